From an optimization exercise on the open Yosys and OpenROAD flow, aimed at small area and a short achievable clock period; shortcuts taken in it are not production practice.
In this exercise RTL edits were held to simulation tests only and were not proved equivalent to the original.
The runs stand in the order in which they began. Some may have run side by side, so a run need not build on the results above it, and the first need not be the original design.
The series may have gaps, and a smaller design here may also do less where the tests do not look.
No activity file was given, so power comes from the tool's default toggle rates.

## design/flow/config.mk

```make
export PLATFORM = sky130hd
export DESIGN_NAME = conv_out_ctrl
export DESIGN_NICKNAME = conv_out_ctrl
export VERILOG_FILES = /design/flow/design.v
export SDC_FILE = /design/flow/constraint.sdc
export NUM_CORES = 4
export LEC_CHECK = 0
export CAP_MARGIN = 20
export CORE_MARGIN = 2
export CORE_UTILIZATION = 40
export SETUP_SLACK_MARGIN = 0.3
export SLEW_MARGIN = 20
```

## design/flow/constraint.sdc

```tcl
create_clock -name core_clock -period 5.5 [get_ports {clk}]
set_input_delay 1.1000 -clock core_clock [delete_from_list [all_inputs] [get_ports {clk}]]
set_output_delay 1.1000 -clock core_clock [all_outputs]
set_load 0.01 [all_outputs]
```

## design/flow/design.v

```verilog
package conv_pkg;
  function automatic integer sq(input integer n);
    sq = n * n;
  endfunction
  function automatic integer nbits(input integer n);
    nbits = $clog2(n + 1);
  endfunction
  localparam int K_DIM  = 3;
  localparam int I_DIM  = 8;
  localparam int M_BITS = 16;
  localparam int O_DIM  = K_DIM + I_DIM - 1;
  localparam int O_SIZE = sq(O_DIM);
  localparam int O_BITS = nbits(O_DIM);
  localparam int A_BITS = nbits(O_SIZE);
  typedef enum logic [0:0] {FILL, DRAIN} out_state_t;
  typedef logic [A_BITS-1:0] addr_t;
  typedef logic [M_BITS-1:0] word_t;
  typedef logic [O_BITS-1:0] coord_t;
endpackage
module out_frame_buf (
  input  logic  clk,
  input  logic  rst,
  input  logic  we,
  input  conv_pkg::addr_t waddr,
  input  conv_pkg::word_t wdata,
  input  logic  clr,
  input  conv_pkg::addr_t raddr,
  output conv_pkg::word_t rdata,
  output logic  rvalid
);
  conv_pkg::word_t             mem [0:conv_pkg::O_SIZE-1];
  logic [conv_pkg::O_SIZE-1:0] written;
  always_ff @(posedge clk) begin
    if (we) mem[waddr] <= wdata;
  end
  always_ff @(posedge clk) begin
    if (rst || clr) written <= '0;
    else if (we)    written[waddr] <= 1'b1;
  end
  assign rdata  = mem[raddr];
  assign rvalid = written[raddr];
endmodule
module conv_out_ctrl (
  input  logic                clk,
  input  logic                rst,
  input  logic [conv_pkg::M_BITS-1:0] in_data,
  input  logic [2*conv_pkg::O_BITS-1:0] in_user,
  input  logic                in_last,
  input  logic                in_valid,
  output logic                in_ready,
  output logic [conv_pkg::M_BITS-1:0] out_data,
  output logic                out_last,
  output logic                out_valid,
  input  logic                out_ready,
  output logic                err_range,
  output logic                err_miss
);
  conv_pkg::out_state_t state_q, state_d;
  conv_pkg::addr_t      rd_addr_q, rd_addr_d;
  conv_pkg::coord_t row, col;
  logic   in_range;
  conv_pkg::addr_t  wr_addr;
  logic   we, clr;
  conv_pkg::word_t  rdata;
  logic   rvalid;
  logic   is_last;
  assign row      = in_user[2*conv_pkg::O_BITS-1:conv_pkg::O_BITS];
  assign col      = in_user[conv_pkg::O_BITS-1:0];
  assign in_range = (row < conv_pkg::coord_t'(conv_pkg::O_DIM)) &&
                    (col < conv_pkg::coord_t'(conv_pkg::O_DIM));
  assign wr_addr  = conv_pkg::addr_t'(row) * conv_pkg::addr_t'(conv_pkg::O_DIM)
                  + conv_pkg::addr_t'(col);
  assign we       = in_valid && in_ready && in_range;
  assign is_last  = (rd_addr_q == conv_pkg::addr_t'(conv_pkg::O_SIZE - 1));
  out_frame_buf u_buf (
    .clk    (clk),
    .rst    (rst),
    .we     (we),
    .waddr  (wr_addr),
    .wdata  (in_data),
    .clr    (clr),
    .raddr  (rd_addr_q),
    .rdata  (rdata),
    .rvalid (rvalid)
  );
  always_ff @(posedge clk) begin
    if (rst) begin
      state_q   <= conv_pkg::FILL;
      rd_addr_q <= '0;
    end else begin
      state_q   <= state_d;
      rd_addr_q <= rd_addr_d;
    end
  end
  always_comb begin
    state_d   = state_q;
    rd_addr_d = rd_addr_q;
    in_ready  = 1'b0;
    out_valid = 1'b0;
    out_last  = 1'b0;
    out_data  = '0;
    clr       = 1'b0;
    unique case (state_q)
      conv_pkg::FILL: begin
        in_ready = 1'b1;
        if (in_valid && in_last) begin
          state_d   = conv_pkg::DRAIN;
          rd_addr_d = '0;
        end
      end
      conv_pkg::DRAIN: begin
        out_valid = 1'b1;
        out_last  = is_last;
        out_data  = rvalid ? rdata : '0;
        if (out_ready) begin
          if (is_last) begin
            state_d   = conv_pkg::FILL;
            rd_addr_d = '0;
            clr       = 1'b1;
          end else begin
            rd_addr_d = rd_addr_q + conv_pkg::addr_t'(1);
          end
        end
      end
    endcase
  end
  always_ff @(posedge clk) begin
    if (rst) begin
      err_range <= 1'b0;
      err_miss  <= 1'b0;
    end else begin
      if (in_valid && in_ready && !in_range)
        err_range <= 1'b1;
      if (out_valid && out_ready && !rvalid)
        err_miss <= 1'b1;
    end
  end
endmodule
```

## design/flow/run.sh

```bash
#!/bin/bash
# synth_recipe.tcl (not shown) runs the flow's synth.tcl, then flattens the netlist and writes it again
# the make line also repeats each setting of config.mk as NAME=value (left out here)
make -C /OpenROAD-flow-scripts/flow DESIGN_CONFIG=/design/flow/config.mk WORK_HOME=/design/flow/orfs CLKGATE_MAP_FILE= SYNTH_SCRIPT=/design/flow/synth_recipe.tcl finish
```

==> impl_metrics.py, run 1 <==
metrics = {
    "routing": {
        "first_iter_violations": 4205,
        "drc": 0,
        "wl_per_cell_um": 29.7,
        "dr.pass1.iters": 8,
        "vias_per_cell": 5.77,
        "num_vias": 33900,
        "drt_wl_total_um": 175000,
        "drtAntennaViolNets": 0,
    },
    "power_and_ir_drop": {
        "powerDensity_nw_per_um2": 353,
        "p_leak_uw": 0.0241,
        "power.total_uw": 27700,
        "ir_drop_uv": 350,
    },
    "global_routing": {
        "grt.overflow.total": 0,
        "grtUsageTotal": 0.205,
        "grt_max_degree": 114,
        "antenna_found_initial": 5,
        "first_global_vias": 33000,
        "grt_pass1_wl_um": 248000,
    },
    "yosys": {
        "ys_warn_count": 2,
        "yosys_register_bits": 1717,
        "synth-async-reset-ratio": 0,
        "syn_nets": 3243,
        "avgSynthCellArea_um2": 20.9,
        "yosysSeqAreaShare": 0.753,
        "synth_flop_cell": "edfxtp_1",
        "synthDistinctLibCells": 74,
        "synth_edf_count": 1600,
        "netlist_area_um2": 67000,
        "syn_inst": 3204,
    },
    "worst_setup_path": {
        "path_max_fanout": 36,
        "r2r_end": "u_buf.mem[14][3]",
        "start_kind": "register",
        "worstPathArrival_ns": 4.05,
        "worstSetupPathType": "reg -> out",
        "required_ns": 4.40,
        "reg2reg_depth": 7,
        "rr_startpoint": "state_q",
        "worstSetupEndpointType": "output pin",
        "r2r_setup_slack_ns": 2.22,
    },
    "place": {
        "place_inst": 5514,
        "dp.final_hpwl_um": 104000,
        "numPortBuffers": 49,
        "gp_congestion": 0.876,
        "detailedPlace.worstSlack_ns": 0.612,
        "dpl_cell_area_um2": 71900,
    },
    "cts": {
        "root_buffer": "clkbuf_16",
        "clockBufferDepth": 3,
        "clkTransAtPathRegs_ns": 0.06,
        "cts_max_level": 4,
        "holdBufCountCts": 0,
        "clock_latency_ns": 0.81,
        "cts_tree": "built",
        "numCtsBuffers": 173,
        "cts_sinks": 1717,
    },
    "timing": {
        "rsz0062_at_grt": "yes",
        "hold_viol_final": 0,
        "final.setup.worst_slack_ns": 0.350,
        "finalClockSkew_ns": 0.0212,
        "worst_pin_slew_ns": 1.08,
        "fin_tns_setup_ns": 0,
        "slew_headroom": 0.279,
        "max_freq_mhz": 194,
        "setup_viol": 0,
        "min_period_ns": 5.15,
        "slew_violations": 0,
        "finalCritPeriodShare": 0.936,
    },
    "cells_and_area": {
        "area_growth_pct": 17.4,
        "drive_above_1_share": 0.302,
        "final_area_um2": 78600,
        "layout.cells.non_filler": 5876,
        "nets": 3571,
        "fillerInstances": 13800,
    },
    "floorplanning": {
        "die_w_um": 413,
        "ioPinCount": 50,
        "die_y_um": 413,
        "initial_core_util": 0.402,
        "fp-row-count": 150,
        "core_um2": 167000,
        "die_area_um2": 171000,
    },
    "flow_run": {
        "cap_viol_max_count": 0,
    },
    "worst_hold_path": {
        "min_from": "u_buf.written[59]",
        "hp-class": "reg -> reg",
        "min_to": "u_buf.written[59]",
        "whs_path_depth": 2,
    },
    "outcome": {
        "outcome": "timing/DRC/antenna clean",
    },
}
-- layer usage --
layer / vias up / wire length (µm) / global-route usage
met5: - / 0 / 0
met4: 0 / 4440 / 0.0581
met3: 226 / 13100 / 0.0326
met2: 1432 / 82500 / 0.317
met1: 18200 / 74700 / 0.301
li1: 14000 / - / -
-- cells in the mapped netlist, drive strengths merged, types with 9 or more instances --
library cell / n / share of area
clkbuf: 84 / 0.0047
a32o: 20 / 0.0030
a31oi: 23 / 0.0021
dfxtp: 117 / 0.035
xnor2: 18 / 0.0027
nand3: 46 / 0.0034
inv: 15 / 0.00084
nor2: 134 / 0.0076
edfxtp: 1600 / 0.72
nor3: 11 / 0.00099
a211oi: 9 / 0.0011
nor2b: 15 / 0.0014
mux4: 449 / 0.15
and3: 10 / 0.0010
or2: 12 / 0.0011
mux2i: 136 / 0.020
buf: 96 / 0.0089
o221ai: 14 / 0.0018
a21oi: 32 / 0.0024
a22o: 14 / 0.0018
a22oi: 25 / 0.0028
o21ai: 75 / 0.0057
nand2: 140 / 0.0079
-- what timing repair did --
action	CTS	global route
endpoints found under the setup margin	16	7
pin swaps	3	1
gates cloned	11	2
setup buffers	20	14
resized for setup	86	11
-- kinds of logic (layout without fill, tap and decap cells) --
kind of cell	count (synthesis)	in the layout	synth area share
AOI/OAI and AO/OA	264	264	0.0274
xor gates and xnor gates	22	22	0.00338
adders and majority gates	10	10	0.00209
buffers and inverters	195	661	0.0145
DFF	1717	1717	0.753
muxes	589	589	0.172
other	0	2	0
and+or+nand+nor	407	407	0.0278
-- sequential cells by signal, indices dropped and copies added (netlist names), named ones only --
signal,flops
err_range,1
u_buf.mem,1600
u_buf.written,100
err_miss,1
rd_addr_q,7
state_q,1
-- through the flow --
stage	utilization	hold slack, ns
2_1_floorplan	-	0.411
3_3_place_gp	0.431	0.427
3_5_place_dp	0.431	0.436
4_1_cts	0.470	0.451
5_1_grt	0.472	0.472
6_report	0.472	0.449
-- report_power, final --
| group | total [µW] | switching (µW) | internal, µW |
|---|---|---|---|
| combinational | 1780 | 1090 | 691 |
| clock | 11600 | 4990 | 6650 |
| sequential | 14300 | 14.4 | 14300 |
-- layout by cell type (no fill, tap or decap), types with 16 or more instances in the layout --
cell / instances
o21ai_0: 65
clkdlybuf4s50_1: 24
clkinv_2: 19
a22oi_1: 23
nand3_1: 46
clkinv_1: 26
a32o_1: 20
buf_4: 217
buf_12: 52
bufinv_16: 16
mux4_2: 447
edfxtp_1: 1600
dfxtp_1: 108
nor2_1: 99
clkbuf_16: 176
clkbuf_1: 51
xnor2_1: 16
nand2_1: 135
nor2_2: 35
mux2i_1: 124
a21oi_1: 31
-- how the worst max path moves through the flow --
stage	slack, ns	end	start
final	0.35	out_data[13]	register
after global placement	0.63	out_data[4]	register
after CTS	0.29	out_data[4]	register
after detailed placement	0.61	out_data[4]	register
after global routing	0.27	out_data[13]	register
after floorplan	0.72	u_buf.mem[96][0]	in_user[5]
-- cell type report --
cell class                 instances  area (µm²)  area share
clock buffer                     226        4560      0.0580
tap                             2204        2760      0.0351
antenna                            2        5.00   0.0000637
sequential                      1717       50400       0.641
multi-input combinational       1292       16000       0.203
inverter                          15        56.3    0.000716
timing repair buffer             333        3790      0.0482
clock inverter                    87        1040      0.0132
-- critical path: stages, from the launching register on --
cell	delay, ns
dfxtp_4	0.51
buf_12	0.28
bufbuf_16	0.45
mux4_2	0.23
mux2i_1	0.11
a22oi_1	0.41
nand3_1	0.23
a31oi_1	0.24
buf_4	0.18
clkdlybuf4s50_1	0.54
==> run 2: changes to the inputs <==
==> design/flow/design.v (replaced) <==
package conv_pkg;
  function automatic integer sq(input integer n);
    sq = n * n;
  endfunction
  function automatic integer nbits(input integer n);
    nbits = $clog2(n + 1);
  endfunction
  localparam int K_DIM  = 3;
  localparam int I_DIM  = 8;
  localparam int M_BITS = 16;
  localparam int O_DIM  = K_DIM + I_DIM - 1;
  localparam int O_SIZE = sq(O_DIM);
  localparam int O_BITS = nbits(O_DIM);
  localparam int A_BITS = nbits(O_SIZE);
  typedef enum logic [0:0] {FILL, DRAIN} out_state_t;
  typedef logic [A_BITS-1:0] addr_t;
  typedef logic [M_BITS-1:0] word_t;
  typedef logic [O_BITS-1:0] coord_t;
endpackage
module out_frame_buf (
  input  logic  clk,
  input  logic  clr,
  input  logic [conv_pkg::O_SIZE-1:0] we,
  input  conv_pkg::word_t wdata,
  input  logic [conv_pkg::O_DIM-1:0]  rrow,
  input  logic [conv_pkg::O_DIM-1:0]  rcol,
  output conv_pkg::word_t rdata,
  output logic  rvalid
);
  localparam int N = conv_pkg::O_DIM;
  conv_pkg::word_t             mem [0:conv_pkg::O_SIZE-1];
  logic [conv_pkg::O_SIZE-1:0] written;
  always_ff @(posedge clk) begin
    for (int s = 0; s < conv_pkg::O_SIZE; s++)
      if (we[s]) mem[s] <= wdata;
  end
  always_ff @(posedge clk) begin
    if (clr) written <= '0;
    else     written <= written | we;
  end
  conv_pkg::word_t row_data [0:N-1];
  logic [N-1:0]    row_valid;
  always_comb begin
    for (int r = 0; r < N; r++) begin
      row_data[r]  = '0;
      row_valid[r] = 1'b0;
      for (int c = 0; c < N; c++) begin
        row_data[r]  = row_data[r]  | (mem[r*N+c] & {conv_pkg::M_BITS{rcol[c]}});
        row_valid[r] = row_valid[r] | (written[r*N+c] & rcol[c]);
      end
    end
    rdata  = '0;
    rvalid = 1'b0;
    for (int r = 0; r < N; r++) begin
      rdata  = rdata  | (row_data[r] & {conv_pkg::M_BITS{rrow[r]}});
      rvalid = rvalid | (row_valid[r] & rrow[r]);
    end
  end
endmodule
module conv_out_ctrl (
  input  logic                clk,
  input  logic                rst,
  input  logic [conv_pkg::M_BITS-1:0] in_data,
  input  logic [2*conv_pkg::O_BITS-1:0] in_user,
  input  logic                in_last,
  input  logic                in_valid,
  output logic                in_ready,
  output logic [conv_pkg::M_BITS-1:0] out_data,
  output logic                out_last,
  output logic                out_valid,
  input  logic                out_ready,
  output logic                err_range,
  output logic                err_miss
);
  localparam int N = conv_pkg::O_DIM;
  logic            drain_q;       
  logic [N-1:0]    rrow_q;        
  logic [N-1:0]    rcol_q;        
  logic            last_q;        
  logic            shown_valid_q; 
  conv_pkg::word_t dout_q;        
  conv_pkg::coord_t row, col;
  logic [N-1:0]    wrow, wcol;
  logic            acc, in_range;
  logic [conv_pkg::O_SIZE-1:0] we;
  conv_pkg::word_t rdata;
  logic            rvalid;
  logic            hs_out, done, advance;
  assign row = in_user[2*conv_pkg::O_BITS-1:conv_pkg::O_BITS];
  assign col = in_user[conv_pkg::O_BITS-1:0];
  assign acc = in_valid && !drain_q;
  always_comb begin
    for (int i = 0; i < N; i++) begin
      wrow[i] = acc && (row == conv_pkg::coord_t'(i));
      wcol[i] = (col == conv_pkg::coord_t'(i));
    end
    for (int r = 0; r < N; r++)
      for (int c = 0; c < N; c++)
        we[r*N+c] = wrow[r] && wcol[c];
  end
  assign in_range = (row < conv_pkg::coord_t'(N)) && (col < conv_pkg::coord_t'(N));
  assign hs_out  = drain_q && out_ready;
  assign done    = hs_out && last_q;
  assign advance = (acc && in_last) || hs_out;
  out_frame_buf u_buf (
    .clk    (clk),
    .clr    (rst || done),
    .we     (we),
    .wdata  (in_data),
    .rrow   (rrow_q),
    .rcol   (rcol_q),
    .rdata  (rdata),
    .rvalid (rvalid)
  );
  always_ff @(posedge clk) begin
    if (rst || done) begin
      drain_q <= 1'b0;
      rrow_q  <= {{(N-1){1'b0}}, 1'b1};
      rcol_q  <= {{(N-1){1'b0}}, 1'b1};
    end else begin
      if (acc && in_last) drain_q <= 1'b1;
      if (advance) begin
        rcol_q <= {rcol_q[N-2:0], rcol_q[N-1]};
        if (rcol_q[N-1]) rrow_q <= {rrow_q[N-2:0], rrow_q[N-1]};
      end
    end
  end
  always_ff @(posedge clk) begin
    if (!drain_q || out_ready) begin
      dout_q        <= we[0] ? in_data : (rvalid ? rdata : '0);
      shown_valid_q <= we[0] || rvalid;
      last_q        <= drain_q && rrow_q[N-1] && rcol_q[N-1];
    end
  end
  assign in_ready  = !drain_q;
  assign out_valid = drain_q;
  assign out_data  = dout_q;
  assign out_last  = last_q;
  always_ff @(posedge clk) begin
    if (rst) begin
      err_range <= 1'b0;
      err_miss  <= 1'b0;
    end else begin
      if (acc && !in_range)
        err_range <= 1'b1;
      if (hs_out && !shown_valid_q)
        err_miss <= 1'b1;
    end
  end
endmodule
==> impl_metrics.py, run 2 <==
metrics = {
    "worst_setup_path": {
        "startpoint": "rcol_q[4]",
        "cpMaxStageDelayCell": "a222oi_1",
        "path_max_fanout": 65,
        "rr_startpoint": "rcol_q[4]",
        "endpoint": "dout_q[7]",
        "worstPathCellList": "buf_12, a221oi_1, nand4_1, a222oi_1, and3_1, a211oi_2",
        "required_ns": 6.00,
        "worstSetupEndpointType": "register",
        "worstPathArrival_ns": 4.04,
        "worstSetupPathType": "reg -> reg",
        "reg2reg_depth": 6,
        "r2r_end": "dout_q[7]",
        "r2r_setup_slack_ns": 1.95,
        "max_stage_delay_ns": 1.02,
        "start_kind": "register",
    },
    "timing": {
        "hold_viol_final": 0,
        "rsz0062_at_grt": "no",
        "slew_headroom": 0.160,
        "setup_viol": 0,
        "finalClockSkew_ns": 0.0258,
        "worst_pin_slew_ns": 1.26,
        "max_freq_mhz": 282,
        "fin_tns_setup_ns": 0,
        "slew_violations": 0,
        "finalCritPeriodShare": 0.645,
        "min_period_ns": 3.55,
    },
    "cts": {
        "cts_setup_buffers": 0,
        "root_buffer": "clkbuf_16",
        "cts_max_level": 4,
        "clockBufferDepth": 3,
        "numCtsBuffers": 173,
        "cts_tree": "built",
        "cts_sinks": 1741,
        "cts_resized": 0,
        "clkTransAtPathRegs_ns": 0.06,
        "clock_latency_ns": 0.78,
        "holdBufCountCts": 0,
    },
    "floorplanning": {
        "ioPinCount": 50,
        "die_w_um": 400,
        "initial_core_util": 0.402,
        "die_y_um": 400,
        "core_um2": 156000,
        "fp-row-count": 145,
        "die_area_um2": 160000,
    },
    "yosys": {
        "ys_warn_count": 4,
        "netlist_area_um2": 62600,
        "yosys-top-cells-area": "edfxtp_1, a22oi_1, dfxtp_1",
        "yosys.area.top_type": "edfxtp_1",
        "synth_flop_cell": "edfxtp_1",
        "synth-async-reset-ratio": 0,
        "yosys_register_bits": 1741,
        "avgSynthCellArea_um2": 17.9,
        "yosysSeqAreaShare": 0.815,
        "netlist.area_leader.share": 0.776,
        "synthDistinctLibCells": 35,
        "syn_nets": 3528,
        "synth_top_cells_by_count": "edfxtp_1, a22oi_1, nor2_1, a22o_1, a221oi_1",
        "synth_edf_count": 1618,
        "syn_inst": 3499,
        "synth_most_common_cell": "edfxtp_1",
    },
    "routing": {
        "drt_wl_total_um": 184000,
        "drc": 0,
        "num_vias": 36300,
        "first_iter_violations": 5296,
        "drtAntennaViolNets": 0,
        "vias_per_cell": 6.17,
        "wl_per_cell_um": 31.3,
        "dr.pass1.iters": 8,
    },
    "place": {
        "numPortBuffers": 49,
        "gp_congestion": 0.886,
        "dp.final_hpwl_um": 107000,
    },
    "power_and_ir_drop": {
        "p_leak_uw": 0.0222,
        "ir_drop_uv": 254,
        "powerDensity_nw_per_um2": 374,
        "power.total_uw": 27000,
    },
    "cells_and_area": {
        "largest_reg_flops": 1600,
        "drive_above_1_share": 0.144,
        "area_growth_pct": 15.1,
        "layout_commonest_cell": "edfxtp_1",
        "layout_common_cells": "edfxtp_1, a22oi_1, a22o_1, nor2_1, buf_4",
        "fillerInstances": 13100,
        "nets": 3705,
        "fin_util": 0.463,
        "reg_top3": "u_buf.mem (1600), u_buf.written (100), dout_q (16)",
        "top_register": "u_buf.mem",
    },
    "flow_run": {
        "cap_viol_max_count": 0,
    },
    "global_routing": {
        "antenna_found_initial": 13,
        "grtUsageTotal": 0.228,
        "first_global_vias": 34000,
        "grt.overflow.total": 0,
        "grt_max_degree": 92,
        "grt_pass1_wl_um": 260000,
    },
    "outcome": {
        "outcome": "timing/DRC/antenna clean",
    },
    "worst_hold_path": {
        "hp-class": "reg -> reg",
    },
}
==> run 2: cell types whose count changed after synthesis, moves of 36 or more <==
cell      delta
buf_4       -36
clkbuf_1    +36
a221oi_1   +172
a22oi_1    +487
nand4_1    +143
o21ai_0     -67
nand2_1    -116
mux2i_1    -117
buf_1       +48
nand3_1     -37
nor2_1     +147
mux4_2     -446
a22o_1     +184
==> run 2: worst min path at each step <==
stage                       from           endpoint  slack (ns)  depth (start not counted)
3_5_place_dp   u_buf.written[88]  u_buf.written[88]        0.45                          1
3_3_place_gp   u_buf.written[83]  u_buf.written[83]        0.45                          1
6_report       u_buf.written[77]  u_buf.written[77]        0.47                          2
5_1_grt        u_buf.written[19]  u_buf.written[19]        0.48                          2
4_1_cts        u_buf.written[88]  u_buf.written[88]        0.47                          1
2_1_floorplan  u_buf.written[21]  u_buf.written[21]        0.44                          2
==> run 2: area by class of cell <==
type	count	area (µm²)	share of cell area
Clock inverter	80	805	0.0112
Tap cell	2058	2570	0.0357
Inverter	5	18.8	0.000260
Multi-Input combinational cell	1521	10800	0.150
Antenna cell	4	10.0	0.000139
Clock buffer	243	4760	0.0660
Timing Repair Buffer	234	2000	0.0278
Sequential cell	1741	51100	0.709
==> run 2: through the flow <==
stage | hold WS (ns) | instances | setup WS [ns] | instance area, µm²
after global placement | 0.447 | 5558 | 1.31 | 66500
after detailed placement | 0.455 | 5558 | 1.32 | 66500
after CTS | 0.468 | 5881 | 2.06 | 72100
final | 0.468 | 5886 | 1.95 | 72100
after global routing | 0.484 | 5883 | 1.87 | 72100
after floorplan | 0.441 | 3499 | 2.47 | 62600
==> run 2: logic make-up (layout without fill, tap and decap cells) <==
kind of cell           Yosys count  count (layout)  share of synthesized area
muxes                           19              19                    0.00304
AOI/OAI and AO/OA             1002            1002                      0.128
and+or+nand+nor                500             500                     0.0380
DFF                           1741            1741                      0.815
buffers and inverters          237             562                     0.0156
other                            0               4                          0
==> run 2: layer usage <==
| metal | vias to the layer above | global-route usage | wire length, µm |
|---|---|---|---|
| met4 | 18 | 0.0583 | 4420 |
| met2 | 2023 | 0.336 | 82000 |
| met5 | - | 0 | 111 |
| li1 | 15000 | - | - |
| met3 | 245 | 0.0557 | 19600 |
| met1 | 19000 | 0.338 | 78000 |
==> run 2: power by group <==
part	internal (µW)	total, µW	leakage [µW]	switching, µW
Combinational	196	830	0.00389	634
Clock	6670	11600	0.00271	4950
Sequential	14500	14500	0.0156	50.3
Total	21300	27000	0.0222	5640
==> run 2: critical path: cells and delay by family (launching register included) <==
| family | cells | cell delay (ns) |
|---|---|---|
| compound gates | 3 | 1.61 |
| buf+inv | 1 | 0.33 |
| flops | 1 | 0.53 |
| simple gates | 2 | 0.69 |
==> run 3: changes to the inputs <==
--- a/design/flow/config.mk
+++ b/design/flow/config.mk
@@ -8,5 +8,5 @@
 export CAP_MARGIN = 20
 export CORE_MARGIN = 2
 export CORE_UTILIZATION = 40
-export SETUP_SLACK_MARGIN = 0.3
+export SETUP_SLACK_MARGIN = 3.0
 export SLEW_MARGIN = 20
==> impl_metrics.py, run 3 <==
metrics = {
    "yosys": {
        "synthDistinctLibCells": 35,
        "synth_edf_count": 1618,
        "yosys-top-cells-area": "edfxtp_1, a22oi_1, dfxtp_1",
        "yosysSeqAreaShare": 0.815,
        "yosys_register_bits": 1741,
        "ys_warn_count": 4,
        "synth_flop_cell": "edfxtp_1",
        "yosys.area.top_type": "edfxtp_1",
        "syn_nets": 3528,
        "netlist.area_leader.share": 0.776,
        "synth_most_common_cell": "edfxtp_1",
        "synth-async-reset-ratio": 0,
        "synth_top_cells_by_count": "edfxtp_1, a22oi_1, nor2_1, a22o_1, a221oi_1",
        "netlist_area_um2": 62600,
        "avgSynthCellArea_um2": 17.9,
        "syn_inst": 3499,
    },
    "routing": {
        "dr.pass1.iters": 9,
        "first_iter_violations": 5374,
        "num_vias": 37500,
        "wl_per_cell_um": 32.5,
        "drtAntennaViolNets": 0,
        "drt_wl_total_um": 196000,
        "vias_per_cell": 6.23,
        "drc": 0,
    },
    "floorplanning": {
        "initial_core_util": 0.402,
        "die_area_um2": 160000,
        "core_um2": 156000,
        "die_w_um": 400,
        "ioPinCount": 50,
        "fp-row-count": 145,
        "die_y_um": 400,
    },
    "cts": {
        "root_buffer": "clkbuf_16",
        "holdBufCountCts": 0,
        "clkTransAtPathRegs_ns": 0.06,
        "cts_tree": "built",
        "clock_latency_ns": 0.78,
        "numCtsBuffers": 174,
        "cts_sinks": 1741,
        "clockBufferDepth": 3,
        "cts_max_level": 4,
    },
    "outcome": {
        "outcome": "timing/DRC/antenna clean",
    },
    "worst_hold_path": {
        "whs_path_depth": 2,
        "min_from": "u_buf.written[39]",
        "hp-class": "reg -> reg",
    },
    "worst_setup_path": {
        "worstSetupPathType": "reg -> reg",
        "start_kind": "register",
        "required_ns": 6.02,
        "path_max_fanout": 11,
        "rr_startpoint": "rcol_q[2]",
        "reg2reg_depth": 7,
        "cpMaxStageDelayCell": "a222oi_1",
        "worstPathArrival_ns": 3.87,
        "worstPathCellList": "buf_16, a22o_1, a221oi_2, nand4_1, a222oi_1, and3_4, a211oi_2",
        "worstSetupEndpointType": "register",
        "max_stage_delay_ns": 1.22,
        "startpoint": "rcol_q[2]",
    },
    "global_routing": {
        "grt_max_degree": 88,
        "grt_pass1_wl_um": 272000,
        "grt.overflow.total": 0,
        "first_global_vias": 35400,
        "grtUsageTotal": 0.240,
        "antenna_found_initial": 17,
    },
    "power_and_ir_drop": {
        "p_leak_uw": 0.0237,
        "p_int_uw": 21400,
        "combPwrFrac": 0.035,
        "ir_drop_uv": 310,
        "power_frac_clock": 0.430,
        "switching_power_uw": 5650,
        "netSwitchingFraction": 0.209,
        "seq_power_share": 0.535,
        "powerDensity_nw_per_um2": 358,
    },
    "cells_and_area": {
        "area_growth_pct": 20.8,
        "layout_common_cells": "edfxtp_1, a22oi_1, a22o_1, clkbuf_16, buf_4",
        "fillerInstances": 12700,
        "multi_input_area_um2": 11800,
        "layout_commonest_cell": "edfxtp_1",
        "largest_reg_flops": 1600,
        "nets": 3841,
        "drive_above_1_share": 0.208,
        "reg_top3": "u_buf.mem (1600), u_buf.written (100), dout_q (16)",
        "seq_area_um2": 51100,
        "top_register": "u_buf.mem",
    },
    "timing": {
        "max_freq_mhz": 298,
        "rsz0062_at_grt": "yes",
        "min_period_ns": 3.35,
        "fin_tns_setup_ns": 0,
        "whs_ns": 0.471,
        "hold_viol_final": 0,
        "finalClockSkew_ns": 0.0263,
        "slew_violations": 0,
        "worst_pin_slew_ns": 1.40,
        "slew_headroom": 0.0658,
        "finalCritPeriodShare": 0.609,
        "setup_viol": 0,
    },
    "flow_run": {
        "cap_viol_max_count": 0,
    },
    "place": {
        "numPortBuffers": 49,
        "dp.final_hpwl_um": 105000,
        "gp_congestion": 0.893,
    },
}
[run 3: cell counts after synthesis]
No cell type changed its count.
[run 3: power groups by stage]
stage,Sequential [µW],Combinational (µW),Clock [µW]
finish,14500,942,11600
global route,14500,980,12200
CTS,14500,914,11700
detailed placement,14800,814,0
global placement,14800,804,0
floorplan,14800,312,0
[run 3: critical path, delay by kind of cell, from the launching register on]
family / cells / cell delay (ns)
simple gates: 2 / 0.70
flops: 1 / 0.43
buf+inv: 1 / 0.20
compound gates: 4 / 1.70
[run 3: area by class of cell]
cell class / count / area share
Clock buffer: 229 / 0.0626
Inverter: 5 / 0.000281
Sequential cell: 1741 / 0.676
Clock inverter: 92 / 0.0109
Timing Repair Buffer: 368 / 0.0602
Antenna cell: 8 / 0.000265
Multi-Input combinational cell: 1522 / 0.156
Tap cell: 2058 / 0.0340
[run 3: final timing paths]
kind                       end  slack (ns)
max reg2reg          dout_q[7]        2.15
min reg2reg  u_buf.written[39]        0.47
min          u_buf.written[39]        0.47
max                  dout_q[7]        2.15
[run 3: logic make-up after synthesis]
| group | share of synthesized area |
|---|---|
| flip-flops | 0.815 |
| AO/OA/AOI/OAI | 0.128 |
| AND/OR/NAND/NOR | 0.0380 |
| buffers and inverters | 0.0156 |
| multiplexers | 0.00304 |
[run 3: timing repair]
action / in CTS / in global routing
gates cloned: 15 / 4
setup endpoints to repair: 1641 / 810
endpoints found under the hold margin: 0 / 0
setup buffers: 141 / 23
pin swaps: 120 / 39
resized for setup: 284 / 80
[run 3: routing by layer]
| metal | vias to the layer above | global-route usage | wire length (µm) |
|---|---|---|---|
| met4 | 10 | 0.0789 | 6110 |
| met1 | 19600 | 0.339 | 77800 |
| met2 | 2209 | 0.370 | 90000 |
| li1 | 15300 | - | - |
| met3 | 337 | 0.0546 | 21400 |
| met5 | - | 0 | 262 |
[run 3: metrics by stage]
stage          cell area, µm²  worst slack (ns)  total power, µW   util  cells
3_3_place_gp            66300              1.27            15600  0.426   5509
3_5_place_dp            66300              1.16            15600  0.426   5509
5_1_grt                 75600              2.31            27700  0.485   6016
4_1_cts                 75000              2.44            27100  0.481   5986
6_report                75600              2.15            27100  0.485   6023
2_1_floorplan           63000              2.60            15100      -   3499
==> run 4: changes to the inputs <==
--- a/design/flow/config.mk
+++ b/design/flow/config.mk
@@ -7,6 +7,6 @@
 export LEC_CHECK = 0
 export CAP_MARGIN = 20
 export CORE_MARGIN = 2
-export CORE_UTILIZATION = 40
+export CORE_UTILIZATION = 60
 export SETUP_SLACK_MARGIN = 3.0
 export SLEW_MARGIN = 20
==> impl_metrics.py, run 4 <==
metrics = {
    "outcome": {
        "outcome": "timing/DRC/antenna clean",
    },
    "timing": {
        "finalCritPeriodShare": 0.561,
        "slew_headroom": 0.161,
        "worst_pin_slew_ns": 1.26,
        "min_period_ns": 3.09,
        "max_freq_mhz": 324,
        "fin_tns_setup_ns": 0,
        "setup_viol": 0,
        "hold_viol_final": 0,
        "slew_violations": 0,
        "rsz0062_at_grt": "yes",
        "finalClockSkew_ns": 0.0259,
    },
    "floorplanning": {
        "core_um2": 103000,
        "die_w_um": 327,
        "fp-row-count": 118,
        "die_area_um2": 107000,
        "ioPinCount": 50,
        "initial_core_util": 0.605,
        "die_y_um": 327,
    },
    "yosys": {
        "yosysSeqAreaShare": 0.815,
        "netlist_area_um2": 62600,
        "avgSynthCellArea_um2": 17.9,
        "ys_warn_count": 4,
        "synth_edf_count": 1618,
        "synth-async-reset-ratio": 0,
        "netlist.area_leader.share": 0.776,
        "yosys.area.top_type": "edfxtp_1",
        "synthDistinctLibCells": 35,
        "syn_inst": 3499,
        "yosys_register_bits": 1741,
        "synth_top_cells_by_count": "edfxtp_1, a22oi_1, nor2_1, a22o_1, a221oi_1",
        "synth_most_common_cell": "edfxtp_1",
        "yosys-top-cells-area": "edfxtp_1, a22oi_1, dfxtp_1",
        "synth_flop_cell": "edfxtp_1",
        "syn_nets": 3528,
    },
    "power_and_ir_drop": {
        "netSwitchingFraction": 0.208,
        "powerDensity_nw_per_um2": 356,
        "ir_drop_uv": 321,
        "combPwrFrac": 0.040,
        "p_int_uw": 21300,
        "seq_power_share": 0.540,
        "switching_power_uw": 5580,
        "p_leak_uw": 0.0239,
        "power.total_uw": 26800,
        "power_frac_clock": 0.420,
    },
    "cells_and_area": {
        "layout_common_cells": "edfxtp_1, a22oi_1, buf_4, a22o_1, nor2_1",
        "layout_commonest_cell": "edfxtp_1",
        "top_register": "u_buf.mem",
        "reg_top3": "u_buf.mem (1600), u_buf.written (100), dout_q (16)",
        "largest_reg_flops": 1600,
        "nets": 3872,
        "area_growth_pct": 20.3,
        "drive_above_1_share": 0.217,
    },
    "place": {
        "gp_congestion": 0.957,
        "dp.final_hpwl_um": 112000,
        "numPortBuffers": 49,
    },
    "routing": {
        "drc": 0,
        "dr.pass1.iters": 8,
        "wl_per_cell_um": 38.6,
        "vias_per_cell": 7.22,
        "first_iter_violations": 7266,
        "num_vias": 38700,
        "drtAntennaViolNets": 0,
        "drt_wl_total_um": 207000,
    },
    "worst_setup_path": {
        "path_max_fanout": 4,
        "worstSetupEndpointType": "register",
        "worstPathArrival_ns": 3.59,
        "rr_startpoint": "rcol_q[2]",
        "r2r_end": "dout_q[5]",
        "required_ns": 6.00,
        "startpoint": "rcol_q[2]",
        "endpoint": "dout_q[5]",
        "reg2reg_depth": 7,
        "start_kind": "register",
        "r2r_setup_slack_ns": 2.41,
        "worstSetupPathType": "reg -> reg",
    },
    "cts": {
        "cts_tree": "built",
        "cts_sinks": 1741,
        "clkTransAtPathRegs_ns": 0.06,
        "root_buffer": "clkbuf_16",
        "clockBufferDepth": 3,
        "clock_latency_ns": 0.78,
        "cts_max_level": 4,
        "holdBufCountCts": 0,
        "numCtsBuffers": 168,
    },
    "global_routing": {
        "first_global_vias": 36400,
        "grt_max_degree": 79,
        "grtUsageTotal": 0.380,
        "grt_pass1_wl_um": 281000,
        "grt.overflow.total": 0,
        "antenna_found_initial": 11,
    },
    "worst_hold_path": {
        "min_from": "u_buf.written[99]",
        "hp-class": "reg -> reg",
    },
    "flow_run": {
        "cap_viol_max_count": 0,
    },
}
## run 4: cell types whose count changed in the layout (fill, tap and decap cells not counted), sizes merged, moves of 3 or more
cell         before  now
inv              10    7
dlygate4sd2       1    5
diode             8    5
clkbuf          235  231
buf             341  372
clkinv           70   64
## run 4: worst min path at each step
stage                   endpoint  slack [ns]  cells past startpoint
2_1_floorplan  u_buf.written[21]        0.44                      2
3_3_place_gp   u_buf.written[88]        0.45                      1
3_5_place_dp   u_buf.written[83]        0.45                      1
4_1_cts        u_buf.written[83]        0.47                      1
5_1_grt        u_buf.written[29]        0.48                      1
6_report       u_buf.written[99]        0.47                      1
## run 4: power by group through the flow
stage / clock, µW / combinational (µW) / sequential (µW)
2_1_floorplan: 0 / 312 / 14800
3_5_place_dp: 0 / 842 / 14800
5_1_grt: 11800 / 1080 / 14500
4_1_cts: 11300 / 1020 / 14500
6_report: 11300 / 1070 / 14500
3_3_place_gp: 0 / 829 / 14800
## run 4: worst max-delay path, cell delays in order (launching register included)
cell,delay (ns)
dfxtp_4,0.37
buf_8,0.17
a22o_4,0.28
a221oi_4,0.20
nand4_1,0.28
a222oi_1,1.10
and3_1,0.32
a211oi_1,0.08
## run 4: per-stage QoR
step | hold slack [ns] | std cells | cell area, µm² | setup slack, ns | utilization
after CTS | 0.468 | 5322 | 74400 | 2.53 | 0.719
final | 0.471 | 5361 | 75300 | 2.41 | 0.728
after global placement | 0.447 | 4835 | 65400 | 1.16 | 0.632
after floorplan | 0.441 | 3499 | 63000 | 2.60 | -
after detailed placement | 0.455 | 4835 | 65400 | 1.20 | 0.632
after global routing | 0.476 | 5357 | 75300 | 2.48 | 0.728
## run 4: layout make-up
cell class,count,area [µm²]
clock inverter,84,768
inverter,5,20.0
antenna,5,12.5
timing repair buffer,406,5010
tap,1380,1730
fill,6155,28200
multi-input combinational,1521,12100
sequential,1741,51100
clock buffer,219,4550
## run 4: what timing repair did
| action | 4_1_cts | 5_1_grt |
|---|---|---|
| setup buffers | 176 | 21 |
| endpoints found under the setup margin | 1748 | 808 |
| resized for setup | 323 | 89 |
| gates cloned | 8 | 9 |
| pin swaps | 114 | 37 |
## run 4: metal layers
metal / GRT usage / share of wire
met5: 0 / 0.00021
met1: 0.530 / 0.37
met4: 0.168 / 0.051
met3: 0.0897 / 0.12
met2: 0.581 / 0.46
## run 4: kinds of logic (layout without fill, tap and decap cells)
group	after synthesis	count (layout)	synth area share
buffers and inverters	237	714	0.0156
other	0	5	0
and+or+nand+nor	500	500	0.0380
muxes	19	19	0.00304
AOI/OAI and AO/OA	1002	1002	0.128
DFF	1741	1741	0.815
==> run 5: changes to the inputs <==
--- a/design/flow/config.mk
+++ b/design/flow/config.mk
@@ -5,8 +5,9 @@
 export SDC_FILE = /design/flow/constraint.sdc
 export NUM_CORES = 4
 export LEC_CHECK = 0
+export ABC_CLOCK_PERIOD_IN_PS = 2500
 export CAP_MARGIN = 20
 export CORE_MARGIN = 2
 export CORE_UTILIZATION = 60
-export SETUP_SLACK_MARGIN = 3.0
+export SETUP_SLACK_MARGIN = 2.5
 export SLEW_MARGIN = 20
==> impl_metrics.py, run 5 <==
metrics = {
    "global_routing": {
        "antenna_found_initial": 17,
        "grtUsageTotal": 0.359,
        "first_global_vias": 35700,
        "grt_max_degree": 102,
        "grt.overflow.total": 0,
        "grt_pass1_wl_um": 268000,
    },
    "yosys": {
        "syn_nets": 3528,
        "synthDistinctLibCells": 35,
        "yosys_register_bits": 1741,
        "netlist_area_um2": 62600,
        "syn_inst": 3499,
        "ys_warn_count": 4,
        "yosys-top-cells-area": "edfxtp_1, a22oi_1, dfxtp_1",
        "synth_top_cells_by_count": "edfxtp_1, a22oi_1, nor2_1, a22o_1, a221oi_1",
        "netlist.area_leader.share": 0.776,
        "synth-async-reset-ratio": 0,
        "yosysSeqAreaShare": 0.815,
        "yosys.area.top_type": "edfxtp_1",
        "synth_flop_cell": "edfxtp_1",
        "synth_edf_count": 1618,
        "avgSynthCellArea_um2": 17.9,
        "synth_most_common_cell": "edfxtp_1",
    },
    "timing": {
        "hold_viol_final": 0,
        "rsz0062_at_grt": "yes",
        "slew_headroom": 0.190,
        "finalClockSkew_ns": 0.0155,
        "slew_violations": 0,
        "min_period_ns": 3.11,
        "setup_viol": 0,
        "max_freq_mhz": 321,
        "fin_tns_setup_ns": 0,
        "worst_pin_slew_ns": 1.22,
        "finalCritPeriodShare": 0.566,
    },
    "cts": {
        "cts_sinks": 1741,
        "clockBufferDepth": 3,
        "clock_latency_ns": 0.76,
        "numCtsBuffers": 170,
        "root_buffer": "clkbuf_16",
        "holdBufCountCts": 0,
        "cts_max_level": 4,
        "cts_tree": "built",
        "clkTransAtPathRegs_ns": 0.06,
    },
    "floorplanning": {
        "core_um2": 103000,
        "initial_core_util": 0.605,
        "die_w_um": 327,
        "fp-row-count": 118,
        "die_y_um": 327,
        "die_area_um2": 107000,
        "ioPinCount": 50,
    },
    "cells_and_area": {
        "nets": 3752,
        "seq_area_um2": 51100,
        "largest_reg_flops": 1600,
        "top_register": "u_buf.mem",
        "multi_input_area_um2": 11100,
        "layout_commonest_cell": "edfxtp_1",
        "drive_above_1_share": 0.153,
        "reg_top3": "u_buf.mem (1600), u_buf.written (100), dout_q (16)",
        "final_area_um2": 72400,
        "fillerInstances": 6627,
        "area_growth_pct": 15.6,
        "layout_common_cells": "edfxtp_1, a22oi_1, nor2_1, a22o_1, clkbuf_16",
    },
    "place": {
        "dpl_cell_area_um2": 65200,
        "numPortBuffers": 49,
        "gp_congestion": 0.913,
        "dp.final_hpwl_um": 106000,
    },
    "power_and_ir_drop": {
        "powerDensity_nw_per_um2": 369,
        "ir_drop_uv": 303,
        "p_leak_uw": 0.0227,
    },
    "routing": {
        "num_vias": 37700,
        "drt_wl_total_um": 194000,
        "first_iter_violations": 6555,
        "drc": 0,
        "drtAntennaViolNets": 0,
        "vias_per_cell": 7.19,
        "dr.pass1.iters": 7,
        "wl_per_cell_um": 37.0,
    },
    "worst_setup_path": {
        "worstPathArrival_ns": 3.59,
        "worstSetupEndpointType": "register",
        "required_ns": 5.98,
        "path_max_fanout": 24,
        "start_kind": "register",
        "worstSetupPathType": "reg -> reg",
    },
    "worst_hold_path": {
        "hp-class": "reg -> reg",
    },
    "outcome": {
        "outcome": "timing/DRC/antenna clean",
    },
    "flow_run": {
        "cap_viol_max_count": 0,
    },
}
run 5: cell types whose count changed in the layout (fill, tap and decap cells not counted), sizes merged:
cell and change:
buf -127, bufinv -2, dlygate4sd2 -3, clkdlybuf4s15 -1, clkinvlp -1, clkinv -12, clkbuf +15, bufbuf -7
dlymetal6s2s -4, clkdlybuf4s50 +27, inv -2
run 5: path summary, 6_finish.rpt:
path	from	to	slack (ns)	depth (start not counted)
max	rcol_q[3]	dout_q[5]	2.39	6
min reg2reg	u_buf.written[87]	u_buf.written[87]	0.47	1
max reg2reg	rcol_q[3]	dout_q[5]	2.39	6
min	u_buf.written[87]	u_buf.written[87]	0.47	1
run 5: cell type report:
| class | count | area share |
|---|---|---|
| clock buffer | 241 | 0.0658 |
| timing repair buffer | 284 | 0.0421 |
| inverter | 5 | 0.000276 |
| sequential | 1741 | 0.706 |
| tap | 1380 | 0.0238 |
| clock inverter | 67 | 0.00880 |
| antenna | 5 | 0.000173 |
| multi-input combinational | 1521 | 0.153 |
run 5: metrics by stage:
stage / cells / power [µW] / hold WS, ns / util / worst slack, ns
floorplan: 3499 / 15100 / 0.441 / - / 2.47
global placement: 4848 / 15600 / 0.448 / 0.630 / 1.30
detailed placement: 4849 / 15600 / 0.454 / 0.630 / 1.25
CTS: 5202 / 26700 / 0.471 / 0.692 / 2.27
global route: 5240 / 27300 / 0.485 / 0.699 / 2.37
finish: 5244 / 26700 / 0.473 / 0.700 / 2.39
run 5: layer usage:
layer,global-route usage,vias to the layer above,share of wire
met3,0.0799,430,0.12
met4,0.130,16,0.040
met1,0.515,19400,0.38
met2,0.549,2721,0.46
li1,-,15100,-
met5,0,-,0.00054
run 5: power breakdown:
group | leakage, µW | switching, µW | total, µW | internal, µW
Clock | 0.00265 | 4700 | 11300 | 6610
Sequential | 0.0156 | 35.0 | 14500 | 14500
Combinational | 0.00444 | 661 | 874 | 213
Total | 0.0227 | 5390 | 26700 | 21300
run 5: cell families after synthesis:
logic type | count (synthesis) | synth area share
buffers and inverters | 237 | 0.0156
muxes | 19 | 0.00304
AOI/OAI and AO/OA | 1002 | 0.128
and+or+nand+nor | 500 | 0.0380
DFF | 1741 | 0.815
run 5: timing repair:
action                                  in CTS  in global routing
pin swaps                                   33                 35
setup buffers                               44                 32
endpoints found under the setup margin     501                551
gates cloned                                 1                  3
gates resized for setup                     75                 40
run 5: worst max-delay path: stages (launching register included):
cell and delay, ns:
dfxtp_4 0.42, buf_8 0.20, a221oi_2 0.25, nand4_1 0.33, a222oi_1 1.14, and3_1 0.34, a211oi_1 0.09
==> run 6: changes to the inputs <==
--- a/design/flow/config.mk
+++ b/design/flow/config.mk
@@ -10,4 +10,4 @@
 export CORE_MARGIN = 2
 export CORE_UTILIZATION = 60
 export SETUP_SLACK_MARGIN = 2.5
-export SLEW_MARGIN = 20
+export SLEW_MARGIN = 60
==> impl_metrics.py, run 6 <==
metrics = {
    "cells_and_area": {
        "layout_common_cells": "edfxtp_1, a22oi_1, nor2_1, a22o_1, clkbuf_16",
        "area_growth_pct": 15.5,
        "layout_commonest_cell": "edfxtp_1",
        "reg_top3": "u_buf.mem (1600), u_buf.written (100), dout_q (16)",
        "final_area_um2": 72300,
        "nets": 3756,
        "top_register": "u_buf.mem",
        "largest_reg_flops": 1600,
        "fillerInstances": 6642,
        "drive_above_1_share": 0.153,
    },
    "yosys": {
        "synthDistinctLibCells": 35,
        "synth_flop_cell": "edfxtp_1",
        "yosys_register_bits": 1741,
        "netlist_area_um2": 62600,
        "netlist.area_leader.share": 0.776,
        "syn_inst": 3499,
        "ys_warn_count": 4,
        "synth_edf_count": 1618,
        "synth-async-reset-ratio": 0,
        "yosys.area.top_type": "edfxtp_1",
        "synth_most_common_cell": "edfxtp_1",
        "yosysSeqAreaShare": 0.815,
        "synth_top_cells_by_count": "edfxtp_1, a22oi_1, nor2_1, a22o_1, a221oi_1",
        "syn_nets": 3528,
        "avgSynthCellArea_um2": 17.9,
        "yosys-top-cells-area": "edfxtp_1, a22oi_1, dfxtp_1",
    },
    "cts": {
        "cts_sinks": 1741,
        "cts_max_level": 4,
        "clkTransAtPathRegs_ns": 0.06,
        "root_buffer": "clkbuf_16",
        "holdBufCountCts": 0,
        "numCtsBuffers": 171,
        "clockBufferDepth": 3,
        "cts_tree": "built",
        "clock_latency_ns": 0.78,
    },
    "floorplanning": {
        "die_area_um2": 107000,
        "ioPinCount": 50,
        "initial_core_util": 0.605,
        "fp-row-count": 118,
        "die_w_um": 327,
        "die_y_um": 327,
        "core_um2": 103000,
    },
    "routing": {
        "drt_wl_total_um": 185000,
        "first_iter_violations": 5695,
        "wl_per_cell_um": 35.3,
        "drtAntennaViolNets": 0,
        "num_vias": 37200,
        "vias_per_cell": 7.09,
        "drc": 0,
        "dr.pass1.iters": 6,
    },
    "worst_setup_path": {
        "rr_startpoint": "rcol_q[4]",
        "r2r_setup_slack_ns": 2.45,
        "worstSetupPathType": "reg -> reg",
        "start_kind": "register",
        "worstPathArrival_ns": 3.57,
        "path_max_fanout": 21,
        "required_ns": 6.02,
        "worstSetupEndpointType": "register",
        "r2r_end": "dout_q[7]",
        "reg2reg_depth": 10,
    },
    "place": {
        "numPortBuffers": 49,
        "gp_congestion": 0.913,
        "dp.final_hpwl_um": 110000,
        "dpl_cell_area_um2": 66300,
    },
    "worst_hold_path": {
        "hp-class": "reg -> reg",
        "min_from": "u_buf.written[87]",
        "whs_path_depth": 1,
        "min_to": "u_buf.written[87]",
    },
    "timing": {
        "min_period_ns": 3.05,
        "hold_viol_final": 0,
        "max_freq_mhz": 328,
        "fin_tns_setup_ns": 0,
        "finalCritPeriodShare": 0.555,
        "setup_viol": 0,
        "worst_pin_slew_ns": 0.612,
        "finalClockSkew_ns": 0.0220,
        "slew_violations": 0,
        "slew_headroom": 0.592,
        "rsz0062_at_grt": "yes",
    },
    "global_routing": {
        "antenna_found_initial": 9,
        "first_global_vias": 35300,
        "grt_max_degree": 73,
        "grtUsageTotal": 0.345,
        "grt_pass1_wl_um": 261000,
        "grt.overflow.total": 0,
    },
    "outcome": {
        "outcome": "timing/DRC/antenna clean",
    },
    "power_and_ir_drop": {
        "powerDensity_nw_per_um2": 372,
        "ir_drop_uv": 312,
        "p_leak_uw": 0.0227,
    },
    "flow_run": {
        "cap_viol_max_count": 0,
    },
}
[run 6: logic make-up after synthesis]
group | share of synthesized area
simple gates | 0.0380
buf+inv | 0.0156
flops | 0.815
compound gates | 0.128
mux | 0.00304
[run 6: worst max path at each step]
stage / start / endpoint / slack (ns) / cells after the start
floorplan: in_user[5] / u_buf.mem[84][0] / 2.47 / 5
finish: rcol_q[4] / dout_q[7] / 2.45 / 10
CTS: rcol_q[4] / dout_q[6] / 2.50 / 9
global route: in_valid / u_buf.mem[47][9] / 2.36 / 7
detailed placement: in_user[1] / dout_q[13] / 1.66 / 8
global placement: in_user[3] / u_buf.mem[60][14] / 1.30 / 4
[run 6: report_power, final]
part | switching (µW) | leakage (µW) | internal [µW]
clock network | 4790 | 0.00274 | 6690
logic | 660 | 0.00437 | 236
registers | 27.3 | 0.0156 | 14500
[run 6: metrics by stage]
| step | hold slack (ns) | util | power [µW] | cells | worst slack (ns) |
|---|---|---|---|---|---|
| finish | 0.467 | 0.699 | 26900 | 5251 | 2.45 |
| global placement | 0.448 | 0.630 | 15600 | 4848 | 1.30 |
| floorplan | 0.441 | - | 15100 | 3499 | 2.47 |
| detailed placement | 0.454 | 0.640 | 15600 | 4908 | 1.66 |
| global route | 0.483 | 0.699 | 27500 | 5249 | 2.36 |
| CTS | 0.467 | 0.695 | 26900 | 5226 | 2.50 |
[run 6: final cells by class]
cell class,instances,area [µm²],area share
Clock buffer,248,4970,0.0687
Inverter,5,21.3,0.000294
Multi-Input combinational cell,1521,11100,0.153
Clock inverter,67,581,0.00803
Antenna cell,2,5.00,0.0000692
Tap cell,1380,1730,0.0239
Timing Repair Buffer,287,2850,0.0394
Sequential cell,1741,51100,0.707
[run 6: per-layer routing]
metal	up-vias	routed length, µm	GRT usage
met3	313	21600	0.0692
met2	2507	85500	0.523
met4	8	5950	0.117
met1	19300	72200	0.510
li1	15100	-	-
met5	-	57	0
[run 6: timing repair]
item,CTS,global route
setup endpoints to repair,17,161
pin swaps,10,13
endpoints found under the hold margin,0,0
gates resized for setup,18,24
setup buffers,3,8
gates cloned,0,0
[run 6: worst max-delay path, cell delays in order, from the launching register on]
cell      delay, ns
dfxtp_4        0.36
buf_12         0.17
buf_16         0.18
buf_4          0.25
a221oi_1       0.33
nand4_1        0.30
a222oi_1       0.45
clkbuf_2       0.23
buf_2          0.19
and3_1         0.21
a211oi_2       0.08
==> run 7: changes to the inputs <==
--- a/design/flow/config.mk
+++ b/design/flow/config.mk
@@ -8,6 +8,7 @@
 export ABC_CLOCK_PERIOD_IN_PS = 2500
 export CAP_MARGIN = 20
 export CORE_MARGIN = 2
-export CORE_UTILIZATION = 60
+export CORE_UTILIZATION = 75
+export CTS_CLUSTER_SIZE = 25
 export SETUP_SLACK_MARGIN = 2.5
 export SLEW_MARGIN = 60
==> impl_metrics.py, run 7 <==
metrics = {
    "cells_and_area": {
        "top_register": "u_buf.mem",
        "area_growth_pct": 14.4,
        "layout_common_cells": "edfxtp_1, a22oi_1, nor2_1, a22o_1, a221oi_1",
        "drive_above_1_share": 0.148,
        "reg_top3": "u_buf.mem (1600), u_buf.written (100), dout_q (16)",
        "largest_reg_flops": 1600,
        "layout_commonest_cell": "edfxtp_1",
        "nets": 3744,
        "fillerInstances": 3221,
    },
    "worst_setup_path": {
        "reg2reg_depth": 7,
        "worstSetupPathType": "in -> reg",
        "rr_startpoint": "rcol_q[1]",
        "r2r_setup_slack_ns": 2.47,
        "required_ns": 5.91,
        "path_max_fanout": 17,
        "r2r_end": "dout_q[3]",
        "worstSetupEndpointType": "register",
        "worstPathArrival_ns": 3.59,
        "start_kind": "input pin",
    },
    "place": {
        "dp.final_hpwl_um": 104000,
        "detailedPlace.worstSlack_ns": 1.29,
        "numPortBuffers": 49,
        "gp_congestion": 0.916,
    },
    "cts": {
        "clkTransAtPathRegs_ns": 0.06,
        "cts_tree": "built",
        "clock_latency_ns": 0.78,
        "holdBufCountCts": 0,
        "cts_max_level": 4,
        "root_buffer": "clkbuf_16",
        "clockBufferDepth": 3,
        "numCtsBuffers": 160,
        "cts_sinks": 1741,
    },
    "global_routing": {
        "grt.overflow.total": 0,
        "antenna_found_initial": 7,
        "grt_pass1_wl_um": 261000,
        "first_global_vias": 36800,
        "grt_max_degree": 79,
        "grtUsageTotal": 0.433,
    },
    "routing": {
        "drc": 0,
        "first_iter_violations": 7826,
        "drtAntennaViolNets": 0,
        "vias_per_cell": 7.87,
        "num_vias": 38700,
        "dr.pass1.iters": 8,
        "wl_per_cell_um": 37.5,
        "drt_wl_total_um": 185000,
    },
    "floorplanning": {
        "die_w_um": 293,
        "ioPinCount": 50,
        "fp-row-count": 105,
        "die_y_um": 293,
        "core_um2": 82400,
        "die_area_um2": 85800,
        "initial_core_util": 0.760,
    },
    "yosys": {
        "synth_edf_count": 1618,
        "yosys_register_bits": 1741,
        "synth_flop_cell": "edfxtp_1",
        "netlist_area_um2": 62600,
        "syn_nets": 3528,
        "yosysSeqAreaShare": 0.815,
        "synthDistinctLibCells": 35,
        "yosys-top-cells-area": "edfxtp_1, a22oi_1, dfxtp_1",
        "avgSynthCellArea_um2": 17.9,
        "synth-async-reset-ratio": 0,
        "ys_warn_count": 4,
        "synth_most_common_cell": "edfxtp_1",
        "synth_top_cells_by_count": "edfxtp_1, a22oi_1, nor2_1, a22o_1, a221oi_1",
        "netlist.area_leader.share": 0.776,
        "yosys.area.top_type": "edfxtp_1",
        "syn_inst": 3499,
    },
    "outcome": {
        "outcome": "timing/DRC/antenna clean",
    },
    "timing": {
        "final.setup.worst_slack_ns": 2.31,
        "hold_viol_final": 0,
        "rsz0062_at_grt": "yes",
        "fin_tns_setup_ns": 0,
        "finalCritPeriodShare": 0.580,
        "slew_headroom": 0.536,
        "setup_viol": 0,
        "max_freq_mhz": 314,
        "finalClockSkew_ns": 0.0424,
        "min_period_ns": 3.19,
        "worst_pin_slew_ns": 0.694,
        "slew_violations": 0,
    },
    "power_and_ir_drop": {
        "p_leak_uw": 0.0226,
        "ir_drop_uv": 433,
        "power.total_uw": 26800,
        "powerDensity_nw_per_um2": 374,
    },
    "worst_hold_path": {
        "hp-class": "reg -> reg",
        "min_to": "u_buf.written[83]",
        "min_from": "u_buf.written[83]",
        "whs_path_depth": 1,
    },
    "flow_run": {
        "cap_viol_max_count": 0,
    },
}
## run 7: through the flow
step / util / cell area (µm²) / hold WS (ns) / cells
2_1_floorplan: - / 62600 / 0.441 / 3499
3_3_place_gp: 0.788 / 64900 / 0.446 / 4551
3_5_place_dp: 0.797 / 65700 / 0.454 / 4596
4_1_cts: 0.865 / 71200 / 0.470 / 4902
5_1_grt: 0.869 / 71600 / 0.492 / 4919
6_report: 0.869 / 71600 / 0.471 / 4920
## run 7: power breakdown
part | internal [µW] | switching, µW
Combinational | 227 | 659
Sequential | 14500 | 28.9
Clock | 6500 | 4880
## run 7: layer usage
layer	track usage	up-vias	part of all wire
met3	0.111	602	0.16
met1	0.616	19100	0.34
met5	0	-	0.00044
li1	-	15100	-
met2	0.645	3964	0.46
met4	0.201	12	0.052
## run 7: worst max path at each step
| stage | slack [ns] | depth (start not counted) | end | start |
|---|---|---|---|---|
| after floorplan | 2.47 | 5 | u_buf.mem[84][0] | in_user[5] |
| after global placement | 1.26 | 5 | u_buf.mem[68][6] | in_valid |
| after detailed placement | 1.29 | 8 | dout_q[15] | in_valid |
| after CTS | 2.46 | 10 | dout_q[15] | rcol_q[5] |
| after global routing | 2.37 | 6 | u_buf.mem[94][3] | in_valid |
| final | 2.31 | 6 | u_buf.mem[94][0] | in_valid |
## run 7: cell families after synthesis
group | Yosys count | share of synthesized area
AO/OA/AOI/OAI | 1002 | 0.128
buffers and inverters | 237 | 0.0156
multiplexers | 19 | 0.00304
AND/OR/NAND/NOR | 500 | 0.0380
flip-flops | 1741 | 0.815
## run 7: layout make-up
cell class,count,area [µm²],area share
tap,1070,1340,0.0187
clock inverter,87,1050,0.0147
timing repair buffer,286,2840,0.0396
inverter,5,18.8,0.000262
sequential,1741,51100,0.713
multi-input combinational,1521,10900,0.152
clock buffer,209,4360,0.0609
antenna,1,2.50,0.0000349
## run 7: worst max-delay path, cell delays in order
cell             delay [ns]
clkdlybuf4s50_1        0.49
nand2b_1               0.27
nor4b_2                0.69
nand2_2                0.37
nor2_1                 0.28
buf_4                  0.38
## run 7: what timing repair did
| action | CTS | global route |
|---|---|---|
| gates cloned | 0 | 1 |
| resized for setup | 20 | 29 |
| endpoints found under the setup margin | 109 | 564 |
| setup buffers | 10 | 6 |
| pin swaps | 7 | 11 |
==> run 8: changes to the inputs <==
--- a/design/flow/design.v
+++ b/design/flow/design.v
@@ -74,6 +74,7 @@
 );
   localparam int N = conv_pkg::O_DIM;
   logic            drain_q;       
+  logic            fill_q;        
   logic [N-1:0]    rrow_q;        
   logic [N-1:0]    rcol_q;        
   logic            last_q;        
@@ -115,10 +116,14 @@
   always_ff @(posedge clk) begin
     if (rst || done) begin
       drain_q <= 1'b0;
+      fill_q  <= 1'b1;
       rrow_q  <= {{(N-1){1'b0}}, 1'b1};
       rcol_q  <= {{(N-1){1'b0}}, 1'b1};
     end else begin
-      if (acc && in_last) drain_q <= 1'b1;
+      if (acc && in_last) begin
+        drain_q <= 1'b1;
+        fill_q  <= 1'b0;
+      end
       if (advance) begin
         rcol_q <= {rcol_q[N-2:0], rcol_q[N-1]};
         if (rcol_q[N-1]) rrow_q <= {rrow_q[N-2:0], rrow_q[N-1]};
@@ -132,7 +137,7 @@
       last_q        <= drain_q && rrow_q[N-1] && rcol_q[N-1];
     end
   end
-  assign in_ready  = !drain_q;
+  assign in_ready  = fill_q;
   assign out_valid = drain_q;
   assign out_data  = dout_q;
   assign out_last  = last_q;
==> design/flow/flow/run.sh (new file) <==
#!/bin/bash
# Standard ORFS layout, except that the port buffers start as buf_4
# (resizable within the buf footprint) instead of the default pick.
set -euo pipefail
bash standard.sh BUFFER_PORTS_ARGS="-buffer_cell sky130_fd_sc_hd__buf_4" finish > orfs_make.log 2>&1
==> design/flow/standard.sh (new file) <==
#!/bin/bash
# synth_recipe.tcl (not shown) runs the flow's synth.tcl, then flattens the netlist and writes it again
# the make line also repeats each setting of config.mk as NAME=value (left out here)
make -C /OpenROAD-flow-scripts/flow DESIGN_CONFIG=/design/flow/config.mk WORK_HOME=/design/flow/orfs CLKGATE_MAP_FILE= SYNTH_SCRIPT=/design/flow/synth_recipe.tcl "${@:-finish}"
--- a/design/flow/config.mk
+++ b/design/flow/config.mk
@@ -8,7 +8,6 @@
 export ABC_CLOCK_PERIOD_IN_PS = 2500
 export CAP_MARGIN = 20
 export CORE_MARGIN = 2
-export CORE_UTILIZATION = 75
-export CTS_CLUSTER_SIZE = 25
+export CORE_UTILIZATION = 60
 export SETUP_SLACK_MARGIN = 2.5
 export SLEW_MARGIN = 60
removed: design/flow/run.sh
==> impl_metrics.py, run 8 <==
metrics = {
    "cells_and_area": {
        "fin_util": 0.704,
        "drive_above_1_share": 0.175,
        "reg_top3": "u_buf.mem (1600), u_buf.written (100), dout_q (16)",
        "layout_commonest_cell": "edfxtp_1",
        "final_area_um2": 72800,
        "top_register": "u_buf.mem",
        "largest_reg_flops": 1600,
        "layout_common_cells": "edfxtp_1, a22oi_1, a22o_1, clkbuf_16, buf_4",
        "area_growth_pct": 16.2,
        "nets": 3782,
    },
    "yosys": {
        "yosys.area.top_type": "edfxtp_1",
        "yosysSeqAreaShare": 0.815,
        "synth_top_cells_by_count": "edfxtp_1, a22oi_1, nor2_1, a22o_1, a221oi_1",
        "synth_mux_area_frac": 0,
        "synth_xor_area_frac": 0,
        "syn_nets": 3528,
        "yosys_register_bits": 1742,
        "avgSynthCellArea_um2": 17.9,
        "yosys-top-cells-area": "edfxtp_1, a22oi_1, dfxtp_1",
        "syn_inst": 3499,
        "synth-compound-area-share": 0.132,
        "synth-async-reset-ratio": 0,
        "ys_warn_count": 4,
        "synthDistinctLibCells": 37,
        "synth_flop_cell": "edfxtp_1",
        "synth_edf_count": 1618,
        "netlist_area_um2": 62600,
        "synth-adder-area-share": 0,
        "yosys.area_share.simple": 0.0370,
        "synth_comb_area_leader": "compound AO/OA/AOI/OAI gates",
        "netlist.area_leader.share": 0.776,
        "synth_most_common_cell": "edfxtp_1",
    },
    "worst_setup_path": {
        "worstPathArrival_ns": 3.49,
        "startpoint": "rcol_q[2]",
        "required_ns": 6.00,
        "path_max_fanout": 13,
        "start_kind": "register",
        "worstSetupEndpointType": "register",
        "rr_startpoint": "rcol_q[2]",
        "worstSetupPathType": "reg -> reg",
    },
    "routing": {
        "dr.pass1.iters": 6,
        "first_iter_violations": 5695,
        "vias_per_cell": 7.05,
        "drtAntennaViolNets": 0,
        "drc": 0,
        "drt_wl_total_um": 188000,
        "wl_per_cell_um": 35.6,
        "num_vias": 37200,
    },
    "global_routing": {
        "busiest_layer": "met2",
        "use_met1": 0.493,
        "antenna_found_initial": 10,
        "first_global_vias": 35200,
        "grtUsageTotal": 0.348,
        "grt.overflow.total": 0,
        "met3_usage": 0.0856,
        "grt_use_met2": 0.525,
        "grt_max_degree": 80,
        "grt_pass1_wl_um": 262000,
    },
    "cts": {
        "cts_max_level": 4,
        "clock_latency_ns": 0.77,
        "clkTransAtPathRegs_ns": 0.06,
        "holdBufCountCts": 0,
        "clockBufferDepth": 3,
        "root_buffer": "clkbuf_16",
        "cts_sinks": 1742,
        "cts_tree": "built",
        "numCtsBuffers": 169,
    },
    "timing": {
        "slew_headroom": 0.575,
        "min_period_ns": 2.99,
        "max_freq_mhz": 334,
        "fin_tns_setup_ns": 0,
        "worst_pin_slew_ns": 0.638,
        "setup_viol": 0,
        "finalClockSkew_ns": 0.0239,
        "hold_viol_final": 0,
        "finalCritPeriodShare": 0.545,
        "rsz0062_at_grt": "yes",
        "slew_violations": 0,
    },
    "floorplanning": {
        "die_y_um": 327,
        "die_area_um2": 107000,
        "ioPinCount": 50,
        "core_um2": 103000,
        "fp-row-count": 118,
        "initial_core_util": 0.605,
        "die_w_um": 327,
    },
    "power_and_ir_drop": {
        "ir_drop_uv": 333,
        "p_leak_uw": 0.0227,
        "powerDensity_nw_per_um2": 364,
    },
    "worst_hold_path": {
        "min_from": "fill_q",
        "hp-class": "reg -> reg",
    },
    "outcome": {
        "outcome": "timing/DRC/antenna clean",
    },
    "flow_run": {
        "cap_viol_max_count": 0,
    },
    "place": {
        "dpl_cell_area_um2": 66700,
        "numPortBuffers": 49,
        "dp.final_hpwl_um": 113000,
        "gp_congestion": 0.903,
    },
}
## run 8: final timing paths
kind,to,cells past startpoint,slack [ns]
max,dout_q[4],11,2.51
min,fill_q,2,0.45
max reg2reg,dout_q[4],11,2.51
min reg2reg,fill_q,2,0.45
## run 8: per-layer routing
| metal | share of wire | wire, µm |
|---|---|---|
| met4 | 0.043 | 8090 |
| met2 | 0.46 | 86500 |
| met1 | 0.38 | 72100 |
| met5 | 0.00095 | 178 |
| met3 | 0.11 | 21300 |
## run 8: critical path, cell delays in order, from the launching register on
cell,delay (ns)
dfxtp_4,0.40
buf_12,0.19
buf_16,0.18
a22o_4,0.26
a221oi_2,0.17
nand4_1,0.35
a22o_1,0.37
nor4_4,0.24
buf_4,0.16
clkbuf_4,0.17
buf_4,0.15
a211oi_1,0.06
## run 8: cells by family (layout without fill, tap and decap cells)
logic type / Yosys count / after routing
AND/OR/NAND/NOR: 478 / 478
other: 0 / 4
AO/OA/AOI/OAI: 1042 / 1042
flip-flops: 1742 / 1742
buffers and inverters: 237 / 633
## run 8: layout make-up
cell class / count / area, µm²
Sequential cell: 1742 / 51100
Fill cell: 6628 / 30700
Multi-Input combinational cell: 1520 / 11300
Clock buffer: 227 / 4680
Timing Repair Buffer: 317 / 3350
Tap cell: 1380 / 1730
Clock inverter: 86 / 627
Inverter: 3 / 13.8
Antenna cell: 4 / 10.0
## run 8: stage by stage
| stage | worst slack [ns] | total power, µW | std cells | hold WS, ns |
|---|---|---|---|---|
| floorplan | 2.45 | 15100 | 3499 | 0.441 |
| global placement | 1.48 | 15600 | 4831 | 0.440 |
| detailed placement | 1.52 | 15600 | 4915 | 0.440 |
| CTS | 2.43 | 26500 | 5234 | 0.447 |
| global route | 2.45 | 27100 | 5275 | 0.460 |
| finish | 2.51 | 26500 | 5279 | 0.447 |
## run 8: timing repair
| action | in CTS | in global routing |
|---|---|---|
| setup buffers | 6 | 11 |
| pin swaps | 6 | 18 |
| setup endpoints to repair | 26 | 92 |
| resized for setup | 13 | 27 |
| gates cloned | 0 | 4 |
## run 8: power breakdown
part | switching (µW) | leakage [µW] | internal (µW)
Sequential | 24.3 | 0.0156 | 14500
Clock | 4760 | 0.00259 | 6340
Combinational | 665 | 0.00451 | 239
==> run 9: changes to the inputs <==
==> design/flow/config.mk (replaced) <==
export PLATFORM = sky130hd
export DESIGN_NAME = conv_out_ctrl
export DESIGN_NICKNAME = conv_out_ctrl
export VERILOG_FILES = /design/flow/design.v
export SDC_FILE = /design/flow/constraint.sdc
export NUM_CORES = 4
export LEC_CHECK = 0
export ABC_CLOCK_PERIOD_IN_PS = 2200
export CAP_MARGIN = 20
export CORE_MARGIN = 2
export CORE_UTILIZATION = 60
export SETUP_SLACK_MARGIN = 3.2
export SLEW_MARGIN = 60
==> impl_metrics.py, run 9 <==
metrics = {
    "outcome": {
        "outcome": "timing/DRC/antenna clean",
    },
    "yosys": {
        "netlist_area_um2": 62600,
        "syn_nets": 3528,
        "yosys-top-cells-area": "edfxtp_1, a22oi_1, dfxtp_1",
        "ys_warn_count": 4,
        "yosys.area.top_type": "edfxtp_1",
        "yosysSeqAreaShare": 0.815,
        "synth_most_common_cell": "edfxtp_1",
        "synth_flop_cell": "edfxtp_1",
        "yosys_register_bits": 1742,
        "syn_inst": 3499,
        "synth_edf_count": 1618,
        "avgSynthCellArea_um2": 17.9,
        "synth-async-reset-ratio": 0,
        "synthDistinctLibCells": 37,
        "netlist.area_leader.share": 0.776,
        "synth_top_cells_by_count": "edfxtp_1, a22oi_1, nor2_1, a22o_1, a221oi_1",
    },
    "floorplanning": {
        "ioPinCount": 50,
        "core_um2": 103000,
        "die_y_um": 327,
        "die_area_um2": 107000,
        "die_w_um": 327,
        "initial_core_util": 0.605,
        "fp-row-count": 118,
    },
    "cells_and_area": {
        "layout_commonest_cell": "edfxtp_1",
        "top_register": "u_buf.mem",
        "seq_area_um2": 51100,
        "drive_above_1_share": 0.229,
        "fillerInstances": 6170,
        "reg_top3": "u_buf.mem (1600), u_buf.written (100), dout_q (16)",
        "nets": 3904,
        "area_growth_pct": 21.0,
        "largest_reg_flops": 1600,
        "multi_input_area_um2": 12200,
        "layout_common_cells": "edfxtp_1, a22oi_1, a22o_1, buf_4, clkbuf_16",
    },
    "worst_hold_path": {
        "hp-class": "reg -> reg",
        "whs_path_depth": 2,
    },
    "timing": {
        "worst_pin_slew_ns": 0.636,
        "rsz0062_at_grt": "yes",
        "slew_violations": 0,
        "hold_viol_final": 0,
        "min_period_ns": 2.76,
        "finalCritPeriodShare": 0.501,
        "slew_headroom": 0.576,
        "setup_viol": 0,
        "finalClockSkew_ns": 0.0173,
        "whs_ns": 0.453,
        "fin_tns_setup_ns": 0,
        "final.setup.worst_slack_ns": 2.74,
        "max_freq_mhz": 363,
    },
    "routing": {
        "wl_per_cell_um": 36.1,
        "drc": 0,
        "first_iter_violations": 6362,
        "drtAntennaViolNets": 0,
        "vias_per_cell": 7.06,
        "drt_wl_total_um": 195000,
        "num_vias": 38100,
        "dr.pass1.iters": 7,
    },
    "global_routing": {
        "grtUsageTotal": 0.363,
        "grt_pass1_wl_um": 271000,
        "grt.overflow.total": 0,
        "antenna_found_initial": 15,
        "grt_max_degree": 86,
        "first_global_vias": 36000,
    },
    "power_and_ir_drop": {
        "powerDensity_nw_per_um2": 348,
        "ir_drop_uv": 294,
        "p_leak_uw": 0.0239,
    },
    "worst_setup_path": {
        "path_max_fanout": 22,
        "worstSetupEndpointType": "register",
        "r2r_setup_slack_ns": 2.74,
        "reg2reg_depth": 8,
        "worstPathArrival_ns": 3.26,
        "required_ns": 6.01,
        "start_kind": "register",
        "worstSetupPathType": "reg -> reg",
    },
    "place": {
        "numPortBuffers": 49,
        "detailedPlace.worstSlack_ns": 1.81,
        "dp.final_hpwl_um": 113000,
        "gp_congestion": 0.929,
    },
    "cts": {
        "clkTransAtPathRegs_ns": 0.06,
        "clockBufferDepth": 3,
        "root_buffer": "clkbuf_16",
        "cts_tree": "built",
        "holdBufCountCts": 0,
        "clock_latency_ns": 0.78,
        "numCtsBuffers": 166,
        "cts_max_level": 4,
        "cts_sinks": 1742,
    },
    "flow_run": {
        "cap_viol_max_count": 0,
    },
}
run 9: final cells by class:
cell class                 instances  area share
antenna                            5    0.000165
clock inverter                    73     0.00688
inverter                           3    0.000215
timing repair buffer             442      0.0734
multi-input combinational       1520       0.161
clock buffer                     227      0.0610
tap                             1380      0.0228
sequential                      1742       0.674
run 9: power by group:
group	internal, µW	total [µW]	switching [µW]
sequential	14500	14500	25.6
clock	6190	10900	4690
combinational	263	959	696
run 9: kinds of logic (layout without fill, tap and decap cells):
| family | after synthesis | in the layout | synth area share |
|---|---|---|---|
| simple gates | 478 | 478 | 0.0370 |
| other cells | 0 | 5 | 0 |
| buf+inv | 237 | 745 | 0.0155 |
| compound gates | 1042 | 1042 | 0.132 |
| flops | 1742 | 1742 | 0.815 |
run 9: final timing paths:
path                             endpoint      start
worst max-delay path            dout_q[6]  rcol_q[3]
worst min-delay path               fill_q     fill_q
worst max register to register  dout_q[6]  rcol_q[3]
worst min register to register     fill_q     fill_q
run 9: metrics by stage:
stage	std cells	util	power, µW	instance area (µm²)
after floorplan	3499	-	15100	63600
after global placement	4766	0.632	15600	65400
after detailed placement	4902	0.651	15600	67400
after CTS	5341	0.725	26400	75000
after global routing	5388	0.732	26900	75800
final	5392	0.732	26300	75800
run 9: critical path, cell delays in order, from the launching register on:
cell      delay (ns)
dfxtp_4         0.44
buf_12          0.19
buf_12          0.18
buf_4           0.24
a221oi_2        0.32
nand4_1         0.32
a222oi_1        0.42
and3_1          0.24
a211oi_2        0.08
run 9: timing repair:
item | 4_1_cts | 5_1_grt
gates cloned | 19 | 1
setup endpoints to repair | 829 | 281
setup buffers | 120 | 35
gates resized for setup | 144 | 34
pin swaps | 98 | 52
run 9: metal layers:
layer / track usage / wire length [µm] / vias up
met3: 0.0881 / 22900 / 364
met5: 0 / 125 / -
li1: - / - / 15500
met4: 0.154 / 8310 / 18
met1: 0.508 / 72600 / 19600
met2: 0.554 / 90800 / 2650
==> run 10: changes to the inputs <==
--- a/design/flow/design.v
+++ b/design/flow/design.v
@@ -20,7 +20,8 @@
 module out_frame_buf (
   input  logic  clk,
   input  logic  clr,
-  input  logic [conv_pkg::O_SIZE-1:0] we,
+  input  logic [conv_pkg::O_DIM-1:0]  wrow,
+  input  logic [conv_pkg::O_DIM-1:0]  wcol,
   input  conv_pkg::word_t wdata,
   input  logic [conv_pkg::O_DIM-1:0]  rrow,
   input  logic [conv_pkg::O_DIM-1:0]  rcol,
@@ -30,6 +31,12 @@
   localparam int N = conv_pkg::O_DIM;
   conv_pkg::word_t             mem [0:conv_pkg::O_SIZE-1];
   logic [conv_pkg::O_SIZE-1:0] written;
+  logic [conv_pkg::O_SIZE-1:0] we;
+  always_comb begin
+    for (int r = 0; r < N; r++)
+      for (int c = 0; c < N; c++)
+        we[r*N+c] = wrow[r] && wcol[c];
+  end
   always_ff @(posedge clk) begin
     for (int s = 0; s < conv_pkg::O_SIZE; s++)
       if (we[s]) mem[s] <= wdata;
@@ -80,10 +87,11 @@
   logic            last_q;        
   logic            shown_valid_q; 
   conv_pkg::word_t dout_q;        
+  logic [N-1:0]    wrow_q, wcol_q;
+  conv_pkg::word_t wdata_q;
   conv_pkg::coord_t row, col;
   logic [N-1:0]    wrow, wcol;
-  logic            acc, in_range;
-  logic [conv_pkg::O_SIZE-1:0] we;
+  logic            acc, in_range, in_hit0, pend_hit;
   conv_pkg::word_t rdata;
   logic            rvalid;
   logic            hs_out, done, advance;
@@ -95,19 +103,28 @@
       wrow[i] = acc && (row == conv_pkg::coord_t'(i));
       wcol[i] = (col == conv_pkg::coord_t'(i));
     end
-    for (int r = 0; r < N; r++)
-      for (int c = 0; c < N; c++)
-        we[r*N+c] = wrow[r] && wcol[c];
   end
   assign in_range = (row < conv_pkg::coord_t'(N)) && (col < conv_pkg::coord_t'(N));
+  assign in_hit0  = wrow[0] && wcol[0];
+  assign pend_hit = wrow_q[0] && (drain_q ? wcol_q[1] : wcol_q[0]);
   assign hs_out  = drain_q && out_ready;
   assign done    = hs_out && last_q;
   assign advance = (acc && in_last) || hs_out;
+  always_ff @(posedge clk) begin
+    if (rst) begin
+      wrow_q <= '0;
+    end else begin
+      wrow_q <= wrow;
+    end
+    wcol_q  <= wcol;
+    wdata_q <= in_data;
+  end
   out_frame_buf u_buf (
     .clk    (clk),
     .clr    (rst || done),
-    .we     (we),
-    .wdata  (in_data),
+    .wrow   (wrow_q),
+    .wcol   (wcol_q),
+    .wdata  (wdata_q),
     .rrow   (rrow_q),
     .rcol   (rcol_q),
     .rdata  (rdata),
@@ -132,8 +149,8 @@
   end
   always_ff @(posedge clk) begin
     if (!drain_q || out_ready) begin
-      dout_q        <= we[0] ? in_data : (rvalid ? rdata : '0);
-      shown_valid_q <= we[0] || rvalid;
+      dout_q        <= in_hit0 ? in_data : pend_hit ? wdata_q : (rvalid ? rdata : '0);
+      shown_valid_q <= in_hit0 || pend_hit || rvalid;
       last_q        <= drain_q && rrow_q[N-1] && rcol_q[N-1];
     end
   end
==> design/flow/config.mk (replaced) <==
export PLATFORM = sky130hd
export DESIGN_NAME = conv_out_ctrl
export DESIGN_NICKNAME = conv_out_ctrl
export VERILOG_FILES = /design/flow/design.v
export SDC_FILE = /design/flow/constraint.sdc
export NUM_CORES = 4
export LEC_CHECK = 0
export ABC_CLOCK_PERIOD_IN_PS = 2500
export CAP_MARGIN = 20
export CORE_MARGIN = 2
export CORE_UTILIZATION = 60
export SETUP_SLACK_MARGIN = 2.5
export SLEW_MARGIN = 60
==> impl_metrics.py, run 10 <==
metrics = {
    "global_routing": {
        "met3_usage": 0.104,
        "grtUsageTotal": 0.353,
        "busiest_layer": "met2",
        "grt.overflow.total": 0,
        "grt_max_degree": 82,
        "use_met1": 0.514,
        "antenna_found_initial": 5,
        "first_global_vias": 35700,
        "grt_use_met2": 0.518,
        "grt_pass1_wl_um": 268000,
    },
    "timing": {
        "min_period_ns": 3.06,
        "rsz0062_at_grt": "yes",
        "finalClockSkew_ns": 0.0240,
        "finalCritPeriodShare": 0.556,
        "final.setup.worst_slack_ns": 2.44,
        "setup_viol": 0,
        "max_freq_mhz": 327,
        "slew_violations": 0,
        "worst_pin_slew_ns": 0.686,
        "hold_viol_final": 0,
        "fin_tns_setup_ns": 0,
        "slew_headroom": 0.542,
    },
    "cts": {
        "clockBufferDepth": 3,
        "cts_sinks": 1778,
        "holdBufCountCts": 0,
        "cts_max_level": 4,
        "numCtsBuffers": 173,
        "cts_tree": "built",
        "root_buffer": "clkbuf_16",
        "clkTransAtPathRegs_ns": 0.06,
        "clock_latency_ns": 0.78,
    },
    "yosys": {
        "yosysSeqAreaShare": 0.811,
        "synth_edf_count": 1618,
        "yosys-top-cells-area": "edfxtp_1, a22oi_1, dfxtp_1",
        "netlist_area_um2": 63800,
        "synth_flop_cell": "edfxtp_1",
        "yosys.area.top_type": "edfxtp_1",
        "synth_top_cells_by_count": "edfxtp_1, a22oi_1, nor2_1, a22o_1, nand4_1",
        "avgSynthCellArea_um2": 17.7,
        "synth_most_common_cell": "edfxtp_1",
        "netlist.area_leader.share": 0.761,
        "syn_nets": 3643,
        "ys_warn_count": 4,
        "synthDistinctLibCells": 33,
        "syn_inst": 3614,
        "synth-async-reset-ratio": 0,
        "yosys_register_bits": 1778,
    },
    "routing": {
        "dr.pass1.iters": 27,
        "drt_wl_total_um": 193000,
        "drtAntennaViolNets": 0,
        "wl_per_cell_um": 36.6,
        "vias_per_cell": 7.15,
        "first_iter_violations": 5919,
        "drc": 0,
        "num_vias": 37700,
    },
    "floorplanning": {
        "ioPinCount": 50,
        "fp-row-count": 119,
        "initial_core_util": 0.606,
        "die_w_um": 330,
        "die_area_um2": 109000,
        "core_um2": 105000,
        "die_y_um": 330,
    },
    "place": {
        "detailedPlace.worstSlack_ns": 2.15,
        "gp_congestion": 0.899,
        "numPortBuffers": 49,
        "dp.final_hpwl_um": 108000,
        "place_inst": 4926,
    },
    "cells_and_area": {
        "drive_above_1_share": 0.160,
        "largest_reg_flops": 1600,
        "layout_common_cells": "edfxtp_1, a22oi_1, nor2_1, clkbuf_16",
        "reg_top3": "u_buf.mem (1600), u_buf.written (100)",
        "layout_commonest_cell": "edfxtp_1",
        "top_register": "u_buf.mem",
        "layout.cells.non_filler": 5275,
        "fillerInstances": 6809,
        "area_growth_pct": 14.3,
        "nets": 3764,
    },
    "worst_setup_path": {
        "start_kind": "register",
        "worstPathArrival_ns": 3.58,
        "worstSetupEndpointType": "register",
        "worstSetupPathType": "reg -> reg",
        "path_max_fanout": 20,
        "required_ns": 6.03,
    },
    "power_and_ir_drop": {
        "powerDensity_nw_per_um2": 374,
        "ir_drop_uv": 323,
        "p_leak_uw": 0.0229,
    },
    "flow_run": {
        "cap_viol_max_count": 0,
    },
    "outcome": {
        "outcome": "timing/DRC/antenna clean",
    },
    "worst_hold_path": {
        "hp-class": "reg -> reg",
    },
}
run 10: report_power, final:
part           leakage [µW]  switching (µW)  internal [µW]
Combinational       0.00426             587            247
Sequential           0.0159             100          14700
Clock               0.00272            4920           6720
Total                0.0229            5600          21700
run 10: critical path, cell delays in order, from the launching register on:
cell	delay, ns
dfxtp_4	0.49
buf_16	0.28
a22o_1	0.24
a221oi_1	0.24
nand4_1	0.27
a22oi_1	0.55
and3_1	0.31
a311oi_1	0.12
o22a_1	0.24
run 10: final cells by class:
cell class                      instances  area, µm²  share of cell area
Clock buffer                          247       4910              0.0672
Antenna cell                            5       12.5            0.000171
Clock inverter                         72        652             0.00893
Multi-Input combinational cell       1596      11400               0.156
Tap cell                             1391       1740              0.0238
Sequential cell                      1778      51900               0.712
Timing Repair Buffer                  186       2330              0.0319
run 10: path summary, 6_finish.rpt:
| kind | start | endpoint | slack, ns | depth (start not counted) |
|---|---|---|---|---|
| min reg2reg | u_buf.written[94] | u_buf.written[94] | 0.48 | 2 |
| max | rcol_q[1] | dout_q[14] | 2.44 | 8 |
| max reg2reg | rcol_q[1] | dout_q[14] | 2.44 | 8 |
| min | u_buf.written[94] | u_buf.written[94] | 0.48 | 2 |
run 10: repair_timing:
action	CTS	global route
pin swaps	12	14
endpoints found under the hold margin	0	0
setup buffers	7	3
gates cloned	2	1
resized for setup	27	13
setup endpoints to repair	16	16
run 10: logic make-up after synthesis:
group,synth area share
multiplexers,0.000157
AND/OR/NAND/NOR,0.0471
flip-flops,0.811
AO/OA/AOI/OAI,0.125
buffers and inverters,0.0162
run 10: stage by stage:
stage	utilization	area [µm²]	power [µW]	hold slack [ns]
after floorplan	-	63800	15400	0.441
after global placement	0.622	65600	15800	0.449
after detailed placement	0.633	66800	15900	0.461
after CTS	0.689	72600	27300	0.446
after global routing	0.692	73000	27900	0.464
final	0.692	73000	27300	0.477
run 10: layer usage:
layer  vias up  wire (µm)  part of all wire
met5         -         13          0.000067
met4         2       6810             0.035
met3       380      25000              0.13
met2      2599      86100              0.45
met1     19400      75100              0.39
li1      15300          -                 -
==> run 11: changes to the inputs <==
--- a/design/flow/design.v
+++ b/design/flow/design.v
@@ -23,8 +23,7 @@
   input  logic [conv_pkg::O_DIM-1:0]  wrow,
   input  logic [conv_pkg::O_DIM-1:0]  wcol,
   input  conv_pkg::word_t wdata,
-  input  logic [conv_pkg::O_DIM-1:0]  rrow,
-  input  logic [conv_pkg::O_DIM-1:0]  rcol,
+  input  logic [conv_pkg::O_SIZE-1:0] rsel,
   output conv_pkg::word_t rdata,
   output logic  rvalid
 );
@@ -45,22 +44,12 @@
     if (clr) written <= '0;
     else     written <= written | we;
   end
-  conv_pkg::word_t row_data [0:N-1];
-  logic [N-1:0]    row_valid;
   always_comb begin
-    for (int r = 0; r < N; r++) begin
-      row_data[r]  = '0;
-      row_valid[r] = 1'b0;
-      for (int c = 0; c < N; c++) begin
-        row_data[r]  = row_data[r]  | (mem[r*N+c] & {conv_pkg::M_BITS{rcol[c]}});
-        row_valid[r] = row_valid[r] | (written[r*N+c] & rcol[c]);
-      end
-    end
     rdata  = '0;
     rvalid = 1'b0;
-    for (int r = 0; r < N; r++) begin
-      rdata  = rdata  | (row_data[r] & {conv_pkg::M_BITS{rrow[r]}});
-      rvalid = rvalid | (row_valid[r] & rrow[r]);
+    for (int s = 0; s < conv_pkg::O_SIZE; s++) begin
+      rdata  = rdata  | (mem[s] & {conv_pkg::M_BITS{rsel[s]}});
+      rvalid = rvalid | (written[s] & rsel[s]);
     end
   end
 endmodule
@@ -82,8 +71,7 @@
   localparam int N = conv_pkg::O_DIM;
   logic            drain_q;       
   logic            fill_q;        
-  logic [N-1:0]    rrow_q;        
-  logic [N-1:0]    rcol_q;        
+  logic [conv_pkg::O_SIZE-1:0] rsel_q;  
   logic            last_q;        
   logic            shown_valid_q; 
   conv_pkg::word_t dout_q;        
@@ -125,8 +113,7 @@
     .wrow   (wrow_q),
     .wcol   (wcol_q),
     .wdata  (wdata_q),
-    .rrow   (rrow_q),
-    .rcol   (rcol_q),
+    .rsel   (rsel_q),
     .rdata  (rdata),
     .rvalid (rvalid)
   );
@@ -134,24 +121,20 @@
     if (rst || done) begin
       drain_q <= 1'b0;
       fill_q  <= 1'b1;
-      rrow_q  <= {{(N-1){1'b0}}, 1'b1};
-      rcol_q  <= {{(N-1){1'b0}}, 1'b1};
+      rsel_q  <= {{(conv_pkg::O_SIZE-1){1'b0}}, 1'b1};
     end else begin
       if (acc && in_last) begin
         drain_q <= 1'b1;
         fill_q  <= 1'b0;
       end
-      if (advance) begin
-        rcol_q <= {rcol_q[N-2:0], rcol_q[N-1]};
-        if (rcol_q[N-1]) rrow_q <= {rrow_q[N-2:0], rrow_q[N-1]};
-      end
+      if (advance) rsel_q <= {rsel_q[conv_pkg::O_SIZE-2:0], rsel_q[conv_pkg::O_SIZE-1]};
     end
   end
   always_ff @(posedge clk) begin
     if (!drain_q || out_ready) begin
       dout_q        <= in_hit0 ? in_data : pend_hit ? wdata_q : (rvalid ? rdata : '0);
       shown_valid_q <= in_hit0 || pend_hit || rvalid;
-      last_q        <= drain_q && rrow_q[N-1] && rcol_q[N-1];
+      last_q        <= drain_q && rsel_q[conv_pkg::O_SIZE-1];
     end
   end
   assign in_ready  = fill_q;
==> impl_metrics.py, run 11 <==
metrics = {
    "outcome": {
        "outcome": "timing/DRC/antenna clean",
    },
    "yosys": {
        "synth_most_common_cell": "edfxtp_1",
        "synth_mux_area_frac": 0.000171,
        "synth_top_cells_by_count": "edfxtp_1, a22oi_1, dfxtp_1, nor2_1, nand2_1",
        "yosys.area_share.simple": 0.0620,
        "synth_flop_cell": "edfxtp_1",
        "syn_nets": 3966,
        "netlist_area_um2": 65900,
        "yosysSeqAreaShare": 0.811,
        "avgSynthCellArea_um2": 16.7,
        "synth_edf_count": 1618,
        "synth-async-reset-ratio": 0,
        "synth_comb_area_leader": "compound AO/OA/AOI/OAI gates",
        "syn_inst": 3937,
        "synthDistinctLibCells": 29,
        "yosys_register_bits": 1858,
        "yosys-top-cells-area": "edfxtp_1, dfxtp_1, a22oi_1",
        "netlist.area_leader.share": 0.738,
        "synth-compound-area-share": 0.113,
        "synth-adder-area-share": 0,
        "ys_warn_count": 3,
        "synth_xor_area_frac": 0,
        "yosys.area.top_type": "edfxtp_1",
    },
    "timing": {
        "min_period_ns": 3.25,
        "worst_pin_slew_ns": 0.731,
        "slew_headroom": 0.513,
        "hold_viol_final": 0,
        "finalCritPeriodShare": 0.592,
        "fin_tns_setup_ns": 0,
        "rsz0062_at_grt": "yes",
        "finalClockSkew_ns": 0.0271,
        "slew_violations": 0,
        "setup_viol": 0,
        "max_freq_mhz": 307,
    },
    "global_routing": {
        "grt.overflow.total": 0,
        "grt_max_degree": 98,
        "grtUsageTotal": 0.580,
        "grt_pass1_wl_um": 414000,
        "first_global_vias": 43400,
        "antenna_found_initial": 29,
    },
    "place": {
        "dpl_cell_area_um2": 70500,
        "numPortBuffers": 49,
        "dp.final_hpwl_um": 199000,
        "gp_congestion": 1.07,
    },
    "cts": {
        "numCtsBuffers": 178,
        "holdBufCountCts": 0,
        "cts_sinks": 1858,
        "clock_latency_ns": 0.82,
        "root_buffer": "clkbuf_16",
        "clkTransAtPathRegs_ns": 0.06,
        "cts_tree": "built",
        "cts_max_level": 4,
        "clockBufferDepth": 3,
    },
    "floorplanning": {
        "core_um2": 109000,
        "die_w_um": 335,
        "die_y_um": 335,
        "ioPinCount": 50,
        "initial_core_util": 0.605,
        "die_area_um2": 112000,
        "fp-row-count": 121,
    },
    "cells_and_area": {
        "top_register": "u_buf.mem",
        "final_area_um2": 76900,
        "layout_common_cells": "edfxtp_1, a22oi_1, buf_4, nor2_1, nand2_1",
        "drive_above_1_share": 0.180,
        "largest_reg_flops": 1600,
        "layout_commonest_cell": "edfxtp_1",
        "area_growth_pct": 16.7,
        "reg_top3": "u_buf.mem (1600), rsel_q (100), u_buf.written (100)",
        "fin_util": 0.706,
        "nets": 4287,
    },
    "routing": {
        "vias_per_cell": 8.46,
        "drc": 0,
        "drt_wl_total_um": 328000,
        "first_iter_violations": 13000,
        "wl_per_cell_um": 56.1,
        "drtAntennaViolNets": 0,
        "num_vias": 49400,
        "dr.pass1.iters": 13,
    },
    "worst_hold_path": {
        "hp-class": "in -> reg",
        "whs_path_depth": 1,
    },
    "power_and_ir_drop": {
        "combPwrFrac": 0.022,
        "switching_power_uw": 5820,
        "power.total_uw": 28000,
        "p_leak_uw": 0.0249,
        "p_int_uw": 22200,
        "ir_drop_uv": 329,
        "power_frac_clock": 0.428,
        "powerDensity_nw_per_um2": 364,
        "seq_power_share": 0.551,
        "netSwitchingFraction": 0.208,
    },
    "worst_setup_path": {
        "worstSetupPathType": "reg -> reg",
        "path_common_cell": "nand3_1",
        "reg2reg_depth": 7,
        "path_max_fanout": 18,
        "required_ns": 6.06,
        "worstSetupEndpointType": "register",
        "cpMaxStageDelayCell": "nor4_2",
        "worstPathArrival_ns": 3.81,
        "max_stage_delay_ns": 0.59,
        "start_kind": "register",
        "worstPathCellList": "buf_4, a22oi_1, nand4_1, nor4_2, nand3_1, nand3_1, a31oi_1",
    },
    "flow_run": {
        "cap_viol_max_count": 0,
    },
}
[run 11: cell count changes in the layout (fill, tap and decap cells not counted), moves of 27 or more]
cell      delta
a22oi_1     -43
clkbuf_1    +27
nand4_1     -31
dfxtp_2     +34
nand3_1     +67
buf_4      +157
and2_1      +54
and2_2      -29
buf_6       +28
nand2_1    +181
a21oi_1     +81
dfxtp_1     +62
[run 11: final cells by class]
type,instances,area [µm²]
well taps,1414,1770
multi-input cells,1827,12100
clock inverters,35,255
fillers,6998,32000
flip-flops and latches,1858,53500
clock buffers,293,5330
diodes,23,57.6
repair buffers,393,3860
[run 11: per-stage QoR]
| stage | worst slack [ns] | hold slack (ns) | std cells |
|---|---|---|---|
| 3_3_place_gp | 1.49 | 0.440 | 5400 |
| 5_1_grt | 2.45 | 0.404 | 5821 |
| 6_report | 2.25 | 0.394 | 5843 |
| 4_1_cts | 2.51 | 0.387 | 5788 |
| 3_5_place_dp | 1.93 | 0.460 | 5460 |
| 2_1_floorplan | 3.12 | 0.441 | 3937 |
[run 11: path summary, 6_finish.rpt]
check	from	end	slack [ns]
min	in_data[9]	wdata_q[9]	0.39
max reg2reg	rsel_q[50]	dout_q[6]	2.25
max	rsel_q[50]	dout_q[6]	2.25
min reg2reg	fill_q	fill_q	0.47
[run 11: power by group through the flow]
stage	Clock [µW]	Sequential, µW	Combinational, µW
after detailed placement	0	15700	522
after floorplan	0	15700	109
final	12000	15400	602
after CTS	11800	15400	523
after global routing	12300	15400	574
after global placement	0	15700	446
[run 11: kinds of logic (layout without fill, tap and decap cells)]
family,count (synthesis),after routing
DFF,1858,1858
AOI/OAI and AO/OA,971,971
and+or+nand+nor,855,855
buffers and inverters,252,721
muxes,1,1
other,0,23
[run 11: critical path, delay by kind of cell, from the launching register on]
| family | cells | cell delay [ns] |
|---|---|---|
| and+or+nand+nor | 4 | 1.75 |
| buffers and inverters | 1 | 0.30 |
| AOI/OAI and AO/OA | 2 | 0.61 |
| DFF | 1 | 0.32 |
[run 11: layer usage]
metal  global-route usage  share of wire  up-vias  routed length (µm)
met5               0.0187         0.0017        -                 555
met4                0.469           0.11       32               36100
met3                0.342           0.21     1873               69600
met2                0.747           0.38     6822              125000
met1                0.693           0.29    24100               96100
li1                     -              -    16600                   -
[run 11: timing repair]
| action | CTS | global route |
|---|---|---|
| setup buffers | 0 | 5 |
| resized for setup | 24 | 37 |
| endpoints found under the setup margin | 17 | 10 |
| pin swaps | 8 | 12 |
==> run 12: changes to the inputs <==
==> design/flow/design.v: back to that of run 8 <==
==> design/flow/config.mk (replaced) <==
export PLATFORM = sky130hd
export DESIGN_NAME = conv_out_ctrl
export DESIGN_NICKNAME = conv_out_ctrl
export VERILOG_FILES = /design/flow/design.v
export SDC_FILE = /design/flow/constraint.sdc
export NUM_CORES = 4
export LEC_CHECK = 0
export ABC_CLOCK_PERIOD_IN_PS = 2200
export CAP_MARGIN = 20
export CORE_MARGIN = 2
export CORE_UTILIZATION = 60
export CTS_BUF_LIST = sky130_fd_sc_hd__clkbuf_8
export SETUP_SLACK_MARGIN = 3.2
export SLEW_MARGIN = 60
==> impl_metrics.py, run 12 <==
metrics = {
    "outcome": {
        "outcome": "timing/DRC/antenna clean",
    },
    "cts": {
        "clkTransAtPathRegs_ns": 0.06,
        "cts_max_level": 5,
        "cts_sinks": 1742,
        "clock_latency_ns": 0.95,
        "clockBufferDepth": 4,
        "root_buffer": "clkbuf_8",
        "cts_tree": "built",
        "numCtsBuffers": 291,
    },
    "timing": {
        "max_freq_mhz": 359,
        "min_period_ns": 2.78,
        "hold_viol_final": 0,
        "final.setup.worst_slack_ns": 2.72,
        "slew_violations": 0,
        "fin_tns_setup_ns": 0,
        "finalCritPeriodShare": 0.506,
        "rsz0062_at_grt": "yes",
        "slew_headroom": 0.594,
        "finalClockSkew_ns": 0.0376,
        "whs_ns": 0.377,
        "setup_viol": 0,
        "worst_pin_slew_ns": 0.606,
    },
    "worst_setup_path": {
        "worstPathArrival_ns": 3.44,
        "required_ns": 6.16,
        "worstSetupPathType": "reg -> reg",
        "path_max_fanout": 63,
        "r2r_end": "dout_q[6]",
        "r2r_setup_slack_ns": 2.72,
        "reg2reg_depth": 8,
        "rr_startpoint": "rcol_q[1]",
        "start_kind": "register",
        "worstSetupEndpointType": "register",
    },
    "routing": {
        "wl_per_cell_um": 35.0,
        "drt_wl_total_um": 195000,
        "vias_per_cell": 6.91,
        "first_iter_violations": 6252,
        "drtAntennaViolNets": 0,
        "drc": 0,
        "num_vias": 38400,
        "dr.pass1.iters": 7,
    },
    "global_routing": {
        "first_global_vias": 37100,
        "antenna_found_initial": 9,
        "grt_max_degree": 72,
        "grt.overflow.total": 0,
        "grtUsageTotal": 0.364,
        "grt_pass1_wl_um": 272000,
    },
    "cells_and_area": {
        "layout_common_cells": "edfxtp_1, a22oi_1, clkbuf_8, a22o_1, buf_4",
        "top_register": "u_buf.mem",
        "reg_top3": "u_buf.mem (1600), u_buf.written (100), dout_q (16)",
        "layout_commonest_cell": "edfxtp_1",
        "area_growth_pct": 20.1,
        "nets": 3998,
        "largest_reg_flops": 1600,
        "drive_above_1_share": 0.236,
    },
    "place": {
        "numPortBuffers": 49,
        "gp_congestion": 0.929,
        "detailedPlace.worstSlack_ns": 1.81,
        "dp.final_hpwl_um": 113000,
    },
    "yosys": {
        "avgSynthCellArea_um2": 17.9,
        "yosys-top-cells-area": "edfxtp_1, a22oi_1, dfxtp_1",
        "ys_warn_count": 4,
        "yosysSeqAreaShare": 0.815,
        "synth_top_cells_by_count": "edfxtp_1, a22oi_1, nor2_1, a22o_1, a221oi_1",
        "yosys.area.top_type": "edfxtp_1",
        "synth_most_common_cell": "edfxtp_1",
        "yosys_register_bits": 1742,
        "synth-async-reset-ratio": 0,
        "netlist.area_leader.share": 0.776,
        "syn_nets": 3528,
        "synth_edf_count": 1618,
        "synth_flop_cell": "edfxtp_1",
        "netlist_area_um2": 62600,
        "synthDistinctLibCells": 37,
        "syn_inst": 3499,
    },
    "power_and_ir_drop": {
        "combPwrFrac": 0.037,
        "p_leak_uw": 0.0242,
        "p_int_uw": 19900,
        "ir_drop_uv": 344,
        "netSwitchingFraction": 0.219,
        "powerDensity_nw_per_um2": 339,
        "switching_power_uw": 5600,
        "power_frac_clock": 0.394,
        "seq_power_share": 0.568,
    },
    "worst_hold_path": {
        "min_to": "err_range",
        "whs_path_depth": 2,
        "hp-class": "in -> reg",
        "min_from": "rst",
    },
    "floorplanning": {
        "fp-row-count": 118,
        "initial_core_util": 0.605,
        "ioPinCount": 50,
        "die_y_um": 327,
        "die_area_um2": 107000,
        "die_w_um": 327,
        "core_um2": 103000,
    },
    "flow_run": {
        "cap_viol_max_count": 0,
    },
}
==> run 12: cell types whose count changed in the layout (fill, tap and decap cells not counted), moves of 75 or more <==
cell / before / now
clkbuf_16: 186 / 1
nand2_1: 222 / 41
nor2_1: 232 / 109
a21oi_1: 101 / 26
clkbuf_1: 80 / 0
buf_4: 251 / 155
inv_1: 0 / 113
clkbuf_8: 31 / 310
nor2_4: 0 / 101
==> run 12: stage by stage <==
stage               cells   util  cell area (µm²)  total power (µW)
finish               5566  0.727            75300             25500
global route         5562  0.727            75300             26200
detailed placement   4902  0.651            67400             15600
CTS                  5522  0.722            74700             25600
global placement     4766  0.632            65400             15600
floorplan            3499      -            63600             15100
==> run 12: area by class of cell <==
class	instances	area, µm²
tap	1380	1730
inverter	3	16.3
clock buffer	307	4230
sequential	1742	51100
antenna	6	15.0
multi-input combinational	1520	12100
clock inverter	197	830
fill	6309	28200
timing repair buffer	411	5200
==> run 12: power groups by stage <==
stage	clock, µW	combinational [µW]	sequential, µW
after floorplan	0	319	14800
after global placement	0	776	14800
after detailed placement	0	840	14800
after CTS	10200	917	14500
after global routing	10800	982	14500
final	10100	953	14500
==> run 12: worst max-delay path by stage <==
stage,from,to,slack [ns],depth (start not counted)
2_1_floorplan,in_valid,u_buf.mem[14][0],2.61,4
3_3_place_gp,in_valid,u_buf.mem[4][6],1.68,5
3_5_place_dp,in_valid,dout_q[4],1.81,9
4_1_cts,dout_q[9],out_data[9],2.70,1
5_1_grt,rcol_q[3],dout_q[8],2.71,8
6_report,rcol_q[1],dout_q[6],2.72,8
==> run 12: worst max-delay path, cell delays in order, from the launching register on <==
cell and delay (ns):
dfxtp_4 0.36, buf_12 0.17, buf_12 0.19, a22oi_1 0.40, nand4_1 0.25, a22o_1 0.31
nor4_4 0.41, buf_4 0.23, a211oi_2 0.06
==> run 12: logic make-up (layout without fill, tap and decap cells) <==
family,count (synthesis),count (layout),synth area share
AOI/OAI and AO/OA,1042,1042,0.132
buffers and inverters,237,918,0.0155
DFF,1742,1742,0.815
other,0,6,0
and+or+nand+nor,478,478,0.0370
==> run 12: repair_timing <==
item                       CTS  global route
setup endpoints to repair  673           104
hold endpoints to repair     0             0
resized for setup          138            19
pin swaps                   92            32
hold buffers                 0             0
cloned                      18             1
setup buffers               98            25
==> run 12: metal layers <==
layer | part of all wire | track usage | up-vias
met3 | 0.11 | 0.0910 | 385
li1 | - | - | 15700
met2 | 0.46 | 0.549 | 2659
met4 | 0.047 | 0.164 | 10
met1 | 0.38 | 0.509 | 19700
met5 | 0.00031 | 0 | -
==> run 13: changes to the inputs <==
--- a/design/flow/config.mk
+++ b/design/flow/config.mk
@@ -9,6 +9,6 @@
 export CAP_MARGIN = 20
 export CORE_MARGIN = 2
 export CORE_UTILIZATION = 60
-export CTS_BUF_LIST = sky130_fd_sc_hd__clkbuf_8
 export SETUP_SLACK_MARGIN = 3.2
 export SLEW_MARGIN = 60
+export TNS_END_PERCENT = 5
==> impl_metrics.py, run 13 <==
metrics = {
    "floorplanning": {
        "core_um2": 103000,
        "initial_core_util": 0.605,
        "die_w_um": 327,
        "die_area_um2": 107000,
        "die_y_um": 327,
        "ioPinCount": 50,
        "fp-row-count": 118,
    },
    "cells_and_area": {
        "area_growth_pct": 21.4,
        "fillerInstances": 6151,
        "layout_commonest_cell": "edfxtp_1",
        "reg_top3": "u_buf.mem (1600), u_buf.written (100), dout_q (16)",
        "nets": 3871,
        "drive_above_1_share": 0.234,
        "layout.cells.non_filler": 5374,
        "layout_common_cells": "edfxtp_1, a22oi_1, clkbuf_16, a22o_1, buf_4",
        "largest_reg_flops": 1600,
        "top_register": "u_buf.mem",
    },
    "yosys": {
        "syn_inst": 3499,
        "synth-async-reset-ratio": 0,
        "synthDistinctLibCells": 37,
        "yosysSeqAreaShare": 0.815,
        "synth_flop_cell": "edfxtp_1",
        "synth_top_cells_by_count": "edfxtp_1, a22oi_1, nor2_1, a22o_1, a221oi_1",
        "synth_edf_count": 1618,
        "syn_nets": 3528,
        "ys_warn_count": 4,
        "yosys-top-cells-area": "edfxtp_1, a22oi_1, dfxtp_1",
        "yosys_register_bits": 1742,
        "netlist.area_leader.share": 0.776,
        "avgSynthCellArea_um2": 17.9,
        "synth_most_common_cell": "edfxtp_1",
        "yosys.area.top_type": "edfxtp_1",
        "netlist_area_um2": 62600,
    },
    "timing": {
        "setup_viol": 0,
        "hold_viol_final": 0,
        "worst_pin_slew_ns": 0.665,
        "rsz0062_at_grt": "yes",
        "slew_headroom": 0.555,
        "slew_violations": 0,
        "final.setup.worst_slack_ns": 2.66,
        "max_freq_mhz": 352,
        "min_period_ns": 2.84,
        "fin_tns_setup_ns": 0,
        "finalCritPeriodShare": 0.516,
        "finalClockSkew_ns": 0.0295,
    },
    "worst_setup_path": {
        "r2r_end": "dout_q[13]",
        "worstSetupPathType": "reg -> reg",
        "path_max_fanout": 27,
        "required_ns": 6.00,
        "rr_startpoint": "rcol_q[1]",
        "worstSetupEndpointType": "register",
        "reg2reg_depth": 8,
        "worstPathArrival_ns": 3.34,
        "r2r_setup_slack_ns": 2.66,
        "start_kind": "register",
    },
    "cts": {
        "clkTransAtPathRegs_ns": 0.06,
        "numCtsBuffers": 170,
        "clockBufferDepth": 3,
        "cts_max_level": 4,
        "holdBufCountCts": 0,
        "cts_tree": "built",
        "cts_sinks": 1742,
        "root_buffer": "clkbuf_16",
        "clock_latency_ns": 0.78,
    },
    "global_routing": {
        "grtUsageTotal": 0.366,
        "grt_max_degree": 78,
        "first_global_vias": 36100,
        "grt.overflow.total": 0,
        "grt_pass1_wl_um": 273000,
        "antenna_found_initial": 13,
    },
    "routing": {
        "vias_per_cell": 7.10,
        "wl_per_cell_um": 37.1,
        "drc": 0,
        "drtAntennaViolNets": 0,
        "first_iter_violations": 6928,
        "dr.pass1.iters": 8,
        "drt_wl_total_um": 199000,
        "num_vias": 38200,
    },
    "power_and_ir_drop": {
        "p_leak_uw": 0.0240,
        "ir_drop_uv": 290,
        "powerDensity_nw_per_um2": 361,
    },
    "place": {
        "place_inst": 4875,
        "dp.final_hpwl_um": 113000,
        "gp_congestion": 0.927,
        "numPortBuffers": 49,
        "detailedPlace.worstSlack_ns": 1.64,
    },
    "flow_run": {
        "cap_viol_max_count": 0,
    },
    "worst_hold_path": {
        "min_to": "fill_q",
        "min_from": "fill_q",
        "hp-class": "reg -> reg",
        "whs_path_depth": 2,
    },
    "outcome": {
        "outcome": "timing/DRC/antenna clean",
    },
}
-- run 13: timing repair --
action | 4_1_cts | 5_1_grt
gates resized for setup | 173 | 94
gates cloned | 19 | 11
setup endpoints to repair | 1433 | 1034
pin swaps | 86 | 59
setup buffers | 73 | 42
-- run 13: critical path: stages (launching register included) --
cell,delay (ns)
dfxtp_4,0.36
buf_12,0.16
buf_8,0.21
a22o_1,0.23
a221oi_2,0.28
nand4_1,0.59
a22o_1,0.38
nor3_1,0.22
a211oi_2,0.10
-- run 13: through the flow --
stage / power (µW) / utilization / area (µm²) / hold slack (ns)
after floorplan: 15100 / - / 63000 / 0.441
after global placement: 15600 / 0.629 / 65100 / 0.436
after detailed placement: 15600 / 0.643 / 66600 / 0.444
after CTS: 27400 / 0.719 / 74500 / 0.453
after global routing: 28000 / 0.735 / 76000 / 0.471
final: 27400 / 0.735 / 76000 / 0.455
-- run 13: metal layers --
layer / GRT usage / vias up / part of all wire
met5: 0 / - / 0.00063
met2: 0.558 / 2617 / 0.47
li1: - / 15500 / -
met1: 0.506 / 19700 / 0.37
met4: 0.179 / 14 / 0.052
met3: 0.0823 / 423 / 0.11
-- run 13: worst max-delay path by stage --
stage,start,endpoint
after global routing,rcol_q[4],dout_q[4]
final,rcol_q[1],dout_q[13]
after floorplan,in_user[5],u_buf.mem[84][0]
after CTS,rcol_q[0],dout_q[15]
after detailed placement,in_valid,dout_q[15]
after global placement,in_valid,dout_q[8]
-- run 13: cells by family after synthesis --
family | synth area share
compound gates | 0.132
buf+inv | 0.0155
flops | 0.815
simple gates | 0.0370
-- run 13: final cells by class --
class                           count  area [µm²]  share of cell area
Antenna cell                        5        12.5            0.000165
Timing Repair Buffer              405        5120              0.0673
Sequential cell                  1742       51100               0.672
Multi-Input combinational cell   1520       12300               0.161
Clock buffer                      236        4860              0.0640
Clock inverter                     83         902              0.0119
Inverter                            3        16.3            0.000214
Tap cell                         1380        1730              0.0227
-- run 13: report_power, final --
group / total (µW) / internal, µW / leakage, µW / switching [µW]
combinational: 1040 / 308 / 0.00559 / 735
sequential: 14500 / 14500 / 0.0156 / 21.7
clock: 11900 / 7060 / 0.00282 / 4810
total: 27400 / 21800 / 0.0240 / 5560
==> run 14: changes to the inputs <==
--- a/design/flow/config.mk
+++ b/design/flow/config.mk
@@ -9,6 +9,5 @@
 export CAP_MARGIN = 20
 export CORE_MARGIN = 2
 export CORE_UTILIZATION = 60
-export SETUP_SLACK_MARGIN = 3.2
+export SETUP_SLACK_MARGIN = 2.85
 export SLEW_MARGIN = 60
-export TNS_END_PERCENT = 5
==> impl_metrics.py, run 14 <==
metrics = {
    "timing": {
        "slew_violations": 0,
        "fin_tns_setup_ns": 0,
        "final.setup.worst_slack_ns": 2.67,
        "worst_pin_slew_ns": 0.660,
        "whs_ns": 0.451,
        "max_freq_mhz": 353,
        "setup_viol": 0,
        "min_period_ns": 2.83,
        "finalCritPeriodShare": 0.515,
        "finalClockSkew_ns": 0.0194,
        "slew_headroom": 0.558,
        "rsz0062_at_grt": "yes",
        "hold_viol_final": 0,
    },
    "routing": {
        "drt_wl_total_um": 193000,
        "num_vias": 37700,
        "drtAntennaViolNets": 0,
        "drc": 0,
        "wl_per_cell_um": 36.4,
        "vias_per_cell": 7.10,
        "first_iter_violations": 6866,
        "dr.pass1.iters": 9,
    },
    "cells_and_area": {
        "largest_reg_flops": 1600,
        "fillerInstances": 6331,
        "layout_common_cells": "edfxtp_1, a22oi_1, a22o_1, clkbuf_16, nand4_1",
        "seq_area_um2": 51100,
        "area_growth_pct": 18.8,
        "layout_commonest_cell": "edfxtp_1",
        "nets": 3805,
        "drive_above_1_share": 0.204,
        "top_register": "u_buf.mem",
        "reg_top3": "u_buf.mem (1600), u_buf.written (100), dout_q (16)",
        "multi_input_area_um2": 12100,
        "layout.cells.non_filler": 5304,
    },
    "power_and_ir_drop": {
        "p_int_uw": 21400,
        "switching_power_uw": 5540,
        "netSwitchingFraction": 0.206,
        "power_frac_clock": 0.426,
        "p_leak_uw": 0.0233,
        "ir_drop_uv": 295,
        "combPwrFrac": 0.036,
        "seq_power_share": 0.538,
        "powerDensity_nw_per_um2": 362,
    },
    "yosys": {
        "synth-compound-area-share": 0.132,
        "netlist.area_leader.share": 0.776,
        "yosys_register_bits": 1742,
        "yosys.area_share.simple": 0.0370,
        "synth_most_common_cell": "edfxtp_1",
        "synth_edf_count": 1618,
        "avgSynthCellArea_um2": 17.9,
        "synth_comb_area_leader": "compound AO/OA/AOI/OAI gates",
        "netlist_area_um2": 62600,
        "synth_xor_area_frac": 0,
        "yosysSeqAreaShare": 0.815,
        "synth-adder-area-share": 0,
        "ys_warn_count": 4,
        "synth_mux_area_frac": 0,
        "synthDistinctLibCells": 37,
        "yosys-top-cells-area": "edfxtp_1, a22oi_1, dfxtp_1",
        "yosys.area.top_type": "edfxtp_1",
        "syn_nets": 3528,
        "synth_top_cells_by_count": "edfxtp_1, a22oi_1, nor2_1, a22o_1, a221oi_1",
        "synth_flop_cell": "edfxtp_1",
        "synth-async-reset-ratio": 0,
        "syn_inst": 3499,
    },
    "cts": {
        "numCtsBuffers": 170,
        "cts_sinks": 1742,
        "root_buffer": "clkbuf_16",
        "holdBufCountCts": 0,
        "clkTransAtPathRegs_ns": 0.06,
        "clockBufferDepth": 3,
        "cts_max_level": 4,
        "cts_tree": "built",
        "clock_latency_ns": 0.78,
    },
    "floorplanning": {
        "fp-row-count": 118,
        "die_area_um2": 107000,
        "ioPinCount": 50,
        "die_w_um": 327,
        "initial_core_util": 0.605,
        "core_um2": 103000,
        "die_y_um": 327,
    },
    "place": {
        "gp_congestion": 0.935,
        "dp.final_hpwl_um": 115000,
        "numPortBuffers": 49,
        "detailedPlace.worstSlack_ns": 1.84,
        "place_inst": 4880,
    },
    "global_routing": {
        "met3_usage": 0.0781,
        "use_met1": 0.515,
        "first_global_vias": 35400,
        "antenna_found_initial": 8,
        "grt.overflow.total": 0,
        "grt_pass1_wl_um": 269000,
        "busiest_layer": "met2",
        "grtUsageTotal": 0.361,
        "grt_max_degree": 72,
        "grt_use_met2": 0.545,
    },
    "worst_hold_path": {
        "hp-class": "reg -> reg",
    },
    "worst_setup_path": {
        "worstSetupEndpointType": "register",
        "worstSetupPathType": "reg -> reg",
        "worstPathArrival_ns": 3.36,
        "start_kind": "register",
        "required_ns": 6.03,
        "path_max_fanout": 44,
    },
    "outcome": {
        "outcome": "timing/DRC/antenna clean",
    },
    "flow_run": {
        "cap_viol_max_count": 0,
    },
}
-- run 14: cell count changes in the layout (fill, tap and decap cells not counted), sizes merged --
| cell | change |
|---|---|
| bufinv | -8 |
| bufbuf | -3 |
| clkbuf | -11 |
| clkinvlp | +1 |
| clkinv | +3 |
| dlymetal6s2s | +1 |
| diode | -1 |
| buf | -53 |
| inv | +1 |
-- run 14: critical path, cell delays in order (launching register included) --
cell and delay, ns:
dfxtp_4 0.41, buf_4 0.18, buf_6 0.23, a22o_1 0.28
a221oi_2 0.29, nand4_1 0.43, a22oi_2 0.42, and3_1 0.24
a211oi_2 0.08
-- run 14: kinds of logic (layout without fill, tap and decap cells) --
group | Yosys count | after routing
AND/OR/NAND/NOR | 478 | 478
flip-flops | 1742 | 1742
buffers and inverters | 237 | 658
other | 0 | 4
AO/OA/AOI/OAI | 1042 | 1042
-- run 14: final timing paths --
| kind | start | slack, ns | cells past startpoint | endpoint |
|---|---|---|---|---|
| max | rcol_q[3] | 2.67 | 8 | dout_q[12] |
| min | fill_q | 0.45 | 2 | fill_q |
| max reg2reg | rcol_q[3] | 2.67 | 8 | dout_q[12] |
| min reg2reg | fill_q | 0.45 | 2 | fill_q |
-- run 14: final cells by class --
cell class / count / area share
diodes: 4 / 0.000134
clock buffers: 236 / 0.0650
clock inverters: 80 / 0.00921
inverters: 3 / 0.000218
multi-input cells: 1520 / 0.162
flip-flops and latches: 1742 / 0.687
well taps: 1380 / 0.0232
repair buffers: 339 / 0.0534
-- run 14: power by group through the flow --
stage	clock (µW)	sequential, µW	combinational [µW]
finish	11500	14500	968
global route	12100	14500	995
CTS	11500	14500	934
detailed placement	0	14800	853
global placement	0	14800	774
floorplan	0	14800	304
-- run 14: metrics by stage --
stage	total power (µW)	utilization	instance area, µm²
detailed placement	15600	0.645	66700
finish	27000	0.719	74400
global route	27600	0.719	74400
floorplan	15100	-	63200
CTS	27000	0.713	73700
global placement	15600	0.629	65100
-- run 14: per-layer routing --
layer	up-vias	part of all wire
met3	390	0.12
met5	-	0.00012
met2	2606	0.46
met1	19400	0.38
li1	15300	-
met4	4	0.049
-- run 14: what timing repair did --
item,CTS,global route
endpoints found under the hold margin,0,0
pin swaps,49,36
gates resized for setup,121,24
setup buffers,43,18
cloned,12,0
setup endpoints to repair,26,162
==> run 15: changes to the inputs <==
==> design/flow/config.mk (replaced) <==
export PLATFORM = sky130hd
export DESIGN_NAME = conv_out_ctrl
export DESIGN_NICKNAME = conv_out_ctrl
export VERILOG_FILES = /design/flow/design.v
export SDC_FILE = /design/flow/constraint.sdc
export NUM_CORES = 4
export LEC_CHECK = 0
export CAP_MARGIN = 20
export CORE_MARGIN = 2
export CORE_UTILIZATION = 60
export CTS_CLUSTER_DIAMETER = 45
export CTS_CLUSTER_SIZE = 20
export SETUP_SLACK_MARGIN = 3.2
export SLEW_MARGIN = 60
==> impl_metrics.py, run 15 <==
metrics = {
    "worst_setup_path": {
        "required_ns": 6.01,
        "worstSetupEndpointType": "register",
        "path_max_fanout": 5,
        "cpMaxStageDelayCell": "a222oi_1",
        "worstSetupPathType": "reg -> reg",
        "r2r_setup_slack_ns": 2.70,
        "r2r_end": "dout_q[8]",
        "max_stage_delay_ns": 0.39,
        "start_kind": "register",
        "reg2reg_depth": 10,
        "worstPathCellList": "buf_12, buf_4, clkbuf_16, a22o_1, a221oi_2, nand4_1, a222oi_1, dlymetal6s2s_1, and3_1, a211oi_2",
        "worstPathArrival_ns": 3.31,
        "rr_startpoint": "rcol_q[2]",
    },
    "timing": {
        "whs_ns": 0.472,
        "setup_viol": 0,
        "slew_violations": 0,
        "final.setup.worst_slack_ns": 2.70,
        "max_freq_mhz": 357,
        "worst_pin_slew_ns": 0.665,
        "min_period_ns": 2.80,
        "finalCritPeriodShare": 0.510,
        "rsz0062_at_grt": "yes",
        "finalClockSkew_ns": 0.0211,
        "hold_viol_final": 0,
        "fin_tns_setup_ns": 0,
        "slew_headroom": 0.555,
    },
    "yosys": {
        "synth_edf_count": 1618,
        "syn_inst": 3499,
        "netlist.area_leader.share": 0.776,
        "synth-async-reset-ratio": 0,
        "synth_most_common_cell": "edfxtp_1",
        "yosys.area.top_type": "edfxtp_1",
        "synth_flop_cell": "edfxtp_1",
        "yosys_register_bits": 1742,
        "ys_warn_count": 4,
        "avgSynthCellArea_um2": 17.9,
        "yosys-top-cells-area": "edfxtp_1, a22oi_1, dfxtp_1",
        "netlist_area_um2": 62600,
        "syn_nets": 3528,
        "yosysSeqAreaShare": 0.815,
        "synthDistinctLibCells": 37,
        "synth_top_cells_by_count": "edfxtp_1, a22oi_1, nor2_1, a22o_1, a221oi_1",
    },
    "cells_and_area": {
        "layout_commonest_cell": "edfxtp_1",
        "layout.cells.non_filler": 5405,
        "multi_input_area_um2": 12500,
        "reg_top3": "u_buf.mem (1600), u_buf.written (100), dout_q (16)",
        "area_growth_pct": 22.4,
        "nets": 3926,
        "top_register": "u_buf.mem",
        "seq_area_um2": 51100,
        "layout_common_cells": "edfxtp_1, a22oi_1, buf_4, a22o_1, clkbuf_16",
        "fillerInstances": 5992,
        "drive_above_1_share": 0.256,
        "final_area_um2": 76700,
        "largest_reg_flops": 1600,
    },
    "routing": {
        "num_vias": 38600,
        "drt_wl_total_um": 198000,
        "drtAntennaViolNets": 0,
        "wl_per_cell_um": 36.7,
        "vias_per_cell": 7.15,
        "first_iter_violations": 6105,
        "drc": 0,
        "dr.pass1.iters": 8,
    },
    "power_and_ir_drop": {
        "powerDensity_nw_per_um2": 349,
        "p_leak_uw": 0.0243,
        "ir_drop_uv": 318,
    },
    "place": {
        "dp.final_hpwl_um": 113000,
        "detailedPlace.worstSlack_ns": 1.81,
        "numPortBuffers": 49,
        "gp_congestion": 0.929,
        "dpl_cell_area_um2": 67400,
        "place_inst": 4902,
    },
    "cts": {
        "clockBufferDepth": 3,
        "numCtsBuffers": 153,
        "clock_latency_ns": 0.77,
        "root_buffer": "clkbuf_16",
        "clkTransAtPathRegs_ns": 0.07,
        "cts_tree": "built",
        "holdBufCountCts": 0,
        "cts_max_level": 4,
        "cts_sinks": 1742,
    },
    "global_routing": {
        "first_global_vias": 36000,
        "grt.overflow.total": 0,
        "antenna_found_initial": 11,
        "grt_max_degree": 86,
        "grt_pass1_wl_um": 272000,
        "grtUsageTotal": 0.366,
    },
    "worst_hold_path": {
        "hp-class": "reg -> reg",
        "min_to": "u_buf.written[63]",
        "min_from": "u_buf.written[63]",
        "whs_path_depth": 1,
    },
    "floorplanning": {
        "initial_core_util": 0.605,
        "fp-row-count": 118,
        "die_w_um": 327,
        "ioPinCount": 50,
        "core_um2": 103000,
        "die_area_um2": 107000,
        "die_y_um": 327,
    },
    "flow_run": {
        "cap_viol_max_count": 0,
    },
    "outcome": {
        "outcome": "timing/DRC/antenna clean",
    },
}
==> run 15: cell types whose count changed in the layout (fill, tap and decap cells not counted), moves of 12 or more <==
cell	delta
a221oi_1	-17
a221oi_2	+18
a22oi_1	-13
a22oi_2	+13
buf_12	+31
buf_4	+64
buf_6	+23
clkbuf_1	-34
clkbuf_8	-12
clkinv_1	-23
clkinv_2	-19
clkinv_4	+14
inv_6	+28
inv_8	+15
==> run 15: worst max-delay path by stage <==
| stage | startpoint | endpoint | cells after the start |
|---|---|---|---|
| final | rcol_q[2] | dout_q[8] | 10 |
| after floorplan | in_valid | u_buf.mem[14][0] | 4 |
| after global placement | in_valid | u_buf.mem[4][6] | 5 |
| after CTS | rcol_q[2] | dout_q[0] | 9 |
| after global routing | rcol_q[8] | dout_q[8] | 10 |
| after detailed placement | in_valid | dout_q[4] | 9 |
==> run 15: metal layers <==
layer | routed length, µm | up-vias | part of all wire | GRT usage
li1 | - | 15600 | - | -
met1 | 74100 | 19900 | 0.37 | 0.518
met2 | 91800 | 2739 | 0.46 | 0.560
met3 | 22100 | 445 | 0.11 | 0.0748
met4 | 10400 | 12 | 0.052 | 0.162
met5 | 87 | - | 0.00044 | 0
==> run 15: logic make-up (layout without fill, tap and decap cells) <==
| family | after synthesis | after routing | synth area share |
|---|---|---|---|
| AOI/OAI and AO/OA | 1042 | 1042 | 0.132 |
| other | 0 | 5 | 0 |
| buffers and inverters | 237 | 758 | 0.0155 |
| DFF | 1742 | 1742 | 0.815 |
| and+or+nand+nor | 478 | 478 | 0.0370 |
==> run 15: where the power goes <==
group	switching, µW	internal (µW)
clock	5070	6190
sequential	22.0	14500
combinational	709	266
total	5800	20900
==> run 15: worst max-delay path, delay by kind of cell (launching register included) <==
kind	cells	cell delay (ns)
flip-flops	1	0.36
AND/OR/NAND/NOR	2	0.54
AO/OA/AOI/OAI	4	0.89
buffers and inverters	4	0.73
==> run 15: timing repair <==
item / CTS / global route
setup endpoints to repair: 838 / 276
resized for setup: 164 / 73
cloned: 20 / 5
setup buffers: 135 / 53
hold endpoints to repair: 0 / 0
pin swaps: 104 / 97
==> run 15: final cells by class <==
cell class | instances | area share
sequential | 1742 | 0.667
multi-input combinational | 1520 | 0.163
tap | 1380 | 0.0225
clock inverter | 104 | 0.0150
antenna | 5 | 0.000163
timing repair buffer | 477 | 0.0782
clock buffer | 174 | 0.0543
inverter | 3 | 0.000212
==> run 15: through the flow <==
step                      total power, µW   util
after floorplan                     15100      -
after global placement              15600  0.632
after detailed placement            15600  0.651
after CTS                           26700  0.729
after global routing                27300  0.741
final                               26700  0.741
==> run 16: changes to the inputs <==
--- a/design/flow/config.mk
+++ b/design/flow/config.mk
@@ -7,8 +7,6 @@
 export LEC_CHECK = 0
 export CAP_MARGIN = 20
 export CORE_MARGIN = 2
-export CORE_UTILIZATION = 60
-export CTS_CLUSTER_DIAMETER = 45
-export CTS_CLUSTER_SIZE = 20
-export SETUP_SLACK_MARGIN = 3.2
+export CORE_UTILIZATION = 72
+export SETUP_SLACK_MARGIN = 2.85
 export SLEW_MARGIN = 60
==> impl_metrics.py, run 16 <==
metrics = {
    "yosys": {
        "ys_warn_count": 4,
        "synth_xor_area_frac": 0,
        "netlist.area_leader.share": 0.776,
        "yosys.area.top_type": "edfxtp_1",
        "avgSynthCellArea_um2": 17.9,
        "synthDistinctLibCells": 37,
        "syn_inst": 3499,
        "synth_flop_cell": "edfxtp_1",
        "yosys_register_bits": 1742,
        "synth_top_cells_by_count": "edfxtp_1, a22oi_1, nor2_1, a22o_1, a221oi_1",
        "synth_most_common_cell": "edfxtp_1",
        "synth-async-reset-ratio": 0,
        "yosysSeqAreaShare": 0.815,
        "yosys-top-cells-area": "edfxtp_1, a22oi_1, dfxtp_1",
        "netlist_area_um2": 62600,
        "synth_mux_area_frac": 0,
        "synth_edf_count": 1618,
        "synth-adder-area-share": 0,
        "yosys.area_share.simple": 0.0370,
        "synth-compound-area-share": 0.132,
        "syn_nets": 3528,
        "synth_comb_area_leader": "compound AO/OA/AOI/OAI gates",
    },
    "cts": {
        "clockBufferDepth": 3,
        "root_buffer": "clkbuf_16",
        "numCtsBuffers": 162,
        "cts_max_level": 4,
        "cts_sinks": 1742,
        "clkTransAtPathRegs_ns": 0.07,
        "clock_latency_ns": 0.78,
        "cts_tree": "built",
        "holdBufCountCts": 0,
    },
    "global_routing": {
        "grt_pass1_wl_um": 267000,
        "antenna_found_initial": 12,
        "grtUsageTotal": 0.428,
        "first_global_vias": 36600,
        "grt.overflow.total": 0,
        "grt_max_degree": 80,
    },
    "place": {
        "detailedPlace.worstSlack_ns": 1.75,
        "numPortBuffers": 49,
        "dp.final_hpwl_um": 110000,
        "gp_congestion": 0.960,
    },
    "timing": {
        "finalClockSkew_ns": 0.0264,
        "finalCritPeriodShare": 0.518,
        "setup_viol": 0,
        "min_period_ns": 2.85,
        "hold_viol_final": 0,
        "rsz0062_at_grt": "yes",
        "fin_tns_setup_ns": 0,
        "final.setup.worst_slack_ns": 2.65,
        "slew_headroom": 0.521,
        "worst_pin_slew_ns": 0.718,
        "max_freq_mhz": 351,
        "slew_violations": 0,
    },
    "cells_and_area": {
        "area_growth_pct": 18.5,
        "layout_common_cells": "edfxtp_1, a22oi_1, a22o_1, clkbuf_16, nand4_1",
        "drive_above_1_share": 0.211,
        "top_register": "u_buf.mem",
        "nets": 3800,
        "layout_commonest_cell": "edfxtp_1",
        "reg_top3": "u_buf.mem (1600), u_buf.written (100), dout_q (16)",
        "largest_reg_flops": 1600,
    },
    "routing": {
        "wl_per_cell_um": 39.5,
        "first_iter_violations": 7861,
        "drtAntennaViolNets": 0,
        "vias_per_cell": 7.89,
        "drt_wl_total_um": 200000,
        "drc": 0,
        "dr.pass1.iters": 8,
        "num_vias": 40000,
    },
    "power_and_ir_drop": {
        "ir_drop_uv": 463,
        "p_leak_uw": 0.0233,
        "powerDensity_nw_per_um2": 362,
    },
    "worst_setup_path": {
        "required_ns": 6.02,
        "start_kind": "register",
        "worstSetupPathType": "reg -> reg",
        "path_max_fanout": 47,
        "worstSetupEndpointType": "register",
        "worstPathArrival_ns": 3.37,
    },
    "flow_run": {
        "cap_viol_max_count": 0,
    },
    "floorplanning": {
        "die_w_um": 299,
        "initial_core_util": 0.724,
        "fp-row-count": 108,
        "core_um2": 86500,
        "ioPinCount": 50,
        "die_area_um2": 89400,
        "die_y_um": 299,
    },
    "worst_hold_path": {
        "hp-class": "reg -> reg",
    },
    "outcome": {
        "outcome": "timing/DRC/antenna clean",
    },
}
run 16: cell counts after synthesis:
Identical to the previous run, type by type.
run 16: final cells by class:
type	count	area (µm²)
clock inverters	85	778
flip-flops and latches	1742	51100
fillers	3616	12300
inverters	3	11.3
clock buffers	217	4590
well taps	1155	1450
repair buffers	342	4140
multi-input cells	1520	12100
diodes	3	7.51
run 16: final timing paths:
| kind | depth (start not counted) | to | from | slack (ns) |
|---|---|---|---|---|
| max reg2reg | 7 | dout_q[2] | rcol_q[6] | 2.65 |
| min reg2reg | 1 | u_buf.written[73] | u_buf.written[73] | 0.47 |
| min | 1 | u_buf.written[73] | u_buf.written[73] | 0.47 |
| max | 7 | dout_q[2] | rcol_q[6] | 2.65 |
run 16: report_power, final:
part	switching, µW	internal, µW
clock network	4800	6560
registers	28.8	14500
logic	734	270
total	5560	21300
run 16: cell families after synthesis:
family,Yosys count
simple gates,478
buf+inv,237
flops,1742
compound gates,1042
run 16: timing repair:
action                     CTS  global route
cloned                       4            15
pin swaps                   42            87
setup buffers               35            28
hold endpoints to repair     0             0
setup endpoints to repair  214            17
resized for setup           70           150
run 16: metal layers:
metal / track usage / vias up / share of wire
met4: 0.206 / 16 / 0.065
met2: 0.646 / 4260 / 0.46
met3: 0.102 / 675 / 0.15
li1: - / 15300 / -
met5: 0 / - / 0.00058
met1: 0.601 / 19700 / 0.32
run 16: stage by stage:
step	instances	utilization	area (µm²)	hold slack (ns)	power (µW)
4_1_cts	4996	0.839	72500	0.458	26600
3_5_place_dp	4655	0.767	66300	0.450	15600
6_report	5067	0.858	74200	0.471	26900
5_1_grt	5066	0.858	74200	0.483	27300
3_3_place_gp	4546	0.749	64800	0.440	15600
2_1_floorplan	3499	-	63200	0.441	15100
run 16: critical path: stages (launching register included):
cell	delay, ns
dfxtp_4	0.44
buf_16	0.23
a22oi_1	0.47
nand4_1	0.45
a222oi_1	0.45
buf_2	0.23
and3_1	0.18
a211oi_2	0.07
==> run 17: changes to the inputs <==
--- a/design/flow/design.v
+++ b/design/flow/design.v
@@ -20,16 +20,23 @@
 module out_frame_buf (
   input  logic  clk,
   input  logic  clr,
-  input  logic [conv_pkg::O_SIZE-1:0] we,
+  input  logic [conv_pkg::O_DIM-1:0]  wrow,
+  input  logic [conv_pkg::O_DIM-1:0]  wcol,
   input  conv_pkg::word_t wdata,
   input  logic [conv_pkg::O_DIM-1:0]  rrow,
-  input  logic [conv_pkg::O_DIM-1:0]  rcol,
+  input  logic [conv_pkg::O_DIM/2-1:0][conv_pkg::O_DIM-1:0] rcsel,
   output conv_pkg::word_t rdata,
   output logic  rvalid
 );
   localparam int N = conv_pkg::O_DIM;
   conv_pkg::word_t             mem [0:conv_pkg::O_SIZE-1];
   logic [conv_pkg::O_SIZE-1:0] written;
+  logic [conv_pkg::O_SIZE-1:0] we;
+  always_comb begin
+    for (int r = 0; r < N; r++)
+      for (int c = 0; c < N; c++)
+        we[r*N+c] = wrow[r] && wcol[c];
+  end
   always_ff @(posedge clk) begin
     for (int s = 0; s < conv_pkg::O_SIZE; s++)
       if (we[s]) mem[s] <= wdata;
@@ -45,8 +52,8 @@
       row_data[r]  = '0;
       row_valid[r] = 1'b0;
       for (int c = 0; c < N; c++) begin
-        row_data[r]  = row_data[r]  | (mem[r*N+c] & {conv_pkg::M_BITS{rcol[c]}});
-        row_valid[r] = row_valid[r] | (written[r*N+c] & rcol[c]);
+        row_data[r]  = row_data[r]  | (mem[r*N+c] & {conv_pkg::M_BITS{rcsel[r/2][c]}});
+        row_valid[r] = row_valid[r] | (written[r*N+c] & rcsel[r/2][c]);
       end
     end
     rdata  = '0;
@@ -77,13 +84,18 @@
   logic            fill_q;        
   logic [N-1:0]    rrow_q;        
   logic [N-1:0]    rcol_q;        
+  logic [N/2-1:0][N-1:0] rcsel_q; 
+  logic [N-1:0]    rrow_n, rcol_n;
   logic            last_q;        
   logic            shown_valid_q; 
   conv_pkg::word_t dout_q;        
+  conv_pkg::word_t dout_h_q;      
+  logic            last_h_q;      
+  logic [N-1:0]    wrow_q, wcol_q;
+  conv_pkg::word_t wdata_q;
   conv_pkg::coord_t row, col;
   logic [N-1:0]    wrow, wcol;
-  logic            acc, in_range;
-  logic [conv_pkg::O_SIZE-1:0] we;
+  logic            acc, in_range, in_hit0, pend_hit;
   conv_pkg::word_t rdata;
   logic            rvalid;
   logic            hs_out, done, advance;
@@ -95,47 +107,71 @@
       wrow[i] = acc && (row == conv_pkg::coord_t'(i));
       wcol[i] = (col == conv_pkg::coord_t'(i));
     end
-    for (int r = 0; r < N; r++)
-      for (int c = 0; c < N; c++)
-        we[r*N+c] = wrow[r] && wcol[c];
   end
   assign in_range = (row < conv_pkg::coord_t'(N)) && (col < conv_pkg::coord_t'(N));
+  assign in_hit0  = wrow[0] && wcol[0];
+  assign pend_hit = wrow_q[0] && (drain_q ? wcol_q[1] : wcol_q[0]);
   assign hs_out  = drain_q && out_ready;
   assign done    = hs_out && last_q;
   assign advance = (acc && in_last) || hs_out;
+  always_ff @(posedge clk) begin
+    if (rst) begin
+      wrow_q <= '0;
+    end else begin
+      wrow_q <= wrow;
+    end
+    wcol_q  <= wcol;
+    wdata_q <= in_data;
+  end
   out_frame_buf u_buf (
     .clk    (clk),
     .clr    (rst || done),
-    .we     (we),
-    .wdata  (in_data),
+    .wrow   (wrow_q),
+    .wcol   (wcol_q),
+    .wdata  (wdata_q),
     .rrow   (rrow_q),
-    .rcol   (rcol_q),
+    .rcsel  (rcsel_q),
     .rdata  (rdata),
     .rvalid (rvalid)
   );
+  always_comb begin
+    rrow_n = rrow_q;
+    rcol_n = rcol_q;
+    if (rst || done) begin
+      rrow_n = {{(N-1){1'b0}}, 1'b1};
+      rcol_n = {{(N-1){1'b0}}, 1'b1};
+    end else if (advance) begin
+      rcol_n = {rcol_q[N-2:0], rcol_q[N-1]};
+      if (rcol_q[N-1]) rrow_n = {rrow_q[N-2:0], rrow_q[N-1]};
+    end
+  end
   always_ff @(posedge clk) begin
+    rrow_q <= rrow_n;
+    rcol_q <= rcol_n;
+    for (int g = 0; g < N/2; g++)
+      rcsel_q[g] <= rcol_n & {N{rrow_n[2*g] || rrow_n[2*g+1]}};
     if (rst || done) begin
       drain_q <= 1'b0;
       fill_q  <= 1'b1;
-      rrow_q  <= {{(N-1){1'b0}}, 1'b1};
-      rcol_q  <= {{(N-1){1'b0}}, 1'b1};
-    end else begin
-      if (acc && in_last) begin
-        drain_q <= 1'b1;
-        fill_q  <= 1'b0;
-      end
-      if (advance) begin
-        rcol_q <= {rcol_q[N-2:0], rcol_q[N-1]};
-        if (rcol_q[N-1]) rrow_q <= {rrow_q[N-2:0], rrow_q[N-1]};
-      end
+    end else if (acc && in_last) begin
+      drain_q <= 1'b1;
+      fill_q  <= 1'b0;
     end
   end
+  logic            load;
+  conv_pkg::word_t dout_n;
+  logic            last_n;
+  assign load   = !drain_q || out_ready;
+  assign dout_n = in_hit0 ? in_data : pend_hit ? wdata_q : (rvalid ? rdata : '0);
+  assign last_n = drain_q && rrow_q[N-1] && rcol_q[N-1];
   always_ff @(posedge clk) begin
-    if (!drain_q || out_ready) begin
-      dout_q        <= we[0] ? in_data : (rvalid ? rdata : '0);
-      shown_valid_q <= we[0] || rvalid;
-      last_q        <= drain_q && rrow_q[N-1] && rcol_q[N-1];
+    if (load) begin
+      dout_h_q      <= dout_n;
+      last_h_q      <= last_n;
+      shown_valid_q <= in_hit0 || pend_hit || rvalid;
     end
+    dout_q <= load ? dout_n : dout_h_q;
+    last_q <= load ? last_n : last_h_q;
   end
   assign in_ready  = fill_q;
   assign out_valid = drain_q;
--- a/design/flow/config.mk
+++ b/design/flow/config.mk
@@ -7,6 +7,6 @@
 export LEC_CHECK = 0
 export CAP_MARGIN = 20
 export CORE_MARGIN = 2
-export CORE_UTILIZATION = 72
-export SETUP_SLACK_MARGIN = 2.85
+export CORE_UTILIZATION = 60
+export SETUP_SLACK_MARGIN = 3.0
 export SLEW_MARGIN = 60
==> impl_metrics.py, run 17 <==
metrics = {
    "timing": {
        "min_period_ns": 2.57,
        "setup_viol": 0,
        "rsz0062_at_grt": "yes",
        "hold_viol_final": 0,
        "slew_violations": 0,
        "worst_pin_slew_ns": 0.679,
        "fin_tns_setup_ns": 0,
        "finalClockSkew_ns": 0.0217,
        "finalCritPeriodShare": 0.468,
        "max_freq_mhz": 388,
        "slew_headroom": 0.547,
        "final.setup.worst_slack_ns": 2.93,
    },
    "global_routing": {
        "first_global_vias": 36000,
        "grt_max_degree": 83,
        "antenna_found_initial": 13,
        "grt_pass1_wl_um": 264000,
        "grt.overflow.total": 0,
        "grtUsageTotal": 0.335,
    },
    "routing": {
        "num_vias": 37600,
        "drc": 0,
        "first_iter_violations": 5049,
        "drt_wl_total_um": 188000,
        "vias_per_cell": 6.94,
        "drtAntennaViolNets": 0,
        "dr.pass1.iters": 5,
        "wl_per_cell_um": 34.6,
    },
    "worst_setup_path": {
        "worstSetupPathType": "reg -> out",
        "path_max_fanout": 1,
        "worstPathArrival_ns": 1.47,
        "worstSetupEndpointType": "output pin",
        "rr_startpoint": "rcsel_q[46]",
        "crit_buf_inv": 1,
        "crit_family": "flip-flops",
        "required_ns": 4.40,
        "max_stage_delay_ns": 0.51,
        "startpoint": "dout_h_q[15]",
        "worstPathCellList": "buf_6",
        "cpMaxStageDelayCell": "edfxtp_1",
        "start_kind": "register",
    },
    "cts": {
        "clock_latency_ns": 0.79,
        "cts_max_level": 4,
        "cts_sinks": 1828,
        "clockBufferDepth": 3,
        "cts_tree": "built",
        "root_buffer": "clkbuf_16",
        "clkTransAtPathRegs_ns": 0.06,
        "numCtsBuffers": 175,
    },
    "flow_run": {
        "cap_viol_max_count": 0,
    },
    "yosys": {
        "ys_warn_count": 4,
        "synth-async-reset-ratio": 0,
        "netlist_area_um2": 65300,
        "synth_flop_cell": "edfxtp_1",
        "yosys_register_bits": 1828,
        "netlist.area_leader.share": 0.744,
        "avgSynthCellArea_um2": 17.4,
        "yosys-top-cells-area": "edfxtp_1, a22oi_1, dfxtp_1",
        "synthDistinctLibCells": 36,
        "yosys.area.top_type": "edfxtp_1",
        "synth_top_cells_by_count": "edfxtp_1, a22oi_1, dfxtp_1, clkbuf_1, a22o_1",
        "syn_inst": 3748,
        "synth_edf_count": 1618,
        "yosysSeqAreaShare": 0.808,
        "syn_nets": 3777,
        "synth_most_common_cell": "edfxtp_1",
    },
    "cells_and_area": {
        "nets": 3883,
        "layout_common_cells": "edfxtp_1, a22oi_1, clkbuf_16, dfxtp_1, a22o_1",
        "layout_commonest_cell": "edfxtp_1",
        "top_register": "u_buf.mem",
        "area_growth_pct": 15.0,
        "largest_reg_flops": 1600,
        "layout.cells.non_filler": 5414,
        "reg_top3": "u_buf.mem (1600), u_buf.written (100), rcsel_q (50)",
        "fillerInstances": 6891,
        "drive_above_1_share": 0.168,
    },
    "floorplanning": {
        "ioPinCount": 50,
        "initial_core_util": 0.603,
        "core_um2": 108000,
        "die_w_um": 334,
        "fp-row-count": 121,
        "die_area_um2": 112000,
        "die_y_um": 334,
    },
    "place": {
        "place_inst": 5061,
        "gp_congestion": 0.924,
        "detailedPlace.worstSlack_ns": 1.86,
        "numPortBuffers": 49,
        "dp.final_hpwl_um": 107000,
    },
    "worst_hold_path": {
        "hp-class": "in -> reg",
        "min_from": "in_data[9]",
    },
    "power_and_ir_drop": {
        "ir_drop_uv": 342,
        "p_leak_uw": 0.0242,
        "powerDensity_nw_per_um2": 370,
        "power.total_uw": 27800,
    },
    "outcome": {
        "outcome": "timing/DRC/antenna clean",
    },
}
## run 17: cell count changes after synthesis, moves of 50 or more
cell      delta
clkbuf_1    +63
a22oi_1    +142
a22o_1      -50
o21ai_0     +66
buf_1       -52
dfxtp_1     +86
nand3_1     +52
and2_1     +139
nor2_1     -159
a221oi_1    -82
## run 17: area by class of cell
type | instances | area [µm²] | share of cell area
timing repair buffer | 179 | 2320 | 0.0309
clock inverter | 80 | 906 | 0.0121
antenna | 3 | 7.51 | 0.0000999
sequential | 1828 | 52900 | 0.705
clock buffer | 240 | 4890 | 0.0651
tap | 1414 | 1770 | 0.0235
multi-input combinational | 1665 | 12300 | 0.164
inverter | 5 | 18.8 | 0.000250
## run 17: metrics by stage
| stage | cell area [µm²] | hold slack, ns | utilization |
|---|---|---|---|
| final | 75100 | 0.462 | 0.693 |
| after global routing | 75100 | 0.444 | 0.693 |
| after CTS | 74200 | 0.422 | 0.685 |
| after detailed placement | 68000 | 0.454 | 0.627 |
| after global placement | 67000 | 0.447 | 0.618 |
| after floorplan | 65300 | 0.441 | - |
## run 17: final timing paths
kind | depth (start not counted) | slack [ns] | to
worst min register to register | 1 | 0.47 | u_buf.written[69]
worst max-delay path | 1 | 2.93 | out_data[15]
worst min-delay path | 1 | 0.46 | wdata_q[9]
worst max register to register | 7 | 3.01 | dout_h_q[9]
## run 17: timing repair
action,CTS,global route
cloned,0,3
gates resized for setup,120,120
hold buffers,0,0
pin swaps,34,54
hold endpoints to repair,0,0
endpoints found under the setup margin,85,65
setup buffers,8,6
## run 17: power breakdown
| part | total (µW) | switching [µW] | leakage [µW] | internal [µW] |
|---|---|---|---|---|
| logic | 491 | 349 | 0.00510 | 142 |
| registers | 15200 | 92.0 | 0.0163 | 15100 |
| clock network | 12100 | 4970 | 0.00283 | 7140 |
| total | 27800 | 5410 | 0.0242 | 22400 |
## run 17: kinds of logic (layout without fill, tap and decap cells)
group           count (synthesis)  count (layout)  share of synthesized area
flops                        1828            1828                      0.808
compound gates               1117            1117                      0.130
simple gates                  528             528                     0.0432
buf+inv                       255             504                     0.0160
mux                            20              20                    0.00306
other cells                     0               3                          0
## run 17: per-layer routing
metal  vias to the layer above  global-route usage  part of all wire
met3                       346              0.0804              0.11
met1                     19400               0.480              0.40
li1                      15600                   -                 -
met2                      2196               0.507              0.46
met5                         -                   0           0.00034
met4                        12               0.121             0.035
==> run 18: changes to the inputs <==
--- a/design/flow/design.v
+++ b/design/flow/design.v
@@ -170,8 +170,13 @@
       last_h_q      <= last_n;
       shown_valid_q <= in_hit0 || pend_hit || rvalid;
     end
-    dout_q <= load ? dout_n : dout_h_q;
-    last_q <= load ? last_n : last_h_q;
+    if (rst) begin
+      dout_q <= '0;
+      last_q <= 1'b0;
+    end else begin
+      dout_q <= load ? dout_n : dout_h_q;
+      last_q <= load ? last_n : last_h_q;
+    end
   end
   assign in_ready  = fill_q;
   assign out_valid = drain_q;
==> impl_metrics.py, run 18 <==
metrics = {
    "outcome": {
        "outcome": "timing/DRC/antenna clean",
    },
    "routing": {
        "vias_per_cell": 6.95,
        "dr.pass1.iters": 6,
        "drtAntennaViolNets": 0,
        "num_vias": 39200,
        "drt_wl_total_um": 195000,
        "drc": 0,
        "wl_per_cell_um": 34.5,
        "first_iter_violations": 6252,
    },
    "timing": {
        "worst_pin_slew_ns": 0.672,
        "finalClockSkew_ns": 0.0220,
        "final.setup.worst_slack_ns": 2.84,
        "max_freq_mhz": 376,
        "fin_tns_setup_ns": 0,
        "slew_headroom": 0.549,
        "slew_violations": 0,
        "min_period_ns": 2.66,
        "hold_viol_final": 0,
        "setup_viol": 0,
        "finalCritPeriodShare": 0.483,
        "rsz0062_at_grt": "yes",
    },
    "yosys": {
        "netlist.area_leader.share": 0.727,
        "yosysSeqAreaShare": 0.801,
        "synth_most_common_cell": "edfxtp_1",
        "synth_flop_cell": "edfxtp_1",
        "ys_warn_count": 4,
        "avgSynthCellArea_um2": 16.7,
        "syn_inst": 3953,
        "synth_top_cells_by_count": "edfxtp_1, a22oi_1, dfxtp_1, clkbuf_1, nand2_1",
        "yosys.area.top_type": "edfxtp_1",
        "netlist_area_um2": 66100,
        "synthDistinctLibCells": 39,
        "yosys-top-cells-area": "edfxtp_1, a22oi_1, dfxtp_1",
        "synth_edf_count": 1601,
        "synth-async-reset-ratio": 0,
        "syn_nets": 3982,
        "yosys_register_bits": 1845,
    },
    "cells_and_area": {
        "reg_top3": "u_buf.mem (1600), u_buf.written (100), rcsel_q (50)",
        "largest_reg_flops": 1600,
        "area_growth_pct": 14.4,
        "layout_commonest_cell": "edfxtp_1",
        "nets": 4085,
        "layout_common_cells": "edfxtp_1, a22oi_1, dfxtp_1, clkbuf_16, nand2_1",
        "drive_above_1_share": 0.164,
        "top_register": "u_buf.mem",
        "final_area_um2": 75700,
    },
    "power_and_ir_drop": {
        "powerDensity_nw_per_um2": 372,
        "p_leak_uw": 0.0247,
        "ir_drop_uv": 360,
    },
    "worst_hold_path": {
        "hp-class": "in -> reg",
        "min_from": "in_data[10]",
        "min_to": "wdata_q[10]",
        "whs_path_depth": 1,
    },
    "global_routing": {
        "first_global_vias": 36900,
        "grt.overflow.total": 0,
        "grt_pass1_wl_um": 273000,
        "grt_max_degree": 86,
        "antenna_found_initial": 13,
        "grtUsageTotal": 0.345,
    },
    "cts": {
        "holdBufCountCts": 0,
        "cts_sinks": 1845,
        "clock_latency_ns": 0.79,
        "numCtsBuffers": 179,
        "clockBufferDepth": 3,
        "root_buffer": "clkbuf_16",
        "clkTransAtPathRegs_ns": 0.07,
        "cts_max_level": 4,
        "cts_tree": "built",
    },
    "worst_setup_path": {
        "reg2reg_depth": 8,
        "worstSetupEndpointType": "register",
        "r2r_setup_slack_ns": 2.84,
        "path_max_fanout": 18,
        "required_ns": 6.14,
        "crit_family": "simple AND/OR/NAND/NOR gates",
        "start_kind": "register",
        "worstPathCellList": "buf_4, buf_16, a22oi_1, nand2_1, o21ai_1, nand4_1, nor3_2, o41ai_1",
        "crit_buf_inv": 2,
        "worstPathArrival_ns": 3.30,
        "cpMaxStageDelayCell": "nand4_1",
        "rr_startpoint": "rcsel_q[11]",
        "max_stage_delay_ns": 0.64,
        "r2r_end": "dout_q[9]",
        "worstSetupPathType": "reg -> reg",
    },
    "place": {
        "numPortBuffers": 49,
        "gp_congestion": 0.919,
        "detailedPlace.worstSlack_ns": 2.14,
        "dp.final_hpwl_um": 114000,
        "dpl_cell_area_um2": 68900,
    },
    "floorplanning": {
        "initial_core_util": 0.607,
        "die_w_um": 336,
        "die_area_um2": 113000,
        "core_um2": 109000,
        "die_y_um": 336,
        "ioPinCount": 50,
        "fp-row-count": 121,
    },
    "flow_run": {
        "cap_viol_max_count": 0,
    },
}
run 18: cell count changes after synthesis, sizes merged, moves of 64 or more:
cell	before	now
a22oi	654	782
a22o	148	51
nand3	73	155
o21ai	74	140
a221oi	98	34
nand2	97	161
run 18: layout make-up:
cell class,instances,area [µm²]
Inverter,3,11.3
Multi-Input combinational cell,1848,12600
Antenna cell,21,52.6
Fill cell,7040,33300
Clock inverter,77,828
Sequential cell,1845,53100
Timing Repair Buffer,179,2070
Tap cell,1414,1770
Clock buffer,261,5170
run 18: how the worst max path moves through the flow:
| stage | to | slack, ns | startpoint | cells after the start |
|---|---|---|---|---|
| 2_1_floorplan | dout_q[10] | 3.01 | in_user[0] | 8 |
| 3_3_place_gp | rcsel_q[4] | 2.16 | out_ready | 8 |
| 3_5_place_dp | rcsel_q[4] | 2.14 | out_ready | 8 |
| 4_1_cts | dout_q[11] | 2.95 | rcsel_q[49] | 8 |
| 5_1_grt | dout_q[8] | 2.98 | rcsel_q[49] | 9 |
| 6_report | dout_q[9] | 2.84 | rcsel_q[11] | 8 |
run 18: what timing repair did:
action,4_1_cts,5_1_grt
hold endpoints to repair,0,0
endpoints found under the setup margin,91,34
gates resized for setup,41,77
pin swaps,8,13
gates cloned,0,3
setup buffers,2,4
run 18: layer usage:
metal	wire length, µm	global-route usage
met4	6090	0.115
met1	76900	0.501
met5	57	0
met3	23300	0.0870
met2	88400	0.516
run 18: cells by family after synthesis:
logic type | after synthesis | synth area share
buf+inv | 260 | 0.0160
compound gates | 1166 | 0.129
simple gates | 662 | 0.0505
mux | 20 | 0.00303
flops | 1845 | 0.801
run 18: stage by stage:
| stage | instances | hold WS, ns | power [µW] | util |
|---|---|---|---|---|
| after detailed placement | 5268 | 0.454 | 16100 | 0.632 |
| after CTS | 5608 | 0.400 | 28200 | 0.688 |
| after floorplan | 3953 | 0.441 | 15800 | - |
| after global placement | 5243 | 0.447 | 16000 | 0.623 |
| final | 5648 | 0.437 | 28200 | 0.694 |
| after global routing | 5631 | 0.426 | 28800 | 0.694 |
run 18: report_power, final:
| group | total [µW] | leakage (µW) | switching (µW) | internal [µW] |
|---|---|---|---|---|
| clock network | 12400 | 0.00295 | 5120 | 7280 |
| logic | 501 | 0.00539 | 363 | 138 |
| registers | 15300 | 0.0164 | 73.3 | 15200 |
| total | 28200 | 0.0247 | 5560 | 22600 |
==> run 19: changes to the inputs <==
--- a/design/flow/config.mk
+++ b/design/flow/config.mk
@@ -8,5 +8,5 @@
 export CAP_MARGIN = 20
 export CORE_MARGIN = 2
 export CORE_UTILIZATION = 60
-export SETUP_SLACK_MARGIN = 3.0
+export SETUP_SLACK_MARGIN = 3.15
 export SLEW_MARGIN = 60
==> impl_metrics.py, run 19 <==
metrics = {
    "outcome": {
        "outcome": "timing/DRC/antenna clean",
    },
    "yosys": {
        "yosys-top-cells-area": "edfxtp_1, a22oi_1, dfxtp_1",
        "synth_edf_count": 1601,
        "synth_flop_cell": "edfxtp_1",
        "netlist_area_um2": 66100,
        "yosys_register_bits": 1845,
        "yosys.area.top_type": "edfxtp_1",
        "syn_inst": 3953,
        "avgSynthCellArea_um2": 16.7,
        "synthDistinctLibCells": 39,
        "netlist.area_leader.share": 0.727,
        "synth_most_common_cell": "edfxtp_1",
        "syn_nets": 3982,
        "synth-async-reset-ratio": 0,
        "ys_warn_count": 4,
        "synth_top_cells_by_count": "edfxtp_1, a22oi_1, dfxtp_1, clkbuf_1, nand2_1",
        "yosysSeqAreaShare": 0.801,
    },
    "routing": {
        "drt_wl_total_um": 199000,
        "num_vias": 39700,
        "wl_per_cell_um": 35.1,
        "drtAntennaViolNets": 0,
        "first_iter_violations": 5532,
        "dr.pass1.iters": 6,
        "drc": 0,
        "vias_per_cell": 7.01,
    },
    "cts": {
        "cts_max_level": 4,
        "cts_sinks": 1845,
        "clock_latency_ns": 0.78,
        "clockBufferDepth": 3,
        "root_buffer": "clkbuf_16",
        "numCtsBuffers": 178,
        "holdBufCountCts": 0,
        "cts_tree": "built",
        "clkTransAtPathRegs_ns": 0.06,
    },
    "timing": {
        "worst_pin_slew_ns": 0.652,
        "fin_tns_setup_ns": 0,
        "rsz0062_at_grt": "yes",
        "min_period_ns": 2.53,
        "max_freq_mhz": 395,
        "finalCritPeriodShare": 0.460,
        "whs_ns": 0.458,
        "finalClockSkew_ns": 0.0228,
        "setup_viol": 0,
        "hold_viol_final": 0,
        "slew_headroom": 0.565,
        "slew_violations": 0,
    },
    "worst_setup_path": {
        "worstSetupEndpointType": "register",
        "path_common_cell": "buf_12",
        "crit_family": "simple AND/OR/NAND/NOR gates",
        "max_stage_delay_ns": 0.43,
        "worstPathCellList": "buf_12, buf_12, buf_2, a22oi_1, nand3_1, o21ai_2, nand4_1, nor3_2, o41ai_1",
        "start_kind": "register",
        "required_ns": 6.11,
        "crit_buf_inv": 3,
        "worstPathArrival_ns": 3.15,
        "worstSetupPathType": "reg -> reg",
        "path_max_fanout": 6,
        "cpMaxStageDelayCell": "nor3_2",
    },
    "cells_and_area": {
        "top_register": "u_buf.mem",
        "nets": 4106,
        "layout_common_cells": "edfxtp_1, a22oi_1, dfxtp_1, clkbuf_16, nand2_1",
        "reg_top3": "u_buf.mem (1600), u_buf.written (100), rcsel_q (50)",
        "area_growth_pct": 15.2,
        "layout_commonest_cell": "edfxtp_1",
        "largest_reg_flops": 1600,
        "drive_above_1_share": 0.178,
    },
    "power_and_ir_drop": {
        "powerDensity_nw_per_um2": 363,
        "power_frac_clock": 0.427,
        "switching_power_uw": 5460,
        "p_leak_uw": 0.0249,
        "p_int_uw": 22200,
        "ir_drop_uv": 304,
        "seq_power_share": 0.553,
        "combPwrFrac": 0.020,
        "netSwitchingFraction": 0.197,
    },
    "floorplanning": {
        "core_um2": 109000,
        "initial_core_util": 0.607,
        "die_w_um": 336,
        "fp-row-count": 121,
        "ioPinCount": 50,
        "die_y_um": 336,
        "die_area_um2": 113000,
    },
    "place": {
        "gp_congestion": 0.876,
        "dp.final_hpwl_um": 112000,
        "numPortBuffers": 49,
    },
    "global_routing": {
        "grt_pass1_wl_um": 277000,
        "antenna_found_initial": 14,
        "grtUsageTotal": 0.351,
        "first_global_vias": 37300,
        "grt_max_degree": 82,
        "grt.overflow.total": 0,
    },
    "flow_run": {
        "cap_viol_max_count": 0,
    },
    "worst_hold_path": {
        "hp-class": "in -> reg",
    },
}
==> run 19: cell counts after synthesis <==
No cell type changed its count.
==> run 19: metrics by stage <==
step                worst slack (ns)  std cells  instance area (µm²)  power [µW]  utilization
CTS                             3.06       5627                75400       27700        0.692
global route                    3.01       5645                76200       28300        0.699
global placement                1.92       5252                68000       16000        0.624
detailed placement              2.27       5263                68700       16100        0.630
finish                          2.97       5655                76200       27700        0.699
floorplan                       3.06       3953                66200       15800            -
==> run 19: power groups by stage <==
| stage | combinational [µW] | clock (µW) | sequential (µW) |
|---|---|---|---|
| after floorplan | 125 | 0 | 15600 |
| after global placement | 417 | 0 | 15600 |
| after detailed placement | 478 | 0 | 15600 |
| after CTS | 515 | 11900 | 15300 |
| after global routing | 578 | 12500 | 15300 |
| final | 559 | 11800 | 15300 |
==> run 19: layout make-up <==
cell class / instances / area [µm²]
flip-flops and latches: 1845 / 53100
fillers: 7016 / 32800
multi-input cells: 1848 / 13200
clock buffers: 272 / 5210
repair buffers: 201 / 2420
well taps: 1414 / 1770
clock inverters: 62 / 458
diodes: 10 / 25.0
inverters: 3 / 11.3
==> run 19: final timing paths <==
kind / from / to / slack, ns / cells after the start
setup / recovery: rcsel_q[1] / dout_q[10] / 2.97 / 9
hold / removal: in_data[0] / wdata_q[0] / 0.46 / 1
setup reg to reg: rcsel_q[1] / dout_q[10] / 2.97 / 9
hold reg to reg: u_buf.written[16] / u_buf.written[16] / 0.47 / 1
==> run 19: cells by family (layout without fill, tap and decap cells) <==
family                 count (synthesis)  after routing  share of synthesized area
AO/OA/AOI/OAI                       1166           1166                      0.129
other                                  0             10                          0
flip-flops                          1845           1845                      0.801
multiplexers                          20             20                    0.00303
AND/OR/NAND/NOR                      662            662                     0.0505
buffers and inverters                260            538                     0.0160
==> run 19: layer usage <==
metal  global-route usage  wire (µm)  up-vias
met1                0.512      78200    20400
met4                0.118       7040       10
li1                     -          -    16200
met3               0.0784      23300      358
met5                    0         65        -
met2                0.529      90100     2629
==> run 19: worst reg2reg max path, cell delays in order, from the launching register on <==
cell	delay, ns
dfxtp_4	0.36
buf_12	0.14
buf_12	0.14
buf_2	0.17
a22oi_1	0.20
nand3_1	0.16
o21ai_2	0.33
nand4_1	0.33
nor3_2	0.43
o41ai_1	0.14
==> run 19: timing repair <==
item	CTS	global route
endpoints found under the setup margin	64	41
resized for setup	202	104
setup buffers	24	10
pin swaps	32	44
gates cloned	6	1
==> run 20: changes to the inputs <==
--- a/design/flow/design.v
+++ b/design/flow/design.v
@@ -95,7 +95,11 @@
   conv_pkg::word_t wdata_q;
   conv_pkg::coord_t row, col;
   logic [N-1:0]    wrow, wcol;
-  logic            acc, in_range, in_hit0, pend_hit;
+  logic            acc, in_range, in_hit0;
+  logic            pend_sel_q;    
+  logic [1:0]      hide;          
+  conv_pkg::word_t rdata_all;
+  logic            rvalid_all;
   conv_pkg::word_t rdata;
   logic            rvalid;
   logic            hs_out, done, advance;
@@ -110,7 +114,15 @@
   end
   assign in_range = (row < conv_pkg::coord_t'(N)) && (col < conv_pkg::coord_t'(N));
   assign in_hit0  = wrow[0] && wcol[0];
-  assign pend_hit = wrow_q[0] && (drain_q ? wcol_q[1] : wcol_q[0]);
+  always_comb begin
+    for (int c = 0; c < 2; c++)
+      hide[c] = !rst && wrow[0] && wcol[c];
+  end
+  always_ff @(posedge clk) begin
+    pend_sel_q <= !rst && wrow[0] && (in_last ? wcol[1] : wcol[0]);
+  end
+  assign rdata_all  = rdata | (wdata_q & {conv_pkg::M_BITS{pend_sel_q}});
+  assign rvalid_all = rvalid || pend_sel_q;
   assign hs_out  = drain_q && out_ready;
   assign done    = hs_out && last_q;
   assign advance = (acc && in_last) || hs_out;
@@ -149,7 +161,8 @@
     rrow_q <= rrow_n;
     rcol_q <= rcol_n;
     for (int g = 0; g < N/2; g++)
-      rcsel_q[g] <= rcol_n & {N{rrow_n[2*g] || rrow_n[2*g+1]}};
+      rcsel_q[g] <= rcol_n & {N{rrow_n[2*g] || rrow_n[2*g+1]}}
+                    & ~((g == 0) ? {{(N-2){1'b0}}, hide} : {N{1'b0}});
     if (rst || done) begin
       drain_q <= 1'b0;
       fill_q  <= 1'b1;
@@ -162,13 +175,13 @@
   conv_pkg::word_t dout_n;
   logic            last_n;
   assign load   = !drain_q || out_ready;
-  assign dout_n = in_hit0 ? in_data : pend_hit ? wdata_q : (rvalid ? rdata : '0);
+  assign dout_n = in_hit0 ? in_data : (rvalid_all ? rdata_all : '0);
   assign last_n = drain_q && rrow_q[N-1] && rcol_q[N-1];
   always_ff @(posedge clk) begin
     if (load) begin
       dout_h_q      <= dout_n;
       last_h_q      <= last_n;
-      shown_valid_q <= in_hit0 || pend_hit || rvalid;
+      shown_valid_q <= in_hit0 || rvalid_all;
     end
     if (rst) begin
       dout_q <= '0;
==> impl_metrics.py, run 20 <==
metrics = {
    "power_and_ir_drop": {
        "p_leak_uw": 0.0241,
        "powerDensity_nw_per_um2": 364,
        "ir_drop_uv": 283,
    },
    "worst_setup_path": {
        "cpMaxStageDelayCell": "and4bb_4",
        "crit_family": "simple AND/OR/NAND/NOR gates",
        "worstSetupPathType": "reg -> reg",
        "start_kind": "register",
        "crit_buf_inv": 2,
        "worstPathArrival_ns": 3.50,
        "max_stage_delay_ns": 0.56,
        "worstSetupEndpointType": "register",
        "path_max_fanout": 18,
        "worstPathCellList": "buf_4, a22oi_1, nand3_1, o21ai_2, nand4_1, and4bb_4, buf_12, nand2_4, and2_4",
        "r2r_setup_slack_ns": 2.66,
        "required_ns": 6.16,
    },
    "yosys": {
        "avgSynthCellArea_um2": 17.6,
        "synth_top_cells_by_count": "edfxtp_1, a22oi_1, dfxtp_1, clkbuf_1, and2_1",
        "synthDistinctLibCells": 43,
        "yosys.area.top_type": "edfxtp_1",
        "synth-async-reset-ratio": 0,
        "yosys_register_bits": 1846,
        "syn_nets": 3765,
        "synth_xor_area_frac": 0,
        "yosys-top-cells-area": "edfxtp_1, dfxtp_1, a22oi_1",
        "synth_edf_count": 1601,
        "synth-adder-area-share": 0,
        "synth_mux_area_frac": 0.00137,
        "synth_most_common_cell": "edfxtp_1",
        "synth-compound-area-share": 0.130,
        "yosysSeqAreaShare": 0.806,
        "synth_comb_area_leader": "compound AO/OA/AOI/OAI gates",
        "synth_flop_cell": "edfxtp_1",
        "ys_warn_count": 4,
        "netlist.area_leader.share": 0.732,
        "netlist_area_um2": 65700,
        "syn_inst": 3736,
        "yosys.area_share.simple": 0.0462,
    },
    "timing": {
        "rsz0062_at_grt": "yes",
        "setup_viol": 0,
        "max_freq_mhz": 352,
        "min_period_ns": 2.84,
        "fin_tns_setup_ns": 0,
        "worst_pin_slew_ns": 0.689,
        "final.setup.worst_slack_ns": 2.66,
        "finalClockSkew_ns": 0.0245,
        "finalCritPeriodShare": 0.516,
        "slew_violations": 0,
        "slew_headroom": 0.539,
        "hold_viol_final": 0,
    },
    "outcome": {
        "outcome": "timing/DRC/antenna clean",
    },
    "routing": {
        "wl_met2_um": 90600,
        "num_vias": 38500,
        "drt_wl_total_um": 196000,
        "dr.pass1.iters": 9,
        "drc": 0,
        "drtAntennaViolNets": 0,
        "wl_met3_um": 22100,
        "first_iter_violations": 5713,
        "wl_per_cell_um": 35.7,
        "vias_per_cell": 7.03,
        "drt-met1-wl_um": 75200,
        "highest_layer": "met5",
    },
    "cells_and_area": {
        "top_register": "u_buf.mem",
        "nets": 3933,
        "largest_reg_flops": 1600,
        "fillerInstances": 7007,
        "layout_common_cells": "edfxtp_1, a22oi_1, clkbuf_16, dfxtp_1, a22o_1",
        "layout.cells.non_filler": 5483,
        "layout_commonest_cell": "edfxtp_1",
        "area_growth_pct": 14.7,
        "fin_util": 0.693,
        "drive_above_1_share": 0.176,
        "reg_top3": "u_buf.mem (1600), u_buf.written (100), rcsel_q (50)",
    },
    "cts": {
        "cts_tree": "built",
        "root_buffer": "clkbuf_16",
        "clockBufferDepth": 3,
        "clkTransAtPathRegs_ns": 0.06,
        "cts_max_level": 4,
        "numCtsBuffers": 176,
        "cts_sinks": 1846,
        "clock_latency_ns": 0.78,
    },
    "worst_hold_path": {
        "hp-class": "reg -> reg",
    },
    "place": {
        "detailedPlace.worstSlack_ns": 2.36,
        "dp.final_hpwl_um": 112000,
        "numPortBuffers": 49,
        "gp_congestion": 0.923,
        "place_inst": 5088,
    },
    "floorplanning": {
        "initial_core_util": 0.604,
        "fp-row-count": 121,
        "ioPinCount": 50,
        "core_um2": 109000,
        "die_area_um2": 112000,
        "die_y_um": 335,
        "die_w_um": 335,
    },
    "global_routing": {
        "antenna_found_initial": 13,
        "grt_pass1_wl_um": 274000,
        "grt_max_degree": 82,
        "grt.overflow.total": 0,
        "grtUsageTotal": 0.349,
        "first_global_vias": 36600,
    },
    "flow_run": {
        "cap_viol_max_count": 0,
    },
}
run 20: changes by cell type in the layout (fill, tap and decap cells not counted), sizes merged, moves of 78 or more:
| cell | previous run | this run |
|---|---|---|
| a22oi | 782 | 562 |
| nand3 | 155 | 6 |
| a221oi | 34 | 168 |
| o21ai | 140 | 8 |
| a22o | 51 | 168 |
| nand4 | 69 | 165 |
| nand2 | 161 | 83 |
run 20: kinds of logic after synthesis:
family                 Yosys count
flip-flops                    1846
AO/OA/AOI/OAI                 1092
AND/OR/NAND/NOR                529
buffers and inverters          260
multiplexers                     9
run 20: worst paths after layout:
kind                startpoint                end  cells past startpoint
max                rcsel_q[40]        dout_h_q[5]                      9
min          u_buf.written[60]  u_buf.written[60]                      1
max reg2reg        rcsel_q[40]        dout_h_q[5]                      9
min reg2reg  u_buf.written[60]  u_buf.written[60]                      1
run 20: power breakdown:
part           switching [µW]  total, µW  internal [µW]  leakage [µW]
logic                     380        541            161       0.00497
clock network            4970      11600           6680       0.00272
registers                75.9      15300          15200        0.0164
total                    5430      27500          22000        0.0241
run 20: routing by layer:
layer	vias to the layer above	global-route usage
met2	2445	0.532
met5	-	0.00564
met4	14	0.137
met1	19800	0.493
li1	15800	-
met3	414	0.0811
run 20: through the flow:
stage / power, µW / instance area, µm² / hold slack [ns]
finish: 27500 / 75400 / 0.469
global route: 28100 / 75300 / 0.455
CTS: 27500 / 74900 / 0.429
detailed placement: 16100 / 68500 / 0.453
global placement: 16000 / 67600 / 0.447
floorplan: 15800 / 65700 / 0.441
run 20: final cells by class:
cell class	instances	area [µm²]	area share
sequential	1846	53200	0.705
clock inverter	67	495	0.00657
multi-input combinational	1632	12200	0.161
clock buffer	257	5050	0.0670
antenna	19	47.5	0.000631
inverter	5	18.8	0.000249
tap	1414	1770	0.0235
timing repair buffer	243	2680	0.0356
run 20: repair_timing:
item	CTS	global route
pin swaps	40	17
cloned	5	1
hold endpoints to repair	0	0
setup buffers	26	9
hold buffers	0	0
setup endpoints to repair	86	100
gates resized for setup	144	21
==> run 21: changes to the inputs <==
--- a/design/flow/config.mk
+++ b/design/flow/config.mk
@@ -8,5 +8,5 @@
 export CAP_MARGIN = 20
 export CORE_MARGIN = 2
 export CORE_UTILIZATION = 60
-export SETUP_SLACK_MARGIN = 3.15
+export SETUP_SLACK_MARGIN = 3.3
 export SLEW_MARGIN = 60
==> impl_metrics.py, run 21 <==
metrics = {
    "place": {
        "dpl_cell_area_um2": 68400,
        "dp.final_hpwl_um": 108000,
        "numPortBuffers": 49,
        "gp_congestion": 0.896,
    },
    "yosys": {
        "netlist.area_leader.share": 0.732,
        "yosys-top-cells-area": "edfxtp_1, dfxtp_1, a22oi_1",
        "syn_nets": 3765,
        "netlist_area_um2": 65700,
        "synth_most_common_cell": "edfxtp_1",
        "syn_inst": 3736,
        "synth_edf_count": 1601,
        "avgSynthCellArea_um2": 17.6,
        "yosys.area.top_type": "edfxtp_1",
        "synthDistinctLibCells": 43,
        "ys_warn_count": 4,
        "synth_flop_cell": "edfxtp_1",
        "yosysSeqAreaShare": 0.806,
        "yosys_register_bits": 1846,
        "synth_top_cells_by_count": "edfxtp_1, a22oi_1, dfxtp_1, clkbuf_1, and2_1",
        "synth-async-reset-ratio": 0,
    },
    "cts": {
        "clock_latency_ns": 0.79,
        "cts_tree": "built",
        "clkTransAtPathRegs_ns": 0.06,
        "cts_sinks": 1846,
        "root_buffer": "clkbuf_16",
        "holdBufCountCts": 0,
        "cts_max_level": 4,
        "numCtsBuffers": 179,
        "clockBufferDepth": 3,
    },
    "cells_and_area": {
        "area_growth_pct": 15.3,
        "drive_above_1_share": 0.184,
        "layout_common_cells": "edfxtp_1, a22oi_1, clkbuf_16, dfxtp_1, a22o_1",
        "final_area_um2": 75700,
        "fin_util": 0.697,
        "nets": 3913,
        "layout_commonest_cell": "edfxtp_1",
        "reg_top3": "u_buf.mem (1600), u_buf.written (100), rcsel_q (50)",
        "largest_reg_flops": 1600,
        "seq_area_um2": 53200,
        "fillerInstances": 6929,
        "top_register": "u_buf.mem",
        "multi_input_area_um2": 12400,
    },
    "outcome": {
        "outcome": "timing/DRC/antenna clean",
    },
    "floorplanning": {
        "ioPinCount": 50,
        "initial_core_util": 0.604,
        "die_w_um": 335,
        "die_area_um2": 112000,
        "core_um2": 109000,
        "die_y_um": 335,
        "fp-row-count": 121,
    },
    "worst_setup_path": {
        "worstSetupPathType": "reg -> reg",
        "start_kind": "register",
        "worstSetupEndpointType": "register",
        "crit_buf_inv": 1,
        "r2r_setup_slack_ns": 2.65,
        "crit_family": "compound AO/OA/AOI/OAI gates",
        "required_ns": 6.17,
        "max_stage_delay_ns": 0.70,
        "startpoint": "rcsel_q[10]",
        "path_max_fanout": 5,
        "rr_startpoint": "rcsel_q[10]",
        "worstPathCellList": "buf_12, a22o_1, a221oi_2, nand4_1, a222oi_1, and3_4, a21oi_2, and2_1",
        "worstPathArrival_ns": 3.52,
        "cpMaxStageDelayCell": "a222oi_1",
    },
    "global_routing": {
        "grtUsageTotal": 0.346,
        "antenna_found_initial": 12,
        "grt.overflow.total": 0,
        "first_global_vias": 36500,
        "grt_pass1_wl_um": 272000,
        "grt_max_degree": 72,
    },
    "worst_hold_path": {
        "hp-class": "in -> reg",
        "min_from": "in_data[11]",
    },
    "routing": {
        "dr.pass1.iters": 6,
        "wl_per_cell_um": 35.8,
        "drtAntennaViolNets": 0,
        "first_iter_violations": 5621,
        "drc": 0,
        "drt_wl_total_um": 195000,
        "num_vias": 38600,
        "vias_per_cell": 7.09,
    },
    "timing": {
        "setup_viol": 0,
        "min_period_ns": 2.85,
        "hold_viol_final": 0,
        "finalClockSkew_ns": 0.0273,
        "slew_violations": 0,
        "max_freq_mhz": 351,
        "finalCritPeriodShare": 0.518,
        "rsz0062_at_grt": "yes",
        "worst_pin_slew_ns": 0.641,
        "slew_headroom": 0.568,
        "fin_tns_setup_ns": 0,
    },
    "power_and_ir_drop": {
        "p_leak_uw": 0.0242,
        "powerDensity_nw_per_um2": 367,
        "ir_drop_uv": 270,
    },
    "flow_run": {
        "cap_viol_max_count": 0,
    },
}
==> run 21: layout make-up <==
class,count,share of cell area
sequential,1846,0.702
timing repair buffer,220,0.0350
clock buffer,244,0.0661
multi-input combinational,1632,0.163
inverter,5,0.000248
antenna,5,0.000165
clock inverter,83,0.00963
tap,1414,0.0234
==> run 21: cells by family after synthesis <==
group           synth area share
flops                      0.806
compound gates             0.130
simple gates              0.0462
buf+inv                   0.0161
mux                      0.00137
==> run 21: worst register-to-register path, delay by kind of cell (launching register included) <==
kind,cells,cell delay (ns)
flip-flops,1,0.39
AND/OR/NAND/NOR,3,0.97
AO/OA/AOI/OAI,4,1.21
buffers and inverters,1,0.16
==> run 21: per-stage QoR <==
step	cells	power, µW	hold slack (ns)	setup WS [ns]
detailed placement	5054	16100	0.454	2.28
global route	5445	28500	0.435	2.68
global placement	5021	16000	0.446	2.03
CTS	5426	27900	0.408	2.76
finish	5449	27800	0.453	2.65
floorplan	3736	15800	0.441	2.82
==> run 21: metal layers <==
layer | track usage | routed length [µm]
met5 | 0 | 59
met4 | 0.134 | 7820
met3 | 0.0820 | 21700
met2 | 0.528 | 90300
met1 | 0.488 | 75000
==> run 21: where the power goes <==
part,leakage (µW),switching [µW],internal (µW)
clock,0.00281,4990,6990
sequential,0.0164,86.0,15200
combinational,0.00495,382,167
total,0.0242,5460,22400
==> run 21: final timing paths <==
check | end | cells past startpoint
setup / recovery | dout_h_q[5] | 8
hold / removal | wdata_q[11] | 1
setup reg to reg | dout_h_q[5] | 8
hold reg to reg | u_buf.written[26] | 1
==> run 21: what timing repair did <==
item,CTS,global route
setup endpoints to repair,104,75
setup buffers,35,9
resized for setup,188,21
gates cloned,10,1
pin swaps,48,17
==> run 22: changes to the inputs <==
--- a/design/flow/design.v
+++ b/design/flow/design.v
@@ -95,11 +95,7 @@
   conv_pkg::word_t wdata_q;
   conv_pkg::coord_t row, col;
   logic [N-1:0]    wrow, wcol;
-  logic            acc, in_range, in_hit0;
-  logic            pend_sel_q;    
-  logic [1:0]      hide;          
-  conv_pkg::word_t rdata_all;
-  logic            rvalid_all;
+  logic            acc, in_range, in_hit0, pend_hit;
   conv_pkg::word_t rdata;
   logic            rvalid;
   logic            hs_out, done, advance;
@@ -114,15 +110,7 @@
   end
   assign in_range = (row < conv_pkg::coord_t'(N)) && (col < conv_pkg::coord_t'(N));
   assign in_hit0  = wrow[0] && wcol[0];
-  always_comb begin
-    for (int c = 0; c < 2; c++)
-      hide[c] = !rst && wrow[0] && wcol[c];
-  end
-  always_ff @(posedge clk) begin
-    pend_sel_q <= !rst && wrow[0] && (in_last ? wcol[1] : wcol[0]);
-  end
-  assign rdata_all  = rdata | (wdata_q & {conv_pkg::M_BITS{pend_sel_q}});
-  assign rvalid_all = rvalid || pend_sel_q;
+  assign pend_hit = wrow_q[0] && (drain_q ? wcol_q[1] : wcol_q[0]);
   assign hs_out  = drain_q && out_ready;
   assign done    = hs_out && last_q;
   assign advance = (acc && in_last) || hs_out;
@@ -161,8 +149,7 @@
     rrow_q <= rrow_n;
     rcol_q <= rcol_n;
     for (int g = 0; g < N/2; g++)
-      rcsel_q[g] <= rcol_n & {N{rrow_n[2*g] || rrow_n[2*g+1]}}
-                    & ~((g == 0) ? {{(N-2){1'b0}}, hide} : {N{1'b0}});
+      rcsel_q[g] <= rcol_n & {N{rrow_n[2*g] || rrow_n[2*g+1]}};
     if (rst || done) begin
       drain_q <= 1'b0;
       fill_q  <= 1'b1;
@@ -175,21 +162,16 @@
   conv_pkg::word_t dout_n;
   logic            last_n;
   assign load   = !drain_q || out_ready;
-  assign dout_n = in_hit0 ? in_data : (rvalid_all ? rdata_all : '0);
+  assign dout_n = in_hit0 ? in_data : pend_hit ? wdata_q : (rvalid ? rdata : '0);
   assign last_n = drain_q && rrow_q[N-1] && rcol_q[N-1];
   always_ff @(posedge clk) begin
     if (load) begin
       dout_h_q      <= dout_n;
       last_h_q      <= last_n;
-      shown_valid_q <= in_hit0 || rvalid_all;
+      shown_valid_q <= in_hit0 || pend_hit || rvalid;
     end
-    if (rst) begin
-      dout_q <= '0;
-      last_q <= 1'b0;
-    end else begin
-      dout_q <= load ? dout_n : dout_h_q;
-      last_q <= load ? last_n : last_h_q;
-    end
+    dout_q <= load ? dout_n : dout_h_q;
+    last_q <= load ? last_n : last_h_q;
   end
   assign in_ready  = fill_q;
   assign out_valid = drain_q;
--- a/design/flow/config.mk
+++ b/design/flow/config.mk
@@ -8,5 +8,5 @@
 export CAP_MARGIN = 20
 export CORE_MARGIN = 2
 export CORE_UTILIZATION = 60
-export SETUP_SLACK_MARGIN = 3.3
+export SETUP_SLACK_MARGIN = 3.05
 export SLEW_MARGIN = 60
==> impl_metrics.py, run 22 <==
metrics = {
    "floorplanning": {
        "ioPinCount": 50,
        "core_um2": 108000,
        "initial_core_util": 0.603,
        "fp-row-count": 121,
        "die_y_um": 334,
        "die_w_um": 334,
        "die_area_um2": 112000,
    },
    "global_routing": {
        "first_global_vias": 35900,
        "grt_max_degree": 73,
        "grtUsageTotal": 0.334,
        "antenna_found_initial": 13,
        "grt.overflow.total": 0,
        "grt_pass1_wl_um": 263000,
    },
    "timing": {
        "slew_headroom": 0.442,
        "rsz0062_at_grt": "yes",
        "worst_pin_slew_ns": 0.837,
        "fin_tns_setup_ns": 0,
        "finalClockSkew_ns": 0.0228,
        "slew_violations": 0,
        "min_period_ns": 2.60,
        "setup_viol": 0,
        "finalCritPeriodShare": 0.472,
        "max_freq_mhz": 385,
        "hold_viol_final": 0,
    },
    "worst_setup_path": {
        "worstPathArrival_ns": 1.50,
        "required_ns": 4.40,
        "worstPathCellList": "buf_6",
        "path_max_fanout": 2,
        "crit_family": "flip-flops",
        "cpMaxStageDelayCell": "edfxtp_1",
        "crit_buf_inv": 1,
        "max_stage_delay_ns": 0.53,
        "worstSetupPathType": "reg -> out",
        "worstSetupEndpointType": "output pin",
        "start_kind": "register",
    },
    "yosys": {
        "synth_edf_count": 1618,
        "yosysSeqAreaShare": 0.808,
        "synthDistinctLibCells": 36,
        "netlist.area_leader.share": 0.744,
        "synth-async-reset-ratio": 0,
        "avgSynthCellArea_um2": 17.4,
        "synth_top_cells_by_count": "edfxtp_1, a22oi_1, dfxtp_1, clkbuf_1, a22o_1",
        "syn_inst": 3748,
        "yosys-top-cells-area": "edfxtp_1, a22oi_1, dfxtp_1",
        "yosys.area.top_type": "edfxtp_1",
        "yosys_register_bits": 1828,
        "syn_nets": 3777,
        "synth_most_common_cell": "edfxtp_1",
        "synth_flop_cell": "edfxtp_1",
        "netlist_area_um2": 65300,
        "ys_warn_count": 4,
    },
    "routing": {
        "drt_wl_total_um": 191000,
        "drt-met1-wl_um": 74800,
        "first_iter_violations": 5482,
        "vias_per_cell": 6.95,
        "highest_layer": "met5",
        "wl_met3_um": 21600,
        "num_vias": 37900,
        "wl_per_cell_um": 35.0,
        "drc": 0,
        "drtAntennaViolNets": 0,
        "wl_met2_um": 88200,
        "dr.pass1.iters": 8,
    },
    "power_and_ir_drop": {
        "ir_drop_uv": 307,
        "power.total_uw": 27600,
        "power_frac_clock": 0.430,
        "netSwitchingFraction": 0.195,
        "combPwrFrac": 0.018,
        "switching_power_uw": 5360,
        "p_leak_uw": 0.0244,
        "seq_power_share": 0.551,
        "powerDensity_nw_per_um2": 364,
        "p_int_uw": 22200,
    },
    "cells_and_area": {
        "nets": 3902,
        "reg_top3": "u_buf.mem (1600), u_buf.written (100), rcsel_q (50)",
        "top_register": "u_buf.mem",
        "fin_util": 0.698,
        "seq_area_um2": 52900,
        "multi_input_area_um2": 12600,
        "layout_commonest_cell": "edfxtp_1",
        "largest_reg_flops": 1600,
        "area_growth_pct": 15.7,
        "drive_above_1_share": 0.177,
        "fillerInstances": 6875,
        "layout_common_cells": "edfxtp_1, a22oi_1, clkbuf_16, dfxtp_1, a22o_1",
    },
    "cts": {
        "root_buffer": "clkbuf_16",
        "numCtsBuffers": 175,
        "cts_tree": "built",
        "clkTransAtPathRegs_ns": 0.06,
        "clock_latency_ns": 0.78,
        "cts_sinks": 1828,
        "clockBufferDepth": 3,
        "cts_max_level": 4,
    },
    "place": {
        "gp_congestion": 0.903,
        "numPortBuffers": 49,
        "dp.final_hpwl_um": 106000,
    },
    "outcome": {
        "outcome": "timing/DRC/antenna clean",
    },
    "flow_run": {
        "cap_viol_max_count": 0,
    },
    "worst_hold_path": {
        "hp-class": "in -> reg",
    },
}
-- run 22: cell count changes after synthesis, moves of 32 or more --
cell	change
dfxtp_1	-35
a22oi_1	+92
and3_1	-32
nand3_1	+67
and2_1	-33
o21ai_0	+65
nand4_1	-49
a221oi_1	-68
-- run 22: cell type report --
cell class | count | area share
Antenna cell | 12 | 0.000397
Clock buffer | 247 | 0.0659
Clock inverter | 77 | 0.00956
Inverter | 5 | 0.000248
Multi-Input combinational cell | 1666 | 0.166
Sequential cell | 1828 | 0.700
Tap cell | 1414 | 0.0234
Timing Repair Buffer | 197 | 0.0344
-- run 22: kinds of logic after synthesis --
family / after synthesis / synth area share
multiplexers: 20 / 0.00306
buffers and inverters: 255 / 0.0160
AND/OR/NAND/NOR: 528 / 0.0432
AO/OA/AOI/OAI: 1117 / 0.130
flip-flops: 1828 / 0.808
-- run 22: timing repair --
| item | 4_1_cts | 5_1_grt |
|---|---|---|
| hold buffers | 0 | 0 |
| pin swaps | 42 | 80 |
| resized for setup | 131 | 188 |
| setup buffers | 3 | 26 |
| cloned | 0 | 9 |
| setup endpoints to repair | 46 | 63 |
-- run 22: stage by stage --
step           hold slack (ns)  worst slack [ns]  cell area, µm²  cells
6_report                 0.459              2.90           75600   5446
5_1_grt                  0.440              2.90           75600   5435
4_1_cts                  0.420              2.91           74200   5393
3_5_place_dp             0.454              2.24           68000   5066
3_3_place_gp             0.447              1.73           67100   5035
2_1_floorplan            0.441              3.07           65300   3748
-- run 22: worst paths after layout --
check,startpoint,end,slack [ns],depth (start not counted)
setup / recovery,last_h_q,out_last,2.90,1
setup reg to reg,rcsel_q[31],dout_h_q[6],2.96,7
hold / removal,in_data[0],wdata_q[0],0.46,1
hold reg to reg,u_buf.written[73],u_buf.written[73],0.47,1
-- run 22: routing by layer --
layer / GRT usage / up-vias
met3: 0.0705 / 323
met5: 0 / -
li1: - / 15700
met1: 0.485 / 19500
met2: 0.511 / 2292
met4: 0.113 / 6
-- run 22: power groups by stage --
stage          clock network [µW]  registers, µW  logic (µW)
4_1_cts                     12000          15200         457
5_1_grt                     12500          15200         521
3_5_place_dp                    0          15500         443
3_3_place_gp                    0          15600         301
2_1_floorplan                   0          15500         103
6_report                    11900          15200         500
==> run 23: changes to the inputs <==
--- a/design/flow/config.mk
+++ b/design/flow/config.mk
@@ -7,6 +7,6 @@
 export LEC_CHECK = 0
 export CAP_MARGIN = 20
 export CORE_MARGIN = 2
-export CORE_UTILIZATION = 60
-export SETUP_SLACK_MARGIN = 3.05
+export CORE_UTILIZATION = 68
+export SETUP_SLACK_MARGIN = 3.0
 export SLEW_MARGIN = 60
==> impl_metrics.py, run 23 <==
metrics = {
    "global_routing": {
        "grt.overflow.total": 0,
        "grtUsageTotal": 0.371,
        "grt_pass1_wl_um": 258000,
        "antenna_found_initial": 10,
        "grt_max_degree": 92,
        "first_global_vias": 36800,
    },
    "yosys": {
        "synth_flop_cell": "edfxtp_1",
        "synth_top_cells_by_count": "edfxtp_1, a22oi_1, dfxtp_1, clkbuf_1, a22o_1",
        "ys_warn_count": 4,
        "syn_inst": 3748,
        "synth_edf_count": 1618,
        "yosys_register_bits": 1828,
        "yosys-top-cells-area": "edfxtp_1, a22oi_1, dfxtp_1",
        "avgSynthCellArea_um2": 17.4,
        "netlist.area_leader.share": 0.744,
        "yosysSeqAreaShare": 0.808,
        "netlist_area_um2": 65300,
        "syn_nets": 3777,
        "yosys.area.top_type": "edfxtp_1",
        "synthDistinctLibCells": 36,
        "synth-async-reset-ratio": 0,
        "synth_most_common_cell": "edfxtp_1",
    },
    "power_and_ir_drop": {
        "p_leak_uw": 0.0243,
        "power_frac_clock": 0.429,
        "netSwitchingFraction": 0.196,
        "powerDensity_nw_per_um2": 366,
        "seq_power_share": 0.553,
        "p_int_uw": 22100,
        "combPwrFrac": 0.018,
        "power.total_uw": 27500,
        "switching_power_uw": 5400,
        "ir_drop_uv": 307,
    },
    "floorplanning": {
        "die_w_um": 314,
        "core_um2": 95200,
        "initial_core_util": 0.687,
        "die_area_um2": 98600,
        "die_y_um": 314,
        "fp-row-count": 113,
        "ioPinCount": 50,
    },
    "timing": {
        "setup_viol": 0,
        "fin_tns_setup_ns": 0,
        "rsz0062_at_grt": "yes",
        "hold_viol_final": 0,
        "final.setup.worst_slack_ns": 2.83,
        "finalCritPeriodShare": 0.486,
        "min_period_ns": 2.67,
        "slew_headroom": 0.558,
        "whs_ns": 0.446,
        "max_freq_mhz": 374,
        "slew_violations": 0,
        "finalClockSkew_ns": 0.0199,
        "worst_pin_slew_ns": 0.664,
    },
    "cts": {
        "cts_tree": "built",
        "clockBufferDepth": 3,
        "cts_sinks": 1828,
        "holdBufCountCts": 0,
        "clock_latency_ns": 0.78,
        "root_buffer": "clkbuf_16",
        "numCtsBuffers": 173,
        "cts_max_level": 4,
        "clkTransAtPathRegs_ns": 0.06,
    },
    "cells_and_area": {
        "reg_top3": "u_buf.mem (1600), u_buf.written (100), rcsel_q (50)",
        "area_growth_pct": 14.9,
        "nets": 3892,
        "fillerInstances": 4905,
        "layout_common_cells": "edfxtp_1, a22oi_1, clkbuf_16, dfxtp_1, a22o_1",
        "layout_commonest_cell": "edfxtp_1",
        "largest_reg_flops": 1600,
        "top_register": "u_buf.mem",
        "drive_above_1_share": 0.170,
    },
    "place": {
        "gp_congestion": 0.891,
        "detailedPlace.worstSlack_ns": 1.85,
        "dp.final_hpwl_um": 103000,
        "numPortBuffers": 49,
    },
    "worst_hold_path": {
        "hp-class": "in -> reg",
    },
    "routing": {
        "wl_per_cell_um": 35.1,
        "drtAntennaViolNets": 0,
        "first_iter_violations": 6378,
        "dr.pass1.iters": 6,
        "drc": 0,
        "num_vias": 38700,
        "drt_wl_total_um": 185000,
        "vias_per_cell": 7.32,
    },
    "worst_setup_path": {
        "worstPathArrival_ns": 3.18,
        "worstSetupPathType": "reg -> reg",
        "path_max_fanout": 11,
        "worstSetupEndpointType": "register",
        "required_ns": 6.01,
        "start_kind": "register",
    },
    "flow_run": {
        "cap_viol_max_count": 0,
    },
    "outcome": {
        "outcome": "timing/DRC/antenna clean",
    },
}
## run 23: per-stage QoR
stage          instance area, µm²  instances   util
2_1_floorplan               65300       3748      -
3_3_place_gp                66800       4879  0.702
3_5_place_dp                67800       4913  0.713
4_1_cts                     74100       5239  0.779
5_1_grt                     75000       5273  0.789
6_report                    75100       5280  0.789
## run 23: cell families (layout without fill, tap and decap cells)
| kind of cell | Yosys count | count (layout) | synth area share |
|---|---|---|---|
| and+or+nand+nor | 528 | 528 | 0.0432 |
| AOI/OAI and AO/OA | 1117 | 1117 | 0.130 |
| muxes | 20 | 20 | 0.00306 |
| other | 0 | 7 | 0 |
| buffers and inverters | 255 | 515 | 0.0160 |
| DFF | 1828 | 1828 | 0.808 |
## run 23: worst paths after layout
path                from      endpoint  slack [ns]  cells after the start
min reg2reg       fill_q        fill_q        0.45                      2
min           in_data[3]    wdata_q[3]        0.45                      1
max          rcsel_q[24]  dout_h_q[13]        2.83                      8
max reg2reg  rcsel_q[24]  dout_h_q[13]        2.83                      8
## run 23: final cells by class
cell class	instances	area (µm²)	area share
clock inverter	90	832	0.0111
multi-input combinational	1665	12300	0.164
sequential	1828	52900	0.705
antenna	7	17.5	0.000233
tap	1265	1580	0.0211
timing repair buffer	190	2540	0.0338
inverter	5	18.8	0.000250
clock buffer	230	4820	0.0642
## run 23: power by group through the flow
stage	clock network (µW)	logic [µW]	registers, µW
6_report	11800	500	15200
5_1_grt	12400	517	15200
4_1_cts	11900	454	15200
3_5_place_dp	0	434	15500
3_3_place_gp	0	255	15600
2_1_floorplan	0	103	15500
## run 23: what timing repair did
item / 4_1_cts / 5_1_grt
setup buffers: 4 / 17
pin swaps: 44 / 51
setup endpoints to repair: 85 / 48
gates cloned: 2 / 9
endpoints found under the hold margin: 0 / 0
gates resized for setup: 142 / 106
## run 23: metal layers
layer	GRT usage	vias to the layer above	wire length, µm
met5	0	-	48
met4	0.163	8	8320
met3	0.0927	471	25400
met2	0.564	3101	85400
met1	0.521	19500	66200
li1	-	15600	-
## run 23: worst max-delay path, stage by stage, from the launching register on
cell	delay (ns)
dfxtp_2	0.34
buf_12	0.15
buf_12	0.15
a22o_1	0.21
a221oi_1	0.35
nand4_1	0.30
a22o_1	0.34
nor4_4	0.44
o31ai_1	0.12
==> run 24: changes to the inputs <==
--- a/design/flow/design.v
+++ b/design/flow/design.v
@@ -170,8 +170,13 @@
       last_h_q      <= last_n;
       shown_valid_q <= in_hit0 || pend_hit || rvalid;
     end
-    dout_q <= load ? dout_n : dout_h_q;
-    last_q <= load ? last_n : last_h_q;
+    if (rst) begin
+      dout_q <= '0;
+      last_q <= 1'b0;
+    end else begin
+      dout_q <= load ? dout_n : dout_h_q;
+      last_q <= load ? last_n : last_h_q;
+    end
   end
   assign in_ready  = fill_q;
   assign out_valid = drain_q;
--- a/design/flow/config.mk
+++ b/design/flow/config.mk
@@ -7,6 +7,7 @@
 export LEC_CHECK = 0
 export CAP_MARGIN = 20
 export CORE_MARGIN = 2
-export CORE_UTILIZATION = 68
-export SETUP_SLACK_MARGIN = 3.0
+export CORE_UTILIZATION = 60
+export PLACE_DENSITY = 0.8
+export SETUP_SLACK_MARGIN = 3.1
 export SLEW_MARGIN = 60
==> impl_metrics.py, run 24 <==
metrics = {
    "yosys": {
        "avgSynthCellArea_um2": 16.7,
        "syn_inst": 3953,
        "yosys.area.top_type": "edfxtp_1",
        "yosysSeqAreaShare": 0.801,
        "synth_top_cells_by_count": "edfxtp_1, a22oi_1, dfxtp_1, clkbuf_1, nand2_1",
        "synth_most_common_cell": "edfxtp_1",
        "syn_nets": 3982,
        "synth_edf_count": 1601,
        "synth-async-reset-ratio": 0,
        "yosys-top-cells-area": "edfxtp_1, a22oi_1, dfxtp_1",
        "netlist.area_leader.share": 0.727,
        "synth_flop_cell": "edfxtp_1",
        "synthDistinctLibCells": 39,
        "ys_warn_count": 4,
        "yosys_register_bits": 1845,
        "netlist_area_um2": 66100,
    },
    "routing": {
        "vias_per_cell": 7.22,
        "num_vias": 40600,
        "wl_per_cell_um": 33.5,
        "dr.pass1.iters": 9,
        "first_iter_violations": 7931,
        "drc": 0,
        "drt_wl_total_um": 189000,
        "drtAntennaViolNets": 0,
    },
    "cts": {
        "holdBufCountCts": 0,
        "cts_tree": "built",
        "cts_max_level": 4,
        "root_buffer": "clkbuf_16",
        "cts_sinks": 1845,
        "clkTransAtPathRegs_ns": 0.07,
        "numCtsBuffers": 171,
        "clock_latency_ns": 0.82,
        "clockBufferDepth": 3,
    },
    "global_routing": {
        "grt_pass1_wl_um": 265000,
        "antenna_found_initial": 20,
        "grt.overflow.total": 0,
        "first_global_vias": 38700,
        "grtUsageTotal": 0.327,
        "grt_max_degree": 101,
    },
    "worst_setup_path": {
        "start_kind": "register",
        "worstSetupPathType": "reg -> reg",
        "worstPathCellList": "buf_12, a22oi_1, nand3_1, o21ai_1, nand4_1, nor3_2, o41ai_1",
        "cpMaxStageDelayCell": "nand4_1",
        "startpoint": "rcsel_q[14]",
        "required_ns": 6.16,
        "rr_startpoint": "rcsel_q[14]",
        "path_max_fanout": 29,
        "max_stage_delay_ns": 0.53,
        "worstPathArrival_ns": 3.22,
        "worstSetupEndpointType": "register",
    },
    "timing": {
        "max_freq_mhz": 390,
        "slew_violations": 0,
        "slew_headroom": 0.421,
        "rsz0062_at_grt": "yes",
        "hold_viol_final": 0,
        "finalCritPeriodShare": 0.466,
        "min_period_ns": 2.56,
        "finalClockSkew_ns": 0.0444,
        "setup_viol": 0,
        "worst_pin_slew_ns": 0.859,
        "fin_tns_setup_ns": 0,
    },
    "power_and_ir_drop": {
        "powerDensity_nw_per_um2": 365,
        "power.total_uw": 27400,
        "p_leak_uw": 0.0245,
        "ir_drop_uv": 247,
    },
    "floorplanning": {
        "initial_core_util": 0.607,
        "fp-row-count": 121,
        "die_area_um2": 113000,
        "die_w_um": 336,
        "die_y_um": 336,
        "core_um2": 109000,
        "ioPinCount": 50,
    },
    "cells_and_area": {
        "largest_reg_flops": 1600,
        "final_area_um2": 75200,
        "layout_commonest_cell": "edfxtp_1",
        "fillerInstances": 6381,
        "area_growth_pct": 13.7,
        "top_register": "u_buf.mem",
        "layout_common_cells": "edfxtp_1, a22oi_1, dfxtp_1, clkbuf_16, nand2_1",
        "drive_above_1_share": 0.165,
        "reg_top3": "u_buf.mem (1600), u_buf.written (100), rcsel_q (50)",
        "nets": 4072,
    },
    "worst_hold_path": {
        "min_from": "in_data[1]",
        "hp-class": "in -> reg",
    },
    "place": {
        "dp.final_hpwl_um": 106000,
        "dpl_cell_area_um2": 68500,
        "gp_congestion": 0.966,
        "numPortBuffers": 49,
    },
    "flow_run": {
        "cap_viol_max_count": 0,
    },
    "outcome": {
        "outcome": "timing/DRC/antenna clean",
    },
}
==> run 24: cell count changes in the layout (fill, tap and decap cells not counted), sizes merged, moves of 34 or more <==
cell	previous run	this run
nand3	73	155
a221oi	98	34
nand2	97	161
o21ai	74	140
dfxtp	210	244
a22o	148	51
nand4	116	69
a22oi	654	782
==> run 24: cell type report <==
class	count	area, µm²	area share
inverter	3	11.3	0.000150
sequential	1845	53100	0.707
tap	1414	1770	0.0235
antenna	16	40.0	0.000533
clock inverter	88	782	0.0104
multi-input combinational	1848	12700	0.169
timing repair buffer	174	1990	0.0265
clock buffer	233	4720	0.0628
==> run 24: timing repair <==
action,in CTS,in global routing
gates resized for setup,92,122
endpoints found under the hold margin,0,0
gates cloned,0,2
setup buffers,4,14
endpoints found under the setup margin,60,40
pin swaps,12,30
==> run 24: cell families (layout without fill, tap and decap cells) <==
logic type,Yosys count,after routing,share of synthesized area
other,0,16,0
AOI/OAI and AO/OA,1166,1166,0.129
muxes,20,20,0.00303
and+or+nand+nor,662,662,0.0505
DFF,1845,1845,0.801
buffers and inverters,260,498,0.0160
==> run 24: final timing paths <==
| check | to | slack [ns] | cells past startpoint |
|---|---|---|---|
| worst max-delay path | dout_q[6] | 2.94 | 7 |
| worst min-delay path | wdata_q[1] | 0.43 | 1 |
| worst max register to register | dout_q[6] | 2.94 | 7 |
| worst min register to register | u_buf.written[19] | 0.47 | 1 |
==> run 24: stage by stage <==
stage | cells | setup WS, ns | util | hold WS (ns)
after floorplan | 3953 | 3.06 | - | 0.441
after global placement | 5241 | 2.16 | 0.623 | 0.446
after detailed placement | 5254 | 2.29 | 0.628 | 0.454
after CTS | 5579 | 3.07 | 0.681 | 0.406
after global routing | 5609 | 2.96 | 0.689 | 0.421
final | 5621 | 2.94 | 0.690 | 0.431
==> run 24: power breakdown <==
part	internal, µW	switching [µW]	total, µW
registers	15200	90.4	15300
clock network	6520	5160	11700
logic	130	349	480
==> run 24: routing by layer <==
layer  share of wire  up-vias  GRT usage
li1                -    16100          -
met1            0.34    20200      0.437
met2            0.46     3617      0.489
met3            0.16      602      0.109
met4           0.048        8      0.155
met5         0.00025        -          0
==> run 24: critical path: cells and delay by family (launching register included) <==
| family | cells | cell delay (ns) |
|---|---|---|
| flip-flops | 1 | 0.38 |
| AO/OA/AOI/OAI | 3 | 0.75 |
| buffers and inverters | 1 | 0.20 |
| AND/OR/NAND/NOR | 3 | 1.08 |
==> run 25: changes to the inputs <==
--- a/design/flow/design.v
+++ b/design/flow/design.v
@@ -170,13 +170,8 @@
       last_h_q      <= last_n;
       shown_valid_q <= in_hit0 || pend_hit || rvalid;
     end
-    if (rst) begin
-      dout_q <= '0;
-      last_q <= 1'b0;
-    end else begin
-      dout_q <= load ? dout_n : dout_h_q;
-      last_q <= load ? last_n : last_h_q;
-    end
+    dout_q <= load ? dout_n : dout_h_q;
+    last_q <= load ? last_n : last_h_q;
   end
   assign in_ready  = fill_q;
   assign out_valid = drain_q;
--- a/design/flow/config.mk
+++ b/design/flow/config.mk
@@ -9,5 +9,5 @@
 export CORE_MARGIN = 2
 export CORE_UTILIZATION = 60
 export PLACE_DENSITY = 0.8
-export SETUP_SLACK_MARGIN = 3.1
+export SETUP_SLACK_MARGIN = 3.0
 export SLEW_MARGIN = 60
==> impl_metrics.py, run 25 <==
metrics = {
    "routing": {
        "dr.pass1.iters": 7,
        "num_vias": 39400,
        "first_iter_violations": 7376,
        "drtAntennaViolNets": 0,
        "vias_per_cell": 7.31,
        "drc": 0,
        "drt_wl_total_um": 186000,
        "wl_per_cell_um": 34.5,
    },
    "yosys": {
        "synth_mux_area_frac": 0.00306,
        "avgSynthCellArea_um2": 17.4,
        "yosysSeqAreaShare": 0.808,
        "yosys.area_share.simple": 0.0432,
        "synth_most_common_cell": "edfxtp_1",
        "syn_nets": 3777,
        "synthDistinctLibCells": 36,
        "synth-compound-area-share": 0.130,
        "synth_comb_area_leader": "compound AO/OA/AOI/OAI gates",
        "syn_inst": 3748,
        "ys_warn_count": 4,
        "synth_top_cells_by_count": "edfxtp_1, a22oi_1, dfxtp_1, clkbuf_1, a22o_1",
        "synth_xor_area_frac": 0,
        "netlist_area_um2": 65300,
        "yosys-top-cells-area": "edfxtp_1, a22oi_1, dfxtp_1",
        "netlist.area_leader.share": 0.744,
        "yosys_register_bits": 1828,
        "yosys.area.top_type": "edfxtp_1",
        "synth_flop_cell": "edfxtp_1",
        "synth-adder-area-share": 0,
        "synth_edf_count": 1618,
        "synth-async-reset-ratio": 0,
    },
    "power_and_ir_drop": {
        "p_leak_uw": 0.0240,
        "powerDensity_nw_per_um2": 364,
        "ir_drop_uv": 274,
    },
    "cells_and_area": {
        "layout_commonest_cell": "edfxtp_1",
        "layout.cells.non_filler": 5397,
        "nets": 3866,
        "reg_top3": "u_buf.mem (1600), u_buf.written (100), rcsel_q (50)",
        "area_growth_pct": 13.9,
        "drive_above_1_share": 0.163,
        "largest_reg_flops": 1600,
        "fillerInstances": 6166,
        "layout_common_cells": "edfxtp_1, a22oi_1, clkbuf_16, dfxtp_1, a22o_1",
        "top_register": "u_buf.mem",
        "fin_util": 0.687,
    },
    "timing": {
        "finalClockSkew_ns": 0.0444,
        "final.setup.worst_slack_ns": 2.61,
        "max_freq_mhz": 346,
        "worst_pin_slew_ns": 0.731,
        "hold_viol_final": 0,
        "slew_violations": 0,
        "rsz0062_at_grt": "yes",
        "setup_viol": 0,
        "finalCritPeriodShare": 0.526,
        "slew_headroom": 0.512,
        "fin_tns_setup_ns": 0,
        "min_period_ns": 2.89,
    },
    "worst_setup_path": {
        "reg2reg_depth": 7,
        "worstSetupEndpointType": "register",
        "required_ns": 5.98,
        "startpoint": "in_user[0]",
        "start_kind": "input pin",
        "rr_startpoint": "rcsel_q[46]",
        "worstPathArrival_ns": 3.38,
        "worstSetupPathType": "in -> reg",
        "path_max_fanout": 49,
    },
    "cts": {
        "clockBufferDepth": 3,
        "cts_max_level": 4,
        "holdBufCountCts": 0,
        "cts_tree": "built",
        "root_buffer": "clkbuf_16",
        "numCtsBuffers": 161,
        "clkTransAtPathRegs_ns": 0.07,
        "clock_latency_ns": 0.79,
        "cts_sinks": 1828,
    },
    "worst_hold_path": {
        "whs_path_depth": 1,
        "hp-class": "in -> reg",
        "min_from": "in_data[13]",
    },
    "floorplanning": {
        "fp-row-count": 121,
        "initial_core_util": 0.603,
        "die_y_um": 334,
        "ioPinCount": 50,
        "core_um2": 108000,
        "die_w_um": 334,
        "die_area_um2": 112000,
    },
    "global_routing": {
        "grt_max_degree": 62,
        "grt_pass1_wl_um": 261000,
        "grt.overflow.total": 0,
        "first_global_vias": 38000,
        "antenna_found_initial": 9,
        "grtUsageTotal": 0.325,
    },
    "outcome": {
        "outcome": "timing/DRC/antenna clean",
    },
    "place": {
        "place_inst": 5066,
        "gp_congestion": 0.920,
        "detailedPlace.worstSlack_ns": 2.22,
        "dp.final_hpwl_um": 103000,
        "numPortBuffers": 49,
    },
    "flow_run": {
        "cap_viol_max_count": 0,
    },
}
==> run 25: cell count changes in the layout (fill, tap and decap cells not counted), sizes merged, moves of 17 or more <==
cell,change
a22oi,-128
nand3,-82
nand2,-64
a22o,+97
dfxtp,-34
edfxtp,+17
o21ai,-66
clkbuf,-27
a221oi,+64
nand4,+47
nor3,-18
==> run 25: worst max-delay path, cell delays in order <==
cell and delay (ns):
buf_4 0.13, nor4_1 0.58, and4_4 0.73, nor2_1 0.18, a21oi_1 0.45, o31ai_1 0.17
==> run 25: final timing paths <==
path / slack, ns / endpoint
worst min-delay path: 0.43 / wdata_q[13]
worst min register to register: 0.47 / u_buf.written[82]
worst max-delay path: 2.61 / dout_h_q[10]
worst max register to register: 2.87 / dout_h_q[13]
==> run 25: cells by family (layout without fill, tap and decap cells) <==
kind of cell | Yosys count | in the layout
DFF | 1828 | 1828
AOI/OAI and AO/OA | 1117 | 1117
and+or+nand+nor | 528 | 528
buffers and inverters | 255 | 484
muxes | 20 | 20
other | 0 | 6
==> run 25: final cells by class <==
| cell class | instances | area [µm²] | area share |
|---|---|---|---|
| Clock inverter | 94 | 930 | 0.0125 |
| Sequential cell | 1828 | 52900 | 0.711 |
| Tap cell | 1414 | 1770 | 0.0238 |
| Clock buffer | 209 | 4450 | 0.0598 |
| Inverter | 5 | 18.8 | 0.000252 |
| Antenna cell | 6 | 15.0 | 0.000202 |
| Multi-Input combinational cell | 1665 | 12200 | 0.163 |
| Timing Repair Buffer | 176 | 2160 | 0.0290 |
==> run 25: power by group <==
part	switching, µW	internal (µW)	total [µW]
sequential	87.9	15100	15200
combinational	343	143	486
clock	5010	6430	11400
total	5440	21700	27100
==> run 25: through the flow <==
| stage | hold slack [ns] | total power (µW) | instance area, µm² |
|---|---|---|---|
| after floorplan | 0.441 | 15600 | 65300 |
| after global placement | 0.432 | 15800 | 67000 |
| final | 0.431 | 27100 | 74400 |
| after CTS | 0.409 | 27000 | 73700 |
| after detailed placement | 0.454 | 15900 | 68000 |
| after global routing | 0.419 | 27600 | 74400 |
==> run 25: timing repair <==
item,CTS,global route
resized for setup,79,105
pin swaps,24,43
endpoints found under the setup margin,59,51
endpoints found under the hold margin,0,0
cloned,0,4
setup buffers,5,12
==> run 25: per-layer routing <==
metal,share of wire,track usage
met1,0.33,0.419
met2,0.45,0.486
met3,0.16,0.115
met4,0.061,0.177
met5,0.00012,0
==> run 26: changes to the inputs <==
--- a/design/flow/config.mk
+++ b/design/flow/config.mk
@@ -8,6 +8,5 @@
 export CAP_MARGIN = 20
 export CORE_MARGIN = 2
 export CORE_UTILIZATION = 60
-export PLACE_DENSITY = 0.8
 export SETUP_SLACK_MARGIN = 3.0
-export SLEW_MARGIN = 60
+export SLEW_MARGIN = 30
==> impl_metrics.py, run 26 <==
metrics = {
    "yosys": {
        "netlist_area_um2": 65300,
        "synth-async-reset-ratio": 0,
        "yosys_register_bits": 1828,
        "synth_top_cells_by_count": "edfxtp_1, a22oi_1, dfxtp_1, clkbuf_1, a22o_1",
        "netlist.area_leader.share": 0.744,
        "synth_edf_count": 1618,
        "yosysSeqAreaShare": 0.808,
        "yosys.area.top_type": "edfxtp_1",
        "yosys-top-cells-area": "edfxtp_1, a22oi_1, dfxtp_1",
        "avgSynthCellArea_um2": 17.4,
        "synthDistinctLibCells": 36,
        "syn_inst": 3748,
        "synth_most_common_cell": "edfxtp_1",
        "syn_nets": 3777,
        "synth_flop_cell": "edfxtp_1",
        "ys_warn_count": 4,
    },
    "timing": {
        "hold_viol_final": 0,
        "slew_violations": 0,
        "whs_ns": 0.468,
        "rsz0062_at_grt": "yes",
        "min_period_ns": 2.62,
        "setup_viol": 0,
        "worst_pin_slew_ns": 1.02,
        "slew_headroom": 0.320,
        "fin_tns_setup_ns": 0,
        "finalClockSkew_ns": 0.0218,
        "finalCritPeriodShare": 0.477,
        "max_freq_mhz": 381,
    },
    "cells_and_area": {
        "top_register": "u_buf.mem",
        "drive_above_1_share": 0.157,
        "largest_reg_flops": 1600,
        "layout_commonest_cell": "edfxtp_1",
        "area_growth_pct": 13.8,
        "multi_input_area_um2": 12200,
        "fin_util": 0.686,
        "seq_area_um2": 52900,
        "nets": 3856,
        "layout_common_cells": "edfxtp_1, a22oi_1, clkbuf_16, dfxtp_1, a22o_1",
        "fillerInstances": 6952,
        "reg_top3": "u_buf.mem (1600), u_buf.written (100), rcsel_q (50)",
    },
    "floorplanning": {
        "die_area_um2": 112000,
        "die_y_um": 334,
        "die_w_um": 334,
        "initial_core_util": 0.603,
        "ioPinCount": 50,
        "fp-row-count": 121,
        "core_um2": 108000,
    },
    "worst_setup_path": {
        "crit_buf_inv": 1,
        "required_ns": 6.00,
        "rr_startpoint": "rcsel_q[14]",
        "worstPathCellList": "buf_6, a22o_1, a221oi_1, nand4_1, a22o_1, nor4_1, o31ai_1",
        "max_stage_delay_ns": 0.43,
        "startpoint": "rcsel_q[14]",
        "start_kind": "register",
        "cpMaxStageDelayCell": "nand4_1",
        "worstPathArrival_ns": 3.12,
        "worstSetupPathType": "reg -> reg",
        "crit_family": "compound AO/OA/AOI/OAI gates",
        "r2r_setup_slack_ns": 2.88,
        "path_common_cell": "a22o_1",
        "path_max_fanout": 34,
        "reg2reg_depth": 7,
        "cp.depth": 7,
        "worstSetupEndpointType": "register",
        "r2r_end": "dout_h_q[10]",
        "endpoint": "dout_h_q[10]",
    },
    "routing": {
        "vias_per_cell": 6.98,
        "wl_per_cell_um": 34.8,
        "first_iter_violations": 5175,
        "drc": 0,
        "num_vias": 37700,
        "dr.pass1.iters": 5,
        "drtAntennaViolNets": 0,
        "drt_wl_total_um": 188000,
    },
    "outcome": {
        "outcome": "timing/DRC/antenna clean",
    },
    "power_and_ir_drop": {
        "ir_drop_uv": 299,
        "power.total_uw": 27500,
        "powerDensity_nw_per_um2": 370,
        "p_leak_uw": 0.0239,
    },
    "place": {
        "gp_congestion": 0.924,
        "dp.final_hpwl_um": 104000,
        "numPortBuffers": 49,
    },
    "global_routing": {
        "grt.overflow.total": 0,
        "grt_max_degree": 102,
        "grt_pass1_wl_um": 263000,
        "antenna_found_initial": 22,
        "first_global_vias": 35700,
        "grtUsageTotal": 0.334,
    },
    "cts": {
        "clkTransAtPathRegs_ns": 0.06,
        "cts_tree": "built",
        "root_buffer": "clkbuf_16",
        "cts_max_level": 4,
        "cts_sinks": 1828,
        "clockBufferDepth": 3,
        "numCtsBuffers": 175,
        "clock_latency_ns": 0.78,
    },
    "worst_hold_path": {
        "hp-class": "reg -> reg",
    },
    "flow_run": {
        "cap_viol_max_count": 0,
    },
}
-- run 26: layout make-up --
class                           count  share of cell area
Sequential cell                  1828               0.711
Tap cell                         1414              0.0238
Clock inverter                     68             0.00740
Multi-Input combinational cell   1665               0.163
Timing Repair Buffer              152              0.0238
Clock buffer                      255              0.0697
Antenna cell                        9            0.000303
Inverter                            5            0.000252
-- run 26: routing by layer --
layer  track usage  vias up  part of all wire
met5             0        -           0.00037
met4         0.135       12             0.035
met3        0.0751      337              0.11
met2         0.495     2290              0.45
met1         0.485    19500              0.40
li1              -    15600                 -
-- run 26: cell families (layout without fill, tap and decap cells) --
| group | Yosys count | after routing | share of synthesized area |
|---|---|---|---|
| mux | 20 | 20 | 0.00306 |
| simple gates | 528 | 528 | 0.0432 |
| flops | 1828 | 1828 | 0.808 |
| buf+inv | 255 | 480 | 0.0160 |
| other cells | 0 | 9 | 0 |
| compound gates | 1117 | 1117 | 0.130 |
-- run 26: worst min-delay path by stage --
stage	from	to	slack [ns]	cells past startpoint
final	u_buf.written[83]	u_buf.written[83]	0.47	1
after CTS	in_data[0]	wdata_q[0]	0.43	1
after global placement	u_buf.written[70]	u_buf.written[70]	0.45	1
after global routing	in_data[10]	wdata_q[10]	0.45	1
after floorplan	u_buf.written[11]	u_buf.written[11]	0.44	1
after detailed placement	u_buf.written[83]	u_buf.written[83]	0.45	1
-- run 26: what timing repair did --
item / CTS / global route
hold endpoints to repair: 0 / 0
setup endpoints to repair: 88 / 136
gates resized for setup: 151 / 149
setup buffers: 3 / 14
hold buffers: 0 / 0
pin swaps: 33 / 52
cloned: 0 / 2
-- run 26: metrics by stage --
| stage | setup WS, ns | instances | instance area, µm² |
|---|---|---|---|
| floorplan | 3.05 | 3748 | 65300 |
| global placement | 1.74 | 5030 | 67000 |
| detailed placement | 1.74 | 5040 | 67300 |
| CTS | 2.86 | 5366 | 73500 |
| global route | 2.86 | 5391 | 74400 |
| finish | 2.88 | 5396 | 74400 |
-- run 26: power by group --
group	leakage, µW	total [µW]	switching, µW	internal, µW
Sequential	0.0163	15200	132	15100
Combinational	0.00478	401	298	103
Clock	0.00282	11900	4960	6940
Total	0.0239	27500	5390	22200
==> run 27: changes to the inputs <==
--- a/design/flow/design.v
+++ b/design/flow/design.v
@@ -170,8 +170,13 @@
       last_h_q      <= last_n;
       shown_valid_q <= in_hit0 || pend_hit || rvalid;
     end
-    dout_q <= load ? dout_n : dout_h_q;
-    last_q <= load ? last_n : last_h_q;
+    if (rst) begin
+      dout_q <= '0;
+      last_q <= 1'b0;
+    end else begin
+      dout_q <= load ? dout_n : dout_h_q;
+      last_q <= load ? last_n : last_h_q;
+    end
   end
   assign in_ready  = fill_q;
   assign out_valid = drain_q;
--- a/design/flow/config.mk
+++ b/design/flow/config.mk
@@ -8,5 +8,6 @@
 export CAP_MARGIN = 20
 export CORE_MARGIN = 2
 export CORE_UTILIZATION = 60
-export SETUP_SLACK_MARGIN = 3.0
-export SLEW_MARGIN = 30
+export PLACE_DENSITY = 0.5
+export SETUP_SLACK_MARGIN = 3.05
+export SLEW_MARGIN = 40
==> impl_metrics.py, run 27 <==
metrics = {
    "place": {
        "dp.final_hpwl_um": 110000,
        "numPortBuffers": 49,
        "detailedPlace.worstSlack_ns": 2.26,
        "gp_congestion": 0.907,
    },
    "global_routing": {
        "grt_max_degree": 91,
        "antenna_found_initial": 10,
        "first_global_vias": 37200,
        "grt_pass1_wl_um": 272000,
        "grt_use_met2": 0.513,
        "met3_usage": 0.0886,
        "grtUsageTotal": 0.345,
        "grt.overflow.total": 0,
        "use_met1": 0.500,
        "busiest_layer": "met2",
    },
    "yosys": {
        "synth_top_cells_by_count": "edfxtp_1, a22oi_1, dfxtp_1, clkbuf_1, nand2_1",
        "ys_warn_count": 4,
        "yosys-top-cells-area": "edfxtp_1, a22oi_1, dfxtp_1",
        "yosysSeqAreaShare": 0.801,
        "synth_edf_count": 1601,
        "yosys.area.top_type": "edfxtp_1",
        "avgSynthCellArea_um2": 16.7,
        "syn_inst": 3953,
        "syn_nets": 3982,
        "netlist.area_leader.share": 0.727,
        "synth_flop_cell": "edfxtp_1",
        "netlist_area_um2": 66100,
        "synth_most_common_cell": "edfxtp_1",
        "yosys_register_bits": 1845,
        "synth-async-reset-ratio": 0,
        "synthDistinctLibCells": 39,
    },
    "cts": {
        "cts_tree": "built",
        "numCtsBuffers": 177,
        "clkTransAtPathRegs_ns": 0.06,
        "cts_sinks": 1845,
        "clock_latency_ns": 0.79,
        "clockBufferDepth": 3,
        "cts_max_level": 4,
        "root_buffer": "clkbuf_16",
    },
    "power_and_ir_drop": {
        "power.total_uw": 27900,
        "p_leak_uw": 0.0245,
        "combPwrFrac": 0.016,
        "p_int_uw": 22400,
        "power_frac_clock": 0.435,
        "powerDensity_nw_per_um2": 371,
        "netSwitchingFraction": 0.196,
        "ir_drop_uv": 341,
        "seq_power_share": 0.549,
        "switching_power_uw": 5470,
    },
    "floorplanning": {
        "die_w_um": 336,
        "die_area_um2": 113000,
        "die_y_um": 336,
        "initial_core_util": 0.607,
        "fp-row-count": 121,
        "core_um2": 109000,
        "ioPinCount": 50,
    },
    "cells_and_area": {
        "fillerInstances": 7037,
        "largest_reg_flops": 1600,
        "layout_common_cells": "edfxtp_1, a22oi_1, dfxtp_1, clkbuf_16, nand2_1",
        "multi_input_area_um2": 12700,
        "layout_commonest_cell": "edfxtp_1",
        "area_growth_pct": 13.7,
        "drive_above_1_share": 0.159,
        "nets": 4082,
        "reg_top3": "u_buf.mem (1600), u_buf.written (100), rcsel_q (50)",
        "seq_area_um2": 53100,
        "top_register": "u_buf.mem",
    },
    "timing": {
        "slew_violations": 0,
        "whs_ns": 0.436,
        "setup_viol": 0,
        "finalCritPeriodShare": 0.463,
        "worst_pin_slew_ns": 0.940,
        "finalClockSkew_ns": 0.0205,
        "fin_tns_setup_ns": 0,
        "min_period_ns": 2.55,
        "slew_headroom": 0.369,
        "final.setup.worst_slack_ns": 2.95,
        "max_freq_mhz": 392,
        "rsz0062_at_grt": "yes",
        "hold_viol_final": 0,
    },
    "worst_setup_path": {
        "start_kind": "register",
        "worstSetupPathType": "reg -> reg",
        "required_ns": 6.15,
        "worstSetupEndpointType": "register",
        "worstPathArrival_ns": 3.19,
        "path_max_fanout": 34,
    },
    "flow_run": {
        "cap_viol_max_count": 0,
    },
    "routing": {
        "first_iter_violations": 5907,
        "vias_per_cell": 6.92,
        "drt_wl_total_um": 196000,
        "drtAntennaViolNets": 0,
        "dr.pass1.iters": 8,
        "drc": 0,
        "wl_per_cell_um": 34.8,
        "num_vias": 39000,
    },
    "worst_hold_path": {
        "hp-class": "in -> reg",
    },
    "outcome": {
        "outcome": "timing/DRC/antenna clean",
    },
}
==> run 27: final timing paths <==
| check | from | endpoint | slack [ns] | depth (start not counted) |
|---|---|---|---|---|
| worst max register to register | rcsel_q[36] | dout_q[8] | 2.95 | 7 |
| worst max-delay path | rcsel_q[36] | dout_q[8] | 2.95 | 7 |
| worst min-delay path | in_data[0] | wdata_q[0] | 0.44 | 1 |
| worst min register to register | u_buf.written[82] | u_buf.written[82] | 0.47 | 1 |
==> run 27: worst max-delay path, stage by stage, from the launching register on <==
cell	delay, ns
dfxtp_1	0.31
buf_6	0.22
a22oi_1	0.24
nand3_1	0.22
o21ai_1	0.47
nand4_1	0.35
nor3_2	0.44
o41ai_1	0.13
==> run 27: timing repair <==
item,in CTS,in global routing
pin swaps,13,23
hold buffers,0,0
gates cloned,0,7
setup buffers,2,20
endpoints found under the setup margin,87,65
gates resized for setup,123,134
==> run 27: area by class of cell <==
class	instances	area share
clock inverters	70	0.00869
multi-input cells	1848	0.169
well taps	1414	0.0235
clock buffers	261	0.0689
flip-flops and latches	1845	0.706
diodes	17	0.000566
repair buffers	178	0.0235
inverters	3	0.000150
==> run 27: power groups by stage <==
stage | clock network [µW] | logic, µW | registers (µW)
4_1_cts | 12200 | 408 | 15300
3_5_place_dp | 0 | 399 | 15600
3_3_place_gp | 0 | 385 | 15600
2_1_floorplan | 0 | 123 | 15600
6_report | 12200 | 435 | 15300
5_1_grt | 12800 | 453 | 15300
==> run 27: metrics by stage <==
stage | cell area, µm² | instances | util
floorplan | 66100 | 3953 | -
global placement | 68000 | 5257 | 0.624
detailed placement | 68200 | 5258 | 0.626
CTS | 74300 | 5591 | 0.682
global route | 75200 | 5622 | 0.689
finish | 75200 | 5636 | 0.690
==> run 27: routing by layer <==
layer / wire length, µm / vias to the layer above
met5: 11 / -
li1: - / 16200
met3: 23800 / 330
met4: 6750 / 2
met1: 76900 / 20000
met2: 88700 / 2515
==> run 27: cells by family after synthesis <==
group / synth area share
and+or+nand+nor: 0.0505
DFF: 0.801
AOI/OAI and AO/OA: 0.129
buffers and inverters: 0.0160
muxes: 0.00303
==> run 28: changes to the inputs <==
--- a/design/flow/design.v
+++ b/design/flow/design.v
@@ -83,9 +83,11 @@
   logic            drain_q;       
   logic            fill_q;        
   logic [N-1:0]    rrow_q;        
-  logic [N-1:0]    rcol_q;        
   logic [N/2-1:0][N-1:0] rcsel_q; 
-  logic [N-1:0]    rrow_n, rcol_n;
+  logic [N-1:0]    rcol;          
+  logic [N-1:0]    rrow_adv, rcol_adv;
+  logic [N/2-1:0][N-1:0] rcsel_adv;
+  logic            restart;
   logic            last_q;        
   logic            shown_valid_q; 
   conv_pkg::word_t dout_q;        
@@ -135,22 +137,23 @@
     .rvalid (rvalid)
   );
   always_comb begin
-    rrow_n = rrow_q;
-    rcol_n = rcol_q;
-    if (rst || done) begin
-      rrow_n = {{(N-1){1'b0}}, 1'b1};
-      rcol_n = {{(N-1){1'b0}}, 1'b1};
+    rcol = '0;
+    for (int g = 0; g < N/2; g++) rcol = rcol | rcsel_q[g];
+    rcol_adv = {rcol[N-2:0], rcol[N-1]};
+    rrow_adv = rcol[N-1] ? {rrow_q[N-2:0], rrow_q[N-1]} : rrow_q;
+    for (int g = 0; g < N/2; g++)
+      rcsel_adv[g] = rcol_adv & {N{rrow_adv[2*g] || rrow_adv[2*g+1]}};
+  end
+  assign restart = rst || done;
+  always_ff @(posedge clk) begin
+    if (restart) begin
+      rrow_q  <= {{(N-1){1'b0}}, 1'b1};
+      rcsel_q <= {{(N*N/2-1){1'b0}}, 1'b1};
     end else if (advance) begin
-      rcol_n = {rcol_q[N-2:0], rcol_q[N-1]};
-      if (rcol_q[N-1]) rrow_n = {rrow_q[N-2:0], rrow_q[N-1]};
+      rrow_q  <= rrow_adv;
+      rcsel_q <= rcsel_adv;
     end
-  end
-  always_ff @(posedge clk) begin
-    rrow_q <= rrow_n;
-    rcol_q <= rcol_n;
-    for (int g = 0; g < N/2; g++)
-      rcsel_q[g] <= rcol_n & {N{rrow_n[2*g] || rrow_n[2*g+1]}};
-    if (rst || done) begin
+    if (restart) begin
       drain_q <= 1'b0;
       fill_q  <= 1'b1;
     end else if (acc && in_last) begin
@@ -163,7 +166,7 @@
   logic            last_n;
   assign load   = !drain_q || out_ready;
   assign dout_n = in_hit0 ? in_data : pend_hit ? wdata_q : (rvalid ? rdata : '0);
-  assign last_n = drain_q && rrow_q[N-1] && rcol_q[N-1];
+  assign last_n = drain_q && rrow_q[N-1] && rcsel_q[N/2-1][N-1];
   always_ff @(posedge clk) begin
     if (load) begin
       dout_h_q      <= dout_n;
--- a/design/flow/config.mk
+++ b/design/flow/config.mk
@@ -8,6 +8,5 @@
 export CAP_MARGIN = 20
 export CORE_MARGIN = 2
 export CORE_UTILIZATION = 60
-export PLACE_DENSITY = 0.5
-export SETUP_SLACK_MARGIN = 3.05
-export SLEW_MARGIN = 40
+export SETUP_SLACK_MARGIN = 3.1
+export SLEW_MARGIN = 60
==> impl_metrics.py, run 28 <==
metrics = {
    "worst_setup_path": {
        "worstPathArrival_ns": 1.33,
        "max_stage_delay_ns": 0.43,
        "cpMaxStageDelayCell": "dfxtp_4",
        "path_max_fanout": 1,
        "cp.depth": 1,
        "required_ns": 4.40,
        "crit_family": "flip-flops",
        "reg2reg_depth": 7,
        "worstSetupPathType": "reg -> out",
        "crit_buf_inv": 1,
        "start_kind": "register",
        "worstPathCellList": "buf_6",
        "worstSetupEndpointType": "output pin",
    },
    "place": {
        "numPortBuffers": 49,
        "detailedPlace.worstSlack_ns": 2.34,
        "dp.final_hpwl_um": 123000,
        "gp_congestion": 0.946,
        "dpl_cell_area_um2": 69200,
    },
    "cells_and_area": {
        "layout_common_cells": "edfxtp_1, a22oi_1, nor2_1, clkbuf_16, nand2_1",
        "nets": 4281,
        "final_area_um2": 76100,
        "area_growth_pct": 14.7,
        "seq_area_um2": 53000,
        "multi_input_area_um2": 13200,
        "largest_reg_flops": 1600,
        "top_register": "u_buf.mem",
        "reg_top3": "u_buf.mem (1600), u_buf.written (100), rcsel_q (50)",
        "fillerInstances": 7227,
        "layout_commonest_cell": "edfxtp_1",
        "drive_above_1_share": 0.165,
    },
    "yosys": {
        "netlist_area_um2": 66300,
        "avgSynthCellArea_um2": 16.0,
        "synth_edf_count": 1601,
        "yosys-top-cells-area": "edfxtp_1, a22oi_1, dfxtp_1",
        "netlist.area_leader.share": 0.725,
        "syn_nets": 4169,
        "yosys.area.top_type": "edfxtp_1",
        "synth_flop_cell": "edfxtp_1",
        "syn_inst": 4140,
        "yosysSeqAreaShare": 0.795,
        "synth-async-reset-ratio": 0,
        "synth_top_cells_by_count": "edfxtp_1, a22oi_1, nor2_1, dfxtp_1, clkbuf_1",
        "synth_most_common_cell": "edfxtp_1",
        "synthDistinctLibCells": 41,
        "ys_warn_count": 4,
        "yosys_register_bits": 1835,
    },
    "floorplanning": {
        "die_w_um": 337,
        "die_area_um2": 113000,
        "initial_core_util": 0.607,
        "core_um2": 109000,
        "ioPinCount": 50,
        "fp-row-count": 121,
        "die_y_um": 337,
    },
    "cts": {
        "root_buffer": "clkbuf_16",
        "clkTransAtPathRegs_ns": 0.06,
        "clockBufferDepth": 3,
        "cts_tree": "built",
        "numCtsBuffers": 179,
        "cts_sinks": 1835,
        "clock_latency_ns": 0.78,
        "cts_max_level": 4,
    },
    "timing": {
        "hold_viol_final": 0,
        "max_freq_mhz": 411,
        "slew_violations": 0,
        "fin_tns_setup_ns": 0,
        "min_period_ns": 2.43,
        "setup_viol": 0,
        "finalCritPeriodShare": 0.443,
        "slew_headroom": 0.535,
        "rsz0062_at_grt": "yes",
        "worst_pin_slew_ns": 0.694,
        "finalClockSkew_ns": 0.0212,
        "final.setup.worst_slack_ns": 3.07,
    },
    "power_and_ir_drop": {
        "power_frac_clock": 0.429,
        "ir_drop_uv": 277,
        "p_int_uw": 22100,
        "netSwitchingFraction": 0.198,
        "powerDensity_nw_per_um2": 362,
        "combPwrFrac": 0.019,
        "p_leak_uw": 0.0247,
        "seq_power_share": 0.552,
        "switching_power_uw": 5470,
    },
    "global_routing": {
        "grt_pass1_wl_um": 284000,
        "grt.overflow.total": 0,
        "antenna_found_initial": 12,
        "grt_max_degree": 105,
        "first_global_vias": 37900,
        "grtUsageTotal": 0.359,
    },
    "worst_hold_path": {
        "whs_path_depth": 2,
        "hp-class": "reg -> reg",
    },
    "routing": {
        "first_iter_violations": 6341,
        "vias_per_cell": 6.88,
        "wl_per_cell_um": 34.5,
        "num_vias": 40500,
        "drc": 0,
        "dr.pass1.iters": 6,
        "drt_wl_total_um": 203000,
        "drtAntennaViolNets": 0,
    },
    "outcome": {
        "outcome": "timing/DRC/antenna clean",
    },
    "flow_run": {
        "cap_viol_max_count": 0,
    },
}
==> run 28: cell count changes after synthesis, sizes merged, moves of 16 or more <==
cell / previous run / this run
a21oi: 6 / 24
a22oi: 782 / 827
and2: 140 / 102
buf: 46 / 63
mux2i: 20 / 0
nand2: 161 / 180
nand3: 155 / 139
nor2: 68 / 311
o21a: 100 / 0
==> run 28: path summary, 6_finish.rpt <==
path	start	to	slack, ns
max	dout_q[0]	out_data[0]	3.07
min	u_buf.written[39]	u_buf.written[39]	0.47
max reg2reg	rcsel_q[40]	dout_q[13]	3.07
min reg2reg	u_buf.written[39]	u_buf.written[39]	0.47
==> run 28: repair_timing <==
item | 4_1_cts | 5_1_grt
gates resized for setup | 140 | 116
setup endpoints to repair | 55 | 41
setup buffers | 5 | 10
pin swaps | 24 | 31
hold buffers | 0 | 0
==> run 28: cell families after synthesis <==
| group | share of synthesized area |
|---|---|
| and+or+nand+nor | 0.0626 |
| muxes | 0.000170 |
| DFF | 0.795 |
| AOI/OAI and AO/OA | 0.125 |
| buffers and inverters | 0.0169 |
==> run 28: power by group through the flow <==
stage	Clock [µW]	Combinational, µW	Sequential (µW)
after global routing	12500	541	15200
after floorplan	0	126	15600
after CTS	11900	488	15200
final	11800	521	15200
after detailed placement	0	479	15500
after global placement	0	364	15600
==> run 28: routing by layer <==
metal	global-route usage	up-vias	share of wire
li1	-	16800	-
met1	0.514	20600	0.39
met2	0.530	2697	0.45
met3	0.0913	388	0.12
met4	0.150	8	0.045
met5	0	-	0.00025
==> run 28: area by class of cell <==
class / instances / area share
tap: 1476 / 0.0243
sequential: 1835 / 0.696
clock buffer: 250 / 0.0663
timing repair buffer: 206 / 0.0306
antenna: 12 / 0.000395
multi-input combinational: 2029 / 0.174
inverter: 1 / 0.0000493
clock inverter: 81 / 0.00834
==> run 28: through the flow <==
| step | hold slack, ns | power [µW] | instances | utilization |
|---|---|---|---|---|
| after floorplan | 0.441 | 15700 | 4140 | - |
| after global placement | 0.450 | 15900 | 5497 | 0.625 |
| after detailed placement | 0.459 | 16000 | 5521 | 0.633 |
| after CTS | 0.439 | 27600 | 5857 | 0.689 |
| after global routing | 0.464 | 28200 | 5879 | 0.696 |
| final | 0.472 | 27600 | 5890 | 0.696 |
==> run 28: worst reg2reg max path: stages (launching register included) <==
cell	delay [ns]
dfxtp_4	0.41
buf_6	0.20
a22o_1	0.25
a221oi_1	0.26
nand4_1	0.41
a22o_4	0.41
nor3_2	0.24
o41ai_1	0.10
==> run 29: changes to the inputs <==
--- a/design/flow/design.v
+++ b/design/flow/design.v
@@ -83,11 +83,9 @@
   logic            drain_q;       
   logic            fill_q;        
   logic [N-1:0]    rrow_q;        
+  logic [N-1:0]    rcol_q;        
   logic [N/2-1:0][N-1:0] rcsel_q; 
-  logic [N-1:0]    rcol;          
-  logic [N-1:0]    rrow_adv, rcol_adv;
-  logic [N/2-1:0][N-1:0] rcsel_adv;
-  logic            restart;
+  logic [N-1:0]    rrow_n, rcol_n;
   logic            last_q;        
   logic            shown_valid_q; 
   conv_pkg::word_t dout_q;        
@@ -137,23 +135,22 @@
     .rvalid (rvalid)
   );
   always_comb begin
-    rcol = '0;
-    for (int g = 0; g < N/2; g++) rcol = rcol | rcsel_q[g];
-    rcol_adv = {rcol[N-2:0], rcol[N-1]};
-    rrow_adv = rcol[N-1] ? {rrow_q[N-2:0], rrow_q[N-1]} : rrow_q;
+    rrow_n = rrow_q;
+    rcol_n = rcol_q;
+    if (rst || done) begin
+      rrow_n = {{(N-1){1'b0}}, 1'b1};
+      rcol_n = {{(N-1){1'b0}}, 1'b1};
+    end else if (advance) begin
+      rcol_n = {rcol_q[N-2:0], rcol_q[N-1]};
+      if (rcol_q[N-1]) rrow_n = {rrow_q[N-2:0], rrow_q[N-1]};
+    end
+  end
+  always_ff @(posedge clk) begin
+    rrow_q <= rrow_n;
+    rcol_q <= rcol_n;
     for (int g = 0; g < N/2; g++)
-      rcsel_adv[g] = rcol_adv & {N{rrow_adv[2*g] || rrow_adv[2*g+1]}};
-  end
-  assign restart = rst || done;
-  always_ff @(posedge clk) begin
-    if (restart) begin
-      rrow_q  <= {{(N-1){1'b0}}, 1'b1};
-      rcsel_q <= {{(N*N/2-1){1'b0}}, 1'b1};
-    end else if (advance) begin
-      rrow_q  <= rrow_adv;
-      rcsel_q <= rcsel_adv;
-    end
-    if (restart) begin
+      rcsel_q[g] <= rcol_n & {N{rrow_n[2*g] || rrow_n[2*g+1]}};
+    if (rst || done) begin
       drain_q <= 1'b0;
       fill_q  <= 1'b1;
     end else if (acc && in_last) begin
@@ -166,20 +163,18 @@
   logic            last_n;
   assign load   = !drain_q || out_ready;
   assign dout_n = in_hit0 ? in_data : pend_hit ? wdata_q : (rvalid ? rdata : '0);
-  assign last_n = drain_q && rrow_q[N-1] && rcsel_q[N/2-1][N-1];
+  assign last_n = drain_q && rrow_q[N-1] && rcol_q[N-1];
   always_ff @(posedge clk) begin
-    if (load) begin
-      dout_h_q      <= dout_n;
-      last_h_q      <= last_n;
-      shown_valid_q <= in_hit0 || pend_hit || rvalid;
+    if (rst) begin
+      dout_h_q <= '0;
+      last_h_q <= 1'b0;
+    end else if (load) begin
+      dout_h_q <= dout_n;
+      last_h_q <= last_n;
     end
-    if (rst) begin
-      dout_q <= '0;
-      last_q <= 1'b0;
-    end else begin
-      dout_q <= load ? dout_n : dout_h_q;
-      last_q <= load ? last_n : last_h_q;
-    end
+    if (load) shown_valid_q <= in_hit0 || pend_hit || rvalid;
+    dout_q <= load ? dout_n : dout_h_q;
+    last_q <= load ? last_n : last_h_q;
   end
   assign in_ready  = fill_q;
   assign out_valid = drain_q;
--- a/design/flow/config.mk
+++ b/design/flow/config.mk
@@ -8,5 +8,5 @@
 export CAP_MARGIN = 20
 export CORE_MARGIN = 2
 export CORE_UTILIZATION = 60
-export SETUP_SLACK_MARGIN = 3.1
+export SETUP_SLACK_MARGIN = 3.0
 export SLEW_MARGIN = 60
==> impl_metrics.py, run 29 <==
metrics = {
    "outcome": {
        "outcome": "timing/DRC/antenna clean",
    },
    "yosys": {
        "yosys.area.top_type": "edfxtp_1",
        "netlist_area_um2": 66100,
        "avgSynthCellArea_um2": 16.7,
        "synthDistinctLibCells": 39,
        "synth_top_cells_by_count": "edfxtp_1, a22oi_1, dfxtp_1, clkbuf_1, nand2_1",
        "synth_flop_cell": "edfxtp_1",
        "syn_inst": 3953,
        "netlist.area_leader.share": 0.727,
        "yosysSeqAreaShare": 0.801,
        "ys_warn_count": 4,
        "synth_most_common_cell": "edfxtp_1",
        "yosys-top-cells-area": "edfxtp_1, a22oi_1, dfxtp_1",
        "synth_edf_count": 1601,
        "yosys_register_bits": 1845,
        "syn_nets": 3982,
        "synth-async-reset-ratio": 0,
    },
    "worst_setup_path": {
        "path_max_fanout": 34,
        "worstPathCellList": "buf_4, a22oi_1, nand3_1, o21ai_1, nand4_1, nor3_2, o41ai_1",
        "worstSetupEndpointType": "register",
        "start_kind": "register",
        "max_stage_delay_ns": 0.48,
        "reg2reg_depth": 7,
        "cpMaxStageDelayCell": "o21ai_1",
        "worstSetupPathType": "reg -> reg",
        "worstPathArrival_ns": 3.22,
        "required_ns": 6.13,
    },
    "global_routing": {
        "grtUsageTotal": 0.343,
        "first_global_vias": 37000,
        "grt.overflow.total": 0,
        "grt_pass1_wl_um": 270000,
        "antenna_found_initial": 9,
        "grt_max_degree": 91,
    },
    "cts": {
        "clkTransAtPathRegs_ns": 0.06,
        "clockBufferDepth": 3,
        "clock_latency_ns": 0.79,
        "cts_max_level": 4,
        "numCtsBuffers": 175,
        "cts_sinks": 1845,
        "root_buffer": "clkbuf_16",
        "cts_tree": "built",
    },
    "place": {
        "gp_congestion": 0.894,
        "numPortBuffers": 49,
        "dp.final_hpwl_um": 110000,
        "place_inst": 5263,
        "detailedPlace.worstSlack_ns": 2.37,
    },
    "cells_and_area": {
        "layout.cells.non_filler": 5619,
        "fillerInstances": 7021,
        "nets": 4072,
        "layout_commonest_cell": "edfxtp_1",
        "layout_common_cells": "edfxtp_1, a22oi_1, dfxtp_1, clkbuf_16, nand2_1",
        "drive_above_1_share": 0.160,
        "reg_top3": "u_buf.mem (1600), u_buf.written (100), rcsel_q (50)",
        "top_register": "u_buf.mem",
        "area_growth_pct": 13.7,
        "largest_reg_flops": 1600,
    },
    "routing": {
        "num_vias": 38900,
        "vias_per_cell": 6.93,
        "drtAntennaViolNets": 0,
        "dr.pass1.iters": 9,
        "drt_wl_total_um": 194000,
        "wl_per_cell_um": 34.5,
        "first_iter_violations": 5861,
        "drc": 0,
    },
    "timing": {
        "rsz0062_at_grt": "no",
        "finalClockSkew_ns": 0.0325,
        "max_freq_mhz": 387,
        "whs_ns": 0.447,
        "worst_pin_slew_ns": 0.662,
        "hold_viol_final": 0,
        "min_period_ns": 2.59,
        "slew_headroom": 0.556,
        "setup_viol": 0,
        "fin_tns_setup_ns": 0,
        "final.setup.worst_slack_ns": 2.91,
        "slew_violations": 0,
        "finalCritPeriodShare": 0.470,
    },
    "floorplanning": {
        "fp-row-count": 121,
        "initial_core_util": 0.607,
        "die_w_um": 336,
        "core_um2": 109000,
        "die_area_um2": 113000,
        "ioPinCount": 50,
        "die_y_um": 336,
    },
    "power_and_ir_drop": {
        "p_int_uw": 22200,
        "power_frac_clock": 0.430,
        "netSwitchingFraction": 0.196,
        "seq_power_share": 0.552,
        "powerDensity_nw_per_um2": 368,
        "ir_drop_uv": 305,
        "switching_power_uw": 5440,
        "combPwrFrac": 0.018,
        "p_leak_uw": 0.0245,
    },
    "flow_run": {
        "cap_viol_max_count": 0,
    },
    "worst_hold_path": {
        "whs_path_depth": 1,
        "hp-class": "in -> reg",
    },
}
[run 29: final cells by class]
cell class	instances	area (µm²)	area share
Sequential cell	1845	53100	0.706
Multi-Input combinational cell	1848	12700	0.169
Clock buffer	245	5010	0.0667
Timing Repair Buffer	170	1810	0.0241
Tap cell	1414	1770	0.0235
Clock inverter	80	694	0.00924
Antenna cell	14	35.0	0.000466
Inverter	3	11.3	0.000150
[run 29: worst paths after layout]
| kind | slack, ns | startpoint | end |
|---|---|---|---|
| hold reg to reg | 0.47 | u_buf.written[68] | u_buf.written[68] |
| setup / recovery | 2.91 | rcsel_q[38] | dout_h_q[5] |
| hold / removal | 0.45 | in_data[0] | wdata_q[0] |
| setup reg to reg | 2.91 | rcsel_q[38] | dout_h_q[5] |
[run 29: cells by family (layout without fill, tap and decap cells)]
family	after synthesis	count (layout)	share of synthesized area
buf+inv	260	498	0.0160
other cells	0	14	0
mux	20	20	0.00303
flops	1845	1845	0.801
simple gates	662	662	0.0505
compound gates	1166	1166	0.129
[run 29: metal layers]
layer  part of all wire  GRT usage  wire (µm)  up-vias
li1                   -          -          -    16200
met1               0.39      0.496      75900    19900
met2               0.45      0.513      87600     2578
met3               0.12     0.0862      24200      315
met4              0.033      0.120       6350        2
met5           0.000067          0         13        -
[run 29: timing repair]
action / in CTS / in global routing
pin swaps: 7 / 15
endpoints found under the hold margin: 0 / 0
setup buffers: 3 / 1
setup endpoints to repair: 34 / 33
resized for setup: 49 / 53
hold buffers: 0 / 0
cloned: 2 / 0
[run 29: critical path: cells and delay by family, from the launching register on]
kind / cells / cell delay (ns)
AO/OA/AOI/OAI: 3 / 0.93
AND/OR/NAND/NOR: 3 / 0.92
flip-flops: 1 / 0.30
buffers and inverters: 1 / 0.26
[run 29: power by group through the flow]
stage | clock, µW | sequential (µW) | combinational [µW]
global route | 12500 | 15300 | 523
global placement | 0 | 15600 | 408
floorplan | 0 | 15600 | 123
CTS | 12000 | 15300 | 470
detailed placement | 0 | 15600 | 452
finish | 11900 | 15300 | 502
[run 29: through the flow]
step	util	power (µW)	instance area [µm²]
after floorplan	-	15800	66100
after global placement	0.624	16000	68000
after detailed placement	0.630	16000	68700
after CTS	0.685	27700	74600
after global routing	0.689	28300	75100
final	0.689	27700	75200
==> run 30: changes to the inputs <==
==> design/flow/design.v: back to that of run 28 <==
--- a/design/flow/config.mk
+++ b/design/flow/config.mk
@@ -8,5 +8,5 @@
 export CAP_MARGIN = 20
 export CORE_MARGIN = 2
 export CORE_UTILIZATION = 60
-export SETUP_SLACK_MARGIN = 3.0
-export SLEW_MARGIN = 60
+export SETUP_SLACK_MARGIN = 3.05
+export SLEW_MARGIN = 40
==> impl_metrics.py, run 30 <==
metrics = {
    "power_and_ir_drop": {
        "ir_drop_uv": 318,
        "p_leak_uw": 0.0245,
        "powerDensity_nw_per_um2": 367,
    },
    "timing": {
        "slew_violations": 0,
        "setup_viol": 0,
        "final.setup.worst_slack_ns": 3.01,
        "fin_tns_setup_ns": 0,
        "max_freq_mhz": 402,
        "finalCritPeriodShare": 0.453,
        "worst_pin_slew_ns": 0.872,
        "rsz0062_at_grt": "yes",
        "finalClockSkew_ns": 0.0226,
        "min_period_ns": 2.49,
        "slew_headroom": 0.418,
        "hold_viol_final": 0,
    },
    "floorplanning": {
        "die_area_um2": 113000,
        "die_y_um": 337,
        "fp-row-count": 121,
        "die_w_um": 337,
        "initial_core_util": 0.607,
        "core_um2": 109000,
        "ioPinCount": 50,
    },
    "place": {
        "gp_congestion": 0.951,
        "dp.final_hpwl_um": 120000,
        "detailedPlace.worstSlack_ns": 2.19,
        "numPortBuffers": 49,
    },
    "cts": {
        "clkTransAtPathRegs_ns": 0.06,
        "cts_max_level": 4,
        "clockBufferDepth": 3,
        "cts_sinks": 1835,
        "root_buffer": "clkbuf_16",
        "clock_latency_ns": 0.78,
        "numCtsBuffers": 176,
        "cts_tree": "built",
    },
    "yosys": {
        "yosys.area.top_type": "edfxtp_1",
        "netlist.area_leader.share": 0.725,
        "synth_most_common_cell": "edfxtp_1",
        "syn_inst": 4140,
        "synth_flop_cell": "edfxtp_1",
        "yosys-top-cells-area": "edfxtp_1, a22oi_1, dfxtp_1",
        "synth-async-reset-ratio": 0,
        "ys_warn_count": 4,
        "synth_top_cells_by_count": "edfxtp_1, a22oi_1, nor2_1, dfxtp_1, clkbuf_1",
        "yosysSeqAreaShare": 0.795,
        "netlist_area_um2": 66300,
        "yosys_register_bits": 1835,
        "synthDistinctLibCells": 41,
        "synth_edf_count": 1601,
        "syn_nets": 4169,
        "avgSynthCellArea_um2": 16.0,
    },
    "worst_hold_path": {
        "hp-class": "in -> reg",
    },
    "routing": {
        "drc": 0,
        "wl_met2_um": 93900,
        "first_iter_violations": 6507,
        "drt-met1-wl_um": 77700,
        "wl_met3_um": 25300,
        "num_vias": 40800,
        "vias_per_cell": 6.95,
        "highest_layer": "met5",
        "drtAntennaViolNets": 0,
        "wl_per_cell_um": 35.0,
        "dr.pass1.iters": 6,
        "drt_wl_total_um": 206000,
    },
    "flow_run": {
        "cap_viol_max_count": 0,
    },
    "cells_and_area": {
        "largest_reg_flops": 1600,
        "layout_commonest_cell": "edfxtp_1",
        "fillerInstances": 7260,
        "nets": 4261,
        "reg_top3": "u_buf.mem (1600), u_buf.written (100), rcsel_q (50)",
        "layout_common_cells": "edfxtp_1, a22oi_1, nor2_1, clkbuf_16, nand2_1",
        "drive_above_1_share": 0.155,
        "top_register": "u_buf.mem",
        "area_growth_pct": 13.8,
    },
    "worst_setup_path": {
        "worstSetupPathType": "reg -> reg",
        "worstPathArrival_ns": 3.14,
        "start_kind": "register",
        "required_ns": 6.15,
        "path_max_fanout": 31,
        "r2r_setup_slack_ns": 3.01,
        "worstSetupEndpointType": "register",
    },
    "outcome": {
        "outcome": "timing/DRC/antenna clean",
    },
    "global_routing": {
        "antenna_found_initial": 20,
        "grt.overflow.total": 0,
        "grt_max_degree": 65,
        "first_global_vias": 37800,
        "grt_pass1_wl_um": 283000,
        "grtUsageTotal": 0.357,
    },
}
run 30: cell types whose count changed in the layout (fill, tap and decap cells not counted), sizes merged, moves of 10 or more:
cell,before,now
mux2i,20,0
nand2,161,180
buf,165,180
and2,140,102
o21a,100,0
dfxtp,244,234
nand4,69,84
a21oi,6,24
nor2,68,311
nand3,155,139
a22oi,782,827
run 30: final cells by class:
cell class	instances	area, µm²	area share
clock buffer	240	4940	0.0654
inverter	1	3.75	0.0000497
multi-input combinational	2029	13000	0.172
tap	1476	1850	0.0245
clock inverter	86	835	0.0111
sequential	1835	52900	0.701
timing repair buffer	189	1940	0.0257
antenna	21	52.6	0.000696
run 30: cell families (layout without fill, tap and decap cells):
kind of cell / count (synthesis) / after routing / share of synthesized area
flops: 1835 / 1835 / 0.795
compound gates: 1137 / 1137 / 0.125
mux: 1 / 1 / 0.000170
simple gates: 891 / 891 / 0.0626
buf+inv: 276 / 516 / 0.0169
other cells: 0 / 21 / 0
run 30: routing by layer:
| metal | vias to the layer above | global-route usage |
|---|---|---|
| li1 | 16700 | - |
| met1 | 20800 | 0.511 |
| met2 | 2846 | 0.539 |
| met3 | 429 | 0.0825 |
| met4 | 8 | 0.143 |
| met5 | - | 0 |
run 30: path summary, 6_finish.rpt:
| path | cells past startpoint | to | from |
|---|---|---|---|
| worst max-delay path | 7 | dout_h_q[11] | rcsel_q[38] |
| worst max register to register | 7 | dout_h_q[11] | rcsel_q[38] |
| worst min-delay path | 1 | wdata_q[1] | in_data[1] |
| worst min register to register | 1 | fill_q | fill_q |
run 30: critical path, stage by stage, from the launching register on:
cell and delay [ns]:
dfxtp_1 0.45, buf_8 0.28, a22oi_1 0.20, nand3_1 0.11, o21ai_2 0.41, nand4_1 0.48, nor3_4 0.33, o31ai_1 0.10
run 30: power breakdown:
group          internal, µW  switching, µW  leakage, µW  total, µW
Sequential            15100            138       0.0163      15300
Combinational          91.5            313      0.00535        404
Clock                  7020           5010      0.00282      12000
Total                 22200           5460       0.0245      27700
run 30: per-stage QoR:
step / utilization / hold slack, ns / instances / cell area, µm² / total power [µW]
2_1_floorplan: - / 0.441 / 4140 / 66400 / 15700
3_3_place_gp: 0.625 / 0.450 / 5496 / 68300 / 15900
3_5_place_dp: 0.627 / 0.447 / 5498 / 68500 / 16000
4_1_cts: 0.683 / 0.418 / 5830 / 74700 / 27800
5_1_grt: 0.690 / 0.437 / 5857 / 75500 / 28300
6_report: 0.691 / 0.455 / 5877 / 75500 / 27700
run 30: timing repair:
item / 4_1_cts / 5_1_grt
gates cloned: 1 / 7
endpoints found under the setup margin: 92 / 54
pin swaps: 21 / 23
hold buffers: 0 / 0
gates resized for setup: 153 / 120
setup buffers: 5 / 18
==> run 31: changes to the inputs <==
--- a/design/flow/config.mk
+++ b/design/flow/config.mk
@@ -7,6 +7,6 @@
 export LEC_CHECK = 0
 export CAP_MARGIN = 20
 export CORE_MARGIN = 2
-export CORE_UTILIZATION = 60
-export SETUP_SLACK_MARGIN = 3.05
-export SLEW_MARGIN = 40
+export CORE_UTILIZATION = 65
+export SETUP_SLACK_MARGIN = 3.1
+export SLEW_MARGIN = 60
==> impl_metrics.py, run 31 <==
metrics = {
    "cts": {
        "clkTransAtPathRegs_ns": 0.06,
        "root_buffer": "clkbuf_16",
        "clock_latency_ns": 0.78,
        "numCtsBuffers": 173,
        "cts_tree": "built",
        "cts_sinks": 1835,
        "cts_max_level": 4,
        "holdBufCountCts": 0,
        "clockBufferDepth": 3,
    },
    "place": {
        "detailedPlace.worstSlack_ns": 2.42,
        "numPortBuffers": 49,
        "dp.final_hpwl_um": 119000,
        "gp_congestion": 1.01,
    },
    "global_routing": {
        "antenna_found_initial": 14,
        "first_global_vias": 38500,
        "grt_max_degree": 62,
        "grtUsageTotal": 0.381,
        "grt_pass1_wl_um": 278000,
        "grt.overflow.total": 0,
    },
    "worst_setup_path": {
        "max_stage_delay_ns": 0.41,
        "required_ns": 6.13,
        "path_max_fanout": 26,
        "crit_buf_inv": 2,
        "r2r_setup_slack_ns": 3.00,
        "crit_family": "simple AND/OR/NAND/NOR gates",
        "rr_startpoint": "rcsel_q[0]",
        "worstSetupPathType": "reg -> reg",
        "worstPathArrival_ns": 3.13,
        "reg2reg_depth": 8,
        "cp.depth": 8,
        "worstPathCellList": "buf_4, buf_12, a22oi_1, nand3_1, o21ai_1, nand4_1, nor3_1, o41ai_1",
        "cpMaxStageDelayCell": "o21ai_1",
        "startpoint": "rcsel_q[0]",
        "start_kind": "register",
        "r2r_end": "dout_q[14]",
        "worstSetupEndpointType": "register",
        "endpoint": "dout_q[14]",
    },
    "cells_and_area": {
        "area_growth_pct": 14.3,
        "layout_commonest_cell": "edfxtp_1",
        "top_register": "u_buf.mem",
        "drive_above_1_share": 0.162,
        "fillerInstances": 6033,
        "nets": 4266,
        "layout_common_cells": "edfxtp_1, a22oi_1, nor2_1, clkbuf_16, nand2_1",
        "reg_top3": "u_buf.mem (1600), u_buf.written (100), rcsel_q (50)",
        "largest_reg_flops": 1600,
    },
    "flow_run": {
        "cap_viol_max_count": 0,
    },
    "floorplanning": {
        "initial_core_util": 0.654,
        "die_w_um": 323,
        "die_area_um2": 105000,
        "die_y_um": 323,
        "core_um2": 101000,
        "ioPinCount": 50,
        "fp-row-count": 117,
    },
    "timing": {
        "slew_violations": 0,
        "setup_viol": 0,
        "hold_viol_final": 0,
        "max_freq_mhz": 400,
        "rsz0062_at_grt": "yes",
        "whs_ns": 0.468,
        "finalClockSkew_ns": 0.0227,
        "slew_headroom": 0.578,
        "min_period_ns": 2.50,
        "finalCritPeriodShare": 0.454,
        "fin_tns_setup_ns": 0,
        "final.setup.worst_slack_ns": 3.00,
        "worst_pin_slew_ns": 0.628,
    },
    "yosys": {
        "synth-async-reset-ratio": 0,
        "yosys-top-cells-area": "edfxtp_1, a22oi_1, dfxtp_1",
        "synth_edf_count": 1601,
        "netlist_area_um2": 66300,
        "synth_most_common_cell": "edfxtp_1",
        "netlist.area_leader.share": 0.725,
        "yosysSeqAreaShare": 0.795,
        "syn_nets": 4169,
        "ys_warn_count": 4,
        "avgSynthCellArea_um2": 16.0,
        "synthDistinctLibCells": 41,
        "yosys.area.top_type": "edfxtp_1",
        "yosys_register_bits": 1835,
        "synth_top_cells_by_count": "edfxtp_1, a22oi_1, nor2_1, dfxtp_1, clkbuf_1",
        "syn_inst": 4140,
        "synth_flop_cell": "edfxtp_1",
    },
    "routing": {
        "vias_per_cell": 7.12,
        "drtAntennaViolNets": 0,
        "dr.pass1.iters": 8,
        "first_iter_violations": 7193,
        "drc": 0,
        "num_vias": 41000,
        "drt_wl_total_um": 199000,
        "wl_per_cell_um": 34.6,
    },
    "power_and_ir_drop": {
        "p_leak_uw": 0.0246,
        "netSwitchingFraction": 0.197,
        "seq_power_share": 0.550,
        "switching_power_uw": 5450,
        "p_int_uw": 22200,
        "powerDensity_nw_per_um2": 365,
        "power_frac_clock": 0.431,
        "ir_drop_uv": 423,
        "combPwrFrac": 0.019,
        "power.total_uw": 27600,
    },
    "outcome": {
        "outcome": "timing/DRC/antenna clean",
    },
    "worst_hold_path": {
        "hp-class": "in -> reg",
    },
}
run 31: worst reg2reg max path, cell delays in order, from the launching register on:
cell	delay, ns
dfxtp_1	0.31
buf_4	0.20
buf_12	0.20
a22oi_1	0.23
nand3_1	0.11
o21ai_1	0.41
nand4_1	0.41
nor3_1	0.36
o41ai_1	0.14
run 31: area by class of cell:
| cell class | instances | area (µm²) | area share |
|---|---|---|---|
| Multi-Input combinational cell | 2029 | 13100 | 0.173 |
| Clock inverter | 77 | 748 | 0.00987 |
| Timing Repair Buffer | 197 | 2320 | 0.0305 |
| Sequential cell | 1835 | 53000 | 0.699 |
| Tap cell | 1368 | 1710 | 0.0226 |
| Antenna cell | 6 | 15.0 | 0.000198 |
| Inverter | 1 | 3.75 | 0.0000495 |
| Clock buffer | 243 | 4950 | 0.0652 |
run 31: per-stage QoR:
step | cell area, µm² | utilization | std cells
3_5_place_dp | 69000 | 0.680 | 5401
4_1_cts | 75200 | 0.742 | 5729
3_3_place_gp | 68100 | 0.671 | 5372
6_report | 75800 | 0.747 | 5756
5_1_grt | 75800 | 0.747 | 5753
2_1_floorplan | 66400 | - | 4140
run 31: how the worst min path moves through the flow:
stage                                 start                 to  slack (ns)  depth (start not counted)
after global placement    u_buf.written[63]  u_buf.written[63]        0.45                          2
after floorplan           u_buf.written[60]  u_buf.written[60]        0.44                          2
after global routing             in_data[2]         wdata_q[2]        0.44                          1
final                            in_data[2]         wdata_q[2]        0.47                          1
after CTS                        in_data[2]         wdata_q[2]        0.43                          1
after detailed placement  u_buf.written[18]  u_buf.written[18]        0.46                          2
run 31: layer usage:
metal,vias up,routed length (µm),track usage,share of wire
li1,16700,-,-,-
met1,20700,72300,0.537,0.36
met2,3098,90600,0.568,0.46
met3,459,26800,0.103,0.13
met4,10,9190,0.163,0.046
met5,-,81,0,0.00041
run 31: kinds of logic after synthesis:
group           synth area share
compound gates             0.125
buf+inv                   0.0169
flops                      0.795
mux                     0.000170
simple gates              0.0626
run 31: repair_timing:
item,CTS,global route
pin swaps,15,28
setup endpoints to repair,50,37
cloned,0,2
setup buffers,8,13
resized for setup,151,73
run 31: power by group through the flow:
stage	registers, µW	clock network (µW)	logic [µW]
floorplan	15600	0	126
global placement	15600	0	327
detailed placement	15500	0	480
CTS	15200	12000	487
global route	15200	12500	544
finish	15200	11900	524
==> run 32: changes to the inputs <==
--- a/design/flow/config.mk
+++ b/design/flow/config.mk
@@ -7,6 +7,8 @@
 export LEC_CHECK = 0
 export CAP_MARGIN = 20
 export CORE_MARGIN = 2
-export CORE_UTILIZATION = 65
+export CORE_UTILIZATION = 60
+export CTS_CLUSTER_DIAMETER = 55
+export CTS_CLUSTER_SIZE = 28
 export SETUP_SLACK_MARGIN = 3.1
 export SLEW_MARGIN = 60
==> impl_metrics.py, run 32 <==
metrics = {
    "timing": {
        "min_period_ns": 2.48,
        "slew_violations": 0,
        "worst_pin_slew_ns": 0.670,
        "finalCritPeriodShare": 0.451,
        "hold_viol_final": 0,
        "fin_tns_setup_ns": 0,
        "final.setup.worst_slack_ns": 3.02,
        "setup_viol": 0,
        "max_freq_mhz": 404,
        "rsz0062_at_grt": "yes",
        "slew_headroom": 0.551,
        "finalClockSkew_ns": 0.0290,
    },
    "outcome": {
        "outcome": "timing/DRC/antenna clean",
    },
    "power_and_ir_drop": {
        "powerDensity_nw_per_um2": 350,
        "power.total_uw": 26300,
        "ir_drop_uv": 331,
        "p_leak_uw": 0.0242,
    },
    "global_routing": {
        "grt.overflow.total": 0,
        "use_met1": 0.518,
        "grt_use_met2": 0.527,
        "grt_max_degree": 105,
        "grt_pass1_wl_um": 282000,
        "grtUsageTotal": 0.356,
        "first_global_vias": 37600,
        "met3_usage": 0.0831,
        "busiest_layer": "met2",
        "antenna_found_initial": 13,
    },
    "worst_setup_path": {
        "start_kind": "register",
        "cpMaxStageDelayCell": "nand4_1",
        "max_stage_delay_ns": 0.51,
        "worstPathArrival_ns": 3.10,
        "worstSetupEndpointType": "register",
        "required_ns": 6.13,
        "worstSetupPathType": "reg -> reg",
        "path_common_cell": "a22o_1",
        "path_max_fanout": 14,
        "crit_buf_inv": 1,
        "worstPathCellList": "buf_4, a22o_1, a221oi_2, nand4_1, a22o_1, nor3_2, o41ai_1",
        "crit_family": "compound AO/OA/AOI/OAI gates",
    },
    "cells_and_area": {
        "nets": 4245,
        "drive_above_1_share": 0.167,
        "reg_top3": "u_buf.mem (1600), u_buf.written (100), rcsel_q (50)",
        "multi_input_area_um2": 13200,
        "layout_common_cells": "edfxtp_1, a22oi_1, nor2_1, nand2_1, dfxtp_1",
        "area_growth_pct": 13.3,
        "largest_reg_flops": 1600,
        "seq_area_um2": 52900,
        "top_register": "u_buf.mem",
        "layout_commonest_cell": "edfxtp_1",
        "fillerInstances": 7300,
        "layout.cells.non_filler": 5817,
    },
    "cts": {
        "cts_sinks": 1835,
        "clockBufferDepth": 3,
        "cts_tree": "built",
        "holdBufCountCts": 0,
        "clkTransAtPathRegs_ns": 0.07,
        "clock_latency_ns": 0.77,
        "numCtsBuffers": 140,
        "cts_max_level": 4,
        "root_buffer": "clkbuf_16",
    },
    "yosys": {
        "netlist_area_um2": 66300,
        "yosysSeqAreaShare": 0.795,
        "ys_warn_count": 4,
        "yosys-top-cells-area": "edfxtp_1, a22oi_1, dfxtp_1",
        "synthDistinctLibCells": 41,
        "yosys.area.top_type": "edfxtp_1",
        "netlist.area_leader.share": 0.725,
        "avgSynthCellArea_um2": 16.0,
        "syn_nets": 4169,
        "synth_flop_cell": "edfxtp_1",
        "synth-async-reset-ratio": 0,
        "syn_inst": 4140,
        "synth_most_common_cell": "edfxtp_1",
        "synth_edf_count": 1601,
        "yosys_register_bits": 1835,
        "synth_top_cells_by_count": "edfxtp_1, a22oi_1, nor2_1, dfxtp_1, clkbuf_1",
    },
    "routing": {
        "wl_per_cell_um": 34.8,
        "num_vias": 40400,
        "dr.pass1.iters": 9,
        "drtAntennaViolNets": 0,
        "drt_wl_total_um": 202000,
        "first_iter_violations": 6319,
        "drc": 0,
        "vias_per_cell": 6.94,
    },
    "place": {
        "detailedPlace.worstSlack_ns": 2.34,
        "gp_congestion": 0.946,
        "place_inst": 5521,
        "numPortBuffers": 49,
        "dp.final_hpwl_um": 123000,
    },
    "floorplanning": {
        "initial_core_util": 0.607,
        "fp-row-count": 121,
        "ioPinCount": 50,
        "die_w_um": 337,
        "die_y_um": 337,
        "die_area_um2": 113000,
        "core_um2": 109000,
    },
    "flow_run": {
        "cap_viol_max_count": 0,
    },
    "worst_hold_path": {
        "hp-class": "reg -> reg",
    },
}
-- run 32: per-layer routing --
metal / share of wire / vias to the layer above
met4: 0.042 / 6
li1: - / 16700
met2: 0.45 / 2643
met3: 0.12 / 381
met5: 0.00016 / -
met1: 0.38 / 20700
-- run 32: per-stage QoR --
stage / utilization / hold WS [ns] / cell area (µm²)
floorplan: - / 0.441 / 66400
global placement: 0.625 / 0.450 / 68300
detailed placement: 0.633 / 0.459 / 69200
CTS: 0.681 / 0.435 / 74400
global route: 0.687 / 0.466 / 75100
finish: 0.688 / 0.474 / 75200
-- run 32: final cells by class --
class | count | area share
Sequential cell | 1835 | 0.704
Multi-Input combinational cell | 2029 | 0.176
Clock buffer | 154 | 0.0487
Timing Repair Buffer | 209 | 0.0308
Tap cell | 1476 | 0.0246
Clock inverter | 95 | 0.0150
Antenna cell | 18 | 0.000599
Inverter | 1 | 0.0000499
-- run 32: logic make-up after synthesis --
group,count (synthesis),share of synthesized area
flip-flops,1835,0.795
buffers and inverters,276,0.0169
AO/OA/AOI/OAI,1137,0.125
multiplexers,1,0.000170
AND/OR/NAND/NOR,891,0.0626
-- run 32: worst reg2reg max path, delay by kind of cell (launching register included) --
| kind | cells | cell delay [ns] |
|---|---|---|
| buffers and inverters | 1 | 0.22 |
| AOI/OAI and AO/OA | 4 | 1.06 |
| and+or+nand+nor | 2 | 0.73 |
| DFF | 1 | 0.33 |
-- run 32: power by group --
part	switching (µW)	leakage (µW)	internal [µW]
combinational	387	0.00558	136
sequential	82.5	0.0163	15100
clock	5110	0.00231	5480
total	5580	0.0242	20700
-- run 32: final timing paths --
| path | startpoint | depth (start not counted) | end | slack, ns |
|---|---|---|---|---|
| min reg2reg | u_buf.written[71] | 2 | u_buf.written[71] | 0.47 |
| min | u_buf.written[71] | 2 | u_buf.written[71] | 0.47 |
| max reg2reg | rcsel_q[41] | 7 | dout_q[10] | 3.02 |
| max | rcsel_q[41] | 7 | dout_q[10] | 3.02 |
-- run 32: timing repair --
action | 4_1_cts | 5_1_grt
resized for setup | 147 | 110
setup buffers | 8 | 12
endpoints found under the setup margin | 55 | 39
pin swaps | 21 | 33
==> run 33: changes to the inputs <==
--- a/design/flow/config.mk
+++ b/design/flow/config.mk
@@ -8,7 +8,7 @@
 export CAP_MARGIN = 20
 export CORE_MARGIN = 2
 export CORE_UTILIZATION = 60
-export CTS_CLUSTER_DIAMETER = 55
-export CTS_CLUSTER_SIZE = 28
+export CTS_CLUSTER_DIAMETER = 70
+export CTS_CLUSTER_SIZE = 24
 export SETUP_SLACK_MARGIN = 3.1
 export SLEW_MARGIN = 60
==> impl_metrics.py, run 33 <==
metrics = {
    "floorplanning": {
        "initial_core_util": 0.607,
        "core_um2": 109000,
        "die_y_um": 337,
        "ioPinCount": 50,
        "fp-row-count": 121,
        "die_w_um": 337,
        "die_area_um2": 113000,
    },
    "timing": {
        "slew_violations": 0,
        "rsz0062_at_grt": "yes",
        "min_period_ns": 2.45,
        "finalClockSkew_ns": 0.0299,
        "fin_tns_setup_ns": 0,
        "slew_headroom": 0.536,
        "max_freq_mhz": 409,
        "finalCritPeriodShare": 0.445,
        "worst_pin_slew_ns": 0.688,
        "final.setup.worst_slack_ns": 3.05,
        "setup_viol": 0,
        "hold_viol_final": 0,
    },
    "cts": {
        "clock_latency_ns": 0.73,
        "clockBufferDepth": 3,
        "clkTransAtPathRegs_ns": 0.11,
        "numCtsBuffers": 98,
        "cts_tree": "built",
        "root_buffer": "clkbuf_16",
        "cts_sinks": 1835,
        "cts_max_level": 3,
    },
    "routing": {
        "wl_per_cell_um": 35.1,
        "dr.pass1.iters": 8,
        "drt_wl_total_um": 202000,
        "drc": 0,
        "num_vias": 39900,
        "vias_per_cell": 6.94,
        "first_iter_violations": 6637,
        "drtAntennaViolNets": 0,
    },
    "yosys": {
        "netlist_area_um2": 66300,
        "ys_warn_count": 4,
        "synth-async-reset-ratio": 0,
        "synth_edf_count": 1601,
        "netlist.area_leader.share": 0.725,
        "yosys-top-cells-area": "edfxtp_1, a22oi_1, dfxtp_1",
        "syn_nets": 4169,
        "yosys.area.top_type": "edfxtp_1",
        "yosys_register_bits": 1835,
        "avgSynthCellArea_um2": 16.0,
        "yosysSeqAreaShare": 0.795,
        "synth_flop_cell": "edfxtp_1",
        "synthDistinctLibCells": 41,
        "syn_inst": 4140,
        "synth_top_cells_by_count": "edfxtp_1, a22oi_1, nor2_1, dfxtp_1, clkbuf_1",
        "synth_most_common_cell": "edfxtp_1",
    },
    "cells_and_area": {
        "top_register": "u_buf.mem",
        "largest_reg_flops": 1600,
        "layout_commonest_cell": "edfxtp_1",
        "drive_above_1_share": 0.148,
        "reg_top3": "u_buf.mem (1600), u_buf.written (100), rcsel_q (50)",
        "area_growth_pct": 11.0,
        "final_area_um2": 73700,
        "nets": 4212,
        "layout_common_cells": "edfxtp_1, a22oi_1, nor2_1, nand2_1, dfxtp_1",
    },
    "worst_setup_path": {
        "crit_buf_inv": 1,
        "worstSetupEndpointType": "register",
        "worstPathArrival_ns": 3.04,
        "worstPathCellList": "buf_6, a22o_1, a221oi_1, nand4_1, a22o_4, nor3_2, o41ai_1",
        "crit_family": "compound AO/OA/AOI/OAI gates",
        "worstSetupPathType": "reg -> reg",
        "required_ns": 6.10,
        "start_kind": "register",
        "max_stage_delay_ns": 0.43,
        "path_max_fanout": 18,
        "cpMaxStageDelayCell": "dfxtp_4",
    },
    "global_routing": {
        "grtUsageTotal": 0.354,
        "grt_pass1_wl_um": 280000,
        "first_global_vias": 37100,
        "grt_max_degree": 105,
        "grt.overflow.total": 0,
        "antenna_found_initial": 13,
    },
    "power_and_ir_drop": {
        "ir_drop_uv": 300,
        "p_leak_uw": 0.0235,
        "powerDensity_nw_per_um2": 325,
    },
    "place": {
        "gp_congestion": 0.946,
        "dp.final_hpwl_um": 123000,
        "dpl_cell_area_um2": 69200,
        "numPortBuffers": 49,
        "detailedPlace.worstSlack_ns": 2.34,
    },
    "worst_hold_path": {
        "hp-class": "reg -> reg",
    },
    "outcome": {
        "outcome": "timing/DRC/antenna clean",
    },
    "flow_run": {
        "cap_viol_max_count": 0,
    },
}
run 33: final cells by class:
class | count | area (µm²)
antenna | 8 | 20.0
sequential | 1835 | 52900
clock inverter | 40 | 498
fill | 7488 | 35700
clock buffer | 142 | 2700
tap | 1476 | 1850
multi-input combinational | 2029 | 13200
inverter | 1 | 3.75
timing repair buffer | 218 | 2440
run 33: where the power goes:
group	internal, µW	switching [µW]	total, µW
Sequential	15100	82.5	15200
Combinational	134	385	519
Clock	3720	4540	8260
Total	19000	5010	24000
run 33: per-layer routing:
| layer | up-vias | part of all wire | GRT usage |
|---|---|---|---|
| met5 | - | 0.00011 | 0 |
| met4 | 4 | 0.043 | 0.141 |
| met3 | 357 | 0.12 | 0.0789 |
| met2 | 2522 | 0.45 | 0.524 |
| met1 | 20400 | 0.39 | 0.518 |
| li1 | 16600 | - | - |
run 33: worst min-delay path, cell delays in order, from the launching register on:
cell and delay [ns]:
dfxtp_1 0.33, nor2_1 0.05, nor2_1 0.07
run 33: final timing paths:
kind	startpoint	end	slack, ns	cells after the start
max	rcsel_q[49]	dout_q[13]	3.05	7
min	u_buf.written[39]	u_buf.written[39]	0.48	2
max reg2reg	rcsel_q[49]	dout_q[13]	3.05	7
min reg2reg	u_buf.written[39]	u_buf.written[39]	0.48	2
run 33: logic make-up (layout without fill, tap and decap cells):
| logic type | Yosys count | after routing | synth area share |
|---|---|---|---|
| AO/OA/AOI/OAI | 1137 | 1137 | 0.125 |
| buffers and inverters | 276 | 401 | 0.0169 |
| flip-flops | 1835 | 1835 | 0.795 |
| multiplexers | 1 | 1 | 0.000170 |
| other | 0 | 8 | 0 |
| AND/OR/NAND/NOR | 891 | 891 | 0.0626 |
run 33: per-stage QoR:
step,util,power (µW),cells,hold slack [ns]
4_1_cts,0.666,24000,5708,0.477
3_3_place_gp,0.625,15900,5497,0.450
2_1_floorplan,-,15700,4140,0.441
6_report,0.674,24000,5749,0.478
3_5_place_dp,0.633,16000,5521,0.459
5_1_grt,0.674,24500,5742,0.498
run 33: timing repair:
action	in CTS	in global routing
setup buffers	5	23
pin swaps	20	36
gates cloned	0	2
resized for setup	134	117
setup endpoints to repair	50	39
hold buffers	0	0
==> run 34: changes to the inputs <==
--- a/design/flow/config.mk
+++ b/design/flow/config.mk
@@ -8,7 +8,7 @@
 export CAP_MARGIN = 20
 export CORE_MARGIN = 2
 export CORE_UTILIZATION = 60
-export CTS_CLUSTER_DIAMETER = 70
-export CTS_CLUSTER_SIZE = 24
+export CTS_CLUSTER_DIAMETER = 80
+export CTS_CLUSTER_SIZE = 30
 export SETUP_SLACK_MARGIN = 3.1
 export SLEW_MARGIN = 60
==> impl_metrics.py, run 34 <==
metrics = {
    "worst_setup_path": {
        "worstSetupEndpointType": "register",
        "worstSetupPathType": "reg -> reg",
        "max_stage_delay_ns": 0.49,
        "worstPathArrival_ns": 3.00,
        "path_max_fanout": 6,
        "start_kind": "register",
        "worstPathCellList": "buf_4, a22o_1, a221oi_2, nand4_1, a22o_1, nor3_2, o41ai_1",
        "cpMaxStageDelayCell": "nand4_1",
        "path_common_cell": "a22o_1",
        "required_ns": 6.07,
    },
    "cells_and_area": {
        "layout_common_cells": "edfxtp_1, a22oi_1, nor2_1, nand2_1, dfxtp_1",
        "largest_reg_flops": 1600,
        "layout_commonest_cell": "edfxtp_1",
        "seq_area_um2": 52900,
        "nets": 4187,
        "fillerInstances": 7622,
        "multi_input_area_um2": 13200,
        "drive_above_1_share": 0.137,
        "area_growth_pct": 9.58,
        "top_register": "u_buf.mem",
        "reg_top3": "u_buf.mem (1600), u_buf.written (100), rcsel_q (50)",
    },
    "floorplanning": {
        "die_w_um": 337,
        "initial_core_util": 0.607,
        "die_area_um2": 113000,
        "ioPinCount": 50,
        "die_y_um": 337,
        "fp-row-count": 121,
        "core_um2": 109000,
    },
    "cts": {
        "root_buffer": "clkbuf_16",
        "cts_sinks": 1835,
        "clockBufferDepth": 3,
        "holdBufCountCts": 0,
        "cts_tree": "built",
        "clkTransAtPathRegs_ns": 0.12,
        "cts_max_level": 3,
        "clock_latency_ns": 0.72,
        "numCtsBuffers": 73,
    },
    "timing": {
        "hold_viol_final": 0,
        "fin_tns_setup_ns": 0,
        "rsz0062_at_grt": "yes",
        "finalClockSkew_ns": 0.0354,
        "whs_ns": 0.485,
        "max_freq_mhz": 413,
        "slew_headroom": 0.557,
        "min_period_ns": 2.42,
        "slew_violations": 0,
        "setup_viol": 0,
        "worst_pin_slew_ns": 0.660,
        "finalCritPeriodShare": 0.441,
    },
    "routing": {
        "drt_wl_total_um": 200000,
        "dr.pass1.iters": 8,
        "first_iter_violations": 6328,
        "vias_per_cell": 6.98,
        "drtAntennaViolNets": 0,
        "drc": 0,
        "num_vias": 39800,
        "wl_per_cell_um": 35.2,
    },
    "flow_run": {
        "cap_viol_max_count": 0,
    },
    "global_routing": {
        "first_global_vias": 36700,
        "grtUsageTotal": 0.352,
        "grt.overflow.total": 0,
        "grt_pass1_wl_um": 278000,
        "antenna_found_initial": 14,
        "grt_max_degree": 105,
    },
    "yosys": {
        "netlist_area_um2": 66300,
        "synthDistinctLibCells": 41,
        "synth-async-reset-ratio": 0,
        "netlist.area_leader.share": 0.725,
        "yosys.area.top_type": "edfxtp_1",
        "ys_warn_count": 4,
        "synth_top_cells_by_count": "edfxtp_1, a22oi_1, nor2_1, dfxtp_1, clkbuf_1",
        "synth_flop_cell": "edfxtp_1",
        "avgSynthCellArea_um2": 16.0,
        "yosys-top-cells-area": "edfxtp_1, a22oi_1, dfxtp_1",
        "synth_edf_count": 1601,
        "yosysSeqAreaShare": 0.795,
        "synth_most_common_cell": "edfxtp_1",
        "syn_inst": 4140,
        "syn_nets": 4169,
        "yosys_register_bits": 1835,
    },
    "power_and_ir_drop": {
        "powerDensity_nw_per_um2": 310,
        "ir_drop_uv": 309,
        "p_leak_uw": 0.0230,
        "power.total_uw": 22600,
    },
    "place": {
        "dp.final_hpwl_um": 123000,
        "numPortBuffers": 49,
        "gp_congestion": 0.946,
    },
    "worst_hold_path": {
        "hp-class": "reg -> reg",
    },
    "outcome": {
        "outcome": "timing/DRC/antenna clean",
    },
}
[run 34: layout make-up]
class,instances,share of cell area
flip-flops and latches,1835,0.728
inverters,1,0.0000516
repair buffers,218,0.0332
well taps,1476,0.0254
diodes,4,0.000138
clock inverters,11,0.00189
multi-input cells,2029,0.182
clock buffers,123,0.0290
[run 34: critical path, delay by kind of cell (launching register included)]
kind / cells / cell delay (ns)
AO/OA/AOI/OAI: 4 / 1.00
buffers and inverters: 1 / 0.17
flip-flops: 1 / 0.41
AND/OR/NAND/NOR: 2 / 0.69
[run 34: cell families (layout without fill, tap and decap cells)]
logic type	Yosys count	count (layout)	share of synthesized area
and+or+nand+nor	891	891	0.0626
AOI/OAI and AO/OA	1137	1137	0.125
other	0	4	0
buffers and inverters	276	353	0.0169
muxes	1	1	0.000170
DFF	1835	1835	0.795
[run 34: metal layers]
layer,GRT usage,vias to the layer above,share of wire
met5,0,-,0.00020
met2,0.529,2585,0.45
met4,0.125,8,0.041
met3,0.0746,373,0.12
li1,-,16500,-
met1,0.517,20400,0.39
[run 34: final timing paths]
check | cells after the start | start | to | slack (ns)
hold / removal | 2 | u_buf.written[71] | u_buf.written[71] | 0.49
setup reg to reg | 7 | rcsel_q[48] | dout_q[10] | 3.08
setup / recovery | 7 | rcsel_q[48] | dout_q[10] | 3.08
hold reg to reg | 2 | u_buf.written[71] | u_buf.written[71] | 0.49
[run 34: what timing repair did]
action	in CTS	in global routing
resized for setup	127	130
pin swaps	22	35
setup endpoints to repair	49	35
setup buffers	4	22
[run 34: stage by stage]
stage	instance area, µm²	cells	util	setup slack (ns)
floorplan	66400	4140	-	3.12
global placement	68300	5497	0.625	1.78
detailed placement	69200	5521	0.633	2.34
CTS	71800	5659	0.657	3.10
global route	72700	5695	0.665	3.09
finish	72700	5697	0.665	3.08
[run 34: power breakdown]
group | total (µW) | switching, µW | internal (µW)
Clock | 6860 | 4100 | 2760
Sequential | 15200 | 82.0 | 15100
Combinational | 519 | 383 | 135
Total | 22600 | 4560 | 18000
==> run 35: changes to the inputs <==
--- a/design/flow/config.mk
+++ b/design/flow/config.mk
@@ -8,7 +8,7 @@
 export CAP_MARGIN = 20
 export CORE_MARGIN = 2
 export CORE_UTILIZATION = 60
-export CTS_CLUSTER_DIAMETER = 80
-export CTS_CLUSTER_SIZE = 30
+export CTS_CLUSTER_DIAMETER = 100
+export CTS_CLUSTER_SIZE = 24
 export SETUP_SLACK_MARGIN = 3.1
 export SLEW_MARGIN = 60
==> impl_metrics.py, run 35 <==
metrics = {
    "routing": {
        "num_vias": 39800,
        "dr.pass1.iters": 6,
        "drt_wl_total_um": 201000,
        "drtAntennaViolNets": 0,
        "drc": 0,
        "vias_per_cell": 6.98,
        "first_iter_violations": 6186,
        "wl_per_cell_um": 35.2,
    },
    "yosys": {
        "synth_edf_count": 1601,
        "yosysSeqAreaShare": 0.795,
        "yosys.area.top_type": "edfxtp_1",
        "synth-async-reset-ratio": 0,
        "ys_warn_count": 4,
        "synth_flop_cell": "edfxtp_1",
        "avgSynthCellArea_um2": 16.0,
        "netlist.area_leader.share": 0.725,
        "netlist_area_um2": 66300,
        "synth_most_common_cell": "edfxtp_1",
        "synthDistinctLibCells": 41,
        "syn_inst": 4140,
        "yosys-top-cells-area": "edfxtp_1, a22oi_1, dfxtp_1",
        "syn_nets": 4169,
        "synth_top_cells_by_count": "edfxtp_1, a22oi_1, nor2_1, dfxtp_1, clkbuf_1",
        "yosys_register_bits": 1835,
    },
    "cts": {
        "numCtsBuffers": 86,
        "root_buffer": "clkbuf_16",
        "clockBufferDepth": 3,
        "cts_tree": "built",
        "cts_max_level": 3,
        "cts_sinks": 1835,
        "clock_latency_ns": 0.73,
        "clkTransAtPathRegs_ns": 0.10,
    },
    "worst_setup_path": {
        "reg2reg_depth": 7,
        "r2r_end": "dout_q[13]",
        "start_kind": "register",
        "worstSetupPathType": "reg -> reg",
        "worstPathCellList": "buf_6, a22o_1, a221oi_1, nand4_1, a22o_4, nor3_2, o41ai_1",
        "required_ns": 6.08,
        "path_max_fanout": 17,
        "endpoint": "dout_q[13]",
        "cpMaxStageDelayCell": "dfxtp_4",
        "r2r_setup_slack_ns": 3.06,
        "worstSetupEndpointType": "register",
        "rr_startpoint": "rcsel_q[40]",
        "max_stage_delay_ns": 0.42,
        "worstPathArrival_ns": 3.02,
        "startpoint": "rcsel_q[40]",
    },
    "cells_and_area": {
        "multi_input_area_um2": 13200,
        "final_area_um2": 72800,
        "top_register": "u_buf.mem",
        "fillerInstances": 7591,
        "area_growth_pct": 9.68,
        "drive_above_1_share": 0.133,
        "layout_common_cells": "edfxtp_1, a22oi_1, nor2_1, nand2_1, dfxtp_1",
        "layout_commonest_cell": "edfxtp_1",
        "largest_reg_flops": 1600,
        "reg_top3": "u_buf.mem (1600), u_buf.written (100), rcsel_q (50)",
        "fin_util": 0.666,
        "seq_area_um2": 52900,
        "nets": 4182,
    },
    "global_routing": {
        "grt_pass1_wl_um": 279000,
        "grt_max_degree": 105,
        "first_global_vias": 37000,
        "grt.overflow.total": 0,
        "grtUsageTotal": 0.353,
        "antenna_found_initial": 16,
    },
    "floorplanning": {
        "die_area_um2": 113000,
        "ioPinCount": 50,
        "fp-row-count": 121,
        "die_w_um": 337,
        "die_y_um": 337,
        "core_um2": 109000,
        "initial_core_util": 0.607,
    },
    "power_and_ir_drop": {
        "netSwitchingFraction": 0.202,
        "ir_drop_uv": 358,
        "switching_power_uw": 4630,
        "p_int_uw": 18300,
        "p_leak_uw": 0.0231,
        "powerDensity_nw_per_um2": 316,
        "power_frac_clock": 0.316,
        "seq_power_share": 0.661,
        "combPwrFrac": 0.023,
    },
    "timing": {
        "hold_viol_final": 0,
        "max_freq_mhz": 409,
        "finalCritPeriodShare": 0.444,
        "slew_headroom": 0.570,
        "min_period_ns": 2.44,
        "worst_pin_slew_ns": 0.641,
        "final.setup.worst_slack_ns": 3.06,
        "fin_tns_setup_ns": 0,
        "rsz0062_at_grt": "yes",
        "whs_ns": 0.479,
        "setup_viol": 0,
        "finalClockSkew_ns": 0.0345,
        "slew_violations": 0,
    },
    "outcome": {
        "outcome": "timing/DRC/antenna clean",
    },
    "place": {
        "numPortBuffers": 49,
        "dpl_cell_area_um2": 69200,
        "dp.final_hpwl_um": 123000,
        "detailedPlace.worstSlack_ns": 2.34,
        "gp_congestion": 0.946,
    },
    "worst_hold_path": {
        "hp-class": "reg -> reg",
    },
    "flow_run": {
        "cap_viol_max_count": 0,
    },
}
run 35: cell types whose count changed in the layout (fill, tap and decap cells not counted), sizes merged:
cell / delta
buf: -17
bufinv: -1
clkbuf: +24
inv: -1
diode: +13
clkinv: -4
run 35: cell type report:
class                   instances  area share
well taps                    1476      0.0254
flip-flops and latches       1835       0.728
clock buffers                 148      0.0339
multi-input cells            2029       0.182
repair buffers                200      0.0302
diodes                         17    0.000585
inverters                       1   0.0000516
clock inverters                 5    0.000636
run 35: power by group through the flow:
stage	logic, µW	clock network [µW]	registers [µW]
after floorplan	126	0	15600
after global placement	364	0	15600
after detailed placement	479	0	15500
after CTS	484	7320	15200
after global routing	538	7790	15200
final	520	7260	15200
run 35: cells by family after synthesis:
logic type / share of synthesized area
flops: 0.795
compound gates: 0.125
simple gates: 0.0626
buf+inv: 0.0169
mux: 0.000170
run 35: stage by stage:
| step | power [µW] | instances |
|---|---|---|
| finish | 23000 | 5711 |
| detailed placement | 16000 | 5521 |
| CTS | 23000 | 5680 |
| global placement | 15900 | 5497 |
| floorplan | 15700 | 4140 |
| global route | 23500 | 5694 |
run 35: repair_timing:
| item | 4_1_cts | 5_1_grt |
|---|---|---|
| endpoints found under the hold margin | 0 | 0 |
| gates resized for setup | 118 | 111 |
| gates cloned | 0 | 0 |
| setup buffers | 6 | 6 |
| setup endpoints to repair | 47 | 41 |
| pin swaps | 20 | 31 |
| hold buffers | 0 | 0 |
run 35: routing by layer:
metal / track usage / vias up / wire (µm)
met5: 0 / - / 54
met4: 0.140 / 10 / 8960
met3: 0.0833 / 374 / 22900
met2: 0.526 / 2476 / 90200
met1: 0.511 / 20500 / 78700
li1: - / 16500 / -
run 35: worst min path at each step:
stage	from	endpoint	slack, ns	cells past startpoint
6_report	u_buf.written[39]	u_buf.written[39]	0.48	2
3_5_place_dp	u_buf.written[39]	u_buf.written[39]	0.46	2
2_1_floorplan	u_buf.written[60]	u_buf.written[60]	0.44	2
5_1_grt	u_buf.written[65]	u_buf.written[65]	0.50	2
3_3_place_gp	u_buf.written[63]	u_buf.written[63]	0.45	2
4_1_cts	u_buf.written[39]	u_buf.written[39]	0.48	2
run 35: worst max-delay path: cells and delay by family, from the launching register on:
kind	cells	cell delay [ns]
buffers and inverters	1	0.20
AND/OR/NAND/NOR	2	0.66
flip-flops	1	0.42
AO/OA/AOI/OAI	4	1.03
==> run 36: changes to the inputs <==
--- a/design/flow/config.mk
+++ b/design/flow/config.mk
@@ -11,4 +11,4 @@
 export CTS_CLUSTER_DIAMETER = 100
 export CTS_CLUSTER_SIZE = 24
 export SETUP_SLACK_MARGIN = 3.1
-export SLEW_MARGIN = 60
+export SLEW_MARGIN = 40
==> impl_metrics.py, run 36 <==
metrics = {
    "outcome": {
        "outcome": "timing/DRC/antenna clean",
    },
    "cells_and_area": {
        "area_growth_pct": 8.68,
        "final_area_um2": 72100,
        "largest_reg_flops": 1600,
        "top_register": "u_buf.mem",
        "nets": 4174,
        "fillerInstances": 7638,
        "drive_above_1_share": 0.126,
        "layout_common_cells": "edfxtp_1, a22oi_1, nor2_1, nand2_1, dfxtp_1",
        "layout_commonest_cell": "edfxtp_1",
        "reg_top3": "u_buf.mem (1600), u_buf.written (100), rcsel_q (50)",
        "fin_util": 0.660,
    },
    "flow_run": {
        "cap_viol_max_count": 0,
    },
    "routing": {
        "vias_per_cell": 6.94,
        "drt_wl_total_um": 200000,
        "num_vias": 39400,
        "wl_met3_um": 23500,
        "drtAntennaViolNets": 0,
        "dr.pass1.iters": 6,
        "highest_layer": "met5",
        "wl_per_cell_um": 35.2,
        "wl_met2_um": 91300,
        "first_iter_violations": 6253,
        "drt-met1-wl_um": 77700,
        "drc": 0,
    },
    "yosys": {
        "synth_most_common_cell": "edfxtp_1",
        "netlist_area_um2": 66300,
        "yosys.area.top_type": "edfxtp_1",
        "syn_nets": 4169,
        "yosys-top-cells-area": "edfxtp_1, a22oi_1, dfxtp_1",
        "syn_inst": 4140,
        "synthDistinctLibCells": 41,
        "synth_top_cells_by_count": "edfxtp_1, a22oi_1, nor2_1, dfxtp_1, clkbuf_1",
        "netlist.area_leader.share": 0.725,
        "synth_flop_cell": "edfxtp_1",
        "synth-async-reset-ratio": 0,
        "ys_warn_count": 4,
        "yosysSeqAreaShare": 0.795,
        "synth_edf_count": 1601,
        "yosys_register_bits": 1835,
        "avgSynthCellArea_um2": 16.0,
    },
    "global_routing": {
        "grt_pass1_wl_um": 278000,
        "antenna_found_initial": 13,
        "grt.overflow.total": 0,
        "grt_max_degree": 105,
        "grtUsageTotal": 0.352,
        "first_global_vias": 36700,
    },
    "worst_setup_path": {
        "crit_buf_inv": 1,
        "start_kind": "register",
        "path_max_fanout": 7,
        "required_ns": 6.06,
        "worstPathCellList": "buf_4, a22o_1, a221oi_2, nand4_1, a22o_1, nor3_2, o41ai_1",
        "r2r_setup_slack_ns": 3.04,
        "worstSetupPathType": "reg -> reg",
        "r2r_end": "dout_q[10]",
        "worstSetupEndpointType": "register",
        "path_common_cell": "a22o_1",
        "reg2reg_depth": 7,
        "startpoint": "rcsel_q[48]",
        "cpMaxStageDelayCell": "nand4_1",
        "rr_startpoint": "rcsel_q[48]",
        "max_stage_delay_ns": 0.51,
        "worstPathArrival_ns": 3.02,
        "crit_family": "compound AO/OA/AOI/OAI gates",
    },
    "floorplanning": {
        "core_um2": 109000,
        "ioPinCount": 50,
        "die_area_um2": 113000,
        "initial_core_util": 0.607,
        "fp-row-count": 121,
        "die_y_um": 337,
        "die_w_um": 337,
    },
    "timing": {
        "setup_viol": 0,
        "min_period_ns": 2.46,
        "finalClockSkew_ns": 0.0210,
        "slew_violations": 0,
        "fin_tns_setup_ns": 0,
        "max_freq_mhz": 406,
        "worst_pin_slew_ns": 0.932,
        "slew_headroom": 0.379,
        "hold_viol_final": 0,
        "finalCritPeriodShare": 0.447,
        "rsz0062_at_grt": "yes",
    },
    "place": {
        "gp_congestion": 0.946,
        "numPortBuffers": 49,
        "dp.final_hpwl_um": 121000,
        "dpl_cell_area_um2": 68600,
    },
    "cts": {
        "clock_latency_ns": 0.70,
        "clkTransAtPathRegs_ns": 0.10,
        "clockBufferDepth": 3,
        "cts_max_level": 3,
        "numCtsBuffers": 86,
        "root_buffer": "clkbuf_16",
        "cts_sinks": 1835,
        "cts_tree": "built",
    },
    "worst_hold_path": {
        "min_to": "fill_q",
        "hp-class": "reg -> reg",
        "whs_path_depth": 1,
        "min_from": "fill_q",
    },
    "power_and_ir_drop": {
        "p_leak_uw": 0.0228,
        "powerDensity_nw_per_um2": 316,
        "ir_drop_uv": 323,
        "power.total_uw": 22800,
    },
}
## run 36: per-stage QoR
step,worst slack (ns),cells,hold WS [ns]
2_1_floorplan,3.12,4140,0.441
3_3_place_gp,1.78,5497,0.450
3_5_place_dp,2.33,5504,0.444
4_1_cts,3.08,5662,0.466
5_1_grt,3.02,5682,0.485
6_report,3.04,5683,0.469
## run 36: cell families (layout without fill, tap and decap cells)
family / count (synthesis) / after routing / share of synthesized area
multiplexers: 1 / 1 / 0.000170
AO/OA/AOI/OAI: 1137 / 1137 / 0.125
AND/OR/NAND/NOR: 891 / 891 / 0.0626
buffers and inverters: 276 / 342 / 0.0169
flip-flops: 1835 / 1835 / 0.795
other: 0 / 1 / 0
## run 36: timing repair
| item | CTS | global route |
|---|---|---|
| hold buffers | 0 | 0 |
| cloned | 1 | 2 |
| setup buffers | 8 | 16 |
| pin swaps | 21 | 28 |
| gates resized for setup | 183 | 111 |
| setup endpoints to repair | 47 | 52 |
## run 36: area by class of cell
type | count | area [µm²] | share of cell area
tap | 1476 | 1850 | 0.0256
inverter | 1 | 3.75 | 0.0000521
sequential | 1835 | 52900 | 0.734
clock inverter | 3 | 25.0 | 0.000347
antenna | 1 | 2.50 | 0.0000347
timing repair buffer | 192 | 1840 | 0.0255
clock buffer | 146 | 2400 | 0.0333
multi-input combinational | 2029 | 13100 | 0.181
## run 36: worst max path at each step
stage,depth (start not counted),to,slack [ns]
detailed placement,7,rcsel_q[42],2.33
global placement,7,dout_h_q[13],1.78
CTS,8,dout_q[2],3.08
global route,7,rcsel_q[24],3.02
finish,7,dout_q[10],3.04
floorplan,8,dout_q[10],3.12
## run 36: report_power, final
part	total (µW)	leakage, µW	internal, µW	switching [µW]
Sequential	15200	0.0163	15100	129
Combinational	417	0.00535	96.2	321
Clock	7120	0.00115	3010	4120
## run 36: per-layer routing
layer / up-vias / GRT usage
met5: - / 0
met4: 6 / 0.116
met3: 306 / 0.0856
met2: 2504 / 0.534
met1: 20200 / 0.507
li1: 16400 / -
==> run 37: changes to the inputs <==
--- a/design/flow/config.mk
+++ b/design/flow/config.mk
@@ -8,7 +8,7 @@
 export CAP_MARGIN = 20
 export CORE_MARGIN = 2
 export CORE_UTILIZATION = 60
-export CTS_CLUSTER_DIAMETER = 100
-export CTS_CLUSTER_SIZE = 24
-export SETUP_SLACK_MARGIN = 3.1
-export SLEW_MARGIN = 40
+export CTS_CLUSTER_DIAMETER = 90
+export CTS_CLUSTER_SIZE = 26
+export SETUP_SLACK_MARGIN = 3.05
+export SLEW_MARGIN = 60
==> impl_metrics.py, run 37 <==
metrics = {
    "outcome": {
        "outcome": "timing/DRC/antenna clean",
    },
    "yosys": {
        "syn_inst": 4140,
        "netlist_area_um2": 66300,
        "yosys.area.top_type": "edfxtp_1",
        "avgSynthCellArea_um2": 16.0,
        "synth_top_cells_by_count": "edfxtp_1, a22oi_1, nor2_1, dfxtp_1, clkbuf_1",
        "yosys-top-cells-area": "edfxtp_1, a22oi_1, dfxtp_1",
        "yosys_register_bits": 1835,
        "ys_warn_count": 4,
        "synthDistinctLibCells": 41,
        "netlist.area_leader.share": 0.725,
        "synth_most_common_cell": "edfxtp_1",
        "synth_flop_cell": "edfxtp_1",
        "syn_nets": 4169,
        "synth-async-reset-ratio": 0,
        "yosysSeqAreaShare": 0.795,
        "synth_edf_count": 1601,
    },
    "worst_setup_path": {
        "path_max_fanout": 24,
        "start_kind": "register",
        "cpMaxStageDelayCell": "dfxtp_4",
        "path_common_cell": "buf_12",
        "worstPathCellList": "buf_12, a22oi_1, nand3_1, o21ai_4, nand4_1, buf_4, o31ai_4, buf_12, clkbuf_16, o41ai_1",
        "max_stage_delay_ns": 0.44,
        "worstPathArrival_ns": 3.04,
        "worstSetupEndpointType": "register",
        "required_ns": 6.09,
        "worstSetupPathType": "reg -> reg",
    },
    "routing": {
        "wl_per_cell_um": 35.4,
        "num_vias": 40000,
        "drtAntennaViolNets": 0,
        "dr.pass1.iters": 6,
        "first_iter_violations": 6155,
        "drc": 0,
        "drt_wl_total_um": 201000,
        "vias_per_cell": 7.02,
    },
    "timing": {
        "slew_violations": 0,
        "min_period_ns": 2.46,
        "finalCritPeriodShare": 0.446,
        "slew_headroom": 0.540,
        "finalClockSkew_ns": 0.0334,
        "setup_viol": 0,
        "max_freq_mhz": 407,
        "worst_pin_slew_ns": 0.691,
        "rsz0062_at_grt": "yes",
        "hold_viol_final": 0,
        "fin_tns_setup_ns": 0,
    },
    "cells_and_area": {
        "fillerInstances": 7532,
        "reg_top3": "u_buf.mem (1600), u_buf.written (100), rcsel_q (50)",
        "multi_input_area_um2": 13100,
        "layout_common_cells": "edfxtp_1, a22oi_1, nor2_1, nand2_1, dfxtp_1",
        "nets": 4176,
        "drive_above_1_share": 0.128,
        "seq_area_um2": 52900,
        "layout_commonest_cell": "edfxtp_1",
        "largest_reg_flops": 1600,
        "top_register": "u_buf.mem",
        "fin_util": 0.664,
        "area_growth_pct": 9.33,
    },
    "floorplanning": {
        "die_y_um": 337,
        "fp-row-count": 121,
        "die_area_um2": 113000,
        "die_w_um": 337,
        "core_um2": 109000,
        "ioPinCount": 50,
        "initial_core_util": 0.607,
    },
    "global_routing": {
        "grtUsageTotal": 0.352,
        "first_global_vias": 36900,
        "grt_pass1_wl_um": 278000,
        "grt_max_degree": 65,
        "antenna_found_initial": 21,
        "grt.overflow.total": 0,
    },
    "cts": {
        "root_buffer": "clkbuf_16",
        "cts_tree": "built",
        "clkTransAtPathRegs_ns": 0.11,
        "numCtsBuffers": 80,
        "cts_max_level": 3,
        "clockBufferDepth": 3,
        "cts_sinks": 1835,
        "holdBufCountCts": 0,
        "clock_latency_ns": 0.72,
    },
    "power_and_ir_drop": {
        "ir_drop_uv": 283,
        "powerDensity_nw_per_um2": 313,
        "power.total_uw": 22700,
        "p_leak_uw": 0.0230,
    },
    "place": {
        "numPortBuffers": 49,
        "dp.final_hpwl_um": 122000,
        "gp_congestion": 0.951,
    },
    "flow_run": {
        "cap_viol_max_count": 0,
    },
    "worst_hold_path": {
        "hp-class": "reg -> reg",
    },
}
run 37: cell counts after synthesis:
Identical to the previous run, type by type.
run 37: report_power, final:
part	switching, µW	total [µW]	internal (µW)
logic	382	512	130
registers	75.7	15200	15100
clock network	4110	7030	2930
run 37: through the flow:
| step | setup WS (ns) | cells | instance area (µm²) | hold WS [ns] |
|---|---|---|---|---|
| after floorplan | 3.07 | 4140 | 66400 | 0.441 |
| after global placement | 2.23 | 5496 | 68300 | 0.450 |
| after detailed placement | 2.35 | 5515 | 69100 | 0.460 |
| after CTS | 3.05 | 5660 | 71700 | 0.479 |
| after global routing | 3.02 | 5686 | 72500 | 0.497 |
| final | 3.04 | 5695 | 72500 | 0.485 |
run 37: worst paths after layout:
| kind | slack, ns | depth (start not counted) | startpoint | to |
|---|---|---|---|---|
| setup / recovery | 3.04 | 10 | rcsel_q[6] | dout_q[7] |
| hold / removal | 0.48 | 2 | u_buf.written[89] | u_buf.written[89] |
| setup reg to reg | 3.04 | 10 | rcsel_q[6] | dout_q[7] |
| hold reg to reg | 0.48 | 2 | u_buf.written[89] | u_buf.written[89] |
run 37: cell type report:
class,instances,share of cell area
Tap cell,1476,0.0255
Timing Repair Buffer,200,0.0318
Antenna cell,12,0.000414
Sequential cell,1835,0.730
Clock buffer,138,0.0321
Multi-Input combinational cell,2029,0.180
Clock inverter,4,0.000431
Inverter,1,0.0000518
run 37: layer usage:
layer  GRT usage  wire length (µm)
met4       0.140              8450
met2       0.534             92100
met3      0.0771             24700
met5           0               153
met1       0.503             76000
run 37: repair_timing:
| action | 4_1_cts | 5_1_grt |
|---|---|---|
| endpoints found under the setup margin | 49 | 74 |
| gates resized for setup | 96 | 107 |
| endpoints found under the hold margin | 0 | 0 |
| setup buffers | 2 | 8 |
| cloned | 1 | 2 |
| pin swaps | 19 | 21 |
run 37: critical path, delay by kind of cell, from the launching register on:
family          cells  cell delay (ns)
flops               1             0.44
simple gates        2             0.28
compound gates      4             0.84
buf+inv             4             0.73
run 37: cell families (layout without fill, tap and decap cells):
| group | Yosys count | count (layout) | synth area share |
|---|---|---|---|
| other cells | 0 | 12 | 0 |
| simple gates | 891 | 891 | 0.0626 |
| mux | 1 | 1 | 0.000170 |
| flops | 1835 | 1835 | 0.795 |
| buf+inv | 276 | 343 | 0.0169 |
| compound gates | 1137 | 1137 | 0.125 |

-- afterwards: timing with drivers on the ports --
In the flow no input, the clock included, has a driving cell. The finished layouts below were timed again as built, in two steps. Step 1 assumes that a clkbuf_16 drives the clock port and a buf_2 every other input. Step 2 times the ports against the registers' clock, not the clock port: input delays grow and output delays shrink by t, the midpoint of the rising clock arrivals with the driver on. a / b / c = no drivers / after step 1 / after step 2; a / b = the first two.
run | shift t [ns] | setup WS [ns] | worst register clock-pin slew, ns | worst data-port slew with drivers (ns)
run 1 | 0.885 | 0.350 / 0.266 / 0.636 | 0.07 / 0.07 | 0.05
run 2 | 0.855 | 1.955 / 1.955 / 1.156 | 0.07 / 0.07 | 0.13
run 3 | 0.853 | 2.149 / 2.149 / 1.876 | 0.07 / 0.07 | 0.22
run 4 | 0.844 | 2.414 / 2.414 / 2.131 | 0.07 / 0.07 | 0.09
run 5 | 0.838 | 2.387 / 2.387 / 1.695 | 0.07 / 0.07 | 0.10
run 6 | 0.852 | 2.450 / 2.450 / 1.681 | 0.06 / 0.06 | 0.10
run 7 | 0.832 | 2.312 / 2.361 / 1.530 | 0.07 / 0.07 | 0.11
run 8 | 0.842 | 2.505 / 2.505 / 1.887 | 0.07 / 0.07 | 0.15
run 9 | 0.836 | 2.744 / 2.744 / 2.269 | 0.07 / 0.07 | 0.16
run 10 | 0.847 | 2.442 / 2.442 / 2.372 | 0.07 / 0.07 | 0.04
run 11 | 0.883 | 2.246 / 2.246 / 1.752 | 0.07 / 0.07 | 0.07
run 12 | 1.002 | 2.715 / 2.662 / 2.188 | 0.07 / 0.07 | 0.17
run 13 | 0.853 | 2.662 / 2.662 / 2.150 | 0.07 / 0.07 | 0.15
run 14 | 0.853 | 2.670 / 2.670 / 2.054 | 0.07 / 0.07 | 0.18
run 15 | 0.847 | 2.697 / 2.697 / 2.291 | 0.08 / 0.08 | 0.17
run 16 | 0.833 | 2.652 / 2.652 / 2.017 | 0.07 / 0.07 | 0.18
run 17 | 0.855 | 2.925 / 2.846 / 2.275 | 0.07 / 0.07 | 0.19
run 18 | 0.855 | 2.842 / 2.842 / 2.327 | 0.07 / 0.07 | 0.10
run 19 | 0.837 | 2.969 / 2.969 / 2.365 | 0.06 / 0.06 | 0.04
run 20 | 0.843 | 2.661 / 2.661 / 2.272 | 0.06 / 0.06 | 0.05
run 21 | 0.857 | 2.652 / 2.652 / 2.142 | 0.06 / 0.06 | 0.11
run 22 | 0.847 | 2.902 / 2.824 / 2.273 | 0.07 / 0.07 | 0.18
run 23 | 0.849 | 2.825 / 2.825 / 2.348 | 0.07 / 0.07 | 0.17
run 24 | 0.862 | 2.937 / 2.937 / 2.338 | 0.07 / 0.07 | 0.20
run 25 | 0.835 | 2.606 / 2.648 / 1.814 | 0.07 / 0.07 | 0.04
run 26 | 0.845 | 2.875 / 2.868 / 2.261 | 0.06 / 0.06 | 0.20
run 27 | 0.859 | 2.952 / 2.952 / 2.309 | 0.06 / 0.06 | 0.05
run 28 | 0.847 | 3.065 / 2.992 / 2.456 | 0.06 / 0.06 | 0.17
run 29 | 0.861 | 2.913 / 2.913 / 2.473 | 0.07 / 0.07 | 0.04
run 30 | 0.845 | 3.010 / 2.982 / 2.347 | 0.07 / 0.07 | 0.19
run 31 | 0.849 | 3.001 / 3.001 / 2.455 | 0.07 / 0.07 | 0.13
run 32 | 0.843 | 3.022 / 2.984 / 2.441 | 0.10 / 0.10 | 0.15
run 33 | 0.799 | 3.054 / 3.003 / 2.456 | 0.11 / 0.11 | 0.15
run 34 | 0.781 | 3.076 / 3.022 / 2.384 | 0.12 / 0.12 | 0.16
run 35 | 0.790 | 3.058 / 3.025 / 2.344 | 0.11 / 0.11 | 0.17
run 36 | 0.773 | 3.040 / 3.037 / 2.374 | 0.10 / 0.10 | 0.16
run 37 | 0.770 | 3.044 / 2.994 / 2.448 | 0.11 / 0.11 | 0.19
After both steps setup and hold are still met in every run listed. The setup slack of run 2, which loses most, moves by 0.000 ns with the drivers and by -0.799 ns with both steps.
